Background: an optimization exercise with open tools, aiming at small area, a short achievable clock period and few clock cycles per item. Do not read the settings as production practice.
The RTL was checked by simulation tests, not by an equivalence proof against the original design.
Order is by start time. A run may have started before the one above it ended, and the first run may already hold edits.
Not every run is shown, and edits may drop behaviour that the tests do not exercise.
Power is estimated from default activity; no workload was simulated.

==> flow/design.v <==
package karatsuba_pkg;
    typedef enum logic [2:0] {
        IDLE = 3'd0,
        LL   = 3'd1,
        HH   = 3'd2,
        MID  = 3'd3,
        COMB = 3'd4,
        DONE = 3'd5
    } state_e;
    function automatic int half_w(input int n);
        half_w = n / 2;
    endfunction
endpackage
module karatsuba_half_mul #(
    parameter int unsigned W = 17
) (
    input  logic [W-1:0]   a,
    input  logic [W-1:0]   b,
    output logic [2*W-1:0] p
);
    assign p = {{W{1'b0}}, a} * {{W{1'b0}}, b};
endmodule
module iterative_karatsuba_hs #(
    parameter int unsigned N = 32,
    parameter int unsigned H = karatsuba_pkg::half_w(N)
) (
    input  logic           clk,
    input  logic           rst,
    input  logic           enable,
    input  logic           in_valid,
    output logic           in_ready,
    input  logic           signed_mode,
    input  logic [N-1:0]   A,
    input  logic [N-1:0]   B,
    output logic           out_valid,
    input  logic           out_ready,
    output logic [2*N-1:0] C,
    output logic           busy
);
    if ((((N) % 2) != 0) || ((N) < 4) || ((H) != ((N) / 2))) begin : g_width_error 
        $error("iterative_karatsuba_hs: N must be even and >= 4, H must equal N/2"); 
    end
    localparam int unsigned W  = H + 1;
    localparam int unsigned RW = 2 * N + 2;
    karatsuba_pkg::state_e state_q, state_d;
    logic [N-1:0]   xa_q, xb_q;
    logic           neg_q;
    logic [2*H-1:0] p0_q, p2_q;
    logic [2*W-1:0] p1_q;
    logic [2*N-1:0] c_q;
    logic           out_valid_q;
    logic [N-1:0]   mag_a, mag_b;
    logic [W-1:0]   sum_x, sum_y;
    logic [W-1:0]   mul_a, mul_b;
    logic [2*W-1:0] mul_p;
    logic [RW-1:0]  mid_wide, r_wide;
    logic [2*N-1:0] r, c_next;
    logic           unused_r_hi;
    assign mag_a = (signed_mode && A[N-1]) ? -A : A;
    assign mag_b = (signed_mode && B[N-1]) ? -B : B;
    assign sum_x = {1'b0, xa_q[N-1:H]} + {1'b0, xa_q[H-1:0]};
    assign sum_y = {1'b0, xb_q[N-1:H]} + {1'b0, xb_q[H-1:0]};
    always_comb begin
        mul_a = '0;
        mul_b = '0;
        case (state_q)
            karatsuba_pkg::LL: begin
                mul_a = {1'b0, xa_q[H-1:0]};
                mul_b = {1'b0, xb_q[H-1:0]};
            end
            karatsuba_pkg::HH: begin
                mul_a = {1'b0, xa_q[N-1:H]};
                mul_b = {1'b0, xb_q[N-1:H]};
            end
            karatsuba_pkg::MID: begin
                mul_a = sum_x;
                mul_b = sum_y;
            end
            default: begin
                mul_a = '0;
                mul_b = '0;
            end
        endcase
    end
    karatsuba_half_mul #(
        .W(W)
    ) u_half_mul (
        .a(mul_a),
        .b(mul_b),
        .p(mul_p)
    );
    always_comb begin
        mid_wide = RW'(p1_q) - RW'(p2_q) - RW'(p0_q);
        r_wide   = (RW'(p2_q) << N) + (mid_wide << H) + RW'(p0_q);
        r        = r_wide[2*N-1:0];
        c_next   = neg_q ? -r : r;
    end
    assign unused_r_hi = ^r_wide[RW-1:2*N];
    always_comb begin
        state_d = state_q;
        case (state_q)
            karatsuba_pkg::IDLE:    if (in_valid) state_d = karatsuba_pkg::LL;
            karatsuba_pkg::LL:      state_d = karatsuba_pkg::HH;
            karatsuba_pkg::HH:      state_d = karatsuba_pkg::MID;
            karatsuba_pkg::MID:     state_d = karatsuba_pkg::COMB;
            karatsuba_pkg::COMB:    state_d = karatsuba_pkg::DONE;
            karatsuba_pkg::DONE:    if (out_ready) state_d = karatsuba_pkg::IDLE;
            default: state_d = karatsuba_pkg::IDLE;
        endcase
    end
    always_ff @(posedge clk) begin
        if (rst) begin
            state_q     <= karatsuba_pkg::IDLE;
            xa_q        <= '0;
            xb_q        <= '0;
            neg_q       <= 1'b0;
            p0_q        <= '0;
            p1_q        <= '0;
            p2_q        <= '0;
            c_q         <= '0;
            out_valid_q <= 1'b0;
        end else if (enable) begin
            state_q <= state_d;
            case (state_q)
                karatsuba_pkg::IDLE: begin
                    if (in_valid) begin
                        xa_q  <= mag_a;
                        xb_q  <= mag_b;
                        neg_q <= signed_mode & (A[N-1] ^ B[N-1]);
                    end
                end
                karatsuba_pkg::LL:   p0_q <= mul_p[2*H-1:0];
                karatsuba_pkg::HH:   p2_q <= mul_p[2*H-1:0];
                karatsuba_pkg::MID:  p1_q <= mul_p;
                karatsuba_pkg::COMB: begin
                    c_q         <= c_next;
                    out_valid_q <= 1'b1;
                end
                karatsuba_pkg::DONE: if (out_ready) out_valid_q <= 1'b0;
                default: ;
            endcase
        end
    end
    assign in_ready  = (state_q == karatsuba_pkg::IDLE);
    assign busy      = (state_q != karatsuba_pkg::IDLE);
    assign out_valid = out_valid_q;
    assign C         = c_q;
endmodule
==> flow/run.sh <==
#!/bin/bash
# synth_recipe.tcl (not shown) runs the flow's synth.tcl, then flattens the netlist and writes it again
# the make line also repeats each setting of config.mk as NAME=value (left out here)
make -C /OpenROAD-flow-scripts/flow DESIGN_CONFIG=/design/flow/config.mk WORK_HOME=/design/flow/orfs CLKGATE_MAP_FILE= SYNTH_SCRIPT=/design/flow/synth_recipe.tcl finish
==> flow/config.mk <==
export PLATFORM = sky130hd
export DESIGN_NAME = iterative_karatsuba_hs
export DESIGN_NICKNAME = iterative_karatsuba_hs
export VERILOG_FILES = /design/flow/design.v
export SDC_FILE = /design/flow/constraint.sdc
export NUM_CORES = 4
export LEC_CHECK = 0
export CAP_MARGIN = 20
export CORE_MARGIN = 2
export CORE_UTILIZATION = 40
export SLEW_MARGIN = 20
==> flow/constraint.sdc <==
create_clock -name core_clock -period 9.5 [get_ports {clk}]
set_input_delay 1.9000 -clock core_clock [delete_from_list [all_inputs] [get_ports {clk}]]
set_output_delay 1.9000 -clock core_clock [all_outputs]
set_load 0.01 [all_outputs]
==> impl_metrics.csv, run 1 <==
group,metric,value,unit
cts,cts_buffers,28,
sta,fin_skew,0.03663,ns
detailed_routing,drt-total-wl,86.08,mm
power_and_ir_drop,netSwitchingFraction,41.12,%
finish,diodes,0,
power_and_ir_drop,pwr-share-clk,28.4,%
floorplan,initial_core_util,40.56,%
critical_path,worst-path-buf-inv,7,
power_and_ir_drop,combPwrFrac,47.6,%
grt,grt_max_degree,123,
yosys,syn-cell-area,28550,sq um
power_and_ir_drop,p_total,4.264,mW
critical_path,critical_path.max_fanout,5,
floorplan,die_y,271.2,um
yosys,seq_area_frac_synth,16.20,%
yosys,synth_edf_count,0,
grt,grt_pass1_vias,24980,
floorplan,ioPinCount,137,
sta,worst_pin_slew,0.9304,ns
sta,drv_slew,0,
sta,finalCritPeriodShare,94.88,%
cts,clock_latency,0.60,ns
outcome,status,"complete, no violations",
place,place_ws,0.01025,ns
critical_path,critPathMaxStageDelay,0.54,ns
power_and_ir_drop,power_leakage,13.89,nW
place,io_buffers,136,
floorplan,core,70390,sq um
grt,grt_overflow,0,
cts,cts_sinks,231,
floorplan,die_w,271.2,um
yosys,ys_warn_count,1,
cts,clkTransAtPathRegs,0.06,ns
critical_path,critical_path_class,"reg -> reg",
grt,antenna_found_initial,1,
critical_path,cp-end-kind,"flop",
critical_path,r2r-start,"xa_q[0]",
worst_hold_path,timing.hold.worst.class,"reg -> reg",
yosys,async_reset_ff_share,0,%
worst_hold_path,min_from,"c_q[32]",
floorplan,dieArea,73540,sq um
place,gp_congestion,0.9222,
yosys,synthCells,3725,
sta,fin_ws,0.4868,ns
critical_path,crit_family,"adder cells",
finish,drive_gt1_share,6.093,%
yosys,synth-main-ff-cell,"dfxtp_1",
yosys,avgSynthCellArea,7.665,sq um
grt,grt_pass1_wl,138.5,mm
power_and_ir_drop,p_switching,1.754,mW
critical_path,crit_path_frequent_cell,"fa_1",
cts,cts.path.max_buffers,3,
detailed_routing,dr.pass1.iters,6,
cts,cts_hold_buf,0,
sta,hold_viol,0,
cts,clock-root-buffer,"clkbuf_16",
critical_path,worstPathRequired,9.96,ns
run,drv_cap,0,
critical_path,crit_start,"xa_q[0]",
power_and_ir_drop,power_frac_seq,24.0,%
sta,fin_crit,9.013,ns
sta,max_freq,0.1109,GHz
critical_path,crit_slowest_cell,"fa_1",
critical_path,cp-start-kind,"flop",
detailed_routing,avgRoutedWirePerCell,18.07,um
detailed_routing,drt_iter0_drc,1611,
detailed_routing,ant_nets,0,
cts,htree_levels,1,
floorplan,num_rows,97,
detailed_routing,via_per_inst,5.419,
sta,slew_headroom,37.53,%
finish,area_delta_synth_final,13.22,%
power_and_ir_drop,p_int,2.510,mW
detailed_routing,drc,0,
critical_path,critPathArrivalTime,9.47,ns
yosys,synth_fp_nets,4279,
cts,cts_tree,"built",
detailed_routing,num_vias,25820,
grt,track_usage,23.23,%
yosys,synth_cell_types,100,
power_and_ir_drop,p_per_area,131.9,nW/um^2
finish,final_nets,4356,
sta,setup_viol,0,
power_and_ir_drop,ir_worst_vdd,0.1405,mV
yosys,ys_seq_elements,231,
place,dpl.hpwl,69.54,mm
-- per-stage QoR --
stage	utilization [%]	TNS (ns)	cell area (sq um)	hold WS (ns)	instances
floorplan	-	0	28550	0.4356	3725
global placement	44.06	0	31020	0.4411	4702
detailed placement	44.06	0	31020	0.4451	4702
CTS	45.57	0	32080	0.4536	4754
global route	45.93	-0.02208	32330	0.4730	4764
finish	45.93	0	32330	0.4514	4764
-- sequential cells by signal, summed over array words and instances (netlist names) --
signal and flops:
xa_q 32, c_q 64, p1_q 34, xb_q 32, state_q 3, out_valid_q 1, p0_q 32, neg_q 1
p2_q 32
-- power groups by stage --
| stage | Sequential [mW] | Combinational (mW) | Clock (mW) |
|---|---|---|---|
| 2_1_floorplan | 1.03 | 1.47 | 0 |
| 3_3_place_gp | 1.04 | 1.99 | 0 |
| 3_5_place_dp | 1.04 | 1.98 | 0 |
| 4_1_cts | 1.02 | 2.00 | 1.24 |
| 5_1_grt | 1.02 | 2.24 | 1.28 |
| 6_report | 1.02 | 2.03 | 1.21 |
-- worst register-to-register path, delay by kind of cell, from the launching register on --
kind                       cells  cell delay, ns
AOI/OAI and AO/OA             18            3.39
and+or+nand+nor                4            0.40
adders and majority gates      9            3.98
buffers and inverters          7            0.60
xor gates and xnor gates       1            0.21
DFF                            1            0.32
-- path summary, 6_finish.rpt --
check / endpoint / slack [ns] / cells after the start
min reg2reg: c_q[32] / 0.45 / 2
min: c_q[32] / 0.45 / 2
max reg2reg: p1_q[26] / 0.49 / 39
max: p1_q[26] / 0.49 / 39
-- synth_stat cells, types with 17 or more instances --
master | instances | share of area (%)
o31ai_1 | 26 | 0.68
o21bai_1 | 24 | 0.63
nor2_1 | 289 | 3.8
a311oi_1 | 19 | 0.58
ha_1 | 255 | 11
or3_1 | 45 | 0.99
xnor2_1 | 151 | 4.6
dfxtp_1 | 231 | 16
o21a_1 | 26 | 0.68
a211oi_1 | 118 | 3.1
and3_1 | 32 | 0.70
a31oi_1 | 21 | 0.46
a21oi_1 | 315 | 5.5
nor2b_1 | 30 | 0.66
nand2b_1 | 19 | 0.42
inv_1 | 393 | 5.2
fa_1 | 229 | 16
o21ai_0 | 163 | 2.9
and2_1 | 83 | 1.8
nor3_1 | 73 | 1.3
nand2_1 | 549 | 7.2
mux2i_1 | 17 | 0.60
xor2_1 | 89 | 2.7
nand4_1 | 23 | 0.50
a21o_1 | 64 | 1.7
clkbuf_1 | 152 | 2.0
nand3_1 | 50 | 0.88
-- final cells by class --
type | count | area, sq um
clock buffers | 39 | 802.0
clock inverters | 13 | 251.5
fillers | 7186 | 38060
inverters | 399 | 1498
multi-input cells | 2922 | 21970
flip-flops and latches | 231 | 4627
well taps | 940 | 1176
repair buffers | 220 | 2004
-- kinds of logic (layout without fill, tap and decap cells) --
kind of cell             Yosys count  in the layout  synth area share, %
adder cells (fa/ha/maj)          484            484                27.23
AND/OR/NAND/NOR                 1259           1259                20.13
buffers and inverters            572            671                7.585
flip-flops                       231            231                16.20
multiplexers                      22             22               0.7931
AO/OA/AOI/OAI                    915            915                20.60
XOR/XNOR                         242            242                7.476
-- repair_timing --
item | CTS | global route
setup buffers | 0 | 10
pin swaps | 0 | 10
gates resized for setup | 1 | 39
endpoints found under the setup margin | 10 | 41
-- routing by layer --
layer  track usage (%)  vias to the layer above  part of all wire, %
met5                 0                        -                    0
met4             5.567                        0                  2.6
met3             1.654                      101                  4.0
met2             39.90                      567                   47
met1             31.78                    12330                   46
li1                  -                    12820                    -
-- cell usage in the layout, fill, tap and decap left out, drive strengths merged, types with 26 or more instances in the layout --
cell type / Yosys / routed
a211oi: 120 / 120
a21o: 65 / 65
a21oi: 319 / 319
and2: 84 / 84
and3: 33 / 33
buf: 21 / 85
clkbuf: 152 / 39
clkdlybuf4s50: 0 / 135
dfxtp: 231 / 231
fa: 229 / 229
ha: 255 / 255
inv: 398 / 399
nand2: 549 / 549
nand3: 52 / 52
nor2: 289 / 289
nor2b: 30 / 30
nor3: 74 / 74
o21a: 26 / 26
o21ai: 171 / 171
o31ai: 28 / 28
or3: 47 / 47
xnor2: 152 / 152
xor2: 90 / 90
Testbench counts, summed over its fixed seeds: cycles 12,288, items 2,048.
==> run 2, diff against run 1 <==
==> flow/design.v (replaced) <==
package karatsuba_pkg;
    typedef enum logic [2:0] {
        IDLE = 3'd0,
        LL   = 3'd1,
        HH   = 3'd2,
        MID  = 3'd3,
        COMB = 3'd4,
        DONE = 3'd5
    } state_e;
    function automatic int half_w(input int n);
        half_w = n / 2;
    endfunction
endpackage
module karatsuba_half_mul (
    input  logic [31:0] a,
    input  logic [31:0] b,
    input  logic        sm,
    output logic [63:0] s,
    output logic [63:0] c
);
    logic [32:0] x;
    logic [34:0] y;
    logic [33:0] x2;
    logic [16:0] ng, one, two;
    logic [33:0] pp0;
    logic [33:0] pp1;
    logic [33:0] pp2;
    logic [33:0] pp3;
    logic [33:0] pp4;
    logic [33:0] pp5;
    logic [33:0] pp6;
    logic [33:0] pp7;
    logic [33:0] pp8;
    logic [33:0] pp9;
    logic [33:0] pp10;
    logic [33:0] pp11;
    logic [33:0] pp12;
    logic [33:0] pp13;
    logic [33:0] pp14;
    logic [33:0] pp15;
    logic [33:0] pp16;
    assign x  = {sm & a[31], a};
    assign x2 = {x, 1'b0};
    assign y  = {{2{sm & b[31]}}, b, 1'b0};
    genvar gi;
    generate
        for (gi = 0; gi < 17; gi = gi + 1) begin : g_booth
            assign ng[gi]  = y[2*gi+2];
            assign one[gi] = y[2*gi+1] ^ y[2*gi];
            assign two[gi] = (y[2*gi+2] & ~y[2*gi+1] & ~y[2*gi]) | (~y[2*gi+2] & y[2*gi+1] & y[2*gi]);
        end
    endgenerate
    wire [33:0] m0 = ({34{one[0]}} & {x[32], x}) | ({34{two[0]}} & x2);
    wire [33:0] v0 = m0 ^ {34{ng[0]}};
    assign pp0 = {~v0[33], v0[32:0]};
    wire [33:0] m1 = ({34{one[1]}} & {x[32], x}) | ({34{two[1]}} & x2);
    wire [33:0] v1 = m1 ^ {34{ng[1]}};
    assign pp1 = {~v1[33], v1[32:0]};
    wire [33:0] m2 = ({34{one[2]}} & {x[32], x}) | ({34{two[2]}} & x2);
    wire [33:0] v2 = m2 ^ {34{ng[2]}};
    assign pp2 = {~v2[33], v2[32:0]};
    wire [33:0] m3 = ({34{one[3]}} & {x[32], x}) | ({34{two[3]}} & x2);
    wire [33:0] v3 = m3 ^ {34{ng[3]}};
    assign pp3 = {~v3[33], v3[32:0]};
    wire [33:0] m4 = ({34{one[4]}} & {x[32], x}) | ({34{two[4]}} & x2);
    wire [33:0] v4 = m4 ^ {34{ng[4]}};
    assign pp4 = {~v4[33], v4[32:0]};
    wire [33:0] m5 = ({34{one[5]}} & {x[32], x}) | ({34{two[5]}} & x2);
    wire [33:0] v5 = m5 ^ {34{ng[5]}};
    assign pp5 = {~v5[33], v5[32:0]};
    wire [33:0] m6 = ({34{one[6]}} & {x[32], x}) | ({34{two[6]}} & x2);
    wire [33:0] v6 = m6 ^ {34{ng[6]}};
    assign pp6 = {~v6[33], v6[32:0]};
    wire [33:0] m7 = ({34{one[7]}} & {x[32], x}) | ({34{two[7]}} & x2);
    wire [33:0] v7 = m7 ^ {34{ng[7]}};
    assign pp7 = {~v7[33], v7[32:0]};
    wire [33:0] m8 = ({34{one[8]}} & {x[32], x}) | ({34{two[8]}} & x2);
    wire [33:0] v8 = m8 ^ {34{ng[8]}};
    assign pp8 = {~v8[33], v8[32:0]};
    wire [33:0] m9 = ({34{one[9]}} & {x[32], x}) | ({34{two[9]}} & x2);
    wire [33:0] v9 = m9 ^ {34{ng[9]}};
    assign pp9 = {~v9[33], v9[32:0]};
    wire [33:0] m10 = ({34{one[10]}} & {x[32], x}) | ({34{two[10]}} & x2);
    wire [33:0] v10 = m10 ^ {34{ng[10]}};
    assign pp10 = {~v10[33], v10[32:0]};
    wire [33:0] m11 = ({34{one[11]}} & {x[32], x}) | ({34{two[11]}} & x2);
    wire [33:0] v11 = m11 ^ {34{ng[11]}};
    assign pp11 = {~v11[33], v11[32:0]};
    wire [33:0] m12 = ({34{one[12]}} & {x[32], x}) | ({34{two[12]}} & x2);
    wire [33:0] v12 = m12 ^ {34{ng[12]}};
    assign pp12 = {~v12[33], v12[32:0]};
    wire [33:0] m13 = ({34{one[13]}} & {x[32], x}) | ({34{two[13]}} & x2);
    wire [33:0] v13 = m13 ^ {34{ng[13]}};
    assign pp13 = {~v13[33], v13[32:0]};
    wire [33:0] m14 = ({34{one[14]}} & {x[32], x}) | ({34{two[14]}} & x2);
    wire [33:0] v14 = m14 ^ {34{ng[14]}};
    assign pp14 = {~v14[33], v14[32:0]};
    wire [33:0] m15 = ({34{one[15]}} & {x[32], x}) | ({34{two[15]}} & x2);
    wire [33:0] v15 = m15 ^ {34{ng[15]}};
    assign pp15 = {~v15[33], v15[32:0]};
    wire [33:0] m16 = ({34{one[16]}} & {x[32], x}) | ({34{two[16]}} & x2);
    wire [33:0] v16 = m16 ^ {34{ng[16]}};
    assign pp16 = {~v16[33], v16[32:0]};
    logic k2, k4, k6, k8, k10, k12, k14, k16, k18, k20, k22, k24, k26, k28, k30, k32, k34, k36, k38, k40, k42, k44, k46, k48, k50, k52, k54, k56, k58, k60, k62, k64, k66, k68, k70, k72, k74, k76, k78, k80, k82, k84, k86, k88, k90, k92, k94, k96, k98, k100, k102, k104, k106, k108, k110, k112, k114, k116, k118, k120, k122, k124, k126, k128, k130, k132, k134, k136, k138, k140, k142, k144, k146, k148, k150, k152, k154, k156, k158, k160, k162, k164, k166, k168, k170, k172, k174, k176, k178, k180, k182, k184, k186, k188, k190, k192, k194, k196, k198, k200, k202, k204, k206, k208, k210, k212, k214, k216, k218, k220, k222, k224, k226, k228, k230, k232, k234, k236, k238, k240, k242, k244, k246, k248, k250, k252, k254, k256, k258, k260, k262, k264, k266, k268, k270, k272, k274, k276, k278, k280, k282, k284, k286, k288, k290, k292, k294, k296, k298, k300, k302, k304, k306, k308, k310, k312, k314, k316, k318, k320, k322, k324, k326, k328, k330, k332, k334, k336, k338, k340, k342, k344, k346, k348, k350, k352, k354, k356, k358, k360, k362, k364, k366, k368, k370, k372, k374, k376, k378, k380, k382, k384, k386, k388, k390, k392, k394, k396, k398, k400, k402, k404, k406, k408, k410, k412, k414, k416, k418, k420, k422, k424, k426, k428, k430, k432, k434, k436, k438, k440, k442, k444, k446, k448, k450, k452, k454, k456, k458, k460, k462, k464, k466, k468, k470, k472, k474, k476, k478, k480, k482, k484, k486, k488, k490, k492, k494, k496, k498, k500, k502, k504, k506, k508, k510, k512, k514, k516, k518, k520, k522, k524, k526, k528, k530, k532, k534, k536, k538, k540, k542, k544, k546, k548, k550, k552, k554, k556, k558, k560, k562, k564, k566, k568, k570, k572, k574, k576, k578, k580, k582, k584, k586, k588, k590, k592, k594, k596, k598, k600, k602, k604, k606, k608, k610, k612, k614, k616, k618, k620, k622, k624, k626, k628, k630, k632, k634, k636, k638, k640, k642, k644, k646, k648, k650, k652, k654, k656, k658, k660, k662, k664, k666, k668, k670, k672, k674, k676, k678, k680, k682, k684, k686, k688, k690, k692, k694, k696, k698, k700, k702, k704, k706, k708, k710, k712, k714, k716, k718, k720, k722, k724, k726, k728, k730, k732, k734, k736, k738, k740, k742, k744, k746, k748, k750, k752, k754, k756, k758, k760, k762, k764, k766, k768, k770, k772, k774, k776, k778, k780, k782, k784, k786, k788, k790, k792, k794, k796, k798, k800, k802, k804, k806, k808, k810, k812, k814, k816, k818, k820, k822, k824, k826, k828, k830, k832, k834, k836, k838, k840, k842, k844, k846, k848, k850, k852, k854, k856, k858, k860, k862, k864, k866, k868, k870, k872, k874, k876, k878, k880, k882, k884, k886, k888, k890, k892, k894, k896, k898, k900, k902, k904, k906, k908, k910, k912, k914, k916, k918, k920, k922, k924, k926, k928, k930, k932, k934, k936, k938, k940, k942, k944, k946, k948, k950, k952, k954, k956, k958, k960, k962, k964, k966, k968, k970, k972, k974, k976, k978, k980, k982, k984, k986, k988, k990, k992, k994, k996, k998, k1000, k1002, k1004, k1006, k1008, k1010, k1012, k1014, k1016, k1018, k1020, k1022, k1024, k1026, k1028, k1030, k1032, k1034, k1036, k1038, k1040, k1042, k1044, k1046, k1048, k1050, k1052, k1054, s1, s3, s5, s7, s9, s11, s13, s15, s17, s19, s21, s23, s25, s27, s29, s31, s33, s35, s37, s39, s41, s43, s45, s47, s49, s51, s53, s55, s57, s59, s61, s63, s65, s67, s69, s71, s73, s75, s77, s79, s81, s83, s85, s87, s89, s91, s93, s95, s97, s99, s101, s103, s105, s107, s109, s111, s113, s115, s117, s119, s121, s123, s125, s127, s129, s131, s133, s135, s137, s139, s141, s143, s145, s147, s149, s151, s153, s155, s157, s159, s161, s163, s165, s167, s169, s171, s173, s175, s177, s179, s181, s183, s185, s187, s189, s191, s193, s195, s197, s199, s201, s203, s205, s207, s209, s211, s213, s215, s217, s219, s221, s223, s225, s227, s229, s231, s233, s235, s237, s239, s241, s243, s245, s247, s249, s251, s253, s255, s257, s259, s261, s263, s265, s267, s269, s271, s273, s275, s277, s279, s281, s283, s285, s287, s289, s291, s293, s295, s297, s299, s301, s303, s305, s307, s309, s311, s313, s315, s317, s319, s321, s323, s325, s327, s329, s331, s333, s335, s337, s339, s341, s343, s345, s347, s349, s351, s353, s355, s357, s359, s361, s363, s365, s367, s369, s371, s373, s375, s377, s379, s381, s383, s385, s387, s389, s391, s393, s395, s397, s399, s401, s403, s405, s407, s409, s411, s413, s415, s417, s419, s421, s423, s425, s427, s429, s431, s433, s435, s437, s439, s441, s443, s445, s447, s449, s451, s453, s455, s457, s459, s461, s463, s465, s467, s469, s471, s473, s475, s477, s479, s481, s483, s485, s487, s489, s491, s493, s495, s497, s499, s501, s503, s505, s507, s509, s511, s513, s515, s517, s519, s521, s523, s525, s527, s529, s531, s533, s535, s537, s539, s541, s543, s545, s547, s549, s551, s553, s555, s557, s559, s561, s563, s565, s567, s569, s571, s573, s575, s577, s579, s581, s583, s585, s587, s589, s591, s593, s595, s597, s599, s601, s603, s605, s607, s609, s611, s613, s615, s617, s619, s621, s623, s625, s627, s629, s631, s633, s635, s637, s639, s641, s643, s645, s647, s649, s651, s653, s655, s657, s659, s661, s663, s665, s667, s669, s671, s673, s675, s677, s679, s681, s683, s685, s687, s689, s691, s693, s695, s697, s699, s701, s703, s705, s707, s709, s711, s713, s715, s717, s719, s721, s723, s725, s727, s729, s731, s733, s735, s737, s739, s741, s743, s745, s747, s749, s751, s753, s755, s757, s759, s761, s763, s765, s767, s769, s771, s773, s775, s777, s779, s781, s783, s785, s787, s789, s791, s793, s795, s797, s799, s801, s803, s805, s807, s809, s811, s813, s815, s817, s819, s821, s823, s825, s827, s829, s831, s833, s835, s837, s839, s841, s843, s845, s847, s849, s851, s853, s855, s857, s859, s861, s863, s865, s867, s869, s871, s873, s875, s877, s879, s881, s883, s885, s887, s889, s891, s893, s895, s897, s899, s901, s903, s905, s907, s909, s911, s913, s915, s917, s919, s921, s923, s925, s927, s929, s931, s933, s935, s937, s939, s941, s943, s945, s947, s949, s951, s953, s955, s957, s959, s961, s963, s965, s967, s969, s971, s973, s975, s977, s979, s981, s983, s985, s987, s989, s991, s993, s995, s997, s999, s1001, s1003, s1005, s1007, s1009, s1011, s1013, s1015, s1017, s1019, s1021, s1023, s1025, s1027, s1029, s1031, s1033, s1035, s1037, s1039, s1041, s1043, s1045, s1047, s1049, s1051, s1053;
    assign s1 = ng[12] ^ pp0[24];
    assign k2 = ng[12] & pp0[24];
    assign s3 = pp0[25] ^ pp1[23];
    assign k4 = pp0[25] & pp1[23];
    assign s5 = ng[13] ^ pp0[26] ^ pp1[24];
    assign k6 = (ng[13] & pp0[26]) | (ng[13] & pp1[24]) | (pp0[26] & pp1[24]);
    assign s7 = pp2[22] ^ pp3[20];
    assign k8 = pp2[22] & pp3[20];
    assign s9 = pp0[27] ^ pp1[25] ^ pp2[23];
    assign k10 = (pp0[27] & pp1[25]) | (pp0[27] & pp2[23]) | (pp1[25] & pp2[23]);
    assign s11 = pp3[21] ^ pp4[19];
    assign k12 = pp3[21] & pp4[19];
    assign s13 = ng[14] ^ pp0[28] ^ pp1[26];
    assign k14 = (ng[14] & pp0[28]) | (ng[14] & pp1[26]) | (pp0[28] & pp1[26]);
    assign s15 = pp2[24] ^ pp3[22] ^ pp4[20];
    assign k16 = (pp2[24] & pp3[22]) | (pp2[24] & pp4[20]) | (pp3[22] & pp4[20]);
    assign s17 = pp5[18] ^ pp6[16];
    assign k18 = pp5[18] & pp6[16];
    assign s19 = pp0[29] ^ pp1[27] ^ pp2[25];
    assign k20 = (pp0[29] & pp1[27]) | (pp0[29] & pp2[25]) | (pp1[27] & pp2[25]);
    assign s21 = pp3[23] ^ pp4[21] ^ pp5[19];
    assign k22 = (pp3[23] & pp4[21]) | (pp3[23] & pp5[19]) | (pp4[21] & pp5[19]);
    assign s23 = pp6[17] ^ pp7[15];
    assign k24 = pp6[17] & pp7[15];
    assign s25 = ng[15] ^ pp0[30] ^ pp1[28];
    assign k26 = (ng[15] & pp0[30]) | (ng[15] & pp1[28]) | (pp0[30] & pp1[28]);
    assign s27 = pp2[26] ^ pp3[24] ^ pp4[22];
    assign k28 = (pp2[26] & pp3[24]) | (pp2[26] & pp4[22]) | (pp3[24] & pp4[22]);
    assign s29 = pp5[20] ^ pp6[18] ^ pp7[16];
    assign k30 = (pp5[20] & pp6[18]) | (pp5[20] & pp7[16]) | (pp6[18] & pp7[16]);
    assign s31 = pp8[14] ^ pp9[12];
    assign k32 = pp8[14] & pp9[12];
    assign s33 = pp0[31] ^ pp1[29] ^ pp2[27];
    assign k34 = (pp0[31] & pp1[29]) | (pp0[31] & pp2[27]) | (pp1[29] & pp2[27]);
    assign s35 = pp3[25] ^ pp4[23] ^ pp5[21];
    assign k36 = (pp3[25] & pp4[23]) | (pp3[25] & pp5[21]) | (pp4[23] & pp5[21]);
    assign s37 = pp6[19] ^ pp7[17] ^ pp8[15];
    assign k38 = (pp6[19] & pp7[17]) | (pp6[19] & pp8[15]) | (pp7[17] & pp8[15]);
    assign s39 = pp9[13] ^ pp10[11];
    assign k40 = pp9[13] & pp10[11];
    assign s41 = ng[16] ^ pp0[32] ^ pp1[30];
    assign k42 = (ng[16] & pp0[32]) | (ng[16] & pp1[30]) | (pp0[32] & pp1[30]);
    assign s43 = pp2[28] ^ pp3[26] ^ pp4[24];
    assign k44 = (pp2[28] & pp3[26]) | (pp2[28] & pp4[24]) | (pp3[26] & pp4[24]);
    assign s45 = pp5[22] ^ pp6[20] ^ pp7[18];
    assign k46 = (pp5[22] & pp6[20]) | (pp5[22] & pp7[18]) | (pp6[20] & pp7[18]);
    assign s47 = pp8[16] ^ pp9[14] ^ pp10[12];
    assign k48 = (pp8[16] & pp9[14]) | (pp8[16] & pp10[12]) | (pp9[14] & pp10[12]);
    assign s49 = pp11[10] ^ pp12[8];
    assign k50 = pp11[10] & pp12[8];
    assign s51 = ~(pp0[33] ^ pp1[31]);
    assign k52 = pp0[33] | pp1[31];
    assign s53 = pp2[29] ^ pp3[27] ^ pp4[25];
    assign k54 = (pp2[29] & pp3[27]) | (pp2[29] & pp4[25]) | (pp3[27] & pp4[25]);
    assign s55 = pp5[23] ^ pp6[21] ^ pp7[19];
    assign k56 = (pp5[23] & pp6[21]) | (pp5[23] & pp7[19]) | (pp6[21] & pp7[19]);
    assign s57 = pp8[17] ^ pp9[15] ^ pp10[13];
    assign k58 = (pp8[17] & pp9[15]) | (pp8[17] & pp10[13]) | (pp9[15] & pp10[13]);
    assign s59 = pp11[11] ^ pp12[9] ^ pp13[7];
    assign k60 = (pp11[11] & pp12[9]) | (pp11[11] & pp13[7]) | (pp12[9] & pp13[7]);
    assign s61 = ~(pp1[32] ^ pp2[30]);
    assign k62 = pp1[32] | pp2[30];
    assign s63 = pp3[28] ^ pp4[26] ^ pp5[24];
    assign k64 = (pp3[28] & pp4[26]) | (pp3[28] & pp5[24]) | (pp4[26] & pp5[24]);
    assign s65 = pp6[22] ^ pp7[20] ^ pp8[18];
    assign k66 = (pp6[22] & pp7[20]) | (pp6[22] & pp8[18]) | (pp7[20] & pp8[18]);
    assign s67 = pp9[16] ^ pp10[14] ^ pp11[12];
    assign k68 = (pp9[16] & pp10[14]) | (pp9[16] & pp11[12]) | (pp10[14] & pp11[12]);
    assign s69 = pp12[10] ^ pp13[8];
    assign k70 = pp12[10] & pp13[8];
    assign s71 = pp1[33] ^ pp2[31] ^ pp3[29];
    assign k72 = (pp1[33] & pp2[31]) | (pp1[33] & pp3[29]) | (pp2[31] & pp3[29]);
    assign s73 = pp4[27] ^ pp5[25] ^ pp6[23];
    assign k74 = (pp4[27] & pp5[25]) | (pp4[27] & pp6[23]) | (pp5[25] & pp6[23]);
    assign s75 = pp7[21] ^ pp8[19] ^ pp9[17];
    assign k76 = (pp7[21] & pp8[19]) | (pp7[21] & pp9[17]) | (pp8[19] & pp9[17]);
    assign s77 = pp10[15] ^ pp11[13] ^ pp12[11];
    assign k78 = (pp10[15] & pp11[13]) | (pp10[15] & pp12[11]) | (pp11[13] & pp12[11]);
    assign s79 = ~(pp2[32] ^ pp3[30]);
    assign k80 = pp2[32] | pp3[30];
    assign s81 = pp4[28] ^ pp5[26] ^ pp6[24];
    assign k82 = (pp4[28] & pp5[26]) | (pp4[28] & pp6[24]) | (pp5[26] & pp6[24]);
    assign s83 = pp7[22] ^ pp8[20] ^ pp9[18];
    assign k84 = (pp7[22] & pp8[20]) | (pp7[22] & pp9[18]) | (pp8[20] & pp9[18]);
    assign s85 = pp10[16] ^ pp11[14];
    assign k86 = pp10[16] & pp11[14];
    assign s87 = pp2[33] ^ pp3[31] ^ pp4[29];
    assign k88 = (pp2[33] & pp3[31]) | (pp2[33] & pp4[29]) | (pp3[31] & pp4[29]);
    assign s89 = pp5[27] ^ pp6[25] ^ pp7[23];
    assign k90 = (pp5[27] & pp6[25]) | (pp5[27] & pp7[23]) | (pp6[25] & pp7[23]);
    assign s91 = pp8[21] ^ pp9[19] ^ pp10[17];
    assign k92 = (pp8[21] & pp9[19]) | (pp8[21] & pp10[17]) | (pp9[19] & pp10[17]);
    assign s93 = ~(pp3[32] ^ pp4[30]);
    assign k94 = pp3[32] | pp4[30];
    assign s95 = pp5[28] ^ pp6[26] ^ pp7[24];
    assign k96 = (pp5[28] & pp6[26]) | (pp5[28] & pp7[24]) | (pp6[26] & pp7[24]);
    assign s97 = pp8[22] ^ pp9[20];
    assign k98 = pp8[22] & pp9[20];
    assign s99 = pp3[33] ^ pp4[31] ^ pp5[29];
    assign k100 = (pp3[33] & pp4[31]) | (pp3[33] & pp5[29]) | (pp4[31] & pp5[29]);
    assign s101 = pp6[27] ^ pp7[25] ^ pp8[23];
    assign k102 = (pp6[27] & pp7[25]) | (pp6[27] & pp8[23]) | (pp7[25] & pp8[23]);
    assign s103 = ~(pp4[32] ^ pp5[30]);
    assign k104 = pp4[32] | pp5[30];
    assign s105 = pp6[28] ^ pp7[26];
    assign k106 = pp6[28] & pp7[26];
    assign s107 = pp4[33] ^ pp5[31] ^ pp6[29];
    assign k108 = (pp4[33] & pp5[31]) | (pp4[33] & pp6[29]) | (pp5[31] & pp6[29]);
    assign s109 = ~pp5[32];
    assign k110 = pp5[32];
    assign s111 = ng[8] ^ pp0[16];
    assign k112 = ng[8] & pp0[16];
    assign s113 = pp0[17] ^ pp1[15];
    assign k114 = pp0[17] & pp1[15];
    assign s115 = ng[9] ^ pp0[18] ^ pp1[16];
    assign k116 = (ng[9] & pp0[18]) | (ng[9] & pp1[16]) | (pp0[18] & pp1[16]);
    assign s117 = pp2[14] ^ pp3[12];
    assign k118 = pp2[14] & pp3[12];
    assign s119 = pp0[19] ^ pp1[17] ^ pp2[15];
    assign k120 = (pp0[19] & pp1[17]) | (pp0[19] & pp2[15]) | (pp1[17] & pp2[15]);
    assign s121 = pp3[13] ^ pp4[11];
    assign k122 = pp3[13] & pp4[11];
    assign s123 = ng[10] ^ pp0[20] ^ pp1[18];
    assign k124 = (ng[10] & pp0[20]) | (ng[10] & pp1[18]) | (pp0[20] & pp1[18]);
    assign s125 = pp2[16] ^ pp3[14] ^ pp4[12];
    assign k126 = (pp2[16] & pp3[14]) | (pp2[16] & pp4[12]) | (pp3[14] & pp4[12]);
    assign s127 = pp5[10] ^ pp6[8];
    assign k128 = pp5[10] & pp6[8];
    assign s129 = pp0[21] ^ pp1[19] ^ pp2[17];
    assign k130 = (pp0[21] & pp1[19]) | (pp0[21] & pp2[17]) | (pp1[19] & pp2[17]);
    assign s131 = pp3[15] ^ pp4[13] ^ pp5[11];
    assign k132 = (pp3[15] & pp4[13]) | (pp3[15] & pp5[11]) | (pp4[13] & pp5[11]);
    assign s133 = pp6[9] ^ pp7[7];
    assign k134 = pp6[9] & pp7[7];
    assign s135 = ng[11] ^ pp0[22] ^ pp1[20];
    assign k136 = (ng[11] & pp0[22]) | (ng[11] & pp1[20]) | (pp0[22] & pp1[20]);
    assign s137 = pp2[18] ^ pp3[16] ^ pp4[14];
    assign k138 = (pp2[18] & pp3[16]) | (pp2[18] & pp4[14]) | (pp3[16] & pp4[14]);
    assign s139 = pp5[12] ^ pp6[10] ^ pp7[8];
    assign k140 = (pp5[12] & pp6[10]) | (pp5[12] & pp7[8]) | (pp6[10] & pp7[8]);
    assign s141 = pp8[6] ^ pp9[4];
    assign k142 = pp8[6] & pp9[4];
    assign s143 = pp0[23] ^ pp1[21] ^ pp2[19];
    assign k144 = (pp0[23] & pp1[21]) | (pp0[23] & pp2[19]) | (pp1[21] & pp2[19]);
    assign s145 = pp3[17] ^ pp4[15] ^ pp5[13];
    assign k146 = (pp3[17] & pp4[15]) | (pp3[17] & pp5[13]) | (pp4[15] & pp5[13]);
    assign s147 = pp6[11] ^ pp7[9] ^ pp8[7];
    assign k148 = (pp6[11] & pp7[9]) | (pp6[11] & pp8[7]) | (pp7[9] & pp8[7]);
    assign s149 = pp9[5] ^ pp10[3];
    assign k150 = pp9[5] & pp10[3];
    assign s151 = pp1[22] ^ pp2[20] ^ pp3[18];
    assign k152 = (pp1[22] & pp2[20]) | (pp1[22] & pp3[18]) | (pp2[20] & pp3[18]);
    assign s153 = pp4[16] ^ pp5[14] ^ pp6[12];
    assign k154 = (pp4[16] & pp5[14]) | (pp4[16] & pp6[12]) | (pp5[14] & pp6[12]);
    assign s155 = pp7[10] ^ pp8[8] ^ pp9[6];
    assign k156 = (pp7[10] & pp8[8]) | (pp7[10] & pp9[6]) | (pp8[8] & pp9[6]);
    assign s157 = pp10[4] ^ pp11[2] ^ pp12[0];
    assign k158 = (pp10[4] & pp11[2]) | (pp10[4] & pp12[0]) | (pp11[2] & pp12[0]);
    assign s159 = pp2[21] ^ pp3[19] ^ pp4[17];
    assign k160 = (pp2[21] & pp3[19]) | (pp2[21] & pp4[17]) | (pp3[19] & pp4[17]);
    assign s161 = pp5[15] ^ pp6[13] ^ pp7[11];
    assign k162 = (pp5[15] & pp6[13]) | (pp5[15] & pp7[11]) | (pp6[13] & pp7[11]);
    assign s163 = pp8[9] ^ pp9[7] ^ pp10[5];
    assign k164 = (pp8[9] & pp9[7]) | (pp8[9] & pp10[5]) | (pp9[7] & pp10[5]);
    assign s165 = pp11[3] ^ pp12[1] ^ k2;
    assign k166 = (pp11[3] & pp12[1]) | (pp11[3] & k2) | (pp12[1] & k2);
    assign s167 = pp4[18] ^ pp5[16] ^ pp6[14];
    assign k168 = (pp4[18] & pp5[16]) | (pp4[18] & pp6[14]) | (pp5[16] & pp6[14]);
    assign s169 = pp7[12] ^ pp8[10] ^ pp9[8];
    assign k170 = (pp7[12] & pp8[10]) | (pp7[12] & pp9[8]) | (pp8[10] & pp9[8]);
    assign s171 = pp10[6] ^ pp11[4] ^ pp12[2];
    assign k172 = (pp10[6] & pp11[4]) | (pp10[6] & pp12[2]) | (pp11[4] & pp12[2]);
    assign s173 = pp13[0] ^ k4 ^ s7;
    assign k174 = (pp13[0] & k4) | (pp13[0] & s7) | (k4 & s7);
    assign s175 = pp5[17] ^ pp6[15] ^ pp7[13];
    assign k176 = (pp5[17] & pp6[15]) | (pp5[17] & pp7[13]) | (pp6[15] & pp7[13]);
    assign s177 = pp8[11] ^ pp9[9] ^ pp10[7];
    assign k178 = (pp8[11] & pp9[9]) | (pp8[11] & pp10[7]) | (pp9[9] & pp10[7]);
    assign s179 = pp11[5] ^ pp12[3] ^ pp13[1];
    assign k180 = (pp11[5] & pp12[3]) | (pp11[5] & pp13[1]) | (pp12[3] & pp13[1]);
    assign s181 = k8 ^ s11 ^ k6;
    assign k182 = (k8 & s11) | (k8 & k6) | (s11 & k6);
    assign s183 = pp7[14] ^ pp8[12] ^ pp9[10];
    assign k184 = (pp7[14] & pp8[12]) | (pp7[14] & pp9[10]) | (pp8[12] & pp9[10]);
    assign s185 = pp10[8] ^ pp11[6] ^ pp12[4];
    assign k186 = (pp10[8] & pp11[6]) | (pp10[8] & pp12[4]) | (pp11[6] & pp12[4]);
    assign s187 = pp13[2] ^ pp14[0] ^ k12;
    assign k188 = (pp13[2] & pp14[0]) | (pp13[2] & k12) | (pp14[0] & k12);
    assign s189 = s17 ^ k10 ^ s13;
    assign k190 = (s17 & k10) | (s17 & s13) | (k10 & s13);
    assign s191 = pp8[13] ^ pp9[11] ^ pp10[9];
    assign k192 = (pp8[13] & pp9[11]) | (pp8[13] & pp10[9]) | (pp9[11] & pp10[9]);
    assign s193 = pp11[7] ^ pp12[5] ^ pp13[3];
    assign k194 = (pp11[7] & pp12[5]) | (pp11[7] & pp13[3]) | (pp12[5] & pp13[3]);
    assign s195 = pp14[1] ^ k18 ^ s23;
    assign k196 = (pp14[1] & k18) | (pp14[1] & s23) | (k18 & s23);
    assign s197 = k14 ^ k16 ^ s19;
    assign k198 = (k14 & k16) | (k14 & s19) | (k16 & s19);
    assign s199 = pp10[10] ^ pp11[8] ^ pp12[6];
    assign k200 = (pp10[10] & pp11[8]) | (pp10[10] & pp12[6]) | (pp11[8] & pp12[6]);
    assign s201 = pp13[4] ^ pp14[2] ^ pp15[0];
    assign k202 = (pp13[4] & pp14[2]) | (pp13[4] & pp15[0]) | (pp14[2] & pp15[0]);
    assign s203 = k24 ^ s31 ^ k20;
    assign k204 = (k24 & s31) | (k24 & k20) | (s31 & k20);
    assign s205 = k22 ^ s25 ^ s27;
    assign k206 = (k22 & s25) | (k22 & s27) | (s25 & s27);
    assign s207 = pp11[9] ^ pp12[7] ^ pp13[5];
    assign k208 = (pp11[9] & pp12[7]) | (pp11[9] & pp13[5]) | (pp12[7] & pp13[5]);
    assign s209 = pp14[3] ^ pp15[1] ^ k32;
    assign k210 = (pp14[3] & pp15[1]) | (pp14[3] & k32) | (pp15[1] & k32);
    assign s211 = s39 ^ k26 ^ k28;
    assign k212 = (s39 & k26) | (s39 & k28) | (k26 & k28);
    assign s213 = k30 ^ s33 ^ s35;
    assign k214 = (k30 & s33) | (k30 & s35) | (s33 & s35);
    assign s215 = pp13[6] ^ pp14[4] ^ pp15[2];
    assign k216 = (pp13[6] & pp14[4]) | (pp13[6] & pp15[2]) | (pp14[4] & pp15[2]);
    assign s217 = pp16[0] ^ k40 ^ s49;
    assign k218 = (pp16[0] & k40) | (pp16[0] & s49) | (k40 & s49);
    assign s219 = k34 ^ k36 ^ k38;
    assign k220 = (k34 & k36) | (k34 & k38) | (k36 & k38);
    assign s221 = s41 ^ s43 ^ s45;
    assign k222 = (s41 & s43) | (s41 & s45) | (s43 & s45);
    assign s223 = pp14[5] ^ pp15[3] ^ pp16[1];
    assign k224 = (pp14[5] & pp15[3]) | (pp14[5] & pp16[1]) | (pp15[3] & pp16[1]);
    assign s225 = k50 ^ k42 ^ k44;
    assign k226 = (k50 & k42) | (k50 & k44) | (k42 & k44);
    assign s227 = k46 ^ k48 ^ s51;
    assign k228 = (k46 & k48) | (k46 & s51) | (k48 & s51);
    assign s229 = s53 ^ s55 ^ s57;
    assign k230 = (s53 & s55) | (s53 & s57) | (s55 & s57);
    assign s231 = pp14[6] ^ pp15[4] ^ pp16[2];
    assign k232 = (pp14[6] & pp15[4]) | (pp14[6] & pp16[2]) | (pp15[4] & pp16[2]);
    assign s233 = s69 ^ k52 ^ k54;
    assign k234 = (s69 & k52) | (s69 & k54) | (k52 & k54);
    assign s235 = k56 ^ k58 ^ k60;
    assign k236 = (k56 & k58) | (k56 & k60) | (k58 & k60);
    assign s237 = s61 ^ s63 ^ s65;
    assign k238 = (s61 & s63) | (s61 & s65) | (s63 & s65);
    assign s239 = pp13[9] ^ pp14[7] ^ pp15[5];
    assign k240 = (pp13[9] & pp14[7]) | (pp13[9] & pp15[5]) | (pp14[7] & pp15[5]);
    assign s241 = pp16[3] ^ k70 ^ k62;
    assign k242 = (pp16[3] & k70) | (pp16[3] & k62) | (k70 & k62);
    assign s243 = k64 ^ k66 ^ k68;
    assign k244 = (k64 & k66) | (k64 & k68) | (k66 & k68);
    assign s245 = s71 ^ s73 ^ s75;
    assign k246 = (s71 & s73) | (s71 & s75) | (s73 & s75);
    assign s247 = pp12[12] ^ pp13[10] ^ pp14[8];
    assign k248 = (pp12[12] & pp13[10]) | (pp12[12] & pp14[8]) | (pp13[10] & pp14[8]);
    assign s249 = pp15[6] ^ pp16[4] ^ s85;
    assign k250 = (pp15[6] & pp16[4]) | (pp15[6] & s85) | (pp16[4] & s85);
    assign s251 = k72 ^ k74 ^ k76;
    assign k252 = (k72 & k74) | (k72 & k76) | (k74 & k76);
    assign s253 = k78 ^ s79 ^ s81;
    assign k254 = (k78 & s79) | (k78 & s81) | (s79 & s81);
    assign s255 = pp11[15] ^ pp12[13] ^ pp13[11];
    assign k256 = (pp11[15] & pp12[13]) | (pp11[15] & pp13[11]) | (pp12[13] & pp13[11]);
    assign s257 = pp14[9] ^ pp15[7] ^ pp16[5];
    assign k258 = (pp14[9] & pp15[7]) | (pp14[9] & pp16[5]) | (pp15[7] & pp16[5]);
    assign s259 = k86 ^ k80 ^ k82;
    assign k260 = (k86 & k80) | (k86 & k82) | (k80 & k82);
    assign s261 = k84 ^ s87 ^ s89;
    assign k262 = (k84 & s87) | (k84 & s89) | (s87 & s89);
    assign s263 = pp10[18] ^ pp11[16] ^ pp12[14];
    assign k264 = (pp10[18] & pp11[16]) | (pp10[18] & pp12[14]) | (pp11[16] & pp12[14]);
    assign s265 = pp13[12] ^ pp14[10] ^ pp15[8];
    assign k266 = (pp13[12] & pp14[10]) | (pp13[12] & pp15[8]) | (pp14[10] & pp15[8]);
    assign s267 = pp16[6] ^ s97 ^ k88;
    assign k268 = (pp16[6] & s97) | (pp16[6] & k88) | (s97 & k88);
    assign s269 = k90 ^ k92 ^ s93;
    assign k270 = (k90 & k92) | (k90 & s93) | (k92 & s93);
    assign s271 = pp9[21] ^ pp10[19] ^ pp11[17];
    assign k272 = (pp9[21] & pp10[19]) | (pp9[21] & pp11[17]) | (pp10[19] & pp11[17]);
    assign s273 = pp12[15] ^ pp13[13] ^ pp14[11];
    assign k274 = (pp12[15] & pp13[13]) | (pp12[15] & pp14[11]) | (pp13[13] & pp14[11]);
    assign s275 = pp15[9] ^ pp16[7] ^ k98;
    assign k276 = (pp15[9] & pp16[7]) | (pp15[9] & k98) | (pp16[7] & k98);
    assign s277 = k94 ^ k96 ^ s99;
    assign k278 = (k94 & k96) | (k94 & s99) | (k96 & s99);
    assign s279 = pp8[24] ^ pp9[22] ^ pp10[20];
    assign k280 = (pp8[24] & pp9[22]) | (pp8[24] & pp10[20]) | (pp9[22] & pp10[20]);
    assign s281 = pp11[18] ^ pp12[16] ^ pp13[14];
    assign k282 = (pp11[18] & pp12[16]) | (pp11[18] & pp13[14]) | (pp12[16] & pp13[14]);
    assign s283 = pp14[12] ^ pp15[10] ^ pp16[8];
    assign k284 = (pp14[12] & pp15[10]) | (pp14[12] & pp16[8]) | (pp15[10] & pp16[8]);
    assign s285 = s105 ^ k100 ^ k102;
    assign k286 = (s105 & k100) | (s105 & k102) | (k100 & k102);
    assign s287 = pp7[27] ^ pp8[25] ^ pp9[23];
    assign k288 = (pp7[27] & pp8[25]) | (pp7[27] & pp9[23]) | (pp8[25] & pp9[23]);
    assign s289 = pp10[21] ^ pp11[19] ^ pp12[17];
    assign k290 = (pp10[21] & pp11[19]) | (pp10[21] & pp12[17]) | (pp11[19] & pp12[17]);
    assign s291 = pp13[15] ^ pp14[13] ^ pp15[11];
    assign k292 = (pp13[15] & pp14[13]) | (pp13[15] & pp15[11]) | (pp14[13] & pp15[11]);
    assign s293 = pp16[9] ^ k106 ^ k104;
    assign k294 = (pp16[9] & k106) | (pp16[9] & k104) | (k106 & k104);
    assign s295 = pp6[30] ^ pp7[28] ^ pp8[26];
    assign k296 = (pp6[30] & pp7[28]) | (pp6[30] & pp8[26]) | (pp7[28] & pp8[26]);
    assign s297 = pp9[24] ^ pp10[22] ^ pp11[20];
    assign k298 = (pp9[24] & pp10[22]) | (pp9[24] & pp11[20]) | (pp10[22] & pp11[20]);
    assign s299 = pp12[18] ^ pp13[16] ^ pp14[14];
    assign k300 = (pp12[18] & pp13[16]) | (pp12[18] & pp14[14]) | (pp13[16] & pp14[14]);
    assign s301 = pp15[12] ^ pp16[10] ^ s109;
    assign k302 = (pp15[12] & pp16[10]) | (pp15[12] & s109) | (pp16[10] & s109);
    assign s303 = pp5[33] ^ pp6[31] ^ pp7[29];
    assign k304 = (pp5[33] & pp6[31]) | (pp5[33] & pp7[29]) | (pp6[31] & pp7[29]);
    assign s305 = pp8[27] ^ pp9[25] ^ pp10[23];
    assign k306 = (pp8[27] & pp9[25]) | (pp8[27] & pp10[23]) | (pp9[25] & pp10[23]);
    assign s307 = pp11[21] ^ pp12[19] ^ pp13[17];
    assign k308 = (pp11[21] & pp12[19]) | (pp11[21] & pp13[17]) | (pp12[19] & pp13[17]);
    assign s309 = pp14[15] ^ pp15[13] ^ pp16[11];
    assign k310 = (pp14[15] & pp15[13]) | (pp14[15] & pp16[11]) | (pp15[13] & pp16[11]);
    assign s311 = ~(pp6[32] ^ pp7[30]);
    assign k312 = pp6[32] | pp7[30];
    assign s313 = pp8[28] ^ pp9[26] ^ pp10[24];
    assign k314 = (pp8[28] & pp9[26]) | (pp8[28] & pp10[24]) | (pp9[26] & pp10[24]);
    assign s315 = pp11[22] ^ pp12[20] ^ pp13[18];
    assign k316 = (pp11[22] & pp12[20]) | (pp11[22] & pp13[18]) | (pp12[20] & pp13[18]);
    assign s317 = pp14[16] ^ pp15[14];
    assign k318 = pp14[16] & pp15[14];
    assign s319 = pp6[33] ^ pp7[31] ^ pp8[29];
    assign k320 = (pp6[33] & pp7[31]) | (pp6[33] & pp8[29]) | (pp7[31] & pp8[29]);
    assign s321 = pp9[27] ^ pp10[25] ^ pp11[23];
    assign k322 = (pp9[27] & pp10[25]) | (pp9[27] & pp11[23]) | (pp10[25] & pp11[23]);
    assign s323 = pp12[21] ^ pp13[19] ^ pp14[17];
    assign k324 = (pp12[21] & pp13[19]) | (pp12[21] & pp14[17]) | (pp13[19] & pp14[17]);
    assign s325 = ~(pp7[32] ^ pp8[30]);
    assign k326 = pp7[32] | pp8[30];
    assign s327 = pp9[28] ^ pp10[26] ^ pp11[24];
    assign k328 = (pp9[28] & pp10[26]) | (pp9[28] & pp11[24]) | (pp10[26] & pp11[24]);
    assign s329 = pp12[22] ^ pp13[20];
    assign k330 = pp12[22] & pp13[20];
    assign s331 = pp7[33] ^ pp8[31] ^ pp9[29];
    assign k332 = (pp7[33] & pp8[31]) | (pp7[33] & pp9[29]) | (pp8[31] & pp9[29]);
    assign s333 = pp10[27] ^ pp11[25] ^ pp12[23];
    assign k334 = (pp10[27] & pp11[25]) | (pp10[27] & pp12[23]) | (pp11[25] & pp12[23]);
    assign s335 = ~(pp8[32] ^ pp9[30]);
    assign k336 = pp8[32] | pp9[30];
    assign s337 = pp10[28] ^ pp11[26];
    assign k338 = pp10[28] & pp11[26];
    assign s339 = pp8[33] ^ pp9[31] ^ pp10[29];
    assign k340 = (pp8[33] & pp9[31]) | (pp8[33] & pp10[29]) | (pp9[31] & pp10[29]);
    assign s341 = ~pp9[32];
    assign k342 = pp9[32];
    assign s343 = ng[5] ^ pp0[10];
    assign k344 = ng[5] & pp0[10];
    assign s345 = pp0[11] ^ pp1[9];
    assign k346 = pp0[11] & pp1[9];
    assign s347 = ng[6] ^ pp0[12] ^ pp1[10];
    assign k348 = (ng[6] & pp0[12]) | (ng[6] & pp1[10]) | (pp0[12] & pp1[10]);
    assign s349 = pp2[8] ^ pp3[6];
    assign k350 = pp2[8] & pp3[6];
    assign s351 = pp0[13] ^ pp1[11] ^ pp2[9];
    assign k352 = (pp0[13] & pp1[11]) | (pp0[13] & pp2[9]) | (pp1[11] & pp2[9]);
    assign s353 = pp3[7] ^ pp4[5];
    assign k354 = pp3[7] & pp4[5];
    assign s355 = ng[7] ^ pp0[14] ^ pp1[12];
    assign k356 = (ng[7] & pp0[14]) | (ng[7] & pp1[12]) | (pp0[14] & pp1[12]);
    assign s357 = pp2[10] ^ pp3[8] ^ pp4[6];
    assign k358 = (pp2[10] & pp3[8]) | (pp2[10] & pp4[6]) | (pp3[8] & pp4[6]);
    assign s359 = pp5[4] ^ pp6[2];
    assign k360 = pp5[4] & pp6[2];
    assign s361 = pp0[15] ^ pp1[13] ^ pp2[11];
    assign k362 = (pp0[15] & pp1[13]) | (pp0[15] & pp2[11]) | (pp1[13] & pp2[11]);
    assign s363 = pp3[9] ^ pp4[7] ^ pp5[5];
    assign k364 = (pp3[9] & pp4[7]) | (pp3[9] & pp5[5]) | (pp4[7] & pp5[5]);
    assign s365 = pp6[3] ^ pp7[1];
    assign k366 = pp6[3] & pp7[1];
    assign s367 = pp1[14] ^ pp2[12] ^ pp3[10];
    assign k368 = (pp1[14] & pp2[12]) | (pp1[14] & pp3[10]) | (pp2[12] & pp3[10]);
    assign s369 = pp4[8] ^ pp5[6] ^ pp6[4];
    assign k370 = (pp4[8] & pp5[6]) | (pp4[8] & pp6[4]) | (pp5[6] & pp6[4]);
    assign s371 = pp7[2] ^ pp8[0] ^ s111;
    assign k372 = (pp7[2] & pp8[0]) | (pp7[2] & s111) | (pp8[0] & s111);
    assign s373 = pp2[13] ^ pp3[11] ^ pp4[9];
    assign k374 = (pp2[13] & pp3[11]) | (pp2[13] & pp4[9]) | (pp3[11] & pp4[9]);
    assign s375 = pp5[7] ^ pp6[5] ^ pp7[3];
    assign k376 = (pp5[7] & pp6[5]) | (pp5[7] & pp7[3]) | (pp6[5] & pp7[3]);
    assign s377 = pp8[1] ^ k112 ^ s113;
    assign k378 = (pp8[1] & k112) | (pp8[1] & s113) | (k112 & s113);
    assign s379 = pp4[10] ^ pp5[8] ^ pp6[6];
    assign k380 = (pp4[10] & pp5[8]) | (pp4[10] & pp6[6]) | (pp5[8] & pp6[6]);
    assign s381 = pp7[4] ^ pp8[2] ^ pp9[0];
    assign k382 = (pp7[4] & pp8[2]) | (pp7[4] & pp9[0]) | (pp8[2] & pp9[0]);
    assign s383 = k114 ^ s117 ^ s115;
    assign k384 = (k114 & s117) | (k114 & s115) | (s117 & s115);
    assign s385 = pp5[9] ^ pp6[7] ^ pp7[5];
    assign k386 = (pp5[9] & pp6[7]) | (pp5[9] & pp7[5]) | (pp6[7] & pp7[5]);
    assign s387 = pp8[3] ^ pp9[1] ^ k118;
    assign k388 = (pp8[3] & pp9[1]) | (pp8[3] & k118) | (pp9[1] & k118);
    assign s389 = s121 ^ k116 ^ s119;
    assign k390 = (s121 & k116) | (s121 & s119) | (k116 & s119);
    assign s391 = pp7[6] ^ pp8[4] ^ pp9[2];
    assign k392 = (pp7[6] & pp8[4]) | (pp7[6] & pp9[2]) | (pp8[4] & pp9[2]);
    assign s393 = pp10[0] ^ k122 ^ s127;
    assign k394 = (pp10[0] & k122) | (pp10[0] & s127) | (k122 & s127);
    assign s395 = k120 ^ s123 ^ s125;
    assign k396 = (k120 & s123) | (k120 & s125) | (s123 & s125);
    assign s397 = pp8[5] ^ pp9[3] ^ pp10[1];
    assign k398 = (pp8[5] & pp9[3]) | (pp8[5] & pp10[1]) | (pp9[3] & pp10[1]);
    assign s399 = k128 ^ s133 ^ k124;
    assign k400 = (k128 & s133) | (k128 & k124) | (s133 & k124);
    assign s401 = k126 ^ s129 ^ s131;
    assign k402 = (k126 & s129) | (k126 & s131) | (s129 & s131);
    assign s403 = pp10[2] ^ pp11[0] ^ k134;
    assign k404 = (pp10[2] & pp11[0]) | (pp10[2] & k134) | (pp11[0] & k134);
    assign s405 = s141 ^ k130 ^ k132;
    assign k406 = (s141 & k130) | (s141 & k132) | (k130 & k132);
    assign s407 = s135 ^ s137 ^ s139;
    assign k408 = (s135 & s137) | (s135 & s139) | (s137 & s139);
    assign s409 = pp11[1] ^ k142 ^ s149;
    assign k410 = (pp11[1] & k142) | (pp11[1] & s149) | (k142 & s149);
    assign s411 = k136 ^ k138 ^ k140;
    assign k412 = (k136 & k138) | (k136 & k140) | (k138 & k140);
    assign s413 = s143 ^ s145 ^ s147;
    assign k414 = (s143 & s145) | (s143 & s147) | (s145 & s147);
    assign s415 = k150 ^ s1 ^ k144;
    assign k416 = (k150 & s1) | (k150 & k144) | (s1 & k144);
    assign s417 = k146 ^ k148 ^ s151;
    assign k418 = (k146 & k148) | (k146 & s151) | (k148 & s151);
    assign s419 = s153 ^ s155 ^ s157;
    assign k420 = (s153 & s155) | (s153 & s157) | (s155 & s157);
    assign s421 = s3 ^ k152 ^ k154;
    assign k422 = (s3 & k152) | (s3 & k154) | (k152 & k154);
    assign s423 = k156 ^ k158 ^ s159;
    assign k424 = (k156 & k158) | (k156 & s159) | (k158 & s159);
    assign s425 = s161 ^ s163 ^ s165;
    assign k426 = (s161 & s163) | (s161 & s165) | (s163 & s165);
    assign s427 = k160 ^ k162 ^ k164;
    assign k428 = (k160 & k162) | (k160 & k164) | (k162 & k164);
    assign s429 = s167 ^ s169 ^ s171;
    assign k430 = (s167 & s169) | (s167 & s171) | (s169 & s171);
    assign s431 = s5 ^ k166 ^ s173;
    assign k432 = (s5 & k166) | (s5 & s173) | (k166 & s173);
    assign s433 = k168 ^ k170 ^ k172;
    assign k434 = (k168 & k170) | (k168 & k172) | (k170 & k172);
    assign s435 = s175 ^ s177 ^ s179;
    assign k436 = (s175 & s177) | (s175 & s179) | (s177 & s179);
    assign s437 = s9 ^ k174 ^ s181;
    assign k438 = (s9 & k174) | (s9 & s181) | (k174 & s181);
    assign s439 = k176 ^ k178 ^ k180;
    assign k440 = (k176 & k178) | (k176 & k180) | (k178 & k180);
    assign s441 = s183 ^ s185 ^ s15;
    assign k442 = (s183 & s185) | (s183 & s15) | (s185 & s15);
    assign s443 = s187 ^ k182 ^ s189;
    assign k444 = (s187 & k182) | (s187 & s189) | (k182 & s189);
    assign s445 = k184 ^ k186 ^ s191;
    assign k446 = (k184 & k186) | (k184 & s191) | (k186 & s191);
    assign s447 = s193 ^ s21 ^ k188;
    assign k448 = (s193 & s21) | (s193 & k188) | (s21 & k188);
    assign s449 = s195 ^ k190 ^ s197;
    assign k450 = (s195 & k190) | (s195 & s197) | (k190 & s197);
    assign s451 = k192 ^ k194 ^ s199;
    assign k452 = (k192 & k194) | (k192 & s199) | (k194 & s199);
    assign s453 = s201 ^ s29 ^ k196;
    assign k454 = (s201 & s29) | (s201 & k196) | (s29 & k196);
    assign s455 = s203 ^ k198 ^ s205;
    assign k456 = (s203 & k198) | (s203 & s205) | (k198 & s205);
    assign s457 = k200 ^ k202 ^ s207;
    assign k458 = (k200 & k202) | (k200 & s207) | (k202 & s207);
    assign s459 = s37 ^ s209 ^ k204;
    assign k460 = (s37 & s209) | (s37 & k204) | (s209 & k204);
    assign s461 = s211 ^ k206 ^ s213;
    assign k462 = (s211 & k206) | (s211 & s213) | (k206 & s213);
    assign s463 = k208 ^ s215 ^ s47;
    assign k464 = (k208 & s215) | (k208 & s47) | (s215 & s47);
    assign s465 = k210 ^ s217 ^ k212;
    assign k466 = (k210 & s217) | (k210 & k212) | (s217 & k212);
    assign s467 = s219 ^ k214 ^ s221;
    assign k468 = (s219 & k214) | (s219 & s221) | (k214 & s221);
    assign s469 = k216 ^ s223 ^ s59;
    assign k470 = (k216 & s223) | (k216 & s59) | (s223 & s59);
    assign s471 = k218 ^ k220 ^ s225;
    assign k472 = (k218 & k220) | (k218 & s225) | (k220 & s225);
    assign s473 = k222 ^ s227 ^ s229;
    assign k474 = (k222 & s227) | (k222 & s229) | (s227 & s229);
    assign s475 = k224 ^ s231 ^ s67;
    assign k476 = (k224 & s231) | (k224 & s67) | (s231 & s67);
    assign s477 = k226 ^ s233 ^ s235;
    assign k478 = (k226 & s233) | (k226 & s235) | (s233 & s235);
    assign s479 = k228 ^ k230 ^ s237;
    assign k480 = (k228 & k230) | (k228 & s237) | (k230 & s237);
    assign s481 = k232 ^ s239 ^ s77;
    assign k482 = (k232 & s239) | (k232 & s77) | (s239 & s77);
    assign s483 = k234 ^ k236 ^ s241;
    assign k484 = (k234 & k236) | (k234 & s241) | (k236 & s241);
    assign s485 = s243 ^ k238 ^ s245;
    assign k486 = (s243 & k238) | (s243 & s245) | (k238 & s245);
    assign s487 = k240 ^ s247 ^ s83;
    assign k488 = (k240 & s247) | (k240 & s83) | (s247 & s83);
    assign s489 = s249 ^ k242 ^ k244;
    assign k490 = (s249 & k242) | (s249 & k244) | (k242 & k244);
    assign s491 = s251 ^ k246 ^ s253;
    assign k492 = (s251 & k246) | (s251 & s253) | (k246 & s253);
    assign s493 = k248 ^ s255 ^ s257;
    assign k494 = (k248 & s255) | (k248 & s257) | (s255 & s257);
    assign s495 = s91 ^ k250 ^ k252;
    assign k496 = (s91 & k250) | (s91 & k252) | (k250 & k252);
    assign s497 = s259 ^ k254 ^ s261;
    assign k498 = (s259 & k254) | (s259 & s261) | (k254 & s261);
    assign s499 = k256 ^ k258 ^ s263;
    assign k500 = (k256 & k258) | (k256 & s263) | (k258 & s263);
    assign s501 = s265 ^ s95 ^ k260;
    assign k502 = (s265 & s95) | (s265 & k260) | (s95 & k260);
    assign s503 = s267 ^ k262 ^ s269;
    assign k504 = (s267 & k262) | (s267 & s269) | (k262 & s269);
    assign s505 = k264 ^ k266 ^ s271;
    assign k506 = (k264 & k266) | (k264 & s271) | (k266 & s271);
    assign s507 = s273 ^ s101 ^ s275;
    assign k508 = (s273 & s101) | (s273 & s275) | (s101 & s275);
    assign s509 = k268 ^ k270 ^ s277;
    assign k510 = (k268 & k270) | (k268 & s277) | (k270 & s277);
    assign s511 = k272 ^ k274 ^ s279;
    assign k512 = (k272 & k274) | (k272 & s279) | (k274 & s279);
    assign s513 = s281 ^ s283 ^ s103;
    assign k514 = (s281 & s283) | (s281 & s103) | (s283 & s103);
    assign s515 = k276 ^ s285 ^ k278;
    assign k516 = (k276 & s285) | (k276 & k278) | (s285 & k278);
    assign s517 = k280 ^ k282 ^ k284;
    assign k518 = (k280 & k282) | (k280 & k284) | (k282 & k284);
    assign s519 = s287 ^ s289 ^ s291;
    assign k520 = (s287 & s289) | (s287 & s291) | (s289 & s291);
    assign s521 = s107 ^ k286 ^ s293;
    assign k522 = (s107 & k286) | (s107 & s293) | (k286 & s293);
    assign s523 = k288 ^ k290 ^ k292;
    assign k524 = (k288 & k290) | (k288 & k292) | (k290 & k292);
    assign s525 = k108 ^ s295 ^ s297;
    assign k526 = (k108 & s295) | (k108 & s297) | (s295 & s297);
    assign s527 = s299 ^ s301 ^ k294;
    assign k528 = (s299 & s301) | (s299 & k294) | (s301 & k294);
    assign s529 = k110 ^ k296 ^ k298;
    assign k530 = (k110 & k296) | (k110 & k298) | (k296 & k298);
    assign s531 = k300 ^ s303 ^ s305;
    assign k532 = (k300 & s303) | (k300 & s305) | (s303 & s305);
    assign s533 = s307 ^ s309 ^ k302;
    assign k534 = (s307 & s309) | (s307 & k302) | (s309 & k302);
    assign s535 = pp16[12] ^ s317 ^ k304;
    assign k536 = (pp16[12] & s317) | (pp16[12] & k304) | (s317 & k304);
    assign s537 = k306 ^ k308 ^ k310;
    assign k538 = (k306 & k308) | (k306 & k310) | (k308 & k310);
    assign s539 = s311 ^ s313 ^ s315;
    assign k540 = (s311 & s313) | (s311 & s315) | (s313 & s315);
    assign s541 = pp15[15] ^ pp16[13] ^ k318;
    assign k542 = (pp15[15] & pp16[13]) | (pp15[15] & k318) | (pp16[13] & k318);
    assign s543 = k312 ^ k314 ^ k316;
    assign k544 = (k312 & k314) | (k312 & k316) | (k314 & k316);
    assign s545 = s319 ^ s321 ^ s323;
    assign k546 = (s319 & s321) | (s319 & s323) | (s321 & s323);
    assign s547 = pp14[18] ^ pp15[16] ^ pp16[14];
    assign k548 = (pp14[18] & pp15[16]) | (pp14[18] & pp16[14]) | (pp15[16] & pp16[14]);
    assign s549 = s329 ^ k320 ^ k322;
    assign k550 = (s329 & k320) | (s329 & k322) | (k320 & k322);
    assign s551 = k324 ^ s325 ^ s327;
    assign k552 = (k324 & s325) | (k324 & s327) | (s325 & s327);
    assign s553 = pp13[21] ^ pp14[19] ^ pp15[17];
    assign k554 = (pp13[21] & pp14[19]) | (pp13[21] & pp15[17]) | (pp14[19] & pp15[17]);
    assign s555 = pp16[15] ^ k330 ^ k326;
    assign k556 = (pp16[15] & k330) | (pp16[15] & k326) | (k330 & k326);
    assign s557 = k328 ^ s331 ^ s333;
    assign k558 = (k328 & s331) | (k328 & s333) | (s331 & s333);
    assign s559 = pp12[24] ^ pp13[22] ^ pp14[20];
    assign k560 = (pp12[24] & pp13[22]) | (pp12[24] & pp14[20]) | (pp13[22] & pp14[20]);
    assign s561 = pp15[18] ^ pp16[16] ^ s337;
    assign k562 = (pp15[18] & pp16[16]) | (pp15[18] & s337) | (pp16[16] & s337);
    assign s563 = k332 ^ k334 ^ s335;
    assign k564 = (k332 & k334) | (k332 & s335) | (k334 & s335);
    assign s565 = pp11[27] ^ pp12[25] ^ pp13[23];
    assign k566 = (pp11[27] & pp12[25]) | (pp11[27] & pp13[23]) | (pp12[25] & pp13[23]);
    assign s567 = pp14[21] ^ pp15[19] ^ pp16[17];
    assign k568 = (pp14[21] & pp15[19]) | (pp14[21] & pp16[17]) | (pp15[19] & pp16[17]);
    assign s569 = k338 ^ k336 ^ s339;
    assign k570 = (k338 & k336) | (k338 & s339) | (k336 & s339);
    assign s571 = pp10[30] ^ pp11[28] ^ pp12[26];
    assign k572 = (pp10[30] & pp11[28]) | (pp10[30] & pp12[26]) | (pp11[28] & pp12[26]);
    assign s573 = pp13[24] ^ pp14[22] ^ pp15[20];
    assign k574 = (pp13[24] & pp14[22]) | (pp13[24] & pp15[20]) | (pp14[22] & pp15[20]);
    assign s575 = pp16[18] ^ s341 ^ k340;
    assign k576 = (pp16[18] & s341) | (pp16[18] & k340) | (s341 & k340);
    assign s577 = pp9[33] ^ pp10[31] ^ pp11[29];
    assign k578 = (pp9[33] & pp10[31]) | (pp9[33] & pp11[29]) | (pp10[31] & pp11[29]);
    assign s579 = pp12[27] ^ pp13[25] ^ pp14[23];
    assign k580 = (pp12[27] & pp13[25]) | (pp12[27] & pp14[23]) | (pp13[25] & pp14[23]);
    assign s581 = pp15[21] ^ pp16[19] ^ k342;
    assign k582 = (pp15[21] & pp16[19]) | (pp15[21] & k342) | (pp16[19] & k342);
    assign s583 = ~(pp10[32] ^ pp11[30]);
    assign k584 = pp10[32] | pp11[30];
    assign s585 = pp12[28] ^ pp13[26] ^ pp14[24];
    assign k586 = (pp12[28] & pp13[26]) | (pp12[28] & pp14[24]) | (pp13[26] & pp14[24]);
    assign s587 = pp15[22] ^ pp16[20];
    assign k588 = pp15[22] & pp16[20];
    assign s589 = pp10[33] ^ pp11[31] ^ pp12[29];
    assign k590 = (pp10[33] & pp11[31]) | (pp10[33] & pp12[29]) | (pp11[31] & pp12[29]);
    assign s591 = pp13[27] ^ pp14[25] ^ pp15[23];
    assign k592 = (pp13[27] & pp14[25]) | (pp13[27] & pp15[23]) | (pp14[25] & pp15[23]);
    assign s593 = ~(pp11[32] ^ pp12[30]);
    assign k594 = pp11[32] | pp12[30];
    assign s595 = pp13[28] ^ pp14[26];
    assign k596 = pp13[28] & pp14[26];
    assign s597 = pp11[33] ^ pp12[31] ^ pp13[29];
    assign k598 = (pp11[33] & pp12[31]) | (pp11[33] & pp13[29]) | (pp12[31] & pp13[29]);
    assign s599 = ~pp12[32];
    assign k600 = pp12[32];
    assign s601 = ng[3] ^ pp0[6];
    assign k602 = ng[3] & pp0[6];
    assign s603 = pp0[7] ^ pp1[5];
    assign k604 = pp0[7] & pp1[5];
    assign s605 = ng[4] ^ pp0[8] ^ pp1[6];
    assign k606 = (ng[4] & pp0[8]) | (ng[4] & pp1[6]) | (pp0[8] & pp1[6]);
    assign s607 = pp2[4] ^ pp3[2];
    assign k608 = pp2[4] & pp3[2];
    assign s609 = pp0[9] ^ pp1[7] ^ pp2[5];
    assign k610 = (pp0[9] & pp1[7]) | (pp0[9] & pp2[5]) | (pp1[7] & pp2[5]);
    assign s611 = pp3[3] ^ pp4[1];
    assign k612 = pp3[3] & pp4[1];
    assign s613 = pp1[8] ^ pp2[6] ^ pp3[4];
    assign k614 = (pp1[8] & pp2[6]) | (pp1[8] & pp3[4]) | (pp2[6] & pp3[4]);
    assign s615 = pp4[2] ^ pp5[0] ^ s343;
    assign k616 = (pp4[2] & pp5[0]) | (pp4[2] & s343) | (pp5[0] & s343);
    assign s617 = pp2[7] ^ pp3[5] ^ pp4[3];
    assign k618 = (pp2[7] & pp3[5]) | (pp2[7] & pp4[3]) | (pp3[5] & pp4[3]);
    assign s619 = pp5[1] ^ k344 ^ s345;
    assign k620 = (pp5[1] & k344) | (pp5[1] & s345) | (k344 & s345);
    assign s621 = pp4[4] ^ pp5[2] ^ pp6[0];
    assign k622 = (pp4[4] & pp5[2]) | (pp4[4] & pp6[0]) | (pp5[2] & pp6[0]);
    assign s623 = k346 ^ s349 ^ s347;
    assign k624 = (k346 & s349) | (k346 & s347) | (s349 & s347);
    assign s625 = pp5[3] ^ pp6[1] ^ k350;
    assign k626 = (pp5[3] & pp6[1]) | (pp5[3] & k350) | (pp6[1] & k350);
    assign s627 = s353 ^ k348 ^ s351;
    assign k628 = (s353 & k348) | (s353 & s351) | (k348 & s351);
    assign s629 = pp7[0] ^ k354 ^ s359;
    assign k630 = (pp7[0] & k354) | (pp7[0] & s359) | (k354 & s359);
    assign s631 = k352 ^ s355 ^ s357;
    assign k632 = (k352 & s355) | (k352 & s357) | (s355 & s357);
    assign s633 = k360 ^ s365 ^ k356;
    assign k634 = (k360 & s365) | (k360 & k356) | (s365 & k356);
    assign s635 = k358 ^ s361 ^ s363;
    assign k636 = (k358 & s361) | (k358 & s363) | (s361 & s363);
    assign s637 = k366 ^ k362 ^ k364;
    assign k638 = (k366 & k362) | (k366 & k364) | (k362 & k364);
    assign s639 = s367 ^ s369 ^ s371;
    assign k640 = (s367 & s369) | (s367 & s371) | (s369 & s371);
    assign s641 = k368 ^ k370 ^ s373;
    assign k642 = (k368 & k370) | (k368 & s373) | (k370 & s373);
    assign s643 = s375 ^ k372 ^ s377;
    assign k644 = (s375 & k372) | (s375 & s377) | (k372 & s377);
    assign s645 = k374 ^ k376 ^ s379;
    assign k646 = (k374 & k376) | (k374 & s379) | (k376 & s379);
    assign s647 = s381 ^ k378 ^ s383;
    assign k648 = (s381 & k378) | (s381 & s383) | (k378 & s383);
    assign s649 = k380 ^ k382 ^ s385;
    assign k650 = (k380 & k382) | (k380 & s385) | (k382 & s385);
    assign s651 = s387 ^ k384 ^ s389;
    assign k652 = (s387 & k384) | (s387 & s389) | (k384 & s389);
    assign s653 = k386 ^ s391 ^ k388;
    assign k654 = (k386 & s391) | (k386 & k388) | (s391 & k388);
    assign s655 = s393 ^ k390 ^ s395;
    assign k656 = (s393 & k390) | (s393 & s395) | (k390 & s395);
    assign s657 = k392 ^ s397 ^ k394;
    assign k658 = (k392 & s397) | (k392 & k394) | (s397 & k394);
    assign s659 = s399 ^ k396 ^ s401;
    assign k660 = (s399 & k396) | (s399 & s401) | (k396 & s401);
    assign s661 = k398 ^ s403 ^ k400;
    assign k662 = (k398 & s403) | (k398 & k400) | (s403 & k400);
    assign s663 = s405 ^ k402 ^ s407;
    assign k664 = (s405 & k402) | (s405 & s407) | (k402 & s407);
    assign s665 = k404 ^ s409 ^ k406;
    assign k666 = (k404 & s409) | (k404 & k406) | (s409 & k406);
    assign s667 = s411 ^ k408 ^ s413;
    assign k668 = (s411 & k408) | (s411 & s413) | (k408 & s413);
    assign s669 = k410 ^ k412 ^ s415;
    assign k670 = (k410 & k412) | (k410 & s415) | (k412 & s415);
    assign s671 = k414 ^ s417 ^ s419;
    assign k672 = (k414 & s417) | (k414 & s419) | (s417 & s419);
    assign s673 = k416 ^ s421 ^ k418;
    assign k674 = (k416 & s421) | (k416 & k418) | (s421 & k418);
    assign s675 = k420 ^ s423 ^ s425;
    assign k676 = (k420 & s423) | (k420 & s425) | (s423 & s425);
    assign s677 = k422 ^ s427 ^ k424;
    assign k678 = (k422 & s427) | (k422 & k424) | (s427 & k424);
    assign s679 = s429 ^ k426 ^ s431;
    assign k680 = (s429 & k426) | (s429 & s431) | (k426 & s431);
    assign s681 = k428 ^ s433 ^ k430;
    assign k682 = (k428 & s433) | (k428 & k430) | (s433 & k430);
    assign s683 = s435 ^ k432 ^ s437;
    assign k684 = (s435 & k432) | (s435 & s437) | (k432 & s437);
    assign s685 = k434 ^ s439 ^ k436;
    assign k686 = (k434 & s439) | (k434 & k436) | (s439 & k436);
    assign s687 = s441 ^ k438 ^ s443;
    assign k688 = (s441 & k438) | (s441 & s443) | (k438 & s443);
    assign s689 = k440 ^ k442 ^ s445;
    assign k690 = (k440 & k442) | (k440 & s445) | (k442 & s445);
    assign s691 = s447 ^ k444 ^ s449;
    assign k692 = (s447 & k444) | (s447 & s449) | (k444 & s449);
    assign s693 = k446 ^ k448 ^ s451;
    assign k694 = (k446 & k448) | (k446 & s451) | (k448 & s451);
    assign s695 = s453 ^ k450 ^ s455;
    assign k696 = (s453 & k450) | (s453 & s455) | (k450 & s455);
    assign s697 = k452 ^ s457 ^ k454;
    assign k698 = (k452 & s457) | (k452 & k454) | (s457 & k454);
    assign s699 = s459 ^ k456 ^ s461;
    assign k700 = (s459 & k456) | (s459 & s461) | (k456 & s461);
    assign s701 = k458 ^ s463 ^ k460;
    assign k702 = (k458 & s463) | (k458 & k460) | (s463 & k460);
    assign s703 = s465 ^ k462 ^ s467;
    assign k704 = (s465 & k462) | (s465 & s467) | (k462 & s467);
    assign s705 = k464 ^ s469 ^ k466;
    assign k706 = (k464 & s469) | (k464 & k466) | (s469 & k466);
    assign s707 = k468 ^ s471 ^ s473;
    assign k708 = (k468 & s471) | (k468 & s473) | (s471 & s473);
    assign s709 = k470 ^ s475 ^ k472;
    assign k710 = (k470 & s475) | (k470 & k472) | (s475 & k472);
    assign s711 = k474 ^ s477 ^ s479;
    assign k712 = (k474 & s477) | (k474 & s479) | (s477 & s479);
    assign s713 = k476 ^ s481 ^ k478;
    assign k714 = (k476 & s481) | (k476 & k478) | (s481 & k478);
    assign s715 = k480 ^ s483 ^ s485;
    assign k716 = (k480 & s483) | (k480 & s485) | (s483 & s485);
    assign s717 = k482 ^ s487 ^ k484;
    assign k718 = (k482 & s487) | (k482 & k484) | (s487 & k484);
    assign s719 = s489 ^ k486 ^ s491;
    assign k720 = (s489 & k486) | (s489 & s491) | (k486 & s491);
    assign s721 = k488 ^ s493 ^ k490;
    assign k722 = (k488 & s493) | (k488 & k490) | (s493 & k490);
    assign s723 = s495 ^ k492 ^ s497;
    assign k724 = (s495 & k492) | (s495 & s497) | (k492 & s497);
    assign s725 = k494 ^ s499 ^ k496;
    assign k726 = (k494 & s499) | (k494 & k496) | (s499 & k496);
    assign s727 = s501 ^ k498 ^ s503;
    assign k728 = (s501 & k498) | (s501 & s503) | (k498 & s503);
    assign s729 = k500 ^ s505 ^ s507;
    assign k730 = (k500 & s505) | (k500 & s507) | (s505 & s507);
    assign s731 = k502 ^ k504 ^ s509;
    assign k732 = (k502 & k504) | (k502 & s509) | (k504 & s509);
    assign s733 = k506 ^ s511 ^ s513;
    assign k734 = (k506 & s511) | (k506 & s513) | (s511 & s513);
    assign s735 = k508 ^ k510 ^ s515;
    assign k736 = (k508 & k510) | (k508 & s515) | (k510 & s515);
    assign s737 = s517 ^ k512 ^ k514;
    assign k738 = (s517 & k512) | (s517 & k514) | (k512 & k514);
    assign s739 = s519 ^ k516 ^ s521;
    assign k740 = (s519 & k516) | (s519 & s521) | (k516 & s521);
    assign s741 = k518 ^ s523 ^ k520;
    assign k742 = (k518 & s523) | (k518 & k520) | (s523 & k520);
    assign s743 = s525 ^ k522 ^ s527;
    assign k744 = (s525 & k522) | (s525 & s527) | (k522 & s527);
    assign s745 = k524 ^ s529 ^ k526;
    assign k746 = (k524 & s529) | (k524 & k526) | (s529 & k526);
    assign s747 = s531 ^ s533 ^ k528;
    assign k748 = (s531 & s533) | (s531 & k528) | (s533 & k528);
    assign s749 = k530 ^ s535 ^ s537;
    assign k750 = (k530 & s535) | (k530 & s537) | (s535 & s537);
    assign s751 = k532 ^ s539 ^ k534;
    assign k752 = (k532 & s539) | (k532 & k534) | (s539 & k534);
    assign s753 = s541 ^ k536 ^ k538;
    assign k754 = (s541 & k536) | (s541 & k538) | (k536 & k538);
    assign s755 = s543 ^ k540 ^ s545;
    assign k756 = (s543 & k540) | (s543 & s545) | (k540 & s545);
    assign s757 = s547 ^ k542 ^ k544;
    assign k758 = (s547 & k542) | (s547 & k544) | (k542 & k544);
    assign s759 = s549 ^ k546 ^ s551;
    assign k760 = (s549 & k546) | (s549 & s551) | (k546 & s551);
    assign s761 = k548 ^ s553 ^ k550;
    assign k762 = (k548 & s553) | (k548 & k550) | (s553 & k550);
    assign s763 = s555 ^ k552 ^ s557;
    assign k764 = (s555 & k552) | (s555 & s557) | (k552 & s557);
    assign s765 = k554 ^ s559 ^ s561;
    assign k766 = (k554 & s559) | (k554 & s561) | (s559 & s561);
    assign s767 = k556 ^ k558 ^ s563;
    assign k768 = (k556 & k558) | (k556 & s563) | (k558 & s563);
    assign s769 = k560 ^ s565 ^ s567;
    assign k770 = (k560 & s565) | (k560 & s567) | (s565 & s567);
    assign s771 = k562 ^ k564 ^ s569;
    assign k772 = (k562 & k564) | (k562 & s569) | (k564 & s569);
    assign s773 = k566 ^ k568 ^ s571;
    assign k774 = (k566 & k568) | (k566 & s571) | (k568 & s571);
    assign s775 = s573 ^ s575 ^ k570;
    assign k776 = (s573 & s575) | (s573 & k570) | (s575 & k570);
    assign s777 = k572 ^ k574 ^ s577;
    assign k778 = (k572 & k574) | (k572 & s577) | (k574 & s577);
    assign s779 = s579 ^ s581 ^ k576;
    assign k780 = (s579 & s581) | (s579 & k576) | (s581 & k576);
    assign s781 = s587 ^ k578 ^ k580;
    assign k782 = (s587 & k578) | (s587 & k580) | (k578 & k580);
    assign s783 = s583 ^ s585 ^ k582;
    assign k784 = (s583 & s585) | (s583 & k582) | (s585 & k582);
    assign s785 = pp16[21] ^ k588 ^ k584;
    assign k786 = (pp16[21] & k588) | (pp16[21] & k584) | (k588 & k584);
    assign s787 = k586 ^ s589 ^ s591;
    assign k788 = (k586 & s589) | (k586 & s591) | (s589 & s591);
    assign s789 = pp15[24] ^ pp16[22] ^ s595;
    assign k790 = (pp15[24] & pp16[22]) | (pp15[24] & s595) | (pp16[22] & s595);
    assign s791 = k590 ^ k592 ^ s593;
    assign k792 = (k590 & k592) | (k590 & s593) | (k592 & s593);
    assign s793 = pp14[27] ^ pp15[25] ^ pp16[23];
    assign k794 = (pp14[27] & pp15[25]) | (pp14[27] & pp16[23]) | (pp15[25] & pp16[23]);
    assign s795 = k596 ^ k594 ^ s597;
    assign k796 = (k596 & k594) | (k596 & s597) | (k594 & s597);
    assign s797 = pp13[30] ^ pp14[28] ^ pp15[26];
    assign k798 = (pp13[30] & pp14[28]) | (pp13[30] & pp15[26]) | (pp14[28] & pp15[26]);
    assign s799 = pp16[24] ^ s599 ^ k598;
    assign k800 = (pp16[24] & s599) | (pp16[24] & k598) | (s599 & k598);
    assign s801 = pp12[33] ^ pp13[31] ^ pp14[29];
    assign k802 = (pp12[33] & pp13[31]) | (pp12[33] & pp14[29]) | (pp13[31] & pp14[29]);
    assign s803 = pp15[27] ^ pp16[25] ^ k600;
    assign k804 = (pp15[27] & pp16[25]) | (pp15[27] & k600) | (pp16[25] & k600);
    assign s805 = ~(pp13[32] ^ pp14[30]);
    assign k806 = pp13[32] | pp14[30];
    assign s807 = pp15[28] ^ pp16[26];
    assign k808 = pp15[28] & pp16[26];
    assign s809 = pp13[33] ^ pp14[31] ^ pp15[29];
    assign k810 = (pp13[33] & pp14[31]) | (pp13[33] & pp15[29]) | (pp14[31] & pp15[29]);
    assign s811 = ~pp14[32];
    assign k812 = pp14[32];
    assign s813 = ng[2] ^ pp0[4];
    assign k814 = ng[2] & pp0[4];
    assign s815 = pp0[5] ^ pp1[3];
    assign k816 = pp0[5] & pp1[3];
    assign s817 = pp1[4] ^ pp2[2] ^ pp3[0];
    assign k818 = (pp1[4] & pp2[2]) | (pp1[4] & pp3[0]) | (pp2[2] & pp3[0]);
    assign s819 = pp2[3] ^ pp3[1] ^ k602;
    assign k820 = (pp2[3] & pp3[1]) | (pp2[3] & k602) | (pp3[1] & k602);
    assign s821 = pp4[0] ^ k604 ^ s607;
    assign k822 = (pp4[0] & k604) | (pp4[0] & s607) | (k604 & s607);
    assign s823 = k608 ^ s611 ^ k606;
    assign k824 = (k608 & s611) | (k608 & k606) | (s611 & k606);
    assign s825 = k612 ^ k610 ^ s613;
    assign k826 = (k612 & k610) | (k612 & s613) | (k610 & s613);
    assign s827 = k614 ^ s617 ^ k616;
    assign k828 = (k614 & s617) | (k614 & k616) | (s617 & k616);
    assign s829 = k618 ^ s621 ^ k620;
    assign k830 = (k618 & s621) | (k618 & k620) | (s621 & k620);
    assign s831 = k622 ^ s625 ^ k624;
    assign k832 = (k622 & s625) | (k622 & k624) | (s625 & k624);
    assign s833 = k626 ^ s629 ^ k628;
    assign k834 = (k626 & s629) | (k626 & k628) | (s629 & k628);
    assign s835 = k630 ^ s633 ^ k632;
    assign k836 = (k630 & s633) | (k630 & k632) | (s633 & k632);
    assign s837 = k634 ^ s637 ^ k636;
    assign k838 = (k634 & s637) | (k634 & k636) | (s637 & k636);
    assign s839 = k638 ^ s641 ^ k640;
    assign k840 = (k638 & s641) | (k638 & k640) | (s641 & k640);
    assign s841 = k642 ^ s645 ^ k644;
    assign k842 = (k642 & s645) | (k642 & k644) | (s645 & k644);
    assign s843 = k646 ^ s649 ^ k648;
    assign k844 = (k646 & s649) | (k646 & k648) | (s649 & k648);
    assign s845 = k650 ^ s653 ^ k652;
    assign k846 = (k650 & s653) | (k650 & k652) | (s653 & k652);
    assign s847 = k654 ^ s657 ^ k656;
    assign k848 = (k654 & s657) | (k654 & k656) | (s657 & k656);
    assign s849 = k658 ^ s661 ^ k660;
    assign k850 = (k658 & s661) | (k658 & k660) | (s661 & k660);
    assign s851 = k662 ^ s665 ^ k664;
    assign k852 = (k662 & s665) | (k662 & k664) | (s665 & k664);
    assign s853 = k666 ^ k668 ^ s669;
    assign k854 = (k666 & k668) | (k666 & s669) | (k668 & s669);
    assign s855 = k670 ^ k672 ^ s673;
    assign k856 = (k670 & k672) | (k670 & s673) | (k672 & s673);
    assign s857 = k674 ^ s677 ^ k676;
    assign k858 = (k674 & s677) | (k674 & k676) | (s677 & k676);
    assign s859 = k678 ^ s681 ^ k680;
    assign k860 = (k678 & s681) | (k678 & k680) | (s681 & k680);
    assign s861 = k682 ^ s685 ^ k684;
    assign k862 = (k682 & s685) | (k682 & k684) | (s685 & k684);
    assign s863 = k686 ^ s689 ^ k688;
    assign k864 = (k686 & s689) | (k686 & k688) | (s689 & k688);
    assign s865 = k690 ^ s693 ^ k692;
    assign k866 = (k690 & s693) | (k690 & k692) | (s693 & k692);
    assign s867 = k694 ^ s697 ^ k696;
    assign k868 = (k694 & s697) | (k694 & k696) | (s697 & k696);
    assign s869 = k698 ^ s701 ^ k700;
    assign k870 = (k698 & s701) | (k698 & k700) | (s701 & k700);
    assign s871 = k702 ^ s705 ^ k704;
    assign k872 = (k702 & s705) | (k702 & k704) | (s705 & k704);
    assign s873 = k706 ^ s709 ^ k708;
    assign k874 = (k706 & s709) | (k706 & k708) | (s709 & k708);
    assign s875 = k710 ^ s713 ^ k712;
    assign k876 = (k710 & s713) | (k710 & k712) | (s713 & k712);
    assign s877 = k714 ^ s717 ^ k716;
    assign k878 = (k714 & s717) | (k714 & k716) | (s717 & k716);
    assign s879 = k718 ^ s721 ^ k720;
    assign k880 = (k718 & s721) | (k718 & k720) | (s721 & k720);
    assign s881 = k722 ^ s725 ^ k724;
    assign k882 = (k722 & s725) | (k722 & k724) | (s725 & k724);
    assign s883 = k726 ^ s729 ^ k728;
    assign k884 = (k726 & s729) | (k726 & k728) | (s729 & k728);
    assign s885 = s733 ^ k730 ^ k732;
    assign k886 = (s733 & k730) | (s733 & k732) | (k730 & k732);
    assign s887 = k734 ^ s737 ^ k736;
    assign k888 = (k734 & s737) | (k734 & k736) | (s737 & k736);
    assign s889 = k738 ^ s741 ^ k740;
    assign k890 = (k738 & s741) | (k738 & k740) | (s741 & k740);
    assign s891 = k742 ^ s745 ^ k744;
    assign k892 = (k742 & s745) | (k742 & k744) | (s745 & k744);
    assign s893 = k746 ^ s749 ^ k748;
    assign k894 = (k746 & s749) | (k746 & k748) | (s749 & k748);
    assign s895 = k750 ^ s753 ^ k752;
    assign k896 = (k750 & s753) | (k750 & k752) | (s753 & k752);
    assign s897 = k754 ^ s757 ^ k756;
    assign k898 = (k754 & s757) | (k754 & k756) | (s757 & k756);
    assign s899 = k758 ^ s761 ^ k760;
    assign k900 = (k758 & s761) | (k758 & k760) | (s761 & k760);
    assign s901 = k762 ^ s765 ^ k764;
    assign k902 = (k762 & s765) | (k762 & k764) | (s765 & k764);
    assign s903 = s769 ^ k766 ^ k768;
    assign k904 = (s769 & k766) | (s769 & k768) | (k766 & k768);
    assign s905 = k770 ^ s773 ^ k772;
    assign k906 = (k770 & s773) | (k770 & k772) | (s773 & k772);
    assign s907 = k774 ^ s777 ^ k776;
    assign k908 = (k774 & s777) | (k774 & k776) | (s777 & k776);
    assign s909 = s781 ^ k778 ^ s783;
    assign k910 = (s781 & k778) | (s781 & s783) | (k778 & s783);
    assign s911 = k782 ^ s785 ^ k784;
    assign k912 = (k782 & s785) | (k782 & k784) | (s785 & k784);
    assign s913 = s789 ^ k786 ^ k788;
    assign k914 = (s789 & k786) | (s789 & k788) | (k786 & k788);
    assign s915 = s793 ^ k790 ^ k792;
    assign k916 = (s793 & k790) | (s793 & k792) | (k790 & k792);
    assign s917 = k794 ^ s797 ^ s799;
    assign k918 = (k794 & s797) | (k794 & s799) | (s797 & s799);
    assign s919 = k798 ^ s801 ^ s803;
    assign k920 = (k798 & s801) | (k798 & s803) | (s801 & s803);
    assign s921 = s807 ^ k802 ^ s805;
    assign k922 = (s807 & k802) | (s807 & s805) | (k802 & s805);
    assign s923 = pp16[27] ^ k808 ^ k806;
    assign k924 = (pp16[27] & k808) | (pp16[27] & k806) | (k808 & k806);
    assign s925 = pp15[30] ^ pp16[28] ^ s811;
    assign k926 = (pp15[30] & pp16[28]) | (pp15[30] & s811) | (pp16[28] & s811);
    assign s927 = pp14[33] ^ pp15[31] ^ pp16[29];
    assign k928 = (pp14[33] & pp15[31]) | (pp14[33] & pp16[29]) | (pp15[31] & pp16[29]);
    assign s929 = ~pp15[32];
    assign k930 = pp15[32];
    assign s931 = ng[1] ^ pp0[2];
    assign k932 = ng[1] & pp0[2];
    assign s933 = pp0[3] ^ pp1[1];
    assign k934 = pp0[3] & pp1[1];
    assign s935 = pp1[2] ^ pp2[0] ^ s813;
    assign k936 = (pp1[2] & pp2[0]) | (pp1[2] & s813) | (pp2[0] & s813);
    assign s937 = pp2[1] ^ k814 ^ s815;
    assign k938 = (pp2[1] & k814) | (pp2[1] & s815) | (k814 & s815);
    assign s939 = k816 ^ s601 ^ s817;
    assign k940 = (k816 & s601) | (k816 & s817) | (s601 & s817);
    assign s941 = s603 ^ k818 ^ s819;
    assign k942 = (s603 & k818) | (s603 & s819) | (k818 & s819);
    assign s943 = s605 ^ k820 ^ s821;
    assign k944 = (s605 & k820) | (s605 & s821) | (k820 & s821);
    assign s945 = s609 ^ k822 ^ s823;
    assign k946 = (s609 & k822) | (s609 & s823) | (k822 & s823);
    assign s947 = s615 ^ k824 ^ s825;
    assign k948 = (s615 & k824) | (s615 & s825) | (k824 & s825);
    assign s949 = s619 ^ k826 ^ s827;
    assign k950 = (s619 & k826) | (s619 & s827) | (k826 & s827);
    assign s951 = s623 ^ k828 ^ s829;
    assign k952 = (s623 & k828) | (s623 & s829) | (k828 & s829);
    assign s953 = s627 ^ k830 ^ s831;
    assign k954 = (s627 & k830) | (s627 & s831) | (k830 & s831);
    assign s955 = s631 ^ k832 ^ s833;
    assign k956 = (s631 & k832) | (s631 & s833) | (k832 & s833);
    assign s957 = s635 ^ k834 ^ s835;
    assign k958 = (s635 & k834) | (s635 & s835) | (k834 & s835);
    assign s959 = s639 ^ k836 ^ s837;
    assign k960 = (s639 & k836) | (s639 & s837) | (k836 & s837);
    assign s961 = s643 ^ k838 ^ s839;
    assign k962 = (s643 & k838) | (s643 & s839) | (k838 & s839);
    assign s963 = s647 ^ k840 ^ s841;
    assign k964 = (s647 & k840) | (s647 & s841) | (k840 & s841);
    assign s965 = s651 ^ k842 ^ s843;
    assign k966 = (s651 & k842) | (s651 & s843) | (k842 & s843);
    assign s967 = s655 ^ k844 ^ s845;
    assign k968 = (s655 & k844) | (s655 & s845) | (k844 & s845);
    assign s969 = s659 ^ k846 ^ s847;
    assign k970 = (s659 & k846) | (s659 & s847) | (k846 & s847);
    assign s971 = s663 ^ k848 ^ s849;
    assign k972 = (s663 & k848) | (s663 & s849) | (k848 & s849);
    assign s973 = s667 ^ k850 ^ s851;
    assign k974 = (s667 & k850) | (s667 & s851) | (k850 & s851);
    assign s975 = s671 ^ k852 ^ s853;
    assign k976 = (s671 & k852) | (s671 & s853) | (k852 & s853);
    assign s977 = s675 ^ k854 ^ s855;
    assign k978 = (s675 & k854) | (s675 & s855) | (k854 & s855);
    assign s979 = s679 ^ k856 ^ s857;
    assign k980 = (s679 & k856) | (s679 & s857) | (k856 & s857);
    assign s981 = s683 ^ k858 ^ s859;
    assign k982 = (s683 & k858) | (s683 & s859) | (k858 & s859);
    assign s983 = s687 ^ k860 ^ s861;
    assign k984 = (s687 & k860) | (s687 & s861) | (k860 & s861);
    assign s985 = s691 ^ k862 ^ s863;
    assign k986 = (s691 & k862) | (s691 & s863) | (k862 & s863);
    assign s987 = s695 ^ k864 ^ s865;
    assign k988 = (s695 & k864) | (s695 & s865) | (k864 & s865);
    assign s989 = s699 ^ k866 ^ s867;
    assign k990 = (s699 & k866) | (s699 & s867) | (k866 & s867);
    assign s991 = s703 ^ k868 ^ s869;
    assign k992 = (s703 & k868) | (s703 & s869) | (k868 & s869);
    assign s993 = s707 ^ k870 ^ s871;
    assign k994 = (s707 & k870) | (s707 & s871) | (k870 & s871);
    assign s995 = s711 ^ k872 ^ s873;
    assign k996 = (s711 & k872) | (s711 & s873) | (k872 & s873);
    assign s997 = s715 ^ k874 ^ s875;
    assign k998 = (s715 & k874) | (s715 & s875) | (k874 & s875);
    assign s999 = s719 ^ k876 ^ s877;
    assign k1000 = (s719 & k876) | (s719 & s877) | (k876 & s877);
    assign s1001 = s723 ^ k878 ^ s879;
    assign k1002 = (s723 & k878) | (s723 & s879) | (k878 & s879);
    assign s1003 = s727 ^ k880 ^ s881;
    assign k1004 = (s727 & k880) | (s727 & s881) | (k880 & s881);
    assign s1005 = s731 ^ k882 ^ s883;
    assign k1006 = (s731 & k882) | (s731 & s883) | (k882 & s883);
    assign s1007 = s735 ^ k884 ^ s885;
    assign k1008 = (s735 & k884) | (s735 & s885) | (k884 & s885);
    assign s1009 = s739 ^ k886 ^ s887;
    assign k1010 = (s739 & k886) | (s739 & s887) | (k886 & s887);
    assign s1011 = s743 ^ k888 ^ s889;
    assign k1012 = (s743 & k888) | (s743 & s889) | (k888 & s889);
    assign s1013 = s747 ^ k890 ^ s891;
    assign k1014 = (s747 & k890) | (s747 & s891) | (k890 & s891);
    assign s1015 = s751 ^ k892 ^ s893;
    assign k1016 = (s751 & k892) | (s751 & s893) | (k892 & s893);
    assign s1017 = s755 ^ k894 ^ s895;
    assign k1018 = (s755 & k894) | (s755 & s895) | (k894 & s895);
    assign s1019 = s759 ^ k896 ^ s897;
    assign k1020 = (s759 & k896) | (s759 & s897) | (k896 & s897);
    assign s1021 = s763 ^ k898 ^ s899;
    assign k1022 = (s763 & k898) | (s763 & s899) | (k898 & s899);
    assign s1023 = s767 ^ k900 ^ s901;
    assign k1024 = (s767 & k900) | (s767 & s901) | (k900 & s901);
    assign s1025 = s771 ^ k902 ^ s903;
    assign k1026 = (s771 & k902) | (s771 & s903) | (k902 & s903);
    assign s1027 = s775 ^ k904 ^ s905;
    assign k1028 = (s775 & k904) | (s775 & s905) | (k904 & s905);
    assign s1029 = s779 ^ k906 ^ s907;
    assign k1030 = (s779 & k906) | (s779 & s907) | (k906 & s907);
    assign s1031 = k780 ^ s909 ^ k908;
    assign k1032 = (k780 & s909) | (k780 & k908) | (s909 & k908);
    assign s1033 = s787 ^ k910 ^ s911;
    assign k1034 = (s787 & k910) | (s787 & s911) | (k910 & s911);
    assign s1035 = s791 ^ k912 ^ s913;
    assign k1036 = (s791 & k912) | (s791 & s913) | (k912 & s913);
    assign s1037 = s795 ^ k914 ^ s915;
    assign k1038 = (s795 & k914) | (s795 & s915) | (k914 & s915);
    assign s1039 = k796 ^ k916 ^ s917;
    assign k1040 = (k796 & k916) | (k796 & s917) | (k916 & s917);
    assign s1041 = k800 ^ s919 ^ k918;
    assign k1042 = (k800 & s919) | (k800 & k918) | (s919 & k918);
    assign s1043 = k804 ^ s921 ^ k920;
    assign k1044 = (k804 & s921) | (k804 & k920) | (s921 & k920);
    assign s1045 = s809 ^ s923 ^ k922;
    assign k1046 = (s809 & s923) | (s809 & k922) | (s923 & k922);
    assign s1047 = k810 ^ s925 ^ k924;
    assign k1048 = (k810 & s925) | (k810 & k924) | (s925 & k924);
    assign s1049 = k812 ^ s927 ^ k926;
    assign k1050 = (k812 & s927) | (k812 & k926) | (s927 & k926);
    assign s1051 = pp16[30] ^ s929 ^ k928;
    assign k1052 = (pp16[30] & s929) | (pp16[30] & k928) | (s929 & k928);
    assign s1053 = pp15[33] ^ pp16[31] ^ k930;
    assign k1054 = (pp15[33] & pp16[31]) | (pp15[33] & k930) | (pp16[31] & k930);
    assign s[0] = ng[0];
    assign c[0] = pp0[0];
    assign s[1] = pp0[1];
    assign c[1] = 1'b0;
    assign s[2] = s931;
    assign c[2] = pp1[0];
    assign s[3] = k932;
    assign c[3] = s933;
    assign s[4] = k934;
    assign c[4] = s935;
    assign s[5] = k936;
    assign c[5] = s937;
    assign s[6] = k938;
    assign c[6] = s939;
    assign s[7] = k940;
    assign c[7] = s941;
    assign s[8] = k942;
    assign c[8] = s943;
    assign s[9] = k944;
    assign c[9] = s945;
    assign s[10] = k946;
    assign c[10] = s947;
    assign s[11] = k948;
    assign c[11] = s949;
    assign s[12] = k950;
    assign c[12] = s951;
    assign s[13] = k952;
    assign c[13] = s953;
    assign s[14] = k954;
    assign c[14] = s955;
    assign s[15] = k956;
    assign c[15] = s957;
    assign s[16] = k958;
    assign c[16] = s959;
    assign s[17] = k960;
    assign c[17] = s961;
    assign s[18] = k962;
    assign c[18] = s963;
    assign s[19] = k964;
    assign c[19] = s965;
    assign s[20] = k966;
    assign c[20] = s967;
    assign s[21] = k968;
    assign c[21] = s969;
    assign s[22] = k970;
    assign c[22] = s971;
    assign s[23] = k972;
    assign c[23] = s973;
    assign s[24] = k974;
    assign c[24] = s975;
    assign s[25] = k976;
    assign c[25] = s977;
    assign s[26] = k978;
    assign c[26] = s979;
    assign s[27] = k980;
    assign c[27] = s981;
    assign s[28] = k982;
    assign c[28] = s983;
    assign s[29] = k984;
    assign c[29] = s985;
    assign s[30] = k986;
    assign c[30] = s987;
    assign s[31] = k988;
    assign c[31] = s989;
    assign s[32] = k990;
    assign c[32] = s991;
    assign s[33] = k992;
    assign c[33] = s993;
    assign s[34] = k994;
    assign c[34] = s995;
    assign s[35] = k996;
    assign c[35] = s997;
    assign s[36] = k998;
    assign c[36] = s999;
    assign s[37] = k1000;
    assign c[37] = s1001;
    assign s[38] = k1002;
    assign c[38] = s1003;
    assign s[39] = k1004;
    assign c[39] = s1005;
    assign s[40] = k1006;
    assign c[40] = s1007;
    assign s[41] = k1008;
    assign c[41] = s1009;
    assign s[42] = k1010;
    assign c[42] = s1011;
    assign s[43] = k1012;
    assign c[43] = s1013;
    assign s[44] = k1014;
    assign c[44] = s1015;
    assign s[45] = k1016;
    assign c[45] = s1017;
    assign s[46] = k1018;
    assign c[46] = s1019;
    assign s[47] = k1020;
    assign c[47] = s1021;
    assign s[48] = k1022;
    assign c[48] = s1023;
    assign s[49] = k1024;
    assign c[49] = s1025;
    assign s[50] = k1026;
    assign c[50] = s1027;
    assign s[51] = k1028;
    assign c[51] = s1029;
    assign s[52] = k1030;
    assign c[52] = s1031;
    assign s[53] = k1032;
    assign c[53] = s1033;
    assign s[54] = k1034;
    assign c[54] = s1035;
    assign s[55] = k1036;
    assign c[55] = s1037;
    assign s[56] = k1038;
    assign c[56] = s1039;
    assign s[57] = k1040;
    assign c[57] = s1041;
    assign s[58] = k1042;
    assign c[58] = s1043;
    assign s[59] = k1044;
    assign c[59] = s1045;
    assign s[60] = k1046;
    assign c[60] = s1047;
    assign s[61] = k1048;
    assign c[61] = s1049;
    assign s[62] = k1050;
    assign c[62] = s1051;
    assign s[63] = k1052;
    assign c[63] = s1053;
endmodule
module iterative_karatsuba_hs (
    input  logic        clk,
    input  logic        rst,
    input  logic        enable,
    input  logic        in_valid,
    output logic        in_ready,
    input  logic        signed_mode,
    input  logic [31:0] A,
    input  logic [31:0] B,
    output logic        out_valid,
    input  logic        out_ready,
    output logic [63:0] C,
    output logic        busy
);
    logic        v0_q, v1_q, v2_q;
    logic [31:0] a_q, b_q;
    logic        sm_q;
    logic [63:0] s_q, k_q, c_q;
    logic [63:0] tree_s, tree_c;
    logic        adv0, adv1, adv2;
    assign adv2 = ~v2_q | out_ready;
    assign adv1 = ~v1_q | adv2;
    assign adv0 = ~v0_q | adv1;
    karatsuba_half_mul u_tree (
        .a (a_q),
        .b (b_q),
        .sm(sm_q),
        .s (tree_s),
        .c (tree_c)
    );
    always_ff @(posedge clk) begin
        if (rst) begin
            v0_q <= 1'b0;
            v1_q <= 1'b0;
            v2_q <= 1'b0;
        end else if (enable) begin
            if (adv0) v0_q <= in_valid;
            if (adv1) v1_q <= v0_q;
            if (adv2) v2_q <= v1_q;
        end
    end
    always_ff @(posedge clk) begin
        if (enable) begin
            if (adv0) begin
                a_q  <= A;
                b_q  <= B;
                sm_q <= signed_mode;
            end
            if (adv1) begin
                s_q <= tree_s;
                k_q <= tree_c;
            end
            if (adv2) c_q <= s_q + k_q;
        end
    end
    assign in_ready  = adv0;
    assign out_valid = v2_q;
    assign C         = c_q;
    assign busy      = v0_q | v1_q | v2_q;
endmodule
==> impl_metrics.csv, run 2 <==
group,metric,value,unit
detailed_routing,dr.pass1.iters,12,
grt,grt_pass1_wl,244.1,mm
yosys,synth_top_area_share,21.36,%
cts,cts_buffers,35,
yosys,yosys-top-cells-area,"fa_1, edfxtp_1, nand2_1",
detailed_routing,avgRoutedWirePerCell,24.28,um
place,place_ws,3.453,ns
outcome,status,"complete, no violations",
sta,finalCritPeriodShare,64.85,%
floorplan,initial_core_util,40.33,%
detailed_routing,ant_nets,0,
cts,cts_setup_buffers,0,
finish,final_common_cell,"nand2_1",
finish,instances_no_fill,6675,
yosys,synthTopCellsByCount,"nand2_1, clkbuf_1, inv_1, a21oi_1, fa_1",
detailed_routing,drt-total-wl,162.1,mm
sta,rsz0062_at_grt,"no",
sta,fin_skew,0.03304,ns
yosys,synth_cell_types,90,
worst_hold_path,timing.hold.worst.class,"reg -> reg",
detailed_routing,drc,0,
finish,most-common-layout-cells,"nand2_1, inv_1, a21oi_1, fa_1, nor2_1",
grt,grt_pass1_vias,37360,
cts,cts-resized-gates,0,
critical_path,critPathArrivalTime,6.49,ns
yosys,syn-cell-area,43970,sq um
detailed_routing,num_vias,41200,
floorplan,num_rows,121,
sta,slew_headroom,25.54,%
finish,reg.largest.list,"c_q (64), s_q (64), k_q (63)",
critical_path,crit_path_end,"k_q[31]",
floorplan,core,109000,sq um
critical_path,crit_start,"b_q[8]",
yosys,ys_warn_count,1,
critical_path,critical_path_class,"reg -> reg",
yosys,ys_seq_elements,259,
worst_hold_path,holdPathStages,1,
finish,seqCellArea,7747,sq um
sta,hold_viol,0,
critical_path,ff2ff_path_depth,15,
power_and_ir_drop,power_leakage,18.18,nW
detailed_routing,drt_iter0_drc,6231,
cts,cts.path.max_buffers,3,
place,io_buffers,136,
cts,clock_latency,0.60,ns
critical_path,cp-start-kind,"flop",
sta,worst_pin_slew,1.109,ns
critical_path,r2r-start,"b_q[8]",
sta,setup_viol,0,
finish,multi_input_area,31550,sq um
detailed_routing,via_per_inst,6.172,
floorplan,dieArea,112600,sq um
yosys,synth_fp_nets,6281,
sta,fin_crit,6.160,ns
finish,area_delta_synth_final,6.130,%
critical_path,reg2reg_slack,3.34,ns
finish,drive_gt1_share,4.277,%
run,drv_cap,0,
grt,grt_max_degree,183,
yosys,synth-main-ff-cell,"edfxtp_1",
power_and_ir_drop,p_per_area,362.3,nW/um^2
critical_path,cp-end-kind,"flop",
grt,track_usage,28.25,%
sta,drv_slew,0,
power_and_ir_drop,ir_worst_vdd,0.2686,mV
finish,nFillCells,10810,
place,placed_cells,6612,
yosys,async_reset_ff_share,0,%
finish,diodes,0,
cts,cts_hold_buf,0,
yosys,seq_area_frac_synth,17.62,%
place,gp_congestion,0.9688,
yosys,synth_edf_count,256,
sta,max_freq,0.1623,GHz
cts,clkTransAtPathRegs,0.08,ns
critical_path,regToRegEndpoint,"k_q[31]",
sta,fin_ws,3.340,ns
critical_path,critical_path.max_fanout,50,
sta,fin_setup_tns,0,ns
place,dpl.hpwl,111.0,mm
grt,grt_overflow,0,
floorplan,die_w,335.5,um
finish,final_nets,5889,
yosys,yosysMostFrequentCell,"nand2_1",
critical_path,worstPathRequired,9.83,ns
yosys,yosysTopAreaCell,"fa_1",
yosys,avgSynthCellArea,7.813,sq um
grt,antenna_found_initial,6,
cts,cts_sinks,259,
floorplan,die_y,335.5,um
cts,clock-root-buffer,"clkbuf_16",
sta,whs,0.5387,ns
cts,htree_levels,2,
floorplan,ioPinCount,137,
yosys,synthCells,5627,
cts,cts_tree,"built",
[run 2: routing by layer]
layer	share of wire, %	global-route usage (%)
met4	3.0	7.929
met3	13	8.582
met2	41	40.18
met5	0.017	0
met1	42	41.01
[run 2: where the power goes]
group / internal [mW] / leakage, nW / switching [mW]
sequential: 2.66 / 2.53 / 0.196
combinational: 4.90 / 15.1 / 7.78
clock: 0.790 / 0.549 / 0.578
total: 8.35 / 18.2 / 8.55
[run 2: final cells by class]
| cell class | count | share of cell area [%] |
|---|---|---|
| inverter | 552 | 4.446 |
| sequential | 259 | 16.60 |
| tap | 1414 | 3.792 |
| clock inverter | 25 | 0.5658 |
| clock buffer | 38 | 1.901 |
| timing repair buffer | 265 | 5.073 |
| multi-input combinational | 4122 | 67.62 |
[run 2: cells by family (layout without fill, tap and decap cells)]
group | after synthesis | count (layout) | synth area share (%)
fa+ha+maj | 774 | 774 | 28.95
flops | 259 | 259 | 17.62
xor+xnor | 86 | 86 | 1.713
simple gates | 1436 | 1436 | 13.97
compound gates | 1816 | 1816 | 26.80
buf+inv | 1246 | 880 | 10.72
mux | 10 | 10 | 0.2277
[run 2: how the worst min path moves through the flow]
| stage | from | end | slack, ns |
|---|---|---|---|
| 6_report | k_q[0] | c_q[0] | 0.54 |
| 5_1_grt | k_q[0] | c_q[0] | 0.55 |
| 4_1_cts | k_q[0] | c_q[0] | 0.54 |
| 3_5_place_dp | k_q[0] | c_q[0] | 0.53 |
| 3_3_place_gp | k_q[0] | c_q[0] | 0.52 |
| 2_1_floorplan | b_q[1] | s_q[0] | 0.47 |
[run 2: worst max-delay path, stage by stage (launching register included)]
cell and delay (ns):
edfxtp_1 0.33, buf_4 0.47, clkinv_1 0.81, nor2_2 0.50
buf_4 0.34, a211oi_1 0.11, o22ai_1 0.30, fa_1 0.49
fa_1 0.55, inv_1 0.05, fa_1 0.51, fa_1 0.43
inv_1 0.08, fa_1 0.41, inv_1 0.08, fa_1 0.40
[run 2: stage by stage]
step | cell area (sq um) | utilization [%] | power [mW]
finish | 46660 | 42.81 | 16.90
global route | 46660 | 42.81 | 18.67
CTS | 46660 | 42.81 | 16.69
detailed placement | 45510 | 41.75 | 15.27
global placement | 45510 | 41.75 | 14.98
floorplan | 43970 | - | 10.89
Testbench counts for the RTL of run 2, summed over its fixed seeds: cycles 2,072, items 2,048.
--- run 3: outline of the changes from run 2 ---
flow/design.v: 1347 -> 1609 lines; modules unchanged: 0
  kmul_tree: new, 1135 lines, shown in part
  kmul_final: new, 378 lines, not shown
  iterative_karatsuba_hs: edited, 60 -> 93 lines
  removed: karatsuba_half_mul
  code outside the modules changed too, not shown
==> module kmul_tree as of run 3, first 50 of 1135 lines <==
module kmul_tree (
    input  logic [32:0] x,
    input  logic [16:0] one,
    input  logic [16:0] two,
    input  logic [16:0] ng,
    output logic [242:0] cs
);
    logic [33:0] xs, x2;
    assign xs = {x[32], x};
    assign x2 = {x, 1'b0};
    logic [33:0] m0, v0, pp0;
    logic [33:0] m1, v1, pp1;
    logic [33:0] m2, v2, pp2;
    logic [33:0] m3, v3, pp3;
    logic [33:0] m4, v4, pp4;
    logic [33:0] m5, v5, pp5;
    logic [33:0] m6, v6, pp6;
    logic [33:0] m7, v7, pp7;
    logic [33:0] m8, v8, pp8;
    logic [33:0] m9, v9, pp9;
    logic [33:0] m10, v10, pp10;
    logic [33:0] m11, v11, pp11;
    logic [33:0] m12, v12, pp12;
    logic [33:0] m13, v13, pp13;
    logic [33:0] m14, v14, pp14;
    logic [33:0] m15, v15, pp15;
    logic [33:0] m16, v16, pp16;
    assign m0 = ({34{one[0]}} & xs) | ({34{two[0]}} & x2);
    assign v0 = m0 ^ {34{ng[0]}};
    assign pp0 = {~v0[33], v0[32:0]};
    assign m1 = ({34{one[1]}} & xs) | ({34{two[1]}} & x2);
    assign v1 = m1 ^ {34{ng[1]}};
    assign pp1 = {~v1[33], v1[32:0]};
    assign m2 = ({34{one[2]}} & xs) | ({34{two[2]}} & x2);
    assign v2 = m2 ^ {34{ng[2]}};
    assign pp2 = {~v2[33], v2[32:0]};
    assign m3 = ({34{one[3]}} & xs) | ({34{two[3]}} & x2);
    assign v3 = m3 ^ {34{ng[3]}};
    assign pp3 = {~v3[33], v3[32:0]};
    assign m4 = ({34{one[4]}} & xs) | ({34{two[4]}} & x2);
    assign v4 = m4 ^ {34{ng[4]}};
    assign pp4 = {~v4[33], v4[32:0]};
    assign m5 = ({34{one[5]}} & xs) | ({34{two[5]}} & x2);
    assign v5 = m5 ^ {34{ng[5]}};
    assign pp5 = {~v5[33], v5[32:0]};
    assign m6 = ({34{one[6]}} & xs) | ({34{two[6]}} & x2);
    assign v6 = m6 ^ {34{ng[6]}};
    assign pp6 = {~v6[33], v6[32:0]};
    assign m7 = ({34{one[7]}} & xs) | ({34{two[7]}} & x2);
    assign v7 = m7 ^ {34{ng[7]}};
==> module iterative_karatsuba_hs as of run 3 <==
module iterative_karatsuba_hs (
    input  logic        clk,
    input  logic        rst,
    input  logic        enable,
    input  logic        in_valid,
    output logic        in_ready,
    input  logic        signed_mode,
    input  logic [31:0] A,
    input  logic [31:0] B,
    output logic        out_valid,
    input  logic        out_ready,
    output logic [63:0] C,
    output logic        busy
);
    localparam int unsigned CW = karatsuba_pkg::CUT_W;
    logic        v0_q;
    logic [32:0] x_q;
    logic [16:0] one_q, two_q, ng_q;
    logic          v1_q;
    logic [CW-1:0] cs_q;
    logic        hv_q, sv_q;
    logic [63:0] h_q, s_q;
    logic        adv_q;
    logic [34:0] y;
    logic [16:0] one_d, two_d, ng_d;
    assign y = {{2{signed_mode & B[31]}}, B, 1'b0};
    always_comb begin
        for (int i = 0; i < 17; i++) begin
            one_d[i] = y[2*i+1] ^ y[2*i];
            two_d[i] = (y[2*i+2] & ~y[2*i+1] & ~y[2*i]) | (~y[2*i+2] & y[2*i+1] & y[2*i]);
            ng_d[i]  = y[2*i+2];
        end
    end
    logic [CW-1:0] cs_d;
    logic [63:0]   prod;
    kmul_tree u_tree (
        .x  (x_q),
        .one(one_q),
        .two(two_q),
        .ng (ng_q),
        .cs (cs_d)
    );
    kmul_final u_final (
        .cs(cs_q),
        .p (prod)
    );
    logic ld0, ld1, take, arr, keep_h, h_from_s, h_from_p, s_from_p;
    logic hv_d, sv_d, adv_d;
    assign in_ready = adv_q | ~v0_q;
    assign ld0      = enable & in_ready;
    assign ld1      = enable & adv_q;
    assign take     = enable & hv_q & out_ready;
    assign arr      = ld1 & v1_q;
    always_comb begin
        keep_h   = hv_q & ~take;
        h_from_s = ~keep_h & sv_q;
        h_from_p = ~keep_h & ~sv_q & arr;
        s_from_p = arr & ~h_from_p;
        hv_d     = keep_h | sv_q | arr;
        sv_d     = (keep_h & sv_q) | s_from_p;
        adv_d    = ~(hv_d & sv_d);
    end
    always_ff @(posedge clk) begin
        if (rst) begin
            v0_q  <= 1'b0;
            v1_q  <= 1'b0;
            hv_q  <= 1'b0;
            sv_q  <= 1'b0;
            adv_q <= 1'b1;
        end else if (enable) begin
            if (ld0) v0_q <= in_valid;
            if (ld1) v1_q <= v0_q;
            hv_q  <= hv_d;
            sv_q  <= sv_d;
            adv_q <= adv_d;
        end
    end
    always_ff @(posedge clk) begin
        if (ld0) begin
            x_q   <= {signed_mode & A[31], A};
            one_q <= one_d;
            two_q <= two_d;
            ng_q  <= ng_d;
        end
        if (ld1) cs_q <= cs_d;
        if (h_from_s) h_q <= s_q;
        else if (h_from_p) h_q <= prod;
        if (s_from_p) s_q <= prod;
    end
    assign out_valid = hv_q;
    assign C         = h_q;
    assign busy      = v0_q | v1_q | hv_q | sv_q;
endmodule
--- a/flow/config.mk
+++ b/flow/config.mk
@@ -5,7 +5,9 @@
 export SDC_FILE = /design/flow/constraint.sdc
 export NUM_CORES = 4
 export LEC_CHECK = 0
+export ABC_AREA = 1
 export CAP_MARGIN = 20
 export CORE_MARGIN = 2
-export CORE_UTILIZATION = 40
+export CORE_UTILIZATION = 55
+export SETUP_SLACK_MARGIN = 5
 export SLEW_MARGIN = 20
==> impl_metrics.csv, run 3 <==
group,metric,value,unit
detailed_routing,drc,0,
sta,fin_skew,0.04121,ns
yosys,avgSynthCellArea,9.165,sq um
cts,clock-root-buffer,"clkbuf_16",
detailed_routing,num_vias,33140,
sta,drv_slew,0,
cts,htree_levels,2,
place,gp_congestion,0.9761,
yosys,synth_fp_nets,5383,
yosys,synth_top_area_share,31.46,%
yosys,synth_edf_count,454,
floorplan,ioPinCount,137,
critical_path,critical_path.max_fanout,18,
finish,most-common-layout-cells,"inv_1, nand2_1, xor2_1, o22ai_1, fa_1",
sta,finalCritPeriodShare,45.97,%
finish,area_delta_synth_final,9.096,%
cts,clkTransAtPathRegs,0.06,ns
critical_path,worstPathRequired,9.88,ns
detailed_routing,via_per_inst,5.696,
yosys,yosysMostFrequentCell,"inv_1",
yosys,synth-main-ff-cell,"edfxtp_1",
sta,rsz0062_at_grt,"no",
critical_path,crit_path_frequent_cell,"fa_1",
outcome,status,"complete, no violations",
sta,worst_pin_slew,1.051,ns
grt,grt_pass1_wl,211.3,mm
floorplan,die_y,284.7,um
detailed_routing,dr.pass1.iters,6,
sta,setup_viol,0,
yosys,synthCells,4728,
critical_path,cp-end-kind,"flop",
grt,grt_max_degree,163,
floorplan,die_w,284.7,um
place,dpl.hpwl,97.18,mm
cts,cts_sinks,459,
worst_hold_path,timing.hold.worst.class,"reg -> reg",
critical_path,critical_path_class,"reg -> reg",
grt,grt_pass1_vias,33370,
sta,hold_viol,0,
yosys,seq_area_frac_synth,31.69,%
place,io_buffers,136,
finish,nFillCells,6780,
run,drv_cap,0,
yosys,yosys-top-cells-area,"edfxtp_1, fa_1, xor2_1",
critical_path,critPathMaxStageDelay,1.04,ns
yosys,ys_warn_count,1,
floorplan,dieArea,81050,sq um
finish,largest_reg_flops,243,
finish,seqCellArea,13730,sq um
cts,cts_hold_buf,0,
cts,cts_tree,"built",
sta,max_freq,0.2290,GHz
cts,cts_buffers,52,
critical_path,crit_slowest_cell,"edfxtp_1",
critical_path,cp-start-kind,"flop",
finish,regMostFlops,"cs_q",
floorplan,core,77720,sq um
cts,cts.path.max_buffers,3,
yosys,async_reset_ff_share,0,%
yosys,synthTopCellsByCount,"inv_1, nand2_1, xor2_1, o22ai_1, fa_1",
sta,fin_crit,4.367,ns
worst_hold_path,holdPathStages,2,
detailed_routing,drt-total-wl,141.3,mm
critical_path,ff2ff_path_depth,8,
critical_path,crit_chain,"clkinv_1 -> buf_4 -> xor2_1 -> fa_1 -> fa_1 -> inv_1 -> fa_1 -> fa_1",
grt,grt_overflow,0,
finish,final_nets,5390,
detailed_routing,drt_iter0_drc,3901,
grt,track_usage,35.21,%
yosys,yosysTopAreaCell,"edfxtp_1",
finish,reg.largest.list,"cs_q (243), h_q (64), s_q (64)",
yosys,syn-cell-area,43330,sq um
critical_path,critPathArrivalTime,4.75,ns
detailed_routing,avgRoutedWirePerCell,24.29,um
finish,multi_input_area,24460,sq um
floorplan,initial_core_util,55.75,%
yosys,synth_cell_types,34,
detailed_routing,ant_nets,0,
finish,final_common_cell,"inv_1",
finish,drive_gt1_share,4.606,%
cts,clock_latency,0.64,ns
yosys,ys_seq_elements,459,
grt,antenna_found_initial,6,
sta,slew_headroom,29.92,%
sta,fin_setup_tns,0,ns
cts,cts_setup_buffers,0,
floorplan,num_rows,102,
[run 3: cell count changes in the layout (fill, tap and decap cells not counted), sizes merged, moves of 198 or more]
| cell | before | now |
|---|---|---|
| xor2 | 38 | 608 |
| inv | 550 | 1075 |
| a21oi | 513 | 44 |
| o21ai | 327 | 23 |
| o22ai | 237 | 512 |
| nor2 | 356 | 137 |
| edfxtp | 256 | 454 |
[run 3: layer usage]
| layer | share of wire (%) | track usage (%) |
|---|---|---|
| met1 | 39 | 47.45 |
| met2 | 42 | 51.19 |
| met3 | 13 | 11.96 |
| met4 | 5.5 | 16.53 |
| met5 | 0.017 | 0 |
[run 3: area by class of cell]
class,count,share of cell area [%]
antenna,2,0.01059
clock buffer,66,2.864
clock inverter,29,0.6140
inverter,1090,8.668
multi-input combinational,2909,51.75
sequential,459,29.05
tap,1040,2.753
timing repair buffer,223,4.288
[run 3: worst max-delay path, delay by kind of cell, from the launching register on]
| kind | cells | cell delay (ns) |
|---|---|---|
| buffers and inverters | 3 | 0.93 |
| flip-flops | 1 | 1.04 |
| adder cells (fa/ha/maj) | 4 | 1.90 |
| XOR/XNOR | 1 | 0.22 |
[run 3: repair_timing]
item	CTS	global route
resized for setup	0	1
endpoints found under the hold margin	0	0
endpoints found under the setup margin	0	64
[run 3: logic make-up (layout without fill, tap and decap cells)]
logic type	after synthesis	count (layout)	synth area share, %
AOI/OAI and AO/OA	584	584	8.252
muxes	14	14	0.3638
and+or+nand+nor	1117	1117	10.42
buffers and inverters	1360	1408	11.93
DFF	459	459	31.69
other	0	2	0
adders and majority gates	585	585	25.00
xor gates and xnor gates	609	609	12.34
[run 3: per-stage QoR]
stage                     hold WS (ns)  area (sq um)  setup slack [ns]  std cells  util [%]
after CTS                       0.4743         47270             5.245       5816     60.81
after global placement          0.4650         45620             4.834       5721     58.70
after detailed placement        0.4642         45620             4.741       5721     58.70
final                           0.4768         47270             5.133       5818     60.82
after global routing            0.4942         47270             5.072       5816     60.82
after floorplan                 0.4206         43360             3.534       4728         -
[run 3: path summary, 6_finish.rpt]
path | start | endpoint | slack, ns
max reg2reg | ng_q[10] | cs_q[126] | 5.13
max | ng_q[10] | cs_q[126] | 5.13
min reg2reg | v1_q | v1_q | 0.48
min | v1_q | v1_q | 0.48
Testbench counts for the RTL of run 3, summed over its fixed seeds: cycles 2,072, items 2,048.
Power of run 3 is left out: the tool's default activity adds up to more than one toggle a clock period on the data nets, which glitch-free logic cannot reach.
## Run 4: large edit since run 3, in outline
flow/design.v: 1609 -> 1474 lines; modules unchanged: 0
  kmul_tree: edited, 1135 -> 1261 lines, shown in part
  kmul_final: edited, 378 -> 135 lines
  iterative_karatsuba_hs: edited, 93 -> 75 lines
  code outside the modules changed too, not shown
==> module kmul_tree, changes in run 4, first 13 of 632 lines <==
@@ -3,7 +3,7 @@
     input  logic [16:0] one,
     input  logic [16:0] two,
     input  logic [16:0] ng,
-    output logic [242:0] cs
+    output logic [126:0] cs
 );
     logic [33:0] xs, x2;
     assign xs = {x[32], x};
@@ -76,7 +76,7 @@
     assign m16 = ({34{one[16]}} & xs) | ({34{two[16]}} & x2);
     assign v16 = m16 ^ {34{ng[16]}};
     assign pp16 = {~v16[33], v16[32:0]};
==> module kmul_final as of run 4 <==
module kmul_final (
    input  logic [126:0] cs,
    output logic [63:0] p
);
    logic [63:0] ra, rb;
    assign ra[0] = cs[0];
    assign rb[0] = cs[1];
    assign ra[1] = cs[2];
    assign rb[1] = 1'b0;
    assign ra[2] = cs[3];
    assign rb[2] = cs[4];
    assign ra[3] = cs[5];
    assign rb[3] = cs[6];
    assign ra[4] = cs[7];
    assign rb[4] = cs[8];
    assign ra[5] = cs[9];
    assign rb[5] = cs[10];
    assign ra[6] = cs[11];
    assign rb[6] = cs[12];
    assign ra[7] = cs[13];
    assign rb[7] = cs[14];
    assign ra[8] = cs[15];
    assign rb[8] = cs[16];
    assign ra[9] = cs[17];
    assign rb[9] = cs[18];
    assign ra[10] = cs[19];
    assign rb[10] = cs[20];
    assign ra[11] = cs[21];
    assign rb[11] = cs[22];
    assign ra[12] = cs[23];
    assign rb[12] = cs[24];
    assign ra[13] = cs[25];
    assign rb[13] = cs[26];
    assign ra[14] = cs[27];
    assign rb[14] = cs[28];
    assign ra[15] = cs[29];
    assign rb[15] = cs[30];
    assign ra[16] = cs[31];
    assign rb[16] = cs[32];
    assign ra[17] = cs[33];
    assign rb[17] = cs[34];
    assign ra[18] = cs[35];
    assign rb[18] = cs[36];
    assign ra[19] = cs[37];
    assign rb[19] = cs[38];
    assign ra[20] = cs[39];
    assign rb[20] = cs[40];
    assign ra[21] = cs[41];
    assign rb[21] = cs[42];
    assign ra[22] = cs[43];
    assign rb[22] = cs[44];
    assign ra[23] = cs[45];
    assign rb[23] = cs[46];
    assign ra[24] = cs[47];
    assign rb[24] = cs[48];
    assign ra[25] = cs[49];
    assign rb[25] = cs[50];
    assign ra[26] = cs[51];
    assign rb[26] = cs[52];
    assign ra[27] = cs[53];
    assign rb[27] = cs[54];
    assign ra[28] = cs[55];
    assign rb[28] = cs[56];
    assign ra[29] = cs[57];
    assign rb[29] = cs[58];
    assign ra[30] = cs[59];
    assign rb[30] = cs[60];
    assign ra[31] = cs[61];
    assign rb[31] = cs[62];
    assign ra[32] = cs[63];
    assign rb[32] = cs[64];
    assign ra[33] = cs[65];
    assign rb[33] = cs[66];
    assign ra[34] = cs[67];
    assign rb[34] = cs[68];
    assign ra[35] = cs[69];
    assign rb[35] = cs[70];
    assign ra[36] = cs[71];
    assign rb[36] = cs[72];
    assign ra[37] = cs[73];
    assign rb[37] = cs[74];
    assign ra[38] = cs[75];
    assign rb[38] = cs[76];
    assign ra[39] = cs[77];
    assign rb[39] = cs[78];
    assign ra[40] = cs[79];
    assign rb[40] = cs[80];
    assign ra[41] = cs[81];
    assign rb[41] = cs[82];
    assign ra[42] = cs[83];
    assign rb[42] = cs[84];
    assign ra[43] = cs[85];
    assign rb[43] = cs[86];
    assign ra[44] = cs[87];
    assign rb[44] = cs[88];
    assign ra[45] = cs[89];
    assign rb[45] = cs[90];
    assign ra[46] = cs[91];
    assign rb[46] = cs[92];
    assign ra[47] = cs[93];
    assign rb[47] = cs[94];
    assign ra[48] = cs[95];
    assign rb[48] = cs[96];
    assign ra[49] = cs[97];
    assign rb[49] = cs[98];
    assign ra[50] = cs[99];
    assign rb[50] = cs[100];
    assign ra[51] = cs[101];
    assign rb[51] = cs[102];
    assign ra[52] = cs[103];
    assign rb[52] = cs[104];
    assign ra[53] = cs[105];
    assign rb[53] = cs[106];
    assign ra[54] = cs[107];
    assign rb[54] = cs[108];
    assign ra[55] = cs[109];
    assign rb[55] = cs[110];
    assign ra[56] = cs[111];
    assign rb[56] = cs[112];
    assign ra[57] = cs[113];
    assign rb[57] = cs[114];
    assign ra[58] = cs[115];
    assign rb[58] = cs[116];
    assign ra[59] = cs[117];
    assign rb[59] = cs[118];
    assign ra[60] = cs[119];
    assign rb[60] = cs[120];
    assign ra[61] = cs[121];
    assign rb[61] = cs[122];
    assign ra[62] = cs[123];
    assign rb[62] = cs[124];
    assign ra[63] = cs[125];
    assign rb[63] = cs[126];
    assign p = ra + rb;
endmodule
==> module iterative_karatsuba_hs as of run 4 <==
module iterative_karatsuba_hs (
    input  logic        clk,
    input  logic        rst,
    input  logic        enable,
    input  logic        in_valid,
    output logic        in_ready,
    input  logic        signed_mode,
    input  logic [31:0] A,
    input  logic [31:0] B,
    output logic        out_valid,
    input  logic        out_ready,
    output logic [63:0] C,
    output logic        busy
);
    localparam int unsigned CW = karatsuba_pkg::CUT_W;
    logic        v0_q, v1_q, v2_q;
    logic [32:0] x_q;
    logic [16:0] one_q, two_q, ng_q;
    logic [CW-1:0] cs_q;
    logic [63:0] c_q;
    logic [34:0] y;
    logic [16:0] one_d, two_d, ng_d;
    assign y = {{2{signed_mode & B[31]}}, B, 1'b0};
    always_comb begin
        for (int i = 0; i < 17; i++) begin
            one_d[i] = y[2*i+1] ^ y[2*i];
            two_d[i] = (y[2*i+2] & ~y[2*i+1] & ~y[2*i]) | (~y[2*i+2] & y[2*i+1] & y[2*i]);
            ng_d[i]  = y[2*i+2];
        end
    end
    logic [CW-1:0] cs_d;
    logic [63:0]   prod;
    kmul_tree u_tree (
        .x  (x_q),
        .one(one_q),
        .two(two_q),
        .ng (ng_q),
        .cs (cs_d)
    );
    kmul_final u_final (
        .cs(cs_q),
        .p (prod)
    );
    logic adv0, adv1, adv2;
    assign adv2 = ~v2_q | out_ready;
    assign adv1 = ~v1_q | adv2;
    assign adv0 = ~v0_q | adv1;
    always_ff @(posedge clk) begin
        if (rst) begin
            v0_q <= 1'b0;
            v1_q <= 1'b0;
            v2_q <= 1'b0;
        end else if (enable) begin
            if (adv0) v0_q <= in_valid;
            if (adv1) v1_q <= v0_q;
            if (adv2) v2_q <= v1_q;
        end
    end
    always_ff @(posedge clk) begin
        if (enable) begin
            if (adv0) begin
                x_q   <= {signed_mode & A[31], A};
                one_q <= one_d;
                two_q <= two_d;
                ng_q  <= ng_d;
            end
            if (adv1) cs_q <= cs_d;
            if (adv2) c_q <= prod;
        end
    end
    assign in_ready  = adv0;
    assign out_valid = v2_q;
    assign C         = c_q;
    assign busy      = v0_q | v1_q | v2_q;
endmodule
--- a/flow/config.mk
+++ b/flow/config.mk
@@ -8,6 +8,6 @@
 export ABC_AREA = 1
 export CAP_MARGIN = 20
 export CORE_MARGIN = 2
-export CORE_UTILIZATION = 55
+export CORE_UTILIZATION = 40
 export SETUP_SLACK_MARGIN = 5
 export SLEW_MARGIN = 20
==> impl_metrics.csv, run 4 <==
group,metric,value,unit
outcome,status,"complete, no violations",
floorplan,die_y,306.7,um
yosys,yosys-top-cells-area,"fa_1, edfxtp_1, xor2_1",
detailed_routing,drt_iter0_drc,3348,
grt,grt_max_degree,72,
floorplan,initial_core_util,40.17,%
sta,hold_viol,0,
yosys,yosysTopAreaCell,"fa_1",
yosys,synth_top_area_share,25.61,%
detailed_routing,via_per_inst,5.486,
floorplan,ioPinCount,137,
cts,clock_latency,0.60,ns
place,dpl.hpwl,87.36,mm
detailed_routing,drc,0,
critical_path,crit_family,"adder cells",
critical_path,cp-end-kind,"flop",
cts,clkTransAtPathRegs,0.06,ns
grt,use_met3,9.628,%
sta,worst_pin_slew,0.9123,ns
floorplan,die_w,306.7,um
sta,fin_crit,4.486,ns
yosys,synthTopCellsByCount,"inv_1, nand2_1, xor2_1, o22ai_1, fa_1",
critical_path,worst-path-buf-inv,5,
critical_path,crit_slowest_cell,"fa_1",
sta,fin_setup_tns,0,ns
yosys,seq_area_frac_synth,22.61,%
finish,design_area,42050,sq um
detailed_routing,dr.pass1.iters,9,
floorplan,num_rows,111,
yosys,synth_fp_nets,4870,
cts,cts_sinks,277,
cts,cts.path.max_buffers,3,
finish,reg.largest.list,"cs_q (127), c_q (64), x_q (33)",
grt,grt_overflow,0,
finish,final_nets,4949,
sta,drv_slew,0,
floorplan,dieArea,94080,sq um
grt,grt_pass1_wl,187.0,mm
finish,most-common-layout-cells,"inv_1, nand2_1, xor2_1, o22ai_1, fa_1",
yosys,yosysMostFrequentCell,"inv_1",
sta,max_freq,0.2229,GHz
yosys,async_reset_ff_share,0,%
detailed_routing,num_vias,30240,
grt,grtUsageMet1,33.64,%
critical_path,worstPathRequired,9.78,ns
critical_path,critPathMaxStageDelay,0.52,ns
finish,largest_reg_flops,127,
cts,cts_tree,"built",
sta,fin_skew,0.03463,ns
sta,slew_headroom,39.18,%
place,io_buffers,136,
yosys,synthCells,4216,
finish,drive_gt1_share,8.372,%
detailed_routing,drt-total-wl,130.8,mm
grt,met2_usage,40.06,%
finish,final_common_cell,"inv_1",
critical_path,worst-path-stages,13,
grt,track_usage,26.49,%
yosys,synth_edf_count,274,
cts,htree_levels,2,
critical_path,crit_chain,"buf_12 -> buf_12 -> o21ai_0 -> xor2_1 -> fa_1 -> fa_1 -> inv_1 -> fa_1 -> fa_1 -> inv_1 -> fa_1 -> inv_1 -> fa_1",
yosys,syn-cell-area,36660,sq um
detailed_routing,ant_nets,0,
cts,cts_buffers,38,
finish,regMostFlops,"cs_q",
grt,busiest_layer,"met2",
place,postPlaceCellArea,39150,sq um
critical_path,critical_path.max_fanout,13,
critical_path,critical_path_class,"reg -> reg",
finish,area_delta_synth_final,14.72,%
yosys,avgSynthCellArea,8.695,sq um
sta,finalCritPeriodShare,47.23,%
yosys,synth_cell_types,32,
cts,clock-root-buffer,"clkbuf_16",
worst_hold_path,hold_end,"v1_q",
sta,rsz0062_at_grt,"yes",
yosys,ys_seq_elements,277,
place,gp_congestion,0.9561,
critical_path,regToRegEndpoint,"cs_q[84]",
yosys,synth-main-ff-cell,"edfxtp_1",
critical_path,r2r-start,"x_q[32]",
critical_path,critPathArrivalTime,4.77,ns
worst_hold_path,timing.hold.worst.class,"reg -> reg",
detailed_routing,avgRoutedWirePerCell,23.73,um
floorplan,core,91250,sq um
critical_path,cp-start-kind,"flop",
run,drv_cap,0,
critical_path,ff2ff_path_depth,13,
grt,antenna_found_initial,7,
worst_hold_path,holdPathStages,2,
sta,setup_viol,0,
grt,grt_pass1_vias,30170,
critical_path,reg2reg_slack,5.01,ns
worst_hold_path,min_from,"v0_q",
critical_path,crit_path_frequent_cell,"fa_1",
finish,fin_util,46.09,%
yosys,ys_warn_count,1,
==> run 4: cell count changes in the layout (fill, tap and decap cells not counted), sizes merged, moves of 11 or more <==
cell and change:
nand4 +11, clkinvlp +12, nor2 +14, inv -112, nand2 -163, nand3 -13
buf +46, edfxtp -180, clkinv -16, nand3b -13, and2 -32
==> run 4: worst reg2reg max path: stages (launching register included) <==
cell and delay, ns:
edfxtp_1 0.41, buf_12 0.15, buf_12 0.15, o21ai_0 0.29, xor2_1 0.24, fa_1 0.52
fa_1 0.41, inv_1 0.09, fa_1 0.46, fa_1 0.38, inv_1 0.08, fa_1 0.42
inv_1 0.08, fa_1 0.51
==> run 4: stage by stage <==
stage / hold WS [ns] / std cells / worst slack [ns]
after floorplan: 0.4206 / 4216 / 5.051
after global placement: 0.4857 / 5370 / 4.338
after detailed placement: 0.4857 / 5370 / 4.276
after CTS: 0.4941 / 5456 / 5.001
after global routing: 0.5355 / 5510 / 4.930
final: 0.5046 / 5513 / 5.014
==> run 4: routing by layer <==
layer,part of all wire (%),wire length [um]
met1,37,48890
met2,43,56390
met3,13,17630
met4,6.0,7890
met5,0.041,53
==> run 4: cell type report <==
| class | count | area [sq um] |
|---|---|---|
| Fill cell | 8782 | 49190 |
| Multi-Input combinational cell | 2712 | 23730 |
| Sequential cell | 277 | 8288 |
| Inverter | 973 | 3771 |
| Timing Repair Buffer | 293 | 3550 |
| Tap cell | 1186 | 1484 |
| Clock buffer | 41 | 983.4 |
| Clock inverter | 28 | 237.7 |
| Antenna cell | 3 | 7.507 |
==> run 4: how the worst max path moves through the flow <==
stage | start | to | slack, ns
2_1_floorplan | out_ready | cs_q[0] | 5.05
3_3_place_gp | ng_q[1] | cs_q[60] | 4.34
3_5_place_dp | ng_q[1] | cs_q[60] | 4.28
4_1_cts | one_q[1] | cs_q[72] | 5.00
5_1_grt | one_q[9] | cs_q[68] | 4.93
6_report | x_q[32] | cs_q[84] | 5.01
==> run 4: cells by family (layout without fill, tap and decap cells) <==
family	after synthesis	in the layout	share of synthesized area (%)
compound gates	579	579	9.666
xor+xnor	610	610	14.57
fa+ha+maj	584	584	29.54
buf+inv	1227	1335	12.74
flops	277	277	22.61
mux	14	14	0.4301
other cells	0	3	0
simple gates	925	925	10.44
==> run 4: repair_timing <==
action	in CTS	in global routing
hold buffers	0	0
gates cloned	0	24
pin swaps	0	3
endpoints found under the setup margin	52	85
gates resized for setup	81	153
setup buffers	17	30
Testbench counts for the RTL of run 4, summed over its fixed seeds: cycles 2,072, items 2,048.
Power of run 4 is not shown: the default activity estimate is doubtful for this run.
==> run 5, diff against run 4 <==
==> flow/design.v: back to that of run 3 <==
==> flow/flow/run.sh (new file) <==
#!/bin/bash
set -euo pipefail
MARGIN=${MARGIN:-6.0}
bash standard.sh SETUP_SLACK_MARGIN=$MARGIN finish > standard_flow.log 2>&1
==> flow/standard.sh (new file) <==
#!/bin/bash
# synth_recipe.tcl (not shown) runs the flow's synth.tcl, then flattens the netlist and writes it again
# the make line also repeats each setting of config.mk as NAME=value (left out here)
make -C /OpenROAD-flow-scripts/flow DESIGN_CONFIG=/design/flow/config.mk WORK_HOME=/design/flow/orfs CLKGATE_MAP_FILE= SYNTH_SCRIPT=/design/flow/synth_recipe.tcl "${@:-finish}"
--- a/flow/config.mk
+++ b/flow/config.mk
@@ -8,6 +8,5 @@
 export ABC_AREA = 1
 export CAP_MARGIN = 20
 export CORE_MARGIN = 2
-export CORE_UTILIZATION = 40
-export SETUP_SLACK_MARGIN = 5
+export CORE_UTILIZATION = 45
 export SLEW_MARGIN = 20
removed: flow/run.sh
==> impl_metrics.csv, run 5 <==
group,metric,value,unit
outcome,status,"complete, no violations",
critical_path,crit_slowest_cell,"xor2_1",
grt,grt_max_degree,77,
yosys,synth-main-ff-cell,"edfxtp_1",
floorplan,dieArea,98790,sq um
detailed_routing,wl_met1,58.38,mm
finish,final_nets,5518,
grt,grt_pass1_vias,34190,
cts,clock-root-buffer,"clkbuf_16",
floorplan,core,95150,sq um
grt,grt_overflow,0,
sta,fin_crit,3.479,ns
yosys,yosysTopAreaCell,"edfxtp_1",
yosys,avgSynthCellArea,9.165,sq um
finish,multi_input_area,25530,sq um
yosys,synth_edf_count,454,
cts,cts_sinks,459,
sta,max_freq,0.2874,GHz
sta,hold_viol,0,
floorplan,ioPinCount,137,
place,place_ws,4.364,ns
floorplan,die_w,314.3,um
critical_path,critPathArrivalTime,3.88,ns
critical_path,cp-end-kind,"flop",
detailed_routing,top_layer_used,"met5",
sta,slew_headroom,32.02,%
run,drv_cap,0,
detailed_routing,drt-total-wl,155.2,mm
yosys,synthCells,4728,
sta,fin_skew,0.02140,ns
finish,largest_reg_flops,243,
critical_path,crit_chain,"buf_6 -> inv_6 -> xor2_1 -> fa_1 -> fa_1 -> inv_1 -> fa_1",
yosys,synth_cell_types,34,
finish,nFillCells,8570,
yosys,ys_warn_count,1,
detailed_routing,dr.pass1.iters,8,
yosys,synthTopCellsByCount,"inv_1, nand2_1, xor2_1, o22ai_1, fa_1",
detailed_routing,avgRoutedWirePerCell,25.16,um
finish,diodes,0,
sta,fin_setup_tns,0,ns
finish,fin_util,53.79,%
cts,clkTransAtPathRegs,0.06,ns
critical_path,crit_path_frequent_cell,"fa_1",
detailed_routing,num_vias,34650,
yosys,syn-cell-area,43330,sq um
grt,track_usage,30.06,%
sta,fin_ws,6.021,ns
detailed_routing,via_per_inst,5.615,
sta,worst_pin_slew,1.014,ns
place,io_buffers,136,
finish,reg.largest.list,"cs_q (243), h_q (64), s_q (64)",
sta,drv_slew,0,
critical_path,critical_path.max_fanout,19,
cts,htree_levels,2,
finish,drive_gt1_share,12.35,%
sta,rsz0062_at_grt,"yes",
finish,seqCellArea,13740,sq um
critical_path,critical_path_class,"reg -> reg",
finish,area_delta_synth_final,18.12,%
finish,final_common_cell,"inv_1",
detailed_routing,drt_iter0_drc,4596,
grt,grt_pass1_wl,219.3,mm
yosys,synth_top_area_share,31.46,%
cts,cts_tree,"built",
yosys,seq_area_frac_synth,31.69,%
yosys,synth_fp_nets,5383,
floorplan,initial_core_util,45.54,%
yosys,ys_seq_elements,459,
finish,most-common-layout-cells,"inv_1, nand2_1, xor2_1, o22ai_1, edfxtp_1",
detailed_routing,wl_met3,21.47,mm
place,dpl.hpwl,99.10,mm
critical_path,worstPathRequired,9.90,ns
worst_hold_path,timing.hold.worst.class,"reg -> reg",
detailed_routing,wl_met2,65.39,mm
cts,clock_latency,0.67,ns
critical_path,critPathMaxStageDelay,0.68,ns
yosys,async_reset_ff_share,0,%
yosys,yosysMostFrequentCell,"inv_1",
critical_path,cp-start-kind,"flop",
cts,cts.path.max_buffers,3,
critical_path,crit_family,"adder cells",
critical_path,worst-path-buf-inv,3,
sta,finalCritPeriodShare,36.62,%
sta,setup_viol,0,
floorplan,die_y,314.3,um
grt,antenna_found_initial,5,
place,gp_congestion,0.9178,
yosys,yosys-top-cells-area,"edfxtp_1, fa_1, xor2_1",
detailed_routing,ant_nets,0,
finish,regMostFlops,"cs_q",
floorplan,num_rows,113,
cts,cts_buffers,54,
detailed_routing,drc,0,
run 5: area by class of cell:
type,instances,share of cell area (%)
Inverter,1090,8.614
Timing Repair inverter,7,0.1027
Timing Repair Buffer,342,7.976
Clock buffer,59,2.677
Tap cell,1265,3.092
Sequential cell,459,26.84
Multi-Input combinational cell,2909,49.89
Clock inverter,39,0.8067
run 5: logic make-up (layout without fill, tap and decap cells):
kind of cell	Yosys count	count (layout)	synth area share, %
mux	14	14	0.3638
xor+xnor	609	609	12.34
simple gates	1117	1117	10.42
flops	459	459	31.69
buf+inv	1360	1537	11.93
fa+ha+maj	585	585	25.00
compound gates	584	584	8.252
run 5: worst paths after layout:
path / start / end / slack [ns] / depth (start not counted)
setup / recovery: ng_q[7] / cs_q[182] / 6.02 / 7
hold / removal: v1_q / v1_q / 0.47 / 2
setup reg to reg: ng_q[7] / cs_q[182] / 6.02 / 7
hold reg to reg: v1_q / v1_q / 0.47 / 2
run 5: layer usage:
metal	up-vias	GRT usage, %
met5	-	0
met4	4	14.40
met3	591	10.23
met2	2392	44.56
met1	16610	39.50
li1	15050	-
run 5: per-stage QoR:
stage               std cells  instance area, sq um  hold slack (ns)
floorplan                4728                 43400           0.4206
global placement         5945                 45930           0.4643
detailed placement       5946                 45950           0.4607
CTS                      6074                 48620           0.4703
global route             6170                 51180           0.5082
finish                   6170                 51180           0.4700
run 5: tightest hold or removal path: cells and delay by family, from the launching register on:
family / cells / cell delay (ns)
flip-flops: 1 / 0.31
buffers and inverters: 1 / 0.06
AO/OA/AOI/OAI: 1 / 0.05
run 5: repair_timing:
item / CTS / global route
cloned: 5 / 27
pin swaps: 7 / 50
hold buffers: 0 / 0
endpoints found under the setup margin: 642 / 207
setup buffers: 25 / 69
resized for setup: 188 / 385
Testbench counts for the RTL of run 5, summed over its fixed seeds: cycles 2,072, items 2,048.
Power of run 5 is not shown: default switching activity piles up to over one toggle a cycle in this logic, so the estimate is an artifact.
## Run 6: large edit since run 5, in outline
flow/design.v: 1609 -> 1788 lines; modules unchanged: 0
  kmul_tree: edited, 1135 -> 1261 lines, shown in part
  kmul_final: edited, 378 -> 135 lines
  kmul_add: new, 314 lines, not shown
  iterative_karatsuba_hs: edited, 93 -> 75 lines
  code outside the modules changed too, not shown
==> module kmul_tree, changes in run 6, first 13 of 632 lines <==
@@ -3,7 +3,7 @@
     input  logic [16:0] one,
     input  logic [16:0] two,
     input  logic [16:0] ng,
-    output logic [242:0] cs
+    output logic [126:0] cs
 );
     logic [33:0] xs, x2;
     assign xs = {x[32], x};
@@ -76,7 +76,7 @@
     assign m16 = ({34{one[16]}} & xs) | ({34{two[16]}} & x2);
     assign v16 = m16 ^ {34{ng[16]}};
     assign pp16 = {~v16[33], v16[32:0]};
==> module kmul_final as of run 6 <==
module kmul_final (
    input  logic [126:0] cs,
    output logic [63:0] p
);
    logic [63:0] ra, rb;
    assign ra[0] = cs[0];
    assign rb[0] = cs[1];
    assign ra[1] = cs[2];
    assign rb[1] = 1'b0;
    assign ra[2] = cs[3];
    assign rb[2] = cs[4];
    assign ra[3] = cs[5];
    assign rb[3] = cs[6];
    assign ra[4] = cs[7];
    assign rb[4] = cs[8];
    assign ra[5] = cs[9];
    assign rb[5] = cs[10];
    assign ra[6] = cs[11];
    assign rb[6] = cs[12];
    assign ra[7] = cs[13];
    assign rb[7] = cs[14];
    assign ra[8] = cs[15];
    assign rb[8] = cs[16];
    assign ra[9] = cs[17];
    assign rb[9] = cs[18];
    assign ra[10] = cs[19];
    assign rb[10] = cs[20];
    assign ra[11] = cs[21];
    assign rb[11] = cs[22];
    assign ra[12] = cs[23];
    assign rb[12] = cs[24];
    assign ra[13] = cs[25];
    assign rb[13] = cs[26];
    assign ra[14] = cs[27];
    assign rb[14] = cs[28];
    assign ra[15] = cs[29];
    assign rb[15] = cs[30];
    assign ra[16] = cs[31];
    assign rb[16] = cs[32];
    assign ra[17] = cs[33];
    assign rb[17] = cs[34];
    assign ra[18] = cs[35];
    assign rb[18] = cs[36];
    assign ra[19] = cs[37];
    assign rb[19] = cs[38];
    assign ra[20] = cs[39];
    assign rb[20] = cs[40];
    assign ra[21] = cs[41];
    assign rb[21] = cs[42];
    assign ra[22] = cs[43];
    assign rb[22] = cs[44];
    assign ra[23] = cs[45];
    assign rb[23] = cs[46];
    assign ra[24] = cs[47];
    assign rb[24] = cs[48];
    assign ra[25] = cs[49];
    assign rb[25] = cs[50];
    assign ra[26] = cs[51];
    assign rb[26] = cs[52];
    assign ra[27] = cs[53];
    assign rb[27] = cs[54];
    assign ra[28] = cs[55];
    assign rb[28] = cs[56];
    assign ra[29] = cs[57];
    assign rb[29] = cs[58];
    assign ra[30] = cs[59];
    assign rb[30] = cs[60];
    assign ra[31] = cs[61];
    assign rb[31] = cs[62];
    assign ra[32] = cs[63];
    assign rb[32] = cs[64];
    assign ra[33] = cs[65];
    assign rb[33] = cs[66];
    assign ra[34] = cs[67];
    assign rb[34] = cs[68];
    assign ra[35] = cs[69];
    assign rb[35] = cs[70];
    assign ra[36] = cs[71];
    assign rb[36] = cs[72];
    assign ra[37] = cs[73];
    assign rb[37] = cs[74];
    assign ra[38] = cs[75];
    assign rb[38] = cs[76];
    assign ra[39] = cs[77];
    assign rb[39] = cs[78];
    assign ra[40] = cs[79];
    assign rb[40] = cs[80];
    assign ra[41] = cs[81];
    assign rb[41] = cs[82];
    assign ra[42] = cs[83];
    assign rb[42] = cs[84];
    assign ra[43] = cs[85];
    assign rb[43] = cs[86];
    assign ra[44] = cs[87];
    assign rb[44] = cs[88];
    assign ra[45] = cs[89];
    assign rb[45] = cs[90];
    assign ra[46] = cs[91];
    assign rb[46] = cs[92];
    assign ra[47] = cs[93];
    assign rb[47] = cs[94];
    assign ra[48] = cs[95];
    assign rb[48] = cs[96];
    assign ra[49] = cs[97];
    assign rb[49] = cs[98];
    assign ra[50] = cs[99];
    assign rb[50] = cs[100];
    assign ra[51] = cs[101];
    assign rb[51] = cs[102];
    assign ra[52] = cs[103];
    assign rb[52] = cs[104];
    assign ra[53] = cs[105];
    assign rb[53] = cs[106];
    assign ra[54] = cs[107];
    assign rb[54] = cs[108];
    assign ra[55] = cs[109];
    assign rb[55] = cs[110];
    assign ra[56] = cs[111];
    assign rb[56] = cs[112];
    assign ra[57] = cs[113];
    assign rb[57] = cs[114];
    assign ra[58] = cs[115];
    assign rb[58] = cs[116];
    assign ra[59] = cs[117];
    assign rb[59] = cs[118];
    assign ra[60] = cs[119];
    assign rb[60] = cs[120];
    assign ra[61] = cs[121];
    assign rb[61] = cs[122];
    assign ra[62] = cs[123];
    assign rb[62] = cs[124];
    assign ra[63] = cs[125];
    assign rb[63] = cs[126];
    kmul_add u_add (.a(ra), .b(rb), .s(p));
endmodule
==> module iterative_karatsuba_hs as of run 6 <==
module iterative_karatsuba_hs (
    input  logic        clk,
    input  logic        rst,
    input  logic        enable,
    input  logic        in_valid,
    output logic        in_ready,
    input  logic        signed_mode,
    input  logic [31:0] A,
    input  logic [31:0] B,
    output logic        out_valid,
    input  logic        out_ready,
    output logic [63:0] C,
    output logic        busy
);
    localparam int unsigned CW = karatsuba_pkg::CUT_W;
    logic        v0_q, v1_q, v2_q;
    logic [32:0] x_q;
    logic [16:0] one_q, two_q, ng_q;
    logic [CW-1:0] cs_q;
    logic [63:0] c_q;
    logic [34:0] y;
    logic [16:0] one_d, two_d, ng_d;
    assign y = {{2{signed_mode & B[31]}}, B, 1'b0};
    always_comb begin
        for (int i = 0; i < 17; i++) begin
            one_d[i] = y[2*i+1] ^ y[2*i];
            two_d[i] = (y[2*i+2] & ~y[2*i+1] & ~y[2*i]) | (~y[2*i+2] & y[2*i+1] & y[2*i]);
            ng_d[i]  = y[2*i+2];
        end
    end
    logic [CW-1:0] cs_d;
    logic [63:0]   prod;
    kmul_tree u_tree (
        .x  (x_q),
        .one(one_q),
        .two(two_q),
        .ng (ng_q),
        .cs (cs_d)
    );
    kmul_final u_final (
        .cs(cs_q),
        .p (prod)
    );
    logic adv0, adv1, adv2;
    assign adv2 = ~v2_q | out_ready;
    assign adv1 = ~v1_q | adv2;
    assign adv0 = ~v0_q | adv1;
    always_ff @(posedge clk) begin
        if (rst) begin
            v0_q <= 1'b0;
            v1_q <= 1'b0;
            v2_q <= 1'b0;
        end else if (enable) begin
            if (adv0) v0_q <= in_valid;
            if (adv1) v1_q <= v0_q;
            if (adv2) v2_q <= v1_q;
        end
    end
    always_ff @(posedge clk) begin
        if (enable) begin
            if (adv0) begin
                x_q   <= {signed_mode & A[31], A};
                one_q <= one_d;
                two_q <= two_d;
                ng_q  <= ng_d;
            end
            if (adv1) cs_q <= cs_d;
            if (adv2) c_q <= prod;
        end
    end
    assign in_ready  = adv0;
    assign out_valid = v2_q;
    assign C         = c_q;
    assign busy      = v0_q | v1_q | v2_q;
endmodule
removed: flow/flow/run.sh
removed: flow/standard.sh
==> flow/run.sh (new file) <==
#!/bin/bash
# synth_recipe.tcl (not shown) runs the flow's synth.tcl, then flattens the netlist and writes it again
# the make line also repeats each setting of config.mk as NAME=value (left out here)
make -C /OpenROAD-flow-scripts/flow DESIGN_CONFIG=/design/flow/config.mk WORK_HOME=/design/flow/orfs CLKGATE_MAP_FILE= SYNTH_SCRIPT=/design/flow/synth_recipe.tcl finish
--- a/flow/config.mk
+++ b/flow/config.mk
@@ -9,4 +9,5 @@
 export CAP_MARGIN = 20
 export CORE_MARGIN = 2
 export CORE_UTILIZATION = 45
+export SETUP_SLACK_MARGIN = 5
 export SLEW_MARGIN = 20
==> impl_metrics.csv, run 6 <==
group,metric,value,unit
critical_path,crit_chain,"buf_6 -> inv_4 -> xor2_1 -> fa_1 -> inv_1 -> fa_1 -> fa_1 -> fa_1 -> inv_1 -> fa_1 -> inv_1 -> fa_1",
critical_path,critPathMaxStageDelay,0.50,ns
finish,final_common_cell,"inv_1",
sta,drv_slew,0,
finish,area_delta_synth_final,13.15,%
floorplan,initial_core_util,45.68,%
outcome,status,"complete, no violations",
yosys,synth_fp_nets,3966,
finish,regMostFlops,"cs_q",
yosys,yosysMostFrequentCell,"inv_1",
critical_path,critical_path.max_fanout,19,
detailed_routing,drc,0,
yosys,avgSynthCellArea,10.19,sq um
detailed_routing,dr.pass1.iters,6,
grt,grt_pass1_vias,27280,
cts,cts_tree,"built",
sta,finalCritPeriodShare,46.79,%
detailed_routing,drt-total-wl,114.0,mm
yosys,synth_edf_count,274,
sta,worst_pin_slew,1.024,ns
run,drv_cap,0,
worst_hold_path,timing.hold.worst.class,"reg -> reg",
yosys,ys_seq_elements,277,
grt,grt_overflow,0,
finish,fin_util,51.68,%
sta,fin_skew,0.02349,ns
cts,clock-root-buffer,"clkbuf_16",
floorplan,die_y,276.6,um
cts,cts_sinks,277,
sta,fin_crit,4.445,ns
yosys,syn-cell-area,33440,sq um
critical_path,crit_slowest_cell,"fa_1",
floorplan,ioPinCount,137,
detailed_routing,via_per_inst,5.937,
cts,cts.path.max_buffers,3,
grt,grt_pass1_wl,171.2,mm
yosys,synth_cell_types,34,
yosys,yosys-top-cells-area,"fa_1, edfxtp_1, xor2_1",
critical_path,worstPathRequired,9.79,ns
sta,setup_viol,0,
floorplan,die_w,276.6,um
grt,grt_max_degree,66,
finish,largest_reg_flops,127,
cts,clkTransAtPathRegs,0.06,ns
critical_path,cp-end-kind,"flop",
grt,antenna_found_initial,2,
yosys,synthCells,3282,
sta,max_freq,0.2250,GHz
floorplan,num_rows,99,
finish,reg.largest.list,"cs_q (127), c_q (64), x_q (33)",
critical_path,crit_path_frequent_cell,"fa_1",
yosys,seq_area_frac_synth,24.78,%
finish,most-common-layout-cells,"inv_1, xor2_1, o22ai_1, fa_1, edfxtp_1",
finish,drive_gt1_share,7.529,%
yosys,async_reset_ff_share,0,%
cts,cts_buffers,34,
yosys,ys_warn_count,1,
floorplan,core,73210,sq um
cts,htree_levels,2,
yosys,yosysTopAreaCell,"fa_1",
yosys,synth_top_area_share,29.93,%
detailed_routing,drt_iter0_drc,3311,
place,dpl.hpwl,73.78,mm
cts,clock_latency,0.57,ns
critical_path,critical_path_class,"reg -> reg",
floorplan,dieArea,76510,sq um
detailed_routing,num_vias,25570,
critical_path,critPathArrivalTime,4.73,ns
critical_path,cp-start-kind,"flop",
sta,rsz0062_at_grt,"yes",
sta,fin_setup_tns,0,ns
finish,diodes,0,
sta,slew_headroom,31.71,%
finish,final_nets,4008,
place,io_buffers,136,
place,gp_congestion,0.9430,
yosys,synth-main-ff-cell,"edfxtp_1",
detailed_routing,ant_nets,0,
yosys,synthTopCellsByCount,"inv_1, xor2_1, o22ai_1, fa_1, edfxtp_1",
grt,track_usage,29.59,%
sta,hold_viol,0,
detailed_routing,avgRoutedWirePerCell,26.47,um
## run 6: cells by family (layout without fill, tap and decap cells)
family                     after synthesis  in the layout  share of synthesized area, %
AOI/OAI and AO/OA                      580            580                         10.83
xor gates and xnor gates               610            610                         15.98
adders and majority gates              614            614                         34.20
buffers and inverters                  966           1031                         11.01
DFF                                    277            277                         24.78
muxes                                   14             14                        0.4714
and+or+nand+nor                        221            221                         2.728
## run 6: what timing repair did
action,in CTS,in global routing
hold buffers,0,0
resized for setup,58,165
endpoints found under the setup margin,50,22
setup buffers,19,8
cloned,0,7
## run 6: per-stage QoR
stage	std cells	cell area, sq um	hold slack, ns	setup slack (ns)
after floorplan	3282	33450	0.4244	5.051
after global routing	4306	37840	0.5387	4.956
after global placement	4213	35680	0.4756	4.334
after detailed placement	4213	35680	0.4919	4.279
final	4306	37840	0.5047	5.055
after CTS	4291	37100	0.5059	4.973
## run 6: critical path, delay by kind of cell (launching register included)
| family | cells | cell delay (ns) |
|---|---|---|
| adders and majority gates | 6 | 2.63 |
| buffers and inverters | 5 | 0.93 |
| DFF | 1 | 0.34 |
| xor gates and xnor gates | 1 | 0.25 |
## run 6: worst paths after layout
check | from | to | slack (ns) | depth (start not counted)
worst max-delay path | ng_q[9] | cs_q[72] | 5.05 | 12
worst min-delay path | v0_q | v1_q | 0.50 | 2
worst max register to register | ng_q[9] | cs_q[72] | 5.05 | 12
worst min register to register | v0_q | v1_q | 0.50 | 2
## run 6: area by class of cell
| cell class | count | area (sq um) |
|---|---|---|
| fill | 6528 | 35370 |
| multi-input combinational | 2039 | 21560 |
| sequential | 277 | 8288 |
| timing repair buffer | 260 | 2974 |
| inverter | 712 | 2755 |
| tap | 959 | 1200 |
| clock buffer | 44 | 909.6 |
| clock inverter | 15 | 148.9 |
## run 6: layer usage
| layer | wire (um) | GRT usage, % | vias to the layer above |
|---|---|---|---|
| li1 | - | - | 10580 |
| met1 | 44410 | 39.33 | 12800 |
| met2 | 49340 | 44.78 | 1746 |
| met3 | 14740 | 9.213 | 437 |
| met4 | 5468 | 12.57 | 4 |
| met5 | 27 | 0 | - |
Testbench counts for the RTL of run 6, summed over its fixed seeds: cycles 2,072, items 2,048.
Power of run 6 is not shown: the default activity estimate is doubtful for this run.
## Run 7: large edit since run 6, in outline
flow/design.v: 1788 -> 1923 lines; modules unchanged: 1
  kmul_tree: edited, 1261 -> 1135 lines, shown in part
  kmul_final: edited, 135 -> 378 lines, not shown
  iterative_karatsuba_hs: edited, 75 -> 93 lines
  code outside the modules changed too, not shown
==> module kmul_tree, changes in run 7, first 13 of 632 lines <==
@@ -3,7 +3,7 @@
     input  logic [16:0] one,
     input  logic [16:0] two,
     input  logic [16:0] ng,
-    output logic [126:0] cs
+    output logic [242:0] cs
 );
     logic [33:0] xs, x2;
     assign xs = {x[32], x};
@@ -76,7 +76,7 @@
     assign m16 = ({34{one[16]}} & xs) | ({34{two[16]}} & x2);
     assign v16 = m16 ^ {34{ng[16]}};
     assign pp16 = {~v16[33], v16[32:0]};
==> module iterative_karatsuba_hs as of run 7 <==
module iterative_karatsuba_hs (
    input  logic        clk,
    input  logic        rst,
    input  logic        enable,
    input  logic        in_valid,
    output logic        in_ready,
    input  logic        signed_mode,
    input  logic [31:0] A,
    input  logic [31:0] B,
    output logic        out_valid,
    input  logic        out_ready,
    output logic [63:0] C,
    output logic        busy
);
    localparam int unsigned CW = karatsuba_pkg::CUT_W;
    logic        v0_q;
    logic [32:0] x_q;
    logic [16:0] one_q, two_q, ng_q;
    logic          v1_q;
    logic [CW-1:0] cs_q;
    logic        hv_q, sv_q;
    logic [63:0] h_q, s_q;
    logic        adv_q;
    logic [34:0] y;
    logic [16:0] one_d, two_d, ng_d;
    assign y = {{2{signed_mode & B[31]}}, B, 1'b0};
    always_comb begin
        for (int i = 0; i < 17; i++) begin
            one_d[i] = y[2*i+1] ^ y[2*i];
            two_d[i] = (y[2*i+2] & ~y[2*i+1] & ~y[2*i]) | (~y[2*i+2] & y[2*i+1] & y[2*i]);
            ng_d[i]  = y[2*i+2];
        end
    end
    logic [CW-1:0] cs_d;
    logic [63:0]   prod;
    kmul_tree u_tree (
        .x  (x_q),
        .one(one_q),
        .two(two_q),
        .ng (ng_q),
        .cs (cs_d)
    );
    kmul_final u_final (
        .cs(cs_q),
        .p (prod)
    );
    logic ld0, ld1, take, arr, keep_h, h_from_s, h_from_p, s_from_p;
    logic hv_d, sv_d, adv_d;
    assign in_ready = adv_q | ~v0_q;
    assign ld0      = enable & in_ready;
    assign ld1      = enable & adv_q;
    assign take     = enable & hv_q & out_ready;
    assign arr      = ld1 & v1_q;
    always_comb begin
        keep_h   = hv_q & ~take;
        h_from_s = ~keep_h & sv_q;
        h_from_p = ~keep_h & ~sv_q & arr;
        s_from_p = arr & ~h_from_p;
        hv_d     = keep_h | sv_q | arr;
        sv_d     = (keep_h & sv_q) | s_from_p;
        adv_d    = ~(hv_d & sv_d);
    end
    always_ff @(posedge clk) begin
        if (rst) begin
            v0_q  <= 1'b0;
            v1_q  <= 1'b0;
            hv_q  <= 1'b0;
            sv_q  <= 1'b0;
            adv_q <= 1'b1;
        end else if (enable) begin
            if (ld0) v0_q <= in_valid;
            if (ld1) v1_q <= v0_q;
            hv_q  <= hv_d;
            sv_q  <= sv_d;
            adv_q <= adv_d;
        end
    end
    always_ff @(posedge clk) begin
        if (ld0) begin
            x_q   <= {signed_mode & A[31], A};
            one_q <= one_d;
            two_q <= two_d;
            ng_q  <= ng_d;
        end
        if (ld1) cs_q <= cs_d;
        if (h_from_s) h_q <= s_q;
        else if (h_from_p) h_q <= prod;
        if (s_from_p) s_q <= prod;
    end
    assign out_valid = hv_q;
    assign C         = h_q;
    assign busy      = v0_q | v1_q | hv_q | sv_q;
endmodule
removed: flow/run.sh
==> flow/flow/run.sh (new file) <==
#!/bin/bash
set -euo pipefail
MARGIN=${MARGIN:-6.0}
R=orfs/results/sky130hd/iterative_karatsuba_hs/base
bash standard.sh synth > standard_synth.log 2>&1
cp $R/1_2_yosys.v $R/1_2_yosys.std.v
python3 flow/fa_polarity.py $R/1_2_yosys.std.v $R/1_2_yosys.pol.v > fa_polarity.log 2>&1
sleep 1
cp $R/1_2_yosys.pol.v $R/1_2_yosys.v
bash standard.sh SETUP_SLACK_MARGIN=$MARGIN finish > standard_flow.log 2>&1
==> flow/flow/fa_polarity.py (new file) <==
#!/usr/bin/env python3
"""Remove inverters around full-adder cells in a mapped netlist.

A full adder is self-dual: FA(~a, ~b, ~c) = (~sum, ~cout). Each fa cell may
therefore be 'flipped' (fed and read in the opposite polarity) without
changing what the circuit computes. This script chooses a polarity for every
fa cell so that fewer inverters are needed, removes the netlist's inverters
and adds back one inverter per signal that some load still needs inverted.
Registers and every other cell are left as they are.

usage: fa_polarity.py IN.v OUT.v
"""
import re
import sys

ROUNDS = 200

src = open(sys.argv[1]).read()
src = re.sub(r"\(\*.*?\*\)", "", src, flags=re.S)
src = re.sub(r"/\*.*?\*/", "", src, flags=re.S)
m = re.search(r"\bmodule\s+(\S+)\s*\((.*?)\);", src, re.S)
head_end = m.end()
body_end = src.rindex("endmodule")
body = src[head_end:body_end]

# split body into statements
stmts = [s.strip() for s in re.split(r";\s*\n", body) if s.strip()]
cell_re = re.compile(r"^(sky130_fd_sc_hd__\w+)\s+(\S+)\s*\((.*)\)$", re.S)
pin_re = re.compile(r"\.(\w+)\((.*?)\)\s*(?:,|$)", re.S)
OUTS = {"X", "Y", "Q", "Q_N", "SUM", "COUT", "HI", "LO"}

decls, cells, others = [], [], []
ports = set()
for s in stmts:
    if re.match(r"^(input|output|inout)\b", s):
        decls.append(s)
        for nm in re.findall(r"(\\\S+|[A-Za-z_][\w$]*)\s*$", s):
            ports.add(nm)
        nm = s.split()[-1]
        ports.add(nm)
    elif re.match(r"^wire\b", s):
        decls.append(s)
    else:
        cm = cell_re.match(s)
        if cm:
            typ, name, pins = cm.groups()
            pm = {}
            for p, n in pin_re.findall(pins + ","):
                pm[p] = n.strip()
            cells.append([typ, name, pm])
        else:
            others.append(s)


def base(n):
    # net name without bit select on escaped/vector names, for port test
    n = n.strip()
    if n.startswith("\\"):
        return n.split()[0]
    return re.sub(r"\[\d+\]$", "", n)


port_bases = set(base(p) for p in ports)
# nets referenced in assign statements / other statements: keep untouched
pinned = set()
for s in others:
    for tok in re.findall(r"\\\S+ |[A-Za-z_][\w$]*(?:\[\d+\])?", s + " "):
        pinned.add(tok.strip())


def is_port(n):
    return base(n) in port_bases or n.strip() in pinned or base(n) in pinned


def isinv(t):
    return re.match(r"sky130_fd_sc_hd__(clk)?inv(lp)?_\d+$", t) is not None


def isxor(t):
    return re.match(r"sky130_fd_sc_hd__x(n)?or2_\d+$", t) is not None


def isfa(t):
    return re.match(r"sky130_fd_sc_hd__fa_\d+$", t) is not None


driver = {}
for i, (t, nm, pm) in enumerate(cells):
    for p, n in pm.items():
        if p in OUTS and n:
            driver[n] = i

inv_idx = set()
for i, (t, nm, pm) in enumerate(cells):
    if isinv(t) and not is_port(pm["Y"]) and pm["A"] and not pm["A"].startswith("1'"):
        inv_idx.add(i)


def root(n):
    q = 0
    seen = 0
    while n in driver and driver[n] in inv_idx:
        n = cells[driver[n]][2]["A"]
        q ^= 1
        seen += 1
        if seen > 50:
            break
    return n, q


fa_idx = [i for i, c in enumerate(cells) if isfa(c[0]) or isxor(c[0])]
xor_set = set(i for i in fa_idx if isxor(cells[i][0]))
flip = {i: 0 for i in fa_idx}
fixed = set()
for i in fa_idx:
    pm = cells[i][2]
    if is_port(pm.get("SUM", "")) or is_port(pm.get("COUT", "")) or is_port(pm.get("X", "")) or (i in xor_set and is_port(pm.get("Y", ""))):
        fixed.add(i)

# loads: list of (cell index, pin, root, parity)
loads = []
for i, (t, nm, pm) in enumerate(cells):
    if i in inv_idx:
        continue
    for p, n in pm.items():
        if p in OUTS or not n or n.startswith("1'") or n.startswith("{"):
            continue
        r, q = root(n)
        loads.append((i, p, r, q))
# inverters whose outputs are kept (port nets) are normal loads of their input: handled above,
# since they are not in inv_idx.

# index: root -> list of load ids ; fa -> list of load ids on it ; fa -> roots it drives
by_root = {}
for k, (i, p, r, q) in enumerate(loads):
    by_root.setdefault(r, []).append(k)
fa_loads = {i: [] for i in fa_idx}
for k, (i, p, r, q) in enumerate(loads):
    if i in fa_loads:
        fa_loads[i].append(k)
fa_outs = {i: [cells[i][2].get("SUM"), cells[i][2].get("COUT"), cells[i][2].get("X"), cells[i][2].get("Y") if i in xor_set else None] for i in fa_idx}


def supply(r):
    d = driver.get(r)
    if d is not None and d in flip:
        return flip[d]
    return 0


def need(k):
    i, p, r, q = loads[k]
    if i in xor_set:
        return None
    return q ^ (flip[i] if i in flip else 0)


def root_cost(r):
    s = supply(r)
    for k in by_root.get(r, []):
        n = need(k)
        if n is not None and n != s:
            return 1
    return 0


def total():
    return sum(root_cost(r) for r in by_root)


before = sum(1 for _ in inv_idx)
cost = total()
changed = True
it = 0
while changed and it < 50:
    changed = False
    it += 1
    for i in fa_idx:
        if i in fixed:
            continue
        rs = set(loads[k][2] for k in fa_loads[i]) | set(x for x in fa_outs[i] if x)
        c0 = sum(root_cost(r) for r in rs)
        flip[i] ^= 1
        c1 = sum(root_cost(r) for r in rs)
        if c1 < c0:
            changed = True
        else:
            flip[i] ^= 1
cost = total()

# a few rounds of random kicks followed by greedy descent, keeping the best
import random
rng = random.Random(1)
best = dict(flip)
best_cost = cost
free = [i for i in fa_idx if i not in fixed]


def descend():
    ch = True
    while ch:
        ch = False
        for i in free:
            rs = set(loads[k][2] for k in fa_loads[i]) | set(x for x in fa_outs[i] if x)
            c0 = sum(root_cost(r) for r in rs)
            flip[i] ^= 1
            c1 = sum(root_cost(r) for r in rs)
            if c1 < c0:
                ch = True
            else:
                flip[i] ^= 1


for rnd in range(ROUNDS):
    for i in rng.sample(free, max(1, len(free) // 20)):
        flip[i] ^= 1
    descend()
    c = total()
    if c <= best_cost:
        best_cost = c
        best = dict(flip)
    else:
        flip.update(best)
flip.update(best)
cost = total()

# rewrite
newinv = {}
extra_wires = []
out_cells = []
for r in by_root:
    s = supply(r)
    if any(need(k) is not None and need(k) != s for k in by_root[r]):
        nn = f"_fapol{len(newinv)}_"
        newinv[r] = nn
        extra_wires.append(nn)
mism = {i: 0 for i in xor_set}
for k, (i, p, r, q) in enumerate(loads):
    n = need(k)
    if n is None:
        tgt = r
        mism[i] ^= supply(r) ^ q
    else:
        tgt = r if n == supply(r) else newinv[r]
    cells[i][2][p] = tgt
for i in xor_set:
    if mism[i] ^ flip[i]:
        t = cells[i][0]
        pm = cells[i][2]
        if "xnor2" in t:
            cells[i][0] = t.replace("xnor2", "xor2")
            cells[i][2] = {("X" if p == "Y" else p): n for p, n in pm.items()}
        else:
            cells[i][0] = t.replace("xor2", "xnor2")
            cells[i][2] = {("Y" if p == "X" else p): n for p, n in pm.items()}

lines = []
for i, (t, nm, pm) in enumerate(cells):
    if i in inv_idx:
        continue
    pins = ",\n".join(f"    .{p}({n} )" for p, n in pm.items())
    lines.append(f"  {t} {nm} (\n{pins}\n  );")
for r, nn in newinv.items():
    lines.append(f"  sky130_fd_sc_hd__inv_1 {nn}inst (\n    .A({r} ),\n    .Y({nn} )\n  );")

out = src[:head_end] + "\n"
out += "".join(f"  {d} ;\n" for d in decls)
out += "".join(f"  wire {w};\n" for w in extra_wires)
out += "".join(f"  {s} ;\n" for s in others)
out += "\n".join(lines) + "\n"
out += src[body_end:]
open(sys.argv[2], "w").write(out)
print(f"fa cells {len(fa_idx)} flipped {sum(flip.values())}; inverters {before} -> {len(newinv)} ({it} passes)")
==> flow/standard.sh (new file) <==
#!/bin/bash
# synth_recipe.tcl (not shown) runs the flow's synth.tcl, then flattens the netlist and writes it again
# the make line also repeats each setting of config.mk as NAME=value (left out here)
make -C /OpenROAD-flow-scripts/flow DESIGN_CONFIG=/design/flow/config.mk WORK_HOME=/design/flow/orfs CLKGATE_MAP_FILE= SYNTH_SCRIPT=/design/flow/synth_recipe.tcl "${@:-finish}"
--- a/flow/config.mk
+++ b/flow/config.mk
@@ -9,5 +9,4 @@
 export CAP_MARGIN = 20
 export CORE_MARGIN = 2
 export CORE_UTILIZATION = 45
-export SETUP_SLACK_MARGIN = 5
 export SLEW_MARGIN = 20
==> impl_metrics.csv, run 7 <==
group,metric,value,unit
finish,largest_reg_flops,243,
sta,fin_crit,4.320,ns
place,io_buffers,136,
finish,regMostFlops,"cs_q",
finish,reg.largest.list,"cs_q (243), h_q (64), s_q (64)",
grt,grt_pass1_wl,176.5,mm
grt,grt_max_degree,92,
run,drv_cap,0,
yosys,syn-cell-area,38010,sq um
detailed_routing,drt-total-wl,126.8,mm
critical_path,r2r-start,"cs_q[47]",
critical_path,reg2reg_slack,5.18,ns
floorplan,initial_core_util,45.42,%
sta,slew_headroom,35.22,%
cts,htree_levels,2,
critical_path,cp-end-kind,"flop",
critical_path,critPathArrivalTime,4.69,ns
detailed_routing,ant_nets,0,
detailed_routing,dr.pass1.iters,7,
sta,fin_ws,5.180,ns
worst_hold_path,hold_end,"v1_q",
place,dpl.hpwl,75.42,mm
detailed_routing,drt_iter0_drc,3686,
critical_path,worstPathRequired,9.87,ns
finish,drive_gt1_share,18.39,%
critical_path,cp-start-kind,"flop",
critical_path,ff2ff_path_depth,19,
floorplan,dieArea,86810,sq um
detailed_routing,via_per_inst,6.166,
yosys,synth_fp_nets,3808,
finish,area_delta_synth_final,20.37,%
place,gp_congestion,0.9129,
sta,finalCritPeriodShare,45.47,%
finish,multi_input_area,23070,sq um
floorplan,ioPinCount,137,
detailed_routing,drc,0,
worst_hold_path,holdPathStages,2,
sta,drv_slew,0,
yosys,synthCells,3123,
critical_path,crit_slowest_cell,"fa_1",
cts,clock_latency,0.64,ns
critical_path,critical_path_class,"reg -> reg",
sta,worst_pin_slew,0.9716,ns
finish,final_common_cell,"o22ai_1",
yosys,ys_warn_count,1,
finish,design_area,45750,sq um
floorplan,die_y,294.6,um
finish,diodes,0,
sta,rsz0062_at_grt,"yes",
finish,final_nets,3982,
detailed_routing,num_vias,27580,
grt,grt_pass1_vias,28090,
place,postPlaceCellArea,40680,sq um
worst_hold_path,timing.hold.worst.class,"reg -> reg",
worst_hold_path,min_from,"v1_q",
cts,cts_sinks,459,
cts,cts.path.max_buffers,3,
critical_path,critPathMaxStageDelay,0.59,ns
place,place_ws,4.470,ns
floorplan,die_w,294.6,um
cts,cts_buffers,51,
yosys,avgSynthCellArea,12.17,sq um
sta,whs,0.5347,ns
finish,most-common-layout-cells,"o22ai_1, fa_1, edfxtp_1, xor2_1, xnor2_1",
grt,grt_overflow,0,
sta,fin_setup_tns,0,ns
finish,nFillCells,6850,
sta,max_freq,0.2315,GHz
cts,clock-root-buffer,"clkbuf_16",
critical_path,critical_path.max_fanout,3,
critical_path,crit_chain,"fa_1 -> fa_1 -> ha_1 -> nand2_2 -> nor2_4 -> buf_4 -> a21oi_4 -> nand2_8 -> nand2_4 -> nand2_8 -> buf_4 -> buf_6 -> inv_6 -> o21bai_4 -> a21oi_4 -> o21bai_4 -> fa_2 -> xor2_2 -> mux2_4",
finish,seqCellArea,13740,sq um
cts,clkTransAtPathRegs,0.07,ns
floorplan,num_rows,106,
sta,setup_viol,0,
grt,track_usage,27.33,%
floorplan,core,83690,sq um
detailed_routing,avgRoutedWirePerCell,28.34,um
cts,cts_hold_buf,0,
critical_path,regToRegEndpoint,"h_q[47]",
grt,antenna_found_initial,0,
sta,hold_viol,0,
cts,cts_tree,"built",
sta,fin_skew,0.03437,ns
outcome,status,"complete, no violations",
[run 7: worst max-delay path, delay by kind of cell (launching register included)]
kind            cells  cell delay [ns]
fa+ha+maj           4             1.75
compound gates      4             0.57
buf+inv             4             0.46
simple gates        5             0.41
flops               1             0.40
mux                 1             0.26
xor+xnor            1             0.16
[run 7: how the worst max path moves through the flow]
stage          startpoint  slack [ns]  cells past startpoint        to
5_1_grt          cs_q[33]        5.04                     20   h_q[47]
3_3_place_gp       enable        4.21                      5  cs_q[79]
6_report         cs_q[47]        5.18                     19   h_q[47]
2_1_floorplan      enable        3.53                      2   cs_q[0]
3_5_place_dp       enable        4.47                      5  cs_q[79]
4_1_cts          cs_q[44]        5.16                     23   h_q[63]
[run 7: metal layers]
metal / GRT usage [%] / wire (um) / vias up
li1: - / - / 11090
met1: 35.81 / 46830 / 13870
met2: 41.92 / 55270 / 2112
met3: 8.197 / 17110 / 505
met4: 12.33 / 7538 / 0
met5: 0 / 0 / -
[run 7: final cells by class]
class / instances / share of cell area (%)
Multi-Input combinational cell: 2132 / 50.43
Sequential cell: 459 / 30.03
Timing Repair Buffer: 384 / 10.23
Tap cell: 1134 / 3.101
Clock buffer: 59 / 2.855
Inverter: 267 / 2.434
Clock inverter: 36 / 0.8888
Timing Repair inverter: 2 / 0.02735
[run 7: repair_timing]
action / in CTS / in global routing
resized for setup: 168 / 258
hold endpoints to repair: 0 / 0
pin swaps: 31 / 74
gates cloned: 2 / 35
setup endpoints to repair: 551 / 308
setup buffers: 54 / 64
[run 7: stage by stage]
stage / instances / utilization (%)
after floorplan: 3123 / -
after detailed placement: 4223 / 48.61
final: 4473 / 54.67
after global placement: 4222 / 48.59
after CTS: 4374 / 51.97
after global routing: 4473 / 54.67
Testbench counts for the RTL of run 7, summed over its fixed seeds: cycles 2,072, items 2,048.
Power of run 7 is not shown: the default activity estimate is doubtful for this run.
==> run 8, diff against run 7 <==
==> flow/design.v: back to that of run 6 <==
--- a/flow/flow/run.sh
+++ b/flow/flow/run.sh
@@ -1,6 +1,6 @@
 #!/bin/bash
 set -euo pipefail
-MARGIN=${MARGIN:-6.0}
+MARGIN=${MARGIN:-5.3}
 R=orfs/results/sky130hd/iterative_karatsuba_hs/base
 bash standard.sh synth > standard_synth.log 2>&1
 cp $R/1_2_yosys.v $R/1_2_yosys.std.v
==> impl_metrics.csv, run 8 <==
group,metric,value,unit
sta,fin_skew,0.03277,ns
outcome,status,"complete, no violations",
floorplan,core,69790,sq um
floorplan,die_w,269.1,um
finish,final_nets,3687,
cts,cts.path.max_buffers,3,
detailed_routing,drt-total-wl,118.0,mm
finish,fin_util,55.64,%
cts,clkTransAtPathRegs,0.06,ns
cts,clock-root-buffer,"clkbuf_16",
run,drv_cap,0,
sta,fin_crit,4.235,ns
floorplan,dieArea,72430,sq um
power_and_ir_drop,p_per_area,402.6,nW/um^2
finish,regMostFlops,"cs_q",
place,gp_congestion,0.9630,
grt,antenna_found_initial,0,
sta,finalCritPeriodShare,44.58,%
sta,hold_viol,0,
floorplan,initial_core_util,45.32,%
sta,drv_slew,0,
cts,cts_buffers,31,
worst_hold_path,timing.hold.worst.class,"reg -> reg",
worst_hold_path,holdPathStages,2,
yosys,avgSynthCellArea,11.30,sq um
finish,reg.largest.list,"cs_q (127), c_q (64), x_q (33)",
detailed_routing,drt_iter0_drc,3767,
yosys,syn-cell-area,31630,sq um
finish,most-common-layout-cells,"o22ai_1, fa_1, xor2_1, edfxtp_1, xnor2_1",
place,postPlaceCellArea,33850,sq um
power_and_ir_drop,ir_worst_vdd,0.2622,mV
critical_path,cp-start-kind,"flop",
sta,setup_viol,0,
finish,drive_gt1_share,16.30,%
yosys,synthCells,2800,
detailed_routing,dr.pass1.iters,13,
grt,track_usage,29.99,%
grt,grt_max_degree,66,
detailed_routing,num_vias,25270,
finish,final_common_cell,"o22ai_1",
finish,area_delta_synth_final,22.77,%
critical_path,worstPathRequired,9.84,ns
grt,grt_pass1_wl,163.6,mm
finish,diodes,0,
yosys,ys_warn_count,1,
finish,largest_reg_flops,127,
detailed_routing,avgRoutedWirePerCell,29.75,um
yosys,synth_fp_nets,3484,
finish,nFillCells,5716,
place,io_buffers,136,
sta,worst_pin_slew,0.9950,ns
floorplan,ioPinCount,137,
place,dpl.hpwl,68.67,mm
sta,fin_setup_tns,0,ns
sta,rsz0062_at_grt,"yes",
detailed_routing,via_per_inst,6.374,
sta,max_freq,0.2361,GHz
critical_path,ff2ff_path_depth,10,
detailed_routing,ant_nets,0,
cts,cts_tree,"built",
grt,grt_pass1_vias,26110,
critical_path,cp-end-kind,"flop",
critical_path,critPathArrivalTime,4.58,ns
critical_path,critical_path_class,"reg -> reg",
grt,grt_overflow,0,
cts,htree_levels,1,
finish,design_area,38830,sq um
floorplan,num_rows,97,
power_and_ir_drop,power_leakage,15.19,nW
sta,slew_headroom,33.67,%
critical_path,critical_path.max_fanout,16,
cts,cts_sinks,277,
detailed_routing,drc,0,
cts,clock_latency,0.62,ns
floorplan,die_y,269.1,um
-- run 8: area by class of cell --
cell class | count | area (sq um) | share of cell area, %
clock buffers | 36 | 794.5 | 2.046
multi-input cells | 2039 | 21780 | 56.08
repair buffers | 424 | 5629 | 14.50
clock inverters | 19 | 170.2 | 0.4382
inverters | 230 | 996.0 | 2.565
well taps | 940 | 1176 | 3.029
flip-flops and latches | 277 | 8288 | 21.34
-- run 8: final timing paths --
| check | start | end | slack (ns) |
|---|---|---|---|
| max | x_q[24] | cs_q[60] | 5.26 |
| min | v0_q | v0_q | 0.53 |
| max reg2reg | x_q[24] | cs_q[60] | 5.26 |
| min reg2reg | v0_q | v0_q | 0.53 |
-- run 8: repair_timing --
item,in CTS,in global routing
resized for setup,250,125
setup endpoints to repair,56,39
cloned,25,28
setup buffers,75,73
hold buffers,0,0
hold endpoints to repair,0,0
pin swaps,10,38
-- run 8: per-stage QoR --
step,std cells,power (mW),hold slack [ns],worst slack (ns)
2_1_floorplan,2800,10.35,0.4255,5.152
4_1_cts,3864,15.45,0.5183,5.301
3_5_place_dp,3709,14.01,0.5092,4.335
6_report,3965,15.63,0.5253,5.265
3_3_place_gp,3709,13.59,0.4776,4.360
5_1_grt,3965,17.15,0.5640,5.185
-- run 8: where the power goes --
group          internal (mW)  switching (mW)
clock network          0.672           0.507
registers               2.96           0.224
logic                   5.18            6.09
total                   8.81            6.82
-- run 8: routing by layer --
metal / track usage (%) / part of all wire (%) / up-vias
li1: - / - / 9950
met1: 38.00 / 35 / 12620
met2: 44.90 / 42 / 2091
met3: 10.67 / 16 / 609
met4: 16.10 / 7.2 / 6
met5: 1.250 / 0.17 / -
-- run 8: worst max-delay path, stage by stage, from the launching register on --
cell and delay (ns):
edfxtp_1 0.43, inv_2 0.13, buf_12 0.17, o22ai_1 0.11
xnor2_1 0.16, fa_1 0.53, fa_2 0.65, fa_1 0.48
fa_2 0.37, fa_1 0.51, fa_1 0.40
Testbench counts for the RTL of run 8, summed over its fixed seeds: cycles 2,072, items 2,048.
==> run 9, diff against run 8 <==
--- a/flow/flow/run.sh
+++ b/flow/flow/run.sh
@@ -7,4 +7,4 @@
 python3 flow/fa_polarity.py $R/1_2_yosys.std.v $R/1_2_yosys.pol.v > fa_polarity.log 2>&1
 sleep 1
 cp $R/1_2_yosys.pol.v $R/1_2_yosys.v
-bash standard.sh SETUP_SLACK_MARGIN=$MARGIN finish > standard_flow.log 2>&1
+bash standard.sh SETUP_SLACK_MARGIN=$MARGIN "BUFFER_PORTS_ARGS=-buffer_cell sky130_fd_sc_hd__buf_1" finish > standard_flow.log 2>&1
--- a/flow/config.mk
+++ b/flow/config.mk
@@ -8,5 +8,5 @@
 export ABC_AREA = 1
 export CAP_MARGIN = 20
 export CORE_MARGIN = 2
-export CORE_UTILIZATION = 45
+export CORE_UTILIZATION = 55
 export SLEW_MARGIN = 20
==> impl_metrics.csv, run 9 <==
group,metric,value,unit
outcome,status,"complete, no violations",
detailed_routing,drt-total-wl,111.5,mm
sta,max_freq,0.2352,GHz
critical_path,reg2reg_slack,5.25,ns
grt,grt_max_degree,68,
finish,diodes,0,
detailed_routing,via_per_inst,6.621,
yosys,avgSynthCellArea,11.30,sq um
floorplan,die_y,243.8,um
floorplan,initial_core_util,55.88,%
detailed_routing,drc,0,
finish,final_common_cell,"o22ai_1",
cts,clkTransAtPathRegs,0.07,ns
critical_path,cp-end-kind,"flop",
sta,fin_setup_tns,0,ns
cts,clock-root-buffer,"clkbuf_16",
finish,reg.largest.list,"cs_q (127), c_q (64), x_q (33)",
yosys,synthCells,2800,
finish,most-common-layout-cells,"o22ai_1, fa_1, xor2_1, edfxtp_1, xnor2_1",
sta,fin_crit,4.253,ns
critical_path,crit_slowest_cell,"fa_1",
sta,setup_viol,0,
place,gp_congestion,0.9776,
grt,track_usage,36.92,%
cts,cts_buffers,29,
detailed_routing,num_vias,24830,
critical_path,r2r-start,"one_q[3]",
detailed_routing,top_layer_used,"met4",
sta,fin_skew,0.009769,ns
place,dpl.hpwl,69.43,mm
sta,drv_slew,0,
detailed_routing,wl_met3,16.24,mm
floorplan,dieArea,59440,sq um
yosys,synth_fp_nets,3484,
detailed_routing,wl_met1,41.79,mm
detailed_routing,avgRoutedWirePerCell,29.73,um
critical_path,cp-start-kind,"flop",
sta,slew_headroom,29.94,%
finish,largest_reg_flops,127,
floorplan,num_rows,87,
finish,final_nets,3658,
critical_path,critPathArrivalTime,4.57,ns
cts,cts_hold_buf,0,
critical_path,worstPathRequired,9.82,ns
floorplan,core,56600,sq um
grt,grt_pass1_vias,25360,
worst_hold_path,timing.hold.worst.class,"reg -> reg",
run,drv_cap,0,
detailed_routing,dr.pass1.iters,8,
grt,grt_overflow,0,
sta,worst_pin_slew,1.051,ns
cts,cts_sinks,277,
finish,nFillCells,4301,
cts,cts.path.max_buffers,3,
critical_path,regToRegEndpoint,"cs_q[68]",
finish,regMostFlops,"cs_q",
cts,htree_levels,1,
finish,area_delta_synth_final,18.03,%
critical_path,critical_path_class,"reg -> reg",
detailed_routing,wl_met2,46.76,mm
cts,clock_latency,0.58,ns
critical_path,ff2ff_path_depth,10,
worst_hold_path,holdPathStages,2,
floorplan,ioPinCount,137,
critical_path,crit_path_frequent_cell,"fa_1",
finish,drive_gt1_share,16.23,%
sta,finalCritPeriodShare,44.76,%
cts,cts_tree,"built",
critical_path,critPathMaxStageDelay,0.60,ns
floorplan,die_w,243.8,um
sta,rsz0062_at_grt,"yes",
yosys,syn-cell-area,31630,sq um
critical_path,crit_chain,"inv_2 -> buf_12 -> o22ai_1 -> xor2_1 -> fa_1 -> fa_1 -> fa_2 -> fa_2 -> fa_1 -> fa_1",
grt,antenna_found_initial,0,
worst_hold_path,min_from,"v0_q",
place,io_buffers,136,
yosys,ys_warn_count,1,
worst_hold_path,hold_end,"v0_q",
detailed_routing,ant_nets,0,
sta,hold_viol,0,
grt,grt_pass1_wl,162.9,mm
detailed_routing,drt_iter0_drc,3739,
critical_path,critical_path.max_fanout,13,
## run 9: how the worst max path moves through the flow
stage / startpoint / cells after the start / slack [ns] / end
after floorplan: out_ready / 4 / 5.15 / cs_q[0]
after global placement: ng_q[2] / 9 / 4.30 / cs_q[76]
after detailed placement: x_q[32] / 9 / 4.64 / cs_q[66]
after CTS: out_ready / 4 / 5.29 / in_ready
after global routing: two_q[3] / 10 / 5.19 / cs_q[68]
final: one_q[3] / 10 / 5.25 / cs_q[68]
## run 9: what timing repair did
| action | 4_1_cts | 5_1_grt |
|---|---|---|
| resized for setup | 246 | 113 |
| setup buffers | 78 | 58 |
| endpoints found under the setup margin | 60 | 46 |
| pin swaps | 13 | 58 |
| cloned | 29 | 10 |
## run 9: area by class of cell
type | instances | area (sq um) | area share, %
Timing Repair Buffer | 397 | 4289 | 11.49
Inverter | 230 | 968.4 | 2.594
Tap cell | 756 | 945.9 | 2.534
Clock buffer | 33 | 740.7 | 1.984
Clock inverter | 19 | 214.0 | 0.5731
Sequential cell | 277 | 8288 | 22.20
Multi-Input combinational cell | 2039 | 21890 | 58.63
## run 9: stage by stage
stage                     hold slack (ns)  util, %  instance area [sq um]  cells  worst slack (ns)
final                              0.5148    65.95                  37330   3751             5.247
after global routing               0.5399    65.95                  37330   3751             5.186
after CTS                          0.5159    63.95                  36200   3683             5.289
after detailed placement           0.5073    57.91                  32780   3524             4.642
after global placement             0.4727    57.86                  32750   3523             4.305
after floorplan                    0.4255        -                  31660   2800             5.152
## run 9: worst max-delay path, delay by kind of cell, from the launching register on
family                     cells  cell delay (ns)
DFF                            1             0.45
xor gates and xnor gates       1             0.32
adders and majority gates      6             2.85
buffers and inverters          2             0.26
AOI/OAI and AO/OA              1             0.10
## run 9: metal layers
layer	GRT usage, %	vias to the layer above
li1	-	9913
met1	51.06	12390
met2	52.86	2024
met3	12.52	512
met4	16.43	0
met5	0	-
Power of run 9 is not shown: the default activity estimate is doubtful for this run.
==> run 10, diff against run 9 <==
--- a/flow/design.v
+++ b/flow/design.v
@@ -1726,11 +1726,10 @@
     output logic        busy
 );
     localparam int unsigned CW = karatsuba_pkg::CUT_W;
-    logic        v0_q, v1_q, v2_q;
+    logic        v0_q, v1_q;
     logic [32:0] x_q;
     logic [16:0] one_q, two_q, ng_q;
     logic [CW-1:0] cs_q;
-    logic [63:0] c_q;
     logic [34:0] y;
     logic [16:0] one_d, two_d, ng_d;
     assign y = {{2{signed_mode & B[31]}}, B, 1'b0};
@@ -1754,19 +1753,16 @@
         .cs(cs_q),
         .p (prod)
     );
-    logic adv0, adv1, adv2;
-    assign adv2 = ~v2_q | out_ready;
-    assign adv1 = ~v1_q | adv2;
+    logic adv0, adv1;
+    assign adv1 = ~v1_q | out_ready;
     assign adv0 = ~v0_q | adv1;
     always_ff @(posedge clk) begin
         if (rst) begin
             v0_q <= 1'b0;
             v1_q <= 1'b0;
-            v2_q <= 1'b0;
         end else if (enable) begin
             if (adv0) v0_q <= in_valid;
             if (adv1) v1_q <= v0_q;
-            if (adv2) v2_q <= v1_q;
         end
     end
     always_ff @(posedge clk) begin
@@ -1778,11 +1774,10 @@
                 ng_q  <= ng_d;
             end
             if (adv1) cs_q <= cs_d;
-            if (adv2) c_q <= prod;
         end
     end
     assign in_ready  = adv0;
-    assign out_valid = v2_q;
-    assign C         = c_q;
-    assign busy      = v0_q | v1_q | v2_q;
+    assign out_valid = v1_q;
+    assign C         = prod;
+    assign busy      = v0_q | v1_q;
 endmodule
--- a/flow/flow/run.sh
+++ b/flow/flow/run.sh
@@ -1,6 +1,6 @@
 #!/bin/bash
 set -euo pipefail
-MARGIN=${MARGIN:-5.3}
+MARGIN=${MARGIN:-5.0}
 R=orfs/results/sky130hd/iterative_karatsuba_hs/base
 bash standard.sh synth > standard_synth.log 2>&1
 cp $R/1_2_yosys.v $R/1_2_yosys.std.v
==> impl_metrics.csv, run 10 <==
group,metric,value,unit
grt,grt_pass1_wl,149.3,mm
sta,rsz0062_at_grt,"yes",
place,place_ws,4.570,ns
sta,setup_viol,0,
critical_path,crit_chain,"ha_4 -> a21oi_2 -> nand2_4 -> a21oi_4 -> nand2_8 -> nand2_8 -> nand2_8 -> nand2_8 -> nand2_8 -> nand2_4 -> nand2_4 -> nand2_4 -> nand2_4 -> nand2_2 -> nand2_2 -> fa_2 -> xor2_1 -> buf_2",
outcome,status,"complete, no violations",
critical_path,worst-path-buf-inv,1,
power_and_ir_drop,p_int,6.938,mW
place,gp_congestion,0.9358,
finish,regMostFlops,"cs_q",
cts,cts_tree,"built",
detailed_routing,drt-total-wl,99.11,mm
yosys,avgSynthCellArea,10.85,sq um
place,placed_cells,3402,
critical_path,critical_path_class,"reg -> out",
finish,final_common_cell,"o22ai_1",
detailed_routing,via_per_inst,6.530,
floorplan,die_y,236.4,um
detailed_routing,drc,0,
critical_path,crit_slowest_cell,"edfxtp_1",
floorplan,die_w,236.4,um
grt,track_usage,35.46,%
detailed_routing,num_vias,23160,
sta,drv_slew,0,
place,dpl.hpwl,65.20,mm
sta,fin_skew,0.01706,ns
floorplan,num_rows,85,
critical_path,critical_path.max_fanout,3,
critical_path,crit_family,"simple AND/OR/NAND/NOR gates",
finish,nFillCells,4356,
finish,final_nets,3517,
run,drv_cap,0,
floorplan,initial_core_util,55.41,%
power_and_ir_drop,combPwrFrac,74.9,%
cts,cts_sinks,212,
finish,fin_util,62.25,%
power_and_ir_drop,p_switching,5.739,mW
cts,cts_hold_buf,0,
yosys,synth_fp_nets,3422,
grt,grt_pass1_vias,24220,
finish,largest_reg_flops,127,
finish,instances_no_fill,3547,
cts,clock-root-buffer,"clkbuf_16",
sta,fin_crit,5.209,ns
power_and_ir_drop,p_per_area,379.9,nW/um^2
detailed_routing,avgRoutedWirePerCell,27.94,um
cts,clkTransAtPathRegs,0.06,ns
floorplan,dieArea,55880,sq um
cts,cts.path.max_buffers,3,
floorplan,ioPinCount,137,
critical_path,worstPathRequired,7.60,ns
sta,fin_setup_tns,0,ns
critical_path,cp-end-kind,"output port",
yosys,syn-cell-area,29700,sq um
critical_path,critPathMaxStageDelay,0.42,ns
finish,drive_gt1_share,14.95,%
critical_path,critPathArrivalTime,3.31,ns
grt,grt_overflow,0,
power_and_ir_drop,ir_worst_vdd,0.2146,mV
grt,antenna_found_initial,1,
power_and_ir_drop,power_leakage,13.11,nW
cts,clock_latency,0.58,ns
sta,worst_pin_slew,1.061,ns
sta,max_freq,0.1920,GHz
grt,grt_max_degree,79,
critical_path,cp-start-kind,"flop",
sta,whs,0.5186,ns
sta,fin_ws,4.291,ns
cts,cts_buffers,25,
power_and_ir_drop,pwr-share-clk,7.6,%
yosys,ys_warn_count,1,
sta,hold_viol,0,
finish,design_area,33370,sq um
finish,most-common-layout-cells,"o22ai_1, fa_1, xor2_1, xnor2_1, inv_1",
power_and_ir_drop,power_frac_seq,17.5,%
detailed_routing,dr.pass1.iters,7,
cts,htree_levels,1,
worst_hold_path,timing.hold.worst.class,"reg -> reg",
finish,reg.largest.list,"cs_q (127), x_q (33)",
finish,area_delta_synth_final,12.35,%
detailed_routing,drt_iter0_drc,2727,
yosys,synthCells,2738,
place,postPlaceCellArea,30730,sq um
floorplan,core,53600,sq um
sta,finalCritPeriodShare,54.83,%
sta,slew_headroom,29.30,%
power_and_ir_drop,netSwitchingFraction,45.27,%
place,io_buffers,136,
power_and_ir_drop,p_total,12.68,mW
detailed_routing,ant_nets,0,
[run 10: worst paths after layout]
path | start | cells after the start | to | slack (ns)
min | v0_q | 2 | v0_q | 0.52
min reg2reg | v0_q | 2 | v0_q | 0.52
max | cs_q[21] | 18 | C[63] | 4.29
max reg2reg | one_q[6] | 10 | cs_q[82] | 5.05
[run 10: power by group through the flow]
| stage | combinational, mW | clock [mW] | sequential [mW] |
|---|---|---|---|
| floorplan | 5.78 | 0 | 2.16 |
| global placement | 8.27 | 0 | 2.21 |
| detailed placement | 8.52 | 0 | 2.22 |
| CTS | 9.07 | 0.986 | 2.22 |
| global route | 10.6 | 1.02 | 2.25 |
| finish | 9.50 | 0.963 | 2.22 |
[run 10: cell type report]
cell class / instances / area [sq um] / area share (%)
Multi-Input combinational cell: 2032 / 22100 / 66.22
Timing Repair Buffer: 322 / 2303 / 6.903
Inverter: 240 / 965.9 / 2.895
Tap cell: 696 / 870.8 / 2.610
Clock buffer: 30 / 644.4 / 1.931
Sequential cell: 212 / 6346 / 19.02
Antenna cell: 1 / 2.502 / 0.007499
Clock inverter: 14 / 140.1 / 0.4199
[run 10: worst reg2reg max path, delay by kind of cell (launching register included)]
family          cells  cell delay (ns)
xor+xnor            1             0.18
buf+inv             2             0.43
flops               1             0.47
fa+ha+maj           6             2.92
compound gates      1             0.18
[run 10: timing repair]
action / in CTS / in global routing
pin swaps: 27 / 46
gates cloned: 0 / 0
resized for setup: 137 / 142
setup buffers: 62 / 38
endpoints found under the setup margin: 85 / 83
[run 10: layer usage]
| layer | GRT usage [%] | share of wire, % | wire (um) |
|---|---|---|---|
| met1 | 47.99 | 38 | 37450 |
| met2 | 53.19 | 44 | 44010 |
| met3 | 11.06 | 13 | 13080 |
| met4 | 14.63 | 4.6 | 4569 |
| met5 | 0 | 0 | 0 |
Testbench counts for the RTL of run 10, summed over its fixed seeds: cycles 2,064, items 2,048.
==> run 11, diff against run 10 <==
--- a/flow/design.v
+++ b/flow/design.v
@@ -1405,7 +1405,7 @@
     logic [63:0] g0, p0;
     assign g0 = a & b;
     assign p0 = a ^ b;
-    logic gg1, pp1, gg2, pp2, gg3, pp3, gg4, pp4, gg5, pp5, gg6, pp6, gg7, pp7, gg8, pp8, gg9, pp9, gg10, pp10, gg11, pp11, gg12, pp12, gg13, pp13, gg14, pp14, gg15, pp15, gg16, pp16, gg17, pp17, gg18, pp18, gg19, pp19, gg20, pp20, gg21, pp21, gg22, pp22, gg23, pp23, gg24, pp24, gg25, pp25, gg26, pp26, gg27, pp27, gg28, pp28, gg29, pp29, gg30, pp30, gg31, pp31, gg32, pp32, gg33, pp33, gg34, pp34, gg35, pp35, gg36, pp36, gg37, pp37, gg38, pp38, gg39, pp39, gg40, pp40, gg41, pp41, gg42, pp42, gg43, pp43, gg44, pp44, gg45, pp45, gg46, pp46, gg47, pp47, gg48, pp48, gg49, pp49, gg50, pp50, gg51, pp51, gg52, pp52, gg53, pp53, gg54, pp54, gg55, pp55, gg56, pp56, gg57, pp57, gg58, pp58, gg59, pp59, gg60, pp60, gg61, pp61, gg62, pp62, gg63, pp63, gg64, pp64, gg65, pp65, gg66, pp66, gg67, pp67, gg68, pp68, gg69, pp69, gg70, pp70, gg71, pp71, gg72, pp72, gg73, pp73, gg74, pp74, gg75, pp75, gg76, pp76, gg77, pp77, gg78, pp78, gg79, pp79, gg80, pp80, gg81, pp81, gg82, pp82, gg83, pp83, gg84, pp84, gg85, pp85, gg86, pp86, gg87, pp87, gg88, pp88, gg89, pp89, gg90, pp90, gg91, pp91, gg92, pp92, gg93, pp93, gg94, pp94, gg95, pp95, gg96, pp96, gg97, pp97, gg98, pp98, gg99, pp99, gg100, pp100, gg101, pp101, gg102, pp102, gg103, pp103, gg104, pp104, gg105, pp105, gg106, pp106, gg107, pp107, gg108, pp108, gg109, pp109, gg110, pp110, gg111, pp111, gg112, pp112, gg113, pp113, gg114, pp114, gg115, pp115, gg116, pp116, gg117, pp117, gg118, pp118, gg119, pp119, gg120, pp120;
+    logic gg1, pp1, gg2, pp2, gg3, pp3, gg4, pp4, gg5, pp5, gg6, pp6, gg7, pp7, gg8, pp8, gg9, pp9, gg10, pp10, gg11, pp11, gg12, pp12, gg13, pp13, gg14, pp14, gg15, pp15, gg16, pp16, gg17, pp17, gg18, pp18, gg19, pp19, gg20, pp20, gg21, pp21, gg22, pp22, gg23, pp23, gg24, pp24, gg25, pp25, gg26, pp26, gg27, pp27, gg28, pp28, gg29, pp29, gg30, pp30, gg31, pp31, gg32, pp32, gg33, pp33, gg34, pp34, gg35, pp35, gg36, pp36, gg37, pp37, gg38, pp38, gg39, pp39, gg40, pp40, gg41, pp41, gg42, pp42, gg43, pp43, gg44, pp44, gg45, pp45, gg46, pp46, gg47, pp47, gg48, pp48, gg49, pp49, gg50, pp50, gg51, pp51, gg52, pp52, gg53, pp53, gg54, pp54, gg55, pp55, gg56, pp56, gg57, pp57, gg58, pp58, gg59, pp59, gg60, pp60, gg61, pp61, gg62, pp62, gg63, pp63, gg64, pp64, gg65, pp65, gg66, pp66, gg67, pp67, gg68, pp68, gg69, pp69, gg70, pp70, gg71, pp71, gg72, pp72, gg73, pp73, gg74, pp74, gg75, pp75, gg76, pp76, gg77, pp77, gg78, pp78, gg79, pp79, gg80, pp80, gg81, pp81, gg82, pp82, gg83, pp83, gg84, pp84, gg85, pp85, gg86, pp86, gg87, pp87, gg88, pp88, gg89, pp89, gg90, pp90, gg91, pp91, gg92, pp92, gg93, pp93, gg94, pp94, gg95, pp95, gg96, pp96, gg97, pp97, gg98, pp98, gg99, pp99, gg100, pp100, gg101, pp101, gg102, pp102, gg103, pp103, gg104, pp104, gg105, pp105, gg106, pp106, gg107, pp107, gg108, pp108, gg109, pp109, gg110, pp110, gg111, pp111, gg112, pp112, gg113, pp113, gg114, pp114, gg115, pp115, gg116, pp116, gg117, pp117, gg118, pp118, gg119, pp119, gg120, pp120, gg121, pp121, gg122, pp122, gg123, pp123, gg124, pp124, gg125, pp125, gg126, pp126, gg127, pp127, gg128, pp128, gg129, pp129, gg130, pp130, gg131, pp131, gg132, pp132, gg133, pp133, gg134, pp134, gg135, pp135, gg136, pp136, gg137, pp137, gg138, pp138, gg139, pp139, gg140, pp140, gg141, pp141, gg142, pp142, gg143, pp143, gg144, pp144, gg145, pp145, gg146, pp146, gg147, pp147, gg148, pp148, gg149, pp149, gg150, pp150, gg151, pp151, gg152, pp152, gg153, pp153, gg154, pp154, gg155, pp155, gg156, pp156, gg157, pp157, gg158, pp158, gg159, pp159, gg160, pp160, gg161, pp161, gg162, pp162, gg163, pp163, gg164, pp164, gg165, pp165, gg166, pp166, gg167, pp167, gg168, pp168, gg169, pp169, gg170, pp170, gg171, pp171, gg172, pp172, gg173, pp173, gg174, pp174, gg175, pp175, gg176, pp176, gg177, pp177, gg178, pp178, gg179, pp179, gg180, pp180, gg181, pp181, gg182, pp182, gg183, pp183, gg184, pp184, gg185, pp185, gg186, pp186, gg187, pp187, gg188, pp188, gg189, pp189, gg190, pp190, gg191, pp191, gg192, pp192;
     assign gg1 = g0[1] | (p0[1] & g0[0]);
     assign pp1 = p0[1] & p0[0];
     assign gg2 = g0[3] | (p0[3] & g0[2]);
@@ -1470,246 +1470,390 @@
     assign pp31 = p0[61] & p0[60];
     assign gg32 = g0[63] | (p0[63] & g0[62]);
     assign pp32 = p0[63] & p0[62];
-    assign gg33 = gg2 | (pp2 & gg1);
-    assign pp33 = pp2 & pp1;
-    assign gg34 = gg4 | (pp4 & gg3);
-    assign pp34 = pp4 & pp3;
-    assign gg35 = gg6 | (pp6 & gg5);
-    assign pp35 = pp6 & pp5;
-    assign gg36 = gg8 | (pp8 & gg7);
-    assign pp36 = pp8 & pp7;
-    assign gg37 = gg10 | (pp10 & gg9);
-    assign pp37 = pp10 & pp9;
-    assign gg38 = gg12 | (pp12 & gg11);
-    assign pp38 = pp12 & pp11;
-    assign gg39 = gg14 | (pp14 & gg13);
-    assign pp39 = pp14 & pp13;
-    assign gg40 = gg16 | (pp16 & gg15);
-    assign pp40 = pp16 & pp15;
-    assign gg41 = gg18 | (pp18 & gg17);
-    assign pp41 = pp18 & pp17;
-    assign gg42 = gg20 | (pp20 & gg19);
-    assign pp42 = pp20 & pp19;
-    assign gg43 = gg22 | (pp22 & gg21);
-    assign pp43 = pp22 & pp21;
-    assign gg44 = gg24 | (pp24 & gg23);
-    assign pp44 = pp24 & pp23;
-    assign gg45 = gg26 | (pp26 & gg25);
-    assign pp45 = pp26 & pp25;
-    assign gg46 = gg28 | (pp28 & gg27);
-    assign pp46 = pp28 & pp27;
-    assign gg47 = gg30 | (pp30 & gg29);
-    assign pp47 = pp30 & pp29;
-    assign gg48 = gg32 | (pp32 & gg31);
-    assign pp48 = pp32 & pp31;
-    assign gg49 = gg34 | (pp34 & gg33);
-    assign pp49 = pp34 & pp33;
-    assign gg50 = gg36 | (pp36 & gg35);
-    assign pp50 = pp36 & pp35;
-    assign gg51 = gg38 | (pp38 & gg37);
-    assign pp51 = pp38 & pp37;
-    assign gg52 = gg40 | (pp40 & gg39);
-    assign pp52 = pp40 & pp39;
-    assign gg53 = gg42 | (pp42 & gg41);
-    assign pp53 = pp42 & pp41;
-    assign gg54 = gg44 | (pp44 & gg43);
-    assign pp54 = pp44 & pp43;
-    assign gg55 = gg46 | (pp46 & gg45);
-    assign pp55 = pp46 & pp45;
-    assign gg56 = gg48 | (pp48 & gg47);
-    assign pp56 = pp48 & pp47;
-    assign gg57 = gg50 | (pp50 & gg49);
-    assign pp57 = pp50 & pp49;
-    assign gg58 = gg52 | (pp52 & gg51);
-    assign pp58 = pp52 & pp51;
-    assign gg59 = gg54 | (pp54 & gg53);
-    assign pp59 = pp54 & pp53;
-    assign gg60 = gg56 | (pp56 & gg55);
-    assign pp60 = pp56 & pp55;
-    assign gg61 = gg58 | (pp58 & gg57);
-    assign pp61 = pp58 & pp57;
-    assign gg62 = gg60 | (pp60 & gg59);
-    assign pp62 = pp60 & pp59;
-    assign gg63 = gg62 | (pp62 & gg61);
-    assign pp63 = pp62 & pp61;
-    assign gg64 = gg59 | (pp59 & gg61);
-    assign pp64 = pp59 & pp61;
-    assign gg65 = gg51 | (pp51 & gg57);
-    assign pp65 = pp51 & pp57;
-    assign gg66 = gg53 | (pp53 & gg61);
-    assign pp66 = pp53 & pp61;
-    assign gg67 = gg55 | (pp55 & gg64);
-    assign pp67 = pp55 & pp64;
-    assign gg68 = gg35 | (pp35 & gg49);
-    assign pp68 = pp35 & pp49;
-    assign gg69 = gg37 | (pp37 & gg57);
-    assign pp69 = pp37 & pp57;
-    assign gg70 = gg39 | (pp39 & gg65);
-    assign pp70 = pp39 & pp65;
-    assign gg71 = gg41 | (pp41 & gg61);
-    assign pp71 = pp41 & pp61;
-    assign gg72 = gg43 | (pp43 & gg66);
-    assign pp72 = pp43 & pp66;
-    assign gg73 = gg45 | (pp45 & gg64);
-    assign pp73 = pp45 & pp64;
-    assign gg74 = gg47 | (pp47 & gg67);
-    assign pp74 = pp47 & pp67;
-    assign gg75 = gg3 | (pp3 & gg33);
-    assign pp75 = pp3 & pp33;
-    assign gg76 = gg5 | (pp5 & gg49);
-    assign pp76 = pp5 & pp49;
-    assign gg77 = gg7 | (pp7 & gg68);
-    assign pp77 = pp7 & pp68;
-    assign gg78 = gg9 | (pp9 & gg57);
-    assign pp78 = pp9 & pp57;
-    assign gg79 = gg11 | (pp11 & gg69);
-    assign pp79 = pp11 & pp69;
-    assign gg80 = gg13 | (pp13 & gg65);
-    assign pp80 = pp13 & pp65;
-    assign gg81 = gg15 | (pp15 & gg70);
-    assign pp81 = pp15 & pp70;
-    assign gg82 = gg17 | (pp17 & gg61);
-    assign pp82 = pp17 & pp61;
-    assign gg83 = gg19 | (pp19 & gg71);
-    assign pp83 = pp19 & pp71;
-    assign gg84 = gg21 | (pp21 & gg66);
-    assign pp84 = pp21 & pp66;
-    assign gg85 = gg23 | (pp23 & gg72);
-    assign pp85 = pp23 & pp72;
-    assign gg86 = gg25 | (pp25 & gg64);
-    assign pp86 = pp25 & pp64;
-    assign gg87 = gg27 | (pp27 & gg73);
-    assign pp87 = pp27 & pp73;
-    assign gg88 = gg29 | (pp29 & gg67);
-    assign pp88 = pp29 & pp67;
-    assign gg89 = gg31 | (pp31 & gg74);
-    assign pp89 = pp31 & pp74;
-    assign gg90 = g0[2] | (p0[2] & gg1);
-    assign pp90 = p0[2] & pp1;
-    assign gg91 = g0[4] | (p0[4] & gg33);
-    assign pp91 = p0[4] & pp33;
-    assign gg92 = g0[6] | (p0[6] & gg75);
-    assign pp92 = p0[6] & pp75;
-    assign gg93 = g0[8] | (p0[8] & gg49);
-    assign pp93 = p0[8] & pp49;
-    assign gg94 = g0[10] | (p0[10] & gg76);
-    assign pp94 = p0[10] & pp76;
-    assign gg95 = g0[12] | (p0[12] & gg68);
-    assign pp95 = p0[12] & pp68;
-    assign gg96 = g0[14] | (p0[14] & gg77);
-    assign pp96 = p0[14] & pp77;
-    assign gg97 = g0[16] | (p0[16] & gg57);
-    assign pp97 = p0[16] & pp57;
-    assign gg98 = g0[18] | (p0[18] & gg78);
-    assign pp98 = p0[18] & pp78;
-    assign gg99 = g0[20] | (p0[20] & gg69);
-    assign pp99 = p0[20] & pp69;
-    assign gg100 = g0[22] | (p0[22] & gg79);
-    assign pp100 = p0[22] & pp79;
-    assign gg101 = g0[24] | (p0[24] & gg65);
-    assign pp101 = p0[24] & pp65;
-    assign gg102 = g0[26] | (p0[26] & gg80);
-    assign pp102 = p0[26] & pp80;
-    assign gg103 = g0[28] | (p0[28] & gg70);
-    assign pp103 = p0[28] & pp70;
-    assign gg104 = g0[30] | (p0[30] & gg81);
-    assign pp104 = p0[30] & pp81;
-    assign gg105 = g0[32] | (p0[32] & gg61);
-    assign pp105 = p0[32] & pp61;
-    assign gg106 = g0[34] | (p0[34] & gg82);
-    assign pp106 = p0[34] & pp82;
-    assign gg107 = g0[36] | (p0[36] & gg71);
-    assign pp107 = p0[36] & pp71;
-    assign gg108 = g0[38] | (p0[38] & gg83);
-    assign pp108 = p0[38] & pp83;
-    assign gg109 = g0[40] | (p0[40] & gg66);
-    assign pp109 = p0[40] & pp66;
-    assign gg110 = g0[42] | (p0[42] & gg84);
-    assign pp110 = p0[42] & pp84;
-    assign gg111 = g0[44] | (p0[44] & gg72);
-    assign pp111 = p0[44] & pp72;
-    assign gg112 = g0[46] | (p0[46] & gg85);
-    assign pp112 = p0[46] & pp85;
-    assign gg113 = g0[48] | (p0[48] & gg64);
-    assign pp113 = p0[48] & pp64;
-    assign gg114 = g0[50] | (p0[50] & gg86);
-    assign pp114 = p0[50] & pp86;
-    assign gg115 = g0[52] | (p0[52] & gg73);
-    assign pp115 = p0[52] & pp73;
-    assign gg116 = g0[54] | (p0[54] & gg87);
-    assign pp116 = p0[54] & pp87;
-    assign gg117 = g0[56] | (p0[56] & gg67);
-    assign pp117 = p0[56] & pp67;
-    assign gg118 = g0[58] | (p0[58] & gg88);
-    assign pp118 = p0[58] & pp88;
-    assign gg119 = g0[60] | (p0[60] & gg74);
-    assign pp119 = p0[60] & pp74;
-    assign gg120 = g0[62] | (p0[62] & gg89);
-    assign pp120 = p0[62] & pp89;
+    assign gg33 = g0[2] | (p0[2] & gg1);
+    assign pp33 = p0[2] & pp1;
+    assign gg34 = gg2 | (pp2 & gg1);
+    assign pp34 = pp2 & pp1;
+    assign gg35 = g0[6] | (p0[6] & gg3);
+    assign pp35 = p0[6] & pp3;
+    assign gg36 = gg4 | (pp4 & gg3);
+    assign pp36 = pp4 & pp3;
+    assign gg37 = g0[10] | (p0[10] & gg5);
+    assign pp37 = p0[10] & pp5;
+    assign gg38 = gg6 | (pp6 & gg5);
+    assign pp38 = pp6 & pp5;
+    assign gg39 = g0[14] | (p0[14] & gg7);
+    assign pp39 = p0[14] & pp7;
+    assign gg40 = gg8 | (pp8 & gg7);
+    assign pp40 = pp8 & pp7;
+    assign gg41 = g0[18] | (p0[18] & gg9);
+    assign pp41 = p0[18] & pp9;
+    assign gg42 = gg10 | (pp10 & gg9);
+    assign pp42 = pp10 & pp9;
+    assign gg43 = g0[22] | (p0[22] & gg11);
+    assign pp43 = p0[22] & pp11;
+    assign gg44 = gg12 | (pp12 & gg11);
+    assign pp44 = pp12 & pp11;
+    assign gg45 = g0[26] | (p0[26] & gg13);
+    assign pp45 = p0[26] & pp13;
+    assign gg46 = gg14 | (pp14 & gg13);
+    assign pp46 = pp14 & pp13;
+    assign gg47 = g0[30] | (p0[30] & gg15);
+    assign pp47 = p0[30] & pp15;
+    assign gg48 = gg16 | (pp16 & gg15);
+    assign pp48 = pp16 & pp15;
+    assign gg49 = g0[34] | (p0[34] & gg17);
+    assign pp49 = p0[34] & pp17;
+    assign gg50 = gg18 | (pp18 & gg17);
+    assign pp50 = pp18 & pp17;
+    assign gg51 = g0[38] | (p0[38] & gg19);
+    assign pp51 = p0[38] & pp19;
+    assign gg52 = gg20 | (pp20 & gg19);
+    assign pp52 = pp20 & pp19;
+    assign gg53 = g0[42] | (p0[42] & gg21);
+    assign pp53 = p0[42] & pp21;
+    assign gg54 = gg22 | (pp22 & gg21);
+    assign pp54 = pp22 & pp21;
+    assign gg55 = g0[46] | (p0[46] & gg23);
+    assign pp55 = p0[46] & pp23;
+    assign gg56 = gg24 | (pp24 & gg23);
+    assign pp56 = pp24 & pp23;
+    assign gg57 = g0[50] | (p0[50] & gg25);
+    assign pp57 = p0[50] & pp25;
+    assign gg58 = gg26 | (pp26 & gg25);
+    assign pp58 = pp26 & pp25;
+    assign gg59 = g0[54] | (p0[54] & gg27);
+    assign pp59 = p0[54] & pp27;
+    assign gg60 = gg28 | (pp28 & gg27);
+    assign pp60 = pp28 & pp27;
+    assign gg61 = g0[58] | (p0[58] & gg29);
+    assign pp61 = p0[58] & pp29;
+    assign gg62 = gg30 | (pp30 & gg29);
+    assign pp62 = pp30 & pp29;
+    assign gg63 = g0[62] | (p0[62] & gg31);
+    assign pp63 = p0[62] & pp31;
+    assign gg64 = gg32 | (pp32 & gg31);
+    assign pp64 = pp32 & pp31;
+    assign gg65 = g0[4] | (p0[4] & gg34);
+    assign pp65 = p0[4] & pp34;
+    assign gg66 = gg3 | (pp3 & gg34);
+    assign pp66 = pp3 & pp34;
+    assign gg67 = gg35 | (pp35 & gg34);
+    assign pp67 = pp35 & pp34;
+    assign gg68 = gg36 | (pp36 & gg34);
+    assign pp68 = pp36 & pp34;
+    assign gg69 = g0[12] | (p0[12] & gg38);
+    assign pp69 = p0[12] & pp38;
+    assign gg70 = gg7 | (pp7 & gg38);
+    assign pp70 = pp7 & pp38;
+    assign gg71 = gg39 | (pp39 & gg38);
+    assign pp71 = pp39 & pp38;
+    assign gg72 = gg40 | (pp40 & gg38);
+    assign pp72 = pp40 & pp38;
+    assign gg73 = g0[20] | (p0[20] & gg42);
+    assign pp73 = p0[20] & pp42;
+    assign gg74 = gg11 | (pp11 & gg42);
+    assign pp74 = pp11 & pp42;
+    assign gg75 = gg43 | (pp43 & gg42);
+    assign pp75 = pp43 & pp42;
+    assign gg76 = gg44 | (pp44 & gg42);
+    assign pp76 = pp44 & pp42;
+    assign gg77 = g0[28] | (p0[28] & gg46);
+    assign pp77 = p0[28] & pp46;
+    assign gg78 = gg15 | (pp15 & gg46);
+    assign pp78 = pp15 & pp46;
+    assign gg79 = gg47 | (pp47 & gg46);
+    assign pp79 = pp47 & pp46;
+    assign gg80 = gg48 | (pp48 & gg46);
+    assign pp80 = pp48 & pp46;
+    assign gg81 = g0[36] | (p0[36] & gg50);
+    assign pp81 = p0[36] & pp50;
+    assign gg82 = gg19 | (pp19 & gg50);
+    assign pp82 = pp19 & pp50;
+    assign gg83 = gg51 | (pp51 & gg50);
+    assign pp83 = pp51 & pp50;
+    assign gg84 = gg52 | (pp52 & gg50);
+    assign pp84 = pp52 & pp50;
+    assign gg85 = g0[44] | (p0[44] & gg54);
+    assign pp85 = p0[44] & pp54;
+    assign gg86 = gg23 | (pp23 & gg54);
+    assign pp86 = pp23 & pp54;
+    assign gg87 = gg55 | (pp55 & gg54);
+    assign pp87 = pp55 & pp54;
+    assign gg88 = gg56 | (pp56 & gg54);
+    assign pp88 = pp56 & pp54;
+    assign gg89 = g0[52] | (p0[52] & gg58);
+    assign pp89 = p0[52] & pp58;
+    assign gg90 = gg27 | (pp27 & gg58);
+    assign pp90 = pp27 & pp58;
+    assign gg91 = gg59 | (pp59 & gg58);
+    assign pp91 = pp59 & pp58;
+    assign gg92 = gg60 | (pp60 & gg58);
+    assign pp92 = pp60 & pp58;
+    assign gg93 = g0[60] | (p0[60] & gg62);
+    assign pp93 = p0[60] & pp62;
+    assign gg94 = gg31 | (pp31 & gg62);
+    assign pp94 = pp31 & pp62;
+    assign gg95 = gg63 | (pp63 & gg62);
+    assign pp95 = pp63 & pp62;
+    assign gg96 = gg64 | (pp64 & gg62);
+    assign pp96 = pp64 & pp62;
+    assign gg97 = g0[8] | (p0[8] & gg68);
+    assign pp97 = p0[8] & pp68;
+    assign gg98 = gg5 | (pp5 & gg68);
+    assign pp98 = pp5 & pp68;
+    assign gg99 = gg37 | (pp37 & gg68);
+    assign pp99 = pp37 & pp68;
+    assign gg100 = gg38 | (pp38 & gg68);
+    assign pp100 = pp38 & pp68;
+    assign gg101 = gg69 | (pp69 & gg68);
+    assign pp101 = pp69 & pp68;
+    assign gg102 = gg70 | (pp70 & gg68);
+    assign pp102 = pp70 & pp68;
+    assign gg103 = gg71 | (pp71 & gg68);
+    assign pp103 = pp71 & pp68;
+    assign gg104 = gg72 | (pp72 & gg68);
+    assign pp104 = pp72 & pp68;
+    assign gg105 = g0[24] | (p0[24] & gg76);
+    assign pp105 = p0[24] & pp76;
+    assign gg106 = gg13 | (pp13 & gg76);
+    assign pp106 = pp13 & pp76;
+    assign gg107 = gg45 | (pp45 & gg76);
+    assign pp107 = pp45 & pp76;
+    assign gg108 = gg46 | (pp46 & gg76);
+    assign pp108 = pp46 & pp76;
+    assign gg109 = gg77 | (pp77 & gg76);
+    assign pp109 = pp77 & pp76;
+    assign gg110 = gg78 | (pp78 & gg76);
+    assign pp110 = pp78 & pp76;
+    assign gg111 = gg79 | (pp79 & gg76);
+    assign pp111 = pp79 & pp76;
+    assign gg112 = gg80 | (pp80 & gg76);
+    assign pp112 = pp80 & pp76;
+    assign gg113 = g0[40] | (p0[40] & gg84);
+    assign pp113 = p0[40] & pp84;
+    assign gg114 = gg21 | (pp21 & gg84);
+    assign pp114 = pp21 & pp84;
+    assign gg115 = gg53 | (pp53 & gg84);
+    assign pp115 = pp53 & pp84;
+    assign gg116 = gg54 | (pp54 & gg84);
+    assign pp116 = pp54 & pp84;
+    assign gg117 = gg85 | (pp85 & gg84);
+    assign pp117 = pp85 & pp84;
+    assign gg118 = gg86 | (pp86 & gg84);
+    assign pp118 = pp86 & pp84;
+    assign gg119 = gg87 | (pp87 & gg84);
+    assign pp119 = pp87 & pp84;
+    assign gg120 = gg88 | (pp88 & gg84);
+    assign pp120 = pp88 & pp84;
+    assign gg121 = g0[56] | (p0[56] & gg92);
+    assign pp121 = p0[56] & pp92;
+    assign gg122 = gg29 | (pp29 & gg92);
+    assign pp122 = pp29 & pp92;
+    assign gg123 = gg61 | (pp61 & gg92);
+    assign pp123 = pp61 & pp92;
+    assign gg124 = gg62 | (pp62 & gg92);
+    assign pp124 = pp62 & pp92;
+    assign gg125 = gg93 | (pp93 & gg92);
+    assign pp125 = pp93 & pp92;
+    assign gg126 = gg94 | (pp94 & gg92);
+    assign pp126 = pp94 & pp92;
+    assign gg127 = gg95 | (pp95 & gg92);
+    assign pp127 = pp95 & pp92;
+    assign gg128 = gg96 | (pp96 & gg92);
+    assign pp128 = pp96 & pp92;
+    assign gg129 = g0[16] | (p0[16] & gg104);
+    assign pp129 = p0[16] & pp104;
+    assign gg130 = gg9 | (pp9 & gg104);
+    assign pp130 = pp9 & pp104;
+    assign gg131 = gg41 | (pp41 & gg104);
+    assign pp131 = pp41 & pp104;
+    assign gg132 = gg42 | (pp42 & gg104);
+    assign pp132 = pp42 & pp104;
+    assign gg133 = gg73 | (pp73 & gg104);
+    assign pp133 = pp73 & pp104;
+    assign gg134 = gg74 | (pp74 & gg104);
+    assign pp134 = pp74 & pp104;
+    assign gg135 = gg75 | (pp75 & gg104);
+    assign pp135 = pp75 & pp104;
+    assign gg136 = gg76 | (pp76 & gg104);
+    assign pp136 = pp76 & pp104;
+    assign gg137 = gg105 | (pp105 & gg104);
+    assign pp137 = pp105 & pp104;
+    assign gg138 = gg106 | (pp106 & gg104);
+    assign pp138 = pp106 & pp104;
+    assign gg139 = gg107 | (pp107 & gg104);
+    assign pp139 = pp107 & pp104;
+    assign gg140 = gg108 | (pp108 & gg104);
+    assign pp140 = pp108 & pp104;
+    assign gg141 = gg109 | (pp109 & gg104);
+    assign pp141 = pp109 & pp104;
+    assign gg142 = gg110 | (pp110 & gg104);
+    assign pp142 = pp110 & pp104;
+    assign gg143 = gg111 | (pp111 & gg104);
+    assign pp143 = pp111 & pp104;
+    assign gg144 = gg112 | (pp112 & gg104);
+    assign pp144 = pp112 & pp104;
+    assign gg145 = g0[48] | (p0[48] & gg120);
+    assign pp145 = p0[48] & pp120;
+    assign gg146 = gg25 | (pp25 & gg120);
+    assign pp146 = pp25 & pp120;
+    assign gg147 = gg57 | (pp57 & gg120);
+    assign pp147 = pp57 & pp120;
+    assign gg148 = gg58 | (pp58 & gg120);
+    assign pp148 = pp58 & pp120;
+    assign gg149 = gg89 | (pp89 & gg120);
+    assign pp149 = pp89 & pp120;
+    assign gg150 = gg90 | (pp90 & gg120);
+    assign pp150 = pp90 & pp120;
+    assign gg151 = gg91 | (pp91 & gg120);
+    assign pp151 = pp91 & pp120;
+    assign gg152 = gg92 | (pp92 & gg120);
+    assign pp152 = pp92 & pp120;
+    assign gg153 = gg121 | (pp121 & gg120);
+    assign pp153 = pp121 & pp120;
+    assign gg154 = gg122 | (pp122 & gg120);
+    assign pp154 = pp122 & pp120;
+    assign gg155 = gg123 | (pp123 & gg120);
+    assign pp155 = pp123 & pp120;
+    assign gg156 = gg124 | (pp124 & gg120);
+    assign pp156 = pp124 & pp120;
+    assign gg157 = gg125 | (pp125 & gg120);
+    assign pp157 = pp125 & pp120;
+    assign gg158 = gg126 | (pp126 & gg120);
+    assign pp158 = pp126 & pp120;
+    assign gg159 = gg127 | (pp127 & gg120);
+    assign pp159 = pp127 & pp120;
+    assign gg160 = gg128 | (pp128 & gg120);
+    assign pp160 = pp128 & pp120;
+    assign gg161 = g0[32] | (p0[32] & gg144);
+    assign pp161 = p0[32] & pp144;
+    assign gg162 = gg17 | (pp17 & gg144);
+    assign pp162 = pp17 & pp144;
+    assign gg163 = gg49 | (pp49 & gg144);
+    assign pp163 = pp49 & pp144;
+    assign gg164 = gg50 | (pp50 & gg144);
+    assign pp164 = pp50 & pp144;
+    assign gg165 = gg81 | (pp81 & gg144);
+    assign pp165 = pp81 & pp144;
+    assign gg166 = gg82 | (pp82 & gg144);
+    assign pp166 = pp82 & pp144;
+    assign gg167 = gg83 | (pp83 & gg144);
+    assign pp167 = pp83 & pp144;
+    assign gg168 = gg84 | (pp84 & gg144);
+    assign pp168 = pp84 & pp144;
+    assign gg169 = gg113 | (pp113 & gg144);
+    assign pp169 = pp113 & pp144;
+    assign gg170 = gg114 | (pp114 & gg144);
+    assign pp170 = pp114 & pp144;
+    assign gg171 = gg115 | (pp115 & gg144);
+    assign pp171 = pp115 & pp144;
+    assign gg172 = gg116 | (pp116 & gg144);
+    assign pp172 = pp116 & pp144;
+    assign gg173 = gg117 | (pp117 & gg144);
+    assign pp173 = pp117 & pp144;
+    assign gg174 = gg118 | (pp118 & gg144);
+    assign pp174 = pp118 & pp144;
+    assign gg175 = gg119 | (pp119 & gg144);
+    assign pp175 = pp119 & pp144;
+    assign gg176 = gg120 | (pp120 & gg144);
+    assign pp176 = pp120 & pp144;
+    assign gg177 = gg145 | (pp145 & gg144);
+    assign pp177 = pp145 & pp144;
+    assign gg178 = gg146 | (pp146 & gg144);
+    assign pp178 = pp146 & pp144;
+    assign gg179 = gg147 | (pp147 & gg144);
+    assign pp179 = pp147 & pp144;
+    assign gg180 = gg148 | (pp148 & gg144);
+    assign pp180 = pp148 & pp144;
+    assign gg181 = gg149 | (pp149 & gg144);
+    assign pp181 = pp149 & pp144;
+    assign gg182 = gg150 | (pp150 & gg144);
+    assign pp182 = pp150 & pp144;
+    assign gg183 = gg151 | (pp151 & gg144);
+    assign pp183 = pp151 & pp144;
+    assign gg184 = gg152 | (pp152 & gg144);
+    assign pp184 = pp152 & pp144;
+    assign gg185 = gg153 | (pp153 & gg144);
+    assign pp185 = pp153 & pp144;
+    assign gg186 = gg154 | (pp154 & gg144);
+    assign pp186 = pp154 & pp144;
+    assign gg187 = gg155 | (pp155 & gg144);
+    assign pp187 = pp155 & pp144;
+    assign gg188 = gg156 | (pp156 & gg144);
+    assign pp188 = pp156 & pp144;
+    assign gg189 = gg157 | (pp157 & gg144);
+    assign pp189 = pp157 & pp144;
+    assign gg190 = gg158 | (pp158 & gg144);
+    assign pp190 = pp158 & pp144;
+    assign gg191 = gg159 | (pp159 & gg144);
+    assign pp191 = pp159 & pp144;
+    assign gg192 = gg160 | (pp160 & gg144);
+    assign pp192 = pp160 & pp144;
     assign s[0] = p0[0];
     assign s[1] = p0[1] ^ g0[0];
     assign s[2] = p0[2] ^ gg1;
-    assign s[3] = p0[3] ^ gg90;
-    assign s[4] = p0[4] ^ gg33;
-    assign s[5] = p0[5] ^ gg91;
-    assign s[6] = p0[6] ^ gg75;
-    assign s[7] = p0[7] ^ gg92;
-    assign s[8] = p0[8] ^ gg49;
-    assign s[9] = p0[9] ^ gg93;
-    assign s[10] = p0[10] ^ gg76;
-    assign s[11] = p0[11] ^ gg94;
-    assign s[12] = p0[12] ^ gg68;
-    assign s[13] = p0[13] ^ gg95;
-    assign s[14] = p0[14] ^ gg77;
-    assign s[15] = p0[15] ^ gg96;
-    assign s[16] = p0[16] ^ gg57;
-    assign s[17] = p0[17] ^ gg97;
-    assign s[18] = p0[18] ^ gg78;
-    assign s[19] = p0[19] ^ gg98;
-    assign s[20] = p0[20] ^ gg69;
-    assign s[21] = p0[21] ^ gg99;
-    assign s[22] = p0[22] ^ gg79;
-    assign s[23] = p0[23] ^ gg100;
-    assign s[24] = p0[24] ^ gg65;
-    assign s[25] = p0[25] ^ gg101;
-    assign s[26] = p0[26] ^ gg80;
-    assign s[27] = p0[27] ^ gg102;
-    assign s[28] = p0[28] ^ gg70;
-    assign s[29] = p0[29] ^ gg103;
-    assign s[30] = p0[30] ^ gg81;
-    assign s[31] = p0[31] ^ gg104;
-    assign s[32] = p0[32] ^ gg61;
-    assign s[33] = p0[33] ^ gg105;
-    assign s[34] = p0[34] ^ gg82;
-    assign s[35] = p0[35] ^ gg106;
-    assign s[36] = p0[36] ^ gg71;
-    assign s[37] = p0[37] ^ gg107;
-    assign s[38] = p0[38] ^ gg83;
-    assign s[39] = p0[39] ^ gg108;
-    assign s[40] = p0[40] ^ gg66;
-    assign s[41] = p0[41] ^ gg109;
-    assign s[42] = p0[42] ^ gg84;
-    assign s[43] = p0[43] ^ gg110;
-    assign s[44] = p0[44] ^ gg72;
-    assign s[45] = p0[45] ^ gg111;
-    assign s[46] = p0[46] ^ gg85;
-    assign s[47] = p0[47] ^ gg112;
-    assign s[48] = p0[48] ^ gg64;
-    assign s[49] = p0[49] ^ gg113;
-    assign s[50] = p0[50] ^ gg86;
-    assign s[51] = p0[51] ^ gg114;
-    assign s[52] = p0[52] ^ gg73;
-    assign s[53] = p0[53] ^ gg115;
-    assign s[54] = p0[54] ^ gg87;
-    assign s[55] = p0[55] ^ gg116;
-    assign s[56] = p0[56] ^ gg67;
-    assign s[57] = p0[57] ^ gg117;
-    assign s[58] = p0[58] ^ gg88;
-    assign s[59] = p0[59] ^ gg118;
-    assign s[60] = p0[60] ^ gg74;
-    assign s[61] = p0[61] ^ gg119;
-    assign s[62] = p0[62] ^ gg89;
-    assign s[63] = p0[63] ^ gg120;
+    assign s[3] = p0[3] ^ gg33;
+    assign s[4] = p0[4] ^ gg34;
+    assign s[5] = p0[5] ^ gg65;
+    assign s[6] = p0[6] ^ gg66;
+    assign s[7] = p0[7] ^ gg67;
+    assign s[8] = p0[8] ^ gg68;
+    assign s[9] = p0[9] ^ gg97;
+    assign s[10] = p0[10] ^ gg98;
+    assign s[11] = p0[11] ^ gg99;
+    assign s[12] = p0[12] ^ gg100;
+    assign s[13] = p0[13] ^ gg101;
+    assign s[14] = p0[14] ^ gg102;
+    assign s[15] = p0[15] ^ gg103;
+    assign s[16] = p0[16] ^ gg104;
+    assign s[17] = p0[17] ^ gg129;
+    assign s[18] = p0[18] ^ gg130;
+    assign s[19] = p0[19] ^ gg131;
+    assign s[20] = p0[20] ^ gg132;
+    assign s[21] = p0[21] ^ gg133;
+    assign s[22] = p0[22] ^ gg134;
+    assign s[23] = p0[23] ^ gg135;
+    assign s[24] = p0[24] ^ gg136;
+    assign s[25] = p0[25] ^ gg137;
+    assign s[26] = p0[26] ^ gg138;
+    assign s[27] = p0[27] ^ gg139;
+    assign s[28] = p0[28] ^ gg140;
+    assign s[29] = p0[29] ^ gg141;
+    assign s[30] = p0[30] ^ gg142;
+    assign s[31] = p0[31] ^ gg143;
+    assign s[32] = p0[32] ^ gg144;
+    assign s[33] = p0[33] ^ gg161;
+    assign s[34] = p0[34] ^ gg162;
+    assign s[35] = p0[35] ^ gg163;
+    assign s[36] = p0[36] ^ gg164;
+    assign s[37] = p0[37] ^ gg165;
+    assign s[38] = p0[38] ^ gg166;
+    assign s[39] = p0[39] ^ gg167;
+    assign s[40] = p0[40] ^ gg168;
+    assign s[41] = p0[41] ^ gg169;
+    assign s[42] = p0[42] ^ gg170;
+    assign s[43] = p0[43] ^ gg171;
+    assign s[44] = p0[44] ^ gg172;
+    assign s[45] = p0[45] ^ gg173;
+    assign s[46] = p0[46] ^ gg174;
+    assign s[47] = p0[47] ^ gg175;
+    assign s[48] = p0[48] ^ gg176;
+    assign s[49] = p0[49] ^ gg177;
+    assign s[50] = p0[50] ^ gg178;
+    assign s[51] = p0[51] ^ gg179;
+    assign s[52] = p0[52] ^ gg180;
+    assign s[53] = p0[53] ^ gg181;
+    assign s[54] = p0[54] ^ gg182;
+    assign s[55] = p0[55] ^ gg183;
+    assign s[56] = p0[56] ^ gg184;
+    assign s[57] = p0[57] ^ gg185;
+    assign s[58] = p0[58] ^ gg186;
+    assign s[59] = p0[59] ^ gg187;
+    assign s[60] = p0[60] ^ gg188;
+    assign s[61] = p0[61] ^ gg189;
+    assign s[62] = p0[62] ^ gg190;
+    assign s[63] = p0[63] ^ gg191;
 endmodule
 module iterative_karatsuba_hs (
     input  logic        clk,
--- a/flow/flow/run.sh
+++ b/flow/flow/run.sh
@@ -1,6 +1,6 @@
 #!/bin/bash
 set -euo pipefail
-MARGIN=${MARGIN:-5.0}
+MARGIN=${MARGIN:-5.3}
 R=orfs/results/sky130hd/iterative_karatsuba_hs/base
 bash standard.sh synth > standard_synth.log 2>&1
 cp $R/1_2_yosys.v $R/1_2_yosys.std.v
==> impl_metrics.csv, run 11 <==
group,metric,value,unit
grt,grt_overflow,0,
detailed_routing,ant_nets,0,
critical_path,crit_chain,"ha_1 -> or2_4 -> nand3_4 -> nand2_4 -> nand2_4 -> nand2_8 -> nand2_8 -> nand2_8 -> fa_2 -> inv_2 -> inv_2 -> buf_6",
critical_path,crit_path_frequent_cell,"nand2_8",
sta,slew_headroom,28.79,%
detailed_routing,dr.pass1.iters,9,
finish,largest_reg_flops,127,
finish,drive_gt1_share,24.65,%
finish,reg.largest.list,"cs_q (127), x_q (33)",
detailed_routing,drc,0,
detailed_routing,num_vias,27320,
critical_path,critical_path.max_fanout,4,
critical_path,cp-end-kind,"output port",
yosys,synth_fp_nets,3767,
floorplan,dieArea,57830,sq um
finish,area_delta_synth_final,24.98,%
cts,cts_hold_buf,0,
cts,htree_levels,1,
sta,finalCritPeriodShare,49.43,%
yosys,avgSynthCellArea,9.896,sq um
grt,grtUsageMet1,51.36,%
sta,worst_pin_slew,1.068,ns
sta,fin_skew,0.01809,ns
grt,busiest_layer,"met2",
sta,fin_setup_tns,0,ns
critical_path,cp-start-kind,"flop",
floorplan,initial_core_util,55.72,%
grt,met2_usage,57.02,%
outcome,status,"complete, no violations",
power_and_ir_drop,ir_worst_vdd,0.2775,mV
sta,max_freq,0.2130,GHz
critical_path,crit_slowest_cell,"fa_2",
sta,setup_viol,0,
finish,diodes,0,
finish,final_nets,4019,
place,placed_cells,3820,
grt,use_met3,14.25,%
worst_hold_path,timing.hold.worst.class,"reg -> reg",
grt,grt_pass1_wl,167.3,mm
sta,drv_slew,0,
critical_path,worstPathRequired,7.60,ns
cts,clock-root-buffer,"clkbuf_16",
floorplan,ioPinCount,137,
yosys,syn-cell-area,30760,sq um
finish,final_common_cell,"o22ai_1",
sta,rsz0062_at_grt,"yes",
power_and_ir_drop,combPwrFrac,77.1,%
power_and_ir_drop,power_leakage,15.77,nW
floorplan,num_rows,86,
grt,antenna_found_initial,1,
grt,grt_pass1_vias,27120,
power_and_ir_drop,p_per_area,365.4,nW/um^2
grt,track_usage,39.26,%
place,gp_congestion,0.9485,
finish,instances_no_fill,4127,
power_and_ir_drop,power_frac_seq,15.7,%
critical_path,critPathArrivalTime,2.80,ns
yosys,ys_warn_count,1,
power_and_ir_drop,p_int,7.448,mW
floorplan,core,55200,sq um
sta,hold_viol,0,
place,io_buffers,136,
cts,cts_tree,"built",
sta,fin_crit,4.696,ns
detailed_routing,drt-total-wl,120.8,mm
finish,regMostFlops,"cs_q",
cts,cts_buffers,27,
floorplan,die_y,240.5,um
detailed_routing,drt_iter0_drc,4340,
power_and_ir_drop,pwr-share-clk,7.1,%
cts,clkTransAtPathRegs,0.06,ns
floorplan,die_w,240.5,um
detailed_routing,via_per_inst,6.620,
power_and_ir_drop,p_switching,6.598,mW
cts,clock_latency,0.59,ns
finish,fin_util,69.64,%
place,dpl.hpwl,69.47,mm
grt,grt_max_degree,76,
power_and_ir_drop,netSwitchingFraction,46.98,%
cts,cts_sinks,212,
run,drv_cap,0,
critical_path,critical_path_class,"reg -> out",
finish,most-common-layout-cells,"o22ai_1, fa_1, xor2_1, nand2_1, inv_1",
yosys,synthCells,3108,
cts,cts.path.max_buffers,3,
critical_path,critPathMaxStageDelay,0.53,ns
detailed_routing,avgRoutedWirePerCell,29.28,um
## run 11: power by group through the flow
stage          registers (mW)  logic [mW]  clock network (mW)
2_1_floorplan            2.10        6.33                   0
3_3_place_gp             2.14        8.76                   0
3_5_place_dp             2.15        9.03                   0
4_1_cts                  2.18        10.0                1.01
5_1_grt                  2.24        12.0                1.05
6_report                 2.21        10.8               0.998
## run 11: path summary, 6_finish.rpt
kind              slack [ns]     from       end  cells after the start
hold / removal          0.53     v0_q      v0_q                      2
setup / recovery        4.80  cs_q[6]     C[32]                     12
hold reg to reg         0.53     v0_q      v0_q                      2
setup reg to reg        5.17  x_q[32]  cs_q[66]                     10
## run 11: what timing repair did
action / 4_1_cts / 5_1_grt
pin swaps: 51 / 109
setup buffers: 97 / 113
gates resized for setup: 422 / 273
setup endpoints to repair: 129 / 101
cloned: 22 / 27
endpoints found under the hold margin: 0 / 0
## run 11: metrics by stage
stage	cell area, sq um	hold WS (ns)	power (mW)	setup slack, ns
after CTS	35750	0.5027	13.20	4.824
after global routing	38440	0.5596	15.32	4.719
final	38440	0.5265	14.05	4.804
after detailed placement	31830	0.4837	11.18	4.237
after global placement	31830	0.4744	10.90	4.290
after floorplan	30790	0.4255	8.435	5.045
## run 11: final cells by class
class | count | area (sq um)
multi-input combinational | 2317 | 23870
fill | 4089 | 16760
sequential | 212 | 6346
timing repair buffer | 480 | 5121
inverter | 322 | 1335
tap | 748 | 935.9
clock buffer | 33 | 698.2
clock inverter | 15 | 133.9
## run 11: worst max-delay path, delay by kind of cell, from the launching register on
kind                     cells  cell delay (ns)
adder cells (fa/ha/maj)      2             0.85
buffers and inverters        3             0.16
flip-flops                   1             0.37
AND/OR/NAND/NOR              7             0.82
## run 11: layer usage
metal | vias to the layer above | part of all wire [%]
met2 | 2366 | 41
met4 | 4 | 7.5
met3 | 663 | 16
met1 | 13400 | 35
li1 | 10890 | -
met5 | - | 0.11
Testbench counts for the RTL of run 11, summed over its fixed seeds: cycles 2,064, items 2,048.
==> run 12, diff against run 11 <==
==> flow/design.v: back to that of run 6 <==
--- a/flow/config.mk
+++ b/flow/config.mk
@@ -8,5 +8,5 @@
 export ABC_AREA = 1
 export CAP_MARGIN = 20
 export CORE_MARGIN = 2
-export CORE_UTILIZATION = 55
+export CORE_UTILIZATION = 62
 export SLEW_MARGIN = 20
==> impl_metrics.csv, run 12 <==
group,metric,value,unit
place,placed_cells,3441,
critical_path,reg2reg_slack,5.23,ns
critical_path,critical_path_class,"reg -> reg",
sta,max_freq,0.2344,GHz
power_and_ir_drop,p_total,15.30,mW
finish,reg.largest.list,"cs_q (127), c_q (64), x_q (33)",
cts,cts_sinks,277,
critical_path,worstPathRequired,9.84,ns
critical_path,crit_chain,"buf_4 -> o21ai_2 -> xor2_2 -> fa_1 -> fa_2 -> fa_1 -> fa_2 -> fa_1 -> fa_1",
grt,grt_overflow,0,
cts,clock-root-buffer,"clkbuf_16",
power_and_ir_drop,ir_worst_vdd,0.2530,mV
cts,clock_latency,0.61,ns
sta,finalCritPeriodShare,44.92,%
cts,cts.path.max_buffers,3,
yosys,avgSynthCellArea,11.30,sq um
power_and_ir_drop,netSwitchingFraction,44.13,%
finish,regMostFlops,"cs_q",
power_and_ir_drop,power_frac_seq,20.8,%
yosys,synth_fp_nets,3484,
sta,hold_viol,0,
critical_path,critPathMaxStageDelay,0.61,ns
sta,whs,0.5097,ns
critical_path,cp-end-kind,"flop",
place,postPlaceCellArea,32660,sq um
cts,cts_tree,"built",
cts,clkTransAtPathRegs,0.06,ns
finish,nFillCells,3440,
power_and_ir_drop,pwr-share-clk,7.5,%
worst_hold_path,timing.hold.worst.class,"reg -> reg",
power_and_ir_drop,combPwrFrac,71.7,%
detailed_routing,num_vias,25420,
detailed_routing,dr.pass1.iters,11,
finish,drive_gt1_share,15.78,%
sta,worst_pin_slew,1.048,ns
grt,grt_pass1_vias,25230,
grt,track_usage,40.37,%
floorplan,num_rows,82,
floorplan,initial_core_util,62.92,%
sta,slew_headroom,30.16,%
place,dpl.hpwl,68.32,mm
floorplan,ioPinCount,137,
critical_path,critical_path.max_fanout,3,
finish,final_common_cell,"o22ai_1",
sta,fin_ws,5.233,ns
power_and_ir_drop,power_leakage,14.55,nW
finish,diodes,0,
finish,largest_reg_flops,127,
power_and_ir_drop,p_int,8.549,mW
finish,fin_util,73.95,%
sta,setup_viol,0,
power_and_ir_drop,p_switching,6.752,mW
cts,cts_buffers,30,
sta,drv_slew,0,
floorplan,dieArea,52840,sq um
sta,fin_skew,0.02265,ns
finish,area_delta_synth_final,17.54,%
detailed_routing,ant_nets,0,
sta,fin_setup_tns,0,ns
critical_path,crit_path_frequent_cell,"fa_1",
floorplan,die_w,229.9,um
finish,design_area,37180,sq um
floorplan,die_y,229.9,um
critical_path,crit_family,"adder cells",
grt,grt_max_degree,73,
detailed_routing,drt-total-wl,113.4,mm
place,io_buffers,136,
critical_path,critPathArrivalTime,4.61,ns
floorplan,core,50270,sq um
grt,antenna_found_initial,0,
outcome,status,"complete, no violations",
sta,rsz0062_at_grt,"yes",
run,drv_cap,0,
finish,most-common-layout-cells,"o22ai_1, fa_1, xor2_1, edfxtp_1, xnor2_1",
detailed_routing,via_per_inst,6.929,
power_and_ir_drop,p_per_area,411.5,nW/um^2
yosys,syn-cell-area,31630,sq um
yosys,synthCells,2800,
finish,instances_no_fill,3669,
critical_path,worst-path-buf-inv,1,
place,gp_congestion,0.9737,
place,place_ws,4.637,ns
yosys,ys_warn_count,1,
detailed_routing,avgRoutedWirePerCell,30.90,um
detailed_routing,drt_iter0_drc,4344,
sta,fin_crit,4.267,ns
cts,cts_hold_buf,0,
detailed_routing,drc,0,
critical_path,cp-start-kind,"flop",
finish,final_nets,3659,
grt,grt_pass1_wl,157.8,mm
critical_path,crit_slowest_cell,"fa_2",
cts,htree_levels,1,
[run 12: cell types whose count changed in the layout (fill, tap and decap cells not counted), moves of 35 or more]
cell      previous run  this run
fa_1               410       467
inv_1              242       167
nor2_1              84        49
buf_2               57         1
nand2_1            264       136
nand2_2             51        12
edfxtp_1           210       274
buf_1               74       134
ha_4                35         0
buf_4              196       134
ha_1                78       114
[run 12: path summary, 6_finish.rpt]
path            start        to  depth (start not counted)
min reg2reg      v0_q      v1_q                          2
min              v0_q      v1_q                          2
max reg2reg  one_q[3]  cs_q[80]                          9
max          one_q[3]  cs_q[80]                          9
[run 12: timing repair]
action	CTS	global route
pin swaps	5	36
cloned	21	22
gates resized for setup	218	129
endpoints found under the setup margin	55	43
setup buffers	68	63
[run 12: layout make-up]
| cell class | count | area [sq um] | area share [%] |
|---|---|---|---|
| Tap cell | 672 | 840.8 | 2.261 |
| Timing Repair Buffer | 396 | 4278 | 11.51 |
| Clock inverter | 15 | 166.4 | 0.4476 |
| Inverter | 230 | 967.2 | 2.601 |
| Clock buffer | 39 | 784.5 | 2.110 |
| Multi-Input combinational cell | 2039 | 21850 | 58.77 |
| Timing Repair inverter | 1 | 5.005 | 0.01346 |
| Sequential cell | 277 | 8288 | 22.29 |
[run 12: power groups by stage]
stage          Combinational [mW]  Clock, mW  Sequential [mW]
2_1_floorplan                7.12          0             3.23
3_3_place_gp                 10.0          0             3.20
3_5_place_dp                 10.5          0             3.21
4_1_cts                      10.7       1.17             3.19
5_1_grt                      12.5       1.21             3.24
6_report                     11.0       1.14             3.19
[run 12: routing by layer]
| metal | track usage [%] | vias up | routed length (um) |
|---|---|---|---|
| met4 | 18.79 | 14 | 8741 |
| met2 | 57.75 | 2325 | 45590 |
| met1 | 54.95 | 12440 | 40530 |
| met3 | 14.97 | 752 | 18120 |
| met5 | 0 | - | 393 |
| li1 | - | 9896 | - |
[run 12: worst reg2reg max path, cell delays in order (launching register included)]
cell	delay, ns
edfxtp_1	0.43
buf_4	0.17
o21ai_2	0.19
xor2_2	0.31
fa_1	0.50
fa_2	0.61
fa_1	0.47
fa_2	0.39
fa_1	0.53
fa_1	0.40
Testbench counts for the RTL of run 12, summed over its fixed seeds: cycles 2,072, items 2,048.
--- run 13: outline of the changes from run 12 ---
flow/design.v: 1788 -> 2067 lines; modules unchanged: 0
  kmul_tree: edited, 1261 -> 1135 lines, shown in part
  kmul_final: edited, 135 -> 378 lines, not shown
  kmul_add: edited, 314 -> 458 lines, not shown
  iterative_karatsuba_hs: edited, 75 -> 93 lines
  code outside the modules changed too, not shown
==> module kmul_tree, changes in run 13, first 13 of 632 lines <==
@@ -3,7 +3,7 @@
     input  logic [16:0] one,
     input  logic [16:0] two,
     input  logic [16:0] ng,
-    output logic [126:0] cs
+    output logic [242:0] cs
 );
     logic [33:0] xs, x2;
     assign xs = {x[32], x};
@@ -76,7 +76,7 @@
     assign m16 = ({34{one[16]}} & xs) | ({34{two[16]}} & x2);
     assign v16 = m16 ^ {34{ng[16]}};
     assign pp16 = {~v16[33], v16[32:0]};
==> module iterative_karatsuba_hs as of run 13 <==
module iterative_karatsuba_hs (
    input  logic        clk,
    input  logic        rst,
    input  logic        enable,
    input  logic        in_valid,
    output logic        in_ready,
    input  logic        signed_mode,
    input  logic [31:0] A,
    input  logic [31:0] B,
    output logic        out_valid,
    input  logic        out_ready,
    output logic [63:0] C,
    output logic        busy
);
    localparam int unsigned CW = karatsuba_pkg::CUT_W;
    logic        v0_q;
    logic [32:0] x_q;
    logic [16:0] one_q, two_q, ng_q;
    logic          v1_q;
    logic [CW-1:0] cs_q;
    logic        hv_q, sv_q;
    logic [63:0] h_q, s_q;
    logic        adv_q;
    logic [34:0] y;
    logic [16:0] one_d, two_d, ng_d;
    assign y = {{2{signed_mode & B[31]}}, B, 1'b0};
    always_comb begin
        for (int i = 0; i < 17; i++) begin
            one_d[i] = y[2*i+1] ^ y[2*i];
            two_d[i] = (y[2*i+2] & ~y[2*i+1] & ~y[2*i]) | (~y[2*i+2] & y[2*i+1] & y[2*i]);
            ng_d[i]  = y[2*i+2];
        end
    end
    logic [CW-1:0] cs_d;
    logic [63:0]   prod;
    kmul_tree u_tree (
        .x  (x_q),
        .one(one_q),
        .two(two_q),
        .ng (ng_q),
        .cs (cs_d)
    );
    kmul_final u_final (
        .cs(cs_q),
        .p (prod)
    );
    logic ld0, ld1, take, arr, keep_h, h_from_s, h_from_p, s_from_p;
    logic hv_d, sv_d, adv_d;
    assign in_ready = adv_q | ~v0_q;
    assign ld0      = enable & in_ready;
    assign ld1      = enable & adv_q;
    assign take     = enable & hv_q & out_ready;
    assign arr      = ld1 & v1_q;
    always_comb begin
        keep_h   = hv_q & ~take;
        h_from_s = ~keep_h & sv_q;
        h_from_p = ~keep_h & ~sv_q & arr;
        s_from_p = arr & ~h_from_p;
        hv_d     = keep_h | sv_q | arr;
        sv_d     = (keep_h & sv_q) | s_from_p;
        adv_d    = ~(hv_d & sv_d);
    end
    always_ff @(posedge clk) begin
        if (rst) begin
            v0_q  <= 1'b0;
            v1_q  <= 1'b0;
            hv_q  <= 1'b0;
            sv_q  <= 1'b0;
            adv_q <= 1'b1;
        end else if (enable) begin
            if (ld0) v0_q <= in_valid;
            if (ld1) v1_q <= v0_q;
            hv_q  <= hv_d;
            sv_q  <= sv_d;
            adv_q <= adv_d;
        end
    end
    always_ff @(posedge clk) begin
        if (ld0) begin
            x_q   <= {signed_mode & A[31], A};
            one_q <= one_d;
            two_q <= two_d;
            ng_q  <= ng_d;
        end
        if (ld1) cs_q <= cs_d;
        if (h_from_s) h_q <= s_q;
        else if (h_from_p) h_q <= prod;
        if (s_from_p) s_q <= prod;
    end
    assign out_valid = hv_q;
    assign C         = h_q;
    assign busy      = v0_q | v1_q | hv_q | sv_q;
endmodule
--- a/flow/flow/run.sh
+++ b/flow/flow/run.sh
@@ -1,6 +1,6 @@
 #!/bin/bash
 set -euo pipefail
-MARGIN=${MARGIN:-5.3}
+MARGIN=${MARGIN:-6.2}
 R=orfs/results/sky130hd/iterative_karatsuba_hs/base
 bash standard.sh synth > standard_synth.log 2>&1
 cp $R/1_2_yosys.v $R/1_2_yosys.std.v
--- a/flow/config.mk
+++ b/flow/config.mk
@@ -8,5 +8,5 @@
 export ABC_AREA = 1
 export CAP_MARGIN = 20
 export CORE_MARGIN = 2
-export CORE_UTILIZATION = 62
+export CORE_UTILIZATION = 55
 export SLEW_MARGIN = 20
==> impl_metrics.csv, run 13 <==
group,metric,value,unit
detailed_routing,drt_iter0_drc,4514,
sta,slew_headroom,26.40,%
grt,grt_max_degree,164,
grt,met2_usage,50.29,%
cts,clock-root-buffer,"clkbuf_16",
critical_path,worstPathRequired,9.86,ns
detailed_routing,via_per_inst,6.485,
worst_hold_path,min_from,"v1_q",
finish,reg.largest.list,"cs_q (243), h_q (64), s_q (64)",
grt,grt_overflow,0,
critical_path,crit_start,"cs_q[97]",
place,gp_congestion,0.9691,
detailed_routing,avgRoutedWirePerCell,28.97,um
outcome,status,"complete, no violations",
sta,fin_skew,0.03354,ns
cts,cts_sinks,459,
cts,cts_buffers,52,
sta,worst_pin_slew,1.104,ns
yosys,synthCells,3571,
cts,clkTransAtPathRegs,0.06,ns
detailed_routing,dr.pass1.iters,8,
cts,cts_tree,"built",
finish,largest_reg_flops,243,
worst_hold_path,timing.hold.worst.class,"reg -> reg",
sta,finalCritPeriodShare,36.40,%
detailed_routing,ant_nets,0,
sta,hold_viol,0,
sta,max_freq,0.2892,GHz
finish,drive_gt1_share,22.01,%
detailed_routing,drt-total-wl,139.3,mm
sta,fin_crit,3.458,ns
detailed_routing,num_vias,31180,
critical_path,critPathArrivalTime,3.82,ns
floorplan,die_w,271.4,um
finish,area_delta_synth_final,22.79,%
floorplan,ioPinCount,137,
sta,setup_viol,0,
worst_hold_path,holdPathStages,2,
cts,htree_levels,2,
grt,antenna_found_initial,3,
grt,track_usage,36.11,%
grt,busiest_layer,"met2",
grt,grt_pass1_vias,31000,
place,postPlaceCellArea,40720,sq um
finish,final_common_cell,"o22ai_1",
critical_path,cp-end-kind,"flop",
critical_path,cp-start-kind,"flop",
grt,use_met3,13.90,%
grt,grtUsageMet1,49.72,%
critical_path,reg2reg_slack,6.04,ns
finish,design_area,48280,sq um
finish,most-common-layout-cells,"o22ai_1, edfxtp_1, fa_1, nand2_1, xor2_1",
run,drv_cap,0,
critical_path,r2r-start,"cs_q[97]",
floorplan,die_y,271.4,um
grt,grt_pass1_wl,197.3,mm
floorplan,num_rows,98,
critical_path,critical_path_class,"reg -> reg",
finish,fin_util,67.88,%
critical_path,regToRegEndpoint,"s_q[62]",
floorplan,dieArea,73640,sq um
sta,fin_setup_tns,0,ns
place,io_buffers,136,
critical_path,ff2ff_path_depth,16,
critical_path,critical_path.max_fanout,8,
cts,cts.path.max_buffers,3,
finish,regMostFlops,"cs_q",
yosys,syn-cell-area,39320,sq um
worst_hold_path,hold_end,"v1_q",
yosys,ys_warn_count,1,
sta,rsz0062_at_grt,"yes",
yosys,avgSynthCellArea,11.01,sq um
finish,final_nets,4477,
yosys,synth_fp_nets,4231,
detailed_routing,drc,0,
place,dpl.hpwl,80.26,mm
sta,drv_slew,0,
cts,clock_latency,0.63,ns
floorplan,initial_core_util,55.28,%
floorplan,core,71120,sq um
cts,cts_hold_buf,0,
## run 13: what timing repair did
item | 4_1_cts | 5_1_grt
setup endpoints to repair | 641 | 242
gates resized for setup | 442 | 240
gates cloned | 33 | 17
pin swaps | 116 | 158
setup buffers | 111 | 72
## run 13: worst max path at each step
stage / end / slack, ns
floorplan: cs_q[0] / 3.53
global placement: cs_q[122] / 5.35
detailed placement: cs_q[122] / 5.13
CTS: h_q[33] / 6.08
global route: h_q[22] / 5.95
finish: s_q[62] / 6.04
## run 13: critical path: stages, from the launching register on
cell	delay, ns
edfxtp_1	0.40
fa_2	0.55
fa_2	0.65
ha_4	0.23
nand2_4	0.07
inv_2	0.04
nand2_2	0.06
nand2_2	0.06
nand2_2	0.08
nand2_2	0.07
a21oi_4	0.21
buf_6	0.14
buf_12	0.13
nand2_8	0.14
nand2_4	0.11
nand3_2	0.08
and2_4	0.16
## run 13: cell type report
| class | instances | area, sq um |
|---|---|---|
| sequential | 459 | 13740 |
| clock inverter | 35 | 405.4 |
| antenna | 1 | 2.502 |
| clock buffer | 59 | 1328 |
| multi-input combinational | 2534 | 25260 |
| inverter | 308 | 1297 |
| fill | 5207 | 22840 |
| tap | 950 | 1189 |
| timing repair buffer | 461 | 5056 |
| timing repair inverter | 1 | 5.005 |
## run 13: per-stage QoR
step	hold slack, ns	cells	worst slack, ns
after floorplan	0.4206	3571	3.534
after global placement	0.4668	4479	5.349
after detailed placement	0.4748	4480	5.128
after CTS	0.4841	4718	6.075
after global routing	0.5134	4807	5.948
final	0.4827	4808	6.042
## run 13: per-layer routing
layer	part of all wire (%)	vias to the layer above
li1	-	12600
met1	37	15350
met2	41	2537
met3	15	684
met4	6.3	8
met5	0.096	-
Testbench counts for the RTL of run 13, summed over its fixed seeds: cycles 2,072, items 2,048.
Power of run 13 is not shown: the default activity estimate is doubtful for this run.
==> run 14: too many edits to list; what changed since run 13 <==
flow/design.v: 2067 -> 1850 lines; modules unchanged: 0
  kmul_tree: edited, 1135 -> 1198 lines, shown in part
  kmul_final: edited, 378 -> 260 lines, not shown
  kmul_add: edited, 458 -> 314 lines, not shown
  iterative_karatsuba_hs: edited, 93 -> 75 lines
  code outside the modules changed too, not shown
==> module kmul_tree, changes in run 14, first 13 of 563 lines <==
@@ -3,7 +3,7 @@
     input  logic [16:0] one,
     input  logic [16:0] two,
     input  logic [16:0] ng,
-    output logic [242:0] cs
+    output logic [187:0] cs
 );
     logic [33:0] xs, x2;
     assign xs = {x[32], x};
@@ -76,7 +76,7 @@
     assign m16 = ({34{one[16]}} & xs) | ({34{two[16]}} & x2);
     assign v16 = m16 ^ {34{ng[16]}};
     assign pp16 = {~v16[33], v16[32:0]};
==> module iterative_karatsuba_hs as of run 14 <==
module iterative_karatsuba_hs (
    input  logic        clk,
    input  logic        rst,
    input  logic        enable,
    input  logic        in_valid,
    output logic        in_ready,
    input  logic        signed_mode,
    input  logic [31:0] A,
    input  logic [31:0] B,
    output logic        out_valid,
    input  logic        out_ready,
    output logic [63:0] C,
    output logic        busy
);
    localparam int unsigned CW = karatsuba_pkg::CUT_W;
    logic        v0_q, v1_q, v2_q;
    logic [32:0] x_q;
    logic [16:0] one_q, two_q, ng_q;
    logic [CW-1:0] cs_q;
    logic [63:0] c_q;
    logic [34:0] y;
    logic [16:0] one_d, two_d, ng_d;
    assign y = {{2{signed_mode & B[31]}}, B, 1'b0};
    always_comb begin
        for (int i = 0; i < 17; i++) begin
            one_d[i] = y[2*i+1] ^ y[2*i];
            two_d[i] = (y[2*i+2] & ~y[2*i+1] & ~y[2*i]) | (~y[2*i+2] & y[2*i+1] & y[2*i]);
            ng_d[i]  = y[2*i+2];
        end
    end
    logic [CW-1:0] cs_d;
    logic [63:0]   prod;
    kmul_tree u_tree (
        .x  (x_q),
        .one(one_q),
        .two(two_q),
        .ng (ng_q),
        .cs (cs_d)
    );
    kmul_final u_final (
        .cs(cs_q),
        .p (prod)
    );
    logic adv0, adv1, adv2;
    assign adv2 = ~v2_q | out_ready;
    assign adv1 = ~v1_q | adv2;
    assign adv0 = ~v0_q | adv1;
    always_ff @(posedge clk) begin
        if (rst) begin
            v0_q <= 1'b0;
            v1_q <= 1'b0;
            v2_q <= 1'b0;
        end else if (enable) begin
            if (adv0) v0_q <= in_valid;
            if (adv1) v1_q <= v0_q;
            if (adv2) v2_q <= v1_q;
        end
    end
    always_ff @(posedge clk) begin
        if (enable) begin
            if (adv0) begin
                x_q   <= {signed_mode & A[31], A};
                one_q <= one_d;
                two_q <= two_d;
                ng_q  <= ng_d;
            end
            if (adv1) cs_q <= cs_d;
            if (adv2) c_q <= prod;
        end
    end
    assign in_ready  = adv0;
    assign out_valid = v2_q;
    assign C         = c_q;
    assign busy      = v0_q | v1_q | v2_q;
endmodule
--- a/flow/flow/run.sh
+++ b/flow/flow/run.sh
@@ -1,6 +1,6 @@
 #!/bin/bash
 set -euo pipefail
-MARGIN=${MARGIN:-6.2}
+MARGIN=${MARGIN:-5.3}
 R=orfs/results/sky130hd/iterative_karatsuba_hs/base
 bash standard.sh synth > standard_synth.log 2>&1
 cp $R/1_2_yosys.v $R/1_2_yosys.std.v
==> impl_metrics.csv, run 14 <==
group,metric,value,unit
outcome,status,"complete, no violations",
finish,largest_reg_flops,188,
floorplan,num_rows,90,
worst_hold_path,min_from,"v0_q",
detailed_routing,num_vias,24450,
floorplan,die_w,250.9,um
critical_path,crit_path_frequent_cell,"fa_1",
detailed_routing,top_layer_used,"met5",
grt,grt_pass1_wl,167.6,mm
finish,drive_gt1_share,8.384,%
detailed_routing,avgRoutedWirePerCell,30.11,um
critical_path,crit_start,"x_q[6]",
cts,cts_buffers,40,
floorplan,die_y,250.9,um
detailed_routing,wl_met1,45.72,mm
cts,cts_hold_buf,0,
floorplan,core,60360,sq um
sta,hold_viol,0,
sta,fin_setup_tns,0,ns
detailed_routing,drc,0,
critical_path,crit_family,"adder cells",
sta,worst_pin_slew,1.119,ns
yosys,syn-cell-area,33540,sq um
sta,setup_viol,0,
worst_hold_path,timing.hold.worst.class,"reg -> reg",
critical_path,crit_slowest_cell,"fa_1",
detailed_routing,drt-total-wl,112.7,mm
cts,cts.path.max_buffers,3,
floorplan,initial_core_util,55.57,%
cts,cts_sinks,338,
sta,rsz0062_at_grt,"yes",
critical_path,critPathMaxStageDelay,0.52,ns
finish,nFillCells,4958,
sta,slew_headroom,24.60,%
cts,htree_levels,2,
detailed_routing,wl_met2,48.17,mm
place,gp_congestion,0.9525,
finish,area_delta_synth_final,8.364,%
place,postPlaceCellArea,34720,sq um
critical_path,critPathArrivalTime,4.50,ns
sta,whs,0.5292,ns
sta,finalCritPeriodShare,44.28,%
sta,fin_skew,0.03259,ns
place,dpl.hpwl,73.97,mm
grt,grt_pass1_vias,25440,
detailed_routing,via_per_inst,6.534,
floorplan,ioPinCount,137,
critical_path,cp-end-kind,"flop",
detailed_routing,ant_nets,0,
cts,clock_latency,0.58,ns
floorplan,dieArea,62970,sq um
cts,clkTransAtPathRegs,0.07,ns
critical_path,critical_path.max_fanout,18,
yosys,synth_fp_nets,3560,
critical_path,r2r-start,"x_q[6]",
finish,most-common-layout-cells,"o22ai_1, fa_1, xor2_1, edfxtp_1, inv_1",
finish,reg.largest.list,"cs_q (188), c_q (64), x_q (33)",
critical_path,crit_chain,"clkinvlp_4 -> buf_4 -> o22ai_1 -> xor2_1 -> fa_1 -> fa_1 -> fa_1 -> inv_1 -> fa_1 -> fa_1",
grt,grt_max_degree,76,
grt,antenna_found_initial,4,
yosys,ys_warn_count,1,
finish,multi_input_area,21510,sq um
finish,fin_util,60.21,%
finish,regMostFlops,"cs_q",
finish,final_common_cell,"o22ai_1",
sta,fin_crit,4.207,ns
place,io_buffers,136,
critical_path,critical_path_class,"reg -> reg",
yosys,avgSynthCellArea,11.66,sq um
detailed_routing,dr.pass1.iters,8,
detailed_routing,drt_iter0_drc,3131,
critical_path,worst-path-buf-inv,3,
grt,grt_overflow,0,
detailed_routing,wl_met3,13.91,mm
yosys,synthCells,2876,
critical_path,cp-start-kind,"flop",
sta,max_freq,0.2377,GHz
cts,cts_tree,"built",
finish,seqCellArea,10120,sq um
cts,clock-root-buffer,"clkbuf_16",
run,drv_cap,0,
critical_path,worstPathRequired,9.79,ns
grt,track_usage,36.32,%
finish,design_area,36340,sq um
sta,drv_slew,0,
finish,final_nets,3615,
-- run 14: cell type report --
cell class | count | share of cell area, %
antenna | 1 | 0.006885
clock inverter | 21 | 0.3925
timing repair buffer | 269 | 4.383
sequential | 338 | 27.84
tap | 782 | 2.692
clock buffer | 48 | 2.837
inverter | 244 | 2.665
multi-input combinational | 2038 | 59.18
-- run 14: final timing paths --
path | to | slack (ns) | cells after the start
setup / recovery | cs_q[102] | 5.29 | 10
hold / removal | v0_q | 0.53 | 2
setup reg to reg | cs_q[102] | 5.29 | 10
hold reg to reg | v0_q | 0.53 | 2
-- run 14: metrics by stage --
step / cells / setup slack (ns)
final: 3741 / 5.293
after global routing: 3740 / 5.236
after CTS: 3729 / 5.279
after detailed placement: 3627 / 4.762
after global placement: 3626 / 4.685
after floorplan: 2876 / 4.230
-- run 14: worst reg2reg max path, cell delays in order, from the launching register on --
cell and delay [ns]:
edfxtp_1 0.40, clkinvlp_4 0.34, buf_4 0.36, o22ai_1 0.25, xor2_1 0.12, fa_1 0.51
fa_1 0.51, fa_1 0.52, inv_1 0.07, fa_1 0.39, fa_1 0.46
-- run 14: per-layer routing --
metal / global-route usage, % / vias up
met5: 0 / -
met2: 53.06 / 1747
li1: - / 9939
met4: 12.99 / 2
met3: 9.940 / 364
met1: 52.40 / 12390
-- run 14: timing repair --
action                                  CTS  global route
gates resized for setup                  11            21
pin swaps                                 0             2
endpoints found under the setup margin   44            82
setup buffers                            33            11
gates cloned                              0             0
Testbench counts for the RTL of run 14, summed over its fixed seeds: cycles 2,072, items 2,048.
Power of run 14 is not shown: the default activity estimate is doubtful for this run.
==> run 15, diff against run 14 <==
--- a/flow/design.v
+++ b/flow/design.v
@@ -1,12 +1,12 @@
 package karatsuba_pkg;
-    localparam int unsigned CUT_W = 188;
+    localparam int unsigned CUT_W = 243;
 endpackage
 module kmul_tree (
     input  logic [32:0] x,
     input  logic [16:0] one,
     input  logic [16:0] two,
     input  logic [16:0] ng,
-    output logic [187:0] cs
+    output logic [242:0] cs
 );
     logic [33:0] xs, x2;
     assign xs = {x[32], x};
@@ -79,7 +79,7 @@
     assign m16 = ({34{one[16]}} & xs) | ({34{two[16]}} & x2);
     assign v16 = m16 ^ {34{ng[16]}};
     assign pp16 = {~v16[33], v16[32:0]};
-    logic ts1, tc2, ts3, tc4, ts5, tc6, ts7, tc8, ts9, tc10, ts11, tc12, ts13, tc14, ts15, tc16, ts17, tc18, ts19, tc20, ts21, tc22, ts23, tc24, ts25, tc26, ts27, tc28, ts29, tc30, ts31, tc32, ts33, tc34, ts35, tc36, ts37, tc38, ts39, tc40, ts41, tc42, ts43, tc44, ts45, tc46, ts47, tc48, ts49, tc50, ts51, tc52, ts53, tc54, ts55, tc56, ts57, tc58, ts59, tc60, ts61, tc62, ts63, tc64, ts65, tc66, ts67, tc68, ts69, tc70, ts71, tc72, ts73, tc74, ts75, tc76, ts77, tc78, ts79, tc80, ts81, tc82, ts83, tc84, ts85, tc86, ts87, tc88, ts89, tc90, ts91, tc92, ts93, tc94, ts95, tc96, ts97, tc98, ts99, tc100, ts101, tc102, ts103, tc104, ts105, tc106, ts107, tc108, ts109, tc110, ts111, tc112, ts113, tc114, ts115, tc116, ts117, tc118, ts119, tc120, ts121, tc122, ts123, tc124, ts125, tc126, ts127, tc128, ts129, tc130, ts131, tc132, ts133, tc134, ts135, tc136, ts137, tc138, ts139, tc140, ts141, tc142, ts143, tc144, ts145, tc146, ts147, tc148, ts149, tc150, ts151, tc152, ts153, tc154, ts155, tc156, ts157, tc158, ts159, tc160, ts161, tc162, ts163, tc164, ts165, tc166, ts167, tc168, ts169, tc170, ts171, tc172, ts173, tc174, ts175, tc176, ts177, tc178, ts179, tc180, ts181, tc182, ts183, tc184, ts185, tc186, ts187, tc188, ts189, tc190, ts191, tc192, ts193, tc194, ts195, tc196, ts197, tc198, ts199, tc200, ts201, tc202, ts203, tc204, ts205, tc206, ts207, tc208, ts209, tc210, ts211, tc212, ts213, tc214, ts215, tc216, ts217, tc218, ts219, tc220, ts221, tc222, ts223, tc224, ts225, tc226, ts227, tc228, ts229, tc230, ts231, tc232, ts233, tc234, ts235, tc236, ts237, tc238, ts239, tc240, ts241, tc242, ts243, tc244, ts245, tc246, ts247, tc248, ts249, tc250, ts251, tc252, ts253, tc254, ts255, tc256, ts257, tc258, ts259, tc260, ts261, tc262, ts263, tc264, ts265, tc266, ts267, tc268, ts269, tc270, ts271, tc272, ts273, tc274, ts275, tc276, ts277, tc278, ts279, tc280, ts281, tc282, ts283, tc284, ts285, tc286, ts287, tc288, ts289, tc290, ts291, tc292, ts293, tc294, ts295, tc296, ts297, tc298, ts299, tc300, ts301, tc302, ts303, tc304, ts305, tc306, ts307, tc308, ts309, tc310, ts311, tc312, ts313, tc314, ts315, tc316, ts317, tc318, ts319, tc320, ts321, tc322, ts323, tc324, ts325, tc326, ts327, tc328, ts329, tc330, ts331, tc332, ts333, tc334, ts335, tc336, ts337, tc338, ts339, tc340, ts341, tc342, ts343, tc344, ts345, tc346, ts347, tc348, ts349, tc350, ts351, tc352, ts353, tc354, ts355, tc356, ts357, tc358, ts359, tc360, ts361, tc362, ts363, tc364, ts365, tc366, ts367, tc368, ts369, tc370, ts371, tc372, ts373, tc374, ts375, tc376, ts377, tc378, ts379, tc380, ts381, tc382, ts383, tc384, ts385, tc386, ts387, tc388, ts389, tc390, ts391, tc392, ts393, tc394, ts395, tc396, ts397, tc398, ts399, tc400, ts401, tc402, ts403, tc404, ts405, tc406, ts407, tc408, ts409, tc410, ts411, tc412, ts413, tc414, ts415, tc416, ts417, tc418, ts419, tc420, ts421, tc422, ts423, tc424, ts425, tc426, ts427, tc428, ts429, tc430, ts431, tc432, ts433, tc434, ts435, tc436, ts437, tc438, ts439, tc440, ts441, tc442, ts443, tc444, ts445, tc446, ts447, tc448, ts449, tc450, ts451, tc452, ts453, tc454, ts455, tc456, ts457, tc458, ts459, tc460, ts461, tc462, ts463, tc464, ts465, tc466, ts467, tc468, ts469, tc470, ts471, tc472, ts473, tc474, ts475, tc476, ts477, tc478, ts479, tc480, ts481, tc482, ts483, tc484, ts485, tc486, ts487, tc488, ts489, tc490, ts491, tc492, ts493, tc494, ts495, tc496, ts497, tc498, ts499, tc500, ts501, tc502, ts503, tc504, ts505, tc506, ts507, tc508, ts509, tc510, ts511, tc512, ts513, tc514, ts515, tc516, ts517, tc518, ts519, tc520, ts521, tc522, ts523, tc524, ts525, tc526, ts527, tc528, ts529, tc530, ts531, tc532, ts533, tc534, ts535, tc536, ts537, tc538, ts539, tc540, ts541, tc542, ts543, tc544, ts545, tc546, ts547, tc548, ts549, tc550, ts551, tc552, ts553, tc554, ts555, tc556, ts557, tc558, ts559, tc560, ts561, tc562, ts563, tc564, ts565, tc566, ts567, tc568, ts569, tc570, ts571, tc572, ts573, tc574, ts575, tc576, ts577, tc578, ts579, tc580, ts581, tc582, ts583, tc584, ts585, tc586, ts587, tc588, ts589, tc590, ts591, tc592, ts593, tc594, ts595, tc596, ts597, tc598, ts599, tc600, ts601, tc602, ts603, tc604, ts605, tc606, ts607, tc608, ts609, tc610, ts611, tc612, ts613, tc614, ts615, tc616, ts617, tc618, ts619, tc620, ts621, tc622, ts623, tc624, ts625, tc626, ts627, tc628, ts629, tc630, ts631, tc632, ts633, tc634, ts635, tc636, ts637, tc638, ts639, tc640, ts641, tc642, ts643, tc644, ts645, tc646, ts647, tc648, ts649, tc650, ts651, tc652, ts653, tc654, ts655, tc656, ts657, tc658, ts659, tc660, ts661, tc662, ts663, tc664, ts665, tc666, ts667, tc668, ts669, tc670, ts671, tc672, ts673, tc674, ts675, tc676, ts677, tc678, ts679, tc680, ts681, tc682, ts683, tc684, ts685, tc686, ts687, tc688, ts689, tc690, ts691, tc692, ts693, tc694, ts695, tc696, ts697, tc698, ts699, tc700, ts701, tc702, ts703, tc704, ts705, tc706, ts707, tc708, ts709, tc710, ts711, tc712, ts713, tc714, ts715, tc716, ts717, tc718, ts719, tc720, ts721, tc722, ts723, tc724, ts725, tc726, ts727, tc728, ts729, tc730, ts731, tc732, ts733, tc734, ts735, tc736, ts737, tc738, ts739, tc740, ts741, tc742, ts743, tc744, ts745, tc746, ts747, tc748, ts749, tc750, ts751, tc752, ts753, tc754, ts755, tc756, ts757, tc758, ts759, tc760, ts761, tc762, ts763, tc764, ts765, tc766, ts767, tc768, ts769, tc770, ts771, tc772, ts773, tc774, ts775, tc776, ts777, tc778, ts779, tc780, ts781, tc782, ts783, tc784, ts785, tc786, ts787, tc788, ts789, tc790, ts791, tc792, ts793, tc794, ts795, tc796, ts797, tc798, ts799, tc800, ts801, tc802, ts803, tc804, ts805, tc806, ts807, tc808, ts809, tc810, ts811, tc812, ts813, tc814, ts815, tc816, ts817, tc818, ts819, tc820, ts821, tc822, ts823, tc824, ts825, tc826, ts827, tc828, ts829, tc830, ts831, tc832, ts833, tc834, ts835, tc836, ts837, tc838, ts839, tc840, ts841, tc842, ts843, tc844, ts845, tc846, ts847, tc848, ts849, tc850, ts851, tc852, ts853, tc854, ts855, tc856, ts857, tc858, ts859, tc860, ts861, tc862, ts863, tc864, ts865, tc866, ts867, tc868, ts869, tc870, ts871, tc872, ts873, tc874, ts875, tc876, ts877, tc878, ts879, tc880, ts881, tc882, ts883, tc884, ts885, tc886, ts887, tc888, ts889, tc890, ts891, tc892, ts893, tc894, ts895, tc896, ts897, tc898, ts899, tc900, ts901, tc902, ts903, tc904, ts905, tc906, ts907, tc908, ts909, tc910, ts911, tc912, ts913, tc914, ts915, tc916, ts917, tc918, ts919, tc920, ts921, tc922, ts923, tc924, ts925, tc926, ts927, tc928, ts929, tc930;
+    logic ts1, tc2, ts3, tc4, ts5, tc6, ts7, tc8, ts9, tc10, ts11, tc12, ts13, tc14, ts15, tc16, ts17, tc18, ts19, tc20, ts21, tc22, ts23, tc24, ts25, tc26, ts27, tc28, ts29, tc30, ts31, tc32, ts33, tc34, ts35, tc36, ts37, tc38, ts39, tc40, ts41, tc42, ts43, tc44, ts45, tc46, ts47, tc48, ts49, tc50, ts51, tc52, ts53, tc54, ts55, tc56, ts57, tc58, ts59, tc60, ts61, tc62, ts63, tc64, ts65, tc66, ts67, tc68, ts69, tc70, ts71, tc72, ts73, tc74, ts75, tc76, ts77, tc78, ts79, tc80, ts81, tc82, ts83, tc84, ts85, tc86, ts87, tc88, ts89, tc90, ts91, tc92, ts93, tc94, ts95, tc96, ts97, tc98, ts99, tc100, ts101, tc102, ts103, tc104, ts105, tc106, ts107, tc108, ts109, tc110, ts111, tc112, ts113, tc114, ts115, tc116, ts117, tc118, ts119, tc120, ts121, tc122, ts123, tc124, ts125, tc126, ts127, tc128, ts129, tc130, ts131, tc132, ts133, tc134, ts135, tc136, ts137, tc138, ts139, tc140, ts141, tc142, ts143, tc144, ts145, tc146, ts147, tc148, ts149, tc150, ts151, tc152, ts153, tc154, ts155, tc156, ts157, tc158, ts159, tc160, ts161, tc162, ts163, tc164, ts165, tc166, ts167, tc168, ts169, tc170, ts171, tc172, ts173, tc174, ts175, tc176, ts177, tc178, ts179, tc180, ts181, tc182, ts183, tc184, ts185, tc186, ts187, tc188, ts189, tc190, ts191, tc192, ts193, tc194, ts195, tc196, ts197, tc198, ts199, tc200, ts201, tc202, ts203, tc204, ts205, tc206, ts207, tc208, ts209, tc210, ts211, tc212, ts213, tc214, ts215, tc216, ts217, tc218, ts219, tc220, ts221, tc222, ts223, tc224, ts225, tc226, ts227, tc228, ts229, tc230, ts231, tc232, ts233, tc234, ts235, tc236, ts237, tc238, ts239, tc240, ts241, tc242, ts243, tc244, ts245, tc246, ts247, tc248, ts249, tc250, ts251, tc252, ts253, tc254, ts255, tc256, ts257, tc258, ts259, tc260, ts261, tc262, ts263, tc264, ts265, tc266, ts267, tc268, ts269, tc270, ts271, tc272, ts273, tc274, ts275, tc276, ts277, tc278, ts279, tc280, ts281, tc282, ts283, tc284, ts285, tc286, ts287, tc288, ts289, tc290, ts291, tc292, ts293, tc294, ts295, tc296, ts297, tc298, ts299, tc300, ts301, tc302, ts303, tc304, ts305, tc306, ts307, tc308, ts309, tc310, ts311, tc312, ts313, tc314, ts315, tc316, ts317, tc318, ts319, tc320, ts321, tc322, ts323, tc324, ts325, tc326, ts327, tc328, ts329, tc330, ts331, tc332, ts333, tc334, ts335, tc336, ts337, tc338, ts339, tc340, ts341, tc342, ts343, tc344, ts345, tc346, ts347, tc348, ts349, tc350, ts351, tc352, ts353, tc354, ts355, tc356, ts357, tc358, ts359, tc360, ts361, tc362, ts363, tc364, ts365, tc366, ts367, tc368, ts369, tc370, ts371, tc372, ts373, tc374, ts375, tc376, ts377, tc378, ts379, tc380, ts381, tc382, ts383, tc384, ts385, tc386, ts387, tc388, ts389, tc390, ts391, tc392, ts393, tc394, ts395, tc396, ts397, tc398, ts399, tc400, ts401, tc402, ts403, tc404, ts405, tc406, ts407, tc408, ts409, tc410, ts411, tc412, ts413, tc414, ts415, tc416, ts417, tc418, ts419, tc420, ts421, tc422, ts423, tc424, ts425, tc426, ts427, tc428, ts429, tc430, ts431, tc432, ts433, tc434, ts435, tc436, ts437, tc438, ts439, tc440, ts441, tc442, ts443, tc444, ts445, tc446, ts447, tc448, ts449, tc450, ts451, tc452, ts453, tc454, ts455, tc456, ts457, tc458, ts459, tc460, ts461, tc462, ts463, tc464, ts465, tc466, ts467, tc468, ts469, tc470, ts471, tc472, ts473, tc474, ts475, tc476, ts477, tc478, ts479, tc480, ts481, tc482, ts483, tc484, ts485, tc486, ts487, tc488, ts489, tc490, ts491, tc492, ts493, tc494, ts495, tc496, ts497, tc498, ts499, tc500, ts501, tc502, ts503, tc504, ts505, tc506, ts507, tc508, ts509, tc510, ts511, tc512, ts513, tc514, ts515, tc516, ts517, tc518, ts519, tc520, ts521, tc522, ts523, tc524, ts525, tc526, ts527, tc528, ts529, tc530, ts531, tc532, ts533, tc534, ts535, tc536, ts537, tc538, ts539, tc540, ts541, tc542, ts543, tc544, ts545, tc546, ts547, tc548, ts549, tc550, ts551, tc552, ts553, tc554, ts555, tc556, ts557, tc558, ts559, tc560, ts561, tc562, ts563, tc564, ts565, tc566, ts567, tc568, ts569, tc570, ts571, tc572, ts573, tc574, ts575, tc576, ts577, tc578, ts579, tc580, ts581, tc582, ts583, tc584, ts585, tc586, ts587, tc588, ts589, tc590, ts591, tc592, ts593, tc594, ts595, tc596, ts597, tc598, ts599, tc600, ts601, tc602, ts603, tc604, ts605, tc606, ts607, tc608, ts609, tc610, ts611, tc612, ts613, tc614, ts615, tc616, ts617, tc618, ts619, tc620, ts621, tc622, ts623, tc624, ts625, tc626, ts627, tc628, ts629, tc630, ts631, tc632, ts633, tc634, ts635, tc636, ts637, tc638, ts639, tc640, ts641, tc642, ts643, tc644, ts645, tc646, ts647, tc648, ts649, tc650, ts651, tc652, ts653, tc654, ts655, tc656, ts657, tc658, ts659, tc660, ts661, tc662, ts663, tc664, ts665, tc666, ts667, tc668, ts669, tc670, ts671, tc672, ts673, tc674, ts675, tc676, ts677, tc678, ts679, tc680, ts681, tc682, ts683, tc684, ts685, tc686, ts687, tc688, ts689, tc690, ts691, tc692, ts693, tc694, ts695, tc696, ts697, tc698, ts699, tc700, ts701, tc702, ts703, tc704, ts705, tc706, ts707, tc708, ts709, tc710, ts711, tc712, ts713, tc714, ts715, tc716, ts717, tc718, ts719, tc720, ts721, tc722, ts723, tc724, ts725, tc726, ts727, tc728, ts729, tc730, ts731, tc732, ts733, tc734, ts735, tc736, ts737, tc738, ts739, tc740, ts741, tc742, ts743, tc744, ts745, tc746, ts747, tc748, ts749, tc750, ts751, tc752, ts753, tc754, ts755, tc756, ts757, tc758, ts759, tc760, ts761, tc762, ts763, tc764, ts765, tc766, ts767, tc768, ts769, tc770, ts771, tc772, ts773, tc774, ts775, tc776, ts777, tc778, ts779, tc780, ts781, tc782, ts783, tc784, ts785, tc786, ts787, tc788, ts789, tc790, ts791, tc792, ts793, tc794, ts795, tc796, ts797, tc798, ts799, tc800, ts801, tc802, ts803, tc804, ts805, tc806, ts807, tc808, ts809, tc810, ts811, tc812;
     assign ts1 = ng[12] ^ pp0[24];
     assign tc2 = ng[12] & pp0[24];
     assign ts3 = pp0[25] ^ pp1[23];
@@ -892,124 +892,6 @@
     assign tc810 = (pp13[33] & pp14[31]) | (pp13[33] & pp15[29]) | (pp14[31] & pp15[29]);
     assign ts811 = ~pp14[32];
     assign tc812 = pp14[32];
-    assign ts813 = ng[2] ^ pp0[4];
-    assign tc814 = ng[2] & pp0[4];
-    assign ts815 = pp0[5] ^ pp1[3];
-    assign tc816 = pp0[5] & pp1[3];
-    assign ts817 = pp1[4] ^ pp2[2] ^ pp3[0];
-    assign tc818 = (pp1[4] & pp2[2]) | (pp1[4] & pp3[0]) | (pp2[2] & pp3[0]);
-    assign ts819 = pp2[3] ^ pp3[1] ^ tc602;
-    assign tc820 = (pp2[3] & pp3[1]) | (pp2[3] & tc602) | (pp3[1] & tc602);
-    assign ts821 = pp4[0] ^ tc604 ^ ts607;
-    assign tc822 = (pp4[0] & tc604) | (pp4[0] & ts607) | (tc604 & ts607);
-    assign ts823 = tc608 ^ ts611 ^ tc606;
-    assign tc824 = (tc608 & ts611) | (tc608 & tc606) | (ts611 & tc606);
-    assign ts825 = tc612 ^ tc610 ^ ts613;
-    assign tc826 = (tc612 & tc610) | (tc612 & ts613) | (tc610 & ts613);
-    assign ts827 = tc614 ^ ts617 ^ tc616;
-    assign tc828 = (tc614 & ts617) | (tc614 & tc616) | (ts617 & tc616);
-    assign ts829 = tc618 ^ ts621 ^ tc620;
-    assign tc830 = (tc618 & ts621) | (tc618 & tc620) | (ts621 & tc620);
-    assign ts831 = tc622 ^ ts625 ^ tc624;
-    assign tc832 = (tc622 & ts625) | (tc622 & tc624) | (ts625 & tc624);
-    assign ts833 = tc626 ^ ts629 ^ tc628;
-    assign tc834 = (tc626 & ts629) | (tc626 & tc628) | (ts629 & tc628);
-    assign ts835 = tc630 ^ tc632 ^ ts633;
-    assign tc836 = (tc630 & tc632) | (tc630 & ts633) | (tc632 & ts633);
-    assign ts837 = tc634 ^ tc636 ^ ts637;
-    assign tc838 = (tc634 & tc636) | (tc634 & ts637) | (tc636 & ts637);
-    assign ts839 = tc638 ^ ts641 ^ tc640;
-    assign tc840 = (tc638 & ts641) | (tc638 & tc640) | (ts641 & tc640);
-    assign ts841 = tc642 ^ ts645 ^ tc644;
-    assign tc842 = (tc642 & ts645) | (tc642 & tc644) | (ts645 & tc644);
-    assign ts843 = tc646 ^ ts649 ^ tc648;
-    assign tc844 = (tc646 & ts649) | (tc646 & tc648) | (ts649 & tc648);
-    assign ts845 = tc650 ^ ts653 ^ tc652;
-    assign tc846 = (tc650 & ts653) | (tc650 & tc652) | (ts653 & tc652);
-    assign ts847 = tc654 ^ ts657 ^ tc656;
-    assign tc848 = (tc654 & ts657) | (tc654 & tc656) | (ts657 & tc656);
-    assign ts849 = tc658 ^ ts661 ^ tc660;
-    assign tc850 = (tc658 & ts661) | (tc658 & tc660) | (ts661 & tc660);
-    assign ts851 = tc662 ^ ts665 ^ tc664;
-    assign tc852 = (tc662 & ts665) | (tc662 & tc664) | (ts665 & tc664);
-    assign ts853 = tc666 ^ tc668 ^ ts669;
-    assign tc854 = (tc666 & tc668) | (tc666 & ts669) | (tc668 & ts669);
-    assign ts855 = tc670 ^ tc672 ^ ts673;
-    assign tc856 = (tc670 & tc672) | (tc670 & ts673) | (tc672 & ts673);
-    assign ts857 = tc674 ^ ts677 ^ tc676;
-    assign tc858 = (tc674 & ts677) | (tc674 & tc676) | (ts677 & tc676);
-    assign ts859 = tc678 ^ ts681 ^ tc680;
-    assign tc860 = (tc678 & ts681) | (tc678 & tc680) | (ts681 & tc680);
-    assign ts861 = tc682 ^ ts685 ^ tc684;
-    assign tc862 = (tc682 & ts685) | (tc682 & tc684) | (ts685 & tc684);
-    assign ts863 = tc686 ^ ts689 ^ tc688;
-    assign tc864 = (tc686 & ts689) | (tc686 & tc688) | (ts689 & tc688);
-    assign ts865 = tc690 ^ ts693 ^ tc692;
-    assign tc866 = (tc690 & ts693) | (tc690 & tc692) | (ts693 & tc692);
-    assign ts867 = tc694 ^ ts697 ^ tc696;
-    assign tc868 = (tc694 & ts697) | (tc694 & tc696) | (ts697 & tc696);
-    assign ts869 = tc698 ^ ts701 ^ tc700;
-    assign tc870 = (tc698 & ts701) | (tc698 & tc700) | (ts701 & tc700);
-    assign ts871 = tc702 ^ ts705 ^ tc704;
-    assign tc872 = (tc702 & ts705) | (tc702 & tc704) | (ts705 & tc704);
-    assign ts873 = tc706 ^ ts709 ^ tc708;
-    assign tc874 = (tc706 & ts709) | (tc706 & tc708) | (ts709 & tc708);
-    assign ts875 = tc710 ^ ts713 ^ tc712;
-    assign tc876 = (tc710 & ts713) | (tc710 & tc712) | (ts713 & tc712);
-    assign ts877 = tc714 ^ ts717 ^ tc716;
-    assign tc878 = (tc714 & ts717) | (tc714 & tc716) | (ts717 & tc716);
-    assign ts879 = tc718 ^ ts721 ^ tc720;
-    assign tc880 = (tc718 & ts721) | (tc718 & tc720) | (ts721 & tc720);
-    assign ts881 = tc722 ^ ts725 ^ tc724;
-    assign tc882 = (tc722 & ts725) | (tc722 & tc724) | (ts725 & tc724);
-    assign ts883 = tc726 ^ ts729 ^ tc728;
-    assign tc884 = (tc726 & ts729) | (tc726 & tc728) | (ts729 & tc728);
-    assign ts885 = ts733 ^ tc730 ^ tc732;
-    assign tc886 = (ts733 & tc730) | (ts733 & tc732) | (tc730 & tc732);
-    assign ts887 = tc734 ^ ts737 ^ tc736;
-    assign tc888 = (tc734 & ts737) | (tc734 & tc736) | (ts737 & tc736);
-    assign ts889 = tc738 ^ ts741 ^ tc740;
-    assign tc890 = (tc738 & ts741) | (tc738 & tc740) | (ts741 & tc740);
-    assign ts891 = tc742 ^ ts745 ^ tc744;
-    assign tc892 = (tc742 & ts745) | (tc742 & tc744) | (ts745 & tc744);
-    assign ts893 = tc746 ^ ts749 ^ tc748;
-    assign tc894 = (tc746 & ts749) | (tc746 & tc748) | (ts749 & tc748);
-    assign ts895 = tc750 ^ ts753 ^ tc752;
-    assign tc896 = (tc750 & ts753) | (tc750 & tc752) | (ts753 & tc752);
-    assign ts897 = tc754 ^ ts757 ^ tc756;
-    assign tc898 = (tc754 & ts757) | (tc754 & tc756) | (ts757 & tc756);
-    assign ts899 = tc758 ^ ts761 ^ tc760;
-    assign tc900 = (tc758 & ts761) | (tc758 & tc760) | (ts761 & tc760);
-    assign ts901 = tc762 ^ ts765 ^ tc764;
-    assign tc902 = (tc762 & ts765) | (tc762 & tc764) | (ts765 & tc764);
-    assign ts903 = ts769 ^ tc766 ^ tc768;
-    assign tc904 = (ts769 & tc766) | (ts769 & tc768) | (tc766 & tc768);
-    assign ts905 = tc770 ^ ts773 ^ tc772;
-    assign tc906 = (tc770 & ts773) | (tc770 & tc772) | (ts773 & tc772);
-    assign ts907 = tc774 ^ ts777 ^ tc776;
-    assign tc908 = (tc774 & ts777) | (tc774 & tc776) | (ts777 & tc776);
-    assign ts909 = tc778 ^ ts781 ^ ts783;
-    assign tc910 = (tc778 & ts781) | (tc778 & ts783) | (ts781 & ts783);
-    assign ts911 = tc782 ^ ts785 ^ tc784;
-    assign tc912 = (tc782 & ts785) | (tc782 & tc784) | (ts785 & tc784);
-    assign ts913 = tc786 ^ ts789 ^ tc788;
-    assign tc914 = (tc786 & ts789) | (tc786 & tc788) | (ts789 & tc788);
-    assign ts915 = ts793 ^ tc790 ^ tc792;
-    assign tc916 = (ts793 & tc790) | (ts793 & tc792) | (tc790 & tc792);
-    assign ts917 = tc794 ^ ts797 ^ tc796;
-    assign tc918 = (tc794 & ts797) | (tc794 & tc796) | (ts797 & tc796);
-    assign ts919 = tc798 ^ ts801 ^ ts803;
-    assign tc920 = (tc798 & ts801) | (tc798 & ts803) | (ts801 & ts803);
-    assign ts921 = ts807 ^ tc802 ^ ts805;
-    assign tc922 = (ts807 & tc802) | (ts807 & ts805) | (tc802 & ts805);
-    assign ts923 = pp16[27] ^ tc808 ^ tc806;
-    assign tc924 = (pp16[27] & tc808) | (pp16[27] & tc806) | (tc808 & tc806);
-    assign ts925 = pp15[30] ^ pp16[28] ^ ts811;
-    assign tc926 = (pp15[30] & pp16[28]) | (pp15[30] & ts811) | (pp16[28] & ts811);
-    assign ts927 = pp14[33] ^ pp15[31] ^ pp16[29];
-    assign tc928 = (pp14[33] & pp15[31]) | (pp14[33] & pp16[29]) | (pp15[31] & pp16[29]);
-    assign ts929 = ~pp15[32];
-    assign tc930 = pp15[32];
     assign cs[0] = ng[0];
     assign cs[1] = pp0[0];
     assign cs[2] = pp0[1];
@@ -1018,445 +900,618 @@
     assign cs[5] = pp1[0];
     assign cs[6] = pp0[3];
     assign cs[7] = pp1[1];
-    assign cs[8] = ts813;
-    assign cs[9] = pp1[2];
-    assign cs[10] = pp2[0];
-    assign cs[11] = tc814;
-    assign cs[12] = ts815;
-    assign cs[13] = pp2[1];
-    assign cs[14] = tc816;
-    assign cs[15] = ts817;
-    assign cs[16] = ts601;
-    assign cs[17] = tc818;
-    assign cs[18] = ts819;
-    assign cs[19] = ts603;
-    assign cs[20] = tc820;
-    assign cs[21] = ts821;
-    assign cs[22] = ts605;
-    assign cs[23] = tc822;
-    assign cs[24] = ts823;
-    assign cs[25] = ts609;
-    assign cs[26] = tc824;
-    assign cs[27] = ts825;
-    assign cs[28] = ts615;
-    assign cs[29] = tc826;
-    assign cs[30] = ts827;
-    assign cs[31] = ts619;
-    assign cs[32] = tc828;
-    assign cs[33] = ts829;
-    assign cs[34] = ts623;
-    assign cs[35] = tc830;
-    assign cs[36] = ts831;
-    assign cs[37] = ts627;
-    assign cs[38] = tc832;
-    assign cs[39] = ts833;
-    assign cs[40] = ts631;
-    assign cs[41] = tc834;
-    assign cs[42] = ts835;
-    assign cs[43] = ts635;
-    assign cs[44] = tc836;
-    assign cs[45] = ts837;
-    assign cs[46] = ts639;
-    assign cs[47] = tc838;
-    assign cs[48] = ts839;
-    assign cs[49] = ts643;
-    assign cs[50] = tc840;
-    assign cs[51] = ts841;
-    assign cs[52] = ts647;
-    assign cs[53] = tc842;
-    assign cs[54] = ts843;
-    assign cs[55] = ts651;
-    assign cs[56] = tc844;
-    assign cs[57] = ts845;
-    assign cs[58] = ts655;
-    assign cs[59] = tc846;
-    assign cs[60] = ts847;
-    assign cs[61] = ts659;
-    assign cs[62] = tc848;
-    assign cs[63] = ts849;
-    assign cs[64] = ts663;
-    assign cs[65] = tc850;
-    assign cs[66] = ts851;
-    assign cs[67] = ts667;
-    assign cs[68] = tc852;
-    assign cs[69] = ts853;
-    assign cs[70] = ts671;
-    assign cs[71] = tc854;
-    assign cs[72] = ts855;
-    assign cs[73] = ts675;
-    assign cs[74] = tc856;
-    assign cs[75] = ts857;
-    assign cs[76] = ts679;
-    assign cs[77] = tc858;
-    assign cs[78] = ts859;
-    assign cs[79] = ts683;
-    assign cs[80] = tc860;
-    assign cs[81] = ts861;
-    assign cs[82] = ts687;
-    assign cs[83] = tc862;
-    assign cs[84] = ts863;
-    assign cs[85] = ts691;
-    assign cs[86] = tc864;
-    assign cs[87] = ts865;
-    assign cs[88] = ts695;
-    assign cs[89] = tc866;
-    assign cs[90] = ts867;
-    assign cs[91] = ts699;
-    assign cs[92] = tc868;
-    assign cs[93] = ts869;
-    assign cs[94] = ts703;
-    assign cs[95] = tc870;
-    assign cs[96] = ts871;
-    assign cs[97] = ts707;
-    assign cs[98] = tc872;
-    assign cs[99] = ts873;
-    assign cs[100] = ts711;
-    assign cs[101] = tc874;
-    assign cs[102] = ts875;
-    assign cs[103] = ts715;
-    assign cs[104] = tc876;
-    assign cs[105] = ts877;
-    assign cs[106] = ts719;
-    assign cs[107] = tc878;
-    assign cs[108] = ts879;
-    assign cs[109] = ts723;
-    assign cs[110] = tc880;
-    assign cs[111] = ts881;
-    assign cs[112] = ts727;
-    assign cs[113] = tc882;
-    assign cs[114] = ts883;
-    assign cs[115] = ts731;
-    assign cs[116] = tc884;
-    assign cs[117] = ts885;
-    assign cs[118] = ts735;
-    assign cs[119] = tc886;
-    assign cs[120] = ts887;
-    assign cs[121] = ts739;
-    assign cs[122] = tc888;
-    assign cs[123] = ts889;
-    assign cs[124] = ts743;
-    assign cs[125] = tc890;
-    assign cs[126] = ts891;
-    assign cs[127] = ts747;
-    assign cs[128] = tc892;
-    assign cs[129] = ts893;
-    assign cs[130] = ts751;
-    assign cs[131] = tc894;
-    assign cs[132] = ts895;
-    assign cs[133] = ts755;
-    assign cs[134] = tc896;
-    assign cs[135] = ts897;
-    assign cs[136] = ts759;
-    assign cs[137] = tc898;
-    assign cs[138] = ts899;
-    assign cs[139] = ts763;
-    assign cs[140] = tc900;
-    assign cs[141] = ts901;
-    assign cs[142] = ts767;
-    assign cs[143] = tc902;
-    assign cs[144] = ts903;
-    assign cs[145] = ts771;
-    assign cs[146] = tc904;
-    assign cs[147] = ts905;
-    assign cs[148] = ts775;
-    assign cs[149] = tc906;
-    assign cs[150] = ts907;
-    assign cs[151] = ts779;
-    assign cs[152] = tc908;
-    assign cs[153] = ts909;
-    assign cs[154] = tc780;
-    assign cs[155] = tc910;
-    assign cs[156] = ts911;
-    assign cs[157] = ts787;
-    assign cs[158] = tc912;
-    assign cs[159] = ts913;
-    assign cs[160] = ts791;
-    assign cs[161] = tc914;
-    assign cs[162] = ts915;
-    assign cs[163] = ts795;
-    assign cs[164] = tc916;
-    assign cs[165] = ts917;
-    assign cs[166] = ts799;
-    assign cs[167] = tc918;
-    assign cs[168] = ts919;
-    assign cs[169] = tc800;
-    assign cs[170] = tc920;
-    assign cs[171] = ts921;
-    assign cs[172] = tc804;
-    assign cs[173] = tc922;
-    assign cs[174] = ts923;
-    assign cs[175] = ts809;
-    assign cs[176] = tc924;
-    assign cs[177] = ts925;
-    assign cs[178] = tc810;
-    assign cs[179] = tc926;
-    assign cs[180] = ts927;
-    assign cs[181] = tc812;
-    assign cs[182] = tc928;
-    assign cs[183] = ts929;
-    assign cs[184] = pp16[30];
-    assign cs[185] = tc930;
-    assign cs[186] = pp15[33];
-    assign cs[187] = pp16[31];
+    assign cs[8] = ng[2];
+    assign cs[9] = pp0[4];
+    assign cs[10] = pp1[2];
+    assign cs[11] = pp2[0];
+    assign cs[12] = pp0[5];
+    assign cs[13] = pp1[3];
+    assign cs[14] = pp2[1];
+    assign cs[15] = ts601;
+    assign cs[16] = pp1[4];
+    assign cs[17] = pp2[2];
+    assign cs[18] = pp3[0];
+    assign cs[19] = tc602;
+    assign cs[20] = ts603;
+    assign cs[21] = pp2[3];
+    assign cs[22] = pp3[1];
+    assign cs[23] = tc604;
+    assign cs[24] = ts605;
+    assign cs[25] = ts607;
+    assign cs[26] = pp4[0];
+    assign cs[27] = tc606;
+    assign cs[28] = tc608;
+    assign cs[29] = ts609;
+    assign cs[30] = ts611;
+    assign cs[31] = tc610;
+    assign cs[32] = tc612;
+    assign cs[33] = ts613;
+    assign cs[34] = ts615;
+    assign cs[35] = tc614;
+    assign cs[36] = tc616;
+    assign cs[37] = ts617;
+    assign cs[38] = ts619;
+    assign cs[39] = tc618;
+    assign cs[40] = tc620;
+    assign cs[41] = ts621;
+    assign cs[42] = ts623;
+    assign cs[43] = tc622;
+    assign cs[44] = tc624;
+    assign cs[45] = ts625;
+    assign cs[46] = ts627;
+    assign cs[47] = tc626;
+    assign cs[48] = tc628;
+    assign cs[49] = ts629;
+    assign cs[50] = ts631;
+    assign cs[51] = tc630;
+    assign cs[52] = tc632;
+    assign cs[53] = ts633;
+    assign cs[54] = ts635;
+    assign cs[55] = tc634;
+    assign cs[56] = tc636;
+    assign cs[57] = ts637;
+    assign cs[58] = ts639;
+    assign cs[59] = tc638;
+    assign cs[60] = tc640;
+    assign cs[61] = ts641;
+    assign cs[62] = ts643;
+    assign cs[63] = tc642;
+    assign cs[64] = tc644;
+    assign cs[65] = ts645;
+    assign cs[66] = ts647;
+    assign cs[67] = tc646;
+    assign cs[68] = tc648;
+    assign cs[69] = ts649;
+    assign cs[70] = ts651;
+    assign cs[71] = tc650;
+    assign cs[72] = tc652;
+    assign cs[73] = ts653;
+    assign cs[74] = ts655;
+    assign cs[75] = tc654;
+    assign cs[76] = tc656;
+    assign cs[77] = ts657;
+    assign cs[78] = ts659;
+    assign cs[79] = tc658;
+    assign cs[80] = tc660;
+    assign cs[81] = ts661;
+    assign cs[82] = ts663;
+    assign cs[83] = tc662;
+    assign cs[84] = tc664;
+    assign cs[85] = ts665;
+    assign cs[86] = ts667;
+    assign cs[87] = tc666;
+    assign cs[88] = tc668;
+    assign cs[89] = ts669;
+    assign cs[90] = ts671;
+    assign cs[91] = tc670;
+    assign cs[92] = tc672;
+    assign cs[93] = ts673;
+    assign cs[94] = ts675;
+    assign cs[95] = tc674;
+    assign cs[96] = tc676;
+    assign cs[97] = ts677;
+    assign cs[98] = ts679;
+    assign cs[99] = tc678;
+    assign cs[100] = tc680;
+    assign cs[101] = ts681;
+    assign cs[102] = ts683;
+    assign cs[103] = tc682;
+    assign cs[104] = tc684;
+    assign cs[105] = ts685;
+    assign cs[106] = ts687;
+    assign cs[107] = tc686;
+    assign cs[108] = tc688;
+    assign cs[109] = ts689;
+    assign cs[110] = ts691;
+    assign cs[111] = tc690;
+    assign cs[112] = tc692;
+    assign cs[113] = ts693;
+    assign cs[114] = ts695;
+    assign cs[115] = tc694;
+    assign cs[116] = tc696;
+    assign cs[117] = ts697;
+    assign cs[118] = ts699;
+    assign cs[119] = tc698;
+    assign cs[120] = tc700;
+    assign cs[121] = ts701;
+    assign cs[122] = ts703;
+    assign cs[123] = tc702;
+    assign cs[124] = tc704;
+    assign cs[125] = ts705;
+    assign cs[126] = ts707;
+    assign cs[127] = tc706;
+    assign cs[128] = tc708;
+    assign cs[129] = ts709;
+    assign cs[130] = ts711;
+    assign cs[131] = tc710;
+    assign cs[132] = tc712;
+    assign cs[133] = ts713;
+    assign cs[134] = ts715;
+    assign cs[135] = tc714;
+    assign cs[136] = tc716;
+    assign cs[137] = ts717;
+    assign cs[138] = ts719;
+    assign cs[139] = tc718;
+    assign cs[140] = tc720;
+    assign cs[141] = ts721;
+    assign cs[142] = ts723;
+    assign cs[143] = tc722;
+    assign cs[144] = tc724;
+    assign cs[145] = ts725;
+    assign cs[146] = ts727;
+    assign cs[147] = tc726;
+    assign cs[148] = tc728;
+    assign cs[149] = ts729;
+    assign cs[150] = ts731;
+    assign cs[151] = tc730;
+    assign cs[152] = tc732;
+    assign cs[153] = ts733;
+    assign cs[154] = ts735;
+    assign cs[155] = tc734;
+    assign cs[156] = tc736;
+    assign cs[157] = ts737;
+    assign cs[158] = ts739;
+    assign cs[159] = tc738;
+    assign cs[160] = tc740;
+    assign cs[161] = ts741;
+    assign cs[162] = ts743;
+    assign cs[163] = tc742;
+    assign cs[164] = tc744;
+    assign cs[165] = ts745;
+    assign cs[166] = ts747;
+    assign cs[167] = tc746;
+    assign cs[168] = tc748;
+    assign cs[169] = ts749;
+    assign cs[170] = ts751;
+    assign cs[171] = tc750;
+    assign cs[172] = tc752;
+    assign cs[173] = ts753;
+    assign cs[174] = ts755;
+    assign cs[175] = tc754;
+    assign cs[176] = tc756;
+    assign cs[177] = ts757;
+    assign cs[178] = ts759;
+    assign cs[179] = tc758;
+    assign cs[180] = tc760;
+    assign cs[181] = ts761;
+    assign cs[182] = ts763;
+    assign cs[183] = tc762;
+    assign cs[184] = tc764;
+    assign cs[185] = ts765;
+    assign cs[186] = ts767;
+    assign cs[187] = tc766;
+    assign cs[188] = tc768;
+    assign cs[189] = ts769;
+    assign cs[190] = ts771;
+    assign cs[191] = tc770;
+    assign cs[192] = tc772;
+    assign cs[193] = ts773;
+    assign cs[194] = ts775;
+    assign cs[195] = tc774;
+    assign cs[196] = tc776;
+    assign cs[197] = ts777;
+    assign cs[198] = ts779;
+    assign cs[199] = tc778;
+    assign cs[200] = tc780;
+    assign cs[201] = ts781;
+    assign cs[202] = ts783;
+    assign cs[203] = tc782;
+    assign cs[204] = tc784;
+    assign cs[205] = ts785;
+    assign cs[206] = ts787;
+    assign cs[207] = tc786;
+    assign cs[208] = tc788;
+    assign cs[209] = ts789;
+    assign cs[210] = ts791;
+    assign cs[211] = tc790;
+    assign cs[212] = tc792;
+    assign cs[213] = ts793;
+    assign cs[214] = ts795;
+    assign cs[215] = tc794;
+    assign cs[216] = tc796;
+    assign cs[217] = ts797;
+    assign cs[218] = ts799;
+    assign cs[219] = tc798;
+    assign cs[220] = tc800;
+    assign cs[221] = ts801;
+    assign cs[222] = ts803;
+    assign cs[223] = tc802;
+    assign cs[224] = tc804;
+    assign cs[225] = ts805;
+    assign cs[226] = ts807;
+    assign cs[227] = tc806;
+    assign cs[228] = tc808;
+    assign cs[229] = ts809;
+    assign cs[230] = pp16[27];
+    assign cs[231] = tc810;
+    assign cs[232] = ts811;
+    assign cs[233] = pp15[30];
+    assign cs[234] = pp16[28];
+    assign cs[235] = tc812;
+    assign cs[236] = pp14[33];
+    assign cs[237] = pp15[31];
+    assign cs[238] = pp16[29];
+    assign cs[239] = pp15[32];
+    assign cs[240] = pp16[30];
+    assign cs[241] = pp15[33];
+    assign cs[242] = pp16[31];
 endmodule
 module kmul_final (
-    input  logic [187:0] cs,
+    input  logic [242:0] cs,
     output logic [63:0] p
 );
     logic [63:0] ra, rb;
-    logic fs1, fc2, fs3, fc4, fs5, fc6, fs7, fc8, fs9, fc10, fs11, fc12, fs13, fc14, fs15, fc16, fs17, fc18, fs19, fc20, fs21, fc22, fs23, fc24, fs25, fc26, fs27, fc28, fs29, fc30, fs31, fc32, fs33, fc34, fs35, fc36, fs37, fc38, fs39, fc40, fs41, fc42, fs43, fc44, fs45, fc46, fs47, fc48, fs49, fc50, fs51, fc52, fs53, fc54, fs55, fc56, fs57, fc58, fs59, fc60, fs61, fc62, fs63, fc64, fs65, fc66, fs67, fc68, fs69, fc70, fs71, fc72, fs73, fc74, fs75, fc76, fs77, fc78, fs79, fc80, fs81, fc82, fs83, fc84, fs85, fc86, fs87, fc88, fs89, fc90, fs91, fc92, fs93, fc94, fs95, fc96, fs97, fc98, fs99, fc100, fs101, fc102, fs103, fc104, fs105, fc106, fs107, fc108, fs109, fc110, fs111, fc112, fs113, fc114, fs115, fc116, fs117, fc118, fs119, fc120, fs121, fc122, fs123, fc124;
-    assign fs1 = cs[3] ^ cs[4];
-    assign fc2 = cs[3] & cs[4];
-    assign fs3 = cs[6] ^ cs[7];
-    assign fc4 = cs[6] & cs[7];
-    assign fs5 = cs[8] ^ cs[9] ^ cs[10];
-    assign fc6 = (cs[8] & cs[9]) | (cs[8] & cs[10]) | (cs[9] & cs[10]);
-    assign fs7 = cs[11] ^ cs[12] ^ cs[13];
-    assign fc8 = (cs[11] & cs[12]) | (cs[11] & cs[13]) | (cs[12] & cs[13]);
-    assign fs9 = cs[14] ^ cs[15] ^ cs[16];
-    assign fc10 = (cs[14] & cs[15]) | (cs[14] & cs[16]) | (cs[15] & cs[16]);
-    assign fs11 = cs[17] ^ cs[18] ^ cs[19];
-    assign fc12 = (cs[17] & cs[18]) | (cs[17] & cs[19]) | (cs[18] & cs[19]);
-    assign fs13 = cs[20] ^ cs[21] ^ cs[22];
-    assign fc14 = (cs[20] & cs[21]) | (cs[20] & cs[22]) | (cs[21] & cs[22]);
-    assign fs15 = cs[23] ^ cs[24] ^ cs[25];
-    assign fc16 = (cs[23] & cs[24]) | (cs[23] & cs[25]) | (cs[24] & cs[25]);
-    assign fs17 = cs[26] ^ cs[27] ^ cs[28];
-    assign fc18 = (cs[26] & cs[27]) | (cs[26] & cs[28]) | (cs[27] & cs[28]);
-    assign fs19 = cs[29] ^ cs[30] ^ cs[31];
-    assign fc20 = (cs[29] & cs[30]) | (cs[29] & cs[31]) | (cs[30] & cs[31]);
-    assign fs21 = cs[32] ^ cs[33] ^ cs[34];
-    assign fc22 = (cs[32] & cs[33]) | (cs[32] & cs[34]) | (cs[33] & cs[34]);
-    assign fs23 = cs[35] ^ cs[36] ^ cs[37];
-    assign fc24 = (cs[35] & cs[36]) | (cs[35] & cs[37]) | (cs[36] & cs[37]);
-    assign fs25 = cs[38] ^ cs[39] ^ cs[40];
-    assign fc26 = (cs[38] & cs[39]) | (cs[38] & cs[40]) | (cs[39] & cs[40]);
-    assign fs27 = cs[41] ^ cs[42] ^ cs[43];
-    assign fc28 = (cs[41] & cs[42]) | (cs[41] & cs[43]) | (cs[42] & cs[43]);
-    assign fs29 = cs[44] ^ cs[45] ^ cs[46];
-    assign fc30 = (cs[44] & cs[45]) | (cs[44] & cs[46]) | (cs[45] & cs[46]);
-    assign fs31 = cs[47] ^ cs[48] ^ cs[49];
-    assign fc32 = (cs[47] & cs[48]) | (cs[47] & cs[49]) | (cs[48] & cs[49]);
-    assign fs33 = cs[50] ^ cs[51] ^ cs[52];
-    assign fc34 = (cs[50] & cs[51]) | (cs[50] & cs[52]) | (cs[51] & cs[52]);
-    assign fs35 = cs[53] ^ cs[54] ^ cs[55];
-    assign fc36 = (cs[53] & cs[54]) | (cs[53] & cs[55]) | (cs[54] & cs[55]);
-    assign fs37 = cs[56] ^ cs[57] ^ cs[58];
-    assign fc38 = (cs[56] & cs[57]) | (cs[56] & cs[58]) | (cs[57] & cs[58]);
-    assign fs39 = cs[59] ^ cs[60] ^ cs[61];
-    assign fc40 = (cs[59] & cs[60]) | (cs[59] & cs[61]) | (cs[60] & cs[61]);
-    assign fs41 = cs[62] ^ cs[63] ^ cs[64];
-    assign fc42 = (cs[62] & cs[63]) | (cs[62] & cs[64]) | (cs[63] & cs[64]);
-    assign fs43 = cs[65] ^ cs[66] ^ cs[67];
-    assign fc44 = (cs[65] & cs[66]) | (cs[65] & cs[67]) | (cs[66] & cs[67]);
-    assign fs45 = cs[68] ^ cs[69] ^ cs[70];
-    assign fc46 = (cs[68] & cs[69]) | (cs[68] & cs[70]) | (cs[69] & cs[70]);
-    assign fs47 = cs[71] ^ cs[72] ^ cs[73];
-    assign fc48 = (cs[71] & cs[72]) | (cs[71] & cs[73]) | (cs[72] & cs[73]);
-    assign fs49 = cs[74] ^ cs[75] ^ cs[76];
-    assign fc50 = (cs[74] & cs[75]) | (cs[74] & cs[76]) | (cs[75] & cs[76]);
-    assign fs51 = cs[77] ^ cs[78] ^ cs[79];
-    assign fc52 = (cs[77] & cs[78]) | (cs[77] & cs[79]) | (cs[78] & cs[79]);
-    assign fs53 = cs[80] ^ cs[81] ^ cs[82];
-    assign fc54 = (cs[80] & cs[81]) | (cs[80] & cs[82]) | (cs[81] & cs[82]);
-    assign fs55 = cs[83] ^ cs[84] ^ cs[85];
-    assign fc56 = (cs[83] & cs[84]) | (cs[83] & cs[85]) | (cs[84] & cs[85]);
-    assign fs57 = cs[86] ^ cs[87] ^ cs[88];
-    assign fc58 = (cs[86] & cs[87]) | (cs[86] & cs[88]) | (cs[87] & cs[88]);
-    assign fs59 = cs[89] ^ cs[90] ^ cs[91];
-    assign fc60 = (cs[89] & cs[90]) | (cs[89] & cs[91]) | (cs[90] & cs[91]);
-    assign fs61 = cs[92] ^ cs[93] ^ cs[94];
-    assign fc62 = (cs[92] & cs[93]) | (cs[92] & cs[94]) | (cs[93] & cs[94]);
-    assign fs63 = cs[95] ^ cs[96] ^ cs[97];
-    assign fc64 = (cs[95] & cs[96]) | (cs[95] & cs[97]) | (cs[96] & cs[97]);
-    assign fs65 = cs[98] ^ cs[99] ^ cs[100];
-    assign fc66 = (cs[98] & cs[99]) | (cs[98] & cs[100]) | (cs[99] & cs[100]);
-    assign fs67 = cs[101] ^ cs[102] ^ cs[103];
-    assign fc68 = (cs[101] & cs[102]) | (cs[101] & cs[103]) | (cs[102] & cs[103]);
-    assign fs69 = cs[104] ^ cs[105] ^ cs[106];
-    assign fc70 = (cs[104] & cs[105]) | (cs[104] & cs[106]) | (cs[105] & cs[106]);
-    assign fs71 = cs[107] ^ cs[108] ^ cs[109];
-    assign fc72 = (cs[107] & cs[108]) | (cs[107] & cs[109]) | (cs[108] & cs[109]);
-    assign fs73 = cs[110] ^ cs[111] ^ cs[112];
-    assign fc74 = (cs[110] & cs[111]) | (cs[110] & cs[112]) | (cs[111] & cs[112]);
-    assign fs75 = cs[113] ^ cs[114] ^ cs[115];
-    assign fc76 = (cs[113] & cs[114]) | (cs[113] & cs[115]) | (cs[114] & cs[115]);
-    assign fs77 = cs[116] ^ cs[117] ^ cs[118];
-    assign fc78 = (cs[116] & cs[117]) | (cs[116] & cs[118]) | (cs[117] & cs[118]);
-    assign fs79 = cs[119] ^ cs[120] ^ cs[121];
-    assign fc80 = (cs[119] & cs[120]) | (cs[119] & cs[121]) | (cs[120] & cs[121]);
-    assign fs81 = cs[122] ^ cs[123] ^ cs[124];
-    assign fc82 = (cs[122] & cs[123]) | (cs[122] & cs[124]) | (cs[123] & cs[124]);
-    assign fs83 = cs[125] ^ cs[126] ^ cs[127];
-    assign fc84 = (cs[125] & cs[126]) | (cs[125] & cs[127]) | (cs[126] & cs[127]);
-    assign fs85 = cs[128] ^ cs[129] ^ cs[130];
-    assign fc86 = (cs[128] & cs[129]) | (cs[128] & cs[130]) | (cs[129] & cs[130]);
-    assign fs87 = cs[131] ^ cs[132] ^ cs[133];
-    assign fc88 = (cs[131] & cs[132]) | (cs[131] & cs[133]) | (cs[132] & cs[133]);
-    assign fs89 = cs[134] ^ cs[135] ^ cs[136];
-    assign fc90 = (cs[134] & cs[135]) | (cs[134] & cs[136]) | (cs[135] & cs[136]);
-    assign fs91 = cs[137] ^ cs[138] ^ cs[139];
-    assign fc92 = (cs[137] & cs[138]) | (cs[137] & cs[139]) | (cs[138] & cs[139]);
-    assign fs93 = cs[140] ^ cs[141] ^ cs[142];
-    assign fc94 = (cs[140] & cs[141]) | (cs[140] & cs[142]) | (cs[141] & cs[142]);
-    assign fs95 = cs[143] ^ cs[144] ^ cs[145];
-    assign fc96 = (cs[143] & cs[144]) | (cs[143] & cs[145]) | (cs[144] & cs[145]);
-    assign fs97 = cs[146] ^ cs[147] ^ cs[148];
-    assign fc98 = (cs[146] & cs[147]) | (cs[146] & cs[148]) | (cs[147] & cs[148]);
-    assign fs99 = cs[149] ^ cs[150] ^ cs[151];
-    assign fc100 = (cs[149] & cs[150]) | (cs[149] & cs[151]) | (cs[150] & cs[151]);
-    assign fs101 = cs[152] ^ cs[153] ^ cs[154];
-    assign fc102 = (cs[152] & cs[153]) | (cs[152] & cs[154]) | (cs[153] & cs[154]);
-    assign fs103 = cs[155] ^ cs[156] ^ cs[157];
-    assign fc104 = (cs[155] & cs[156]) | (cs[155] & cs[157]) | (cs[156] & cs[157]);
-    assign fs105 = cs[158] ^ cs[159] ^ cs[160];
-    assign fc106 = (cs[158] & cs[159]) | (cs[158] & cs[160]) | (cs[159] & cs[160]);
-    assign fs107 = cs[161] ^ cs[162] ^ cs[163];
-    assign fc108 = (cs[161] & cs[162]) | (cs[161] & cs[163]) | (cs[162] & cs[163]);
-    assign fs109 = cs[164] ^ cs[165] ^ cs[166];
-    assign fc110 = (cs[164] & cs[165]) | (cs[164] & cs[166]) | (cs[165] & cs[166]);
-    assign fs111 = cs[167] ^ cs[168] ^ cs[169];
-    assign fc112 = (cs[167] & cs[168]) | (cs[167] & cs[169]) | (cs[168] & cs[169]);
-    assign fs113 = cs[170] ^ cs[171] ^ cs[172];
-    assign fc114 = (cs[170] & cs[171]) | (cs[170] & cs[172]) | (cs[171] & cs[172]);
-    assign fs115 = cs[173] ^ cs[174] ^ cs[175];
-    assign fc116 = (cs[173] & cs[174]) | (cs[173] & cs[175]) | (cs[174] & cs[175]);
-    assign fs117 = cs[176] ^ cs[177] ^ cs[178];
-    assign fc118 = (cs[176] & cs[177]) | (cs[176] & cs[178]) | (cs[177] & cs[178]);
-    assign fs119 = cs[179] ^ cs[180] ^ cs[181];
-    assign fc120 = (cs[179] & cs[180]) | (cs[179] & cs[181]) | (cs[180] & cs[181]);
-    assign fs121 = cs[182] ^ cs[183] ^ cs[184];
-    assign fc122 = (cs[182] & cs[183]) | (cs[182] & cs[184]) | (cs[183] & cs[184]);
-    assign fs123 = cs[185] ^ cs[186] ^ cs[187];
-    assign fc124 = (cs[185] & cs[186]) | (cs[185] & cs[187]) | (cs[186] & cs[187]);
+    logic fs1, fc2, fs3, fc4, fs5, fc6, fs7, fc8, fs9, fc10, fs11, fc12, fs13, fc14, fs15, fc16, fs17, fc18, fs19, fc20, fs21, fc22, fs23, fc24, fs25, fc26, fs27, fc28, fs29, fc30, fs31, fc32, fs33, fc34, fs35, fc36, fs37, fc38, fs39, fc40, fs41, fc42, fs43, fc44, fs45, fc46, fs47, fc48, fs49, fc50, fs51, fc52, fs53, fc54, fs55, fc56, fs57, fc58, fs59, fc60, fs61, fc62, fs63, fc64, fs65, fc66, fs67, fc68, fs69, fc70, fs71, fc72, fs73, fc74, fs75, fc76, fs77, fc78, fs79, fc80, fs81, fc82, fs83, fc84, fs85, fc86, fs87, fc88, fs89, fc90, fs91, fc92, fs93, fc94, fs95, fc96, fs97, fc98, fs99, fc100, fs101, fc102, fs103, fc104, fs105, fc106, fs107, fc108, fs109, fc110, fs111, fc112, fs113, fc114, fs115, fc116, fs117, fc118, fs119, fc120, fs121, fc122, fs123, fc124, fs125, fc126, fs127, fc128, fs129, fc130, fs131, fc132, fs133, fc134, fs135, fc136, fs137, fc138, fs139, fc140, fs141, fc142, fs143, fc144, fs145, fc146, fs147, fc148, fs149, fc150, fs151, fc152, fs153, fc154, fs155, fc156, fs157, fc158, fs159, fc160, fs161, fc162, fs163, fc164, fs165, fc166, fs167, fc168, fs169, fc170, fs171, fc172, fs173, fc174, fs175, fc176, fs177, fc178, fs179, fc180, fs181, fc182, fs183, fc184, fs185, fc186, fs187, fc188, fs189, fc190, fs191, fc192, fs193, fc194, fs195, fc196, fs197, fc198, fs199, fc200, fs201, fc202, fs203, fc204, fs205, fc206, fs207, fc208, fs209, fc210, fs211, fc212, fs213, fc214, fs215, fc216, fs217, fc218, fs219, fc220, fs221, fc222, fs223, fc224, fs225, fc226, fs227, fc228, fs229, fc230, fs231, fc232, fs233, fc234, fs235, fc236, fs237, fc238, fs239, fc240, fs241, fc242;
+    assign fs1 = cs[8] ^ cs[9];
+    assign fc2 = cs[8] & cs[9];
+    assign fs3 = cs[12] ^ cs[13];
+    assign fc4 = cs[12] & cs[13];
+    assign fs5 = cs[15] ^ cs[16] ^ cs[17];
+    assign fc6 = (cs[15] & cs[16]) | (cs[15] & cs[17]) | (cs[16] & cs[17]);
+    assign fs7 = cs[19] ^ cs[20] ^ cs[21];
+    assign fc8 = (cs[19] & cs[20]) | (cs[19] & cs[21]) | (cs[20] & cs[21]);
+    assign fs9 = cs[23] ^ cs[24] ^ cs[25];
+    assign fc10 = (cs[23] & cs[24]) | (cs[23] & cs[25]) | (cs[24] & cs[25]);
+    assign fs11 = cs[27] ^ cs[28] ^ cs[29];
+    assign fc12 = (cs[27] & cs[28]) | (cs[27] & cs[29]) | (cs[28] & cs[29]);
+    assign fs13 = cs[31] ^ cs[32] ^ cs[33];
+    assign fc14 = (cs[31] & cs[32]) | (cs[31] & cs[33]) | (cs[32] & cs[33]);
+    assign fs15 = cs[35] ^ cs[36] ^ cs[37];
+    assign fc16 = (cs[35] & cs[36]) | (cs[35] & cs[37]) | (cs[36] & cs[37]);
+    assign fs17 = cs[39] ^ cs[40] ^ cs[41];
+    assign fc18 = (cs[39] & cs[40]) | (cs[39] & cs[41]) | (cs[40] & cs[41]);
+    assign fs19 = cs[43] ^ cs[44] ^ cs[45];
+    assign fc20 = (cs[43] & cs[44]) | (cs[43] & cs[45]) | (cs[44] & cs[45]);
+    assign fs21 = cs[47] ^ cs[48] ^ cs[49];
+    assign fc22 = (cs[47] & cs[48]) | (cs[47] & cs[49]) | (cs[48] & cs[49]);
+    assign fs23 = cs[51] ^ cs[52] ^ cs[53];
+    assign fc24 = (cs[51] & cs[52]) | (cs[51] & cs[53]) | (cs[52] & cs[53]);
+    assign fs25 = cs[55] ^ cs[56] ^ cs[57];
+    assign fc26 = (cs[55] & cs[56]) | (cs[55] & cs[57]) | (cs[56] & cs[57]);
+    assign fs27 = cs[59] ^ cs[60] ^ cs[61];
+    assign fc28 = (cs[59] & cs[60]) | (cs[59] & cs[61]) | (cs[60] & cs[61]);
+    assign fs29 = cs[63] ^ cs[64] ^ cs[65];
+    assign fc30 = (cs[63] & cs[64]) | (cs[63] & cs[65]) | (cs[64] & cs[65]);
+    assign fs31 = cs[67] ^ cs[68] ^ cs[69];
+    assign fc32 = (cs[67] & cs[68]) | (cs[67] & cs[69]) | (cs[68] & cs[69]);
+    assign fs33 = cs[71] ^ cs[72] ^ cs[73];
+    assign fc34 = (cs[71] & cs[72]) | (cs[71] & cs[73]) | (cs[72] & cs[73]);
+    assign fs35 = cs[75] ^ cs[76] ^ cs[77];
+    assign fc36 = (cs[75] & cs[76]) | (cs[75] & cs[77]) | (cs[76] & cs[77]);
+    assign fs37 = cs[79] ^ cs[80] ^ cs[81];
+    assign fc38 = (cs[79] & cs[80]) | (cs[79] & cs[81]) | (cs[80] & cs[81]);
+    assign fs39 = cs[83] ^ cs[84] ^ cs[85];
+    assign fc40 = (cs[83] & cs[84]) | (cs[83] & cs[85]) | (cs[84] & cs[85]);
+    assign fs41 = cs[87] ^ cs[88] ^ cs[89];
+    assign fc42 = (cs[87] & cs[88]) | (cs[87] & cs[89]) | (cs[88] & cs[89]);
+    assign fs43 = cs[91] ^ cs[92] ^ cs[93];
+    assign fc44 = (cs[91] & cs[92]) | (cs[91] & cs[93]) | (cs[92] & cs[93]);
+    assign fs45 = cs[95] ^ cs[96] ^ cs[97];
+    assign fc46 = (cs[95] & cs[96]) | (cs[95] & cs[97]) | (cs[96] & cs[97]);
+    assign fs47 = cs[99] ^ cs[100] ^ cs[101];
+    assign fc48 = (cs[99] & cs[100]) | (cs[99] & cs[101]) | (cs[100] & cs[101]);
+    assign fs49 = cs[103] ^ cs[104] ^ cs[105];
+    assign fc50 = (cs[103] & cs[104]) | (cs[103] & cs[105]) | (cs[104] & cs[105]);
+    assign fs51 = cs[107] ^ cs[108] ^ cs[109];
+    assign fc52 = (cs[107] & cs[108]) | (cs[107] & cs[109]) | (cs[108] & cs[109]);
+    assign fs53 = cs[111] ^ cs[112] ^ cs[113];
+    assign fc54 = (cs[111] & cs[112]) | (cs[111] & cs[113]) | (cs[112] & cs[113]);
+    assign fs55 = cs[115] ^ cs[116] ^ cs[117];
+    assign fc56 = (cs[115] & cs[116]) | (cs[115] & cs[117]) | (cs[116] & cs[117]);
+    assign fs57 = cs[119] ^ cs[120] ^ cs[121];
+    assign fc58 = (cs[119] & cs[120]) | (cs[119] & cs[121]) | (cs[120] & cs[121]);
+    assign fs59 = cs[123] ^ cs[124] ^ cs[125];
+    assign fc60 = (cs[123] & cs[124]) | (cs[123] & cs[125]) | (cs[124] & cs[125]);
+    assign fs61 = cs[127] ^ cs[128] ^ cs[129];
+    assign fc62 = (cs[127] & cs[128]) | (cs[127] & cs[129]) | (cs[128] & cs[129]);
+    assign fs63 = cs[131] ^ cs[132] ^ cs[133];
+    assign fc64 = (cs[131] & cs[132]) | (cs[131] & cs[133]) | (cs[132] & cs[133]);
+    assign fs65 = cs[135] ^ cs[136] ^ cs[137];
+    assign fc66 = (cs[135] & cs[136]) | (cs[135] & cs[137]) | (cs[136] & cs[137]);
+    assign fs67 = cs[139] ^ cs[140] ^ cs[141];
+    assign fc68 = (cs[139] & cs[140]) | (cs[139] & cs[141]) | (cs[140] & cs[141]);
+    assign fs69 = cs[143] ^ cs[144] ^ cs[145];
+    assign fc70 = (cs[143] & cs[144]) | (cs[143] & cs[145]) | (cs[144] & cs[145]);
+    assign fs71 = cs[147] ^ cs[148] ^ cs[149];
+    assign fc72 = (cs[147] & cs[148]) | (cs[147] & cs[149]) | (cs[148] & cs[149]);
+    assign fs73 = cs[151] ^ cs[152] ^ cs[153];
+    assign fc74 = (cs[151] & cs[152]) | (cs[151] & cs[153]) | (cs[152] & cs[153]);
+    assign fs75 = cs[155] ^ cs[156] ^ cs[157];
+    assign fc76 = (cs[155] & cs[156]) | (cs[155] & cs[157]) | (cs[156] & cs[157]);
+    assign fs77 = cs[159] ^ cs[160] ^ cs[161];
+    assign fc78 = (cs[159] & cs[160]) | (cs[159] & cs[161]) | (cs[160] & cs[161]);
+    assign fs79 = cs[163] ^ cs[164] ^ cs[165];
+    assign fc80 = (cs[163] & cs[164]) | (cs[163] & cs[165]) | (cs[164] & cs[165]);
+    assign fs81 = cs[167] ^ cs[168] ^ cs[169];
+    assign fc82 = (cs[167] & cs[168]) | (cs[167] & cs[169]) | (cs[168] & cs[169]);
+    assign fs83 = cs[171] ^ cs[172] ^ cs[173];
+    assign fc84 = (cs[171] & cs[172]) | (cs[171] & cs[173]) | (cs[172] & cs[173]);
+    assign fs85 = cs[175] ^ cs[176] ^ cs[177];
+    assign fc86 = (cs[175] & cs[176]) | (cs[175] & cs[177]) | (cs[176] & cs[177]);
+    assign fs87 = cs[179] ^ cs[180] ^ cs[181];
+    assign fc88 = (cs[179] & cs[180]) | (cs[179] & cs[181]) | (cs[180] & cs[181]);
+    assign fs89 = cs[183] ^ cs[184] ^ cs[185];
+    assign fc90 = (cs[183] & cs[184]) | (cs[183] & cs[185]) | (cs[184] & cs[185]);
+    assign fs91 = cs[187] ^ cs[188] ^ cs[189];
+    assign fc92 = (cs[187] & cs[188]) | (cs[187] & cs[189]) | (cs[188] & cs[189]);
+    assign fs93 = cs[191] ^ cs[192] ^ cs[193];
+    assign fc94 = (cs[191] & cs[192]) | (cs[191] & cs[193]) | (cs[192] & cs[193]);
+    assign fs95 = cs[195] ^ cs[196] ^ cs[197];
+    assign fc96 = (cs[195] & cs[196]) | (cs[195] & cs[197]) | (cs[196] & cs[197]);
+    assign fs97 = cs[199] ^ cs[200] ^ cs[201];
+    assign fc98 = (cs[199] & cs[200]) | (cs[199] & cs[201]) | (cs[200] & cs[201]);
+    assign fs99 = cs[203] ^ cs[204] ^ cs[205];
+    assign fc100 = (cs[203] & cs[204]) | (cs[203] & cs[205]) | (cs[204] & cs[205]);
+    assign fs101 = cs[207] ^ cs[208] ^ cs[209];
+    assign fc102 = (cs[207] & cs[208]) | (cs[207] & cs[209]) | (cs[208] & cs[209]);
+    assign fs103 = cs[211] ^ cs[212] ^ cs[213];
+    assign fc104 = (cs[211] & cs[212]) | (cs[211] & cs[213]) | (cs[212] & cs[213]);
+    assign fs105 = cs[215] ^ cs[216] ^ cs[217];
+    assign fc106 = (cs[215] & cs[216]) | (cs[215] & cs[217]) | (cs[216] & cs[217]);
+    assign fs107 = cs[219] ^ cs[220] ^ cs[221];
+    assign fc108 = (cs[219] & cs[220]) | (cs[219] & cs[221]) | (cs[220] & cs[221]);
+    assign fs109 = cs[223] ^ cs[224] ^ cs[225];
+    assign fc110 = (cs[223] & cs[224]) | (cs[223] & cs[225]) | (cs[224] & cs[225]);
+    assign fs111 = cs[227] ^ cs[228] ^ cs[229];
+    assign fc112 = (cs[227] & cs[228]) | (cs[227] & cs[229]) | (cs[228] & cs[229]);
+    assign fs113 = cs[231] ^ cs[232] ^ cs[233];
+    assign fc114 = (cs[231] & cs[232]) | (cs[231] & cs[233]) | (cs[232] & cs[233]);
+    assign fs115 = cs[235] ^ cs[236] ^ cs[237];
+    assign fc116 = (cs[235] & cs[236]) | (cs[235] & cs[237]) | (cs[236] & cs[237]);
+    assign fs117 = cs[239] ^ cs[240];
+    assign fc118 = cs[239] & cs[240];
+    assign fs119 = cs[3] ^ cs[4];
+    assign fc120 = cs[3] & cs[4];
+    assign fs121 = cs[6] ^ cs[7];
+    assign fc122 = cs[6] & cs[7];
+    assign fs123 = cs[10] ^ cs[11] ^ fs1;
+    assign fc124 = (cs[10] & cs[11]) | (cs[10] & fs1) | (cs[11] & fs1);
+    assign fs125 = cs[14] ^ fc2 ^ fs3;
+    assign fc126 = (cs[14] & fc2) | (cs[14] & fs3) | (fc2 & fs3);
+    assign fs127 = cs[18] ^ fc4 ^ fs5;
+    assign fc128 = (cs[18] & fc4) | (cs[18] & fs5) | (fc4 & fs5);
+    assign fs129 = cs[22] ^ fc6 ^ fs7;
+    assign fc130 = (cs[22] & fc6) | (cs[22] & fs7) | (fc6 & fs7);
+    assign fs131 = cs[26] ^ fc8 ^ fs9;
+    assign fc132 = (cs[26] & fc8) | (cs[26] & fs9) | (fc8 & fs9);
+    assign fs133 = cs[30] ^ fc10 ^ fs11;
+    assign fc134 = (cs[30] & fc10) | (cs[30] & fs11) | (fc10 & fs11);
+    assign fs135 = cs[34] ^ fc12 ^ fs13;
+    assign fc136 = (cs[34] & fc12) | (cs[34] & fs13) | (fc12 & fs13);
+    assign fs137 = cs[38] ^ fc14 ^ fs15;
+    assign fc138 = (cs[38] & fc14) | (cs[38] & fs15) | (fc14 & fs15);
+    assign fs139 = cs[42] ^ fc16 ^ fs17;
+    assign fc140 = (cs[42] & fc16) | (cs[42] & fs17) | (fc16 & fs17);
+    assign fs141 = cs[46] ^ fc18 ^ fs19;
+    assign fc142 = (cs[46] & fc18) | (cs[46] & fs19) | (fc18 & fs19);
+    assign fs143 = cs[50] ^ fc20 ^ fs21;
+    assign fc144 = (cs[50] & fc20) | (cs[50] & fs21) | (fc20 & fs21);
+    assign fs145 = cs[54] ^ fc22 ^ fs23;
+    assign fc146 = (cs[54] & fc22) | (cs[54] & fs23) | (fc22 & fs23);
+    assign fs147 = cs[58] ^ fc24 ^ fs25;
+    assign fc148 = (cs[58] & fc24) | (cs[58] & fs25) | (fc24 & fs25);
+    assign fs149 = cs[62] ^ fc26 ^ fs27;
+    assign fc150 = (cs[62] & fc26) | (cs[62] & fs27) | (fc26 & fs27);
+    assign fs151 = cs[66] ^ fc28 ^ fs29;
+    assign fc152 = (cs[66] & fc28) | (cs[66] & fs29) | (fc28 & fs29);
+    assign fs153 = cs[70] ^ fc30 ^ fs31;
+    assign fc154 = (cs[70] & fc30) | (cs[70] & fs31) | (fc30 & fs31);
+    assign fs155 = cs[74] ^ fc32 ^ fs33;
+    assign fc156 = (cs[74] & fc32) | (cs[74] & fs33) | (fc32 & fs33);
+    assign fs157 = cs[78] ^ fc34 ^ fs35;
+    assign fc158 = (cs[78] & fc34) | (cs[78] & fs35) | (fc34 & fs35);
+    assign fs159 = cs[82] ^ fc36 ^ fs37;
+    assign fc160 = (cs[82] & fc36) | (cs[82] & fs37) | (fc36 & fs37);
+    assign fs161 = cs[86] ^ fc38 ^ fs39;
+    assign fc162 = (cs[86] & fc38) | (cs[86] & fs39) | (fc38 & fs39);
+    assign fs163 = cs[90] ^ fc40 ^ fs41;
+    assign fc164 = (cs[90] & fc40) | (cs[90] & fs41) | (fc40 & fs41);
+    assign fs165 = cs[94] ^ fc42 ^ fs43;
+    assign fc166 = (cs[94] & fc42) | (cs[94] & fs43) | (fc42 & fs43);
+    assign fs167 = cs[98] ^ fc44 ^ fs45;
+    assign fc168 = (cs[98] & fc44) | (cs[98] & fs45) | (fc44 & fs45);
+    assign fs169 = cs[102] ^ fc46 ^ fs47;
+    assign fc170 = (cs[102] & fc46) | (cs[102] & fs47) | (fc46 & fs47);
+    assign fs171 = cs[106] ^ fc48 ^ fs49;
+    assign fc172 = (cs[106] & fc48) | (cs[106] & fs49) | (fc48 & fs49);
+    assign fs173 = cs[110] ^ fc50 ^ fs51;
+    assign fc174 = (cs[110] & fc50) | (cs[110] & fs51) | (fc50 & fs51);
+    assign fs175 = cs[114] ^ fc52 ^ fs53;
+    assign fc176 = (cs[114] & fc52) | (cs[114] & fs53) | (fc52 & fs53);
+    assign fs177 = cs[118] ^ fc54 ^ fs55;
+    assign fc178 = (cs[118] & fc54) | (cs[118] & fs55) | (fc54 & fs55);
+    assign fs179 = cs[122] ^ fc56 ^ fs57;
+    assign fc180 = (cs[122] & fc56) | (cs[122] & fs57) | (fc56 & fs57);
+    assign fs181 = cs[126] ^ fc58 ^ fs59;
+    assign fc182 = (cs[126] & fc58) | (cs[126] & fs59) | (fc58 & fs59);
+    assign fs183 = cs[130] ^ fc60 ^ fs61;
+    assign fc184 = (cs[130] & fc60) | (cs[130] & fs61) | (fc60 & fs61);
+    assign fs185 = cs[134] ^ fc62 ^ fs63;
+    assign fc186 = (cs[134] & fc62) | (cs[134] & fs63) | (fc62 & fs63);
+    assign fs187 = cs[138] ^ fc64 ^ fs65;
+    assign fc188 = (cs[138] & fc64) | (cs[138] & fs65) | (fc64 & fs65);
+    assign fs189 = cs[142] ^ fc66 ^ fs67;
+    assign fc190 = (cs[142] & fc66) | (cs[142] & fs67) | (fc66 & fs67);
+    assign fs191 = cs[146] ^ fc68 ^ fs69;
+    assign fc192 = (cs[146] & fc68) | (cs[146] & fs69) | (fc68 & fs69);
+    assign fs193 = cs[150] ^ fc70 ^ fs71;
+    assign fc194 = (cs[150] & fc70) | (cs[150] & fs71) | (fc70 & fs71);
+    assign fs195 = cs[154] ^ fc72 ^ fs73;
+    assign fc196 = (cs[154] & fc72) | (cs[154] & fs73) | (fc72 & fs73);
+    assign fs197 = cs[158] ^ fc74 ^ fs75;
+    assign fc198 = (cs[158] & fc74) | (cs[158] & fs75) | (fc74 & fs75);
+    assign fs199 = cs[162] ^ fc76 ^ fs77;
+    assign fc200 = (cs[162] & fc76) | (cs[162] & fs77) | (fc76 & fs77);
+    assign fs201 = cs[166] ^ fc78 ^ fs79;
+    assign fc202 = (cs[166] & fc78) | (cs[166] & fs79) | (fc78 & fs79);
+    assign fs203 = cs[170] ^ fc80 ^ fs81;
+    assign fc204 = (cs[170] & fc80) | (cs[170] & fs81) | (fc80 & fs81);
+    assign fs205 = cs[174] ^ fc82 ^ fs83;
+    assign fc206 = (cs[174] & fc82) | (cs[174] & fs83) | (fc82 & fs83);
+    assign fs207 = cs[178] ^ fc84 ^ fs85;
+    assign fc208 = (cs[178] & fc84) | (cs[178] & fs85) | (fc84 & fs85);
+    assign fs209 = cs[182] ^ fc86 ^ fs87;
+    assign fc210 = (cs[182] & fc86) | (cs[182] & fs87) | (fc86 & fs87);
+    assign fs211 = cs[186] ^ fc88 ^ fs89;
+    assign fc212 = (cs[186] & fc88) | (cs[186] & fs89) | (fc88 & fs89);
+    assign fs213 = cs[190] ^ fc90 ^ fs91;
+    assign fc214 = (cs[190] & fc90) | (cs[190] & fs91) | (fc90 & fs91);
+    assign fs215 = cs[194] ^ fc92 ^ fs93;
+    assign fc216 = (cs[194] & fc92) | (cs[194] & fs93) | (fc92 & fs93);
+    assign fs217 = cs[198] ^ fc94 ^ fs95;
+    assign fc218 = (cs[198] & fc94) | (cs[198] & fs95) | (fc94 & fs95);
+    assign fs219 = cs[202] ^ fc96 ^ fs97;
+    assign fc220 = (cs[202] & fc96) | (cs[202] & fs97) | (fc96 & fs97);
+    assign fs221 = cs[206] ^ fc98 ^ fs99;
+    assign fc222 = (cs[206] & fc98) | (cs[206] & fs99) | (fc98 & fs99);
+    assign fs223 = cs[210] ^ fc100 ^ fs101;
+    assign fc224 = (cs[210] & fc100) | (cs[210] & fs101) | (fc100 & fs101);
+    assign fs225 = cs[214] ^ fc102 ^ fs103;
+    assign fc226 = (cs[214] & fc102) | (cs[214] & fs103) | (fc102 & fs103);
+    assign fs227 = cs[218] ^ fc104 ^ fs105;
+    assign fc228 = (cs[218] & fc104) | (cs[218] & fs105) | (fc104 & fs105);
+    assign fs229 = cs[222] ^ fc106 ^ fs107;
+    assign fc230 = (cs[222] & fc106) | (cs[222] & fs107) | (fc106 & fs107);
+    assign fs231 = cs[226] ^ fc108 ^ fs109;
+    assign fc232 = (cs[226] & fc108) | (cs[226] & fs109) | (fc108 & fs109);
+    assign fs233 = cs[230] ^ fc110 ^ fs111;
+    assign fc234 = (cs[230] & fc110) | (cs[230] & fs111) | (fc110 & fs111);
+    assign fs235 = cs[234] ^ fc112 ^ fs113;
+    assign fc236 = (cs[234] & fc112) | (cs[234] & fs113) | (fc112 & fs113);
+    assign fs237 = cs[238] ^ fc114 ^ fs115;
+    assign fc238 = (cs[238] & fc114) | (cs[238] & fs115) | (fc114 & fs115);
+    assign fs239 = ~(fs117 ^ fc116);
+    assign fc240 = fs117 | fc116;
+    assign fs241 = cs[241] ^ cs[242] ^ fc118;
+    assign fc242 = (cs[241] & cs[242]) | (cs[241] & fc118) | (cs[242] & fc118);
     assign ra[0] = cs[0];
     assign rb[0] = cs[1];
     assign ra[1] = cs[2];
     assign rb[1] = 1'b0;
-    assign ra[2] = fs1;
+    assign ra[2] = fs119;
     assign rb[2] = cs[5];
-    assign ra[3] = fc2;
-    assign rb[3] = fs3;
-    assign ra[4] = fc4;
-    assign rb[4] = fs5;
-    assign ra[5] = fc6;
-    assign rb[5] = fs7;
-    assign ra[6] = fc8;
-    assign rb[6] = fs9;
-    assign ra[7] = fc10;
-    assign rb[7] = fs11;
-    assign ra[8] = fc12;
-    assign rb[8] = fs13;
-    assign ra[9] = fc14;
-    assign rb[9] = fs15;
-    assign ra[10] = fc16;
-    assign rb[10] = fs17;
-    assign ra[11] = fc18;
-    assign rb[11] = fs19;
-    assign ra[12] = fc20;
-    assign rb[12] = fs21;
-    assign ra[13] = fc22;
-    assign rb[13] = fs23;
-    assign ra[14] = fc24;
-    assign rb[14] = fs25;
-    assign ra[15] = fc26;
-    assign rb[15] = fs27;
-    assign ra[16] = fc28;
-    assign rb[16] = fs29;
-    assign ra[17] = fc30;
-    assign rb[17] = fs31;
-    assign ra[18] = fc32;
-    assign rb[18] = fs33;
-    assign ra[19] = fc34;
-    assign rb[19] = fs35;
-    assign ra[20] = fc36;
-    assign rb[20] = fs37;
-    assign ra[21] = fc38;
-    assign rb[21] = fs39;
-    assign ra[22] = fc40;
-    assign rb[22] = fs41;
-    assign ra[23] = fc42;
-    assign rb[23] = fs43;
-    assign ra[24] = fc44;
-    assign rb[24] = fs45;
-    assign ra[25] = fc46;
-    assign rb[25] = fs47;
-    assign ra[26] = fc48;
-    assign rb[26] = fs49;
-    assign ra[27] = fc50;
-    assign rb[27] = fs51;
-    assign ra[28] = fc52;
-    assign rb[28] = fs53;
-    assign ra[29] = fc54;
-    assign rb[29] = fs55;
-    assign ra[30] = fc56;
-    assign rb[30] = fs57;
-    assign ra[31] = fc58;
-    assign rb[31] = fs59;
-    assign ra[32] = fc60;
-    assign rb[32] = fs61;
-    assign ra[33] = fc62;
-    assign rb[33] = fs63;
-    assign ra[34] = fc64;
-    assign rb[34] = fs65;
-    assign ra[35] = fc66;
-    assign rb[35] = fs67;
-    assign ra[36] = fc68;
-    assign rb[36] = fs69;
-    assign ra[37] = fc70;
-    assign rb[37] = fs71;
-    assign ra[38] = fc72;
-    assign rb[38] = fs73;
-    assign ra[39] = fc74;
-    assign rb[39] = fs75;
-    assign ra[40] = fc76;
-    assign rb[40] = fs77;
-    assign ra[41] = fc78;
-    assign rb[41] = fs79;
-    assign ra[42] = fc80;
-    assign rb[42] = fs81;
-    assign ra[43] = fc82;
-    assign rb[43] = fs83;
-    assign ra[44] = fc84;
-    assign rb[44] = fs85;
-    assign ra[45] = fc86;
-    assign rb[45] = fs87;
-    assign ra[46] = fc88;
-    assign rb[46] = fs89;
-    assign ra[47] = fc90;
-    assign rb[47] = fs91;
-    assign ra[48] = fc92;
-    assign rb[48] = fs93;
-    assign ra[49] = fc94;
-    assign rb[49] = fs95;
-    assign ra[50] = fc96;
-    assign rb[50] = fs97;
-    assign ra[51] = fc98;
-    assign rb[51] = fs99;
-    assign ra[52] = fc100;
-    assign rb[52] = fs101;
-    assign ra[53] = fc102;
-    assign rb[53] = fs103;
-    assign ra[54] = fc104;
-    assign rb[54] = fs105;
-    assign ra[55] = fc106;
-    assign rb[55] = fs107;
-    assign ra[56] = fc108;
-    assign rb[56] = fs109;
-    assign ra[57] = fc110;
-    assign rb[57] = fs111;
-    assign ra[58] = fc112;
-    assign rb[58] = fs113;
-    assign ra[59] = fc114;
-    assign rb[59] = fs115;
-    assign ra[60] = fc116;
-    assign rb[60] = fs117;
-    assign ra[61] = fc118;
-    assign rb[61] = fs119;
-    assign ra[62] = fc120;
-    assign rb[62] = fs121;
-    assign ra[63] = fc122;
-    assign rb[63] = fs123;
+    assign ra[3] = fc120;
+    assign rb[3] = fs121;
+    assign ra[4] = fc122;
+    assign rb[4] = fs123;
+    assign ra[5] = fc124;
+    assign rb[5] = fs125;
+    assign ra[6] = fc126;
+    assign rb[6] = fs127;
+    assign ra[7] = fc128;
+    assign rb[7] = fs129;
+    assign ra[8] = fc130;
+    assign rb[8] = fs131;
+    assign ra[9] = fc132;
+    assign rb[9] = fs133;
+    assign ra[10] = fc134;
+    assign rb[10] = fs135;
+    assign ra[11] = fc136;
+    assign rb[11] = fs137;
+    assign ra[12] = fc138;
+    assign rb[12] = fs139;
+    assign ra[13] = fc140;
+    assign rb[13] = fs141;
+    assign ra[14] = fc142;
+    assign rb[14] = fs143;
+    assign ra[15] = fc144;
+    assign rb[15] = fs145;
+    assign ra[16] = fc146;
+    assign rb[16] = fs147;
+    assign ra[17] = fc148;
+    assign rb[17] = fs149;
+    assign ra[18] = fc150;
+    assign rb[18] = fs151;
+    assign ra[19] = fc152;
+    assign rb[19] = fs153;
+    assign ra[20] = fc154;
+    assign rb[20] = fs155;
+    assign ra[21] = fc156;
+    assign rb[21] = fs157;
+    assign ra[22] = fc158;
+    assign rb[22] = fs159;
+    assign ra[23] = fc160;
+    assign rb[23] = fs161;
+    assign ra[24] = fc162;
+    assign rb[24] = fs163;
+    assign ra[25] = fc164;
+    assign rb[25] = fs165;
+    assign ra[26] = fc166;
+    assign rb[26] = fs167;
+    assign ra[27] = fc168;
+    assign rb[27] = fs169;
+    assign ra[28] = fc170;
+    assign rb[28] = fs171;
+    assign ra[29] = fc172;
+    assign rb[29] = fs173;
+    assign ra[30] = fc174;
+    assign rb[30] = fs175;
+    assign ra[31] = fc176;
+    assign rb[31] = fs177;
+    assign ra[32] = fc178;
+    assign rb[32] = fs179;
+    assign ra[33] = fc180;
+    assign rb[33] = fs181;
+    assign ra[34] = fc182;
+    assign rb[34] = fs183;
+    assign ra[35] = fc184;
+    assign rb[35] = fs185;
+    assign ra[36] = fc186;
+    assign rb[36] = fs187;
+    assign ra[37] = fc188;
+    assign rb[37] = fs189;
+    assign ra[38] = fc190;
+    assign rb[38] = fs191;
+    assign ra[39] = fc192;
+    assign rb[39] = fs193;
+    assign ra[40] = fc194;
+    assign rb[40] = fs195;
+    assign ra[41] = fc196;
+    assign rb[41] = fs197;
+    assign ra[42] = fc198;
+    assign rb[42] = fs199;
+    assign ra[43] = fc200;
+    assign rb[43] = fs201;
+    assign ra[44] = fc202;
+    assign rb[44] = fs203;
+    assign ra[45] = fc204;
+    assign rb[45] = fs205;
+    assign ra[46] = fc206;
+    assign rb[46] = fs207;
+    assign ra[47] = fc208;
+    assign rb[47] = fs209;
+    assign ra[48] = fc210;
+    assign rb[48] = fs211;
+    assign ra[49] = fc212;
+    assign rb[49] = fs213;
+    assign ra[50] = fc214;
+    assign rb[50] = fs215;
+    assign ra[51] = fc216;
+    assign rb[51] = fs217;
+    assign ra[52] = fc218;
+    assign rb[52] = fs219;
+    assign ra[53] = fc220;
+    assign rb[53] = fs221;
+    assign ra[54] = fc222;
+    assign rb[54] = fs223;
+    assign ra[55] = fc224;
+    assign rb[55] = fs225;
+    assign ra[56] = fc226;
+    assign rb[56] = fs227;
+    assign ra[57] = fc228;
+    assign rb[57] = fs229;
+    assign ra[58] = fc230;
+    assign rb[58] = fs231;
+    assign ra[59] = fc232;
+    assign rb[59] = fs233;
+    assign ra[60] = fc234;
+    assign rb[60] = fs235;
+    assign ra[61] = fc236;
+    assign rb[61] = fs237;
+    assign ra[62] = fc238;
+    assign rb[62] = fs239;
+    assign ra[63] = fc240;
+    assign rb[63] = fs241;
     kmul_add u_add (.a(ra), .b(rb), .s(p));
 endmodule
 module kmul_add (
==> impl_metrics.csv, run 15 <==
group,metric,value,unit
outcome,status,"complete, no violations",
cts,htree_levels,2,
grt,track_usage,32.93,%
critical_path,critical_path_class,"in -> out",
detailed_routing,num_vias,24970,
finish,final_nets,3668,
sta,drv_slew,0,
finish,most-common-layout-cells,"o22ai_1, fa_1, edfxtp_1, xor2_1, xnor2_1",
yosys,ys_warn_count,1,
cts,cts.path.max_buffers,3,
run,drv_cap,0,
grt,grtUsageMet1,45.64,%
finish,regMostFlops,"cs_q",
floorplan,ioPinCount,137,
worst_hold_path,timing.hold.worst.class,"reg -> reg",
cts,clock-root-buffer,"clkbuf_16",
critical_path,cp-end-kind,"output port",
critical_path,crit_chain,"buf_8 -> inv_12 -> nand4_1 -> buf_2",
finish,reg.largest.list,"cs_q (243), c_q (64), x_q (33)",
grt,antenna_found_initial,4,
place,io_buffers,136,
sta,worst_pin_slew,1.080,ns
place,dpl.hpwl,70.60,mm
detailed_routing,avgRoutedWirePerCell,28.10,um
sta,finalCritPeriodShare,44.17,%
detailed_routing,drt-total-wl,108.6,mm
grt,busiest_layer,"met2",
grt,grt_pass1_vias,25950,
place,gp_congestion,0.9326,
grt,grt_overflow,0,
cts,clock_latency,0.59,ns
cts,cts_tree,"built",
critical_path,critical_path.max_fanout,2,
cts,cts_buffers,44,
critical_path,critPathMaxStageDelay,0.16,ns
cts,cts_sinks,393,
finish,drive_gt1_share,8.684,%
floorplan,dieArea,66010,sq um
finish,final_common_cell,"o22ai_1",
floorplan,initial_core_util,55.68,%
sta,fin_skew,0.02215,ns
detailed_routing,drc,0,
critical_path,crit_slowest_cell,"buf_2",
sta,max_freq,0.2383,GHz
sta,rsz0062_at_grt,"yes",
grt,grt_max_degree,168,
detailed_routing,drt_iter0_drc,3107,
critical_path,critPathArrivalTime,2.30,ns
grt,met2_usage,48.39,%
yosys,synth_fp_nets,3620,
floorplan,die_y,256.9,um
detailed_routing,via_per_inst,6.461,
critical_path,cp-start-kind,"input port",
sta,fin_crit,4.196,ns
detailed_routing,dr.pass1.iters,9,
finish,area_delta_synth_final,8.773,%
floorplan,num_rows,92,
sta,hold_viol,0,
cts,cts_hold_buf,0,
critical_path,worstPathRequired,7.60,ns
detailed_routing,ant_nets,0,
sta,setup_viol,0,
floorplan,core,63200,sq um
finish,largest_reg_flops,243,
finish,nFillCells,5134,
floorplan,die_w,256.9,um
yosys,avgSynthCellArea,11.99,sq um
grt,use_met3,11.79,%
cts,clkTransAtPathRegs,0.06,ns
yosys,syn-cell-area,35180,sq um
grt,grt_pass1_wl,162.6,mm
sta,fin_setup_tns,0,ns
sta,slew_headroom,27.92,%
yosys,synthCells,2935,
[run 15: cell count changes in the layout (fill, tap and decap cells not counted), moves of 9 or more]
cell,previous run,this run
edfxtp_1,335,390
xor2_1,395,370
xnor2_1,215,239
inv_1,222,238
buf_6,15,0
clkinv_1,16,7
[run 15: layout make-up]
class                   instances  area, sq um  share of cell area [%]
clock buffers                  56         1146                   2.995
clock inverters                24        131.4                  0.3433
diodes                          1        2.502                0.006539
well taps                     846         1059                   2.766
inverters                     243        934.6                   2.442
repair buffers                258         1471                   3.845
multi-input cells            2043        21760                   56.85
flip-flops and latches        393        11770                   30.76
[run 15: metal layers]
metal  share of wire [%]  vias up
li1                    -    10160
met4                 3.9        6
met2                  43     1729
met3                  14      349
met1                  39    12720
met5               0.055        -
[run 15: what timing repair did]
action | 4_1_cts | 5_1_grt
setup endpoints to repair | 3 | 10
gates resized for setup | 17 | 37
pin swaps | 14 | 32
endpoints found under the hold margin | 0 | 0
setup buffers | 21 | 8
gates cloned | 0 | 0
[run 15: worst paths after layout]
check | start | to | slack, ns | depth (start not counted)
setup / recovery | out_ready | in_ready | 5.30 | 4
hold / removal | v0_q | v1_q | 0.54 | 2
setup reg to reg | cs_q[63] | c_q[47] | 5.37 | 20
hold reg to reg | v0_q | v1_q | 0.54 | 2
[run 15: through the flow]
step	hold slack [ns]	cells	area [sq um]	utilization, %	setup WS [ns]
after floorplan	0.4206	2935	35210	-	3.402
after global placement	0.4759	3753	36480	57.72	4.986
after detailed placement	0.5045	3753	36480	57.72	4.874
after CTS	0.5272	3854	37990	60.12	5.306
after global routing	0.5419	3863	38270	60.56	5.232
final	0.5377	3864	38270	60.56	5.304
[run 15: worst max-delay path: cells and delay by family]
kind                   cells  cell delay, ns
buffers and inverters      3            0.31
and+or+nand+nor            1            0.09
Testbench counts for the RTL of run 15, summed over its fixed seeds: cycles 2,072, items 2,048.
Power of run 15 is not shown: the default activity estimate is doubtful for this run.
==> run 16, diff against run 15 <==
==> flow/design.v: back to that of run 14 <==
--- a/flow/flow/run.sh
+++ b/flow/flow/run.sh
@@ -1,6 +1,6 @@
 #!/bin/bash
 set -euo pipefail
-MARGIN=${MARGIN:-5.3}
+MARGIN=${MARGIN:-5.1}
 R=orfs/results/sky130hd/iterative_karatsuba_hs/base
 bash standard.sh synth > standard_synth.log 2>&1
 cp $R/1_2_yosys.v $R/1_2_yosys.std.v
==> impl_metrics.csv, run 16 <==
group,metric,value,unit
outcome,status,"complete, no violations",
sta,slew_headroom,22.24,%
floorplan,num_rows,90,
sta,fin_crit,4.406,ns
floorplan,ioPinCount,137,
detailed_routing,dr.pass1.iters,6,
sta,hold_viol,0,
critical_path,worstPathRequired,9.79,ns
finish,largest_reg_flops,188,
sta,fin_setup_tns,0,ns
finish,multi_input_area,21510,sq um
sta,fin_skew,0.03257,ns
critical_path,reg2reg_slack,5.09,ns
finish,seqCellArea,10120,sq um
finish,final_nets,3590,
grt,antenna_found_initial,4,
place,dpl.hpwl,73.97,mm
finish,area_delta_synth_final,7.513,%
cts,cts_tree,"built",
sta,rsz0062_at_grt,"yes",
floorplan,core,60360,sq um
detailed_routing,num_vias,24120,
finish,most-common-layout-cells,"o22ai_1, fa_1, xor2_1, edfxtp_1, inv_1",
grt,grt_overflow,0,
sta,drv_slew,0,
worst_hold_path,timing.hold.worst.class,"reg -> reg",
cts,clkTransAtPathRegs,0.06,ns
floorplan,dieArea,62970,sq um
finish,final_common_cell,"o22ai_1",
floorplan,initial_core_util,55.57,%
critical_path,critical_path.max_fanout,26,
grt,track_usage,36.13,%
cts,cts_hold_buf,0,
run,drv_cap,0,
critical_path,cp-start-kind,"flop",
grt,grt_max_degree,76,
place,io_buffers,136,
yosys,synthCells,2876,
cts,clock-root-buffer,"clkbuf_16",
cts,cts_buffers,40,
detailed_routing,drc,0,
detailed_routing,drt_iter0_drc,3123,
sta,finalCritPeriodShare,46.38,%
floorplan,die_y,250.9,um
grt,grt_pass1_wl,166.4,mm
finish,nFillCells,4972,
grt,grt_pass1_vias,25280,
detailed_routing,avgRoutedWirePerCell,30.11,um
yosys,synth_fp_nets,3560,
detailed_routing,via_per_inst,6.491,
critical_path,critPathArrivalTime,4.70,ns
detailed_routing,ant_nets,0,
finish,regMostFlops,"cs_q",
cts,cts.path.max_buffers,3,
yosys,syn-cell-area,33540,sq um
floorplan,die_w,250.9,um
sta,max_freq,0.2270,GHz
cts,clock_latency,0.58,ns
sta,worst_pin_slew,1.154,ns
cts,htree_levels,2,
place,gp_congestion,0.9525,
sta,setup_viol,0,
critical_path,cp-end-kind,"flop",
cts,cts_sinks,338,
finish,drive_gt1_share,7.296,%
detailed_routing,drt-total-wl,111.9,mm
critical_path,critical_path_class,"reg -> reg",
yosys,avgSynthCellArea,11.66,sq um
finish,reg.largest.list,"cs_q (188), c_q (64), x_q (33)",
yosys,ys_warn_count,1,
==> run 16: final timing paths <==
kind / startpoint / endpoint / cells past startpoint
worst max-delay path: ng_q[13] / cs_q[102] / 9
worst min-delay path: v0_q / v1_q / 2
worst max register to register: ng_q[13] / cs_q[102] / 9
worst min register to register: v0_q / v1_q / 2
==> run 16: metal layers <==
layer / vias up / GRT usage (%) / wire [um]
li1: 9883 / - / -
met1: 12210 / 52.22 / 45490
met2: 1683 / 52.56 / 47860
met3: 340 / 9.671 / 13620
met4: 2 / 13.59 / 4927
met5: - / 0 / 13
==> run 16: through the flow <==
| stage | hold WS [ns] | cells | instance area, sq um | setup slack (ns) | utilization [%] |
|---|---|---|---|---|---|
| floorplan | 0.4244 | 2876 | 33570 | 4.230 | - |
| global placement | 0.4795 | 3626 | 34710 | 4.685 | 57.51 |
| detailed placement | 0.5069 | 3627 | 34720 | 4.762 | 57.53 |
| CTS | 0.5151 | 3701 | 35940 | 5.085 | 59.54 |
| global route | 0.5248 | 3715 | 36060 | 5.075 | 59.74 |
| finish | 0.5062 | 3716 | 36060 | 5.094 | 59.74 |
==> run 16: what timing repair did <==
action                     4_1_cts  5_1_grt
resized for setup                1        3
setup endpoints to repair       13        6
setup buffers                    5       14
==> run 16: final cells by class <==
cell class,instances,share of cell area [%]
multi-input combinational,2038,59.64
timing repair buffer,244,3.695
tap,782,2.713
clock buffer,48,2.859
sequential,338,28.06
antenna,1,0.006940
clock inverter,21,0.3956
inverter,244,2.623
==> run 16: worst max-delay path: stages, from the launching register on <==
cell	delay, ns
edfxtp_1	0.31
buf_4	0.50
inv_1	0.53
xor2_1	0.30
fa_1	0.53
fa_1	0.50
fa_1	0.52
inv_1	0.07
fa_1	0.39
fa_1	0.46
Testbench counts for the RTL of run 16, summed over its fixed seeds: cycles 2,072, items 2,048.
Power of run 16 is not shown: the default activity estimate is doubtful for this run.

## static timing again, ports no longer ideal
No port has a modelled driver above. Below, the same layouts with a new extraction and two added sets of constraints. Step 1, drivers: a clkbuf_16 drives clk and a buf_2 each remaining input, both assumed. Step 2, shift: input delay + t, output delay - t, t = (earliest + latest rising clock arrival at the registers) / 2. This alone moves slack from input paths to output paths. Three values: no drivers, after step 1, after step 2; two values: the first two.
run | shift t [ns] | slack for setup (ns) | worst slew at a driven data input, ns
run 1 | 0.639 | 0.487 / 0.487 / 0.487 | 0.06
run 2 | 0.659 | 3.340 / 3.340 / 3.340 | 0.05
run 3 | 0.694 | 5.133 / 5.133 / 4.846 | 0.08
run 4 | 0.653 | 5.014 / 5.014 / 4.613 | 0.04
run 5 | 0.728 | 6.021 / 5.985 / 5.464 | 0.05
run 6 | 0.626 | 5.055 / 5.055 / 5.055 | 0.04
run 7 | 0.697 | 5.180 / 5.180 / 5.180 | 0.04
run 8 | 0.681 | 5.265 / 5.250 / 4.997 | 0.06
run 9 | 0.642 | 5.247 / 5.242 / 5.073 | 0.06
run 10 | 0.637 | 4.291 / 4.226 / 4.863 | 0.04
run 11 | 0.640 | 4.804 / 4.749 / 5.165 | 0.05
run 12 | 0.665 | 5.233 / 5.233 / 5.157 | 0.06
run 13 | 0.686 | 6.042 / 6.042 / 5.664 | 0.08
run 14 | 0.634 | 5.293 / 5.273 / 4.887 | 0.06
run 15 | 0.642 | 5.304 / 5.266 / 4.801 | 0.07
run 16 | 0.633 | 5.094 / 5.094 / 5.094 | 0.07
After both steps every run listed still meets setup and hold. For run 5, which loses most, drivers alone change the setup slack by -0.036 ns; drivers and shift together by -0.557 ns.
